What follows belongs to an exercise in optimizing a design on an open flow for small area and a short achievable clock period; a production flow would make more cautious choices. Where RTL was checked, it was by simulation tests only, not by an equivalence proof against the original. Runs are listed by start time; runs that overlapped did not see each other's results, and the first one shown may already differ from the original design. The series may have gaps, and a smaller design here may also do less where the tests do not look. No functional check of the RTL was part of runs 2 to 4, 8, 9, 13, 19, 25, 27, 31, 32, 34, 39, 44, 51 to 53, 56 and 57. No activity file was given, so power comes from the tool's default toggle rates.

<file path="design/flow/design.v">
package conv_pkg;
	localparam int IMG_DIM = 8;
	localparam int TAPS = 5;
	localparam int OUT_DIM = IMG_DIM - TAPS + 1;
	localparam int ROW_SUM_COUNT = IMG_DIM * OUT_DIM;
	localparam int OUT_COUNT = OUT_DIM * OUT_DIM;
	typedef logic signed [3:0] sample_t;
	typedef logic signed [9:0] row_sum_t;
	typedef logic signed [15:0] result_t;
endpackage
`timescale 1ns/10ps
module filter_tap_loader (
	input  logic    clk,
	input  logic    rst_n,
	input  logic    filter_valid,
	input  conv_pkg::sample_t in_data,
	output conv_pkg::sample_t [conv_pkg::TAPS-1:0] row_taps,
	output conv_pkg::sample_t [conv_pkg::TAPS-1:0] col_taps
);
	logic [3:0] tap_cnt;
	logic [3:0] col_sel;
	assign col_sel = tap_cnt - 4'(conv_pkg::TAPS);
	always_ff @(posedge clk or negedge rst_n) begin
		if (!rst_n) begin
			tap_cnt <= '0;
		end else if (!filter_valid) begin
			tap_cnt <= '0;
		end else if (tap_cnt == 4'(2 * conv_pkg::TAPS - 1)) begin
			tap_cnt <= '0;
		end else begin
			tap_cnt <= tap_cnt + 4'd1;
		end
	end
	always_ff @(posedge clk) begin
		if (filter_valid) begin
			if (tap_cnt < 4'(conv_pkg::TAPS)) begin
				row_taps[tap_cnt[2:0]] <= in_data;
			end else begin
				col_taps[col_sel[2:0]] <= in_data;
			end
		end
	end
endmodule
`timescale 1ns/10ps
module horizontal_filter (
	input  logic     clk,
	input  logic     rst_n,
	input  logic     image_valid,
	input  conv_pkg::sample_t  in_data,
	input  conv_pkg::sample_t  [conv_pkg::TAPS-1:0] row_taps,
	output logic     row_sum_valid,
	output conv_pkg::row_sum_t row_sum
);
	conv_pkg::sample_t win [conv_pkg::TAPS-1];
	conv_pkg::sample_t pix [conv_pkg::TAPS];
	logic [2:0] col_cnt;
	logic win_full;
	logic signed [7:0] prod [conv_pkg::TAPS];
	logic prod_valid;
	conv_pkg::row_sum_t sum_c;
	always_ff @(posedge clk or negedge rst_n) begin
		if (!rst_n) begin
			col_cnt <= '0;
		end else if (image_valid) begin
			col_cnt <= col_cnt + 3'd1;
		end else begin
			col_cnt <= '0;
		end
	end
	always_ff @(posedge clk) begin
		if (image_valid) begin
			for (int k = 0; k < conv_pkg::TAPS - 2; k++) begin
				win[k] <= win[k+1];
			end
			win[conv_pkg::TAPS-2] <= in_data;
		end
	end
	always_comb begin
		for (int k = 0; k < conv_pkg::TAPS - 1; k++) begin
			pix[k] = win[k];
		end
		pix[conv_pkg::TAPS-1] = in_data;
	end
	assign win_full = image_valid && (col_cnt >= 3'(conv_pkg::TAPS - 1));
	always_ff @(posedge clk) begin
		for (int k = 0; k < conv_pkg::TAPS; k++) begin
			prod[k] <= pix[k] * $signed(row_taps[k]);
		end
	end
	always_comb begin
		sum_c = '0;
		for (int k = 0; k < conv_pkg::TAPS; k++) begin
			sum_c = sum_c + prod[k];
		end
	end
	always_ff @(posedge clk) begin
		row_sum <= sum_c;
	end
	always_ff @(posedge clk or negedge rst_n) begin
		if (!rst_n) begin
			prod_valid    <= 1'b0;
			row_sum_valid <= 1'b0;
		end else begin
			prod_valid    <= win_full;
			row_sum_valid <= prod_valid;
		end
	end
endmodule
`timescale 1ns/10ps
module row_result_store (
	input  logic     clk,
	input  logic     rst_n,
	input  logic     row_sum_valid,
	input  conv_pkg::row_sum_t row_sum,
	input  logic [1:0] rd_row,
	input  logic [1:0] rd_col,
	output logic     frame_ready,
	output conv_pkg::row_sum_t [conv_pkg::TAPS-1:0] rd_data
);
	conv_pkg::row_sum_t mem [conv_pkg::IMG_DIM][conv_pkg::OUT_DIM];
	logic [4:0] wr_idx;
	logic last_wr;
	assign last_wr = row_sum_valid && (wr_idx == 5'(conv_pkg::ROW_SUM_COUNT - 1));
	always_ff @(posedge clk) begin
		if (row_sum_valid) begin
			mem[wr_idx[4:2]][wr_idx[1:0]] <= row_sum;
		end
	end
	always_ff @(posedge clk or negedge rst_n) begin
		if (!rst_n) begin
			wr_idx <= '0;
		end else if (last_wr) begin
			wr_idx <= '0;
		end else if (row_sum_valid) begin
			wr_idx <= wr_idx + 5'd1;
		end
	end
	always_ff @(posedge clk or negedge rst_n) begin
		if (!rst_n) begin
			frame_ready <= 1'b0;
		end else begin
			frame_ready <= last_wr;
		end
	end
	always_ff @(posedge clk) begin
		for (int k = 0; k < conv_pkg::TAPS; k++) begin
			rd_data[k] <= mem[{1'b0, rd_row} + 3'(k)][rd_col];
		end
	end
endmodule
`timescale 1ns/10ps
module vertical_filter (
	input  logic     clk,
	input  logic     rst_n,
	input  logic     frame_ready,
	input  conv_pkg::row_sum_t [conv_pkg::TAPS-1:0] rd_data,
	input  conv_pkg::sample_t  [conv_pkg::TAPS-1:0] col_taps,
	output logic [1:0] rd_row,
	output logic [1:0] rd_col,
	output logic     out_valid,
	output conv_pkg::result_t  out_data
);
	logic [3:0] pos;
	logic busy;
	logic issue;
	logic rd_valid;
	logic prod_valid;
	logic signed [13:0] prod [conv_pkg::TAPS];
	conv_pkg::result_t sum_c;
	assign issue = frame_ready || busy;
	always_ff @(posedge clk or negedge rst_n) begin
		if (!rst_n) begin
			pos  <= '0;
			busy <= 1'b0;
		end else begin
			if (issue) begin
				pos <= pos + 4'd1;
			end
			busy <= issue && (pos != 4'(conv_pkg::OUT_COUNT - 1));
		end
	end
	assign rd_row = pos[3:2];
	assign rd_col = pos[1:0];
	always_ff @(posedge clk) begin
		for (int k = 0; k < conv_pkg::TAPS; k++) begin
			prod[k] <= $signed(rd_data[k]) * $signed(col_taps[k]);
		end
	end
	always_comb begin
		sum_c = '0;
		for (int k = 0; k < conv_pkg::TAPS; k++) begin
			sum_c = sum_c + prod[k];
		end
	end
	always_ff @(posedge clk or negedge rst_n) begin
		if (!rst_n) begin
			rd_valid   <= 1'b0;
			prod_valid <= 1'b0;
			out_valid  <= 1'b0;
			out_data   <= '0;
		end else begin
			rd_valid   <= issue;
			prod_valid <= rd_valid;
			out_valid  <= prod_valid;
			out_data   <= prod_valid ? sum_c : '0;
		end
	end
endmodule
`timescale 1ns/10ps
module conv_top (
	input  logic    clk,
	input  logic    rst_n,
	input  logic    filter_valid,
	input  logic    image_valid,
	input  conv_pkg::sample_t in_data,
	output logic    out_valid,
	output conv_pkg::result_t out_data
);
	conv_pkg::sample_t [conv_pkg::TAPS-1:0] row_taps;
	conv_pkg::sample_t [conv_pkg::TAPS-1:0] col_taps;
	logic     row_sum_valid;
	conv_pkg::row_sum_t row_sum;
	logic       frame_ready;
	logic [1:0] rd_row;
	logic [1:0] rd_col;
	conv_pkg::row_sum_t [conv_pkg::TAPS-1:0] rd_data;
	filter_tap_loader u_filter_tap_loader (
		.clk          (clk),
		.rst_n        (rst_n),
		.filter_valid (filter_valid),
		.in_data      (in_data),
		.row_taps     (row_taps),
		.col_taps     (col_taps)
	);
	horizontal_filter u_horizontal_filter (
		.clk           (clk),
		.rst_n         (rst_n),
		.image_valid   (image_valid),
		.in_data       (in_data),
		.row_taps      (row_taps),
		.row_sum_valid (row_sum_valid),
		.row_sum       (row_sum)
	);
	row_result_store u_row_result_store (
		.clk           (clk),
		.rst_n         (rst_n),
		.row_sum_valid (row_sum_valid),
		.row_sum       (row_sum),
		.rd_row        (rd_row),
		.rd_col        (rd_col),
		.frame_ready   (frame_ready),
		.rd_data       (rd_data)
	);
	vertical_filter u_vertical_filter (
		.clk         (clk),
		.rst_n       (rst_n),
		.frame_ready (frame_ready),
		.rd_data     (rd_data),
		.col_taps    (col_taps),
		.rd_row      (rd_row),
		.rd_col      (rd_col),
		.out_valid   (out_valid),
		.out_data    (out_data)
	);
endmodule
</file>
<file path="design/flow/run.sh">
#!/bin/bash
# synth_recipe.tcl (not shown) runs the flow's synth.tcl, then flattens the netlist and writes it again
# the make line also repeats each setting of config.mk as NAME=value (left out here)
make -C /OpenROAD-flow-scripts/flow DESIGN_CONFIG=/design/flow/config.mk WORK_HOME=/design/flow/orfs CLKGATE_MAP_FILE= SYNTH_SCRIPT=/design/flow/synth_recipe.tcl finish
</file>
<file path="design/flow/config.mk">
export PLATFORM = sky130hd
export DESIGN_NAME = conv_top
export DESIGN_NICKNAME = conv_top
export VERILOG_FILES = /design/flow/design.v
export SDC_FILE = /design/flow/constraint.sdc
export NUM_CORES = 4
export LEC_CHECK = 0
export CAP_MARGIN = 20
export CORE_MARGIN = 2
export CORE_UTILIZATION = 40
export SLEW_MARGIN = 20
</file>
<file path="design/flow/constraint.sdc">
create_clock -name core_clock -period 4.5 [get_ports {clk}]
set_input_delay 0.9000 -clock core_clock [delete_from_list [all_inputs] [get_ports {clk}]]
set_output_delay 0.9000 -clock core_clock [all_outputs]
set_load 0.01 [all_outputs]
</file>
==> results of run 1 <==
==> layout by cell type (no fill, tap or decap), types with 16 or more instances in the layout <==
cell type	n
nor2_1	106
xnor2_1	107
a221oi_1	20
clkdlybuf4s50_1	23
a21o_1	23
dfxtp_1	167
mux2i_1	33
and3_1	20
a21oi_1	85
a22o_1	40
inv_1	352
o21ai_0	59
buf_4	26
and2_1	111
nor2b_1	17
dfrtp_1	36
xor2_1	24
nand3_1	19
nand2_1	303
nand2b_1	67
clkbuf_16	68
fa_1	200
a31oi_1	16
edfxtp_1	376
ha_1	247
o22ai_1	25
o21a_1	19
mux4_2	80
==> how the worst max path moves through the flow <==
| stage | startpoint | endpoint |
|---|---|---|
| after global routing | u_vertical_filter.prod[1][0]$_DFF_P_ | u_vertical_filter.out_data[12]$_DFF_PN0_ |
| after floorplan | u_vertical_filter.prod[1][7]$_DFF_P_ | u_vertical_filter.out_data[15]$_DFF_PN0_ |
| after CTS | u_vertical_filter.prod[1][7]$_DFF_P_ | u_vertical_filter.out_data[15]$_DFF_PN0_ |
| after global placement | u_vertical_filter.prod[1][7]$_DFF_P_ | u_vertical_filter.out_data[15]$_DFF_PN0_ |
| after detailed placement | u_vertical_filter.prod[1][7]$_DFF_P_ | u_vertical_filter.out_data[15]$_DFF_PN0_ |
| final | u_vertical_filter.prod[1][7]$_DFF_P_ | u_vertical_filter.out_data[15]$_DFF_PN0_ |
==> what timing repair did <==
item	in CTS	in global routing
setup endpoints to repair	0	3
endpoints found under the hold margin	0	0
gates resized for setup	0	4
==> area by class of cell <==
class / instances / area share [%]
inverters: 353 / 3.567
diodes: 1 / 0.006737
repair buffers: 52 / 1.267
well taps: 1070 / 3.604
clock buffers: 82 / 4.776
flip-flops and latches: 585 / 42.21
multi-input cells: 1733 / 43.28
clock inverters: 41 / 1.283
==> stage by stage <==
step                      cells  power (mW)  hold WS, ps  instance area [um2]
after detailed placement   3793       14.13        438.0                34870
final                      3917       19.66        380.0                37140
after CTS                  3916       19.86        404.3                37130
after global routing       3917       21.06        412.7                37140
after floorplan            2746       12.18        331.2                33360
after global placement     3792       13.97        420.9                34870
==> cell families after synthesis <==
logic type / share of synthesized area [%]
and+or+nand+nor: 9.940
DFF: 46.98
adders and majority gates: 21.27
buffers and inverters: 5.041
AOI/OAI and AO/OA: 6.876
xor gates and xnor gates: 3.440
muxes: 6.459
==> worst max-delay path, cell delays in order, from the launching register on <==
cell      delay, ps
dfxtp_1         300
ha_1            350
a21oi_1         230
or3b_2          490
o21ai_2         180
nand2_1          80
xor2_1          160
fa_1            490
inv_1            60
fa_1            500
inv_1            40
ha_1            360
a21o_1          200
o21bai_1        220
a21oi_1         190
nand3_1          80
and3b_1         170
==> Yosys cell counts (all sizes together) (5+ instances only) <==
library cell    n  area [um2]
edfxtp        376       11290
inv           353        1325
nand2         303        1137
ha            247        3090
fa            200        4004
dfxtp         170        3403
and2          111       694.4
nor2          107       401.6
xnor2         107       937.2
a21oi          86       430.4
mux4           80        1802
nand2b         67       419.2
o21ai          61       305.3
clkbuf         42       157.7
a22o           40       350.3
dfrtp          39       975.9
buf            33       198.9
mux2i          33       330.3
o22ai          25       156.4
xor2           24       210.2
a21o           23       172.7
a221oi         23       220.2
and3           20       125.1
nand3          19       95.09
nor3           19       95.09
o21a           19       142.6
nor2b          18       112.6
a31oi          16       100.1
a211oi         15       117.6
nand4           9       56.30
o21bai          8       60.06
nor4            5       31.28
o31a            5       45.04
==> per-layer routing <==
layer	wire length, um	part of all wire (%)	GRT usage (%)	vias up
met5	0	0	0	-
met4	1776	2.3	4.891	0
met3	3511	4.6	2.542	102
met2	37160	49	30.33	450
met1	33870	44	24.33	10320
li1	-	-	-	9550
==> flip-flops by register name, summed over array words and instances (netlist names), 5 cells and up <==
signal / count
u_filter_tap_loader.col_taps: 20
u_filter_tap_loader.row_taps: 20
u_horizontal_filter.prod: 40
u_horizontal_filter.row_sum: 10
u_horizontal_filter.win: 16
u_row_result_store.mem: 320
u_row_result_store.rd_data: 50
u_row_result_store.wr_idx: 5
u_vertical_filter.out_data: 16
u_vertical_filter.prod: 70
==> report_power, final <==
| part | switching (mW) | leakage [nW] | internal, mW |
|---|---|---|---|
| sequential | 0.323 | 5.37 | 6.56 |
| clock | 2.29 | 1.09 | 3.26 |
| combinational | 4.20 | 9.24 | 3.02 |
==> summary.txt, run 1 <==
status complete, no violations; cells after synthesis 2746; Worst Path Arrival 4720 ps; Max IR drop VDD 0.8855 mV; DR iter-0 viols 1445; RD Place Congestion 0.8725; synth warn 8; Port Buf Inserts 24; Clock Path Buffers 3; Post-CTS Setup Inserts 0; initial antenna violation count 3; routed vias/inst 5.213; ys async rst share 6.667%; Layout fillers 7373; maxcap violations 0; Core ar. 82370 um2; Post-CTS Hold Buffers 0; GRT Resource Usage Total 17.99%; CTS Sinks 585; synthesized cell area 33360 um2; post-DP HPWL 56370 um; H-Tree Level Count 3; critical path class flip-flop to flip-flop; wire length per cell 19.48 um; total gr overflow 0; Net count, final 3247; Synth Flop Type edfxtp_1; DRC 0; Final min period 4214 ps; final core utilization 45.09%; Static Leak 15.70 nW; post-synthesis cell type count 62; Die X 292.8 um; Max Freq 237.3 MHz; Die Ht 292.8 um; Initial Utilization 40.50%; Reg2Reg Depth 16; TritonRoute pass-1 iters 5; clk root buf clkbuf_16; sequential cell area 15680 um2; vias 20420; area of the multi-input gates 16080 um2; Power Dens Cells 529.2 nW/um2; CTS tree built; R2R Path Start u_vertical_filter.prod[1][7]$_DFF_P_; Worst R2R Setup Slack 290 ps; worst slew pin tran 1084 ps; vias in the first global route 20940; crit path max fanout 6; Worst Path Required 5010 ps; first-pass GRT wire length 119300 um; Post-Place Worst Slack 224.6 ps; Startpoint Class flip-flop; final-report hold violation count 0; Clock Latency Late Sink 620 ps; Total Wirelength 76320 um; die area 85720 um2; ratio of cells with drive above 1 in the final layout 8.573%; register area share after synthesis 46.98%; Top-Level Pins 25; worst clock skew 24.77 ps; HP Class input pin to asynchronous set/reset pin; critical path endpoint category flip-flop; Routed Antenna Nets 0; mean area per synthesized cell 12.15 um2; Slew headroom 27.36%; Slew Limit Fails 0; Area growth syn-to-layout 11.35%; clock-pin slew on the worst setup and hold paths 60 ps; EDFF count, synth 376; end of the worst register-to-register path u_vertical_filter.out_data[15]$_DFF_PN0_; fin worst setup slack 285.7 ps; Seq cells post-synth 585; unrepaired setup endpoints after global routing true; # rows 105; final setup TNS 0 ps; Setup violations, final 0; CTS buffer count 67; period utilization 93.65%; largest net degree at the start of global routing 84
--- run 2: outline of the changes from run 1 ---
design/flow/design.v: 265 -> 937 lines; modules unchanged: 0
  filter_tap_loader: edited, 32 -> 20 lines, not shown
  horizontal_filter: edited, 64 -> 510 lines, shown in part
  row_result_store: edited, 41 -> 38 lines, not shown
  vertical_filter: edited, 57 -> 300 lines, not shown
  conv_top: edited, 56 -> 55 lines, not shown
  code outside the modules changed too, not shown
==> module horizontal_filter, changes in run 2, first 19 of 565 lines <==
@@ -1,64 +1,510 @@
 module horizontal_filter (
 	input  logic     clk,
-	input  logic     rst_n,
-	input  logic     image_valid,
-	input  conv_pkg::sample_t  in_data,
-	input  conv_pkg::sample_t  [conv_pkg::TAPS-1:0] row_taps,
-	output logic     row_sum_valid,
-	output conv_pkg::row_sum_t row_sum
+	input  conv_pkg::col_sum_t cs,
+	input  conv_pkg::sample_t [conv_pkg::TAPS-1:0] row_taps,
+	output conv_pkg::result_t out_data
 );
-	conv_pkg::sample_t win [conv_pkg::TAPS-1];
-	conv_pkg::sample_t pix [conv_pkg::TAPS];
-	logic [2:0] col_cnt;
-	logic win_full;
-	logic signed [7:0] prod [conv_pkg::TAPS];
-	logic prod_valid;
==> summary.txt, run 2 <==
status complete, no violations; Reg2Reg Depth 8; Worst Path Required 4920 ps; GR Util met1 21.03%; CTS-repair resized insts 0; final-report hold violation count 0; routed vias/inst 4.925; mean area per synthesized cell 12.11 um2; first-pass GRT wire length 56240 um; Synth Flop Type dfxtp_1; Routed Antenna Nets 0; Worst Path Arrival 3880 ps; GRT met3 Usage 3.222%; Slew Limit Fails 0; EDFF count, synth 168; synth warn 6; Clock Latency Late Sink 550 ps; wire length per cell 16.87 um; busiest grt layer met2; worst slew pin tran 1043 ps; post-synthesis mux area share 0.4475%; Clock Path Buffers 3; critical path endpoint category flip-flop; Die X 213.8 um; sw frac 36.11%; clock network fraction of total power 23.0%; total gr overflow 0; area of the multi-input gates 7515 um2; sequential cell area 9178 um2; Static Leak 7.809 nW; main combinational cell family by area after synthesis adder cells; crit path max fanout 20; Comb power frac 37.6%; Area growth syn-to-layout 11.64%; placed cell count 2002; worst clock skew 29.04 ps; post-DP HPWL 25490 um; Worst Setup SP u_filter_tap_loader.sr[34]$_DFFE_PP_; met3 wire len 1693 um; synthesized cell area 17610 um2; CTS buffer count 38; Seq cells post-synth 371; met2 Use GR 26.67%; area share of fa/ha/maj cells after synthesis 21.28%; Slew headroom 30.48%; Max IR drop VDD 0.3505 mV; Power Dens Cells 715.2 nW/um2; compound-cell area share of the yosys netlist 8.971%; CTS tree built; final std cells w/o fill 2071; Seq pwr share 39.5%; die area 45730 um2; metal1 wirelength 15470 um; ratio of cells with drive above 1 in the final layout 5.989%; DRC 0; RD Place Congestion 0.9067; critical path class flip-flop to flip-flop; Post-CTS Setup Inserts 0; synth top area cells edfxtp_1 29%, dfxtp_1 22%, fa_1 17%; final core utilization 45.45%; H-Tree Level Count 2; commonest non-fill, non-tap cells in the layout 190 x dfxtp_1, 168 x edfxtp_1, 158 x inv_1; Die Ht 213.8 um; CTS Sinks 371; reported net switching power 5.078 mW; Synth area leader edfxtp_1; XOR/XNOR share of the synthesized area 4.226%; Final min period 3459 ps; ys async rst share 3.504%; end of the worst register-to-register path u_horizontal_filter.rt_s0[12]$_DFF_P_; GRT Resource Usage Total 16.08%; largest net degree at the start of global routing 67; most common cell after layout, fill and taps aside dfxtp_1; Core ar. 43270 um2; unrepaired setup endpoints after global routing false; top-count cell post-synth dfxtp_1; met2 routed WL 16610 um; final setup TNS 0 ps; period utilization 76.86%; Post-Place Worst Slack 1091 ps; critical path endpoint u_horizontal_filter.rt_s0[12]$_DFF_P_; R2R Path Start u_filter_tap_loader.sr[34]$_DFFE_PP_; Net count, final 1649; Max Freq 289.1 MHz; Layout fillers 3898; n_diodes 0; top routing layer used met4; Initial Utilization 40.71%; Top-Level Pins 25; TritonRoute pass-1 iters 6; Commonest cells post-synth 190 x dfxtp_1, 168 x edfxtp_1, 158 x inv_1; simple-gate share of the synthesized area 7.735%; overall power 14.06 mW; register area share after synthesis 52.08%; # rows 76; HP Class flip-flop to flip-flop; Internal Dissipation 8.986 mW; clk root buf clkbuf_16; Port Buf Inserts 24; post-synthesis cell type count 55; Post-CTS Hold Buffers 0; vias in the first global route 10190; clock-pin slew on the worst setup and hold paths 60 ps; cells after synthesis 1455; vias 10200; Worst R2R Setup Slack 1040 ps; Total Wirelength 34930 um; maxcap violations 0; DR iter-0 viols 788; Synth top area share 28.64%; initial antenna violation count 0; Startpoint Class flip-flop; Setup violations, final 0; fin worst setup slack 1041 ps; max FFs per register 128
## run 2: cell types whose count changed in the layout (fill, tap and decap cells not counted), moves of 61 or more
cell,delta
mux4_2,-80
ha_1,-213
edfxtp_1,-208
xnor2_1,-80
nand2_1,-170
inv_1,-194
nand2b_1,-61
nor2_1,-78
and2_1,-65
## run 2: worst min-delay path by stage
stage / startpoint / endpoint / slack (ps) / cells past startpoint
2_1_floorplan: u_horizontal_filter.rt_s0[0]$_DFF_P_ / u_horizontal_filter.rt_s1[0]$_DFF_P_ / 310 / 0
3_5_place_dp: u_vertical_filter.ct_s0[2]$_DFF_P_ / u_vertical_filter.ct_s1[2]$_DFF_P_ / 310 / 0
6_report: u_vertical_filter.ct_s0[1]$_DFF_P_ / u_vertical_filter.ct_s1[1]$_DFF_P_ / 320 / 0
3_3_place_gp: u_vertical_filter.ct_s0[6]$_DFF_P_ / u_vertical_filter.ct_s1[4]$_DFF_P_ / 310 / 0
5_1_grt: u_vertical_filter.ct_s0[1]$_DFF_P_ / u_vertical_filter.ct_s1[1]$_DFF_P_ / 330 / 0
4_1_cts: u_vertical_filter.ct_s0[6]$_DFF_P_ / u_vertical_filter.ct_s1[4]$_DFF_P_ / 330 / 0
## run 2: power groups by stage
stage	Sequential (mW)	Combinational, mW	Clock (mW)
6_report	5.55	5.28	3.23
5_1_grt	5.67	6.22	3.45
4_1_cts	5.55	5.42	3.32
3_5_place_dp	5.62	5.39	0
3_3_place_gp	5.61	5.22	0
2_1_floorplan	5.20	3.96	0
## run 2: layout make-up
cell class,count,area share [%]
timing repair buffer,36,1.654
multi-input combinational,849,38.22
tap,585,3.722
sequential,371,46.67
clock inverter,17,0.9799
clock buffer,52,5.682
inverter,161,3.073
## run 2: through the flow
stage	instance area (um2)	hold WS [ps]
6_report	19660	323.0
5_1_grt	19660	327.5
4_1_cts	19660	325.5
3_5_place_dp	18350	312.1
3_3_place_gp	18350	313.3
2_1_floorplan	17610	309.6
## run 2: worst max-delay path, cell delays in order, from the launching register on
cell and delay (ps):
edfxtp_1 790, clkinv_1 440, o31ai_1 320, a21oi_1 130
fa_1 580, inv_1 70, fa_1 500, inv_1 50
fa_1 450
## Run 3: large edit since run 2, in outline
design/flow/design.v: 937 -> 1176 lines; modules unchanged: 1
  horizontal_filter: edited, 510 -> 758 lines, not shown
  row_result_store: edited, 38 -> 31 lines, not shown
  vertical_filter: edited, 300 -> 300 lines, not shown
  conv_top: edited, 55 -> 53 lines, not shown
--- a/design/flow/config.mk
+++ b/design/flow/config.mk
@@ -6,6 +6,8 @@
 export NUM_CORES = 4
 export LEC_CHECK = 0
+export ABC_CLOCK_PERIOD_IN_PS = 2300
 export CAP_MARGIN = 20
 export CORE_MARGIN = 2
 export CORE_UTILIZATION = 40
+export SETUP_SLACK_MARGIN = 2.2
 export SLEW_MARGIN = 20
==> summary.txt, run 3 <==
placed cell count 1946; area of the multi-input gates 7533 um2; Die Ht 216.0 um; die area 46650 um2; clk root buf clkbuf_16; RD Place Congestion 0.8275; GRT Resource Usage Total 14.19%; Worst Setup SP u_filter_tap_loader.sr[27]$_DFFE_PP_; compound-cell area share of the yosys netlist 1.448%; final std cells w/o fill 2077; Commonest cells post-synth 280 x inv_1, 234 x fa_1, 215 x dfxtp_1; synth warn 6; critical path class flip-flop to flip-flop; Max IR drop VDD 0.4433 mV; reported net switching power 6.258 mW; Slew Limit Fails 0; Static Leak 9.169 nW; R2R Path Start u_filter_tap_loader.sr[27]$_DFFE_PP_; HP Class flip-flop to flip-flop; clock-pin slew on the worst setup and hold paths 60 ps; clock network fraction of total power 21.1%; worst hold slack 325.4 ps; simple-gate share of the synthesized area 8.757%; post-synthesis mux area share 0.06265%; vias 9111; Seq pwr share 33.6%; status complete, no violations; mean area per synthesized cell 13.34 um2; Die X 216.0 um; sequential cell area 9652 um2; Slew headroom 36.38%; commonest non-fill, non-tap cells in the layout 247 x inv_1, 213 x dfxtp_1, 178 x fa_1; maxcap violations 0; worst slew pin tran 954.2 ps; Post-CTS Hold Buffers 0; final-report hold violation count 0; Synth Flop Type dfxtp_1; main combinational cell family by area after synthesis adder cells; Net count, final 1729; Seq cells post-synth 395; Total Wirelength 31250 um; comb pwr 7.68 mW; register area share after synthesis 53.68%; Max Freq 410.3 MHz; Power Dens Cells 801.4 nW/um2; post-synthesis cell type count 39; H-Tree Level Count 2; Worst Path Arrival 2890 ps; Synth area leader edfxtp_1; critical path endpoint category flip-flop; sw frac 36.89%; Post-Place Worst Slack 1239 ps; top-count cell post-synth inv_1; DRC 0; Internal Dissipation 10.70 mW; post-DP HPWL 22540 um; Initial Utilization 40.56%; max FFs per register 128; Clock Power 3.59 mW; fin worst setup slack 2063 ps; Synth top area share 28.07%; unrepaired setup endpoints after global routing true; final setup TNS 0 ps; area share of fa/ha/maj cells after synthesis 28.57%; Setup violations, final 0; Top power group combinational logic; XOR/XNOR share of the synthesized area 1.218%; routed vias/inst 4.387; crit path max fanout 8; CTS buffer count 42; most common cell after layout, fill and taps aside inv_1; synthesized cell area 17970 um2; Core ar. 44320 um2; ys async rst share 3.038%; wire length per cell 15.05 um; ratio of cells with drive above 1 in the final layout 18.11%; worst clock skew 32.71 ps; CTS Sinks 395; DR iter-0 viols 380; critical path endpoint u_horizontal_filter.rt_s0[20]$_DFF_P_; n_diodes 0; end of the worst register-to-register path u_horizontal_filter.rt_s0[20]$_DFF_P_; CTS tree built; largest net degree at the start of global routing 53; initial antenna violation count 0; total gr overflow 0; Clock Latency Late Sink 580 ps; first-pass GRT wire length 52160 um; seq pwr 5.70 mW; overall power 16.96 mW; Final min period 2437 ps; TritonRoute pass-1 iters 5; period utilization 54.16%; Area growth syn-to-layout 17.76%; Layout fillers 3927; dpl cell area 18990 um2; synth top area cells edfxtp_1 28%, fa_1 26%, dfxtp_1 24%; Port Buf Inserts 24; Routed Antenna Nets 0; Clock Path Buffers 3; final core utilization 47.76%; # rows 77; Worst Path Required 4950 ps; Comb power frac 45.3%; Worst R2R Setup Slack 2060 ps; cells after synthesis 1347; Design Area, Final 21170 um2; EDFF count, synth 168; Startpoint Class flip-flop; Reg2Reg Depth 5; vias in the first global route 10170; Top-Level Pins 25
## run 3: changes by cell type in the layout (fill, tap and decap cells not counted), moves of 28 or more
cell / before / now
fa_1: 150 / 178
inv_1: 158 / 247
fa_2: 0 / 56
and2_1: 46 / 96
maj3_1: 32 / 0
o21ai_0: 57 / 5
and2_4: 0 / 33
inv_2: 0 / 33
a21oi_1: 93 / 11
xor2_1: 58 / 9
nor3_1: 29 / 0
## run 3: timing repair
item | 4_1_cts | 5_1_grt
setup buffers | 41 | 12
resized for setup | 81 | 82
gates cloned | 0 | 0
pin swaps | 39 | 41
endpoints found under the setup margin | 83 | 55
## run 3: layout make-up
cell class,instances,area share (%)
flip-flops and latches,395,45.60
clock inverters,18,1.135
multi-input cells,653,35.59
clock buffers,60,5.858
well taps,592,3.499
inverters,280,4.965
repair buffers,79,3.357
## run 3: critical path, cell delays in order, from the launching register on
cell,delay [ps]
edfxtp_1,530
and2_4,210
fa_2,550
inv_1,50
fa_2,560
fa_1,400
## run 3: how the worst min path moves through the flow
stage                                           from  cells past startpoint  slack [ps]                                       to
2_1_floorplan   u_horizontal_filter.rt_s1[0]$_DFF_P_                      0         310  u_horizontal_filter.out_data[0]$_DFF_P_
3_3_place_gp    u_horizontal_filter.rt_s0[6]$_DFF_P_                      0         310     u_horizontal_filter.rt_s1[4]$_DFF_P_
3_5_place_dp   u_horizontal_filter.rt_s0[55]$_DFF_P_                      0         310    u_horizontal_filter.rt_s1[22]$_DFF_P_
4_1_cts        u_horizontal_filter.rt_s0[55]$_DFF_P_                      0         330    u_horizontal_filter.rt_s1[22]$_DFF_P_
5_1_grt           u_vertical_filter.ct_s0[2]$_DFF_P_                      0         330       u_vertical_filter.ct_s1[2]$_DFF_P_
6_report       u_horizontal_filter.rt_s0[55]$_DFF_P_                      0         330    u_horizontal_filter.rt_s1[22]$_DFF_P_
## run 3: metal layers
layer  vias to the layer above  routed length [um]  global-route usage (%)
met5                         -                   0                       0
met4                         0                 885                   4.772
met3                        56                1039                   2.678
met2                       141               15290                   23.95
met1                      4629               14040                   18.48
li1                       4285                   -                       -
## Run 4: large edit since run 3, in outline
design/flow/design.v: 1176 -> 928 lines; modules unchanged: 4
  horizontal_filter: edited, 758 -> 510 lines, not shown
==> summary.txt, run 4 <==
end of the worst register-to-register path u_horizontal_filter.rt_s0[38]$_DFF_P_; reported net switching power 5.504 mW; Commonest cells post-synth 204 x dfxtp_1, 199 x inv_1, 168 x edfxtp_1; Worst R2R Setup Slack 2090 ps; ys async rst share 3.125%; cells after synthesis 1489; overall power 15.15 mW; Final min period 2413 ps; final std cells w/o fill 2224; critical path class flip-flop to flip-flop; sequential cell area 9429 um2; register area share after synthesis 52.81%; hold depth 0; Max IR drop VDD 0.3762 mV; Max Freq 414.4 MHz; top-count cell post-synth dfxtp_1; post-synthesis cell type count 50; Worst Path Arrival 2900 ps; Initial Utilization 40.46%; vias 11110; Internal Dissipation 9.648 mW; n_diodes 0; HP Class flip-flop to flip-flop; Slew Limit Fails 0; critical path endpoint category flip-flop; first-pass GRT wire length 61130 um; DR iter-0 viols 841; Port Buf Inserts 24; EDFF count, synth 168; Net count, final 1793; Seq pwr share 37.7%; placed cell count 2039; maxcap violations 0; GRT Resource Usage Total 16.61%; Top-Level Pins 25; vias in the first global route 11330; TritonRoute pass-1 iters 5; CTS tree built; CTS Sinks 384; initial antenna violation count 0; CTS buffer count 41; Post-Place Worst Slack 1191 ps; final-report hold violation count 0; largest net degree at the start of global routing 59; critical path endpoint u_horizontal_filter.rt_s0[38]$_DFF_P_; clock network fraction of total power 22.9%; wire length per cell 17.24 um; clock-pin slew on the worst setup and hold paths 60 ps; unrepaired setup endpoints after global routing true; dpl cell area 18640 um2; Worst Setup SP u_filter_tap_loader.sr[29]$_DFFE_PP_; worst slew pin tran 1055 ps; total gr overflow 0; Clock Latency Late Sink 550 ps; Post-CTS Hold Buffers 0; worst clock skew 20.01 ps; crit path max fanout 6; Slew headroom 29.64%; Total Wirelength 38350 um; Comb power frac 39.3%; area of the multi-input gates 8000 um2; synthesized cell area 17850 um2; clk root buf clkbuf_16; fin worst setup slack 2087 ps; # rows 77; worst hold slack 314.9 ps; die area 46340 um2; Die Ht 215.3 um; RD Place Congestion 0.8600; routed vias/inst 4.995; sw frac 36.32%; final core utilization 49.04%; period utilization 53.63%; Die X 215.3 um; Design Area, Final 21640 um2; H-Tree Level Count 2; Startpoint Class flip-flop; Hold Crit Endpoint u_vertical_filter.ct_s1[4]$_DFF_P_; Layout fillers 3889; synth top area cells edfxtp_1 28%, dfxtp_1 23%, fa_1 17%; most common cell after layout, fill and taps aside dfxtp_1; ratio of cells with drive above 1 in the final layout 21.75%; Area growth syn-to-layout 21.21%; Worst Path Required 4990 ps; mean area per synthesized cell 11.99 um2; Synth Flop Type dfxtp_1; DRC 0; Setup violations, final 0; status complete, no violations; Seq cells post-synth 384; Routed Antenna Nets 0; Synth top area share 28.26%; final setup TNS 0 ps; max FFs per register 128; synth warn 6; Power Dens Cells 700.1 nW/um2; R2R Path Start u_filter_tap_loader.sr[29]$_DFFE_PP_; Reg2Reg Depth 9; Clock Path Buffers 3; min-delay src u_vertical_filter.ct_s0[6]$_DFF_P_; Synth area leader edfxtp_1; Static Leak 8.914 nW; commonest non-fill, non-tap cells in the layout 204 x dfxtp_1, 172 x inv_1, 168 x edfxtp_1; post-DP HPWL 25240 um; Core ar. 44120 um2
-- run 4: changes by cell type after synthesis, sizes merged, moves of 15 or more --
cell,previous run,this run
a21oi,11,105
nor3,0,23
o22ai,0,15
inv,280,199
buf,1,39
clkbuf,18,33
xor2,9,53
and2,129,30
maj3,0,22
fa,234,148
nor2,7,49
nand2,162,130
o21ai,5,48
a221oi,1,18
-- run 4: cell families after synthesis --
group | count (synthesis) | share of synthesized area (%)
buffers and inverters | 272 | 5.985
flip-flops | 384 | 52.81
adder cells (fa/ha/maj) | 208 | 20.49
AO/OA/AOI/OAI | 265 | 9.489
XOR/XNOR | 83 | 4.071
AND/OR/NAND/NOR | 273 | 6.903
multiplexers | 4 | 0.2523
-- run 4: routing by layer --
metal	global-route usage, %	vias up	part of all wire (%)
li1	-	5183	-
met1	21.07	5489	42
met2	28.69	346	50
met3	2.491	91	4.4
met4	6.391	0	3.6
met5	0	-	0
-- run 4: final cells by class --
| cell class | instances | area share, % |
|---|---|---|
| clock inverter | 20 | 1.284 |
| sequential | 384 | 43.57 |
| tap | 592 | 3.423 |
| timing repair buffer | 138 | 6.013 |
| inverter | 200 | 3.550 |
| clock buffer | 56 | 5.192 |
| multi-input combinational | 834 | 36.97 |
-- run 4: worst max-delay path, stage by stage (launching register included) --
cell and delay, ps:
edfxtp_1 380, buf_6 150, buf_12 130, buf_6 120, buf_4 130, xor2_1 170
a21oi_2 90, fa_2 610, inv_1 60, fa_2 510
-- run 4: power groups by stage --
stage               sequential (mW)  clock, mW  combinational (mW)
global route                   5.85       3.72                7.05
detailed placement             5.78          0                5.69
CTS                            5.69       3.58                5.90
floorplan                      5.38          0                4.32
global placement               5.76          0                5.50
finish                         5.72       3.48                5.96
-- run 4: repair_timing --
item                                    4_1_cts  5_1_grt
pin swaps                                    44       62
endpoints found under the setup margin       69       59
gates resized for setup                     106      128
setup buffers                                73       32
gates cloned                                  3        1
--- run 5: outline of the changes from run 4 ---
design/flow/design.v: 928 -> 955 lines; modules unchanged: 3
  csa_fa: new, 10 lines, not shown
  csa_ha: new, 9 lines
  horizontal_filter: edited, 510 -> 583 lines, not shown
  vertical_filter: edited, 300 -> 235 lines, not shown
==> module csa_ha as of run 5 <==
module csa_ha (
	input  logic a,
	input  logic b,
	output logic s,
	output logic co
);
	assign s  = a ^ b;
	assign co = a & b;
endmodule
--- a/design/flow/config.mk
+++ b/design/flow/config.mk
@@ -12,2 +12,3 @@
 export SETUP_SLACK_MARGIN = 2.2
 export SLEW_MARGIN = 20
+export SYNTH_HIERARCHICAL = 1
==> summary.txt, run 5 <==
status complete, no violations; max FFs per register 128; end of the worst register-to-register path u_horizontal_filter.rt_s0[20]$_DFF_P_; RD Place Congestion 0.8156; top-count cell post-synth fa_1; Power Dens Cells 818.2 nW/um2; commonest non-fill, non-tap cells in the layout 215 x dfxtp_1, 168 x edfxtp_1, 159 x and2_1; CTS buffer count 43; synthesized cell area 17360 um2; Area growth syn-to-layout 18.30%; Post-Place Worst Slack 1263 ps; EDFF count, synth 168; # rows 76; most common cell after layout, fill and taps aside dfxtp_1; vias in the first global route 9110; final-report hold violation count 0; critical path class flip-flop to flip-flop; H-Tree Level Count 2; critical path endpoint category flip-flop; worst path buffer plus inverter count 1; Final min period 2412 ps; GR Util met1 19.33%; GRT met3 Usage 2.821%; Routed Antenna Nets 0; DR iter-0 viols 502; clk root buf clkbuf_16; Clock Latency Late Sink 600 ps; routed vias/inst 4.485; n_diodes 0; min-delay src u_horizontal_filter.rt_s0[66]$_DFF_P_; critical path endpoint u_horizontal_filter.rt_s0[20]$_DFF_P_; Slew headroom 34.70%; CTS tree built; GRT Resource Usage Total 14.80%; Post-CTS Hold Buffers 0; CP top delay family adder cells; met2 Use GR 24.45%; Hold Crit Endpoint u_horizontal_filter.rt_s1[27]$_DFF_P_; Commonest cells post-synth 234 x fa_1, 215 x dfxtp_1, 190 x and2_1; Crit path depth 5; Synth Flop Type dfxtp_1; Worst R2R Setup Slack 2090 ps; Worst Path Required 5020 ps; CTS Sinks 395; Core ar. 42980 um2; Seq cells post-synth 395; initial antenna violation count 0; TritonRoute pass-1 iters 4; CP Cell Sequence buf_6 > and2_1 > fa_2 > fa_2 > fa_2; Setup violations, final 0; Clock Path Buffers 3; post-synthesis cell type count 45; slowest CP cell fa_2; Reg2Reg Depth 5; Worst Path Arrival 2930 ps; Startpoint Class flip-flop; Slew Limit Fails 0; vias 8194; final setup TNS 0 ps; synth top area cells edfxtp_1 29%, fa_1 27%, dfxtp_1 25%; fin worst setup slack 2088 ps; CP peak stage delay 580 ps; DRC 0; register area share after synthesis 55.59%; total gr overflow 0; wire length per cell 17.13 um; most used cell, CP fa_2; ys async rst share 3.038%; post-DP HPWL 22010 um; maxcap violations 0; busiest grt layer met2; Synth top area share 29.07%; clock-pin slew on the worst setup and hold paths 60 ps; synth warn 12; first-pass GRT wire length 50300 um; largest net degree at the start of global routing 71; Static Leak 8.011 nW; Die X 212.3 um; worst slew pin tran 979.6 ps; Total Wirelength 31300 um; HP Class flip-flop to flip-flop; Max IR drop VDD 0.3399 mV; crit path max fanout 7; Initial Utilization 40.38%; Net count, final 1486; R2R Path Start u_filter_tap_loader.sr[26]$_DFFE_PP_; Top-Level Pins 25; unrepaired setup endpoints after global routing true; Max Freq 414.5 MHz; Synth area leader edfxtp_1; mean area per synthesized cell 15.66 um2; worst hold slack 325.5 ps; cells after synthesis 1108; worst clock skew 41.83 ps; hold depth 0; period utilization 53.61%; Worst Setup SP u_filter_tap_loader.sr[26]$_DFFE_PP_; die area 45070 um2; Port Buf Inserts 24; Die Ht 212.3 um; ratio of cells with drive above 1 in the final layout 21.34%
run 5: cell types whose count changed in the layout (fill, tap and decap cells not counted), moves of 23 or more:
cell     before  now
a21oi_1      93    9
and2_1       15  159
buf_4        83   34
fa_1        117  155
fa_2         31   79
inv_1       172   33
inv_2        23    0
nand2_1     124   94
nor2_1       43   11
o21ai_0      35    6
xor2_1       49    9
run 5: per-stage QoR:
stage          instance area, um2  utilization, %  std cells  total power, mW
2_1_floorplan               17420               -       1108            10.62
3_3_place_gp                18220           42.38       1692            12.72
3_5_place_dp                18220           42.38       1692            12.90
6_report                    20530           47.77       1827            16.80
4_1_cts                     20220           47.05       1816            16.83
5_1_grt                     20530           47.77       1827            18.44
run 5: area by class of cell:
cell class                      instances  area [um2]
Clock buffer                           55        1191
Clock inverter                         25       355.3
Fill cell                            3729       22450
Inverter                               33       123.9
Multi-Input combinational cell        654        7754
Sequential cell                       395        9649
Tap cell                              585       732.0
Timing Repair Buffer                   80       726.9
run 5: routing by layer:
layer	part of all wire, %	wire length [um]	vias up
met3	3.7	1152	65
met4	3.1	979	0
met1	45	14000	4211
met5	0	0	-
li1	-	-	3800
met2	48	15170	118
run 5: modules after synthesis (local to each module, per instance):
module             cell area (um2)  cells inside
filter_tap_loader             1201            40
csa_ha                       12.51             1
row_result_store              4252           167
csa_fa                       20.02             1
vertical_filter               1991           191
conv_top                     150.1             6
horizontal_filter             5019           464
run 5: power breakdown:
group	leakage, nW	switching, mW	total (mW)	internal, mW
combinational	3.66	3.77	7.35	3.58
clock	0.744	1.49	3.73	2.25
sequential	3.61	0.660	5.72	5.06
run 5: logic make-up (layout without fill, tap and decap cells):
group / count (synthesis) / in the layout / share of synthesized area (%)
DFF: 395 / 395 / 55.59
and+or+nand+nor: 318 / 318 / 9.955
muxes: 3 / 3 / 0.1802
adders and majority gates: 271 / 271 / 29.66
xor gates and xnor gates: 22 / 22 / 1.110
AOI/OAI and AO/OA: 40 / 40 / 1.773
buffers and inverters: 59 / 193 / 1.730
run 5: what timing repair did:
item | CTS | global route
gates resized for setup | 67 | 91
gates cloned | 0 | 0
setup buffers | 44 | 11
endpoints found under the setup margin | 93 | 50
pin swaps | 32 | 73
==> run 6: changes to the inputs <==
--- a/design/flow/config.mk
+++ b/design/flow/config.mk
@@ -10,4 +10,6 @@
 export CORE_MARGIN = 2
 export CORE_UTILIZATION = 40
+export CTS_BUF_LIST = sky130_fd_sc_hd__clkbuf_4 sky130_fd_sc_hd__clkbuf_8
+export CTS_CLUSTER_SIZE = 30
 export SETUP_SLACK_MARGIN = 2.2
 export SLEW_MARGIN = 20
==> summary.txt, run 6 <==
status complete, no violations; worst clock skew 30.22 ps; HP Class flip-flop to flip-flop; clk root buf clkbuf_8; Layout fillers 3785; H-Tree Level Count 3; period utilization 52.35%; top-count cell post-synth fa_1; Comb power frac 45.1%; hold depth 0; register area share after synthesis 55.59%; Synth area leader edfxtp_1; GRT met3 Usage 3.545%; busiest grt layer met2; RD Place Congestion 0.8156; CTS buffer count 68; Die Ht 212.3 um; mean area per synthesized cell 15.66 um2; seq pwr 5.72 mW; Hold Crit Endpoint u_vertical_filter.ct_s1[9]$_DFF_P_; Initial Utilization 40.38%; vias in the first global route 9316; TritonRoute pass-1 iters 4; Seq pwr share 34.7%; Static Leak 7.993 nW; met2 routed WL 15240 um; min-delay src u_vertical_filter.ct_s0[21]$_DFF_P_; DR iter-0 viols 404; total gr overflow 0; Total Wirelength 31420 um; end of the worst register-to-register path u_horizontal_filter.rt_s0[14]$_DFF_P_; CTS Sinks 395; n_diodes 0; vias 8293; worst hold slack 318.5 ps; Crit path depth 5; final setup TNS 0 ps; ys async rst share 3.038%; Reg2Reg Depth 5; wire length per cell 16.79 um; critical path class flip-flop to flip-flop; initial antenna violation count 0; Clock Latency Late Sink 630 ps; clock network fraction of total power 20.2%; metal1 wirelength 14120 um; maxcap violations 0; sw frac 36.13%; Worst Path Arrival 2850 ps; GRT Resource Usage Total 14.88%; Synth Flop Type dfxtp_1; Clock Path Buffers 3; Setup violations, final 0; Seq cells post-synth 395; slowest CP cell fa_1; final std cells w/o fill 1871; top routing layer used met4; die area 45070 um2; worst slew pin tran 993.8 ps; Internal Dissipation 10.52 mW; post-DP HPWL 22010 um; DRC 0; Area growth syn-to-layout 17.68%; Final min period 2356 ps; Core ar. 42980 um2; Startpoint Class flip-flop; Slew Limit Fails 0; Max IR drop VDD 0.3298 mV; # rows 76; Routed Antenna Nets 0; critical path endpoint category flip-flop; CP Cell Sequence buf_4 > and2_1 > fa_1 > fa_2 > fa_1; GR Util met1 19.31%; Top power group combinational logic; most used cell, CP fa_1; met3 wire len 1260 um; sequential cell area 9649 um2; R2R Path Start u_filter_tap_loader.sr[26]$_DFFE_PP_; EDFF count, synth 168; Port Buf Inserts 24; largest net degree at the start of global routing 71; reported net switching power 5.953 mW; max FFs per register 128; final-report hold violation count 0; Slew headroom 33.75%; CP top delay family adder cells; Worst Path Required 4990 ps; unrepaired setup endpoints after global routing true; commonest non-fill, non-tap cells in the layout 215 x dfxtp_1, 168 x edfxtp_1, 167 x and2_1; most common cell after layout, fill and taps aside dfxtp_1; Die X 212.3 um; CP peak stage delay 580 ps; placed cell count 1692; clock-pin slew on the worst setup and hold paths 60 ps; synth warn 12; Net count, final 1512; Commonest cells post-synth 234 x fa_1, 215 x dfxtp_1, 190 x and2_1; Synth top area share 29.07%; ratio of cells with drive above 1 in the final layout 23.33%; area of the multi-input gates 7756 um2; Power Dens Cells 806.6 nW/um2; Worst R2R Setup Slack 2140 ps; met2 Use GR 24.38%; Clock Power 3.34 mW; crit path max fanout 4; cells after synthesis 1108; comb pwr 7.42 mW; Top-Level Pins 25; synthesized cell area 17360 um2; post-synthesis cell type count 45; routed vias/inst 4.432; worst path buffer plus inverter count 1; first-pass GRT wire length 50650 um; Max Freq 424.5 MHz; synth top area cells edfxtp_1 29%, fa_1 27%, dfxtp_1 25%; CTS tree built
==> run 6: worst register-to-register path: stages (launching register included) <==
cell and delay (ps):
edfxtp_1 390, buf_4 170, and2_1 150, fa_1 580, fa_2 470, fa_1 470
==> run 6: worst max-delay path by stage <==
stage                                         start                                     to  slack [ps]
2_1_floorplan                            in_data[1]     u_vertical_filter.ct_s0[9]$_DFF_P_        1870
5_1_grt        u_filter_tap_loader.sr[32]$_DFFE_PP_  u_horizontal_filter.rt_s0[14]$_DFF_P_        2090
3_5_place_dp                             in_data[2]     u_vertical_filter.ct_s0[9]$_DFF_P_        1260
4_1_cts        u_filter_tap_loader.sr[21]$_DFFE_PP_  u_horizontal_filter.rt_s0[14]$_DFF_P_        2100
3_3_place_gp                             in_data[2]     u_vertical_filter.ct_s0[9]$_DFF_P_        1280
6_report       u_filter_tap_loader.sr[26]$_DFFE_PP_  u_horizontal_filter.rt_s0[14]$_DFF_P_        2140
==> run 6: layout make-up <==
class,count,share of cell area [%]
tap,585,3.583
clock inverter,26,0.9862
inverter,33,0.6064
sequential,395,47.24
multi-input combinational,654,37.97
timing repair buffer,81,3.596
clock buffer,97,6.015
==> run 6: kinds of logic after synthesis <==
kind of cell             share of synthesized area [%]
flip-flops                                       55.59
AND/OR/NAND/NOR                                  9.955
adder cells (fa/ha/maj)                          29.66
buffers and inverters                            1.730
AO/OA/AOI/OAI                                    1.773
XOR/XNOR                                         1.110
multiplexers                                    0.1802
==> run 6: what timing repair did <==
item / 4_1_cts / 5_1_grt
setup endpoints to repair: 87 / 58
setup buffers: 38 / 18
hold buffers: 0 / 0
gates resized for setup: 44 / 99
pin swaps: 16 / 70
==> run 6: per-stage QoR <==
stage / util, % / power [mW] / instance area, um2 / setup slack (ps)
2_1_floorplan: - / 10.62 / 17420 / 1868
3_3_place_gp: 42.38 / 12.72 / 18220 / 1281
3_5_place_dp: 42.38 / 12.90 / 18220 / 1263
4_1_cts: 46.55 / 16.40 / 20010 / 2100
5_1_grt: 47.52 / 18.10 / 20430 / 2086
6_report: 47.52 / 16.47 / 20430 / 2144
==> run 7: changes to the inputs <==
--- a/design/flow/config.mk
+++ b/design/flow/config.mk
@@ -10,6 +10,7 @@
 export CORE_MARGIN = 2
 export CORE_UTILIZATION = 40
-export CTS_BUF_LIST = sky130_fd_sc_hd__clkbuf_4 sky130_fd_sc_hd__clkbuf_8
-export CTS_CLUSTER_SIZE = 30
+export CTS_BUF_LIST = sky130_fd_sc_hd__clkbuf_8 sky130_fd_sc_hd__clkbuf_16
+export CTS_CLUSTER_DIAMETER = 200
+export CTS_CLUSTER_SIZE = 20
 export SETUP_SLACK_MARGIN = 2.2
 export SLEW_MARGIN = 20
==> summary.txt, run 7 <==
status complete, no violations; mean area per synthesized cell 15.66 um2; Clock Path Buffers 3; worst slew pin tran 978.3 ps; Core ar. 42980 um2; critical path endpoint category flip-flop; initial antenna violation count 0; TritonRoute pass-1 iters 4; Slew Limit Fails 0; CTS tree built; R2R Path Start u_row_result_store.dl[125]$_DFFE_PP_; DRC 0; post-DP HPWL 22010 um; max FFs per register 128; Net count, final 1462; Hold Crit Endpoint u_vertical_filter.ct_s1[2]$_DFF_P_; CP Cell Sequence and2_4 > fa_2 > fa_2 > fa_2; vias 8028; synthesized cell area 17360 um2; Area growth syn-to-layout 12.65%; final std cells w/o fill 1780; EDFF count, synth 168; min-delay src u_vertical_filter.ct_s0[2]$_DFF_P_; Synth area leader edfxtp_1; Layout fillers 3842; H-Tree Level Count 1; Top-Level Pins 25; Clock Latency Late Sink 570 ps; commonest non-fill, non-tap cells in the layout 215 x dfxtp_1, 168 x edfxtp_1, 165 x and2_1; sequential cell area 9649 um2; n_diodes 0; Routed Antenna Nets 0; clk root buf clkbuf_16; most used cell, CP fa_2; Die X 212.3 um; Initial Utilization 40.38%; top-count cell post-synth fa_1; register area share after synthesis 55.59%; Final min period 2392 ps; Die Ht 212.3 um; Synth top area share 29.07%; RD Place Congestion 0.8156; vias in the first global route 8793; worst clock skew 24.57 ps; die area 45070 um2; CTS buffer count 23; final-report hold violation count 0; Total Wirelength 30490 um; Seq cells post-synth 395; Power Dens Cells 768.7 nW/um2; synth top area cells edfxtp_1 29%, fa_1 27%, dfxtp_1 25%; crit path max fanout 4; Startpoint Class flip-flop; Post-Place Worst Slack 1263 ps; ys async rst share 3.038%; period utilization 53.15%; Worst R2R Setup Slack 2110 ps; HP Class flip-flop to flip-flop; dpl cell area 18220 um2; Commonest cells post-synth 234 x fa_1, 215 x dfxtp_1, 190 x and2_1; Synth Flop Type dfxtp_1; final setup TNS 0 ps; Worst Path Required 5020 ps; Worst Setup SP u_row_result_store.dl[125]$_DFFE_PP_; Design Area, Final 19550 um2; routed vias/inst 4.510; Static Leak 7.596 nW; Worst Path Arrival 2910 ps; CTS Sinks 395; hold depth 0; synth warn 12; Reg2Reg Depth 4; Max Freq 418.1 MHz; CP peak stage delay 620 ps; placed cell count 1692; final core utilization 45.49%; end of the worst register-to-register path u_vertical_filter.ct_s0[9]$_DFF_P_; Port Buf Inserts 24; Slew headroom 34.78%; wire length per cell 17.13 um; critical path endpoint u_vertical_filter.ct_s0[9]$_DFF_P_; first-pass GRT wire length 48980 um; largest net degree at the start of global routing 71; area of the multi-input gates 7701 um2; unrepaired setup endpoints after global routing true; worst hold slack 330.3 ps; cells after synthesis 1108; post-synthesis cell type count 45; fin worst setup slack 2108 ps; overall power 15.03 mW; slowest CP cell fa_2; maxcap violations 0; total gr overflow 0; DR iter-0 viols 451; # rows 76; Post-CTS Hold Buffers 0; Setup violations, final 0; Max IR drop VDD 0.3497 mV; critical path class flip-flop to flip-flop; most common cell after layout, fill and taps aside dfxtp_1; GRT Resource Usage Total 14.23%; ratio of cells with drive above 1 in the final layout 16.74%; clock-pin slew on the worst setup and hold paths 90 ps
==> run 7: cell counts after synthesis <==
Identical to the previous run, type by type.
==> run 7: critical path, delay by kind of cell (launching register included) <==
family | cells | cell delay (ps)
adders and majority gates | 3 | 1600
DFF | 1 | 510
and+or+nand+nor | 1 | 220
==> run 7: routing by layer <==
layer  vias to the layer above  GRT usage [%]  share of wire, %
met3                        29          2.083               3.2
met1                      4169          19.53                46
li1                       3730              -                 -
met5                         -              0                 0
met2                       100          24.04                49
met4                         0          3.352               1.7
==> run 7: logic make-up after synthesis <==
| group | synth area share (%) |
|---|---|
| fa+ha+maj | 29.66 |
| compound gates | 1.773 |
| buf+inv | 1.730 |
| simple gates | 9.955 |
| xor+xnor | 1.110 |
| mux | 0.1802 |
| flops | 55.59 |
==> run 7: report_power, final <==
| group | switching [mW] | total [mW] | internal (mW) |
|---|---|---|---|
| sequential | 0.661 | 5.71 | 5.05 |
| combinational | 3.73 | 7.24 | 3.51 |
| clock | 1.15 | 2.09 | 0.938 |
==> run 7: layout make-up <==
class                      instances  share of cell area (%)
multi-input combinational        654                   39.39
sequential                       395                   49.35
clock inverter                    14                  0.3648
tap                              585                   3.744
clock buffer                      23                   2.944
timing repair buffer              76                   3.577
inverter                          33                  0.6335
==> run 7: per-module statistics from Yosys (local to each module, per instance) <==
| module | cells inside | copies in the design | cell area [um2] |
|---|---|---|---|
| vertical_filter | 191 | 1 | 1991 |
| csa_ha | 1 | 8 | 12.51 |
| horizontal_filter | 464 | 1 | 5019 |
| conv_top | 6 | 1 | 150.1 |
| csa_fa | 1 | 232 | 20.02 |
| row_result_store | 167 | 1 | 4252 |
| filter_tap_loader | 40 | 1 | 1201 |
==> run 7: timing repair <==
| item | CTS | global route |
|---|---|---|
| setup endpoints to repair | 95 | 53 |
| setup buffers | 40 | 10 |
| gates cloned | 0 | 1 |
| pin swaps | 48 | 69 |
| resized for setup | 66 | 73 |
## Run 8: large edit since run 7, in outline
design/flow/design.v: 955 -> 1513 lines; modules unchanged: 5
  csa_fx: new, 12 lines, not shown
  csa_x2: new, 7 lines
  horizontal_filter: edited, 583 -> 970 lines, not shown
  vertical_filter: edited, 235 -> 387 lines, not shown
==> module csa_x2 as of run 8 <==
module csa_x2 (
	input  logic a,
	input  logic b,
	output logic y
);
	assign y = a ^ b;
endmodule
--- a/design/flow/config.mk
+++ b/design/flow/config.mk
@@ -10,7 +10,7 @@
 export CORE_MARGIN = 2
 export CORE_UTILIZATION = 40
-export CTS_BUF_LIST = sky130_fd_sc_hd__clkbuf_8 sky130_fd_sc_hd__clkbuf_16
-export CTS_CLUSTER_DIAMETER = 200
-export CTS_CLUSTER_SIZE = 20
+export CTS_BUF_LIST = sky130_fd_sc_hd__clkbuf_16
+export CTS_CLUSTER_DIAMETER = 150
+export CTS_CLUSTER_SIZE = 25
 export SETUP_SLACK_MARGIN = 2.2
 export SLEW_MARGIN = 20
==> summary.txt, run 8 <==
worst slew pin tran 936.0 ps; seq pwr 5.41 mW; clock network fraction of total power 12.2%; Startpoint Class flip-flop; status complete, no violations; CTS tree built; Static Leak 7.176 nW; routed vias/inst 4.680; comb pwr 7.36 mW; Worst Path Arrival 2920 ps; wire length per cell 17.80 um; final-report hold violation count 0; Net count, final 1432; CTS buffer count 18; Setup violations, final 0; Top power group combinational logic; Die X 207.1 um; HP Class flip-flop to flip-flop; crit path max fanout 10; GRT Resource Usage Total 14.69%; unrepaired setup endpoints after global routing true; commonest non-fill, non-tap cells in the layout 185 x dfxtp_1, 174 x nand2_1, 168 x edfxtp_1; Power Dens Cells 759.6 nW/um2; DRC 0; Internal Dissipation 9.144 mW; vias in the first global route 8980; Area growth syn-to-layout 15.91%; final setup TNS 0 ps; RD Place Congestion 0.8410; reported net switching power 5.388 mW; most common cell after layout, fill and taps aside dfxtp_1; critical path class flip-flop to flip-flop; Die Ht 207.1 um; ratio of cells with drive above 1 in the final layout 27.64%; synth warn 12; area of the multi-input gates 7751 um2; Comb power frac 50.6%; sw frac 37.08%; worst clock skew 20.82 ps; Initial Utilization 40.52%; Routed Antenna Nets 0; mean area per synthesized cell 15.13 um2; post-DP HPWL 22130 um; die area 42900 um2; Core ar. 40740 um2; maxcap violations 0; CTS Sinks 366; Layout fillers 3541; sequential cell area 9070 um2; total gr overflow 0; Seq pwr share 37.2%; clock-pin slew on the worst setup and hold paths 110 ps; worst hold slack 337.0 ps; critical path endpoint category flip-flop; Final min period 2512 ps; initial antenna violation count 0; DR iter-0 viols 466; Max Freq 398.0 MHz; Total Wirelength 30530 um; vias 8026; Post-CTS Hold Buffers 0; period utilization 55.83%; Port Buf Inserts 24; largest net degree at the start of global routing 67; final core utilization 46.96%; Worst Path Required 4910 ps; Slew Limit Fails 0; Top-Level Pins 25; TritonRoute pass-1 iters 4; clk root buf clkbuf_16; max FFs per register 128; Clock Path Buffers 3; Clock Power 1.77 mW; Slew headroom 37.60%; synthesized cell area 16510 um2; H-Tree Level Count 1; Clock Latency Late Sink 530 ps; cells after synthesis 1091; # rows 74; n_diodes 0; Max IR drop VDD 0.3470 mV; first-pass GRT wire length 49760 um
run 8: final timing paths:
| check | startpoint | end | slack [ps] | cells past startpoint |
|---|---|---|---|---|
| max | u_filter_tap_loader.sr[39]$_DFFE_PP_ | u_horizontal_filter.rt_s0[38]$_DFF_P_ | 1990 | 7 |
| min | u_horizontal_filter.rt_s0[2]$_DFF_P_ | u_horizontal_filter.rt_s1[2]$_DFF_P_ | 340 | 0 |
| max reg2reg | u_filter_tap_loader.sr[39]$_DFFE_PP_ | u_horizontal_filter.rt_s0[38]$_DFF_P_ | 1990 | 7 |
| min reg2reg | u_horizontal_filter.rt_s0[2]$_DFF_P_ | u_horizontal_filter.rt_s1[2]$_DFF_P_ | 340 | 0 |
| max in group asynchronous | rst_n | res_pipe[2]$_DFF_PN0_ | 3460 | 1 |
| min in group asynchronous | rst_n | u_row_result_store.pix_pos[3]$_DFFE_PN0P_ | 700 | 1 |
run 8: through the flow:
step	cells	area (um2)	worst slack (ps)	power, mW
CTS	1704	18860	1997	14.62
global placement	1613	17510	1136	12.34
global route	1715	19130	1923	16.04
detailed placement	1613	17510	1104	12.57
finish	1715	19130	1988	14.53
floorplan	1091	16950	1808	10.37
run 8: layer usage:
layer | vias to the layer above | GRT usage [%] | part of all wire (%)
met4 | 0 | 3.227 | 1.7
met5 | - | 0 | 0
met2 | 142 | 25.03 | 49
met3 | 32 | 1.850 | 4.1
li1 | 3655 | - | -
met1 | 4197 | 20.25 | 45
run 8: final cells by class:
| class | count | area share (%) |
|---|---|---|
| clock buffers | 18 | 2.354 |
| flip-flops and latches | 366 | 47.41 |
| multi-input cells | 657 | 40.51 |
| well taps | 532 | 3.479 |
| clock inverters | 12 | 0.3335 |
| inverters | 32 | 0.6278 |
| repair buffers | 98 | 5.284 |
run 8: worst max-delay path: stages (launching register included):
cell and delay (ps):
edfxtp_1 430, buf_12 170, and2_4 140, fa_2 480, fa_2 400, fa_2 380
xor2_2 190, a22o_1 200
run 8: what timing repair did:
action                     CTS  global route
setup buffers               61            11
setup endpoints to repair   79            66
hold endpoints to repair     0             0
pin swaps                   45            47
resized for setup           98            66
--- run 9: outline of the changes from run 8 ---
design/flow/design.v: 1513 -> 1517 lines; modules unchanged: 7
  horizontal_filter: edited, 970 -> 974 lines, not shown
  conv_top: edited, 53 -> 53 lines
==> module conv_top, changes in run 9 <==
@@ -9,5 +9,5 @@
 );
 	localparam int COL_LAT = 3;
-	localparam int ROW_LAT = 3;
+	localparam int ROW_LAT = 4;
 	conv_pkg::sample_t [conv_pkg::TAPS-1:0] row_taps;
 	conv_pkg::sample_t [conv_pkg::TAPS-1:0] col_taps;
==> summary.txt, run 9 <==
metal1 wirelength 14490 um; Post-CTS Hold Buffers 0; # rows 77; worst clock skew 20.29 ps; Clock Power 2.08 mW; worst slew pin tran 937.8 ps; synthesized cell area 17880 um2; GR Util met1 19.17%; Area growth syn-to-layout 11.95%; Worst R2R Setup Slack 2150 ps; met2 routed WL 15260 um; CP Cell Sequence nand2_1 > fa_1 > fa_2 > fa_2 > xor2_2 > a22o_1; die area 46400 um2; unrepaired setup endpoints after global routing true; Max IR drop VDD 0.3351 mV; RD Place Congestion 0.8456; DR iter-0 viols 589; Slew Limit Fails 0; first-pass GRT wire length 50510 um; status complete, no violations; hold depth 0; worst path buffer plus inverter count 0; Clock Path Buffers 3; dpl cell area 18740 um2; met3 wire len 1371 um; Die X 215.4 um; clock network fraction of total power 14.7%; final setup TNS 0 ps; clk root buf clkbuf_16; Top-Level Pins 25; synth warn 12; largest net degree at the start of global routing 65; Comb power frac 39.8%; max FFs per register 128; Final min period 2352 ps; CTS Sinks 433; Layout fillers 3936; sw frac 35.26%; HP Class flip-flop to flip-flop; critical path class flip-flop to flip-flop; clock-pin slew on the worst setup and hold paths 100 ps; Initial Utilization 40.51%; Hold Crit Endpoint u_horizontal_filter.rt_s2[1]$_DFF_P_; ratio of cells with drive above 1 in the final layout 14.38%; seq pwr 6.41 mW; GRT met3 Usage 2.100%; Worst Path Arrival 2810 ps; mean area per synthesized cell 15.33 um2; Power Dens Cells 705.1 nW/um2; period utilization 52.27%; Clock Latency Late Sink 560 ps; busiest grt layer met2; H-Tree Level Count 1; Net count, final 1504; top routing layer used met5; cells after synthesis 1166; TritonRoute pass-1 iters 5; vias 8535; CTS tree built; comb pwr 5.62 mW; Crit path depth 6; Startpoint Class flip-flop; slowest CP cell edfxtp_1; R2R Path Start u_filter_tap_loader.sr[6]$_DFFE_PP_; reported net switching power 4.976 mW; end of the worst register-to-register path u_vertical_filter.ct_s0[18]$_DFF_P_; most used cell, CP fa_2; routed vias/inst 4.611; commonest non-fill, non-tap cells in the layout 251 x dfxtp_1, 188 x nand2_1, 182 x fa_1; most common cell after layout, fill and taps aside dfxtp_1; CP top delay family adder cells; vias in the first global route 9224; CTS buffer count 21; Routed Antenna Nets 0; Static Leak 7.681 nW; Max Freq 425.2 MHz; Post-CTS Setup Inserts 43; DRC 0; crit path max fanout 5; Slew headroom 37.48%; initial antenna violation count 1; n_diodes 0; CP peak stage delay 490 ps; GRT Resource Usage Total 14.01%; min-delay src u_horizontal_filter.rt_s1[1]$_DFF_P_; critical path endpoint category flip-flop; Seq pwr share 45.4%; total gr overflow 0; met2 Use GR 23.51%; post-DP HPWL 22340 um; Total Wirelength 31950 um; Top power group registers; CTS-repair resized insts 56; Internal Dissipation 9.136 mW; Worst Path Required 4950 ps; Die Ht 215.4 um; wire length per cell 17.26 um; Reg2Reg Depth 6; Design Area, Final 20010 um2; Setup violations, final 0; Core ar. 44120 um2; maxcap violations 0; Port Buf Inserts 24; final-report hold violation count 0
[run 9: cell types whose count changed in the layout (fill, tap and decap cells not counted), sizes merged]
cell	delta
a22o	+4
buf	-3
clkbuf	+5
clkdlybuf4s15	-1
clkdlybuf4s50	-4
clkinv	-3
dfrtp	+1
dfxtp	+66
dlygate4sd2	+11
dlymetal6s2s	-7
fa	-4
inv	+3
xor2	+8
[run 9: per-stage QoR]
step | total power, mW | utilization (%) | hold slack, ps | cells | setup WS [ps]
after CTS | 14.32 | 44.77 | 322.5 | 1824 | 2145
after detailed placement | 12.22 | 42.47 | 312.1 | 1748 | 1118
after global placement | 12.08 | 42.47 | 311.8 | 1748 | 1142
final | 14.11 | 45.36 | 332.1 | 1851 | 2148
after floorplan | 10.23 | - | 309.6 | 1166 | 1808
after global routing | 15.41 | 45.36 | 341.3 | 1851 | 2104
[run 9: worst max path at each step]
| stage | from | endpoint |
|---|---|---|
| 5_1_grt | u_row_result_store.dl[124]$_DFFE_PP_ | u_vertical_filter.ct_s0[22]$_DFF_P_ |
| 4_1_cts | u_row_result_store.dl[125]$_DFFE_PP_ | u_vertical_filter.ct_s0[18]$_DFF_P_ |
| 6_report | u_filter_tap_loader.sr[6]$_DFFE_PP_ | u_vertical_filter.ct_s0[18]$_DFF_P_ |
| 3_5_place_dp | in_data[2] | u_vertical_filter.ct_s0[19]$_DFF_P_ |
| 2_1_floorplan | in_data[2] | u_vertical_filter.ct_s0[19]$_DFF_P_ |
| 3_3_place_gp | in_data[2] | u_vertical_filter.ct_s0[19]$_DFF_P_ |
[run 9: final cells by class]
| class | instances | area (um2) | area share, % |
|---|---|---|---|
| clock buffers | 21 | 525.5 | 2.626 |
| clock inverters | 12 | 66.31 | 0.3313 |
| inverters | 32 | 120.1 | 0.6001 |
| multi-input cells | 665 | 7336 | 36.65 |
| flip-flops and latches | 433 | 10420 | 52.04 |
| well taps | 592 | 740.7 | 3.701 |
| repair buffers | 96 | 809.5 | 4.045 |
[run 9: worst reg2reg max path: cells and delay by family (launching register included)]
family	cells	cell delay, ps
adders and majority gates	3	1250
DFF	1	490
AOI/OAI and AO/OA	1	200
and+or+nand+nor	1	140
xor gates and xnor gates	1	160
==> run 10: changes to the inputs <==
==> design/flow/design.v: back to that of run 5 <==
==> summary.txt, run 10 <==
status complete, no violations; die area 45070 um2; worst hold slack 336.1 ps; Layout fillers 3832; worst clock skew 13.23 ps; first-pass GRT wire length 48760 um; cells after synthesis 1108; synthesized cell area 17360 um2; ys async rst share 3.038%; Commonest cells post-synth 234 x fa_1, 215 x dfxtp_1, 190 x and2_1; fin worst setup slack 2113 ps; Initial Utilization 40.38%; register area share after synthesis 55.59%; largest net degree at the start of global routing 71; RD Place Congestion 0.8156; most used cell, CP fa_2; Max Freq 419.0 MHz; Synth Flop Type dfxtp_1; worst slew pin tran 988.4 ps; EDFF count, synth 168; Clock Latency Late Sink 550 ps; HP Class flip-flop to flip-flop; sequential cell area 9649 um2; Port Buf Inserts 24; wire length per cell 17.05 um; vias in the first global route 8819; DR iter-0 viols 440; Setup violations, final 0; top-count cell post-synth fa_1; Synth area leader edfxtp_1; clock-pin slew on the worst setup and hold paths 100 ps; Worst Path Arrival 2880 ps; total gr overflow 0; final setup TNS 0 ps; Startpoint Class flip-flop; crit path max fanout 4; CTS Sinks 395; TritonRoute pass-1 iters 4; Slew Limit Fails 0; Routed Antenna Nets 0; final core utilization 45.38%; Power Dens Cells 762.3 nW/um2; dpl cell area 18220 um2; Die X 212.3 um; Synth top area share 29.07%; Design Area, Final 19510 um2; GRT Resource Usage Total 14.15%; mean area per synthesized cell 15.66 um2; clk root buf clkbuf_16; # rows 76; synth warn 12; Total Wirelength 30220 um; CP peak stage delay 620 ps; Core ar. 42980 um2; critical path class flip-flop to flip-flop; overall power 14.87 mW; vias 8009; Slew headroom 34.11%; most common cell after layout, fill and taps aside dfxtp_1; n_diodes 0; CP Cell Sequence and2_4 > fa_2 > fa_2 > fa_2; CTS tree built; Seq cells post-synth 395; unrepaired setup endpoints after global routing true; Static Leak 7.560 nW; maxcap violations 0; Top-Level Pins 25; placed cell count 1692; Net count, final 1457; Die Ht 212.3 um; Post-Place Worst Slack 1263 ps; critical path endpoint category flip-flop; Clock Path Buffers 3; H-Tree Level Count 1; initial antenna violation count 0; CTS buffer count 19; slowest CP cell fa_2; worst path buffer plus inverter count 0; ratio of cells with drive above 1 in the final layout 17.93%; Final min period 2387 ps; DRC 0; post-DP HPWL 22010 um; synth top area cells edfxtp_1 29%, fa_1 27%, dfxtp_1 25%; Area growth syn-to-layout 12.38%; max FFs per register 128; CP top delay family adder cells; final-report hold violation count 0; Max IR drop VDD 0.3200 mV; period utilization 53.04%; final std cells w/o fill 1773; commonest non-fill, non-tap cells in the layout 215 x dfxtp_1, 168 x edfxtp_1, 160 x and2_1; post-synthesis cell type count 45; Worst Path Required 4990 ps; area of the multi-input gates 7741 um2; routed vias/inst 4.517
run 10: routing by layer:
layer	vias to the layer above	part of all wire [%]	GRT usage [%]
li1	3721	-	-
met1	4168	46	19.10
met2	86	49	24.31
met3	34	3.2	1.965
met4	0	1.8	3.400
met5	-	0	0
run 10: final timing paths:
kind / start / slack, ps / endpoint / cells past startpoint
hold reg to reg: u_horizontal_filter.rt_s0[66]$_DFF_P_ / 340 / u_horizontal_filter.rt_s1[27]$_DFF_P_ / 0
hold / removal: u_horizontal_filter.rt_s0[66]$_DFF_P_ / 340 / u_horizontal_filter.rt_s1[27]$_DFF_P_ / 0
min in group asynchronous: rst_n / 700 / res_pipe[2]$_DFF_PN0_ / 1
setup / recovery: u_row_result_store.dl[125]$_DFFE_PP_ / 2110 / u_vertical_filter.ct_s0[9]$_DFF_P_ / 4
max in group asynchronous: rst_n / 3460 / res_pipe[1]$_DFF_PN0_ / 1
setup reg to reg: u_row_result_store.dl[125]$_DFFE_PP_ / 2110 / u_vertical_filter.ct_s0[9]$_DFF_P_ / 4
run 10: final cells by class:
| cell class | instances | share of cell area [%] |
|---|---|---|
| flip-flops and latches | 395 | 49.47 |
| multi-input cells | 654 | 39.69 |
| well taps | 585 | 3.753 |
| repair buffers | 75 | 3.746 |
| clock buffers | 19 | 2.438 |
| inverters | 33 | 0.6351 |
| clock inverters | 12 | 0.2694 |
run 10: logic make-up after synthesis:
group | after synthesis | synth area share, %
flip-flops | 395 | 55.59
AND/OR/NAND/NOR | 318 | 9.955
adder cells (fa/ha/maj) | 271 | 29.66
buffers and inverters | 59 | 1.730
AO/OA/AOI/OAI | 40 | 1.773
XOR/XNOR | 22 | 1.110
multiplexers | 3 | 0.1802
run 10: timing repair:
action / 4_1_cts / 5_1_grt
pin swaps: 44 / 77
endpoints found under the setup margin: 93 / 54
gates resized for setup: 70 / 93
gates cloned: 0 / 0
setup buffers: 40 / 10
hold buffers: 0 / 0
run 10: where the power goes:
part	total, mW	switching [mW]	internal, mW
registers	5.71	0.662	5.05
clock network	1.87	1.09	0.780
logic	7.29	3.74	3.55
total	14.9	5.49	9.38
==> run 11: changes to the inputs <==
--- a/design/flow/config.mk
+++ b/design/flow/config.mk
@@ -9,5 +9,5 @@
 export CAP_MARGIN = 20
 export CORE_MARGIN = 2
-export CORE_UTILIZATION = 40
+export CORE_UTILIZATION = 65
 export CTS_BUF_LIST = sky130_fd_sc_hd__clkbuf_16
 export CTS_CLUSTER_DIAMETER = 150
==> summary.txt, run 11 <==
R2R Path Start u_filter_tap_loader.sr[26]$_DFFE_PP_; CP Cell Sequence buf_4 > and2_1 > fa_1 > fa_2 > fa_2; worst clock skew 27.32 ps; first-pass GRT wire length 48350 um; CTS tree built; GRT Resource Usage Total 23.04%; XOR/XNOR share of the synthesized area 1.110%; most common cell after layout, fill and taps aside dfxtp_1; Slew Limit Fails 0; clock-pin slew on the worst setup and hold paths 100 ps; crit path max fanout 6; DR iter-0 viols 419; EDFF count, synth 168; n_diodes 0; worst path buffer plus inverter count 1; met2 Use GR 41.60%; Area growth syn-to-layout 10.77%; DRC 0; commonest non-fill, non-tap cells in the layout 215 x dfxtp_1, 168 x edfxtp_1, 161 x and2_1, 161 x fa_1, 95 x nand2_1; synth top area cells edfxtp_1 29%, fa_1 27%, dfxtp_1 25%; Clock Latency Late Sink 540 ps; slowest CP cell fa_2; period utilization 53.71%; largest net degree at the start of global routing 73; most used cell, CP fa_2; Worst Setup SP u_filter_tap_loader.sr[26]$_DFFE_PP_; clk root buf clkbuf_16; worst hold slack 331.6 ps; placed cell count 1444; Power Dens Cells 776.4 nW/um2; TritonRoute pass-1 iters 15; final setup TNS 0 ps; max FFs per register 128; Worst Path Arrival 2810 ps; wire length per cell 19.88 um; # rows 59; HP Class flip-flop to flip-flop; CP peak stage delay 620 ps; routed vias/inst 5.326; area share of fa/ha/maj cells after synthesis 29.66%; Initial Utilization 66.42%; Final min period 2417 ps; Seq cells post-synth 395; Die Ht 167.4 um; Die X 167.4 um; register area share after synthesis 55.59%; Synth area leader edfxtp_1; cells after synthesis 1108; busiest grt layer met2; fin worst setup slack 2083 ps; final core utilization 73.57%; initial antenna violation count 0; Worst Path Required 4900 ps; main combinational cell family by area after synthesis adder cells; vias 8186; dpl cell area 17920 um2; mean area per synthesized cell 15.66 um2; Slew headroom 38.20%; Port Buf Inserts 24; Net count, final 1470; simple-gate share of the synthesized area 9.955%; final-report hold violation count 0; Post-Place Worst Slack 1231 ps; status complete, no violations; Static Leak 7.682 nW; RD Place Congestion 0.8511; Post-CTS Hold Buffers 0; Commonest cells post-synth 234 x fa_1, 215 x dfxtp_1, 190 x and2_1; final std cells w/o fill 1537; die area 28030 um2; Design Area, Final 19230 um2; Routed Antenna Nets 0; synth warn 12; Startpoint Class flip-flop; critical path class flip-flop to flip-flop; min-delay src u_vertical_filter.ct_s0[0]$_DFF_P_; compound-cell area share of the yosys netlist 1.773%; post-synthesis cell type count 45; top-count cell post-synth fa_1; Synth Flop Type dfxtp_1; Top-Level Pins 25; unrepaired setup endpoints after global routing true; Setup violations, final 0; synthesized cell area 17360 um2; ys async rst share 3.038%; Core ar. 26130 um2; CTS Sinks 395; CTS buffer count 19; maxcap violations 0; worst slew pin tran 927.0 ps; post-DP HPWL 22200 um; Max Freq 413.8 MHz; critical path endpoint category flip-flop; overall power 14.93 mW; Clock Path Buffers 3; GR Util met1 29.66%; Total Wirelength 30560 um; vias in the first global route 8993; post-synthesis mux area share 0.1802%; CP top delay family adder cells; total gr overflow 0; ratio of cells with drive above 1 in the final layout 17.89%; Synth top area share 29.07%; H-Tree Level Count 1; GRT met3 Usage 2.576%; Max IR drop VDD 0.4515 mV
==> run 11: cell counts after synthesis <==
Identical to the previous run, type by type.
==> run 11: layout make-up <==
type / count / area, um2
multi-input cells: 654 / 7722
repair buffers: 88 / 779.5
clock inverters: 13 / 56.30
inverters: 33 / 123.9
well taps: 335 / 419.2
flip-flops and latches: 395 / 9649
fillers: 1701 / 6907
clock buffers: 19 / 475.5
==> run 11: path summary, 6_finish.rpt <==
| kind | endpoint | slack, ps | cells past startpoint |
|---|---|---|---|
| max | u_horizontal_filter.rt_s0[48]$_DFF_P_ | 2080 | 5 |
| min reg2reg | u_vertical_filter.ct_s1[0]$_DFF_P_ | 330 | 0 |
| min in group asynchronous | res_pipe[0]$_DFF_PN0_ | 710 | 1 |
| max in group asynchronous | u_row_result_store.pix_pos[2]$_DFFE_PN0P_ | 3420 | 1 |
| min | u_vertical_filter.ct_s1[0]$_DFF_P_ | 330 | 0 |
| max reg2reg | u_horizontal_filter.rt_s0[48]$_DFF_P_ | 2080 | 5 |
==> run 11: worst register-to-register path, stage by stage (launching register included) <==
cell,delay (ps)
edfxtp_1,420
buf_4,190
and2_1,150
fa_1,490
fa_2,620
fa_2,430
==> run 11: power breakdown <==
part	switching (mW)	leakage (nW)	internal, mW
Clock	1.06	0.302	0.781
Sequential	0.656	3.61	5.05
Combinational	3.79	3.77	3.59
==> run 11: Yosys stat by module (local to each module, per instance) <==
module             flip-flops and latches  cell area, um2  cells  times used
vertical_filter                        59            1991    191           1
filter_tap_loader                      40            1201     40           1
row_result_store                      134            4252    167           1
conv_top                                6           150.1      6           1
csa_fa                                  0           20.02      1         232
horizontal_filter                     156            5019    464           1
csa_ha                                  0           12.51      1           8
==> run 11: metal layers <==
metal | part of all wire (%) | wire [um] | vias up
li1 | - | - | 3743
met1 | 42 | 12700 | 4242
met2 | 53 | 16060 | 154
met3 | 3.1 | 962 | 47
met4 | 2.8 | 841 | 0
met5 | 0 | 0 | -
==> run 11: what timing repair did <==
item                       4_1_cts  5_1_grt
setup buffers                   54        7
resized for setup               58       92
setup endpoints to repair       76       74
hold endpoints to repair         0        0
gates cloned                     0        0
pin swaps                       36       52
==> run 12: changes to the inputs <==
==> design/flow/config.mk (replaced) <==
export PLATFORM = sky130hd
export DESIGN_NAME = conv_top
export DESIGN_NICKNAME = conv_top
export VERILOG_FILES = /design/flow/design.v
export SDC_FILE = /design/flow/constraint.sdc
export NUM_CORES = 4
export LEC_CHECK = 0
export ABC_CLOCK_PERIOD_IN_PS = 2000
export CAP_MARGIN = 20
export CORE_MARGIN = 2
export CORE_UTILIZATION = 40
export CTS_BUF_LIST = sky130_fd_sc_hd__clkbuf_16
export CTS_CLUSTER_DIAMETER = 150
export CTS_CLUSTER_SIZE = 25
export SETUP_SLACK_MARGIN = 2.5
export SLEW_MARGIN = 20
export SYNTH_HIERARCHICAL = 1
==> summary.txt, run 12 <==
status complete, no violations; overall power 15.70 mW; GRT met3 Usage 1.979%; Design Area, Final 20050 um2; die area 45070 um2; final std cells w/o fill 1786; wire length per cell 16.93 um; hold depth 0; final core utilization 46.65%; main combinational cell family by area after synthesis adder cells; first-pass GRT wire length 48790 um; CTS buffer count 19; Die Ht 212.3 um; Slew Limit Fails 0; CTS-repair resized insts 155; Port Buf Inserts 24; compound-cell area share of the yosys netlist 1.773%; vias in the first global route 8887; Post-CTS Setup Inserts 46; Core ar. 42980 um2; register area share after synthesis 55.59%; worst hold slack 334.4 ps; busiest grt layer met2; synth top area cells edfxtp_1 29%, fa_1 27%, dfxtp_1 25%; Post-CTS Hold Buffers 0; XOR/XNOR share of the synthesized area 1.110%; post-synthesis mux area share 0.1802%; period utilization 52.93%; Hold Crit Endpoint u_vertical_filter.ct_s1[0]$_DFF_P_; DR iter-0 viols 305; unrepaired setup endpoints after global routing true; ratio of cells with drive above 1 in the final layout 33.64%; Total Wirelength 30240 um; critical path class flip-flop to flip-flop; top-count cell post-synth fa_1; n_diodes 0; Synth area leader edfxtp_1; post-synthesis cell type count 45; ys async rst share 3.038%; Worst Path Required 4970 ps; largest net degree at the start of global routing 74; commonest non-fill, non-tap cells in the layout 212 x dfxtp_1, 168 x edfxtp_1, 161 x fa_2; most common cell after layout, fill and taps aside dfxtp_1; worst slew pin tran 933.5 ps; Net count, final 1470; met2 routed WL 14980 um; Area growth syn-to-layout 15.53%; Final min period 2382 ps; Initial Utilization 40.38%; met3 wire len 868 um; Top-Level Pins 25; EDFF count, synth 168; GRT Resource Usage Total 14.05%; post-DP HPWL 22340 um; Worst R2R Setup Slack 2120 ps; area share of fa/ha/maj cells after synthesis 29.66%; Clock Path Buffers 3; max FFs per register 128; Commonest cells post-synth 234 x fa_1, 215 x dfxtp_1, 190 x and2_1; Seq cells post-synth 395; CTS tree built; vias 7995; Reg2Reg Depth 5; Worst Path Arrival 2860 ps; clk root buf clkbuf_16; Power Dens Cells 783.2 nW/um2; critical path endpoint category flip-flop; R2R Path Start u_filter_tap_loader.sr[38]$_DFFE_PP_; GR Util met1 18.99%; cells after synthesis 1108; Synth Flop Type dfxtp_1; routed vias/inst 4.476; total gr overflow 0; crit path max fanout 10; DRC 0; H-Tree Level Count 1; Max Freq 419.8 MHz; RD Place Congestion 0.8256; met2 Use GR 24.25%; final-report hold violation count 0; Synth top area share 29.07%; end of the worst register-to-register path u_horizontal_filter.rt_s0[9]$_DFF_P_; Static Leak 7.657 nW; placed cell count 1692; min-delay src u_vertical_filter.ct_s0[0]$_DFF_P_; Max IR drop VDD 0.3112 mV; Slew headroom 37.77%; simple-gate share of the synthesized area 9.955%; CTS Sinks 395; top routing layer used met4; # rows 76; Routed Antenna Nets 0; synthesized cell area 17360 um2; synth warn 12; dpl cell area 18650 um2; Setup violations, final 0; TritonRoute pass-1 iters 7; clock-pin slew on the worst setup and hold paths 100 ps; fin worst setup slack 2118 ps; Post-Place Worst Slack 1286 ps; Clock Latency Late Sink 530 ps; metal1 wirelength 13850 um; mean area per synthesized cell 15.66 um2; maxcap violations 0; final setup TNS 0 ps; Die X 212.3 um; Startpoint Class flip-flop; worst clock skew 15.32 ps; HP Class flip-flop to flip-flop; initial antenna violation count 0
-- run 12: cell types whose count changed in the layout (fill, tap and decap cells not counted), moves of 6 or more --
cell            change
and2_1             -66
and2_4             +66
buf_12              +6
buf_2               +9
buf_4               -8
dlymetal6s2s_1     -12
fa_1               -88
fa_2               +88
ha_1                -6
-- run 12: Yosys stat by module, one instance, submodules excluded --
| module | area (um2) | flip-flops and latches | times used |
|---|---|---|---|
| conv_top | 150.1 | 6 | 1 |
| csa_fa | 20.02 | 0 | 232 |
| csa_ha | 12.51 | 0 | 8 |
| filter_tap_loader | 1201 | 40 | 1 |
| horizontal_filter | 5019 | 156 | 1 |
| row_result_store | 4252 | 134 | 1 |
| vertical_filter | 1991 | 59 | 1 |
-- run 12: worst max path at each step --
stage,from,end,slack [ps],cells past startpoint
6_report,u_filter_tap_loader.sr[38]$_DFFE_PP_,u_horizontal_filter.rt_s0[9]$_DFF_P_,2120,5
5_1_grt,u_filter_tap_loader.sr[38]$_DFFE_PP_,u_horizontal_filter.rt_s0[9]$_DFF_P_,2070,5
4_1_cts,u_filter_tap_loader.sr[38]$_DFFE_PP_,u_horizontal_filter.rt_s0[9]$_DFF_P_,2120,5
3_5_place_dp,in_data[2],u_vertical_filter.ct_s0[9]$_DFF_P_,1290,5
3_3_place_gp,in_data[2],u_vertical_filter.ct_s0[9]$_DFF_P_,1290,5
2_1_floorplan,in_data[1],u_vertical_filter.ct_s0[9]$_DFF_P_,1870,5
-- run 12: where the power goes --
group | switching [mW] | total (mW) | internal [mW]
Sequential | 0.676 | 5.73 | 5.05
Clock | 1.08 | 1.86 | 0.779
Combinational | 4.03 | 8.11 | 4.08
Total | 5.79 | 15.7 | 9.91
-- run 12: area by class of cell --
| cell class | instances | area, um2 |
|---|---|---|
| tap | 585 | 732.0 |
| inverter | 33 | 123.9 |
| multi-input combinational | 654 | 8240 |
| sequential | 395 | 9653 |
| fill | 3765 | 22930 |
| clock buffer | 19 | 475.5 |
| clock inverter | 12 | 52.55 |
| timing repair buffer | 88 | 774.5 |
-- run 12: worst max-delay path, stage by stage (launching register included) --
cell      delay, ps
edfxtp_1        430
buf_12          170
and2_4          160
fa_2            570
fa_2            450
fa_2            560
--- run 13: outline of the changes from run 12 ---
design/flow/design.v: 955 -> 1539 lines; modules unchanged: 5
  csa_fx: new, 12 lines, not shown
  csa_x2: new, 7 lines, not shown
  csa_hn: new, 9 lines, not shown
  csa_xn: new, 7 lines, not shown
  horizontal_filter: edited, 583 -> 978 lines, not shown
  vertical_filter: edited, 235 -> 389 lines, not shown
--- a/design/flow/config.mk
+++ b/design/flow/config.mk
@@ -6,5 +6,5 @@
 export NUM_CORES = 4
 export LEC_CHECK = 0
-export ABC_CLOCK_PERIOD_IN_PS = 2000
+export ABC_CLOCK_PERIOD_IN_PS = 2300
 export CAP_MARGIN = 20
 export CORE_MARGIN = 2
@@ -13,5 +13,5 @@
 export CTS_CLUSTER_DIAMETER = 150
 export CTS_CLUSTER_SIZE = 25
-export SETUP_SLACK_MARGIN = 2.5
+export SETUP_SLACK_MARGIN = 2.2
 export SLEW_MARGIN = 20
 export SYNTH_HIERARCHICAL = 1
==> summary.txt, run 13 <==
wire length per cell 17.30 um; Net count, final 1481; worst clock skew 22.94 ps; final-report hold violation count 0; period utilization 51.22%; RD Place Congestion 0.8621; DR iter-0 viols 514; clk root buf clkbuf_16; worst slew pin tran 964.4 ps; max FFs per register 128; H-Tree Level Count 1; unrepaired setup endpoints after global routing true; maxcap violations 0; n_diodes 0; Total Wirelength 31530 um; reported net switching power 5.685 mW; Clock Power 1.97 mW; Post-CTS Hold Buffers 0; Area growth syn-to-layout 11.00%; HP Class flip-flop to flip-flop; initial antenna violation count 0; mean area per synthesized cell 14.88 um2; status complete, no violations; clock-pin slew on the worst setup and hold paths 90 ps; placed cell count 1749; comb pwr 7.47 mW; Setup violations, final 0; Initial Utilization 40.61%; Worst Path Required 4940 ps; sw frac 37.08%; Comb power frac 48.7%; seq pwr 5.90 mW; most common cell after layout, fill and taps aside dfxtp_1; Worst Setup SP u_horizontal_filter.rt_s1[23]$_DFF_P_; Clock Latency Late Sink 550 ps; # rows 76; Post-Place Worst Slack 1417 ps; clock network fraction of total power 12.8%; first-pass GRT wire length 50810 um; Top-Level Pins 25; CTS buffer count 20; Max IR drop VDD 0.3403 mV; Post-CTS Setup Inserts 35; TritonRoute pass-1 iters 4; die area 45520 um2; Worst Path Arrival 2740 ps; Clock Path Buffers 3; synthesized cell area 17530 um2; total gr overflow 0; Slew headroom 35.70%; critical path endpoint category flip-flop; fin worst setup slack 2195 ps; Port Buf Inserts 24; dpl cell area 18340 um2; Slew Limit Fails 0; largest net degree at the start of global routing 66; vias 8584; Internal Dissipation 9.647 mW; CTS Sinks 403; crit path max fanout 7; ratio of cells with drive above 1 in the final layout 10.67%; R2R Path Start u_horizontal_filter.rt_s1[23]$_DFF_P_; Design Area, Final 19460 um2; Routed Antenna Nets 0; Startpoint Class flip-flop; cells after synthesis 1178; min-delay src u_horizontal_filter.rt_s0[4]$_DFF_P_; critical path class flip-flop to flip-flop; synth warn 12; routed vias/inst 4.711; Core ar. 43170 um2; final core utilization 45.07%; commonest non-fill, non-tap cells in the layout 221 x dfxtp_1, 195 x nand2_1, 184 x fa_1; CTS tree built; DRC 0; Final min period 2305 ps; Seq pwr share 38.5%; Static Leak 7.325 nW; final std cells w/o fill 1822; Die X 213.3 um; final setup TNS 0 ps; vias in the first global route 9278; Power Dens Cells 788.0 nW/um2; Layout fillers 3850; Top power group combinational logic; post-DP HPWL 23110 um; GRT Resource Usage Total 14.56%; Max Freq 433.8 MHz; Die Ht 213.3 um; CTS-repair resized insts 27
-- run 13: changes by cell type in the layout (fill, tap and decap cells not counted), sizes merged, moves of 4 or more --
| cell | before | now |
|---|---|---|
| and2 | 190 | 90 |
| nand2 | 100 | 200 |
| xor2 | 9 | 42 |
| buf | 77 | 45 |
| fa | 234 | 213 |
| inv | 45 | 24 |
| dlygate4sd2 | 0 | 18 |
| xnor2 | 13 | 30 |
| a22o | 0 | 16 |
| or2 | 0 | 12 |
| dfxtp | 215 | 223 |
| clkbuf | 27 | 20 |
| nand3 | 2 | 7 |
| a211oi | 5 | 1 |
-- run 13: final cells by class --
type / instances / area (um2) / share of cell area (%)
Clock inverter: 13 / 86.33 / 0.4437
Sequential cell: 403 / 9812 / 50.42
Multi-Input combinational cell: 720 / 7619 / 39.15
Tap cell: 585 / 732.0 / 3.762
Inverter: 14 / 52.55 / 0.2701
Clock buffer: 20 / 500.5 / 2.572
Timing Repair Buffer: 67 / 656.9 / 3.376
-- run 13: per-layer routing --
| metal | track usage [%] | wire length, um | vias up |
|---|---|---|---|
| met1 | 19.83 | 14390 | 4413 |
| met4 | 3.975 | 702 | 0 |
| met5 | 0 | 0 | - |
| met3 | 1.933 | 1306 | 45 |
| li1 | - | - | 3935 |
| met2 | 24.66 | 15130 | 191 |
-- run 13: critical path, stage by stage (launching register included) --
cell and delay, ps:
dfxtp_2 330, fa_1 470, ha_4 330, inv_1 60
or4_4 560, o221ai_4 240, a21oi_2 90, xnor2_1 120
-- run 13: worst paths after layout --
kind / endpoint / slack [ps] / depth (start not counted)
max: u_horizontal_filter.out_data[14]$_DFF_P_ / 2190 / 7
min: u_horizontal_filter.rt_s1[4]$_DFF_P_ / 330 / 0
max reg2reg: u_horizontal_filter.out_data[14]$_DFF_P_ / 2190 / 7
min reg2reg: u_horizontal_filter.rt_s1[4]$_DFF_P_ / 330 / 0
max in group asynchronous: u_row_result_store.pix_pos[5]$_DFFE_PN0P_ / 3460 / 1
min in group asynchronous: res_pipe[1]$_DFF_PN0_ / 690 / 1
-- run 13: through the flow --
stage	hold WS, ps	power, mW
floorplan	309.6	11.08
global placement	312.0	13.04
detailed placement	312.1	13.18
CTS	332.9	15.33
global route	335.8	16.75
finish	331.3	15.33
--- run 14: outline of the changes from run 13 ---
design/flow/design.v: 1539 -> 1539 lines; modules unchanged: 9
  horizontal_filter: edited, 978 -> 978 lines, shown in part
  vertical_filter: edited, 389 -> 389 lines, not shown
==> module horizontal_filter as of run 14, first 38 of 978 lines <==
module horizontal_filter (
	input  logic     clk,
	input  conv_pkg::col_sum_t cs,
	input  conv_pkg::sample_t [conv_pkg::TAPS-1:0] row_taps,
	output conv_pkg::result_t out_data
);
	conv_pkg::col_sum_t win [conv_pkg::TAPS];
	always_ff @(posedge clk) begin
		for (int k = 0; k < conv_pkg::TAPS - 2; k++) begin
			win[k] <= win[k+1];
		end
		win[conv_pkg::TAPS-2] <= cs;
	end
	always_comb begin
		win[conv_pkg::TAPS-1] = cs;
	end
	logic rt_n0;
	logic rt_n1;
	logic rt_n2;
	logic rt_n3;
	logic rt_n4;
	logic rt_n5;
	logic rt_n6;
	logic rt_n7;
	logic rt_n8;
	logic rt_n9;
	logic rt_n10;
	logic rt_n11;
	logic rt_n12;
	logic rt_n13;
	logic rt_n14;
	logic rt_n15;
	logic rt_n16;
	logic rt_n17;
	logic rt_n18;
	logic rt_n19;
	logic rt_n20;
	logic rt_n21;
==> summary.txt, run 14 <==
status complete, no violations; synthesized cell area 17800 um2; Slew Limit Fails 0; HP Class flip-flop to flip-flop; Slew headroom 35.45%; critical path class flip-flop to flip-flop; TritonRoute pass-1 iters 4; CP peak stage delay 350 ps; first-pass GRT wire length 52180 um; Port Buf Inserts 24; slowest CP cell dfxtp_2; final core utilization 44.79%; Setup violations, final 0; ratio of cells with drive above 1 in the final layout 9.580%; H-Tree Level Count 1; Area growth syn-to-layout 10.78%; DR iter-0 viols 566; Max IR drop VDD 0.4352 mV; Clock Latency Late Sink 550 ps; Die X 215.0 um; vias 8630; Static Leak 7.452 nW; largest net degree at the start of global routing 59; fin worst setup slack 2241 ps; n_diodes 0; commonest non-fill, non-tap cells in the layout 229 x dfxtp_1, 199 x nand2_1, 197 x fa_1; synth warn 12; clock-pin slew on the worst setup and hold paths 90 ps; final setup TNS 0 ps; Net count, final 1502; Routed Antenna Nets 0; critical path endpoint category flip-flop; mean area per synthesized cell 14.84 um2; final-report hold violation count 0; die area 46210 um2; Worst Path Required 4930 ps; CTS Sinks 415; Top-Level Pins 25; wire length per cell 17.29 um; GRT Resource Usage Total 14.46%; post-DP HPWL 23460 um; cells after synthesis 1200; clk root buf clkbuf_16; Layout fillers 3902; initial antenna violation count 0; vias in the first global route 9530; worst clock skew 24.00 ps; crit path max fanout 6; Clock Path Buffers 3; DRC 0; max FFs per register 128; most common cell after layout, fill and taps aside dfxtp_1; CTS buffer count 20; unrepaired setup endpoints after global routing true; Final min period 2259 ps; Post-Place Worst Slack 1500 ps; period utilization 50.20%; sequential cell area 10060 um2; dpl cell area 18590 um2; Total Wirelength 32070 um; Die Ht 215.0 um; Core ar. 44030 um2; Worst Path Arrival 2690 ps; Max Freq 442.7 MHz; routed vias/inst 4.652; CTS tree built; area of the multi-input gates 7619 um2; maxcap violations 0; Design Area, Final 19720 um2; Startpoint Class flip-flop; CP Cell Sequence xor2_2 > a22o_1 > ha_2 > nand2_1 > a21oi_2 > a211oi_2 > mux2_1 > a311o_1; # rows 77; worst slew pin tran 968.3 ps; Initial Utilization 40.43%; total gr overflow 0; Power Dens Cells 794.8 nW/um2; RD Place Congestion 0.8356
run 14: timing repair:
item                       CTS  global route
pin swaps                    5             6
hold buffers                 0             0
setup buffers               33            12
resized for setup           33            15
setup endpoints to repair   51            17
cloned                       0             0
run 14: path summary, 6_finish.rpt:
kind	startpoint	endpoint	slack, ps	cells past startpoint
setup reg to reg	u_horizontal_filter.rt_s1[19]$_DFF_P_	u_horizontal_filter.out_data[11]$_DFF_P_	2240	8
hold reg to reg	u_vertical_filter.ct_s0[0]$_DFF_P_	u_vertical_filter.ct_s1[0]$_DFF_P_	340	0
setup / recovery	u_horizontal_filter.rt_s1[19]$_DFF_P_	u_horizontal_filter.out_data[11]$_DFF_P_	2240	8
max in group asynchronous	rst_n	res_pipe[1]$_DFF_PN0_	3470	1
min in group asynchronous	rst_n	res_pipe[3]$_DFF_PN0_	690	1
hold / removal	u_vertical_filter.ct_s0[0]$_DFF_P_	u_vertical_filter.ct_s1[0]$_DFF_P_	340	0
run 14: area by class of cell:
cell class | instances | area share (%)
sequential | 415 | 51.00
multi-input combinational | 730 | 38.63
tap | 592 | 3.756
timing repair buffer | 71 | 3.464
clock buffer | 20 | 2.538
clock inverter | 13 | 0.3489
inverter | 14 | 0.2665
run 14: power breakdown:
group	total (mW)	internal, mW	switching (mW)
logic	7.61	3.70	3.91
clock network	1.97	0.826	1.15
registers	6.09	5.31	0.781
run 14: worst max-delay path: cells and delay by family (launching register included):
kind                     cells  cell delay (ps)
flip-flops                   1              350
adder cells (fa/ha/maj)      1              340
multiplexers                 1              350
AO/OA/AOI/OAI                4              800
AND/OR/NAND/NOR              1              140
XOR/XNOR                     1              190
run 14: metal layers:
| metal | GRT usage [%] | routed length, um | vias to the layer above |
|---|---|---|---|
| li1 | - | - | 4016 |
| met1 | 19.19 | 14640 | 4418 |
| met2 | 24.90 | 15510 | 157 |
| met3 | 2.576 | 1390 | 39 |
| met4 | 3.125 | 534 | 0 |
| met5 | 0 | 0 | - |
run 14: metrics by stage:
step                      std cells  power (mW)  hold slack, ps
after floorplan                1200       11.42           309.6
after global placement         1777       13.40           312.7
after detailed placement       1777       13.53           312.1
after CTS                      1843       15.65           338.0
after global routing           1855       17.18           344.0
final                          1855       15.68           335.3
==> run 15: changes to the inputs <==
--- a/design/flow/config.mk
+++ b/design/flow/config.mk
@@ -6,5 +6,5 @@
 export NUM_CORES = 4
 export LEC_CHECK = 0
-export ABC_CLOCK_PERIOD_IN_PS = 2300
+export ABC_CLOCK_PERIOD_IN_PS = 2150
 export CAP_MARGIN = 20
 export CORE_MARGIN = 2
@@ -13,5 +13,5 @@
 export CTS_CLUSTER_DIAMETER = 150
 export CTS_CLUSTER_SIZE = 25
-export SETUP_SLACK_MARGIN = 2.2
+export SETUP_SLACK_MARGIN = 2.35
 export SLEW_MARGIN = 20
 export SYNTH_HIERARCHICAL = 1
==> summary.txt, run 15 <==
clk root buf clkbuf_16; Net count, final 1523; Max IR drop VDD 0.4448 mV; mean area per synthesized cell 14.84 um2; routed vias/inst 4.679; vias in the first global route 9629; HP Class flip-flop to flip-flop; sw frac 37.35%; CTS buffer count 20; cells after synthesis 1200; Post-CTS Hold Buffers 0; Slew headroom 33.26%; status complete, no violations; critical path endpoint category flip-flop; Static Leak 7.581 nW; Worst Path Required 4930 ps; placed cell count 1778; Area growth syn-to-layout 13.57%; vias 8783; Clock Path Buffers 3; Power Dens Cells 803.5 nW/um2; GRT met3 Usage 2.137%; first-pass GRT wire length 52830 um; DRC 0; worst hold slack 334.9 ps; clock network fraction of total power 12.2%; Routed Antenna Nets 0; Port Buf Inserts 24; H-Tree Level Count 1; largest net degree at the start of global routing 76; Slew Limit Fails 0; Top-Level Pins 25; clock-pin slew on the worst setup and hold paths 100 ps; met2 routed WL 15590 um; Initial Utilization 40.43%; maxcap violations 0; wire length per cell 17.44 um; reported net switching power 6.067 mW; met2 Use GR 24.20%; unrepaired setup endpoints after global routing true; RD Place Congestion 0.8633; Internal Dissipation 10.18 mW; # rows 77; worst slew pin tran 1001 ps; most common cell after layout, fill and taps aside dfxtp_1; commonest non-fill, non-tap cells in the layout 229 x dfxtp_1, 188 x nand2_1, 168 x edfxtp_1; Max Freq 450.4 MHz; final-report hold violation count 0; metal1 wirelength 15040 um; Core ar. 44030 um2; worst clock skew 19.75 ps; Setup violations, final 0; die area 46210 um2; met3 wire len 1426 um; Die Ht 215.0 um; total gr overflow 0; final core utilization 45.92%; Comb power frac 50.3%; CTS Sinks 415; TritonRoute pass-1 iters 5; max FFs per register 128; synth warn 12; Seq pwr share 37.5%; DR iter-0 viols 540; critical path class flip-flop to flip-flop; final setup TNS 0 ps; CTS tree built; post-DP HPWL 23510 um; GRT Resource Usage Total 14.60%; Final min period 2220 ps; ratio of cells with drive above 1 in the final layout 17.98%; Startpoint Class flip-flop; Clock Latency Late Sink 550 ps; n_diodes 0; final std cells w/o fill 1877; initial antenna violation count 0; top routing layer used met4; GR Util met1 20.13%; Die X 215.0 um; period utilization 49.33%; Worst Path Arrival 2650 ps; Total Wirelength 32740 um; synthesized cell area 17800 um2; busiest grt layer met2; crit path max fanout 3
-- run 15: worst max-delay path: stages (launching register included) --
cell and delay [ps]:
dfxtp_1 350, xor2_2 190, xor2_1 160, ha_1 330
inv_1 120, or4_4 570, o221ai_4 170, a21oi_2 80
xnor2_1 120
-- run 15: area by class of cell --
type	count	area (um2)
timing repair buffer	92	858.3
tap	592	740.7
clock inverter	14	71.32
multi-input combinational	730	7938
sequential	415	10060
clock buffer	20	500.5
fill	3891	23810
inverter	14	52.55
-- run 15: path summary, 6_finish.rpt --
path / from / end / slack, ps / depth (start not counted)
hold reg to reg: u_vertical_filter.ct_s0[1]$_DFF_P_ / u_vertical_filter.ct_s1[1]$_DFF_P_ / 330 / 0
setup reg to reg: u_horizontal_filter.rt_s1[29]$_DFF_P_ / u_horizontal_filter.out_data[14]$_DFF_P_ / 2280 / 8
max in group asynchronous: rst_n / res_pipe[4]$_DFF_PN0_ / 3430 / 1
hold / removal: u_vertical_filter.ct_s0[1]$_DFF_P_ / u_vertical_filter.ct_s1[1]$_DFF_P_ / 330 / 0
min in group asynchronous: rst_n / u_row_result_store.pix_pos[4]$_DFFE_PN0P_ / 700 / 1
setup / recovery: u_horizontal_filter.rt_s1[29]$_DFF_P_ / u_horizontal_filter.out_data[14]$_DFF_P_ / 2280 / 8
-- run 15: power groups by stage --
stage	sequential, mW	combinational (mW)	clock [mW]
detailed placement	6.20	7.40	0
global route	6.25	9.32	2.22
CTS	6.08	7.83	2.08
global placement	6.18	7.26	0
finish	6.09	8.17	1.98
floorplan	5.95	5.55	0
-- run 15: metrics by stage --
step	total power [mW]	area, um2	setup slack, ps
2_1_floorplan	11.50	17890	2161
3_3_place_gp	13.44	18640	1532
3_5_place_dp	13.60	18640	1528
4_1_cts	16.00	19830	2193
5_1_grt	17.78	20220	2200
6_report	16.24	20220	2280
-- run 15: repair_timing --
item,in CTS,in global routing
endpoints found under the hold margin,0,0
cloned,0,0
pin swaps,15,26
resized for setup,55,84
endpoints found under the setup margin,69,46
setup buffers,53,12
==> run 16: changes to the inputs <==
--- a/design/flow/config.mk
+++ b/design/flow/config.mk
@@ -6,5 +6,5 @@
 export NUM_CORES = 4
 export LEC_CHECK = 0
-export ABC_CLOCK_PERIOD_IN_PS = 2150
+export ABC_CLOCK_PERIOD_IN_PS = 2400
 export CAP_MARGIN = 20
 export CORE_MARGIN = 2
@@ -13,5 +13,5 @@
 export CTS_CLUSTER_DIAMETER = 150
 export CTS_CLUSTER_SIZE = 25
-export SETUP_SLACK_MARGIN = 2.35
+export SETUP_SLACK_MARGIN = 2.1
 export SLEW_MARGIN = 20
 export SYNTH_HIERARCHICAL = 1
==> summary.txt, run 16 <==
Die Ht 215.0 um; Slew Limit Fails 0; TritonRoute pass-1 iters 5; initial antenna violation count 0; vias 8471; CP Cell Sequence nand2_1 > fa_1 > fa_1 > fa_1; Setup violations, final 0; DRC 0; worst slew pin tran 949.1 ps; H-Tree Level Count 1; worst clock skew 20.09 ps; worst hold slack 333.8 ps; Final min period 2346 ps; GRT Resource Usage Total 13.92%; first-pass GRT wire length 50550 um; ratio of cells with drive above 1 in the final layout 5.686%; Routed Antenna Nets 0; Worst Path Arrival 2760 ps; Die X 215.0 um; max FFs per register 128; routed vias/inst 4.647; Static Leak 7.248 nW; critical path endpoint category flip-flop; crit path max fanout 11; Worst Path Required 4910 ps; status complete, no violations; # rows 77; Layout fillers 3902; cells after synthesis 1200; synthesized cell area 17800 um2; final std cells w/o fill 1823; Initial Utilization 40.43%; post-DP HPWL 23140 um; Port Buf Inserts 24; Clock Latency Late Sink 550 ps; CP peak stage delay 680 ps; slowest CP cell edfxtp_1; period utilization 52.14%; unrepaired setup endpoints after global routing true; mean area per synthesized cell 14.84 um2; Power Dens Cells 795.7 nW/um2; DR iter-0 viols 514; most used cell, CP fa_1; CTS tree built; placed cell count 1777; CP top delay family adder cells; final setup TNS 0 ps; area of the multi-input gates 7523 um2; sequential cell area 10050 um2; largest net degree at the start of global routing 74; wire length per cell 17.07 um; Clock Path Buffers 3; RD Place Congestion 0.8431; total gr overflow 0; die area 46210 um2; critical path class flip-flop to flip-flop; CTS Sinks 415; Max IR drop VDD 0.4087 mV; maxcap violations 0; synth warn 12; CTS buffer count 20; Total Wirelength 31120 um; worst path buffer plus inverter count 0; n_diodes 0; Area growth syn-to-layout 8.701%; Worst Setup SP u_filter_tap_loader.sr[29]$_DFFE_PP_; HP Class flip-flop to flip-flop; commonest non-fill, non-tap cells in the layout 232 x dfxtp_1, 206 x fa_1, 200 x nand2_1; Slew headroom 36.73%; min-delay src u_vertical_filter.ct_s0[5]$_DFF_P_; Top-Level Pins 25; final-report hold violation count 0; Net count, final 1471; clock-pin slew on the worst setup and hold paths 90 ps; Core ar. 44030 um2; Max Freq 426.2 MHz; clk root buf clkbuf_16; most common cell after layout, fill and taps aside dfxtp_1; R2R Path Start u_filter_tap_loader.sr[29]$_DFFE_PP_; vias in the first global route 9204; Startpoint Class flip-flop
[run 16: metal layers]
metal	vias up	track usage, %	routed length, um
li1	3963	-	-
met1	4326	19.51	14720
met2	144	23.06	14580
met3	38	2.109	1210
met4	0	2.986	612
met5	-	0	0
[run 16: where the power goes]
| group | switching [mW] | internal [mW] |
|---|---|---|
| registers | 0.786 | 5.31 |
| clock network | 1.15 | 0.824 |
| logic | 3.78 | 3.56 |
[run 16: per-stage QoR]
step           power, mW  area, um2  setup WS (ps)  utilization (%)
5_1_grt            16.80      19350           2058            43.95
3_3_place_gp       13.36      18560           1518            42.16
2_1_floorplan      11.40      17810           2106                -
6_report           15.40      19350           2154            43.95
4_1_cts            15.51      19140           2102            43.48
3_5_place_dp       13.47      18560           1456            42.16
[run 16: what timing repair did]
item	in CTS	in global routing
setup endpoints to repair	7	29
pin swaps	0	2
setup buffers	0	14
gates resized for setup	5	13
hold buffers	0	0
[run 16: worst paths after layout]
check | to | slack (ps) | depth (start not counted)
worst min-delay path | u_vertical_filter.ct_s1[5]$_DFF_P_ | 330 | 0
worst min register to register | u_vertical_filter.ct_s1[5]$_DFF_P_ | 330 | 0
worst max register to register | u_horizontal_filter.rt_s0[36]$_DFF_P_ | 2150 | 4
min in group asynchronous | u_row_result_store.pix_pos[1]$_DFFE_PN0P_ | 690 | 1
max in group asynchronous | res_pipe[4]$_DFF_PN0_ | 3460 | 1
worst max-delay path | u_horizontal_filter.rt_s0[36]$_DFF_P_ | 2150 | 4
[run 16: area by class of cell]
| cell class | count | share of cell area [%] |
|---|---|---|
| sequential | 415 | 51.95 |
| tap | 592 | 3.828 |
| multi-input combinational | 730 | 38.88 |
| inverter | 14 | 0.2716 |
| clock inverter | 12 | 0.3362 |
| timing repair buffer | 40 | 2.147 |
| clock buffer | 20 | 2.586 |
==> run 17: changes to the inputs <==
==> design/flow/config.mk (replaced) <==
export PLATFORM = sky130hd
export DESIGN_NAME = conv_top
export DESIGN_NICKNAME = conv_top
export VERILOG_FILES = /design/flow/design.v
export SDC_FILE = /design/flow/constraint.sdc
export NUM_CORES = 4
export LEC_CHECK = 0
export ABC_CLOCK_PERIOD_IN_PS = 2300
export CAP_MARGIN = 20
export CORE_MARGIN = 2
export CORE_UTILIZATION = 40
export CTS_BUF_LIST = sky130_fd_sc_hd__clkbuf_16
export CTS_CLUSTER_DIAMETER = 120
export CTS_CLUSTER_SIZE = 30
export PLACE_DENSITY = 0.75
export SETUP_SLACK_MARGIN = 2.2
export SLEW_MARGIN = 20
export SYNTH_HIERARCHICAL = 1
==> summary.txt, run 17 <==
worst path buffer plus inverter count 1; placed cell count 1776; final std cells w/o fill 1856; Die Ht 215.0 um; HP Class flip-flop to flip-flop; H-Tree Level Count 1; mean area per synthesized cell 14.84 um2; Routed Antenna Nets 0; CTS buffer count 18; dpl cell area 18590 um2; total gr overflow 0; critical path class flip-flop to primary output; final setup TNS 0 ps; met2 routed WL 15640 um; Area growth syn-to-layout 11.02%; first-pass GRT wire length 51210 um; Max IR drop VDD 0.4561 mV; post-DP HPWL 23240 um; # rows 77; ratio of cells with drive above 1 in the final layout 10.36%; Post-CTS Hold Buffers 0; n_diodes 0; Total Wirelength 31910 um; Clock Path Buffers 3; routed vias/inst 4.768; maxcap violations 0; DRC 0; CTS Sinks 415; Worst Path Required 3600 ps; synth warn 12; Port Buf Inserts 24; GRT Resource Usage Total 14.08%; vias in the first global route 9640; final core utilization 44.89%; Slew Limit Fails 0; CP Cell Sequence clkdlybuf4s50_1; clk root buf clkbuf_16; max FFs per register 128; cells after synthesis 1200; die area 46210 um2; worst clock skew 28.45 ps; commonest non-fill, non-tap cells in the layout 229 x dfxtp_1, 198 x nand2_1, 196 x fa_1; Die X 215.0 um; Net count, final 1505; Max Freq 441.7 MHz; RD Place Congestion 0.8723; Startpoint Class flip-flop; CTS tree built; Initial Utilization 40.43%; most common cell after layout, fill and taps aside dfxtp_1; wire length per cell 17.19 um; Clock Latency Late Sink 540 ps; final-report hold violation count 0; CP top delay family buffers and inverters; Worst Path Arrival 1360 ps; crit path max fanout 1; metal1 wirelength 13670 um; Power Dens Cells 799.0 nW/um2; vias 8850; Design Area, Final 19760 um2; synthesized cell area 17800 um2; period utilization 50.31%; unrepaired setup endpoints after global routing true; met3 wire len 1787 um; status complete, no violations; Top-Level Pins 25; worst slew pin tran 970.0 ps; clock-pin slew on the worst setup and hold paths 100 ps; largest net degree at the start of global routing 69; initial antenna violation count 0; Core ar. 44030 um2; Static Leak 7.473 nW; top routing layer used met4; critical path endpoint category primary output; DR iter-0 viols 634; Slew headroom 35.33%; Final min period 2264 ps; TritonRoute pass-1 iters 5; Setup violations, final 0; overall power 15.79 mW; Worst R2R Setup Slack 2280 ps; slowest CP cell clkdlybuf4s50_1; CP peak stage delay 520 ps
run 17: where the power goes:
part	internal, mW	leakage, nW	switching (mW)
Clock	0.763	0.290	1.14
Sequential	5.31	3.78	0.795
Combinational	3.81	3.40	3.98
Total	9.88	7.47	5.91
run 17: worst paths after layout:
path	startpoint	end	cells after the start
worst min-delay path	u_horizontal_filter.rt_s0[3]$_DFF_P_	u_horizontal_filter.rt_s1[3]$_DFF_P_	0
worst max-delay path	u_horizontal_filter.out_data[4]$_DFF_P_	out_data[4]	1
min in group asynchronous	rst_n	u_row_result_store.pix_pos[1]$_DFFE_PN0P_	1
max in group asynchronous	rst_n	res_pipe[4]$_DFF_PN0_	1
worst max register to register	u_horizontal_filter.rt_s1[15]$_DFF_P_	u_horizontal_filter.out_data[11]$_DFF_P_	8
worst min register to register	u_horizontal_filter.rt_s0[3]$_DFF_P_	u_horizontal_filter.rt_s1[3]$_DFF_P_	0
run 17: through the flow:
stage               hold WS [ps]  setup WS [ps]
CTS                        338.3           2189
finish                     337.3           2236
global placement           310.8           1546
global route               343.2           2191
detailed placement         313.5           1506
floorplan                  309.6           2155
run 17: area by class of cell:
cell class	count	area [um2]
Inverter	14	52.55
Timing Repair Buffer	76	699.4
Clock buffer	18	450.4
Fill cell	3866	24260
Clock inverter	11	92.59
Multi-Input combinational cell	730	7671
Tap cell	592	740.7
Sequential cell	415	10060
run 17: routing by layer:
layer | track usage [%] | up-vias
met5 | 0 | -
met4 | 3.935 | 0
met3 | 2.392 | 60
met2 | 24.16 | 258
met1 | 18.48 | 4515
li1 | - | 4017
run 17: timing repair:
action                     CTS  global route
pin swaps                    6            10
resized for setup           31            24
setup buffers               36            15
setup endpoints to repair   48            26
==> run 18: changes to the inputs <==
--- a/design/flow/config.mk
+++ b/design/flow/config.mk
@@ -6,4 +6,5 @@
 export NUM_CORES = 4
 export LEC_CHECK = 0
+export ABC_AREA = 1
 export ABC_CLOCK_PERIOD_IN_PS = 2300
 export CAP_MARGIN = 20
@@ -11,7 +12,6 @@
 export CORE_UTILIZATION = 40
 export CTS_BUF_LIST = sky130_fd_sc_hd__clkbuf_16
-export CTS_CLUSTER_DIAMETER = 120
-export CTS_CLUSTER_SIZE = 30
-export PLACE_DENSITY = 0.75
+export CTS_CLUSTER_DIAMETER = 150
+export CTS_CLUSTER_SIZE = 25
 export SETUP_SLACK_MARGIN = 2.2
 export SLEW_MARGIN = 20
==> summary.txt, run 18 <==
Net count, final 1988; clock-pin slew on the worst setup and hold paths 90 ps; Worst Path Required 4920 ps; Initial Utilization 40.47%; hold depth 0; Core ar. 46560 um2; Max IR drop VDD 0.3734 mV; most common cell after layout, fill and taps aside nand2_1; Worst Setup SP in_data[3]; met3 wire len 1311 um; crit path max fanout 6; final setup TNS 0 ps; wire length per cell 14.83 um; total gr overflow 0; clk root buf clkbuf_16; Clock Path Buffers 3; R2R Path Start u_filter_tap_loader.sr[27]$_DFFE_PP_; commonest non-fill, non-tap cells in the layout 637 x nand2_1, 290 x inv_1, 235 x dfxtp_1; TritonRoute pass-1 iters 5; mean area per synthesized cell 11.08 um2; Startpoint Class input pin; Routed Antenna Nets 0; DRC 0; end of the worst register-to-register path u_horizontal_filter.rt_s0[44]$_DFF_P_; synth warn 12; Top-Level Pins 25; Comb power frac 47.8%; Die X 221.0 um; worst clock skew 13.58 ps; critical path class input pin to flip-flop; sw frac 40.35%; max FFs per register 128; status complete, no violations; Top power group combinational logic; n_diodes 0; # rows 79; comb pwr 7.34 mW; RD Place Congestion 0.8758; Reg2Reg Depth 10; worst slew pin tran 954.9 ps; Static Leak 9.552 nW; metal1 wirelength 16020 um; post-DP HPWL 26480 um; H-Tree Level Count 1; CTS tree built; Max Freq 459.0 MHz; Slew Limit Fails 0; period utilization 48.41%; CTS buffer count 20; synthesized cell area 18840 um2; Clock Power 1.98 mW; met2 routed WL 16920 um; Die Ht 221.0 um; Final min period 2179 ps; DR iter-0 viols 676; vias in the first global route 10980; Post-CTS Hold Buffers 0; Port Buf Inserts 24; final core utilization 44.10%; clock network fraction of total power 12.9%; Slew headroom 36.34%; dpl cell area 19670 um2; Area growth syn-to-layout 8.957%; unrepaired setup endpoints after global routing false; initial antenna violation count 0; routed vias/inst 4.458; GRT Resource Usage Total 14.89%; Setup violations, final 0; ratio of cells with drive above 1 in the final layout 4.863%; vias 10500; largest net degree at the start of global routing 77; Design Area, Final 20530 um2; overall power 15.36 mW; Clock Latency Late Sink 550 ps; reported net switching power 6.195 mW; Worst Path Arrival 2600 ps; maxcap violations 0; Internal Dissipation 9.160 mW; CTS Sinks 415; critical path endpoint u_vertical_filter.ct_s0[28]$_DFF_P_; Total Wirelength 34930 um; cells after synthesis 1700; final-report hold violation count 0; first-pass GRT wire length 58230 um; Worst R2R Setup Slack 2320 ps; Seq pwr share 39.3%; top routing layer used met4; Power Dens Cells 747.9 nW/um2; seq pwr 6.03 mW; HP Class flip-flop to flip-flop; critical path endpoint category flip-flop; die area 48860 um2
==> run 18: cell count changes in the layout (fill, tap and decap cells not counted), moves of 11 or more <==
cell and change:
nand2_1 +439, inv_1 +269, and2_1 -89, xor2_1 -34, xnor2_1 -23, a22o_1 -21
buf_4 -20, or2_1 -12, xor2_2 -11
==> run 18: worst min path at each step <==
stage                                         start                              endpoint  slack [ps]
2_1_floorplan  u_horizontal_filter.rt_s0[0]$_DFF_P_  u_horizontal_filter.rt_s1[0]$_DFF_P_         310
3_3_place_gp     u_vertical_filter.ct_s0[1]$_DFF_P_    u_vertical_filter.ct_s1[1]$_DFF_P_         310
3_5_place_dp   u_horizontal_filter.rt_s0[2]$_DFF_P_  u_horizontal_filter.rt_s1[2]$_DFF_P_         310
4_1_cts          u_vertical_filter.ct_s0[0]$_DFF_P_    u_vertical_filter.ct_s1[0]$_DFF_P_         340
5_1_grt          u_vertical_filter.ct_s0[0]$_DFF_P_    u_vertical_filter.ct_s1[0]$_DFF_P_         340
6_report       u_horizontal_filter.rt_s0[2]$_DFF_P_  u_horizontal_filter.rt_s1[2]$_DFF_P_         330
==> run 18: timing repair <==
action | CTS | global route
setup buffers | 14 | 16
resized for setup | 20 | 0
pin swaps | 0 | 0
setup endpoints to repair | 41 | 20
==> run 18: layer usage <==
metal / vias up / GRT usage (%)
li1: 5139 / -
met1: 5150 / 20.19
met2: 158 / 25.49
met3: 52 / 1.819
met4: 0 / 3.724
met5: - / 0
==> run 18: cell type report <==
cell class | count | area, um2
flip-flops and latches | 415 | 10050
fillers | 4260 | 26030
well taps | 607 | 759.5
clock inverters | 12 | 62.56
inverters | 282 | 1059
repair buffers | 57 | 568.0
clock buffers | 20 | 500.5
multi-input cells | 962 | 7532
==> run 18: per-stage QoR <==
step | hold slack, ps | instances | setup slack, ps
after global placement | 312.6 | 2293 | 1549
final | 334.0 | 2355 | 2321
after CTS | 336.8 | 2339 | 2201
after floorplan | 309.6 | 1700 | 2201
after global routing | 340.6 | 2355 | 2213
after detailed placement | 312.1 | 2293 | 1511
==> run 18: worst max-delay path: stages <==
cell and delay (ps):
clkdlybuf4s50_1 630, nand2_1 130, fa_1 520, fa_1 420
## Run 19: large edit since run 18, in outline
design/flow/design.v: 1539 -> 1546 lines; modules unchanged: 8
  horizontal_filter: edited, 978 -> 976 lines, not shown
  vertical_filter: edited, 389 -> 398 lines, not shown
  conv_top: edited, 53 -> 53 lines, not shown
--- a/design/flow/config.mk
+++ b/design/flow/config.mk
@@ -6,6 +6,5 @@
 export NUM_CORES = 4
 export LEC_CHECK = 0
-export ABC_AREA = 1
-export ABC_CLOCK_PERIOD_IN_PS = 2300
+export ABC_CLOCK_PERIOD_IN_PS = 2150
 export CAP_MARGIN = 20
 export CORE_MARGIN = 2
@@ -14,5 +13,5 @@
 export CTS_CLUSTER_DIAMETER = 150
 export CTS_CLUSTER_SIZE = 25
-export SETUP_SLACK_MARGIN = 2.2
+export SETUP_SLACK_MARGIN = 2.35
 export SLEW_MARGIN = 20
 export SYNTH_HIERARCHICAL = 1
==> summary.txt, run 19 <==
Routed Antenna Nets 0; Die X 220.1 um; total gr overflow 0; R2R Path Start u_filter_tap_loader.sr[37]$_DFFE_PP_; clock-pin slew on the worst setup and hold paths 90 ps; die area 48440 um2; Static Leak 7.792 nW; # rows 79; Worst Path Arrival 2570 ps; critical path class flip-flop to flip-flop; Total Wirelength 32850 um; final core utilization 44.30%; CTS buffer count 22; overall power 15.16 mW; final setup TNS 0 ps; CTS Sinks 460; max FFs per register 128; post-DP HPWL 24080 um; Core ar. 46360 um2; Setup violations, final 0; min-delay src u_vertical_filter.ct_s0[1]$_DFF_P_; Worst Setup SP u_filter_tap_loader.sr[37]$_DFFE_PP_; Port Buf Inserts 24; H-Tree Level Count 1; synthesized cell area 18680 um2; Worst Path Required 4940 ps; final std cells w/o fill 1901; HP Class flip-flop to flip-flop; final-report hold violation count 0; largest net degree at the start of global routing 58; period utilization 47.43%; Max IR drop VDD 0.5300 mV; n_diodes 0; Clock Latency Late Sink 550 ps; mean area per synthesized cell 15.15 um2; Slew headroom 35.02%; GRT Resource Usage Total 14.29%; initial antenna violation count 1; critical path endpoint category flip-flop; Final min period 2134 ps; routed vias/inst 4.651; crit path max fanout 9; Power Dens Cells 738.3 nW/um2; most common cell after layout, fill and taps aside dfxtp_1; clk root buf clkbuf_16; vias 8842; Top-Level Pins 25; Slew Limit Fails 0; Area growth syn-to-layout 9.947%; unrepaired setup endpoints after global routing true; cells after synthesis 1233; wire length per cell 17.28 um; ratio of cells with drive above 1 in the final layout 8.501%; placed cell count 1825; DRC 0; Die Ht 220.1 um; Net count, final 1541; Post-CTS Hold Buffers 0; DR iter-0 viols 567; maxcap violations 0; RD Place Congestion 0.8622; commonest non-fill, non-tap cells in the layout 279 x dfxtp_1, 201 x fa_1, 198 x nand2_1; worst slew pin tran 974.7 ps; area of the multi-input gates 7548 um2; TritonRoute pass-1 iters 5; worst clock skew 21.28 ps; Startpoint Class flip-flop; worst hold slack 330.0 ps; Clock Path Buffers 3; Max Freq 468.5 MHz; Layout fillers 4133; sequential cell area 10960 um2; first-pass GRT wire length 53130 um; status complete, no violations; vias in the first global route 9732; CTS tree built; Initial Utilization 40.29%; synth warn 12
-- run 19: per-stage QoR --
step / worst slack, ps / area [um2]
after floorplan: 2294 / 18730
after global placement: 1669 / 19490
after detailed placement: 1653 / 19490
after CTS: 2319 / 20420
after global routing: 2332 / 20540
final: 2366 / 20540
-- run 19: worst max-delay path: stages (launching register included) --
cell	delay, ps
edfxtp_1	340
buf_4	190
nand2_1	90
fa_1	430
fa_1	450
xor2_2	230
xor2_1	280
-- run 19: what timing repair did --
item | in CTS | in global routing
pin swaps | 1 | 6
setup buffers | 37 | 5
endpoints found under the setup margin | 39 | 18
gates resized for setup | 21 | 17
-- run 19: power breakdown --
part	leakage (nW)	internal [mW]	switching (mW)	total, mW
logic	3.28	2.99	3.28	6.27
registers	4.16	5.87	0.835	6.71
clock network	0.344	0.936	1.25	2.19
-- run 19: final timing paths --
path                                                             endpoint  slack [ps]  cells past startpoint
worst max-delay path                u_horizontal_filter.rt_s0[65]$_DFF_P_        2370                      6
worst min-delay path                   u_vertical_filter.ct_s1[1]$_DFF_P_         330                      0
worst max register to register      u_horizontal_filter.rt_s0[65]$_DFF_P_        2370                      6
worst min register to register         u_vertical_filter.ct_s1[1]$_DFF_P_         330                      0
max in group asynchronous                           res_pipe[3]$_DFF_PN0_        3430                      1
min in group asynchronous       u_row_result_store.pix_pos[1]$_DFFE_PN0P_         700                      1
-- run 19: routing by layer --
layer	vias up	wire, um	track usage [%]
met1	4524	14920	19.27
met4	2	727	3.758
li1	4103	-	-
met5	-	8	0
met2	160	15620	23.65
met3	53	1585	2.899
-- run 19: layout make-up --
| type | count | area share, % |
|---|---|---|
| clock buffers | 23 | 2.802 |
| clock inverters | 11 | 0.2620 |
| inverters | 14 | 0.2559 |
| multi-input cells | 718 | 36.76 |
| flip-flops and latches | 460 | 53.34 |
| well taps | 607 | 3.698 |
| repair buffers | 68 | 2.882 |
--- run 20: outline of the changes from run 19 ---
design/flow/design.v: 1546 -> 1564 lines; modules unchanged: 10
  horizontal_filter: edited, 976 -> 994 lines, not shown
==> summary.txt, run 20 <==
status complete, no violations; clk root buf clkbuf_16; critical path class flip-flop to flip-flop; most common cell after layout, fill and taps aside dfxtp_1; largest net degree at the start of global routing 65; ratio of cells with drive above 1 in the final layout 8.372%; end of the worst register-to-register path u_horizontal_filter.rt_s1[61]$_DFF_P_; CP peak stage delay 530 ps; Core ar. 45480 um2; Slew Limit Fails 0; Top-Level Pins 25; commonest non-fill, non-tap cells in the layout 253 x dfxtp_1, 198 x nand2_1, 193 x fa_1; # rows 78; period utilization 46.55%; maxcap violations 0; Hold Crit Endpoint u_horizontal_filter.rt_s2[3]$_DFF_P_; most used cell, CP fa_1; CTS-repair resized insts 26; worst hold slack 322.2 ps; final-report hold violation count 0; post-DP HPWL 23060 um; vias 8870; Layout fillers 4058; DR iter-0 viols 603; Initial Utilization 40.55%; Worst R2R Setup Slack 2410 ps; Post-CTS Hold Buffers 0; Static Leak 7.658 nW; CP Cell Sequence buf_4 > and2_1 > fa_1 > fa_1 > a22o_1; max FFs per register 128; HP Class flip-flop to flip-flop; Clock Latency Late Sink 560 ps; Net count, final 1536; CTS Sinks 441; Slew headroom 35.05%; routed vias/inst 4.664; Die Ht 218.7 um; worst slew pin tran 974.3 ps; min-delay src u_horizontal_filter.rt_s1[3]$_DFF_P_; Routed Antenna Nets 0; sequential cell area 10580 um2; CTS buffer count 21; final setup TNS 0 ps; RD Place Congestion 0.8245; unrepaired setup endpoints after global routing true; Clock Path Buffers 3; DRC 0; first-pass GRT wire length 52410 um; synthesized cell area 18440 um2; cells after synthesis 1246; vias in the first global route 9554; Startpoint Class flip-flop; GRT Resource Usage Total 14.01%; worst clock skew 20.72 ps; H-Tree Level Count 1; CP top delay family adder cells; slowest CP cell edfxtp_1; CTS tree built; initial antenna violation count 0; Area growth syn-to-layout 9.432%; Post-CTS Setup Inserts 21; Worst Path Arrival 2530 ps; die area 47830 um2; Max IR drop VDD 0.3288 mV; crit path max fanout 6; wire length per cell 16.80 um; TritonRoute pass-1 iters 5; Max Freq 477.4 MHz; R2R Path Start u_filter_tap_loader.sr[28]$_DFFE_PP_; hold depth 0; Power Dens Cells 783.0 nW/um2; area of the multi-input gates 7670 um2; Total Wirelength 31950 um; Final min period 2095 ps; mean area per synthesized cell 14.80 um2; critical path endpoint category flip-flop; clock-pin slew on the worst setup and hold paths 110 ps; synth warn 12; total gr overflow 0; Reg2Reg Depth 5; Die X 218.7 um; Port Buf Inserts 24; worst path buffer plus inverter count 1; n_diodes 0; Worst Path Required 4940 ps; Setup violations, final 0
-- run 20: cell types whose count changed in the layout (fill, tap and decap cells not counted), moves of 3 or more --
| cell | delta |
|---|---|
| dfxtp_1 | -26 |
| or2_1 | +6 |
| fa_2 | -3 |
| xnor2_1 | +7 |
| xor2_1 | +21 |
| dfxtp_2 | +7 |
| a22o_1 | +10 |
| buf_4 | -4 |
| fa_1 | -8 |
-- run 20: metrics by stage --
step           instance area (um2)  total power [mW]  setup WS [ps]  util (%)  instances
3_3_place_gp                 19250             13.65           1666     42.32       1833
5_1_grt                      20180             17.20           2342     44.37       1902
3_5_place_dp                 19250             13.80           1653     42.32       1833
2_1_floorplan                18490             11.76           2294         -       1246
4_1_cts                      20010             15.91           2364     44.01       1889
6_report                     20180             15.80           2405     44.37       1902
-- run 20: worst max path at each step --
stage	startpoint	slack [ps]	cells after the start	end
global placement	in_data[0]	1670	6	u_vertical_filter.ct_s0[19]$_DFF_P_
detailed placement	in_data[0]	1650	6	u_vertical_filter.ct_s0[19]$_DFF_P_
floorplan	in_data[0]	2290	6	u_vertical_filter.ct_s0[19]$_DFF_P_
global route	u_horizontal_filter.rt_s2[0]$_DFF_P_	2340	9	u_horizontal_filter.out_data[14]$_DFF_P_
finish	u_filter_tap_loader.sr[28]$_DFFE_PP_	2410	5	u_horizontal_filter.rt_s1[61]$_DFF_P_
CTS	u_horizontal_filter.rt_s2[0]$_DFF_P_	2360	9	u_horizontal_filter.out_data[14]$_DFF_P_
-- run 20: routing by layer --
metal | wire, um | share of wire (%) | global-route usage, % | up-vias
met5 | 0 | 0 | 0 | -
met4 | 478 | 1.5 | 3.018 | 0
met3 | 1205 | 3.8 | 1.893 | 41
met2 | 15280 | 48 | 23.59 | 144
met1 | 14990 | 47 | 19.42 | 4525
li1 | - | - | - | 4160
-- run 20: layout make-up --
cell class / count / share of cell area (%)
multi-input combinational: 750 / 38.01
timing repair buffer: 62 / 2.635
inverter: 14 / 0.2604
tap: 600 / 3.720
clock buffer: 21 / 2.604
clock inverter: 14 / 0.3224
sequential: 441 / 52.45
-- run 20: power breakdown --
part	switching [mW]	total (mW)	internal (mW)
sequential	0.872	6.51	5.64
combinational	3.69	7.21	3.52
clock	1.22	2.08	0.864
==> run 21: changes to the inputs <==
--- a/design/flow/config.mk
+++ b/design/flow/config.mk
@@ -6,5 +6,5 @@
 export NUM_CORES = 4
 export LEC_CHECK = 0
-export ABC_CLOCK_PERIOD_IN_PS = 2150
+export ABC_CLOCK_PERIOD_IN_PS = 2050
 export CAP_MARGIN = 20
 export CORE_MARGIN = 2
@@ -13,5 +13,5 @@
 export CTS_CLUSTER_DIAMETER = 150
 export CTS_CLUSTER_SIZE = 25
-export SETUP_SLACK_MARGIN = 2.35
+export SETUP_SLACK_MARGIN = 2.45
 export SLEW_MARGIN = 20
 export SYNTH_HIERARCHICAL = 1
==> summary.txt, run 21 <==
clock-pin slew on the worst setup and hold paths 100 ps; Startpoint Class flip-flop; unrepaired setup endpoints after global routing true; met2 routed WL 15830 um; clk root buf clkbuf_16; top routing layer used met4; Initial Utilization 40.55%; Final min period 2047 ps; vias 8980; R2R Path Start u_horizontal_filter.rt_s2[23]$_DFF_P_; Worst R2R Setup Slack 2450 ps; critical path endpoint category flip-flop; Routed Antenna Nets 0; Hold Crit Endpoint u_horizontal_filter.win[3][7]$_DFF_P_; final setup TNS 0 ps; sw frac 36.57%; largest net degree at the start of global routing 59; maxcap violations 0; Clock Latency Late Sink 560 ps; Power Dens Cells 784.3 nW/um2; Setup violations, final 0; CTS Sinks 441; Area growth syn-to-layout 10.72%; vias in the first global route 9926; Die X 218.7 um; Total Wirelength 32970 um; Layout fillers 4132; ratio of cells with drive above 1 in the final layout 12.67%; dpl cell area 19260 um2; routed vias/inst 4.682; Reg2Reg Depth 7; hold depth 0; met3 wire len 1213 um; Comb power frac 46.4%; mean area per synthesized cell 14.80 um2; H-Tree Level Count 1; Seq pwr share 40.6%; first-pass GRT wire length 53880 um; initial antenna violation count 1; commonest non-fill, non-tap cells in the layout 254 x dfxtp_1, 195 x nand2_1, 171 x fa_1; DRC 0; Port Buf Inserts 24; crit path max fanout 3; cells after synthesis 1246; RD Place Congestion 0.8373; period utilization 45.49%; synth warn 12; Max IR drop VDD 0.4195 mV; wire length per cell 17.19 um; met2 Use GR 24.39%; worst slew pin tran 993.2 ps; GR Util met1 19.59%; Post-CTS Hold Buffers 0; Clock Path Buffers 3; Static Leak 7.730 nW; metal1 wirelength 15290 um; clock network fraction of total power 13.0%; Top-Level Pins 25; Slew Limit Fails 0; reported net switching power 5.856 mW; HP Class flip-flop to flip-flop; total gr overflow 0; min-delay src u_vertical_filter.cs[7]$_DFF_P_; GRT Resource Usage Total 14.48%; Design Area, Final 20420 um2; CTS buffer count 21; Worst Path Required 4950 ps; Worst Path Arrival 2500 ps; post-DP HPWL 23480 um; # rows 78; synthesized cell area 18440 um2; Internal Dissipation 10.16 mW; TritonRoute pass-1 iters 4; die area 47830 um2; critical path class flip-flop to flip-flop; Slew headroom 33.78%; final-report hold violation count 0; end of the worst register-to-register path u_horizontal_filter.out_data[14]$_DFF_P_; Core ar. 45480 um2; n_diodes 0; final core utilization 44.89%; max FFs per register 128; Net count, final 1552; DR iter-0 viols 475; busiest grt layer met2; status complete, no violations; Max Freq 488.5 MHz; GRT met3 Usage 2.338%; CTS tree built; most common cell after layout, fill and taps aside dfxtp_1; worst clock skew 14.11 ps; Die Ht 218.7 um
==> run 21: repair_timing <==
item,4_1_cts,5_1_grt
pin swaps,6,14
gates resized for setup,53,51
gates cloned,0,0
endpoints found under the setup margin,58,45
setup buffers,39,12
==> run 21: through the flow <==
| step | hold slack, ps | cells | power (mW) | setup slack (ps) |
|---|---|---|---|---|
| after floorplan | 309.6 | 1246 | 11.76 | 2294 |
| after CTS | 336.9 | 1906 | 16.00 | 2357 |
| after global placement | 310.7 | 1832 | 13.65 | 1665 |
| after global routing | 344.0 | 1918 | 17.48 | 2359 |
| final | 328.4 | 1918 | 16.01 | 2453 |
| after detailed placement | 312.1 | 1832 | 13.83 | 1650 |
==> run 21: layout make-up <==
class	instances	area (um2)	share of cell area (%)
clock buffer	21	525.5	2.574
clock inverter	14	65.06	0.3187
inverter	14	52.55	0.2574
multi-input combinational	750	7795	38.18
sequential	441	10580	51.83
tap	600	750.7	3.677
timing repair buffer	78	645.6	3.162
==> run 21: power groups by stage <==
stage	combinational (mW)	clock (mW)	sequential, mW
after floorplan	5.45	0	6.31
after global placement	7.04	0	6.61
after detailed placement	7.20	0	6.63
after CTS	7.31	2.17	6.52
after global routing	8.50	2.32	6.66
final	7.42	2.08	6.51
==> run 21: how the worst max path moves through the flow <==
stage,start,to,slack [ps],depth (start not counted)
finish,u_horizontal_filter.rt_s2[23]$_DFF_P_,u_horizontal_filter.out_data[14]$_DFF_P_,2450,7
global route,u_horizontal_filter.rt_s2[0]$_DFF_P_,u_horizontal_filter.out_data[14]$_DFF_P_,2360,9
CTS,u_horizontal_filter.out_data[0]$_DFF_P_,out_data[0],2360,1
detailed placement,in_data[0],u_vertical_filter.ct_s0[19]$_DFF_P_,1650,6
global placement,in_data[0],u_vertical_filter.ct_s0[19]$_DFF_P_,1670,6
floorplan,in_data[0],u_vertical_filter.ct_s0[19]$_DFF_P_,2290,6
==> run 21: worst max-delay path: stages, from the launching register on <==
cell      delay, ps
dfxtp_1         330
or2_1           230
ha_1            320
inv_1            90
or4_4           550
o221ai_2        230
a21oi_2          90
xnor2_1         120
==> run 22: changes to the inputs <==
--- a/design/flow/config.mk
+++ b/design/flow/config.mk
@@ -6,5 +6,5 @@
 export NUM_CORES = 4
 export LEC_CHECK = 0
-export ABC_CLOCK_PERIOD_IN_PS = 2050
+export ABC_CLOCK_PERIOD_IN_PS = 2250
 export CAP_MARGIN = 20
 export CORE_MARGIN = 2
@@ -13,5 +13,5 @@
 export CTS_CLUSTER_DIAMETER = 150
 export CTS_CLUSTER_SIZE = 25
-export SETUP_SLACK_MARGIN = 2.45
+export SETUP_SLACK_MARGIN = 2.25
 export SLEW_MARGIN = 20
 export SYNTH_HIERARCHICAL = 1
==> summary.txt, run 22 <==
status complete, no violations; critical path class flip-flop to flip-flop; wire length per cell 17.01 um; commonest non-fill, non-tap cells in the layout 256 x dfxtp_1, 200 x nand2_1, 199 x fa_1; Routed Antenna Nets 0; Initial Utilization 40.55%; DRC 0; worst clock skew 11.86 ps; worst slew pin tran 1006 ps; met2 Use GR 23.43%; Net count, final 1522; unrepaired setup endpoints after global routing true; Port Buf Inserts 24; n_diodes 0; final setup TNS 0 ps; GR Util met1 19.58%; met2 routed WL 15260 um; slowest CP cell edfxtp_1; vias in the first global route 9589; busiest grt layer met2; HP Class flip-flop to flip-flop; Area growth syn-to-layout 8.454%; Slew headroom 32.91%; clk root buf clkbuf_16; routed vias/inst 4.685; Worst Path Arrival 2630 ps; RD Place Congestion 0.8280; most used cell, CP fa_1; maxcap violations 0; mean area per synthesized cell 14.80 um2; TritonRoute pass-1 iters 6; first-pass GRT wire length 52640 um; initial antenna violation count 0; CTS Sinks 441; Power Dens Cells 785.5 nW/um2; most common cell after layout, fill and taps aside dfxtp_1; clock-pin slew on the worst setup and hold paths 100 ps; Static Leak 7.591 nW; CP peak stage delay 540 ps; worst hold slack 329.0 ps; # rows 78; vias 8846; GRT met3 Usage 2.018%; Top-Level Pins 25; GRT Resource Usage Total 14.09%; ratio of cells with drive above 1 in the final layout 5.745%; max FFs per register 128; Final min period 2185 ps; metal1 wirelength 15120 um; Die X 218.7 um; Max IR drop VDD 0.3485 mV; Startpoint Class flip-flop; Total Wirelength 32120 um; CTS buffer count 21; total gr overflow 0; Core ar. 45480 um2; Layout fillers 4137; largest net degree at the start of global routing 73; H-Tree Level Count 1; Die Ht 218.7 um; Reg2Reg Depth 5; Setup violations, final 0; Clock Path Buffers 3; Max Freq 457.6 MHz; Clock Latency Late Sink 550 ps; top routing layer used met4; period utilization 48.56%; Worst Path Required 4950 ps; crit path max fanout 6; cells after synthesis 1246; Slew Limit Fails 0; CP Cell Sequence buf_2 > nand2_1 > fa_1 > fa_1 > a22o_1; DR iter-0 viols 492; final-report hold violation count 0; synth warn 12; post-DP HPWL 23040 um; CTS tree built; met3 wire len 1201 um; critical path endpoint category flip-flop; hold depth 0; die area 47830 um2; synthesized cell area 18440 um2; final core utilization 43.97%
-- run 22: worst max-delay path, delay by kind of cell, from the launching register on --
kind            cells  cell delay [ps]
compound gates      1              210
fa+ha+maj           2              980
buf+inv             1              250
flops               1              540
simple gates        1              100
-- run 22: repair_timing --
action | 4_1_cts | 5_1_grt
setup buffers | 4 | 17
hold buffers | 0 | 0
resized for setup | 21 | 5
pin swaps | 0 | 3
setup endpoints to repair | 24 | 11
-- run 22: layout make-up --
cell class / count / area [um2] / area share [%]
well taps: 600 / 750.7 / 3.754
clock buffers: 21 / 525.5 / 2.628
clock inverters: 14 / 76.32 / 0.3816
inverters: 14 / 52.55 / 0.2628
repair buffers: 48 / 424.2 / 2.121
flip-flops and latches: 441 / 10580 / 52.90
multi-input cells: 750 / 7590 / 37.95
-- run 22: stage by stage --
| step | power [mW] | std cells | area, um2 | setup WS, ps |
|---|---|---|---|---|
| floorplan | 11.75 | 1246 | 18450 | 2245 |
| global placement | 13.65 | 1832 | 19230 | 1659 |
| detailed placement | 13.79 | 1832 | 19230 | 1604 |
| CTS | 15.90 | 1871 | 19870 | 2111 |
| global route | 17.15 | 1888 | 20000 | 2208 |
| finish | 15.71 | 1888 | 20000 | 2315 |
-- run 22: path summary, 6_finish.rpt --
| check | slack (ps) | from | endpoint |
|---|---|---|---|
| min in group asynchronous | 700 | rst_n | u_row_result_store.pix_pos[3]$_DFFE_PN0P_ |
| worst min-delay path | 330 | u_vertical_filter.cs[6]$_DFF_P_ | u_horizontal_filter.win[3][6]$_DFF_P_ |
| worst min register to register | 330 | u_vertical_filter.cs[6]$_DFF_P_ | u_horizontal_filter.win[3][6]$_DFF_P_ |
| max in group asynchronous | 3420 | rst_n | res_pipe[6]$_DFF_PN0_ |
| worst max register to register | 2310 | u_filter_tap_loader.sr[30]$_DFFE_PP_ | u_horizontal_filter.rt_s1[35]$_DFF_P_ |
| worst max-delay path | 2310 | u_filter_tap_loader.sr[30]$_DFFE_PP_ | u_horizontal_filter.rt_s1[35]$_DFF_P_ |
-- run 22: where the power goes --
part	leakage [nW]	switching [mW]	total [mW]	internal, mW
sequential	4.00	0.876	6.51	5.63
clock	0.339	1.21	2.10	0.891
combinational	3.25	3.62	7.10	3.48
==> run 23: changes to the inputs <==
==> design/flow/config.mk (replaced) <==
export PLATFORM = sky130hd
export DESIGN_NAME = conv_top
export DESIGN_NICKNAME = conv_top
export VERILOG_FILES = /design/flow/design.v
export SDC_FILE = /design/flow/constraint.sdc
export NUM_CORES = 4
export LEC_CHECK = 0
export ABC_CLOCK_PERIOD_IN_PS = 2150
export CAP_MARGIN = 20
export CORE_MARGIN = 2
export CORE_UTILIZATION = 40
export CTS_BUF_LIST = sky130_fd_sc_hd__clkbuf_16
export CTS_CLUSTER_DIAMETER = 120
export CTS_CLUSTER_SIZE = 30
export PLACE_DENSITY = 0.75
export SETUP_SLACK_MARGIN = 2.35
export SLEW_MARGIN = 20
export SYNTH_HIERARCHICAL = 1
==> summary.txt, run 23 <==
Clock Path Buffers 3; Max IR drop VDD 0.3420 mV; Worst Path Required 4940 ps; period utilization 46.56%; sw frac 36.66%; dpl cell area 19240 um2; end of the worst register-to-register path u_horizontal_filter.rt_s1[41]$_DFF_P_; CTS buffer count 19; crit path max fanout 5; Slew Limit Fails 0; clock network fraction of total power 13.0%; Design Area, Final 20120 um2; n_diodes 0; synth warn 12; die area 47830 um2; CTS tree built; # rows 78; HP Class flip-flop to flip-flop; total gr overflow 0; Internal Dissipation 10.03 mW; Max Freq 477.3 MHz; maxcap violations 0; Die Ht 218.7 um; vias in the first global route 9787; Clock Latency Late Sink 550 ps; R2R Path Start u_filter_tap_loader.sr[26]$_DFFE_PP_; Routed Antenna Nets 0; Port Buf Inserts 24; Post-Place Worst Slack 1622 ps; Initial Utilization 40.55%; Setup violations, final 0; post-DP HPWL 22230 um; initial antenna violation count 0; Die X 218.7 um; clock-pin slew on the worst setup and hold paths 110 ps; slowest CP cell edfxtp_1; critical path endpoint category flip-flop; commonest non-fill, non-tap cells in the layout 254 x dfxtp_1, 198 x nand2_1, 190 x fa_1; placed cell count 1832; DR iter-0 viols 659; unrepaired setup endpoints after global routing false; TritonRoute pass-1 iters 7; GRT Resource Usage Total 13.54%; Reg2Reg Depth 6; wire length per cell 16.34 um; final setup TNS 0 ps; mean area per synthesized cell 14.80 um2; final std cells w/o fill 1893; Total Wirelength 30930 um; RD Place Congestion 0.8692; ratio of cells with drive above 1 in the final layout 8.043%; reported net switching power 5.804 mW; cells after synthesis 1246; Area growth syn-to-layout 9.106%; synthesized cell area 18440 um2; Seq pwr share 41.1%; DRC 0; fin worst setup slack 2405 ps; Static Leak 7.611 nW; Layout fillers 4040; Net count, final 1528; Core ar. 45480 um2; CTS Sinks 441; final-report hold violation count 0; worst slew pin tran 1011 ps; overall power 15.83 mW; Comb power frac 45.9%; critical path endpoint u_horizontal_filter.rt_s1[41]$_DFF_P_; routed vias/inst 4.744; Hold Crit Endpoint u_horizontal_filter.rt_s2[2]$_DFF_P_; Final min period 2095 ps; vias 8981; status complete, no violations; max FFs per register 128; Slew headroom 32.63%; worst hold slack 333.9 ps; worst clock skew 22.74 ps; critical path class flip-flop to flip-flop; Worst Path Arrival 2530 ps; final core utilization 44.24%; first-pass GRT wire length 51260 um; CP Cell Sequence buf_4 > buf_4 > nand2_1 > fa_1 > fa_1 > a22o_1; hold depth 0; most common cell after layout, fill and taps aside dfxtp_1; min-delay src u_horizontal_filter.rt_s1[2]$_DFF_P_; Startpoint Class flip-flop; Worst Setup SP u_filter_tap_loader.sr[26]$_DFFE_PP_; Worst R2R Setup Slack 2400 ps; H-Tree Level Count 1; Power Dens Cells 786.8 nW/um2; largest net degree at the start of global routing 74; Top-Level Pins 25; clk root buf clkbuf_16; CP peak stage delay 500 ps
-- run 23: cell types whose count changed in the layout (fill, tap and decap cells not counted), sizes merged --
| cell | before | now |
|---|---|---|
| bufinv | 1 | 0 |
| clkbuf | 22 | 20 |
| dlymetal6s2s | 1 | 0 |
| dlygate4sd2 | 19 | 20 |
| buf | 25 | 34 |
| inv | 27 | 26 |
-- run 23: area by class of cell --
| type | count | area, um2 | area share (%) |
|---|---|---|---|
| flip-flops and latches | 441 | 10580 | 52.60 |
| repair buffers | 56 | 460.4 | 2.289 |
| multi-input cells | 750 | 7690 | 38.22 |
| inverters | 14 | 52.55 | 0.2612 |
| well taps | 600 | 750.7 | 3.731 |
| clock buffers | 20 | 500.5 | 2.488 |
| clock inverters | 12 | 82.58 | 0.4104 |
-- run 23: layer usage --
| metal | vias up | part of all wire, % | global-route usage (%) |
|---|---|---|---|
| li1 | 4128 | - | - |
| met1 | 4594 | 44 | 18.09 |
| met2 | 219 | 49 | 23.05 |
| met3 | 40 | 4.8 | 2.004 |
| met4 | 0 | 1.9 | 3.761 |
| met5 | - | 0 | 0 |
-- run 23: timing repair --
| item | CTS | global route |
|---|---|---|
| endpoints found under the hold margin | 0 | 0 |
| resized for setup | 22 | 21 |
| pin swaps | 0 | 4 |
| hold buffers | 0 | 0 |
| setup buffers | 10 | 19 |
| setup endpoints to repair | 35 | 18 |
-- run 23: power groups by stage --
stage | Sequential [mW] | Clock [mW] | Combinational, mW
2_1_floorplan | 6.31 | 0 | 5.44
3_3_place_gp | 6.57 | 0 | 6.89
3_5_place_dp | 6.61 | 0 | 7.15
4_1_cts | 6.51 | 2.12 | 7.15
5_1_grt | 6.65 | 2.26 | 8.32
6_report | 6.50 | 2.05 | 7.27
-- run 23: critical path: cells and delay by family, from the launching register on --
kind	cells	cell delay [ps]
adders and majority gates	2	920
DFF	1	500
buffers and inverters	2	280
AOI/OAI and AO/OA	1	200
and+or+nand+nor	1	80
==> run 24: changes to the inputs <==
==> design/flow/config.mk (replaced) <==
export PLATFORM = sky130hd
export DESIGN_NAME = conv_top
export DESIGN_NICKNAME = conv_top
export VERILOG_FILES = /design/flow/design.v
export SDC_FILE = /design/flow/constraint.sdc
export NUM_CORES = 4
export LEC_CHECK = 0
export ABC_CLOCK_PERIOD_IN_PS = 1900
export CAP_MARGIN = 20
export CORE_MARGIN = 2
export CORE_UTILIZATION = 40
export CTS_BUF_LIST = sky130_fd_sc_hd__clkbuf_16
export CTS_CLUSTER_DIAMETER = 150
export CTS_CLUSTER_SIZE = 25
export SETUP_SLACK_MARGIN = 2.6
export SLEW_MARGIN = 20
export SYNTH_HIERARCHICAL = 1
==> summary.txt, run 24 <==
status complete, no violations; Max Freq 478.5 MHz; Slew Limit Fails 0; Reg2Reg Depth 7; end of the worst register-to-register path u_horizontal_filter.out_data[14]$_DFF_P_; crit path max fanout 3; Total Wirelength 33780 um; TritonRoute pass-1 iters 5; Initial Utilization 40.55%; Routed Antenna Nets 0; Max IR drop VDD 0.3954 mV; H-Tree Level Count 1; RD Place Congestion 0.8366; unrepaired setup endpoints after global routing true; Worst Path Arrival 2540 ps; worst hold slack 328.7 ps; CP peak stage delay 570 ps; final-report hold violation count 0; Post-Place Worst Slack 1625 ps; Clock Path Buffers 3; # rows 78; Startpoint Class flip-flop; Worst Setup SP u_horizontal_filter.rt_s2[23]$_DFF_P_; clock-pin slew on the worst setup and hold paths 100 ps; Post-CTS Hold Buffers 0; final setup TNS 0 ps; final core utilization 46.81%; Core ar. 45480 um2; Die Ht 218.7 um; CTS tree built; maxcap violations 0; final std cells w/o fill 1954; worst clock skew 20.20 ps; Net count, final 1588; initial antenna violation count 0; Area growth syn-to-layout 15.44%; clk root buf clkbuf_16; R2R Path Start u_horizontal_filter.rt_s2[23]$_DFF_P_; cells after synthesis 1246; hold depth 0; fin worst setup slack 2410 ps; most common cell after layout, fill and taps aside dfxtp_1; Worst R2R Setup Slack 2410 ps; slowest CP cell or4_1; Clock Latency Late Sink 560 ps; commonest non-fill, non-tap cells in the layout 240 x dfxtp_1, 169 x nand2_1, 168 x edfxtp_1; total gr overflow 0; min-delay src u_horizontal_filter.rt_s1[1]$_DFF_P_; mean area per synthesized cell 14.80 um2; critical path class flip-flop to flip-flop; ratio of cells with drive above 1 in the final layout 24.45%; Power Dens Cells 781.6 nW/um2; wire length per cell 17.29 um; period utilization 46.44%; routed vias/inst 4.730; Top-Level Pins 25; placed cell count 1831; DR iter-0 viols 457; DRC 0; max FFs per register 128; Worst Path Required 4950 ps; CP Cell Sequence or2_1 > ha_1 > inv_1 > or4_1 > o221ai_2 > a21oi_2 > xnor2_1; critical path endpoint category flip-flop; Setup violations, final 0; n_diodes 0; Slew headroom 33.91%; HP Class flip-flop to flip-flop; Port Buf Inserts 24; Static Leak 8.026 nW; first-pass GRT wire length 54000 um; Final min period 2090 ps; post-DP HPWL 23040 um; Hold Crit Endpoint u_horizontal_filter.rt_s2[1]$_DFF_P_; largest net degree at the start of global routing 79; CTS Sinks 441; GRT Resource Usage Total 14.46%; synth warn 12; synthesized cell area 18440 um2; die area 47830 um2; CTS buffer count 21; Die X 218.7 um; vias in the first global route 9835; worst slew pin tran 991.3 ps; vias 9243
[run 24: repair_timing]
action	CTS	global route
setup buffers	62	24
endpoints found under the hold margin	0	0
cloned	0	2
pin swaps	35	86
endpoints found under the setup margin	119	80
resized for setup	145	134
[run 24: worst max-delay path, delay by kind of cell, from the launching register on]
| family | cells | cell delay, ps |
|---|---|---|
| compound gates | 2 | 340 |
| xor+xnor | 1 | 120 |
| fa+ha+maj | 1 | 310 |
| buf+inv | 1 | 90 |
| flops | 1 | 330 |
| simple gates | 2 | 790 |
[run 24: worst max-delay path by stage]
stage | to | slack [ps]
after floorplan | u_vertical_filter.ct_s0[19]$_DFF_P_ | 2290
after global placement | u_vertical_filter.ct_s0[31]$_DFF_P_ | 1670
after detailed placement | u_vertical_filter.ct_s0[31]$_DFF_P_ | 1620
after CTS | u_horizontal_filter.out_data[14]$_DFF_P_ | 2390
after global routing | u_horizontal_filter.out_data[14]$_DFF_P_ | 2280
final | u_horizontal_filter.out_data[14]$_DFF_P_ | 2410
[run 24: power breakdown]
| part | internal (mW) | switching (mW) |
|---|---|---|
| sequential | 5.66 | 0.900 |
| combinational | 3.98 | 3.92 |
| clock | 0.952 | 1.23 |
[run 24: area by class of cell]
class / count / area, um2
multi-input combinational: 750 / 8203
timing repair buffer: 114 / 1040
inverter: 14 / 52.55
clock buffer: 22 / 550.5
sequential: 441 / 10610
tap: 600 / 750.7
clock inverter: 13 / 80.08
fill: 4036 / 24190
[run 24: stage by stage]
stage               area [um2]  power (mW)
floorplan                18620       11.81
CTS                      20620       16.19
finish                   21290       16.64
global placement         19330       13.71
global route             21290       18.16
detailed placement       19330       13.85
[run 24: layer usage]
metal	GRT usage (%)	vias to the layer above	routed length [um]
met5	0	-	0
met4	3.581	0	663
met3	2.241	47	1254
met2	24.25	141	16430
met1	19.74	4803	15430
li1	-	4252	-
==> run 25: changes to the inputs <==
--- a/design/flow/design.v
+++ b/design/flow/design.v
@@ -100,4 +100,12 @@
 		win[conv_pkg::TAPS-1] = cs;
 	end
+	localparam int WIN_EXTRA = 0;
+	conv_pkg::col_sum_t win_old [WIN_EXTRA > 0 ? WIN_EXTRA : 1];
+	always_ff @(posedge clk) begin
+		win_old[0] <= win[0];
+		for (int e = 1; e < WIN_EXTRA; e++) begin
+			win_old[e] <= win_old[e-1];
+		end
+	end
 	logic rt_n0;
 	logic rt_n1;
@@ -677,84 +685,84 @@
 	logic [30:0] rt_s2;
 	logic [14:0] rt_sum;
-	assign rt_n0 = ~(win[0][0] & row_taps[0][0]);
-	assign rt_n1 = ~(win[0][0] & row_taps[0][1]);
-	assign rt_n2 = ~(win[0][0] & row_taps[0][2]);
-	assign rt_n3 = ~(win[0][1] & row_taps[0][0]);
-	assign rt_n4 = ~(win[0][1] & row_taps[0][1]);
-	assign rt_n5 = ~(win[0][1] & row_taps[0][2]);
-	assign rt_n6 = ~(win[0][2] & row_taps[0][0]);
-	assign rt_n7 = ~(win[0][2] & row_taps[0][1]);
-	assign rt_n8 = ~(win[0][2] & row_taps[0][2]);
-	assign rt_n9 = ~(win[0][3] & row_taps[0][0]);
-	assign rt_n10 = ~(win[0][3] & row_taps[0][1]);
-	assign rt_n11 = ~(win[0][3] & row_taps[0][2]);
-	assign rt_n12 = ~(win[0][4] & row_taps[0][0]);
-	assign rt_n13 = ~(win[0][4] & row_taps[0][1]);
-	assign rt_n14 = ~(win[0][4] & row_taps[0][2]);
-	assign rt_n15 = ~(win[0][5] & row_taps[0][0]);
-	assign rt_n16 = ~(win[0][5] & row_taps[0][1]);
-	assign rt_n17 = ~(win[0][5] & row_taps[0][2]);
-	assign rt_n18 = ~(win[0][6] & row_taps[0][0]);
-	assign rt_n19 = ~(win[0][6] & row_taps[0][1]);
-	assign rt_n20 = ~(win[0][6] & row_taps[0][2]);
-	assign rt_n21 = ~(win[0][7] & row_taps[0][0]);
-	assign rt_n22 = ~(win[0][7] & row_taps[0][1]);
-	assign rt_n23 = ~(win[0][7] & row_taps[0][2]);
-	assign rt_n24 = ~(win[0][8] & row_taps[0][0]);
-	assign rt_n25 = ~(win[0][8] & row_taps[0][1]);
-	assign rt_n26 = ~(win[0][8] & row_taps[0][2]);
-	assign rt_n27 = ~(win[0][9] & row_taps[0][3]);
-	assign rt_n28 = win[0][0] & row_taps[0][3];
-	assign rt_n29 = win[0][1] & row_taps[0][3];
-	assign rt_n30 = win[0][2] & row_taps[0][3];
-	assign rt_n31 = win[0][3] & row_taps[0][3];
-	assign rt_n32 = win[0][4] & row_taps[0][3];
-	assign rt_n33 = win[0][5] & row_taps[0][3];
-	assign rt_n34 = win[0][6] & row_taps[0][3];
-	assign rt_n35 = win[0][7] & row_taps[0][3];
-	assign rt_n36 = win[0][8] & row_taps[0][3];
-	assign rt_n37 = win[0][9] & row_taps[0][0];
-	assign rt_n38 = win[0][9] & row_taps[0][1];
-	assign rt_n39 = win[0][9] & row_taps[0][2];
-	assign rt_n40 = ~(win[1][0] & row_taps[1][0]);
-	assign rt_n41 = ~(win[1][0] & row_taps[1][1]);
-	assign rt_n42 = ~(win[1][0] & row_taps[1][2]);
-	assign rt_n43 = ~(win[1][1] & row_taps[1][0]);
-	assign rt_n44 = ~(win[1][1] & row_taps[1][1]);
-	assign rt_n45 = ~(win[1][1] & row_taps[1][2]);
-	assign rt_n46 = ~(win[1][2] & row_taps[1][0]);
-	assign rt_n47 = ~(win[1][2] & row_taps[1][1]);
-	assign rt_n48 = ~(win[1][2] & row_taps[1][2]);
-	assign rt_n49 = ~(win[1][3] & row_taps[1][0]);
-	assign rt_n50 = ~(win[1][3] & row_taps[1][1]);
-	assign rt_n51 = ~(win[1][3] & row_taps[1][2]);
-	assign rt_n52 = ~(win[1][4] & row_taps[1][0]);
-	assign rt_n53 = ~(win[1][4] & row_taps[1][1]);
-	assign rt_n54 = ~(win[1][4] & row_taps[1][2]);
-	assign rt_n55 = ~(win[1][5] & row_taps[1][0]);
-	assign rt_n56 = ~(win[1][5] & row_taps[1][1]);
-	assign rt_n57 = ~(win[1][5] & row_taps[1][2]);
-	assign rt_n58 = ~(win[1][6] & row_taps[1][0]);
-	assign rt_n59 = ~(win[1][6] & row_taps[1][1]);
-	assign rt_n60 = ~(win[1][6] & row_taps[1][2]);
-	assign rt_n61 = ~(win[1][7] & row_taps[1][0]);
-	assign rt_n62 = ~(win[1][7] & row_taps[1][1]);
-	assign rt_n63 = ~(win[1][7] & row_taps[1][2]);
-	assign rt_n64 = ~(win[1][8] & row_taps[1][0]);
-	assign rt_n65 = ~(win[1][8] & row_taps[1][1]);
-	assign rt_n66 = ~(win[1][8] & row_taps[1][2]);
-	assign rt_n67 = ~(win[1][9] & row_taps[1][3]);
-	assign rt_n68 = win[1][0] & row_taps[1][3];
-	assign rt_n69 = win[1][1] & row_taps[1][3];
-	assign rt_n70 = win[1][2] & row_taps[1][3];
-	assign rt_n71 = win[1][3] & row_taps[1][3];
-	assign rt_n72 = win[1][4] & row_taps[1][3];
-	assign rt_n73 = win[1][5] & row_taps[1][3];
-	assign rt_n74 = win[1][6] & row_taps[1][3];
-	assign rt_n75 = win[1][7] & row_taps[1][3];
-	assign rt_n76 = win[1][8] & row_taps[1][3];
-	assign rt_n77 = win[1][9] & row_taps[1][0];
-	assign rt_n78 = win[1][9] & row_taps[1][1];
-	assign rt_n79 = win[1][9] & row_taps[1][2];
+	assign rt_n0 = ~(win[1][0] & row_taps[0][0]);
+	assign rt_n1 = ~(win[1][0] & row_taps[0][1]);
+	assign rt_n2 = ~(win[1][0] & row_taps[0][2]);
+	assign rt_n3 = ~(win[1][1] & row_taps[0][0]);
+	assign rt_n4 = ~(win[1][1] & row_taps[0][1]);
+	assign rt_n5 = ~(win[1][1] & row_taps[0][2]);
+	assign rt_n6 = ~(win[1][2] & row_taps[0][0]);
+	assign rt_n7 = ~(win[1][2] & row_taps[0][1]);
+	assign rt_n8 = ~(win[1][2] & row_taps[0][2]);
+	assign rt_n9 = ~(win[1][3] & row_taps[0][0]);
+	assign rt_n10 = ~(win[1][3] & row_taps[0][1]);
+	assign rt_n11 = ~(win[1][3] & row_taps[0][2]);
+	assign rt_n12 = ~(win[1][4] & row_taps[0][0]);
+	assign rt_n13 = ~(win[1][4] & row_taps[0][1]);
+	assign rt_n14 = ~(win[1][4] & row_taps[0][2]);
+	assign rt_n15 = ~(win[1][5] & row_taps[0][0]);
+	assign rt_n16 = ~(win[1][5] & row_taps[0][1]);
+	assign rt_n17 = ~(win[1][5] & row_taps[0][2]);
+	assign rt_n18 = ~(win[1][6] & row_taps[0][0]);
+	assign rt_n19 = ~(win[1][6] & row_taps[0][1]);
+	assign rt_n20 = ~(win[1][6] & row_taps[0][2]);
+	assign rt_n21 = ~(win[1][7] & row_taps[0][0]);
+	assign rt_n22 = ~(win[1][7] & row_taps[0][1]);
+	assign rt_n23 = ~(win[1][7] & row_taps[0][2]);
+	assign rt_n24 = ~(win[1][8] & row_taps[0][0]);
+	assign rt_n25 = ~(win[1][8] & row_taps[0][1]);
+	assign rt_n26 = ~(win[1][8] & row_taps[0][2]);
+	assign rt_n27 = ~(win[1][9] & row_taps[0][3]);
+	assign rt_n28 = win[1][0] & row_taps[0][3];
+	assign rt_n29 = win[1][1] & row_taps[0][3];
+	assign rt_n30 = win[1][2] & row_taps[0][3];
+	assign rt_n31 = win[1][3] & row_taps[0][3];
+	assign rt_n32 = win[1][4] & row_taps[0][3];
+	assign rt_n33 = win[1][5] & row_taps[0][3];
+	assign rt_n34 = win[1][6] & row_taps[0][3];
+	assign rt_n35 = win[1][7] & row_taps[0][3];
+	assign rt_n36 = win[1][8] & row_taps[0][3];
+	assign rt_n37 = win[1][9] & row_taps[0][0];
+	assign rt_n38 = win[1][9] & row_taps[0][1];
+	assign rt_n39 = win[1][9] & row_taps[0][2];
+	assign rt_n40 = ~(win[2][0] & row_taps[1][0]);
+	assign rt_n41 = ~(win[2][0] & row_taps[1][1]);
+	assign rt_n42 = ~(win[2][0] & row_taps[1][2]);
+	assign rt_n43 = ~(win[2][1] & row_taps[1][0]);
+	assign rt_n44 = ~(win[2][1] & row_taps[1][1]);
+	assign rt_n45 = ~(win[2][1] & row_taps[1][2]);
+	assign rt_n46 = ~(win[2][2] & row_taps[1][0]);
+	assign rt_n47 = ~(win[2][2] & row_taps[1][1]);
+	assign rt_n48 = ~(win[2][2] & row_taps[1][2]);
+	assign rt_n49 = ~(win[2][3] & row_taps[1][0]);
+	assign rt_n50 = ~(win[2][3] & row_taps[1][1]);
+	assign rt_n51 = ~(win[2][3] & row_taps[1][2]);
+	assign rt_n52 = ~(win[2][4] & row_taps[1][0]);
+	assign rt_n53 = ~(win[2][4] & row_taps[1][1]);
+	assign rt_n54 = ~(win[2][4] & row_taps[1][2]);
+	assign rt_n55 = ~(win[2][5] & row_taps[1][0]);
+	assign rt_n56 = ~(win[2][5] & row_taps[1][1]);
+	assign rt_n57 = ~(win[2][5] & row_taps[1][2]);
+	assign rt_n58 = ~(win[2][6] & row_taps[1][0]);
+	assign rt_n59 = ~(win[2][6] & row_taps[1][1]);
+	assign rt_n60 = ~(win[2][6] & row_taps[1][2]);
+	assign rt_n61 = ~(win[2][7] & row_taps[1][0]);
+	assign rt_n62 = ~(win[2][7] & row_taps[1][1]);
+	assign rt_n63 = ~(win[2][7] & row_taps[1][2]);
+	assign rt_n64 = ~(win[2][8] & row_taps[1][0]);
+	assign rt_n65 = ~(win[2][8] & row_taps[1][1]);
+	assign rt_n66 = ~(win[2][8] & row_taps[1][2]);
+	assign rt_n67 = ~(win[2][9] & row_taps[1][3]);
+	assign rt_n68 = win[2][0] & row_taps[1][3];
+	assign rt_n69 = win[2][1] & row_taps[1][3];
+	assign rt_n70 = win[2][2] & row_taps[1][3];
+	assign rt_n71 = win[2][3] & row_taps[1][3];
+	assign rt_n72 = win[2][4] & row_taps[1][3];
+	assign rt_n73 = win[2][5] & row_taps[1][3];
+	assign rt_n74 = win[2][6] & row_taps[1][3];
+	assign rt_n75 = win[2][7] & row_taps[1][3];
+	assign rt_n76 = win[2][8] & row_taps[1][3];
+	assign rt_n77 = win[2][9] & row_taps[1][0];
+	assign rt_n78 = win[2][9] & row_taps[1][1];
+	assign rt_n79 = win[2][9] & row_taps[1][2];
 	csa_fa u_rt_0 (.a(rt_n1), .b(rt_n3), .c(rt_n41), .s(rt_n80), .co(rt_n81));
 	csa_fa u_rt_1 (.a(rt_n2), .b(rt_n4), .c(rt_n6), .s(rt_n82), .co(rt_n83));
@@ -804,124 +812,124 @@
 	csa_fa u_rt_45 (.a(rt_n27), .b(rt_n67), .c(rt_n165), .s(rt_n170), .co(rt_n171));
 	csa_hn u_rt_46 (.a(rt_n167), .b(rt_n170), .s(rt_n172), .co(rt_n173));
-	assign rt_n174 = ~(win[1][0] & row_taps[2][0]);
-	assign rt_n175 = ~(win[1][0] & row_taps[2][1]);
-	assign rt_n176 = ~(win[1][0] & row_taps[2][2]);
-	assign rt_n177 = ~(win[1][1] & row_taps[2][0]);
-	assign rt_n178 = ~(win[1][1] & row_taps[2][1]);
-	assign rt_n179 = ~(win[1][1] & row_taps[2][2]);
-	assign rt_n180 = ~(win[1][2] & row_taps[2][0]);
-	assign rt_n181 = ~(win[1][2] & row_taps[2][1]);
-	assign rt_n182 = ~(win[1][2] & row_taps[2][2]);
-	assign rt_n183 = ~(win[1][3] & row_taps[2][0]);
-	assign rt_n184 = ~(win[1][3] & row_taps[2][1]);
-	assign rt_n185 = ~(win[1][3] & row_taps[2][2]);
-	assign rt_n186 = ~(win[1][4] & row_taps[2][0]);
-	assign rt_n187 = ~(win[1][4] & row_taps[2][1]);
-	assign rt_n188 = ~(win[1][4] & row_taps[2][2]);
-	assign rt_n189 = ~(win[1][5] & row_taps[2][0]);
-	assign rt_n190 = ~(win[1][5] & row_taps[2][1]);
-	assign rt_n191 = ~(win[1][5] & row_taps[2][2]);
-	assign rt_n192 = ~(win[1][6] & row_taps[2][0]);
-	assign rt_n193 = ~(win[1][6] & row_taps[2][1]);
-	assign rt_n194 = ~(win[1][6] & row_taps[2][2]);
-	assign rt_n195 = ~(win[1][7] & row_taps[2][0]);
-	assign rt_n196 = ~(win[1][7] & row_taps[2][1]);
-	assign rt_n197 = ~(win[1][7] & row_taps[2][2]);
-	assign rt_n198 = ~(win[1][8] & row_taps[2][0]);
-	assign rt_n199 = ~(win[1][8] & row_taps[2][1]);
-	assign rt_n200 = ~(win[1][8] & row_taps[2][2]);
-	assign rt_n201 = ~(win[1][9] & row_taps[2][3]);
-	assign rt_n202 = win[1][0] & row_taps[2][3];
-	assign rt_n203 = win[1][1] & row_taps[2][3];
-	assign rt_n204 = win[1][2] & row_taps[2][3];
-	assign rt_n205 = win[1][3] & row_taps[2][3];
-	assign rt_n206 = win[1][4] & row_taps[2][3];
-	assign rt_n207 = win[1][5] & row_taps[2][3];
-	assign rt_n208 = win[1][6] & row_taps[2][3];
-	assign rt_n209 = win[1][7] & row_taps[2][3];
-	assign rt_n210 = win[1][8] & row_taps[2][3];
-	assign rt_n211 = win[1][9] & row_taps[2][0];
-	assign rt_n212 = win[1][9] & row_taps[2][1];
-	assign rt_n213 = win[1][9] & row_taps[2][2];
-	assign rt_n214 = ~(win[2][0] & row_taps[3][0]);
-	assign rt_n215 = ~(win[2][0] & row_taps[3][1]);
-	assign rt_n216 = ~(win[2][0] & row_taps[3][2]);
-	assign rt_n217 = ~(win[2][1] & row_taps[3][0]);
-	assign rt_n218 = ~(win[2][1] & row_taps[3][1]);
-	assign rt_n219 = ~(win[2][1] & row_taps[3][2]);
-	assign rt_n220 = ~(win[2][2] & row_taps[3][0]);
-	assign rt_n221 = ~(win[2][2] & row_taps[3][1]);
-	assign rt_n222 = ~(win[2][2] & row_taps[3][2]);
-	assign rt_n223 = ~(win[2][3] & row_taps[3][0]);
-	assign rt_n224 = ~(win[2][3] & row_taps[3][1]);
-	assign rt_n225 = ~(win[2][3] & row_taps[3][2]);
-	assign rt_n226 = ~(win[2][4] & row_taps[3][0]);
-	assign rt_n227 = ~(win[2][4] & row_taps[3][1]);
-	assign rt_n228 = ~(win[2][4] & row_taps[3][2]);
-	assign rt_n229 = ~(win[2][5] & row_taps[3][0]);
-	assign rt_n230 = ~(win[2][5] & row_taps[3][1]);
-	assign rt_n231 = ~(win[2][5] & row_taps[3][2]);
-	assign rt_n232 = ~(win[2][6] & row_taps[3][0]);
-	assign rt_n233 = ~(win[2][6] & row_taps[3][1]);
-	assign rt_n234 = ~(win[2][6] & row_taps[3][2]);
-	assign rt_n235 = ~(win[2][7] & row_taps[3][0]);
-	assign rt_n236 = ~(win[2][7] & row_taps[3][1]);
-	assign rt_n237 = ~(win[2][7] & row_taps[3][2]);
-	assign rt_n238 = ~(win[2][8] & row_taps[3][0]);
-	assign rt_n239 = ~(win[2][8] & row_taps[3][1]);
-	assign rt_n240 = ~(win[2][8] & row_taps[3][2]);
-	assign rt_n241 = ~(win[2][9] & row_taps[3][3]);
-	assign rt_n242 = win[2][0] & row_taps[3][3];
-	assign rt_n243 = win[2][1] & row_taps[3][3];
-	assign rt_n244 = win[2][2] & row_taps[3][3];
-	assign rt_n245 = win[2][3] & row_taps[3][3];
-	assign rt_n246 = win[2][4] & row_taps[3][3];
-	assign rt_n247 = win[2][5] & row_taps[3][3];
-	assign rt_n248 = win[2][6] & row_taps[3][3];
-	assign rt_n249 = win[2][7] & row_taps[3][3];
-	assign rt_n250 = win[2][8] & row_taps[3][3];
-	assign rt_n251 = win[2][9] & row_taps[3][0];
-	assign rt_n252 = win[2][9] & row_taps[3][1];
-	assign rt_n253 = win[2][9] & row_taps[3][2];
-	assign rt_n254 = ~(win[3][0] & row_taps[4][0]);
-	assign rt_n255 = ~(win[3][0] & row_taps[4][1]);
-	assign rt_n256 = ~(win[3][0] & row_taps[4][2]);
-	assign rt_n257 = ~(win[3][1] & row_taps[4][0]);
-	assign rt_n258 = ~(win[3][1] & row_taps[4][1]);
-	assign rt_n259 = ~(win[3][1] & row_taps[4][2]);
-	assign rt_n260 = ~(win[3][2] & row_taps[4][0]);
-	assign rt_n261 = ~(win[3][2] & row_taps[4][1]);
-	assign rt_n262 = ~(win[3][2] & row_taps[4][2]);
-	assign rt_n263 = ~(win[3][3] & row_taps[4][0]);
-	assign rt_n264 = ~(win[3][3] & row_taps[4][1]);
-	assign rt_n265 = ~(win[3][3] & row_taps[4][2]);
-	assign rt_n266 = ~(win[3][4] & row_taps[4][0]);
-	assign rt_n267 = ~(win[3][4] & row_taps[4][1]);
-	assign rt_n268 = ~(win[3][4] & row_taps[4][2]);
-	assign rt_n269 = ~(win[3][5] & row_taps[4][0]);
-	assign rt_n270 = ~(win[3][5] & row_taps[4][1]);
-	assign rt_n271 = ~(win[3][5] & row_taps[4][2]);
-	assign rt_n272 = ~(win[3][6] & row_taps[4][0]);
-	assign rt_n273 = ~(win[3][6] & row_taps[4][1]);
-	assign rt_n274 = ~(win[3][6] & row_taps[4][2]);
-	assign rt_n275 = ~(win[3][7] & row_taps[4][0]);
-	assign rt_n276 = ~(win[3][7] & row_taps[4][1]);
-	assign rt_n277 = ~(win[3][7] & row_taps[4][2]);
-	assign rt_n278 = ~(win[3][8] & row_taps[4][0]);
-	assign rt_n279 = ~(win[3][8] & row_taps[4][1]);
-	assign rt_n280 = ~(win[3][8] & row_taps[4][2]);
-	assign rt_n281 = ~(win[3][9] & row_taps[4][3]);
-	assign rt_n282 = win[3][0] & row_taps[4][3];
-	assign rt_n283 = win[3][1] & row_taps[4][3];
-	assign rt_n284 = win[3][2] & row_taps[4][3];
-	assign rt_n285 = win[3][3] & row_taps[4][3];
-	assign rt_n286 = win[3][4] & row_taps[4][3];
-	assign rt_n287 = win[3][5] & row_taps[4][3];
-	assign rt_n288 = win[3][6] & row_taps[4][3];
-	assign rt_n289 = win[3][7] & row_taps[4][3];
-	assign rt_n290 = win[3][8] & row_taps[4][3];
-	assign rt_n291 = win[3][9] & row_taps[4][0];
-	assign rt_n292 = win[3][9] & row_taps[4][1];
-	assign rt_n293 = win[3][9] & row_taps[4][2];
+	assign rt_n174 = ~(win[2][0] & row_taps[2][0]);
+	assign rt_n175 = ~(win[2][0] & row_taps[2][1]);
+	assign rt_n176 = ~(win[2][0] & row_taps[2][2]);
+	assign rt_n177 = ~(win[2][1] & row_taps[2][0]);
+	assign rt_n178 = ~(win[2][1] & row_taps[2][1]);
+	assign rt_n179 = ~(win[2][1] & row_taps[2][2]);
+	assign rt_n180 = ~(win[2][2] & row_taps[2][0]);
+	assign rt_n181 = ~(win[2][2] & row_taps[2][1]);
+	assign rt_n182 = ~(win[2][2] & row_taps[2][2]);
+	assign rt_n183 = ~(win[2][3] & row_taps[2][0]);
+	assign rt_n184 = ~(win[2][3] & row_taps[2][1]);
+	assign rt_n185 = ~(win[2][3] & row_taps[2][2]);
+	assign rt_n186 = ~(win[2][4] & row_taps[2][0]);
+	assign rt_n187 = ~(win[2][4] & row_taps[2][1]);
+	assign rt_n188 = ~(win[2][4] & row_taps[2][2]);
+	assign rt_n189 = ~(win[2][5] & row_taps[2][0]);
+	assign rt_n190 = ~(win[2][5] & row_taps[2][1]);
+	assign rt_n191 = ~(win[2][5] & row_taps[2][2]);
+	assign rt_n192 = ~(win[2][6] & row_taps[2][0]);
+	assign rt_n193 = ~(win[2][6] & row_taps[2][1]);
+	assign rt_n194 = ~(win[2][6] & row_taps[2][2]);
+	assign rt_n195 = ~(win[2][7] & row_taps[2][0]);
+	assign rt_n196 = ~(win[2][7] & row_taps[2][1]);
+	assign rt_n197 = ~(win[2][7] & row_taps[2][2]);
+	assign rt_n198 = ~(win[2][8] & row_taps[2][0]);
+	assign rt_n199 = ~(win[2][8] & row_taps[2][1]);
+	assign rt_n200 = ~(win[2][8] & row_taps[2][2]);
+	assign rt_n201 = ~(win[2][9] & row_taps[2][3]);
+	assign rt_n202 = win[2][0] & row_taps[2][3];
+	assign rt_n203 = win[2][1] & row_taps[2][3];
+	assign rt_n204 = win[2][2] & row_taps[2][3];
+	assign rt_n205 = win[2][3] & row_taps[2][3];
+	assign rt_n206 = win[2][4] & row_taps[2][3];
+	assign rt_n207 = win[2][5] & row_taps[2][3];
+	assign rt_n208 = win[2][6] & row_taps[2][3];
+	assign rt_n209 = win[2][7] & row_taps[2][3];
+	assign rt_n210 = win[2][8] & row_taps[2][3];
+	assign rt_n211 = win[2][9] & row_taps[2][0];
+	assign rt_n212 = win[2][9] & row_taps[2][1];
+	assign rt_n213 = win[2][9] & row_taps[2][2];
+	assign rt_n214 = ~(win[3][0] & row_taps[3][0]);
+	assign rt_n215 = ~(win[3][0] & row_taps[3][1]);
+	assign rt_n216 = ~(win[3][0] & row_taps[3][2]);
+	assign rt_n217 = ~(win[3][1] & row_taps[3][0]);
+	assign rt_n218 = ~(win[3][1] & row_taps[3][1]);
+	assign rt_n219 = ~(win[3][1] & row_taps[3][2]);
+	assign rt_n220 = ~(win[3][2] & row_taps[3][0]);
+	assign rt_n221 = ~(win[3][2] & row_taps[3][1]);
+	assign rt_n222 = ~(win[3][2] & row_taps[3][2]);
+	assign rt_n223 = ~(win[3][3] & row_taps[3][0]);
+	assign rt_n224 = ~(win[3][3] & row_taps[3][1]);
+	assign rt_n225 = ~(win[3][3] & row_taps[3][2]);
+	assign rt_n226 = ~(win[3][4] & row_taps[3][0]);
+	assign rt_n227 = ~(win[3][4] & row_taps[3][1]);
+	assign rt_n228 = ~(win[3][4] & row_taps[3][2]);
+	assign rt_n229 = ~(win[3][5] & row_taps[3][0]);
+	assign rt_n230 = ~(win[3][5] & row_taps[3][1]);
+	assign rt_n231 = ~(win[3][5] & row_taps[3][2]);
+	assign rt_n232 = ~(win[3][6] & row_taps[3][0]);
+	assign rt_n233 = ~(win[3][6] & row_taps[3][1]);
+	assign rt_n234 = ~(win[3][6] & row_taps[3][2]);
+	assign rt_n235 = ~(win[3][7] & row_taps[3][0]);
+	assign rt_n236 = ~(win[3][7] & row_taps[3][1]);
+	assign rt_n237 = ~(win[3][7] & row_taps[3][2]);
+	assign rt_n238 = ~(win[3][8] & row_taps[3][0]);
+	assign rt_n239 = ~(win[3][8] & row_taps[3][1]);
+	assign rt_n240 = ~(win[3][8] & row_taps[3][2]);
+	assign rt_n241 = ~(win[3][9] & row_taps[3][3]);
+	assign rt_n242 = win[3][0] & row_taps[3][3];
+	assign rt_n243 = win[3][1] & row_taps[3][3];
+	assign rt_n244 = win[3][2] & row_taps[3][3];
+	assign rt_n245 = win[3][3] & row_taps[3][3];
+	assign rt_n246 = win[3][4] & row_taps[3][3];
+	assign rt_n247 = win[3][5] & row_taps[3][3];
+	assign rt_n248 = win[3][6] & row_taps[3][3];
+	assign rt_n249 = win[3][7] & row_taps[3][3];
+	assign rt_n250 = win[3][8] & row_taps[3][3];
+	assign rt_n251 = win[3][9] & row_taps[3][0];
+	assign rt_n252 = win[3][9] & row_taps[3][1];
+	assign rt_n253 = win[3][9] & row_taps[3][2];
+	assign rt_n254 = ~(win[4][0] & row_taps[4][0]);
+	assign rt_n255 = ~(win[4][0] & row_taps[4][1]);
+	assign rt_n256 = ~(win[4][0] & row_taps[4][2]);
+	assign rt_n257 = ~(win[4][1] & row_taps[4][0]);
+	assign rt_n258 = ~(win[4][1] & row_taps[4][1]);
+	assign rt_n259 = ~(win[4][1] & row_taps[4][2]);
+	assign rt_n260 = ~(win[4][2] & row_taps[4][0]);
+	assign rt_n261 = ~(win[4][2] & row_taps[4][1]);
+	assign rt_n262 = ~(win[4][2] & row_taps[4][2]);
+	assign rt_n263 = ~(win[4][3] & row_taps[4][0]);
+	assign rt_n264 = ~(win[4][3] & row_taps[4][1]);
+	assign rt_n265 = ~(win[4][3] & row_taps[4][2]);
+	assign rt_n266 = ~(win[4][4] & row_taps[4][0]);
+	assign rt_n267 = ~(win[4][4] & row_taps[4][1]);
+	assign rt_n268 = ~(win[4][4] & row_taps[4][2]);
+	assign rt_n269 = ~(win[4][5] & row_taps[4][0]);
+	assign rt_n270 = ~(win[4][5] & row_taps[4][1]);
+	assign rt_n271 = ~(win[4][5] & row_taps[4][2]);
+	assign rt_n272 = ~(win[4][6] & row_taps[4][0]);
+	assign rt_n273 = ~(win[4][6] & row_taps[4][1]);
+	assign rt_n274 = ~(win[4][6] & row_taps[4][2]);
+	assign rt_n275 = ~(win[4][7] & row_taps[4][0]);
+	assign rt_n276 = ~(win[4][7] & row_taps[4][1]);
+	assign rt_n277 = ~(win[4][7] & row_taps[4][2]);
+	assign rt_n278 = ~(win[4][8] & row_taps[4][0]);
+	assign rt_n279 = ~(win[4][8] & row_taps[4][1]);
+	assign rt_n280 = ~(win[4][8] & row_taps[4][2]);
+	assign rt_n281 = ~(win[4][9] & row_taps[4][3]);
+	assign rt_n282 = win[4][0] & row_taps[4][3];
+	assign rt_n283 = win[4][1] & row_taps[4][3];
+	assign rt_n284 = win[4][2] & row_taps[4][3];
+	assign rt_n285 = win[4][3] & row_taps[4][3];
+	assign rt_n286 = win[4][4] & row_taps[4][3];
+	assign rt_n287 = win[4][5] & row_taps[4][3];
+	assign rt_n288 = win[4][6] & row_taps[4][3];
+	assign rt_n289 = win[4][7] & row_taps[4][3];
+	assign rt_n290 = win[4][8] & row_taps[4][3];
+	assign rt_n291 = win[4][9] & row_taps[4][0];
+	assign rt_n292 = win[4][9] & row_taps[4][1];
+	assign rt_n293 = win[4][9] & row_taps[4][2];
 	csa_fa u_rt_47 (.a(rt_s0[0]), .b(rt_s0[1]), .c(rt_n174), .s(rt_n294), .co(rt_n295));
 	csa_hn u_rt_48 (.a(rt_n214), .b(rt_n254), .s(rt_n296), .co(rt_n297));
@@ -1520,5 +1528,5 @@
 );
 	localparam int COL_LAT = 3;
-	localparam int ROW_LAT = 4;
+	localparam int ROW_LAT = 3;
 	conv_pkg::sample_t [conv_pkg::TAPS-1:0] row_taps;
 	conv_pkg::sample_t [conv_pkg::TAPS-1:0] col_taps;
--- a/design/flow/config.mk
+++ b/design/flow/config.mk
@@ -6,5 +6,5 @@
 export NUM_CORES = 4
 export LEC_CHECK = 0
-export ABC_CLOCK_PERIOD_IN_PS = 1900
+export ABC_CLOCK_PERIOD_IN_PS = 2050
 export CAP_MARGIN = 20
 export CORE_MARGIN = 2
@@ -13,5 +13,5 @@
 export CTS_CLUSTER_DIAMETER = 150
 export CTS_CLUSTER_SIZE = 25
-export SETUP_SLACK_MARGIN = 2.6
+export SETUP_SLACK_MARGIN = 2.45
 export SLEW_MARGIN = 20
 export SYNTH_HIERARCHICAL = 1
==> summary.txt, run 25 <==
status complete, no violations; area of the multi-input gates 7809 um2; fin worst setup slack 2427 ps; Clock Latency Late Sink 560 ps; min-delay src u_horizontal_filter.rt_s1[0]$_DFF_P_; clk root buf clkbuf_16; post-DP HPWL 22910 um; Net count, final 1545; hold depth 0; DRC 0; GR Util met1 19.34%; mean area per synthesized cell 14.75 um2; Post-Place Worst Slack 1641 ps; Post-CTS Hold Buffers 0; met2 Use GR 23.60%; Setup violations, final 0; R2R Path Start u_horizontal_filter.rt_s2[23]$_DFF_P_; # rows 78; Power Dens Cells 780.1 nW/um2; sequential cell area 10360 um2; Layout fillers 4021; total gr overflow 0; TritonRoute pass-1 iters 4; Area growth syn-to-layout 11.26%; synthesized cell area 18210 um2; CTS-repair resized insts 65; DR iter-0 viols 454; Top-Level Pins 25; worst hold slack 330.2 ps; Static Leak 7.671 nW; CTS Sinks 430; Clock Path Buffers 3; Port Buf Inserts 24; Startpoint Class flip-flop; Comb power frac 46.4%; Reg2Reg Depth 7; largest net degree at the start of global routing 86; vias 8937; Max IR drop VDD 0.3803 mV; Final min period 2073 ps; routed vias/inst 4.674; dpl cell area 19030 um2; HP Class flip-flop to flip-flop; n_diodes 0; Slew headroom 31.87%; max FFs per register 128; reported net switching power 5.836 mW; ratio of cells with drive above 1 in the final layout 13.95%; initial antenna violation count 0; clock network fraction of total power 13.2%; CTS buffer count 21; Die X 217.4 um; Post-CTS Setup Inserts 38; final setup TNS 0 ps; synth warn 13; unrepaired setup endpoints after global routing true; Core ar. 45190 um2; RD Place Congestion 0.8750; vias in the first global route 9672; Initial Utilization 40.31%; critical path endpoint u_horizontal_filter.out_data[14]$_DFF_P_; commonest non-fill, non-tap cells in the layout 241 x dfxtp_1, 191 x nand2_1, 168 x fa_1, 168 x edfxtp_1, 88 x and2_1; Die Ht 217.4 um; cells after synthesis 1235; clock-pin slew on the worst setup and hold paths 100 ps; critical path endpoint category flip-flop; Worst Path Required 4940 ps; Slew Limit Fails 0; crit path max fanout 3; worst slew pin tran 1022 ps; final-report hold violation count 0; Worst Setup SP u_horizontal_filter.rt_s2[23]$_DFF_P_; Design Area, Final 20270 um2; end of the worst register-to-register path u_horizontal_filter.out_data[14]$_DFF_P_; sw frac 36.91%; Seq pwr share 40.4%; Max Freq 482.5 MHz; CTS tree built; Routed Antenna Nets 0; Internal Dissipation 9.973 mW; GRT Resource Usage Total 14.26%; worst clock skew 19.79 ps; maxcap violations 0; most common cell after layout, fill and taps aside dfxtp_1; Worst Path Arrival 2520 ps; die area 47260 um2; busiest grt layer met2; H-Tree Level Count 1; Worst R2R Setup Slack 2430 ps; first-pass GRT wire length 52600 um; Total Wirelength 32510 um; period utilization 46.06%; GRT met3 Usage 2.572%; wire length per cell 17.01 um; critical path class flip-flop to flip-flop
==> run 25: cell count changes in the layout (fill, tap and decap cells not counted), moves of 8 or more <==
cell / change
nand2_1: +22
fa_1: +40
fa_2: -40
and2_1: +12
nand2_2: -14
nand2_4: -8
and2_4: -12
buf_2: -11
buf_6: -24
==> run 25: worst min-delay path by stage <==
stage / endpoint / slack (ps)
floorplan: u_horizontal_filter.rt_s2[0]$_DFF_P_ / 310
global placement: u_vertical_filter.ct_s1[0]$_DFF_P_ / 310
detailed placement: u_horizontal_filter.rt_s2[0]$_DFF_P_ / 310
CTS: u_horizontal_filter.rt_s2[0]$_DFF_P_ / 340
global route: u_horizontal_filter.rt_s2[0]$_DFF_P_ / 340
finish: u_horizontal_filter.rt_s2[0]$_DFF_P_ / 330
==> run 25: power by group through the flow <==
stage               Clock (mW)  Combinational, mW  Sequential (mW)
finish                    2.09               7.33             6.38
global route              2.32               8.36             6.53
CTS                       2.18               7.29             6.39
detailed placement           0               7.15             6.49
global placement             0               6.99             6.46
floorplan                    0               5.45             6.16
==> run 25: layout make-up <==
class / instances / area share [%]
inverter: 14 / 0.2593
clock inverter: 15 / 0.4322
sequential: 430 / 51.13
timing repair buffer: 82 / 3.352
tap: 600 / 3.704
multi-input combinational: 750 / 38.53
clock buffer: 21 / 2.593
==> run 25: layer usage <==
metal  share of wire [%]  vias to the layer above
li1                    -                     4153
met1                  45                     4570
met2                  48                      164
met3                 4.6                       50
met4                 2.1                        0
met5                   0                        -
==> run 25: through the flow <==
| stage | cells | power (mW) | utilization (%) |
|---|---|---|---|
| 2_1_floorplan | 1235 | 11.61 | - |
| 3_3_place_gp | 1819 | 13.45 | 42.12 |
| 6_report | 1912 | 15.81 | 44.85 |
| 4_1_cts | 1893 | 15.86 | 44.31 |
| 5_1_grt | 1912 | 17.21 | 44.85 |
| 3_5_place_dp | 1819 | 13.64 | 42.12 |
==> run 25: worst max-delay path, cell delays in order, from the launching register on <==
cell	delay [ps]
dfxtp_1	330
or2_1	230
ha_1	310
inv_1	90
or4_1	570
o221ai_2	240
a21oi_2	80
xnor2_1	120
--- run 26: outline of the changes from run 25 ---
design/flow/design.v: 1572 -> 1545 lines; modules unchanged: 9
  horizontal_filter: edited, 1002 -> 984 lines, shown in part
  vertical_filter: edited, 398 -> 389 lines, not shown
==> module horizontal_filter as of run 26, first 30 of 984 lines <==
module horizontal_filter (
	input  logic     clk,
	input  conv_pkg::col_sum_t cs,
	input  conv_pkg::sample_t [conv_pkg::TAPS-1:0] row_taps,
	output conv_pkg::result_t out_data
);
	conv_pkg::col_sum_t win [conv_pkg::TAPS];
	always_ff @(posedge clk) begin
		for (int k = 0; k < conv_pkg::TAPS - 2; k++) begin
			win[k] <= win[k+1];
		end
		win[conv_pkg::TAPS-2] <= cs;
	end
	always_comb begin
		win[conv_pkg::TAPS-1] = cs;
	end
	localparam int WIN_EXTRA = 0;
	conv_pkg::col_sum_t win_old [WIN_EXTRA > 0 ? WIN_EXTRA : 1];
	always_ff @(posedge clk) begin
		win_old[0] <= win[0];
		for (int e = 1; e < WIN_EXTRA; e++) begin
			win_old[e] <= win_old[e-1];
		end
	end
	logic rt_n0;
	logic rt_n1;
	logic rt_n2;
	logic rt_n3;
	logic rt_n4;
	logic rt_n5;
==> summary.txt, run 26 <==
Max IR drop VDD 0.3097 mV; commonest non-fill, non-tap cells in the layout 235 x dfxtp_1, 194 x nand2_1, 176 x fa_1; Net count, final 1492; RD Place Congestion 0.8362; total gr overflow 0; Total Wirelength 31550 um; clock-pin slew on the worst setup and hold paths 100 ps; ratio of cells with drive above 1 in the final layout 13.76%; # rows 77; CTS tree built; post-DP HPWL 22360 um; Post-CTS Hold Buffers 0; mean area per synthesized cell 15.09 um2; TritonRoute pass-1 iters 5; synthesized cell area 17760 um2; sequential cell area 10240 um2; critical path endpoint category flip-flop; Final min period 2032 ps; Worst Path Required 4940 ps; Area growth syn-to-layout 11.35%; clk root buf clkbuf_16; largest net degree at the start of global routing 58; CTS Sinks 424; Die X 214.7 um; critical path class flip-flop to flip-flop; vias 8567; Worst R2R Setup Slack 2470 ps; Power Dens Cells 751.1 nW/um2; first-pass GRT wire length 51050 um; final setup TNS 0 ps; Initial Utilization 40.35%; worst hold slack 333.3 ps; DRC 0; status complete, no violations; Static Leak 7.483 nW; Worst Path Arrival 2470 ps; Clock Latency Late Sink 560 ps; Routed Antenna Nets 0; max FFs per register 128; Core ar. 44030 um2; most common cell after layout, fill and taps aside dfxtp_1; Layout fillers 3914; Max Freq 492.2 MHz; maxcap violations 0; top routing layer used met4; n_diodes 0; CTS buffer count 20; cells after synthesis 1177; Clock Path Buffers 3; Slew headroom 37.05%; Port Buf Inserts 24; worst slew pin tran 944.2 ps; HP Class flip-flop to flip-flop; unrepaired setup endpoints after global routing true; period utilization 45.15%; die area 46110 um2; synth warn 13; worst clock skew 31.29 ps; vias in the first global route 9284; met3 wire len 1092 um; GRT Resource Usage Total 14.04%; Die Ht 214.7 um; met2 routed WL 15310 um; initial antenna violation count 0; H-Tree Level Count 1; Setup violations, final 0; final-report hold violation count 0; area of the multi-input gates 7481 um2; crit path max fanout 6; wire length per cell 17.13 um; Slew Limit Fails 0; DR iter-0 viols 455; Top-Level Pins 25; metal1 wirelength 14740 um; Startpoint Class flip-flop; routed vias/inst 4.651
[run 26: area by class of cell]
class	instances	area share, %
Sequential cell	424	51.77
Clock inverter	11	0.3416
Tap cell	592	3.744
Multi-Input combinational cell	702	37.82
Clock buffer	20	2.530
Inverter	13	0.2467
Timing Repair Buffer	80	3.548
[run 26: worst paths after layout]
path	startpoint	endpoint	cells after the start
setup / recovery	u_filter_tap_loader.sr[27]$_DFFE_PP_	u_horizontal_filter.rt_s1[52]$_DFF_P_	6
hold / removal	u_horizontal_filter.rt_s1[2]$_DFF_P_	u_horizontal_filter.rt_s2[2]$_DFF_P_	0
setup reg to reg	u_filter_tap_loader.sr[27]$_DFFE_PP_	u_horizontal_filter.rt_s1[52]$_DFF_P_	6
hold reg to reg	u_horizontal_filter.rt_s1[2]$_DFF_P_	u_horizontal_filter.rt_s2[2]$_DFF_P_	0
max in group asynchronous	rst_n	res_pipe[1]$_DFF_PN0_	1
min in group asynchronous	rst_n	res_pipe[3]$_DFF_PN0_	1
[run 26: routing by layer]
layer | vias up | global-route usage, %
met5 | - | 0
met4 | 0 | 3.495
met3 | 31 | 1.854
met2 | 137 | 23.44
met1 | 4450 | 19.55
li1 | 3949 | -
[run 26: per-stage QoR]
stage	util, %	total power, mW	cell area [um2]	worst slack, ps	cells
final	44.93	14.86	19780	2468	1842
after global routing	44.93	16.32	19780	2382	1842
after CTS	44.45	14.91	19570	2407	1827
after detailed placement	42.23	12.86	18590	1627	1757
after global placement	42.23	12.74	18590	1662	1757
after floorplan	-	10.87	17830	2287	1177
[run 26: report_power, final]
part           leakage [nW]  switching, mW  total [mW]  internal, mW
logic                  3.31           3.35        6.53          3.17
clock network         0.314           1.15        2.00         0.846
registers              3.85          0.894        6.33          5.44
total                  7.48           5.40        14.9          9.46
[run 26: critical path: stages, from the launching register on]
cell	delay [ps]
edfxtp_1	480
buf_6	180
buf_6	110
and2_4	140
fa_1	450
fa_2	360
a22o_1	180
[run 26: what timing repair did]
item | in CTS | in global routing
setup buffers | 39 | 15
pin swaps | 4 | 20
endpoints found under the hold margin | 0 | 0
endpoints found under the setup margin | 64 | 50
resized for setup | 54 | 64
--- run 27: outline of the changes from run 26 ---
design/flow/design.v: 1545 -> 1545 lines; modules unchanged: 8
  horizontal_filter: edited, 984 -> 984 lines, shown in part
  vertical_filter: edited, 389 -> 389 lines, not shown
  conv_top: edited, 53 -> 53 lines, not shown
==> module horizontal_filter as of run 27, first 8 of 984 lines <==
module horizontal_filter (
	input  logic     clk,
	input  conv_pkg::col_sum_t cs,
	input  conv_pkg::sample_t [conv_pkg::TAPS-1:0] row_taps,
	output conv_pkg::result_t out_data
);
	conv_pkg::col_sum_t win [conv_pkg::TAPS];
	always_ff @(posedge clk) begin
--- a/design/flow/config.mk
+++ b/design/flow/config.mk
@@ -6,5 +6,5 @@
 export NUM_CORES = 4
 export LEC_CHECK = 0
-export ABC_CLOCK_PERIOD_IN_PS = 2050
+export ABC_CLOCK_PERIOD_IN_PS = 2100
 export CAP_MARGIN = 20
 export CORE_MARGIN = 2
@@ -13,5 +13,5 @@
 export CTS_CLUSTER_DIAMETER = 150
 export CTS_CLUSTER_SIZE = 25
-export SETUP_SLACK_MARGIN = 2.45
+export SETUP_SLACK_MARGIN = 2.4
 export SLEW_MARGIN = 20
 export SYNTH_HIERARCHICAL = 1
==> summary.txt, run 27 <==
GRT met3 Usage 2.015%; Top-Level Pins 25; synth warn 13; Initial Utilization 40.49%; n_diodes 0; Max IR drop VDD 0.3534 mV; Total Wirelength 30280 um; GR Util met1 18.93%; RD Place Congestion 0.8511; Post-Place Worst Slack 1656 ps; Clock Path Buffers 3; CTS Sinks 405; ratio of cells with drive above 1 in the final layout 12.15%; post-DP HPWL 21040 um; initial antenna violation count 0; # rows 76; Core ar. 43080 um2; fin worst setup slack 2440 ps; CP peak stage delay 390 ps; Port Buf Inserts 24; final std cells w/o fill 1820; max FFs per register 128; clock-pin slew on the worst setup and hold paths 100 ps; routed vias/inst 4.641; Clock Latency Late Sink 560 ps; total gr overflow 0; critical path endpoint category flip-flop; most common cell after layout, fill and taps aside dfxtp_1; worst slew pin tran 1009 ps; period utilization 45.77%; crit path max fanout 6; Area growth syn-to-layout 11.33%; Die Ht 212.8 um; HP Class flip-flop to flip-flop; largest net degree at the start of global routing 72; Worst Path Arrival 2510 ps; most used cell, CP fa_2; Power Dens Cells 796.0 nW/um2; min-delay src u_vertical_filter.ct_s0[1]$_DFF_P_; Slew Limit Fails 0; met2 Use GR 24.27%; TritonRoute pass-1 iters 4; worst clock skew 34.44 ps; unrepaired setup endpoints after global routing true; H-Tree Level Count 1; GRT Resource Usage Total 14.17%; slowest CP cell fa_2; Setup violations, final 0; critical path class input pin to flip-flop; Worst Path Required 4950 ps; Max Freq 485.5 MHz; Worst Setup SP in_data[2]; cells after synthesis 1167; busiest grt layer met2; DRC 0; placed cell count 1729; vias 8447; R2R Path Start u_horizontal_filter.rt_s2[16]$_DFF_P_; die area 45290 um2; mean area per synthesized cell 14.95 um2; CTS buffer count 20; Final min period 2060 ps; commonest non-fill, non-tap cells in the layout 211 x dfxtp_1, 195 x fa_1, 191 x nand2_1; Net count, final 1473; CTS tree built; final core utilization 45.08%; Startpoint Class input pin; CP Cell Sequence dlygate4sd2_1 > nand2_1 > fa_2 > fa_2 > xor2_2 > a22o_1; final-report hold violation count 0; first-pass GRT wire length 49820 um; vias in the first global route 9335; synthesized cell area 17440 um2; clk root buf clkbuf_16; Static Leak 7.350 nW; overall power 15.46 mW; status complete, no violations; Routed Antenna Nets 0; Worst R2R Setup Slack 2450 ps; maxcap violations 0; Post-CTS Hold Buffers 0; Slew headroom 32.75%; DR iter-0 viols 463; Die X 212.8 um; final setup TNS 0 ps; wire length per cell 16.64 um
[run 27: layout make-up]
type                       count  area, um2
multi-input combinational    700       7460
timing repair buffer          82      709.4
sequential                   405       9881
tap                          585      732.0
clock inverter                14      82.58
clock buffer                  20      500.5
fill                        3750      23660
inverter                      14      52.55
[run 27: routing by layer]
layer  share of wire [%]  up-vias  routed length, um
met5                   0        -                  0
met4                 2.1        0                647
met3                 3.5       35               1065
met2                  49      135              14770
met1                  46     4363              13800
li1                    -     3914                  -
[run 27: through the flow]
stage | instance area [um2] | hold WS [ps]
detailed placement | 18200 | 312.1
global route | 19420 | 355.2
floorplan | 17490 | 309.6
CTS | 19140 | 335.0
global placement | 18200 | 313.0
finish | 19420 | 335.4
[run 27: worst paths after layout]
check,end,depth (start not counted)
max in group asynchronous,res_pipe[2]$_DFF_PN0_,1
worst max-delay path,u_vertical_filter.ct_s0[29]$_DFF_P_,6
worst min-delay path,u_vertical_filter.ct_s1[1]$_DFF_P_,0
min in group asynchronous,res_pipe[1]$_DFF_PN0_,1
worst max register to register,u_horizontal_filter.out_data[13]$_DFF_P_,8
worst min register to register,u_vertical_filter.ct_s1[1]$_DFF_P_,0
[run 27: report_power, final]
| part | internal (mW) | total (mW) | leakage (nW) | switching [mW] |
|---|---|---|---|---|
| combinational | 3.64 | 7.41 | 3.34 | 3.77 |
| sequential | 5.21 | 6.07 | 3.69 | 0.856 |
| clock | 0.834 | 1.98 | 0.324 | 1.14 |
[run 27: worst max-delay path, delay by kind of cell]
family,cells,cell delay (ps)
fa+ha+maj,2,760
simple gates,1,150
xor+xnor,1,170
compound gates,1,200
buf+inv,1,330
[run 27: what timing repair did]
action                     4_1_cts  5_1_grt
resized for setup               39       38
pin swaps                       11       16
setup buffers                   37       20
setup endpoints to repair       70       34
hold endpoints to repair         0        0
==> run 28: changes to the inputs <==
--- a/design/flow/design.v
+++ b/design/flow/design.v
@@ -1075,5 +1075,6 @@
 	input  conv_pkg::sample_t in_data,
 	output logic    res_flag,
-	output conv_pkg::sample_t [conv_pkg::TAPS-1:0] col_pix
+	output conv_pkg::sample_t [conv_pkg::TAPS-1:0] col_pix,
+	output conv_pkg::sample_t [conv_pkg::TAPS-1:0] col_pix_d
 );
 	localparam int DEPTH = conv_pkg::IMG_DIM * (conv_pkg::TAPS - 1);
@@ -1099,4 +1100,10 @@
 		end
 	end
+	always_comb begin
+		col_pix_d[0] = dl[DEPTH-1];
+		for (int j = 1; j < conv_pkg::TAPS; j++) begin
+			col_pix_d[j] = dl[conv_pkg::IMG_DIM * (conv_pkg::TAPS - 1 - j)];
+		end
+	end
 endmodule
 `timescale 1ns/10ps
@@ -1104,4 +1111,5 @@
 	input  logic     clk,
 	input  conv_pkg::sample_t [conv_pkg::TAPS-1:0] col_pix,
+	input  conv_pkg::sample_t [conv_pkg::TAPS-1:0] col_pix_d,
 	input  conv_pkg::sample_t [conv_pkg::TAPS-1:0] col_taps,
 	output conv_pkg::col_sum_t cs
@@ -1326,6 +1334,6 @@
 	logic ct_n217;
 	logic [9:0] ct_cpa;
-	logic [34:0] ct_s0;
-	logic [17:0] ct_s1;
+	logic [27:0] ct_s0;
+	logic [18:0] ct_s1;
 	logic [9:0] ct_sum;
 	assign ct_n0 = ~(col_pix[0][0] & col_taps[0][0]);
@@ -1393,96 +1401,96 @@
 	assign ct_n62 = col_pix[3][3] & col_taps[3][1];
 	assign ct_n63 = col_pix[3][3] & col_taps[3][2];
-	assign ct_n64 = ~(col_pix[4][0] & col_taps[4][0]);
-	assign ct_n65 = ~(col_pix[4][0] & col_taps[4][1]);
-	assign ct_n66 = ~(col_pix[4][0] & col_taps[4][2]);
-	assign ct_n67 = ~(col_pix[4][1] & col_taps[4][0]);
-	assign ct_n68 = ~(col_pix[4][1] & col_taps[4][1]);
-	assign ct_n69 = ~(col_pix[4][1] & col_taps[4][2]);
-	assign ct_n70 = ~(col_pix[4][2] & col_taps[4][0]);
-	assign ct_n71 = ~(col_pix[4][2] & col_taps[4][1]);
-	assign ct_n72 = ~(col_pix[4][2] & col_taps[4][2]);
-	assign ct_n73 = ~(col_pix[4][3] & col_taps[4][3]);
-	assign ct_n74 = col_pix[4][0] & col_taps[4][3];
-	assign ct_n75 = col_pix[4][1] & col_taps[4][3];
-	assign ct_n76 = col_pix[4][2] & col_taps[4][3];
-	assign ct_n77 = col_pix[4][3] & col_taps[4][0];
-	assign ct_n78 = col_pix[4][3] & col_taps[4][1];
-	assign ct_n79 = col_pix[4][3] & col_taps[4][2];
-	csa_fa u_ct_0 (.a(ct_n0), .b(ct_n16), .c(ct_n32), .s(ct_n80), .co(ct_n81));
-	csa_fa u_ct_1 (.a(ct_n48), .b(ct_n64), .c(ct_n80), .s(ct_n82), .co(ct_n83));
-	csa_fa u_ct_2 (.a(ct_n1), .b(ct_n3), .c(ct_n17), .s(ct_n84), .co(ct_n85));
-	csa_fa u_ct_3 (.a(ct_n19), .b(ct_n33), .c(ct_n35), .s(ct_n86), .co(ct_n87));
-	csa_fa u_ct_4 (.a(ct_n49), .b(ct_n51), .c(ct_n65), .s(ct_n88), .co(ct_n89));
-	csa_fa u_ct_5 (.a(ct_n67), .b(ct_n81), .c(ct_n84), .s(ct_n90), .co(ct_n91));
-	csa_fx u_ct_6 (.a(ct_n86), .b(ct_n88), .c(ct_n83), .s(ct_n92), .co(ct_n93));
-	csa_fa u_ct_7 (.a(ct_n2), .b(ct_n4), .c(ct_n6), .s(ct_n94), .co(ct_n95));
-	csa_fa u_ct_8 (.a(ct_n18), .b(ct_n20), .c(ct_n22), .s(ct_n96), .co(ct_n97));
-	csa_fa u_ct_9 (.a(ct_n34), .b(ct_n36), .c(ct_n38), .s(ct_n98), .co(ct_n99));
-	csa_fa u_ct_10 (.a(ct_n50), .b(ct_n52), .c(ct_n54), .s(ct_n100), .co(ct_n101));
-	csa_fa u_ct_11 (.a(ct_n66), .b(ct_n68), .c(ct_n70), .s(ct_n102), .co(ct_n103));
-	csa_fa u_ct_12 (.a(ct_n85), .b(ct_n87), .c(ct_n89), .s(ct_n104), .co(ct_n105));
-	csa_fa u_ct_13 (.a(ct_n94), .b(ct_n96), .c(ct_n98), .s(ct_n106), .co(ct_n107));
-	csa_fx u_ct_14 (.a(ct_n100), .b(ct_n102), .c(ct_n91), .s(ct_n108), .co(ct_n109));
-	csa_fa u_ct_15 (.a(ct_n5), .b(ct_n7), .c(ct_n21), .s(ct_n110), .co(ct_n111));
-	csa_fa u_ct_16 (.a(ct_n23), .b(ct_n37), .c(ct_n39), .s(ct_n112), .co(ct_n113));
-	csa_fa u_ct_17 (.a(ct_n53), .b(ct_n55), .c(ct_n69), .s(ct_n114), .co(ct_n115));
-	csa_fa u_ct_18 (.a(ct_n71), .b(ct_n10), .c(ct_n13), .s(ct_n116), .co(ct_n117));
-	csa_fa u_ct_19 (.a(ct_n26), .b(ct_n29), .c(ct_n42), .s(ct_n118), .co(ct_n119));
-	csa_fa u_ct_20 (.a(ct_n45), .b(ct_n58), .c(ct_n61), .s(ct_n120), .co(ct_n121));
-	csa_fa u_ct_21 (.a(ct_n74), .b(ct_n77), .c(ct_n95), .s(ct_n122), .co(ct_n123));
-	csa_fa u_ct_22 (.a(ct_n97), .b(ct_n99), .c(ct_n101), .s(ct_n124), .co(ct_n125));
-	csa_fa u_ct_23 (.a(ct_n103), .b(ct_n110), .c(ct_n112), .s(ct_n126), .co(ct_n127));
-	csa_fa u_ct_24 (.a(ct_n114), .b(ct_n116), .c(ct_n118), .s(ct_n128), .co(ct_n129));
-	csa_fx u_ct_25 (.a(ct_n120), .b(ct_n105), .c(ct_n122), .s(ct_n130), .co(ct_n131));
-	csa_ha u_ct_26 (.a(ct_n8), .b(ct_n24), .s(ct_n132), .co(ct_n133));
-	csa_fa u_ct_27 (.a(ct_n40), .b(ct_n56), .c(ct_n72), .s(ct_n134), .co(ct_n135));
-	csa_fa u_ct_28 (.a(ct_n11), .b(ct_n14), .c(ct_n27), .s(ct_n136), .co(ct_n137));
-	csa_fa u_ct_29 (.a(ct_n30), .b(ct_n43), .c(ct_n46), .s(ct_n138), .co(ct_n139));
-	csa_fa u_ct_30 (.a(ct_n59), .b(ct_n62), .c(ct_n75), .s(ct_n140), .co(ct_n141));
-	csa_fa u_ct_31 (.a(ct_n78), .b(ct_n132), .c(ct_n111), .s(ct_n142), .co(ct_n143));
-	csa_fa u_ct_32 (.a(ct_n113), .b(ct_n115), .c(ct_n117), .s(ct_n144), .co(ct_n145));
-	csa_fa u_ct_33 (.a(ct_n119), .b(ct_n121), .c(ct_n134), .s(ct_n146), .co(ct_n147));
-	csa_fa u_ct_34 (.a(ct_n136), .b(ct_n138), .c(ct_n140), .s(ct_n148), .co(ct_n149));
-	csa_fx u_ct_35 (.a(ct_n123), .b(ct_n125), .c(ct_n142), .s(ct_n150), .co(ct_n151));
-	csa_fa u_ct_36 (.a(ct_n12), .b(ct_n15), .c(ct_n28), .s(ct_n152), .co(ct_n153));
-	csa_fa u_ct_37 (.a(ct_n31), .b(ct_n44), .c(ct_n47), .s(ct_n154), .co(ct_n155));
-	csa_fa u_ct_38 (.a(ct_n60), .b(ct_n63), .c(ct_n76), .s(ct_n156), .co(ct_n157));
-	csa_fa u_ct_39 (.a(ct_n79), .b(ct_n133), .c(ct_n135), .s(ct_n158), .co(ct_n159));
-	csa_fa u_ct_40 (.a(ct_n137), .b(ct_n139), .c(ct_n141), .s(ct_n160), .co(ct_n161));
-	csa_fa u_ct_41 (.a(ct_n152), .b(ct_n154), .c(ct_n156), .s(ct_n162), .co(ct_n163));
-	csa_fx u_ct_42 (.a(ct_n143), .b(ct_n145), .c(ct_n158), .s(ct_n164), .co(ct_n165));
-	csa_ha u_ct_43 (.a(ct_n9), .b(ct_n25), .s(ct_n166), .co(ct_n167));
-	csa_fa u_ct_44 (.a(ct_n41), .b(ct_n57), .c(ct_n73), .s(ct_n168), .co(ct_n169));
-	csa_fa u_ct_45 (.a(ct_n166), .b(ct_n153), .c(ct_n155), .s(ct_n170), .co(ct_n171));
-	csa_fa u_ct_46 (.a(ct_n157), .b(ct_n168), .c(ct_n159), .s(ct_n172), .co(ct_n173));
-	csa_ha u_ct_47 (.a(ct_n167), .b(ct_n169), .s(ct_n174), .co(ct_n175));
-	csa_fa u_ct_48 (.a(ct_s0[3]), .b(ct_s0[4]), .c(ct_s0[5]), .s(ct_n176), .co(ct_n177));
-	csa_fa u_ct_49 (.a(ct_s0[7]), .b(ct_s0[8]), .c(ct_s0[9]), .s(ct_n178), .co(ct_n179));
-	csa_fa u_ct_50 (.a(ct_s0[10]), .b(ct_s0[11]), .c(ct_s0[12]), .s(ct_n180), .co(ct_n181));
-	csa_fa u_ct_51 (.a(ct_n177), .b(ct_n178), .c(ct_n180), .s(ct_n182), .co(ct_n183));
-	csa_fa u_ct_52 (.a(ct_s0[13]), .b(ct_s0[14]), .c(ct_s0[15]), .s(ct_n184), .co(ct_n185));
-	csa_fa u_ct_53 (.a(ct_s0[16]), .b(ct_s0[17]), .c(ct_s0[18]), .s(ct_n186), .co(ct_n187));
-	csa_fa u_ct_54 (.a(ct_s0[19]), .b(ct_n179), .c(ct_n181), .s(ct_n188), .co(ct_n189));
-	csa_fa u_ct_55 (.a(ct_n184), .b(ct_n186), .c(ct_n183), .s(ct_n190), .co(ct_n191));
-	csa_fa u_ct_56 (.a(ct_s0[20]), .b(ct_s0[21]), .c(ct_s0[22]), .s(ct_n192), .co(ct_n193));
-	csa_fa u_ct_57 (.a(ct_s0[23]), .b(ct_s0[24]), .c(ct_s0[25]), .s(ct_n194), .co(ct_n195));
-	csa_fa u_ct_58 (.a(ct_n185), .b(ct_n187), .c(ct_n192), .s(ct_n196), .co(ct_n197));
-	csa_fa u_ct_59 (.a(ct_n194), .b(ct_n189), .c(ct_n196), .s(ct_n198), .co(ct_n199));
-	csa_fa u_ct_60 (.a(ct_s0[26]), .b(ct_s0[27]), .c(ct_s0[28]), .s(ct_n200), .co(ct_n201));
-	csa_fa u_ct_61 (.a(ct_s0[29]), .b(ct_s0[30]), .c(ct_n193), .s(ct_n202), .co(ct_n203));
-	csa_fa u_ct_62 (.a(ct_n195), .b(ct_n200), .c(ct_n197), .s(ct_n204), .co(ct_n205));
-	csa_fa u_ct_63 (.a(ct_s0[31]), .b(ct_s0[32]), .c(ct_s0[33]), .s(ct_n206), .co(ct_n207));
-	csa_fa u_ct_64 (.a(ct_n201), .b(ct_n206), .c(ct_n203), .s(ct_n208), .co(ct_n209));
-	csa_ha u_ct_65 (.a(ct_s0[34]), .b(ct_n207), .s(ct_n210), .co(ct_n211));
-	csa_hn u_ct_66 (.a(ct_s1[10]), .b(ct_s1[11]), .s(ct_n212), .co(ct_n213));
-	csa_hn u_ct_67 (.a(ct_s1[13]), .b(ct_s1[14]), .s(ct_n214), .co(ct_n215));
-	csa_hn u_ct_68 (.a(ct_s1[15]), .b(ct_s1[16]), .s(ct_n216), .co(ct_n217));
-	assign ct_cpa = {ct_s1[17], ct_n215, ct_n213, ct_s1[12], ct_s1[8], ct_s1[6], ct_s1[5], ct_s1[3], ct_s1[1], ct_s1[0]} + {ct_n217, ct_n216, ct_n214, ct_n212, ct_s1[9], ct_s1[7], 1'b1, ct_s1[4], ct_s1[2], 1'b1} + 10'd1;
+	csa_fa u_ct_0 (.a(ct_n0), .b(ct_n16), .c(ct_n32), .s(ct_n64), .co(ct_n65));
+	csa_fa u_ct_1 (.a(ct_n1), .b(ct_n3), .c(ct_n17), .s(ct_n66), .co(ct_n67));
+	csa_fa u_ct_2 (.a(ct_n19), .b(ct_n33), .c(ct_n35), .s(ct_n68), .co(ct_n69));
+	csa_fa u_ct_3 (.a(ct_n49), .b(ct_n51), .c(ct_n65), .s(ct_n70), .co(ct_n71));
+	csa_fx u_ct_4 (.a(ct_n66), .b(ct_n68), .c(ct_n70), .s(ct_n72), .co(ct_n73));
+	csa_fa u_ct_5 (.a(ct_n2), .b(ct_n4), .c(ct_n6), .s(ct_n74), .co(ct_n75));
+	csa_fa u_ct_6 (.a(ct_n18), .b(ct_n20), .c(ct_n22), .s(ct_n76), .co(ct_n77));
+	csa_fa u_ct_7 (.a(ct_n34), .b(ct_n36), .c(ct_n38), .s(ct_n78), .co(ct_n79));
+	csa_fa u_ct_8 (.a(ct_n50), .b(ct_n52), .c(ct_n54), .s(ct_n80), .co(ct_n81));
+	csa_fa u_ct_9 (.a(ct_n67), .b(ct_n69), .c(ct_n74), .s(ct_n82), .co(ct_n83));
+	csa_fa u_ct_10 (.a(ct_n76), .b(ct_n78), .c(ct_n80), .s(ct_n84), .co(ct_n85));
+	csa_fa u_ct_11 (.a(ct_n5), .b(ct_n7), .c(ct_n21), .s(ct_n86), .co(ct_n87));
+	csa_fa u_ct_12 (.a(ct_n23), .b(ct_n37), .c(ct_n39), .s(ct_n88), .co(ct_n89));
+	csa_fa u_ct_13 (.a(ct_n53), .b(ct_n55), .c(ct_n10), .s(ct_n90), .co(ct_n91));
+	csa_fa u_ct_14 (.a(ct_n13), .b(ct_n26), .c(ct_n29), .s(ct_n92), .co(ct_n93));
+	csa_fa u_ct_15 (.a(ct_n42), .b(ct_n45), .c(ct_n58), .s(ct_n94), .co(ct_n95));
+	csa_fa u_ct_16 (.a(ct_n61), .b(ct_n75), .c(ct_n77), .s(ct_n96), .co(ct_n97));
+	csa_fa u_ct_17 (.a(ct_n79), .b(ct_n81), .c(ct_n86), .s(ct_n98), .co(ct_n99));
+	csa_fa u_ct_18 (.a(ct_n88), .b(ct_n90), .c(ct_n92), .s(ct_n100), .co(ct_n101));
+	csa_fx u_ct_19 (.a(ct_n94), .b(ct_n83), .c(ct_n96), .s(ct_n102), .co(ct_n103));
+	csa_ha u_ct_20 (.a(ct_n8), .b(ct_n24), .s(ct_n104), .co(ct_n105));
+	csa_fa u_ct_21 (.a(ct_n40), .b(ct_n56), .c(ct_n11), .s(ct_n106), .co(ct_n107));
+	csa_fa u_ct_22 (.a(ct_n14), .b(ct_n27), .c(ct_n30), .s(ct_n108), .co(ct_n109));
+	csa_fa u_ct_23 (.a(ct_n43), .b(ct_n46), .c(ct_n59), .s(ct_n110), .co(ct_n111));
+	csa_fa u_ct_24 (.a(ct_n62), .b(ct_n104), .c(ct_n87), .s(ct_n112), .co(ct_n113));
+	csa_fa u_ct_25 (.a(ct_n89), .b(ct_n91), .c(ct_n93), .s(ct_n114), .co(ct_n115));
+	csa_fa u_ct_26 (.a(ct_n95), .b(ct_n106), .c(ct_n108), .s(ct_n116), .co(ct_n117));
+	csa_fx u_ct_27 (.a(ct_n110), .b(ct_n97), .c(ct_n112), .s(ct_n118), .co(ct_n119));
+	csa_fa u_ct_28 (.a(ct_n12), .b(ct_n15), .c(ct_n28), .s(ct_n120), .co(ct_n121));
+	csa_fa u_ct_29 (.a(ct_n31), .b(ct_n44), .c(ct_n47), .s(ct_n122), .co(ct_n123));
+	csa_fa u_ct_30 (.a(ct_n60), .b(ct_n63), .c(ct_n105), .s(ct_n124), .co(ct_n125));
+	csa_fa u_ct_31 (.a(ct_n107), .b(ct_n109), .c(ct_n111), .s(ct_n126), .co(ct_n127));
+	csa_fa u_ct_32 (.a(ct_n120), .b(ct_n122), .c(ct_n124), .s(ct_n128), .co(ct_n129));
+	csa_fx u_ct_33 (.a(ct_n113), .b(ct_n115), .c(ct_n117), .s(ct_n130), .co(ct_n131));
+	csa_ha u_ct_34 (.a(ct_n9), .b(ct_n25), .s(ct_n132), .co(ct_n133));
+	csa_fa u_ct_35 (.a(ct_n41), .b(ct_n57), .c(ct_n132), .s(ct_n134), .co(ct_n135));
+	csa_fa u_ct_36 (.a(ct_n121), .b(ct_n123), .c(ct_n125), .s(ct_n136), .co(ct_n137));
+	csa_fx u_ct_37 (.a(ct_n134), .b(ct_n127), .c(ct_n136), .s(ct_n138), .co(ct_n139));
+	csa_ha u_ct_38 (.a(ct_n133), .b(ct_n135), .s(ct_n140), .co(ct_n141));
+	assign ct_n142 = ~(col_pix_d[4][0] & col_taps[4][0]);
+	assign ct_n143 = ~(col_pix_d[4][0] & col_taps[4][1]);
+	assign ct_n144 = ~(col_pix_d[4][0] & col_taps[4][2]);
+	assign ct_n145 = ~(col_pix_d[4][1] & col_taps[4][0]);
+	assign ct_n146 = ~(col_pix_d[4][1] & col_taps[4][1]);
+	assign ct_n147 = ~(col_pix_d[4][1] & col_taps[4][2]);
+	assign ct_n148 = ~(col_pix_d[4][2] & col_taps[4][0]);
+	assign ct_n149 = ~(col_pix_d[4][2] & col_taps[4][1]);
+	assign ct_n150 = ~(col_pix_d[4][2] & col_taps[4][2]);
+	assign ct_n151 = ~(col_pix_d[4][3] & col_taps[4][3]);
+	assign ct_n152 = col_pix_d[4][0] & col_taps[4][3];
+	assign ct_n153 = col_pix_d[4][1] & col_taps[4][3];
+	assign ct_n154 = col_pix_d[4][2] & col_taps[4][3];
+	assign ct_n155 = col_pix_d[4][3] & col_taps[4][0];
+	assign ct_n156 = col_pix_d[4][3] & col_taps[4][1];
+	assign ct_n157 = col_pix_d[4][3] & col_taps[4][2];
+	csa_fa u_ct_39 (.a(ct_s0[0]), .b(ct_s0[1]), .c(ct_n142), .s(ct_n158), .co(ct_n159));
+	csa_fa u_ct_40 (.a(ct_s0[2]), .b(ct_n143), .c(ct_n145), .s(ct_n160), .co(ct_n161));
+	csa_fa u_ct_41 (.a(ct_s0[3]), .b(ct_s0[4]), .c(ct_s0[5]), .s(ct_n162), .co(ct_n163));
+	csa_fa u_ct_42 (.a(ct_s0[6]), .b(ct_n144), .c(ct_n146), .s(ct_n164), .co(ct_n165));
+	csa_fa u_ct_43 (.a(ct_n148), .b(ct_n162), .c(ct_n161), .s(ct_n166), .co(ct_n167));
+	csa_fa u_ct_44 (.a(ct_s0[7]), .b(ct_s0[8]), .c(ct_s0[9]), .s(ct_n168), .co(ct_n169));
+	csa_fa u_ct_45 (.a(ct_s0[10]), .b(ct_n147), .c(ct_n149), .s(ct_n170), .co(ct_n171));
+	csa_fa u_ct_46 (.a(ct_n152), .b(ct_n155), .c(ct_n163), .s(ct_n172), .co(ct_n173));
+	csa_fa u_ct_47 (.a(ct_n168), .b(ct_n165), .c(ct_n170), .s(ct_n174), .co(ct_n175));
+	csa_fx u_ct_48 (.a(ct_n172), .b(ct_n167), .c(ct_n174), .s(ct_n176), .co(ct_n177));
+	csa_fa u_ct_49 (.a(ct_s0[11]), .b(ct_s0[12]), .c(ct_s0[13]), .s(ct_n178), .co(ct_n179));
+	csa_fa u_ct_50 (.a(ct_s0[14]), .b(ct_s0[15]), .c(ct_s0[16]), .s(ct_n180), .co(ct_n181));
+	csa_fa u_ct_51 (.a(ct_n150), .b(ct_n153), .c(ct_n156), .s(ct_n182), .co(ct_n183));
+	csa_fa u_ct_52 (.a(ct_n169), .b(ct_n178), .c(ct_n180), .s(ct_n184), .co(ct_n185));
+	csa_fa u_ct_53 (.a(ct_n171), .b(ct_n182), .c(ct_n173), .s(ct_n186), .co(ct_n187));
+	csa_fx u_ct_54 (.a(ct_n184), .b(ct_n175), .c(ct_n186), .s(ct_n188), .co(ct_n189));
+	csa_fa u_ct_55 (.a(ct_s0[17]), .b(ct_s0[18]), .c(ct_s0[19]), .s(ct_n190), .co(ct_n191));
+	csa_fa u_ct_56 (.a(ct_s0[20]), .b(ct_n154), .c(ct_n157), .s(ct_n192), .co(ct_n193));
+	csa_fa u_ct_57 (.a(ct_n179), .b(ct_n181), .c(ct_n190), .s(ct_n194), .co(ct_n195));
+	csa_fa u_ct_58 (.a(ct_n183), .b(ct_n192), .c(ct_n185), .s(ct_n196), .co(ct_n197));
+	csa_fa u_ct_59 (.a(ct_s0[21]), .b(ct_s0[22]), .c(ct_s0[23]), .s(ct_n198), .co(ct_n199));
+	csa_fa u_ct_60 (.a(ct_n151), .b(ct_n191), .c(ct_n198), .s(ct_n200), .co(ct_n201));
+	csa_fa u_ct_61 (.a(ct_n193), .b(ct_n195), .c(ct_n200), .s(ct_n202), .co(ct_n203));
+	csa_fa u_ct_62 (.a(ct_s0[24]), .b(ct_s0[25]), .c(ct_s0[26]), .s(ct_n204), .co(ct_n205));
+	csa_fa u_ct_63 (.a(ct_n199), .b(ct_n204), .c(ct_n201), .s(ct_n206), .co(ct_n207));
+	csa_ha u_ct_64 (.a(ct_s0[27]), .b(ct_n205), .s(ct_n208), .co(ct_n209));
+	csa_fx u_ct_65 (.a(ct_s1[8]), .b(ct_s1[9]), .c(ct_s1[10]), .s(ct_n210), .co(ct_n211));
+	csa_hn u_ct_66 (.a(ct_s1[12]), .b(ct_s1[13]), .s(ct_n212), .co(ct_n213));
+	csa_hn u_ct_67 (.a(ct_s1[14]), .b(ct_s1[15]), .s(ct_n214), .co(ct_n215));
+	csa_hn u_ct_68 (.a(ct_s1[16]), .b(ct_s1[17]), .s(ct_n216), .co(ct_n217));
+	assign ct_cpa = {ct_s1[18], ct_n215, ct_n213, ct_n211, ct_s1[11], ct_s1[6], ct_s1[5], ct_s1[3], ct_s1[1], ct_s1[0]} + {ct_n217, ct_n216, ct_n214, ct_n212, ct_n210, ct_s1[7], 1'b1, ct_s1[4], ct_s1[2], 1'b1} + 10'd1;
 	assign ct_sum = ~ct_cpa;
 	always_ff @(posedge clk) begin
-		ct_s0 <= {ct_n175, ct_n173, ct_n171, ct_n174, ct_n172, ct_n165, ct_n163, ct_n170, ct_n161, ct_n164, ct_n151, ct_n162, ct_n160, ct_n149, ct_n147, ct_n150, ct_n131, ct_n148, ct_n146, ct_n129, ct_n144, ct_n127, ct_n130, ct_n109, ct_n128, ct_n126, ct_n124, ct_n107, ct_n93, ct_n108, ct_n106, ct_n104, ct_n92, ct_n90, ct_n82};
+		ct_s0 <= {ct_n141, ct_n139, ct_n140, ct_n137, ct_n138, ct_n131, ct_n129, ct_n130, ct_n119, ct_n128, ct_n126, ct_n103, ct_n118, ct_n116, ct_n101, ct_n114, ct_n99, ct_n102, ct_n100, ct_n98, ct_n85, ct_n73, ct_n84, ct_n82, ct_n71, ct_n72, ct_n64, ct_n48};
 	end
 	always_ff @(posedge clk) begin
-		ct_s1 <= {ct_n211, ct_n210, ct_n209, ct_n208, ct_n205, ct_n204, ct_n199, ct_n202, ct_n198, ct_n191, ct_n190, ct_n188, ct_n182, ct_n176, ct_s0[6], ct_s0[2], ct_s0[1], ct_s0[0]};
+		ct_s1 <= {ct_n209, ct_n208, ct_n207, ct_n206, ct_n203, ct_n202, ct_n197, ct_n189, ct_n196, ct_n187, ct_n194, ct_n188, ct_n177, ct_n176, ct_n166, ct_n164, ct_n160, ct_n159, ct_n158};
 	end
 	always_ff @(posedge clk) begin
@@ -1506,4 +1514,5 @@
 	logic       res_flag;
 	conv_pkg::sample_t [conv_pkg::TAPS-1:0] col_pix;
+	conv_pkg::sample_t [conv_pkg::TAPS-1:0] col_pix_d;
 	conv_pkg::col_sum_t cs;
 	logic [COL_LAT+ROW_LAT-1:0] res_pipe;
@@ -1521,9 +1530,11 @@
 		.in_data     (in_data),
 		.res_flag    (res_flag),
-		.col_pix     (col_pix)
+		.col_pix     (col_pix),
+		.col_pix_d   (col_pix_d)
 	);
 	vertical_filter u_vertical_filter (
 		.clk       (clk),
 		.col_pix   (col_pix),
+		.col_pix_d (col_pix_d),
 		.col_taps  (col_taps),
 		.cs        (cs)
--- a/design/flow/config.mk
+++ b/design/flow/config.mk
@@ -6,5 +6,5 @@
 export NUM_CORES = 4
 export LEC_CHECK = 0
-export ABC_CLOCK_PERIOD_IN_PS = 2100
+export ABC_CLOCK_PERIOD_IN_PS = 2050
 export CAP_MARGIN = 20
 export CORE_MARGIN = 2
@@ -13,5 +13,5 @@
 export CTS_CLUSTER_DIAMETER = 150
 export CTS_CLUSTER_SIZE = 25
-export SETUP_SLACK_MARGIN = 2.4
+export SETUP_SLACK_MARGIN = 2.45
 export SLEW_MARGIN = 20
 export SYNTH_HIERARCHICAL = 1
==> summary.txt, run 28 <==
synthesized cell area 17340 um2; HP Class flip-flop to flip-flop; wire length per cell 16.55 um; ratio of cells with drive above 1 in the final layout 14.70%; clock-pin slew on the worst setup and hold paths 100 ps; Startpoint Class flip-flop; crit path max fanout 4; period utilization 45.42%; Routed Antenna Nets 0; Port Buf Inserts 24; status complete, no violations; RD Place Congestion 0.8635; DR iter-0 viols 520; clk root buf clkbuf_16; Total Wirelength 30300 um; worst clock skew 14.16 ps; die area 45030 um2; Post-Place Worst Slack 2240 ps; final-report hold violation count 0; Worst Path Arrival 2480 ps; maxcap violations 0; final std cells w/o fill 1830; Die Ht 212.2 um; routed vias/inst 4.679; Core ar. 42890 um2; met2 Use GR 24.00%; Max IR drop VDD 0.4251 mV; Slew Limit Fails 0; busiest grt layer met2; CP peak stage delay 450 ps; GRT Resource Usage Total 14.18%; Power Dens Cells 813.6 nW/um2; vias 8562; top routing layer used met4; vias in the first global route 9271; cells after synthesis 1167; synth warn 13; most used cell, CP fa_1; Worst Path Required 4930 ps; Static Leak 7.358 nW; H-Tree Level Count 1; TritonRoute pass-1 iters 6; first-pass GRT wire length 49530 um; mean area per synthesized cell 14.86 um2; n_diodes 0; Post-CTS Hold Buffers 0; Die X 212.2 um; CP Cell Sequence buf_4 > nand2_1 > fa_1 > fa_1 > xor2_2 > a22o_1; CTS Sinks 399; slowest CP cell edfxtp_1; CTS tree built; dpl cell area 18060 um2; Clock Latency Late Sink 540 ps; Final min period 2044 ps; worst slew pin tran 1005 ps; Setup violations, final 0; critical path endpoint category flip-flop; initial antenna violation count 0; final setup TNS 0 ps; largest net degree at the start of global routing 87; critical path class flip-flop to flip-flop; CTS buffer count 19; post-DP HPWL 21090 um; Design Area, Final 19490 um2; Area growth syn-to-layout 12.39%; GR Util met1 19.44%; Slew headroom 32.98%; GRT met3 Usage 1.876%; most common cell after layout, fill and taps aside dfxtp_1; Clock Path Buffers 3; Initial Utilization 40.43%; unrepaired setup endpoints after global routing true; Net count, final 1483; # rows 76; placed cell count 1729; commonest non-fill, non-tap cells in the layout 207 x dfxtp_1, 190 x nand2_1, 179 x fa_1; fin worst setup slack 2456 ps; DRC 0; met3 wire len 1163 um; max FFs per register 128; Top-Level Pins 25; metal1 wirelength 13690 um; met2 routed WL 14820 um; total gr overflow 0; Max Freq 489.3 MHz
run 28: worst paths after layout:
path / from / to / slack (ps) / depth (start not counted)
worst max-delay path: u_filter_tap_loader.sr[36]$_DFFE_PP_ / u_horizontal_filter.rt_s0[48]$_DFF_P_ / 2460 / 6
worst min-delay path: u_horizontal_filter.rt_s0[0]$_DFF_P_ / u_horizontal_filter.rt_s1[0]$_DFF_P_ / 340 / 0
worst max register to register: u_filter_tap_loader.sr[36]$_DFFE_PP_ / u_horizontal_filter.rt_s0[48]$_DFF_P_ / 2460 / 6
worst min register to register: u_horizontal_filter.rt_s0[0]$_DFF_P_ / u_horizontal_filter.rt_s1[0]$_DFF_P_ / 340 / 0
max in group asynchronous: rst_n / u_row_result_store.pix_pos[0]$_DFFE_PN0P_ / 3510 / 1
min in group asynchronous: rst_n / res_pipe[3]$_DFF_PN0_ / 680 / 1
run 28: through the flow:
stage / power [mW] / hold slack (ps) / util (%)
finish: 15.86 / 339.3 / 45.44
global route: 17.37 / 352.4 / 45.44
CTS: 15.69 / 341.8 / 44.67
detailed placement: 13.53 / 318.2 / 42.12
global placement: 13.35 / 315.8 / 42.12
floorplan: 11.48 / 309.6 / -
run 28: power breakdown:
group / switching (mW) / leakage [nW] / internal (mW)
registers: 0.825 / 3.64 / 5.15
clock network: 1.08 / 0.292 / 0.777
logic: 4.06 / 3.43 / 3.97
total: 5.96 / 7.36 / 9.90
run 28: layout make-up:
type / count / area (um2)
inverters: 14 / 52.55
clock inverters: 11 / 46.29
fillers: 3751 / 23400
repair buffers: 96 / 872.1
well taps: 585 / 732.0
multi-input cells: 706 / 7560
clock buffers: 19 / 475.5
flip-flops and latches: 399 / 9751
run 28: worst max-delay path, delay by kind of cell, from the launching register on:
kind / cells / cell delay [ps]
buffers and inverters: 1 / 170
xor gates and xnor gates: 1 / 210
and+or+nand+nor: 1 / 70
adders and majority gates: 2 / 820
DFF: 1 / 450
AOI/OAI and AO/OA: 1 / 210
run 28: repair_timing:
item                                    CTS  global route
endpoints found under the setup margin   58            52
setup buffers                            55            16
pin swaps                                11            21
gates resized for setup                  47            71
hold endpoints to repair                  0             0
==> run 29: changes to the inputs <==
--- a/design/flow/config.mk
+++ b/design/flow/config.mk
@@ -6,5 +6,5 @@
 export NUM_CORES = 4
 export LEC_CHECK = 0
-export ABC_CLOCK_PERIOD_IN_PS = 2050
+export ABC_CLOCK_PERIOD_IN_PS = 2100
 export CAP_MARGIN = 20
 export CORE_MARGIN = 2
@@ -13,5 +13,5 @@
 export CTS_CLUSTER_DIAMETER = 150
 export CTS_CLUSTER_SIZE = 25
-export SETUP_SLACK_MARGIN = 2.45
+export SETUP_SLACK_MARGIN = 2.4
 export SLEW_MARGIN = 20
 export SYNTH_HIERARCHICAL = 1
==> summary.txt, run 29 <==
Area growth syn-to-layout 11.42%; Routed Antenna Nets 0; max FFs per register 128; die area 45030 um2; DRC 0; min-delay src u_horizontal_filter.rt_s0[53]$_DFF_P_; Core ar. 42890 um2; clock-pin slew on the worst setup and hold paths 90 ps; total gr overflow 0; most common cell after layout, fill and taps aside dfxtp_1; post-DP HPWL 20870 um; commonest non-fill, non-tap cells in the layout 207 x dfxtp_1, 194 x nand2_1, 194 x fa_1; # rows 76; dpl cell area 18070 um2; vias in the first global route 9195; vias 8431; Setup violations, final 0; CTS buffer count 20; critical path class flip-flop to flip-flop; critical path endpoint category flip-flop; Total Wirelength 30160 um; largest net degree at the start of global routing 66; Die Ht 212.2 um; Die X 212.2 um; Slew headroom 35.22%; maxcap violations 0; crit path max fanout 5; Worst Path Arrival 2490 ps; Initial Utilization 40.43%; Clock Path Buffers 3; synth warn 13; GRT Resource Usage Total 14.15%; CTS tree built; Power Dens Cells 803.0 nW/um2; ratio of cells with drive above 1 in the final layout 11.92%; period utilization 45.49%; worst slew pin tran 971.7 ps; Top-Level Pins 25; HP Class flip-flop to flip-flop; mean area per synthesized cell 14.86 um2; CP peak stage delay 500 ps; wire length per cell 16.51 um; initial antenna violation count 0; DR iter-0 viols 477; Worst Setup SP u_row_result_store.dl[62]$_DFFE_PP_; CTS Sinks 399; Startpoint Class flip-flop; worst clock skew 27.49 ps; Slew Limit Fails 0; routed vias/inst 4.615; final-report hold violation count 0; CP Cell Sequence nand2_1 > fa_1 > fa_2 > xor2_2 > a22o_1; Net count, final 1478; H-Tree Level Count 1; RD Place Congestion 0.8416; Final min period 2047 ps; slowest CP cell edfxtp_1; Post-CTS Hold Buffers 0; Port Buf Inserts 24; Static Leak 7.332 nW; Max IR drop VDD 0.4201 mV; final setup TNS 0 ps; TritonRoute pass-1 iters 5; clk root buf clkbuf_16; n_diodes 0; Max Freq 488.5 MHz; first-pass GRT wire length 49560 um; cells after synthesis 1167; Clock Latency Late Sink 550 ps; Worst Path Required 4940 ps; Design Area, Final 19320 um2; R2R Path Start u_row_result_store.dl[62]$_DFFE_PP_; unrepaired setup endpoints after global routing true; synthesized cell area 17340 um2; status complete, no violations; final core utilization 45.05%
==> run 29: layer usage <==
layer | GRT usage [%] | vias up | wire length [um]
met5 | 0 | - | 0
met4 | 3.231 | 0 | 448
met3 | 2.053 | 31 | 1080
met2 | 24.27 | 146 | 15050
met1 | 19.13 | 4322 | 13580
li1 | - | 3932 | -
==> run 29: timing repair <==
item                                    in CTS  in global routing
pin swaps                                    4                 21
setup buffers                               45                 19
gates resized for setup                     35                 35
endpoints found under the setup margin      46                 32
==> run 29: worst paths after layout <==
path                                                              to  slack [ps]  cells past startpoint
setup / recovery                 u_vertical_filter.ct_s0[26]$_DFF_P_        2450                      5
hold / removal                 u_horizontal_filter.rt_s1[37]$_DFF_P_         330                      0
setup reg to reg                 u_vertical_filter.ct_s0[26]$_DFF_P_        2450                      5
hold reg to reg                u_horizontal_filter.rt_s1[37]$_DFF_P_         330                      0
max in group asynchronous                      res_pipe[3]$_DFF_PN0_        3460                      1
min in group asynchronous  u_row_result_store.pix_pos[0]$_DFFE_PN0P_         690                      1
==> run 29: cell type report <==
type,count,area (um2)
Sequential cell,399,9756
Clock buffer,20,500.5
Clock inverter,13,81.33
Fill cell,3763,23570
Timing Repair Buffer,90,774.5
Inverter,14,52.55
Multi-Input combinational cell,706,7423
Tap cell,585,732.0
==> run 29: worst max-delay path, delay by kind of cell (launching register included) <==
| family | cells | cell delay, ps |
|---|---|---|
| compound gates | 1 | 210 |
| flops | 1 | 500 |
| xor+xnor | 1 | 200 |
| fa+ha+maj | 2 | 910 |
| simple gates | 1 | 130 |
==> run 29: stage by stage <==
step / worst slack (ps) / hold slack [ps] / std cells / total power, mW
after floorplan: 2437 / 309.6 / 1167 / 11.48
after global placement: 2210 / 315.6 / 1730 / 13.30
after detailed placement: 2170 / 314.3 / 1730 / 13.52
after CTS: 2375 / 337.0 / 1808 / 15.58
after global routing: 2337 / 343.6 / 1827 / 17.09
final: 2453 / 333.1 / 1827 / 15.51
==> run 29: where the power goes <==
group          switching, mW  internal (mW)  total, mW
sequential             0.825           5.15       5.97
combinational           3.87           3.72       7.58
clock                   1.12          0.834       1.96
==> run 30: changes to the inputs <==
--- a/design/flow/config.mk
+++ b/design/flow/config.mk
@@ -12,5 +12,5 @@
 export CTS_BUF_LIST = sky130_fd_sc_hd__clkbuf_16
 export CTS_CLUSTER_DIAMETER = 150
-export CTS_CLUSTER_SIZE = 25
+export CTS_CLUSTER_SIZE = 32
 export SETUP_SLACK_MARGIN = 2.4
 export SLEW_MARGIN = 20
==> summary.txt, run 30 <==
Worst Path Arrival 2560 ps; final std cells w/o fill 1827; Core ar. 42890 um2; CTS buffer count 17; Worst Setup SP u_filter_tap_loader.sr[39]$_DFFE_PP_; Top-Level Pins 25; Startpoint Class flip-flop; most common cell after layout, fill and taps aside dfxtp_1; CTS tree built; DRC 0; R2R Path Start u_filter_tap_loader.sr[39]$_DFFE_PP_; RD Place Congestion 0.8416; synthesized cell area 17340 um2; dpl cell area 18070 um2; Max IR drop VDD 0.3749 mV; Total Wirelength 30460 um; synth warn 13; DR iter-0 viols 530; # rows 76; Power Dens Cells 804.1 nW/um2; mean area per synthesized cell 14.86 um2; Final min period 2108 ps; HP Class flip-flop to flip-flop; sequential cell area 9754 um2; post-DP HPWL 20870 um; Worst R2R Setup Slack 2390 ps; Clock Path Buffers 3; GRT Resource Usage Total 14.18%; Design Area, Final 19300 um2; crit path max fanout 6; routed vias/inst 4.645; H-Tree Level Count 1; wire length per cell 16.67 um; Port Buf Inserts 24; min-delay src u_horizontal_filter.rt_s0[53]$_DFF_P_; die area 45030 um2; Static Leak 7.321 nW; Max Freq 474.4 MHz; placed cell count 1730; Initial Utilization 40.43%; vias 8487; critical path class flip-flop to flip-flop; max FFs per register 128; Slew headroom 34.85%; Area growth syn-to-layout 11.31%; clock-pin slew on the worst setup and hold paths 120 ps; maxcap violations 0; Net count, final 1479; CTS Sinks 399; clk root buf clkbuf_16; first-pass GRT wire length 49560 um; Clock Latency Late Sink 540 ps; total gr overflow 0; Setup violations, final 0; period utilization 46.84%; ratio of cells with drive above 1 in the final layout 11.67%; unrepaired setup endpoints after global routing true; TritonRoute pass-1 iters 5; Worst Path Required 4950 ps; Routed Antenna Nets 0; cells after synthesis 1167; commonest non-fill, non-tap cells in the layout 206 x dfxtp_1, 197 x fa_1, 195 x nand2_1; worst clock skew 33.99 ps; status complete, no violations; vias in the first global route 9201; n_diodes 0; worst slew pin tran 977.2 ps; initial antenna violation count 0; Die X 212.2 um; Layout fillers 3766; largest net degree at the start of global routing 66; area of the multi-input gates 7438 um2; Slew Limit Fails 0; final setup TNS 0 ps; critical path endpoint category flip-flop; worst hold slack 338.6 ps; final-report hold violation count 0; Die Ht 212.2 um
run 30: final timing paths:
| kind | cells past startpoint | endpoint |
|---|---|---|
| max | 5 | u_horizontal_filter.rt_s0[48]$_DFF_P_ |
| min | 0 | u_horizontal_filter.rt_s1[37]$_DFF_P_ |
| max reg2reg | 5 | u_horizontal_filter.rt_s0[48]$_DFF_P_ |
| min reg2reg | 0 | u_horizontal_filter.rt_s1[37]$_DFF_P_ |
| max in group asynchronous | 1 | res_pipe[2]$_DFF_PN0_ |
| min in group asynchronous | 1 | u_row_result_store.pix_pos[4]$_DFFE_PN0P_ |
run 30: worst max-delay path, stage by stage (launching register included):
cell and delay, ps:
edfxtp_1 540, buf_2 240, and2_1 170, fa_1 440, fa_1 440, a22o_1 190
run 30: cell type report:
| cell class | instances | share of cell area, % |
|---|---|---|
| sequential | 399 | 50.54 |
| multi-input combinational | 706 | 38.54 |
| timing repair buffer | 94 | 4.123 |
| tap | 585 | 3.792 |
| clock buffer | 17 | 2.204 |
| clock inverter | 12 | 0.5316 |
| inverter | 14 | 0.2723 |
run 30: routing by layer:
layer  part of all wire, %  GRT usage (%)  up-vias
met5                     0              0        -
met3                   4.1          1.787       40
met4                   2.0          3.545        0
met1                    44          19.11     4344
li1                      -              -     3930
met2                    50          24.47      173
run 30: power breakdown:
group / internal [mW] / total, mW / leakage [nW] / switching, mW
clock: 0.730 / 1.85 / 0.285 / 1.12
sequential: 5.15 / 5.98 / 3.64 / 0.831
combinational: 3.77 / 7.69 / 3.40 / 3.92
run 30: through the flow:
stage	power, mW	util [%]	setup slack, ps
after floorplan	11.48	-	2437
after global placement	13.30	42.14	2210
after detailed placement	13.52	42.14	2170
after CTS	15.60	44.41	2394
after global routing	17.08	45.01	2337
final	15.52	45.01	2392
run 30: timing repair:
item                                    CTS  global route
resized for setup                        38            30
pin swaps                                 3             8
hold buffers                              0             0
setup buffers                            51            17
endpoints found under the setup margin   46            31
--- run 31: outline of the changes from run 30 ---
design/flow/design.v: 1556 -> 1556 lines; modules unchanged: 8
  horizontal_filter: edited, 984 -> 984 lines, not shown
  vertical_filter: edited, 390 -> 390 lines, not shown
  conv_top: edited, 56 -> 56 lines, not shown
--- a/design/flow/config.mk
+++ b/design/flow/config.mk
@@ -6,5 +6,5 @@
 export NUM_CORES = 4
 export LEC_CHECK = 0
-export ABC_CLOCK_PERIOD_IN_PS = 2100
+export ABC_CLOCK_PERIOD_IN_PS = 1950
 export CAP_MARGIN = 20
 export CORE_MARGIN = 2
@@ -12,6 +12,6 @@
 export CTS_BUF_LIST = sky130_fd_sc_hd__clkbuf_16
 export CTS_CLUSTER_DIAMETER = 150
-export CTS_CLUSTER_SIZE = 32
-export SETUP_SLACK_MARGIN = 2.4
+export CTS_CLUSTER_SIZE = 25
+export SETUP_SLACK_MARGIN = 2.55
 export SLEW_MARGIN = 20
 export SYNTH_HIERARCHICAL = 1
==> summary.txt, run 31 <==
unrepaired setup endpoints after global routing true; Initial Utilization 40.49%; DRC 0; HP Class flip-flop to flip-flop; cells after synthesis 1177; CTS tree built; DR iter-0 viols 494; Area growth syn-to-layout 12.30%; area of the multi-input gates 7512 um2; Slew Limit Fails 0; mean area per synthesized cell 15.18 um2; Layout fillers 3959; Post-CTS Hold Buffers 0; H-Tree Level Count 1; synth warn 13; maxcap violations 0; Slew headroom 35.79%; Design Area, Final 20060 um2; crit path max fanout 1; Clock Path Buffers 3; worst path buffer plus inverter count 1; Power Dens Cells 744.9 nW/um2; CP Cell Sequence clkdlybuf4s15_1; Max Freq 499.0 MHz; Final min period 2004 ps; critical path endpoint out_data[1]; sequential cell area 10360 um2; Worst Path Required 3600 ps; Die Ht 215.3 um; CTS Sinks 430; total gr overflow 0; max FFs per register 128; die area 46370 um2; clock-pin slew on the worst setup and hold paths 100 ps; Worst R2R Setup Slack 2500 ps; final setup TNS 0 ps; vias 8682; most common cell after layout, fill and taps aside dfxtp_1; slowest CP cell dfxtp_1; Total Wirelength 32120 um; Net count, final 1508; overall power 14.95 mW; Max IR drop VDD 0.3305 mV; Worst Setup SP u_horizontal_filter.out_data[1]$_DFF_P_; Top-Level Pins 25; R2R Path Start u_filter_tap_loader.sr[34]$_DFFE_PP_; routed vias/inst 4.678; Core ar. 44120 um2; initial antenna violation count 0; Setup violations, final 0; status complete, no violations; Crit path depth 1; end of the worst register-to-register path u_horizontal_filter.rt_s0[48]$_DFF_P_; vias in the first global route 9598; clk root buf clkbuf_16; Startpoint Class flip-flop; Die X 215.3 um; CP top delay family flip-flops; Routed Antenna Nets 0; largest net degree at the start of global routing 78; Port Buf Inserts 24; synthesized cell area 17870 um2; fin worst setup slack 2496 ps; commonest non-fill, non-tap cells in the layout 241 x dfxtp_1, 187 x nand2_1, 181 x fa_1; Post-Place Worst Slack 1625 ps; first-pass GRT wire length 52120 um; worst slew pin tran 963.2 ps; TritonRoute pass-1 iters 6; # rows 77; RD Place Congestion 0.8538; n_diodes 0; worst clock skew 20.35 ps; critical path endpoint category primary output; Clock Latency Late Sink 550 ps; ratio of cells with drive above 1 in the final layout 15.51%; final-report hold violation count 0; dpl cell area 18720 um2; critical path class flip-flop to primary output; CP peak stage delay 320 ps; Worst Path Arrival 1100 ps; Reg2Reg Depth 5; Static Leak 7.615 nW; GRT Resource Usage Total 14.36%; period utilization 44.53%; CTS buffer count 21; post-DP HPWL 22550 um; wire length per cell 17.31 um
-- run 31: final cells by class --
type,count,area share [%]
Clock buffer,21,2.619
Multi-Input combinational cell,696,37.44
Sequential cell,430,51.64
Clock inverter,12,0.3305
Tap cell,592,3.692
Inverter,13,0.2432
Timing Repair Buffer,92,4.035
-- run 31: worst min-delay path by stage --
stage	cells past startpoint	from	to	slack, ps
2_1_floorplan	0	u_horizontal_filter.rt_s1[0]$_DFF_P_	u_horizontal_filter.rt_s2[0]$_DFF_P_	310
3_3_place_gp	0	u_horizontal_filter.rt_s1[2]$_DFF_P_	u_horizontal_filter.rt_s2[2]$_DFF_P_	310
3_5_place_dp	0	u_horizontal_filter.rt_s1[4]$_DFF_P_	u_horizontal_filter.rt_s2[4]$_DFF_P_	310
4_1_cts	0	u_horizontal_filter.rt_s1[4]$_DFF_P_	u_horizontal_filter.rt_s2[4]$_DFF_P_	340
5_1_grt	0	u_horizontal_filter.rt_s1[4]$_DFF_P_	u_horizontal_filter.rt_s2[4]$_DFF_P_	350
6_report	0	u_horizontal_filter.rt_s1[4]$_DFF_P_	u_horizontal_filter.rt_s2[4]$_DFF_P_	330
-- run 31: per-stage QoR --
| stage | hold slack (ps) | util, % | instances |
|---|---|---|---|
| 2_1_floorplan | 309.6 | - | 1177 |
| 3_5_place_dp | 312.1 | 42.43 | 1756 |
| 5_1_grt | 346.0 | 45.47 | 1856 |
| 6_report | 334.1 | 45.47 | 1856 |
| 3_3_place_gp | 312.4 | 42.43 | 1756 |
| 4_1_cts | 335.1 | 44.86 | 1843 |
-- run 31: timing repair --
action	in CTS	in global routing
gates resized for setup	91	56
endpoints found under the setup margin	86	46
cloned	0	0
setup buffers	54	13
pin swaps	6	21
-- run 31: metal layers --
metal | GRT usage, % | vias to the layer above | part of all wire, %
li1 | - | 3972 | -
met1 | 19.32 | 4486 | 46
met2 | 24.19 | 162 | 48
met3 | 1.925 | 62 | 3.1
met4 | 4.667 | 0 | 2.8
met5 | 0 | - | 0
-- run 31: report_power, final --
part	leakage (nW)	switching, mW	internal [mW]
Sequential	3.90	0.899	5.50
Clock	0.326	1.18	0.867
Combinational	3.38	3.33	3.17
Total	7.61	5.41	9.54
==> run 32: too many edits to list; what changed since run 31 <==
design/flow/design.v: 1556 -> 1234 lines; modules unchanged: 7
  csa_bpp: new, 12 lines, not shown
  csa_bsel: new, 9 lines, not shown
  filter_tap_loader: edited, 20 -> 39 lines, not shown
  horizontal_filter: edited, 984 -> 618 lines, shown in part
  vertical_filter: edited, 390 -> 390 lines, not shown
  conv_top: edited, 56 -> 60 lines, not shown
==> module horizontal_filter as of run 32, first 4 of 618 lines <==
module horizontal_filter (
	input  logic     clk,
	input  conv_pkg::col_sum_t cs,
	input  logic [conv_pkg::TAPS-1:0][1:0] bt_one,
--- a/design/flow/config.mk
+++ b/design/flow/config.mk
@@ -6,5 +6,5 @@
 export NUM_CORES = 4
 export LEC_CHECK = 0
-export ABC_CLOCK_PERIOD_IN_PS = 1950
+export ABC_CLOCK_PERIOD_IN_PS = 2100
 export CAP_MARGIN = 20
 export CORE_MARGIN = 2
@@ -13,5 +13,5 @@
 export CTS_CLUSTER_DIAMETER = 150
 export CTS_CLUSTER_SIZE = 25
-export SETUP_SLACK_MARGIN = 2.55
+export SETUP_SLACK_MARGIN = 2.4
 export SLEW_MARGIN = 20
 export SYNTH_HIERARCHICAL = 1
==> summary.txt, run 32 <==
routed vias/inst 4.742; Post-Place Worst Slack 2034 ps; H-Tree Level Count 1; synthesized cell area 17020 um2; initial antenna violation count 0; Final min period 2072 ps; Slew Limit Fails 0; RD Place Congestion 0.7950; critical path class flip-flop to flip-flop; CTS tree built; Worst Path Required 4940 ps; Port Buf Inserts 24; # rows 75; ratio of cells with drive above 1 in the final layout 21.07%; Initial Utilization 40.57%; max FFs per register 128; synth warn 15; critical path endpoint category flip-flop; HP Class flip-flop to flip-flop; period utilization 46.04%; clock network fraction of total power 12.9%; Top-Level Pins 25; Clock Latency Late Sink 550 ps; Power Dens Cells 750.9 nW/um2; vias 8408; mean area per synthesized cell 15.36 um2; first-pass GRT wire length 49050 um; Slew headroom 39.42%; worst hold slack 337.7 ps; Die X 210.3 um; overall power 14.48 mW; Total Wirelength 30690 um; Area growth syn-to-layout 13.34%; Seq pwr share 39.5%; worst clock skew 21.04 ps; Internal Dissipation 8.990 mW; post-DP HPWL 21260 um; CP peak stage delay 490 ps; final std cells w/o fill 1773; fin worst setup slack 2428 ps; worst slew pin tran 908.7 ps; most common cell after layout, fill and taps aside dfxtp_1; Max IR drop VDD 0.3393 mV; commonest non-fill, non-tap cells in the layout 180 x dfxtp_1, 178 x xor2_1, 178 x edfxtp_1; largest net degree at the start of global routing 78; TritonRoute pass-1 iters 4; Core ar. 41950 um2; Clock Path Buffers 3; placed cell count 1660; unrepaired setup endpoints after global routing false; DR iter-0 viols 408; CP Cell Sequence and2_1 > fa_1 > fa_2 > xor2_1 > a22o_1; Worst Path Arrival 2510 ps; Design Area, Final 19290 um2; reported net switching power 5.492 mW; Comb power frac 47.6%; final core utilization 45.98%; DRC 0; cells after synthesis 1108; CTS buffer count 19; dpl cell area 17820 um2; Startpoint Class flip-flop; CTS Sinks 378; crit path max fanout 5; total gr overflow 0; n_diodes 0; GRT Resource Usage Total 14.15%; Net count, final 1383; slowest CP cell fa_1; Static Leak 7.337 nW; clock-pin slew on the worst setup and hold paths 100 ps; Max Freq 482.7 MHz; die area 44210 um2; Setup violations, final 0; Die Ht 210.3 um; status complete, no violations; maxcap violations 0; sw frac 37.92%; clk root buf clkbuf_16; final setup TNS 0 ps; wire length per cell 17.31 um; vias in the first global route 8797; Routed Antenna Nets 0; final-report hold violation count 0
## run 32: final timing paths
kind / startpoint / end / slack [ps] / cells after the start
min in group asynchronous: rst_n / res_pipe[0]$_DFF_PN0_ / 690 / 1
hold / removal: u_horizontal_filter.rt_s1[28]$_DFF_P_ / u_horizontal_filter.rt_s2[27]$_DFF_P_ / 340 / 0
setup / recovery: u_row_result_store.dl[61]$_DFFE_PP_ / u_vertical_filter.ct_s0[26]$_DFF_P_ / 2430 / 5
hold reg to reg: u_horizontal_filter.rt_s1[28]$_DFF_P_ / u_horizontal_filter.rt_s2[27]$_DFF_P_ / 340 / 0
max in group asynchronous: rst_n / u_row_result_store.pix_pos[0]$_DFFE_PN0P_ / 3450 / 1
setup reg to reg: u_row_result_store.dl[61]$_DFFE_PP_ / u_vertical_filter.ct_s0[26]$_DFF_P_ / 2430 / 5
## run 32: power by group through the flow
stage / Combinational [mW] / Sequential (mW) / Clock [mW]
2_1_floorplan: 5.14 / 5.61 / 0
3_3_place_gp: 6.56 / 5.85 / 0
3_5_place_dp: 6.67 / 5.87 / 0
4_1_cts: 6.72 / 5.76 / 1.95
5_1_grt: 7.81 / 5.85 / 2.06
6_report: 6.90 / 5.72 / 1.86
## run 32: timing repair
action / 4_1_cts / 5_1_grt
setup buffers: 39 / 42
resized for setup: 28 / 21
hold buffers: 0 / 0
pin swaps: 0 / 9
endpoints found under the hold margin: 0 / 0
endpoints found under the setup margin: 76 / 59
## run 32: critical path: cells and delay by family, from the launching register on
family / cells / cell delay [ps]
adder cells (fa/ha/maj): 2 / 870
AO/OA/AOI/OAI: 1 / 210
AND/OR/NAND/NOR: 1 / 220
XOR/XNOR: 1 / 190
flip-flops: 1 / 480
## run 32: routing by layer
metal,track usage (%),part of all wire [%],up-vias
met3,1.684,2.1,30
met2,22.63,46,79
met1,20.73,50,4218
li1,-,-,4081
met4,3.253,1.8,0
met5,0,0,-
## run 32: layout make-up
cell class | count | area (um2)
Fill cell | 3670 | 22660
Sequential cell | 378 | 9418
Multi-Input combinational cell | 682 | 7431
Timing Repair Buffer | 111 | 1091
Tap cell | 539 | 674.4
Clock buffer | 19 | 475.5
Inverter | 31 | 116.4
Clock inverter | 13 | 80.08
## Run 33: large edit since run 32, in outline
design/flow/design.v: 1234 -> 1234 lines; modules unchanged: 12
  horizontal_filter: edited, 618 -> 618 lines, shown in part
==> module horizontal_filter, changes in run 33, first 8 of 453 lines <==
@@ -368,238 +368,238 @@
 	logic [28:0] rt_s2;
 	logic [14:0] rt_sum;
-	csa_bpp u_rt_0 (.x1(win[2][0]), .x0(1'b0), .one(bt_one[0][0]), .two(bt_two[0][0]), .neg(bt_neg[0][0]), .y(rt_n0));
-	csa_bpp u_rt_1 (.x1(win[2][1]), .x0(win[2][0]), .one(bt_one[0][0]), .two(bt_two[0][0]), .neg(bt_neg[0][0]), .y(rt_n1));
-	csa_bpp u_rt_2 (.x1(win[2][2]), .x0(win[2][1]), .one(bt_one[0][0]), .two(bt_two[0][0]), .neg(bt_neg[0][0]), .y(rt_n2));
-	csa_bpp u_rt_3 (.x1(win[2][3]), .x0(win[2][2]), .one(bt_one[0][0]), .two(bt_two[0][0]), .neg(bt_neg[0][0]), .y(rt_n3));
-	csa_bpp u_rt_4 (.x1(win[2][4]), .x0(win[2][3]), .one(bt_one[0][0]), .two(bt_two[0][0]), .neg(bt_neg[0][0]), .y(rt_n4));
==> summary.txt, run 33 <==
status complete, no violations; GRT met3 Usage 2.032%; worst path buffer plus inverter count 2; largest net degree at the start of global routing 69; TritonRoute pass-1 iters 5; synthesized cell area 16500 um2; Die X 207.1 um; n_diodes 0; Port Buf Inserts 24; Net count, final 1308; worst clock skew 22.19 ps; final setup TNS 0 ps; met2 Use GR 24.37%; CTS buffer count 19; Clock Latency Late Sink 530 ps; Worst Path Arrival 2510 ps; Max IR drop VDD 0.3152 mV; routed vias/inst 4.941; HP Class flip-flop to flip-flop; busiest grt layer met2; vias 8351; Slew Limit Fails 0; CTS Sinks 378; Core ar. 40740 um2; max FFs per register 128; CP top delay family XOR/XNOR gates; Die Ht 207.1 um; Slew headroom 44.29%; RD Place Congestion 0.7890; commonest non-fill, non-tap cells in the layout 181 x dfxtp_1, 178 x edfxtp_1, 140 x xnor2_1; Top-Level Pins 25; Clock Path Buffers 3; DRC 0; Layout fillers 3653; clk root buf clkbuf_16; CTS tree built; post-DP HPWL 20740 um; most used cell, CP xor2_1; Hold Crit Endpoint u_horizontal_filter.rt_s2[27]$_DFF_P_; final std cells w/o fill 1690; overall power 13.93 mW; Max Freq 487.2 MHz; Final min period 2052 ps; Routed Antenna Nets 0; unrepaired setup endpoints after global routing false; wire length per cell 17.60 um; placed cell count 1625; critical path class flip-flop to flip-flop; Total Wirelength 29740 um; DR iter-0 viols 546; synth warn 13; period utilization 45.61%; GRT Resource Usage Total 14.03%; ratio of cells with drive above 1 in the final layout 9.154%; H-Tree Level Count 1; Static Leak 6.643 nW; Setup violations, final 0; worst slew pin tran 835.7 ps; hold depth 0; Worst Path Required 4960 ps; min-delay src u_horizontal_filter.rt_s1[28]$_DFF_P_; vias in the first global route 8778; initial antenna violation count 0; crit path max fanout 7; mean area per synthesized cell 14.59 um2; Initial Utilization 40.51%; Startpoint Class flip-flop; GR Util met1 18.44%; cells after synthesis 1131; first-pass GRT wire length 48270 um; maxcap violations 0; end of the worst register-to-register path u_horizontal_filter.rt_s1[10]$_DFF_P_; R2R Path Start u_filter_tap_loader.sr[7]$_DFFE_PP_; Worst R2R Setup Slack 2450 ps; Area growth syn-to-layout 9.158%; CP Cell Sequence clkinvlp_4 > buf_4 > xnor2_1 > fa_1 > xor2_1 > xor2_1; CP peak stage delay 470 ps; most common cell after layout, fill and taps aside dfxtp_1; total gr overflow 0; critical path endpoint category flip-flop; slowest CP cell edfxtp_1; Reg2Reg Depth 6; # rows 74; Power Dens Cells 773.0 nW/um2; final-report hold violation count 0; die area 42900 um2; clock-pin slew on the worst setup and hold paths 100 ps
==> run 33: area by class of cell <==
class | instances | area [um2] | area share (%)
Sequential cell | 378 | 9414 | 52.25
Multi-Input combinational cell | 670 | 6714 | 37.27
Tap cell | 532 | 665.6 | 3.695
Timing Repair Buffer | 60 | 565.5 | 3.139
Clock buffer | 19 | 475.5 | 2.639
Inverter | 19 | 105.1 | 0.5834
Clock inverter | 12 | 76.32 | 0.4236
==> run 33: worst max path at each step <==
stage                                          from  depth (start not counted)                               endpoint  slack, ps
2_1_floorplan  u_filter_tap_loader.sc[17]$_DFFE_PP_                          6    u_vertical_filter.ct_s0[26]$_DFF_P_       2450
3_3_place_gp                            image_valid                          2   u_row_result_store.dl[124]$_DFFE_PP_       2190
3_5_place_dp                            image_valid                          2    u_row_result_store.dl[93]$_DFFE_PP_       2160
4_1_cts                       res_pipe[4]$_DFF_PN0_                          1                              out_valid       2360
5_1_grt         u_row_result_store.dl[92]$_DFFE_PP_                          5    u_vertical_filter.ct_s0[22]$_DFF_P_       2390
6_report        u_filter_tap_loader.sr[7]$_DFFE_PP_                          6  u_horizontal_filter.rt_s1[10]$_DFF_P_       2450
==> run 33: metrics by stage <==
stage / util [%] / worst slack [ps] / area [um2] / hold slack (ps)
CTS: 43.55 / 2363 / 17740 / 343.1
finish: 44.22 / 2448 / 18020 / 337.1
floorplan: - / 2450 / 16510 / 309.6
detailed placement: 41.95 / 2158 / 17090 / 320.0
global placement: 41.95 / 2193 / 17090 / 313.6
global route: 44.22 / 2393 / 18020 / 351.0
==> run 33: power breakdown <==
group          internal [mW]  switching (mW)
logic                   3.21            3.26
registers               4.78           0.824
clock network          0.790            1.06
==> run 33: routing by layer <==
| metal | part of all wire, % | wire length, um |
|---|---|---|
| met5 | 0 | 0 |
| met1 | 44 | 13230 |
| met3 | 3.5 | 1055 |
| met4 | 2.1 | 624 |
| met2 | 50 | 14830 |
==> run 33: repair_timing <==
| item | 4_1_cts | 5_1_grt |
|---|---|---|
| pin swaps | 0 | 3 |
| setup endpoints to repair | 50 | 53 |
| hold buffers | 0 | 0 |
| gates resized for setup | 24 | 22 |
| setup buffers | 11 | 23 |
--- run 34: outline of the changes from run 33 ---
design/flow/design.v: 1234 -> 1234 lines; modules unchanged: 10
  horizontal_filter: edited, 618 -> 618 lines, shown in part
  vertical_filter: edited, 390 -> 390 lines, not shown
  conv_top: edited, 60 -> 60 lines, not shown
==> module horizontal_filter, changes in run 34, first 8 of 412 lines <==
@@ -365,83 +365,83 @@
 	logic [14:0] rt_cpa;
 	logic [38:0] rt_s0;
-	logic [28:0] rt_s1;
-	logic [28:0] rt_s2;
+	logic [40:0] rt_s1;
+	logic [24:0] rt_s2;
 	logic [14:0] rt_sum;
--- a/design/flow/config.mk
+++ b/design/flow/config.mk
@@ -6,5 +6,5 @@
 export NUM_CORES = 4
 export LEC_CHECK = 0
-export ABC_CLOCK_PERIOD_IN_PS = 2100
+export ABC_CLOCK_PERIOD_IN_PS = 2050
 export CAP_MARGIN = 20
 export CORE_MARGIN = 2
@@ -13,5 +13,5 @@
 export CTS_CLUSTER_DIAMETER = 150
 export CTS_CLUSTER_SIZE = 25
-export SETUP_SLACK_MARGIN = 2.4
+export SETUP_SLACK_MARGIN = 2.45
 export SLEW_MARGIN = 20
 export SYNTH_HIERARCHICAL = 1
==> summary.txt, run 34 <==
status complete, no violations; cells after synthesis 1133; clock-pin slew on the worst setup and hold paths 90 ps; initial antenna violation count 0; top routing layer used met4; synthesized cell area 16850 um2; CTS tree built; TritonRoute pass-1 iters 5; vias in the first global route 8981; synth warn 13; CTS Sinks 402; critical path class flip-flop to flip-flop; dpl cell area 17510 um2; placed cell count 1635; mean area per synthesized cell 14.87 um2; Post-CTS Hold Buffers 0; Die X 209.2 um; fin worst setup slack 2393 ps; most used cell, CP ha_4; Power Dens Cells 734.5 nW/um2; routed vias/inst 4.868; CP top delay family compound AO/OA/AOI/OAI gates; max FFs per register 128; maxcap violations 0; slowest CP cell or4b_4; Top-Level Pins 25; CP peak stage delay 480 ps; Post-Place Worst Slack 1601 ps; total gr overflow 0; HP Class flip-flop to flip-flop; worst hold slack 333.8 ps; clk root buf clkbuf_16; final core utilization 45.75%; GRT Resource Usage Total 14.60%; met3 wire len 1060 um; period utilization 46.82%; Setup violations, final 0; Max IR drop VDD 0.3565 mV; largest net degree at the start of global routing 79; Clock Latency Late Sink 550 ps; H-Tree Level Count 1; met2 routed WL 15570 um; CP Cell Sequence inv_2 > ha_4 > ha_4 > or4b_4 > a2111oi_4 > buf_4 > o211ai_1 > xnor2_1; Startpoint Class flip-flop; RD Place Congestion 0.8533; final setup TNS 0 ps; Slew headroom 53.86%; vias 8601; metal1 wirelength 14490 um; CTS buffer count 20; final std cells w/o fill 1767; Port Buf Inserts 24; # rows 75; die area 43780 um2; worst path buffer plus inverter count 2; ratio of cells with drive above 1 in the final layout 17.43%; overall power 14.03 mW; Static Leak 7.126 nW; Clock Path Buffers 3; Design Area, Final 19110 um2; Net count, final 1379; Max Freq 474.6 MHz; DRC 0; wire length per cell 17.95 um; Worst Path Required 4920 ps; crit path max fanout 3; worst slew pin tran 692.2 ps; Worst Path Arrival 2530 ps; n_diodes 0; unrepaired setup endpoints after global routing true; Total Wirelength 31720 um; Initial Utilization 40.35%; critical path endpoint category flip-flop; final-report hold violation count 0; Die Ht 209.2 um; most common cell after layout, fill and taps aside dfxtp_1; DR iter-0 viols 463; Core ar. 41760 um2; Area growth syn-to-layout 13.39%; worst clock skew 22.45 ps; Slew Limit Fails 0; commonest non-fill, non-tap cells in the layout 210 x dfxtp_1, 178 x edfxtp_1, 132 x xnor2_1; Routed Antenna Nets 0; post-DP HPWL 21960 um; first-pass GRT wire length 50120 um; Final min period 2107 ps
-- run 34: cell types whose count changed in the layout (fill, tap and decap cells not counted), sizes merged, moves of 3 or more --
cell / change
a21o: -3
a21oi: -4
buf: +63
clkbuf: +7
clkdlybuf4s15: +14
clkdlybuf4s50: -4
dfxtp: +23
dlygate4sd2: -14
fa: +5
ha: -3
or2: -3
xnor2: -8
-- run 34: cell type report --
| class | count | area [um2] |
|---|---|---|
| repair buffers | 125 | 1032 |
| well taps | 539 | 674.4 |
| inverters | 20 | 112.6 |
| multi-input cells | 648 | 6807 |
| clock inverters | 13 | 87.58 |
| clock buffers | 20 | 500.5 |
| flip-flops and latches | 402 | 9892 |
| fillers | 3642 | 22650 |
-- run 34: repair_timing --
item | CTS | global route
pin swaps | 8 | 17
gates resized for setup | 57 | 53
endpoints found under the setup margin | 78 | 60
cloned | 0 | 0
setup buffers | 37 | 62
-- run 34: path summary, 6_finish.rpt --
| kind | startpoint | endpoint | slack (ps) | cells after the start |
|---|---|---|---|---|
| worst min register to register | u_horizontal_filter.rt_s1[1]$_DFF_P_ | u_horizontal_filter.rt_s2[1]$_DFF_P_ | 330 | 0 |
| max in group asynchronous | rst_n | u_row_result_store.pix_pos[3]$_DFFE_PN0P_ | 3450 | 1 |
| worst min-delay path | u_horizontal_filter.rt_s1[1]$_DFF_P_ | u_horizontal_filter.rt_s2[1]$_DFF_P_ | 330 | 0 |
| worst max register to register | u_horizontal_filter.rt_s2[1]$_DFF_P_ | u_horizontal_filter.out_data[12]$_DFF_P_ | 2390 | 8 |
| min in group asynchronous | rst_n | u_row_result_store.pix_pos[1]$_DFFE_PN0P_ | 680 | 1 |
| worst max-delay path | u_horizontal_filter.rt_s2[1]$_DFF_P_ | u_horizontal_filter.out_data[12]$_DFF_P_ | 2390 | 8 |
-- run 34: power by group --
part           switching, mW  internal, mW
clock network           1.13         0.832
logic                   3.06          3.10
registers              0.837          5.08
-- run 34: per-layer routing --
metal	track usage [%]	vias to the layer above
met5	0	-
met4	2.882	0
met3	1.984	37
met2	25.05	171
met1	19.97	4370
li1	-	4023
==> run 35: changes to the inputs <==
==> design/flow/design.v: back to that of run 33 <==
==> summary.txt, run 35 <==
Static Leak 6.767 nW; Top-Level Pins 25; CP Cell Sequence clkinvlp_4 > fa_2 > fa_1 > xor2_1 > a22o_1; Clock Latency Late Sink 540 ps; # rows 74; Die Ht 207.1 um; Slew Limit Fails 0; Max IR drop VDD 0.3541 mV; GRT Resource Usage Total 13.83%; vias in the first global route 8662; synthesized cell area 16500 um2; status complete, no violations; n_diodes 0; critical path class flip-flop to flip-flop; final core utilization 44.86%; final setup TNS 0 ps; period utilization 44.78%; synth warn 13; RD Place Congestion 0.7962; Worst Path Required 4930 ps; slowest CP cell edfxtp_1; ratio of cells with drive above 1 in the final layout 12.92%; unrepaired setup endpoints after global routing true; Net count, final 1334; Final min period 2015 ps; worst clock skew 28.30 ps; Worst Path Arrival 2450 ps; post-DP HPWL 20620 um; routed vias/inst 4.920; Internal Dissipation 8.817 mW; Initial Utilization 40.51%; CP peak stage delay 460 ps; Routed Antenna Nets 0; clock network fraction of total power 13.2%; TritonRoute pass-1 iters 5; total gr overflow 0; clk root buf clkbuf_16; first-pass GRT wire length 47400 um; CTS Sinks 378; Port Buf Inserts 24; mean area per synthesized cell 14.59 um2; Total Wirelength 29540 um; Area growth syn-to-layout 10.72%; H-Tree Level Count 1; commonest non-fill, non-tap cells in the layout 180 x dfxtp_1, 178 x edfxtp_1, 140 x xnor2_1; maxcap violations 0; max FFs per register 128; cells after synthesis 1131; wire length per cell 17.22 um; fin worst setup slack 2485 ps; most common cell after layout, fill and taps aside dfxtp_1; largest net degree at the start of global routing 71; HP Class flip-flop to flip-flop; die area 42900 um2; Seq pwr share 40.1%; final-report hold violation count 0; Max Freq 496.2 MHz; DR iter-0 viols 514; overall power 13.96 mW; critical path endpoint category flip-flop; clock-pin slew on the worst setup and hold paths 100 ps; CTS tree built; Post-CTS Hold Buffers 0; Comb power frac 46.7%; sw frac 36.85%; worst slew pin tran 983.7 ps; Die X 207.1 um; Startpoint Class flip-flop; Clock Path Buffers 3; initial antenna violation count 0; crit path max fanout 4; reported net switching power 5.145 mW; vias 8442; CTS buffer count 19; Post-Place Worst Slack 2144 ps; Setup violations, final 0; Power Dens Cells 764.1 nW/um2; Slew headroom 34.42%; Core ar. 40740 um2; DRC 0
[run 35: power by group through the flow]
stage,registers [mW],logic [mW],clock network (mW)
floorplan,5.33,5.19,0
global placement,5.68,6.50,0
detailed placement,5.70,6.57,0
CTS,5.62,6.58,1.92
global route,5.74,7.44,2.04
finish,5.60,6.52,1.85
[run 35: through the flow]
step                cells  hold slack [ps]  instance area [um2]
finish               1716            328.5                18270
global route         1716            349.9                18270
floorplan            1131            309.6                16510
global placement     1625            316.8                17090
CTS                  1680            339.7                17930
detailed placement   1625            316.4                17090
[run 35: repair_timing]
| item | in CTS | in global routing |
|---|---|---|
| setup endpoints to repair | 66 | 66 |
| gates resized for setup | 38 | 41 |
| pin swaps | 1 | 8 |
| setup buffers | 24 | 36 |
[run 35: final timing paths]
path,endpoint,slack [ps],depth (start not counted),from
min in group asynchronous,u_row_result_store.pix_pos[1]$_DFFE_PN0P_,680,1,rst_n
max in group asynchronous,u_row_result_store.pix_pos[5]$_DFFE_PN0P_,3470,1,rst_n
worst max-delay path,u_horizontal_filter.rt_s1[5]$_DFF_P_,2480,5,u_filter_tap_loader.sr[7]$_DFFE_PP_
worst max register to register,u_horizontal_filter.rt_s1[5]$_DFF_P_,2480,5,u_filter_tap_loader.sr[7]$_DFFE_PP_
worst min-delay path,u_horizontal_filter.rt_s2[27]$_DFF_P_,330,0,u_horizontal_filter.rt_s1[28]$_DFF_P_
worst min register to register,u_horizontal_filter.rt_s2[27]$_DFF_P_,330,0,u_horizontal_filter.rt_s1[28]$_DFF_P_
[run 35: layout make-up]
type                    count  area (um2)
clock buffers              19       475.5
clock inverters            12       76.32
fillers                  3671       22470
inverters                  19       105.1
multi-input cells         670        6761
flip-flops and latches    378        9415
well taps                 532       665.6
repair buffers             86       774.5
[run 35: per-layer routing]
layer	track usage, %	wire length (um)	part of all wire, %
met1	17.95	12800	43
met2	24.33	15040	51
met3	1.941	959	3.2
met4	3.596	748	2.5
met5	0	0	0
[run 35: critical path, delay by kind of cell, from the launching register on]
family / cells / cell delay [ps]
fa+ha+maj: 2 / 820
flops: 1 / 460
buf+inv: 1 / 230
compound gates: 1 / 210
xor+xnor: 1 / 200
==> run 36: changes to the inputs <==
--- a/design/flow/config.mk
+++ b/design/flow/config.mk
@@ -6,5 +6,5 @@
 export NUM_CORES = 4
 export LEC_CHECK = 0
-export ABC_CLOCK_PERIOD_IN_PS = 2050
+export ABC_CLOCK_PERIOD_IN_PS = 1950
 export CAP_MARGIN = 20
 export CORE_MARGIN = 2
@@ -13,5 +13,5 @@
 export CTS_CLUSTER_DIAMETER = 150
 export CTS_CLUSTER_SIZE = 25
-export SETUP_SLACK_MARGIN = 2.45
+export SETUP_SLACK_MARGIN = 2.55
 export SLEW_MARGIN = 20
 export SYNTH_HIERARCHICAL = 1
==> summary.txt, run 36 <==
commonest non-fill, non-tap cells in the layout 178 x edfxtp_1, 177 x dfxtp_1, 136 x xnor2_1; H-Tree Level Count 1; Slew Limit Fails 0; Max Freq 507.1 MHz; Post-CTS Hold Buffers 0; Worst Setup SP u_row_result_store.dl[1]$_DFFE_PP_; worst slew pin tran 958.1 ps; post-DP HPWL 20840 um; Die X 207.1 um; DR iter-0 viols 401; n_diodes 0; period utilization 43.82%; Post-Place Worst Slack 2154 ps; ratio of cells with drive above 1 in the final layout 23.11%; Top-Level Pins 25; Total Wirelength 30800 um; HP Class flip-flop to flip-flop; initial antenna violation count 0; wire length per cell 17.62 um; Worst Path Required 4930 ps; final-report hold violation count 0; CTS buffer count 19; clk root buf clkbuf_16; DRC 0; vias in the first global route 9081; maxcap violations 0; most common cell after layout, fill and taps aside edfxtp_1; RD Place Congestion 0.8144; R2R Path Start u_row_result_store.dl[1]$_DFFE_PP_; Power Dens Cells 766.8 nW/um2; CTS Sinks 378; Die Ht 207.1 um; Slew headroom 36.13%; Initial Utilization 40.51%; Worst Path Arrival 2410 ps; first-pass GRT wire length 49490 um; critical path class flip-flop to flip-flop; Setup violations, final 0; Port Buf Inserts 24; routed vias/inst 4.896; synthesized cell area 16500 um2; Clock Latency Late Sink 540 ps; # rows 74; total gr overflow 0; CTS tree built; Core ar. 40740 um2; GRT Resource Usage Total 14.42%; final core utilization 46.35%; Net count, final 1365; Max IR drop VDD 0.4248 mV; status complete, no violations; min-delay src u_horizontal_filter.rt_s1[28]$_DFF_P_; Routed Antenna Nets 0; worst clock skew 27.70 ps; unrepaired setup endpoints after global routing true; Area growth syn-to-layout 14.41%; Final min period 1972 ps; max FFs per register 128; die area 42900 um2; Static Leak 6.973 nW; vias 8558; cells after synthesis 1131; Startpoint Class flip-flop; TritonRoute pass-1 iters 5; critical path endpoint category flip-flop; crit path max fanout 5; final setup TNS 0 ps; largest net degree at the start of global routing 73; fin worst setup slack 2528 ps; synth warn 13; clock-pin slew on the worst setup and hold paths 100 ps; Clock Path Buffers 3; mean area per synthesized cell 14.59 um2; worst hold slack 334.1 ps
run 36: worst paths after layout:
path	end	slack (ps)	cells past startpoint
max	u_vertical_filter.ct_s1[11]$_DFF_P_	2530	5
min in group asynchronous	u_row_result_store.pix_pos[4]$_DFFE_PN0P_	670	1
max reg2reg	u_vertical_filter.ct_s1[11]$_DFF_P_	2530	5
min reg2reg	u_horizontal_filter.rt_s2[27]$_DFF_P_	330	0
max in group asynchronous	u_row_result_store.pix_pos[1]$_DFFE_PN0P_	3490	1
min	u_horizontal_filter.rt_s2[27]$_DFF_P_	330	0
run 36: cell type report:
cell class	instances	area, um2
repair buffers	117	993.5
clock inverters	13	80.08
inverters	19	105.1
well taps	532	665.6
fillers	3580	21860
flip-flops and latches	378	9419
clock buffers	19	475.5
multi-input cells	670	7144
run 36: worst max-delay path, cell delays in order, from the launching register on:
cell	delay, ps
edfxtp_1	530
nand2_1	140
fa_1	430
fa_2	380
xor2_2	190
a22o_1	190
run 36: metal layers:
| layer | part of all wire (%) | up-vias | track usage, % | wire, um |
|---|---|---|---|---|
| met5 | 0 | - | 0 | 0 |
| met4 | 2.5 | 0 | 3.966 | 779 |
| met3 | 3.2 | 42 | 2.183 | 989 |
| met2 | 51 | 160 | 25.28 | 15580 |
| met1 | 44 | 4353 | 18.61 | 13460 |
| li1 | - | 4003 | - | - |
run 36: per-stage QoR:
| step | area (um2) | power, mW | cells |
|---|---|---|---|
| after floorplan | 16520 | 10.53 | 1131 |
| after global placement | 17100 | 12.18 | 1625 |
| after detailed placement | 17100 | 12.30 | 1625 |
| after CTS | 18230 | 14.21 | 1713 |
| after global routing | 18880 | 15.73 | 1748 |
| final | 18880 | 14.48 | 1748 |
run 36: report_power, final:
part	internal (mW)	total (mW)	switching, mW	leakage [nW]
Sequential	4.78	5.59	0.813	3.48
Combinational	3.57	7.04	3.46	3.19
Clock	0.791	1.85	1.06	0.309
Total	9.15	14.5	5.33	6.97
run 36: timing repair:
| action | in CTS | in global routing |
|---|---|---|
| cloned | 0 | 1 |
| resized for setup | 125 | 84 |
| setup buffers | 56 | 34 |
| pin swaps | 20 | 42 |
| endpoints found under the setup margin | 81 | 72 |
==> run 37: changes to the inputs <==
--- a/design/flow/config.mk
+++ b/design/flow/config.mk
@@ -6,5 +6,5 @@
 export NUM_CORES = 4
 export LEC_CHECK = 0
-export ABC_CLOCK_PERIOD_IN_PS = 1950
+export ABC_CLOCK_PERIOD_IN_PS = 2150
 export CAP_MARGIN = 20
 export CORE_MARGIN = 2
@@ -13,5 +13,5 @@
 export CTS_CLUSTER_DIAMETER = 150
 export CTS_CLUSTER_SIZE = 25
-export SETUP_SLACK_MARGIN = 2.55
+export SETUP_SLACK_MARGIN = 2.5
 export SLEW_MARGIN = 20
 export SYNTH_HIERARCHICAL = 1
==> summary.txt, run 37 <==
CP top delay family adder cells; H-Tree Level Count 1; Power Dens Cells 764.5 nW/um2; Layout fillers 3644; # rows 74; DRC 0; Max IR drop VDD 0.3552 mV; largest net degree at the start of global routing 71; Slew headroom 32.33%; Worst R2R Setup Slack 2500 ps; dpl cell area 17090 um2; routed vias/inst 4.922; clock-pin slew on the worst setup and hold paths 100 ps; most common cell after layout, fill and taps aside edfxtp_1; final core utilization 45.76%; Port Buf Inserts 24; placed cell count 1625; max FFs per register 128; vias 8604; first-pass GRT wire length 47800 um; Core ar. 40740 um2; Post-Place Worst Slack 2144 ps; TritonRoute pass-1 iters 6; Clock Latency Late Sink 540 ps; final-report hold violation count 0; Clock Path Buffers 3; clk root buf clkbuf_16; CP peak stage delay 480 ps; fin worst setup slack 2504 ps; min-delay src u_horizontal_filter.rt_s1[28]$_DFF_P_; HP Class flip-flop to flip-flop; die area 42900 um2; DR iter-0 viols 491; worst path buffer plus inverter count 0; wire length per cell 17.47 um; critical path class flip-flop to flip-flop; post-DP HPWL 20620 um; worst hold slack 329.9 ps; RD Place Congestion 0.7962; final std cells w/o fill 1748; critical path endpoint category flip-flop; Net count, final 1366; Design Area, Final 18640 um2; ratio of cells with drive above 1 in the final layout 19.74%; Total Wirelength 30540 um; Die Ht 207.1 um; Startpoint Class flip-flop; Setup violations, final 0; cells after synthesis 1131; total gr overflow 0; worst slew pin tran 1015 ps; Initial Utilization 40.51%; CTS tree built; Post-CTS Hold Buffers 0; Worst Path Required 4930 ps; mean area per synthesized cell 14.59 um2; n_diodes 0; Slew Limit Fails 0; Routed Antenna Nets 0; Hold Crit Endpoint u_horizontal_filter.rt_s2[27]$_DFF_P_; slowest CP cell edfxtp_1; Worst Path Arrival 2430 ps; Reg2Reg Depth 5; end of the worst register-to-register path u_vertical_filter.ct_s0[22]$_DFF_P_; most used cell, CP fa_2; commonest non-fill, non-tap cells in the layout 178 x edfxtp_1, 174 x dfxtp_1, 139 x xnor2_1; period utilization 44.36%; hold depth 0; final setup TNS 0 ps; CTS buffer count 19; Area growth syn-to-layout 12.96%; CP Cell Sequence and2_1 > fa_2 > fa_2 > xor2_2 > a22o_1; status complete, no violations; overall power 14.25 mW; synth warn 13; GRT Resource Usage Total 13.96%; Die X 207.1 um; synthesized cell area 16500 um2; crit path max fanout 5; maxcap violations 0; Top-Level Pins 25; Final min period 1996 ps; CTS Sinks 378; initial antenna violation count 0; vias in the first global route 8786; Static Leak 6.931 nW; R2R Path Start u_row_result_store.dl[92]$_DFFE_PP_; unrepaired setup endpoints after global routing true; worst clock skew 25.51 ps; Max Freq 500.9 MHz
[run 37: final cells by class]
type	instances	area, um2	area share [%]
inverters	19	105.1	0.5637
clock inverters	12	76.32	0.4094
multi-input cells	670	6923	37.13
flip-flops and latches	378	9423	50.54
clock buffers	19	475.5	2.550
repair buffers	118	975.9	5.235
well taps	532	665.6	3.570
[run 37: routing by layer]
| metal | up-vias | GRT usage (%) | share of wire [%] |
|---|---|---|---|
| met3 | 48 | 1.895 | 2.6 |
| li1 | 4013 | - | - |
| met5 | - | 0 | 0 |
| met4 | 0 | 3.990 | 2.8 |
| met2 | 129 | 24.52 | 51 |
| met1 | 4414 | 18.05 | 44 |
[run 37: how the worst max path moves through the flow]
stage	start	to	cells past startpoint
detailed placement	image_valid	u_row_result_store.dl[31]$_DFFE_PP_	2
global placement	filter_valid	u_filter_tap_loader.sr[19]$_DFFE_PP_	2
finish	u_row_result_store.dl[92]$_DFFE_PP_	u_vertical_filter.ct_s0[22]$_DFF_P_	5
global route	u_row_result_store.dl[127]$_DFFE_PP_	u_vertical_filter.ct_s0[22]$_DFF_P_	5
floorplan	u_filter_tap_loader.sc[16]$_DFFE_PP_	u_vertical_filter.ct_s0[22]$_DFF_P_	6
CTS	res_pipe[4]$_DFF_PN0_	out_valid	1
[run 37: repair_timing]
item | in CTS | in global routing
setup buffers | 41 | 51
resized for setup | 89 | 67
pin swaps | 5 | 29
endpoints found under the setup margin | 74 | 82
[run 37: where the power goes]
part | internal, mW | total (mW) | switching, mW
logic | 3.43 | 6.80 | 3.38
registers | 4.78 | 5.60 | 0.816
clock network | 0.789 | 1.85 | 1.06
[run 37: worst reg2reg max path, stage by stage, from the launching register on]
cell and delay [ps]:
edfxtp_1 480, and2_1 220, fa_2 400, fa_2 410, xor2_2 200, a22o_1 200
==> run 38: changes to the inputs <==
--- a/design/flow/design.v
+++ b/design/flow/design.v
@@ -62,25 +62,4 @@
 	assign y = ~(a ^ b);
 endmodule
-module csa_bpp (
-	input  logic x1,
-	input  logic x0,
-	input  logic one,
-	input  logic two,
-	input  logic neg,
-	output logic y
-);
-	logic s;
-	csa_bsel u_sel (.x1(x1), .x0(x0), .one(one), .two(two), .s(s));
-	assign y = s ^ neg;
-endmodule
-module csa_bsel (
-	input  logic x1,
-	input  logic x0,
-	input  logic one,
-	input  logic two,
-	output logic s
-);
-	assign s = ~((one & x1) | (two & x0));
-endmodule
 `timescale 1ns/10ps
 module filter_tap_loader (
@@ -142,12 +121,4 @@
 		win[conv_pkg::TAPS-1] = cs;
 	end
-	localparam int WIN_EXTRA = 0;
-	conv_pkg::col_sum_t win_old [WIN_EXTRA > 0 ? WIN_EXTRA : 1];
-	always_ff @(posedge clk) begin
-		win_old[0] <= win[0];
-		for (int e = 1; e < WIN_EXTRA; e++) begin
-			win_old[e] <= win_old[e-1];
-		end
-	end
 	logic rt_n0;
 	logic rt_n1;
--- a/design/flow/config.mk
+++ b/design/flow/config.mk
@@ -6,5 +6,5 @@
 export NUM_CORES = 4
 export LEC_CHECK = 0
-export ABC_CLOCK_PERIOD_IN_PS = 2150
+export ABC_CLOCK_PERIOD_IN_PS = 2050
 export CAP_MARGIN = 20
 export CORE_MARGIN = 2
@@ -13,5 +13,5 @@
 export CTS_CLUSTER_DIAMETER = 150
 export CTS_CLUSTER_SIZE = 25
-export SETUP_SLACK_MARGIN = 2.5
+export SETUP_SLACK_MARGIN = 2.45
 export SLEW_MARGIN = 20
 export SYNTH_HIERARCHICAL = 1
==> summary.txt, run 38 <==
synth warn 12; CP Cell Sequence and2_1 > fa_2 > fa_2 > xor2_2 > a22o_1; met3 wire len 865 um; n_diodes 0; total gr overflow 0; Post-CTS Hold Buffers 0; final setup TNS 0 ps; Clock Path Buffers 3; final-report hold violation count 0; Reg2Reg Depth 5; Static Leak 6.886 nW; RD Place Congestion 0.7619; largest net degree at the start of global routing 89; CP peak stage delay 490 ps; Initial Utilization 40.51%; Routed Antenna Nets 0; hold depth 0; cells after synthesis 1131; synthesized cell area 16500 um2; Max Freq 496.8 MHz; Area growth syn-to-layout 11.91%; Slew headroom 30.21%; Die X 207.1 um; Clock Latency Late Sink 540 ps; most used cell, CP fa_2; met2 routed WL 14880 um; Final min period 2013 ps; Port Buf Inserts 24; Top-Level Pins 25; top routing layer used met4; Worst Path Arrival 2450 ps; Setup violations, final 0; ratio of cells with drive above 1 in the final layout 14.76%; clk root buf clkbuf_16; Net count, final 1355; busiest grt layer met2; mean area per synthesized cell 14.59 um2; Startpoint Class flip-flop; DR iter-0 viols 597; commonest non-fill, non-tap cells in the layout 179 x dfxtp_1, 178 x edfxtp_1, 139 x xnor2_1; met2 Use GR 24.20%; overall power 14.07 mW; metal1 wirelength 13410 um; vias 8552; first-pass GRT wire length 48210 um; CTS tree built; Max IR drop VDD 0.3294 mV; # rows 74; slowest CP cell edfxtp_1; TritonRoute pass-1 iters 5; Worst Path Required 4940 ps; status complete, no violations; Design Area, Final 18470 um2; DRC 0; vias in the first global route 8764; critical path class flip-flop to flip-flop; max FFs per register 128; CTS Sinks 378; period utilization 44.73%; Total Wirelength 29810 um; initial antenna violation count 0; Die Ht 207.1 um; crit path max fanout 5; clock-pin slew on the worst setup and hold paths 90 ps; H-Tree Level Count 1; maxcap violations 0; GRT met3 Usage 1.789%; GRT Resource Usage Total 13.95%; unrepaired setup endpoints after global routing true; GR Util met1 18.72%; most common cell after layout, fill and taps aside dfxtp_1; Power Dens Cells 761.7 nW/um2; critical path endpoint category flip-flop; Slew Limit Fails 0; worst slew pin tran 1047 ps; wire length per cell 17.15 um; worst clock skew 25.34 ps; routed vias/inst 4.921; dpl cell area 17090 um2; post-DP HPWL 20300 um; Core ar. 40740 um2; HP Class flip-flop to flip-flop; die area 42900 um2; CTS buffer count 19
[run 38: layout make-up]
class,instances,area (um2)
inverter,19,105.1
sequential,378,9417
clock inverter,13,80.08
timing repair buffer,107,924.6
multi-input combinational,670,6803
fill,3670,22270
tap,532,665.6
clock buffer,19,475.5
[run 38: report_power, final]
| group | switching (mW) | leakage [nW] | internal, mW | total [mW] |
|---|---|---|---|---|
| clock | 1.05 | 0.309 | 0.790 | 1.84 |
| combinational | 3.32 | 3.10 | 3.32 | 6.64 |
| sequential | 0.803 | 3.48 | 4.78 | 5.58 |
[run 38: worst paths after layout]
| path | startpoint | to | slack, ps |
|---|---|---|---|
| setup / recovery | u_row_result_store.dl[93]$_DFFE_PP_ | u_vertical_filter.ct_s0[26]$_DFF_P_ | 2490 |
| hold / removal | u_horizontal_filter.rt_s1[28]$_DFF_P_ | u_horizontal_filter.rt_s2[27]$_DFF_P_ | 340 |
| setup reg to reg | u_row_result_store.dl[93]$_DFFE_PP_ | u_vertical_filter.ct_s0[26]$_DFF_P_ | 2490 |
| hold reg to reg | u_horizontal_filter.rt_s1[28]$_DFF_P_ | u_horizontal_filter.rt_s2[27]$_DFF_P_ | 340 |
| max in group asynchronous | rst_n | u_row_result_store.pix_pos[4]$_DFFE_PN0P_ | 3510 |
| min in group asynchronous | rst_n | u_row_result_store.pix_pos[5]$_DFFE_PN0P_ | 670 |
[run 38: timing repair]
item / 4_1_cts / 5_1_grt
setup buffers: 26 / 55
setup endpoints to repair: 64 / 69
gates cloned: 0 / 0
resized for setup: 39 / 43
hold endpoints to repair: 0 / 0
pin swaps: 1 / 8
[run 38: through the flow]
stage	setup slack (ps)	instances	util, %	hold slack (ps)
2_1_floorplan	2501	1131	-	309.6
3_3_place_gp	2112	1625	41.96	316.4
3_5_place_dp	2079	1625	41.96	319.8
4_1_cts	2357	1683	43.95	343.6
5_1_grt	2415	1738	45.34	349.5
6_report	2487	1738	45.34	338.5
[run 38: critical path: cells and delay by family (launching register included)]
| kind | cells | cell delay [ps] |
|---|---|---|
| compound gates | 1 | 200 |
| fa+ha+maj | 2 | 790 |
| flops | 1 | 490 |
| simple gates | 1 | 230 |
| xor+xnor | 1 | 200 |
## Run 39: large edit since run 38, in outline
design/flow/design.v: 1205 -> 1220 lines; modules unchanged: 9
  horizontal_filter: edited, 610 -> 625 lines, not shown
  vertical_filter: edited, 390 -> 390 lines, not shown
==> summary.txt, run 39 <==
routed vias/inst 4.991; CP Cell Sequence and2_1 > fa_2 > fa_2 > xor2_2 > a22o_1; final-report hold violation count 0; CTS tree built; synthesized cell area 16850 um2; Top-Level Pins 25; commonest non-fill, non-tap cells in the layout 190 x dfxtp_1, 178 x edfxtp_1, 147 x xnor2_1; initial antenna violation count 0; vias 8750; final setup TNS 0 ps; Post-Place Worst Slack 1587 ps; mean area per synthesized cell 14.38 um2; Startpoint Class flip-flop; clock-pin slew on the worst setup and hold paths 100 ps; final core utilization 44.61%; busiest grt layer met2; Slew Limit Fails 0; max FFs per register 128; GR Util met1 18.40%; clk root buf clkbuf_16; Worst R2R Setup Slack 2490 ps; first-pass GRT wire length 49740 um; unrepaired setup endpoints after global routing true; most used cell, CP fa_2; HP Class flip-flop to flip-flop; slowest CP cell edfxtp_1; Routed Antenna Nets 0; Clock Latency Late Sink 530 ps; Max IR drop VDD 0.4297 mV; H-Tree Level Count 1; Port Buf Inserts 24; crit path max fanout 5; synth warn 12; vias in the first global route 9079; Post-CTS Hold Buffers 0; TritonRoute pass-1 iters 5; R2R Path Start u_row_result_store.dl[94]$_DFFE_PP_; Net count, final 1363; Area growth syn-to-layout 10.51%; die area 43800 um2; wire length per cell 17.54 um; CP top delay family adder cells; Total Wirelength 30750 um; Initial Utilization 40.36%; worst clock skew 15.83 ps; ratio of cells with drive above 1 in the final layout 12.69%; most common cell after layout, fill and taps aside dfxtp_1; largest net degree at the start of global routing 72; GRT met3 Usage 1.586%; CTS Sinks 388; critical path endpoint category flip-flop; n_diodes 0; Slew headroom 43.66%; # rows 75; period utilization 44.66%; post-DP HPWL 21240 um; Die X 209.3 um; worst path buffer plus inverter count 0; Hold Crit Endpoint u_vertical_filter.ct_s1[1]$_DFF_P_; cells after synthesis 1172; maxcap violations 0; hold depth 0; CTS buffer count 19; CP peak stage delay 540 ps; Core ar. 41760 um2; Reg2Reg Depth 5; Clock Path Buffers 3; critical path class flip-flop to flip-flop; Worst Path Required 4920 ps; worst slew pin tran 845.0 ps; Final min period 2009 ps; RD Place Congestion 0.8365; end of the worst register-to-register path u_vertical_filter.ct_s0[33]$_DFF_P_; overall power 14.21 mW; worst hold slack 336.2 ps; Power Dens Cells 763.0 nW/um2; met2 Use GR 26.16%; Die Ht 209.3 um; DRC 0; fin worst setup slack 2491 ps; status complete, no violations; Max Freq 497.6 MHz; total gr overflow 0; DR iter-0 viols 594; GRT Resource Usage Total 14.26%; Static Leak 6.836 nW; min-delay src u_vertical_filter.ct_s0[1]$_DFF_P_; Setup violations, final 0; Worst Path Arrival 2430 ps
-- run 39: final cells by class --
type | count | area, um2
fillers | 3707 | 23130
flip-flops and latches | 388 | 9615
multi-input cells | 697 | 6972
repair buffers | 74 | 699.4
well taps | 539 | 674.4
clock buffers | 19 | 475.5
inverters | 23 | 123.9
clock inverters | 13 | 66.31
-- run 39: how the worst max path moves through the flow --
stage	from	end	slack [ps]	cells past startpoint
floorplan	in_data[2]	u_vertical_filter.ct_s0[33]$_DFF_P_	2290	6
detailed placement	in_data[2]	u_vertical_filter.ct_s0[30]$_DFF_P_	1590	6
global placement	in_data[1]	u_vertical_filter.ct_s0[30]$_DFF_P_	1600	6
global route	u_filter_tap_loader.sr[13]$_DFFE_PP_	u_horizontal_filter.rt_s0[22]$_DFF_P_	2390	6
CTS	u_row_result_store.dl[126]$_DFFE_PP_	u_vertical_filter.ct_s0[33]$_DFF_P_	2430	5
finish	u_row_result_store.dl[94]$_DFFE_PP_	u_vertical_filter.ct_s0[33]$_DFF_P_	2490	5
-- run 39: worst reg2reg max path: stages (launching register included) --
cell	delay, ps
edfxtp_1	540
and2_1	240
fa_2	350
fa_2	380
xor2_2	190
a22o_1	210
-- run 39: timing repair --
item | CTS | global route
gates cloned | 0 | 0
pin swaps | 1 | 3
setup endpoints to repair | 77 | 48
resized for setup | 53 | 33
setup buffers | 22 | 25
-- run 39: metrics by stage --
step	cell area [um2]	cells
after floorplan	16920	1172
after global placement	17500	1674
after detailed placement	17500	1674
after CTS	18350	1728
after global routing	18630	1753
final	18630	1753
-- run 39: layer usage --
layer,routed length (um),vias up
li1,-,4059
met1,13460,4517
met2,15910,145
met3,853,29
met4,518,0
met5,0,-
-- run 39: report_power, final --
group | internal, mW | switching (mW) | total, mW
logic | 3.27 | 3.36 | 6.64
clock network | 0.785 | 1.07 | 1.86
registers | 4.89 | 0.825 | 5.72
total | 8.95 | 5.26 | 14.2
==> run 40: changes to the inputs <==
==> design/flow/design.v: back to that of run 38 <==
--- a/design/flow/config.mk
+++ b/design/flow/config.mk
@@ -12,5 +12,5 @@
 export CTS_BUF_LIST = sky130_fd_sc_hd__clkbuf_16
 export CTS_CLUSTER_DIAMETER = 150
-export CTS_CLUSTER_SIZE = 25
+export CTS_CLUSTER_SIZE = 20
 export SETUP_SLACK_MARGIN = 2.45
 export SLEW_MARGIN = 20
==> summary.txt, run 40 <==
H-Tree Level Count 1; maxcap violations 0; met3 wire len 977 um; Die Ht 207.1 um; max FFs per register 128; routed vias/inst 4.941; GRT Resource Usage Total 14.03%; clock-pin slew on the worst setup and hold paths 80 ps; Clock Path Buffers 3; dpl cell area 17090 um2; Routed Antenna Nets 0; Port Buf Inserts 24; largest net degree at the start of global routing 89; commonest non-fill, non-tap cells in the layout 179 x dfxtp_1, 178 x edfxtp_1, 139 x xnor2_1; Crit path depth 6; Reg2Reg Depth 6; Final min period 2049 ps; R2R Path Start u_row_result_store.dl[61]$_DFFE_PP_; Layout fillers 3649; die area 42900 um2; Setup violations, final 0; DRC 0; sw frac 36.66%; period utilization 45.53%; wire length per cell 17.24 um; Worst Path Required 4920 ps; Clock Latency Late Sink 530 ps; CP Cell Sequence buf_4 > nand2_1 > fa_1 > fa_2 > xor2_2 > a22o_1; Worst Path Arrival 2470 ps; critical path endpoint u_vertical_filter.ct_s0[16]$_DFF_P_; Slew headroom 30.36%; TritonRoute pass-1 iters 4; critical path endpoint category flip-flop; CP top delay family adder cells; metal1 wirelength 13350 um; final-report hold violation count 0; Area growth syn-to-layout 11.89%; vias 8583; Total Wirelength 29940 um; # rows 74; Seq pwr share 39.4%; initial antenna violation count 0; Design Area, Final 18470 um2; Net count, final 1353; crit path max fanout 5; slowest CP cell edfxtp_1; status complete, no violations; cells after synthesis 1131; critical path class flip-flop to flip-flop; Max IR drop VDD 0.3465 mV; CTS tree built; final setup TNS 0 ps; post-DP HPWL 20300 um; mean area per synthesized cell 14.59 um2; clk root buf clkbuf_16; most common cell after layout, fill and taps aside dfxtp_1; CP peak stage delay 500 ps; worst path buffer plus inverter count 1; worst clock skew 16.91 ps; unrepaired setup endpoints after global routing true; Slew Limit Fails 0; Core ar. 40740 um2; Internal Dissipation 8.984 mW; worst slew pin tran 1045 ps; Initial Utilization 40.51%; Post-CTS Hold Buffers 0; CTS-repair resized insts 31; Worst Setup SP u_row_result_store.dl[61]$_DFFE_PP_; Startpoint Class flip-flop; RD Place Congestion 0.7619; end of the worst register-to-register path u_vertical_filter.ct_s0[16]$_DFF_P_; Worst R2R Setup Slack 2450 ps; HP Class flip-flop to flip-flop; n_diodes 0; Post-CTS Setup Inserts 28; Max Freq 488.1 MHz; clock network fraction of total power 13.9%; DR iter-0 viols 532; Power Dens Cells 768.0 nW/um2; Die X 207.1 um; synth warn 12; CTS Sinks 378; met2 routed WL 15150 um; Comb power frac 46.8%; Static Leak 6.893 nW; first-pass GRT wire length 48600 um; ratio of cells with drive above 1 in the final layout 14.02%; Top-Level Pins 25; CTS buffer count 22; reported net switching power 5.199 mW; total gr overflow 0; synthesized cell area 16500 um2; vias in the first global route 8785; top routing layer used met4
## run 40: area by class of cell
cell class                 count  area (um2)  area share (%)
sequential                   378        9417           50.99
multi-input combinational    670        6788           36.75
timing repair buffer         102       877.1           4.749
tap                          532       665.6           3.604
clock buffer                  22       550.5           2.981
inverter                      19       105.1          0.5691
clock inverter                14       65.06          0.3523
## run 40: how the worst min path moves through the flow
stage	start	end	slack [ps]	cells past startpoint
floorplan	u_horizontal_filter.rt_s1[28]$_DFF_P_	u_horizontal_filter.rt_s2[27]$_DFF_P_	310	0
detailed placement	u_horizontal_filter.rt_s1[28]$_DFF_P_	u_horizontal_filter.rt_s2[27]$_DFF_P_	320	0
finish	u_horizontal_filter.rt_s1[28]$_DFF_P_	u_horizontal_filter.rt_s2[27]$_DFF_P_	330	0
global route	u_horizontal_filter.rt_s1[28]$_DFF_P_	u_horizontal_filter.rt_s2[27]$_DFF_P_	350	0
global placement	u_horizontal_filter.rt_s1[28]$_DFF_P_	u_horizontal_filter.rt_s2[27]$_DFF_P_	320	0
CTS	u_horizontal_filter.rt_s1[28]$_DFF_P_	u_horizontal_filter.rt_s2[27]$_DFF_P_	340	0
## run 40: power by group through the flow
stage,clock network [mW],logic [mW],registers (mW)
finish,1.96,6.64,5.58
global route,2.17,7.53,5.74
CTS,2.04,6.62,5.61
detailed placement,0,6.61,5.69
global placement,0,6.51,5.68
floorplan,0,5.19,5.33
## run 40: metal layers
metal  up-vias  track usage [%]
li1       3997                -
met1      4402            19.02
met2       154            24.56
met3        30            1.592
met4         0            2.488
met5         -                0
## run 40: metrics by stage
| stage | instances | hold WS [ps] | power (mW) | util, % | setup WS (ps) |
|---|---|---|---|---|---|
| 6_report | 1737 | 334.8 | 14.18 | 45.33 | 2451 |
| 5_1_grt | 1737 | 345.4 | 15.44 | 45.33 | 2404 |
| 3_5_place_dp | 1625 | 319.8 | 12.30 | 41.96 | 2079 |
| 2_1_floorplan | 1131 | 309.6 | 10.53 | - | 2501 |
| 4_1_cts | 1689 | 340.3 | 14.28 | 44.12 | 2363 |
| 3_3_place_gp | 1625 | 316.4 | 12.19 | 41.96 | 2112 |
==> run 41: changes to the inputs <==
--- a/design/flow/config.mk
+++ b/design/flow/config.mk
@@ -12,5 +12,6 @@
 export CTS_BUF_LIST = sky130_fd_sc_hd__clkbuf_16
 export CTS_CLUSTER_DIAMETER = 150
-export CTS_CLUSTER_SIZE = 20
+export CTS_CLUSTER_SIZE = 25
+export GPL_TIMING_DRIVEN = 0
 export SETUP_SLACK_MARGIN = 2.45
 export SLEW_MARGIN = 20
==> summary.txt, run 41 <==
Core ar. 40740 um2; Static Leak 6.962 nW; final setup TNS 0 ps; mean area per synthesized cell 14.59 um2; clock-pin slew on the worst setup and hold paths 90 ps; crit path max fanout 5; Post-Place Worst Slack 2151 ps; Power Dens Cells 770.8 nW/um2; Max Freq 495.3 MHz; Startpoint Class flip-flop; n_diodes 0; critical path class flip-flop to flip-flop; clk root buf clkbuf_16; Die Ht 207.1 um; Max IR drop VDD 0.3728 mV; first-pass GRT wire length 47750 um; final-report hold violation count 0; Final min period 2019 ps; # rows 74; die area 42900 um2; Die X 207.1 um; CTS tree built; maxcap violations 0; worst clock skew 25.27 ps; Top-Level Pins 25; Worst Path Required 4950 ps; Net count, final 1371; most common cell after layout, fill and taps aside dfxtp_1; critical path endpoint category flip-flop; final core utilization 45.58%; Slew Limit Fails 0; unrepaired setup endpoints after global routing true; period utilization 44.87%; Slew headroom 53.71%; total gr overflow 0; DR iter-0 viols 485; Post-CTS Hold Buffers 0; Routed Antenna Nets 0; vias in the first global route 8903; Total Wirelength 29050 um; ratio of cells with drive above 1 in the final layout 16.78%; Port Buf Inserts 24; initial antenna violation count 0; Area growth syn-to-layout 12.51%; RD Place Congestion 0.8138; synth warn 12; HP Class flip-flop to flip-flop; synthesized cell area 16500 um2; Initial Utilization 40.51%; commonest non-fill, non-tap cells in the layout 181 x dfxtp_1, 178 x edfxtp_1, 140 x xnor2_1; wire length per cell 16.56 um; vias 8475; CTS Sinks 378; GRT Resource Usage Total 13.79%; TritonRoute pass-1 iters 5; status complete, no violations; max FFs per register 128; Clock Latency Late Sink 540 ps; DRC 0; H-Tree Level Count 1; post-DP HPWL 21320 um; fin worst setup slack 2481 ps; worst slew pin tran 694.3 ps; Worst Path Arrival 2470 ps; CTS buffer count 19; Clock Path Buffers 3; cells after synthesis 1131; largest net degree at the start of global routing 90; routed vias/inst 4.832; Setup violations, final 0
run 41: path summary, 6_finish.rpt:
path                       cells after the start  slack [ps]                                        end                                  start
min in group asynchronous                      1         690                      res_pipe[3]$_DFF_PN0_                                  rst_n
hold / removal                                 0         340      u_horizontal_filter.rt_s2[27]$_DFF_P_  u_horizontal_filter.rt_s1[28]$_DFF_P_
max in group asynchronous                      1        3430  u_row_result_store.pix_pos[1]$_DFFE_PN0P_                                  rst_n
setup reg to reg                               5        2480        u_vertical_filter.ct_s0[20]$_DFF_P_   u_filter_tap_loader.sc[12]$_DFFE_PP_
setup / recovery                               5        2480        u_vertical_filter.ct_s0[20]$_DFF_P_   u_filter_tap_loader.sc[12]$_DFFE_PP_
hold reg to reg                                0         340      u_horizontal_filter.rt_s2[27]$_DFF_P_  u_horizontal_filter.rt_s1[28]$_DFF_P_
run 41: critical path: stages, from the launching register on:
cell,delay [ps]
edfxtp_1,490
and2_4,210
fa_2,410
fa_2,420
xor2_2,180
xor2_1,210
run 41: report_power, final:
part	total, mW	internal, mW	switching (mW)
logic	7.04	3.45	3.59
clock network	1.85	0.790	1.06
registers	5.43	4.78	0.650
run 41: cell type report:
| cell class | count | area (um2) |
|---|---|---|
| buffer | 64 | 436.7 |
| clock buffer | 19 | 475.5 |
| clock inverter | 13 | 80.08 |
| fill | 3676 | 22170 |
| inverter | 19 | 71.32 |
| multi-input combinational | 670 | 6923 |
| sequential | 378 | 9414 |
| tap | 532 | 665.6 |
| timing repair buffer | 59 | 503.0 |
run 41: through the flow:
step	power, mW	hold WS, ps	instances	cell area, um2
after global routing	15.60	343.9	1754	18570
final	14.31	335.5	1754	18570
after detailed placement	12.43	312.1	1688	17440
after CTS	14.32	335.4	1736	18170
after floorplan	10.53	309.6	1131	16510
after global placement	12.35	316.9	1687	17420
run 41: timing repair:
| action | 4_1_cts | 5_1_grt |
|---|---|---|
| gates resized for setup | 68 | 92 |
| pin swaps | 2 | 19 |
| endpoints found under the setup margin | 81 | 66 |
| setup buffers | 16 | 18 |
run 41: metal layers:
metal  part of all wire, %  global-route usage (%)
met1                    45                   18.35
met2                    50                   24.15
met3                   2.7                   1.759
met4                   2.3                   2.980
met5                     0                       0
==> run 42: changes to the inputs <==
--- a/design/flow/config.mk
+++ b/design/flow/config.mk
@@ -6,5 +6,5 @@
 export NUM_CORES = 4
 export LEC_CHECK = 0
-export ABC_CLOCK_PERIOD_IN_PS = 2050
+export ABC_CLOCK_PERIOD_IN_PS = 2600
 export CAP_MARGIN = 20
 export CORE_MARGIN = 2
@@ -13,5 +13,4 @@
 export CTS_CLUSTER_DIAMETER = 150
 export CTS_CLUSTER_SIZE = 25
-export GPL_TIMING_DRIVEN = 0
 export SETUP_SLACK_MARGIN = 2.45
 export SLEW_MARGIN = 20
==> summary.txt, run 42 <==
status complete, no violations; Static Leak 6.886 nW; cells after synthesis 1131; Slew headroom 30.21%; H-Tree Level Count 1; TritonRoute pass-1 iters 5; synthesized cell area 16500 um2; worst clock skew 25.34 ps; dpl cell area 17090 um2; worst slew pin tran 1047 ps; max FFs per register 128; Core ar. 40740 um2; post-DP HPWL 20300 um; Power Dens Cells 761.7 nW/um2; Net count, final 1355; wire length per cell 17.15 um; Setup violations, final 0; clock-pin slew on the worst setup and hold paths 90 ps; fin worst setup slack 2487 ps; Max Freq 496.8 MHz; initial antenna violation count 0; final setup TNS 0 ps; # rows 74; period utilization 44.73%; Routed Antenna Nets 0; Die Ht 207.1 um; synth warn 12; worst hold slack 338.5 ps; Initial Utilization 40.51%; Startpoint Class flip-flop; mean area per synthesized cell 14.59 um2; Design Area, Final 18470 um2; total gr overflow 0; most common cell after layout, fill and taps aside dfxtp_1; CTS Sinks 378; HP Class flip-flop to flip-flop; Top-Level Pins 25; Worst Path Arrival 2450 ps; maxcap violations 0; DRC 0; CTS tree built; DR iter-0 viols 597; Slew Limit Fails 0; Post-CTS Hold Buffers 0; largest net degree at the start of global routing 89; Worst Path Required 4940 ps; GRT Resource Usage Total 13.95%; Max IR drop VDD 0.3294 mV; commonest non-fill, non-tap cells in the layout 179 x dfxtp_1, 178 x edfxtp_1, 139 x xnor2_1; Clock Latency Late Sink 540 ps; first-pass GRT wire length 48210 um; Total Wirelength 29810 um; Post-Place Worst Slack 2079 ps; critical path endpoint category flip-flop; Die X 207.1 um; placed cell count 1625; critical path class flip-flop to flip-flop; RD Place Congestion 0.7619; routed vias/inst 4.921; overall power 14.07 mW; ratio of cells with drive above 1 in the final layout 14.76%; crit path max fanout 5; unrepaired setup endpoints after global routing true; final-report hold violation count 0; Port Buf Inserts 24; Area growth syn-to-layout 11.91%; vias in the first global route 8764; die area 42900 um2; clk root buf clkbuf_16; n_diodes 0; Clock Path Buffers 3; final std cells w/o fill 1738; vias 8552; final core utilization 45.34%; CTS buffer count 19; Final min period 2013 ps
[run 42: cell type report]
| cell class | count | area (um2) |
|---|---|---|
| multi-input combinational | 670 | 6803 |
| clock inverter | 13 | 80.08 |
| timing repair buffer | 107 | 924.6 |
| clock buffer | 19 | 475.5 |
| fill | 3670 | 22270 |
| sequential | 378 | 9417 |
| tap | 532 | 665.6 |
| inverter | 19 | 105.1 |
[run 42: metal layers]
metal / part of all wire (%) / track usage (%) / vias to the layer above / wire length [um]
li1: - / - / 3995 / -
met5: 0 / 0 / - / 0
met3: 2.9 / 1.789 / 40 / 865
met4: 2.2 / 3.103 / 0 / 649
met2: 50 / 24.20 / 146 / 14880
met1: 45 / 18.72 / 4371 / 13410
[run 42: timing repair]
action                                  CTS  global route
endpoints found under the hold margin     0             0
gates resized for setup                  39            43
endpoints found under the setup margin   64            69
pin swaps                                 1             8
setup buffers                            26            55
[run 42: where the power goes]
group | total (mW) | internal [mW] | switching (mW)
logic | 6.64 | 3.32 | 3.32
registers | 5.58 | 4.78 | 0.803
clock network | 1.84 | 0.790 | 1.05
total | 14.1 | 8.89 | 5.18
[run 42: path summary, 6_finish.rpt]
kind,slack (ps),from,end,cells past startpoint
min,340,u_horizontal_filter.rt_s1[28]$_DFF_P_,u_horizontal_filter.rt_s2[27]$_DFF_P_,0
max reg2reg,2490,u_row_result_store.dl[93]$_DFFE_PP_,u_vertical_filter.ct_s0[26]$_DFF_P_,5
min reg2reg,340,u_horizontal_filter.rt_s1[28]$_DFF_P_,u_horizontal_filter.rt_s2[27]$_DFF_P_,0
max,2490,u_row_result_store.dl[93]$_DFFE_PP_,u_vertical_filter.ct_s0[26]$_DFF_P_,5
min in group asynchronous,670,rst_n,u_row_result_store.pix_pos[5]$_DFFE_PN0P_,1
max in group asynchronous,3510,rst_n,u_row_result_store.pix_pos[4]$_DFFE_PN0P_,1
[run 42: worst max-delay path, cell delays in order (launching register included)]
cell,delay (ps)
edfxtp_1,490
and2_1,230
fa_2,390
fa_2,400
xor2_2,200
a22o_1,200
==> run 43: changes to the inputs <==
--- a/design/flow/config.mk
+++ b/design/flow/config.mk
@@ -6,5 +6,5 @@
 export NUM_CORES = 4
 export LEC_CHECK = 0
-export ABC_CLOCK_PERIOD_IN_PS = 2600
+export ABC_CLOCK_PERIOD_IN_PS = 1700
 export CAP_MARGIN = 20
 export CORE_MARGIN = 2
==> summary.txt, run 43 <==
status complete, no violations; CTS tree built; met3 wire len 865 um; ratio of cells with drive above 1 in the final layout 14.76%; final core utilization 45.34%; reported net switching power 5.177 mW; final setup TNS 0 ps; Port Buf Inserts 24; synthesized cell area 16500 um2; CTS buffer count 19; top routing layer used met4; most common cell after layout, fill and taps aside dfxtp_1; total gr overflow 0; Die X 207.1 um; HP Class flip-flop to flip-flop; post-DP HPWL 20300 um; Layout fillers 3670; Internal Dissipation 8.892 mW; Seq pwr share 39.7%; Net count, final 1355; Area growth syn-to-layout 11.91%; Max IR drop VDD 0.3294 mV; max FFs per register 128; critical path endpoint category flip-flop; DR iter-0 viols 597; critical path class flip-flop to flip-flop; vias in the first global route 8764; Clock Latency Late Sink 540 ps; Routed Antenna Nets 0; clk root buf clkbuf_16; routed vias/inst 4.921; Max Freq 496.8 MHz; crit path max fanout 5; Startpoint Class flip-flop; met2 Use GR 24.20%; die area 42900 um2; area of the multi-input gates 6803 um2; initial antenna violation count 0; Core ar. 40740 um2; Post-CTS Hold Buffers 0; wire length per cell 17.15 um; Comb power frac 47.2%; Clock Path Buffers 3; H-Tree Level Count 1; Worst Path Required 4940 ps; clock-pin slew on the worst setup and hold paths 90 ps; Die Ht 207.1 um; Power Dens Cells 761.7 nW/um2; commonest non-fill, non-tap cells in the layout 179 x dfxtp_1, 178 x edfxtp_1, 139 x xnor2_1; n_diodes 0; overall power 14.07 mW; Worst Path Arrival 2450 ps; sequential cell area 9417 um2; TritonRoute pass-1 iters 5; Total Wirelength 29810 um; GRT met3 Usage 1.789%; met2 routed WL 14880 um; Slew headroom 30.21%; period utilization 44.73%; worst slew pin tran 1047 ps; metal1 wirelength 13410 um; Initial Utilization 40.51%; RD Place Congestion 0.7619; CTS Sinks 378; unrepaired setup endpoints after global routing true; largest net degree at the start of global routing 89; Slew Limit Fails 0; maxcap violations 0; Top-Level Pins 25; synth warn 12; busiest grt layer met2; Static Leak 6.886 nW; Final min period 2013 ps; DRC 0; sw frac 36.80%; GRT Resource Usage Total 13.95%; GR Util met1 18.72%; first-pass GRT wire length 48210 um; # rows 74; final-report hold violation count 0; vias 8552; Setup violations, final 0; worst clock skew 25.34 ps; mean area per synthesized cell 14.59 um2; cells after synthesis 1131; clock network fraction of total power 13.1%
-- run 43: timing repair --
item / 4_1_cts / 5_1_grt
resized for setup: 39 / 43
cloned: 0 / 0
setup buffers: 26 / 55
endpoints found under the setup margin: 64 / 69
pin swaps: 1 / 8
-- run 43: worst max-delay path: stages (launching register included) --
cell      delay (ps)
edfxtp_1         490
and2_1           230
fa_2             390
fa_2             400
xor2_2           200
a22o_1           200
-- run 43: power by group through the flow --
stage / Combinational [mW] / Clock [mW] / Sequential (mW)
2_1_floorplan: 5.19 / 0 / 5.33
6_report: 6.64 / 1.84 / 5.58
5_1_grt: 7.55 / 2.04 / 5.74
3_5_place_dp: 6.61 / 0 / 5.69
3_3_place_gp: 6.51 / 0 / 5.68
4_1_cts: 6.62 / 1.93 / 5.62
-- run 43: per-stage QoR --
step	worst slack, ps	instance area, um2	instances	hold WS (ps)
2_1_floorplan	2501	16510	1131	309.6
3_3_place_gp	2112	17090	1625	316.4
3_5_place_dp	2079	17090	1625	319.8
4_1_cts	2357	17900	1683	343.6
5_1_grt	2415	18470	1738	349.5
6_report	2487	18470	1738	338.5
-- run 43: worst paths after layout --
kind | depth (start not counted) | startpoint | slack, ps | endpoint
min in group asynchronous | 1 | rst_n | 670 | u_row_result_store.pix_pos[5]$_DFFE_PN0P_
worst min-delay path | 0 | u_horizontal_filter.rt_s1[28]$_DFF_P_ | 340 | u_horizontal_filter.rt_s2[27]$_DFF_P_
worst min register to register | 0 | u_horizontal_filter.rt_s1[28]$_DFF_P_ | 340 | u_horizontal_filter.rt_s2[27]$_DFF_P_
max in group asynchronous | 1 | rst_n | 3510 | u_row_result_store.pix_pos[4]$_DFFE_PN0P_
worst max register to register | 5 | u_row_result_store.dl[93]$_DFFE_PP_ | 2490 | u_vertical_filter.ct_s0[26]$_DFF_P_
worst max-delay path | 5 | u_row_result_store.dl[93]$_DFFE_PP_ | 2490 | u_vertical_filter.ct_s0[26]$_DFF_P_
-- run 43: final cells by class --
type	count	share of cell area, %
Multi-Input combinational cell	670	36.83
Timing Repair Buffer	107	5.006
Inverter	19	0.5690
Tap cell	532	3.604
Clock inverter	13	0.4335
Sequential cell	378	50.98
Clock buffer	19	2.574
--- run 44: outline of the changes from run 43 ---
design/flow/design.v: 1205 -> 1385 lines; modules unchanged: 9
  filter_tap_loader: edited, 39 -> 39 lines, not shown
  horizontal_filter: edited, 610 -> 790 lines, not shown
--- a/design/flow/config.mk
+++ b/design/flow/config.mk
@@ -6,5 +6,5 @@
 export NUM_CORES = 4
 export LEC_CHECK = 0
-export ABC_CLOCK_PERIOD_IN_PS = 1700
+export ABC_CLOCK_PERIOD_IN_PS = 2050
 export CAP_MARGIN = 20
 export CORE_MARGIN = 2
==> summary.txt, run 44 <==
status complete, no violations; CTS buffer count 19; first-pass GRT wire length 47030 um; clock-pin slew on the worst setup and hold paths 100 ps; H-Tree Level Count 1; critical path class flip-flop to flip-flop; # rows 74; Net count, final 1303; RD Place Congestion 0.7970; Power Dens Cells 770.0 nW/um2; Die Ht 207.0 um; unrepaired setup endpoints after global routing true; Clock Path Buffers 3; clk root buf clkbuf_16; final core utilization 44.44%; Worst Path Required 4900 ps; Startpoint Class flip-flop; initial antenna violation count 0; max FFs per register 128; final setup TNS 0 ps; Worst Path Arrival 2500 ps; Core ar. 40740 um2; TritonRoute pass-1 iters 5; HP Class flip-flop to flip-flop; Final min period 2093 ps; post-DP HPWL 20880 um; die area 42840 um2; Setup violations, final 0; wire length per cell 17.50 um; DR iter-0 viols 503; routed vias/inst 4.960; worst path buffer plus inverter count 1; dpl cell area 17080 um2; Max Freq 477.7 MHz; worst clock skew 22.40 ps; Clock Latency Late Sink 520 ps; mean area per synthesized cell 14.70 um2; final-report hold violation count 0; CTS tree built; Die X 207.0 um; n_diodes 0; synth warn 12; most common cell after layout, fill and taps aside dfxtp_1; Area growth syn-to-layout 9.838%; CP peak stage delay 500 ps; vias in the first global route 8562; crit path max fanout 4; cells after synthesis 1121; total gr overflow 0; period utilization 46.52%; Static Leak 6.898 nW; maxcap violations 0; Design Area, Final 18100 um2; worst slew pin tran 878.6 ps; slowest CP cell edfxtp_1; CTS Sinks 378; Total Wirelength 29490 um; GRT Resource Usage Total 14.08%; Port Buf Inserts 24; critical path endpoint category flip-flop; CP top delay family adder cells; Routed Antenna Nets 0; Post-CTS Hold Buffers 0; commonest non-fill, non-tap cells in the layout 179 x dfxtp_1, 178 x edfxtp_1, 162 x xor2_1; Top-Level Pins 25; largest net degree at the start of global routing 79; fin worst setup slack 2407 ps; DRC 0; Initial Utilization 40.46%; ratio of cells with drive above 1 in the final layout 11.45%; Slew headroom 41.43%; CP Cell Sequence buf_4 > nand2_1 > fa_1 > fa_2 > xor2_1 > a22o_1; overall power 13.94 mW; Slew Limit Fails 0; synthesized cell area 16480 um2; Max IR drop VDD 0.3695 mV; Post-Place Worst Slack 2141 ps; vias 8357
## run 44: area by class of cell
cell class,instances,area [um2]
Fill cell,3620,22640
Sequential cell,378,9417
Multi-Input combinational cell,661,6808
Tap cell,532,665.6
Timing Repair Buffer,63,578.1
Clock buffer,19,475.5
Clock inverter,13,88.84
Inverter,19,71.32
## run 44: final timing paths
| kind | cells past startpoint | slack (ps) | startpoint | endpoint |
|---|---|---|---|---|
| min | 0 | 330 | u_horizontal_filter.rt_s1[28]$_DFF_P_ | u_horizontal_filter.rt_s2[27]$_DFF_P_ |
| min in group asynchronous | 1 | 710 | rst_n | u_row_result_store.pix_pos[5]$_DFFE_PN0P_ |
| max | 6 | 2410 | u_row_result_store.dl[126]$_DFFE_PP_ | u_vertical_filter.ct_s0[16]$_DFF_P_ |
| min reg2reg | 0 | 330 | u_horizontal_filter.rt_s1[28]$_DFF_P_ | u_horizontal_filter.rt_s2[27]$_DFF_P_ |
| max in group asynchronous | 1 | 3450 | rst_n | u_row_result_store.pix_pos[0]$_DFFE_PN0P_ |
| max reg2reg | 6 | 2410 | u_row_result_store.dl[126]$_DFFE_PP_ | u_vertical_filter.ct_s0[16]$_DFF_P_ |
## run 44: routing by layer
layer | up-vias | track usage [%] | wire [um]
met1 | 4283 | 19.28 | 13470
met4 | 0 | 2.913 | 532
met2 | 146 | 23.95 | 14370
li1 | 3895 | - | -
met5 | - | 0 | 0
met3 | 33 | 2.009 | 1123
## run 44: power by group
group	leakage, nW	switching (mW)	internal (mW)
clock	0.317	1.04	0.815
combinational	3.10	3.31	3.21
sequential	3.48	0.787	4.77
total	6.90	5.14	8.80
## run 44: what timing repair did
item                                    CTS  global route
gates resized for setup                  37            47
endpoints found under the setup margin   68            65
pin swaps                                 6             0
setup buffers                            37             0
## run 44: through the flow
step / hold slack [ps] / cells
2_1_floorplan: 309.6 / 1121
3_3_place_gp: 320.2 / 1616
3_5_place_dp: 319.8 / 1616
4_1_cts: 341.8 / 1685
5_1_grt: 343.1 / 1685
6_report: 334.1 / 1685
==> run 45: too many edits to list; what changed since run 44 <==
design/flow/design.v: 1385 -> 1205 lines; modules unchanged: 9
  horizontal_filter: edited, 790 -> 610 lines, shown in part
  vertical_filter: edited, 390 -> 390 lines, not shown
==> module horizontal_filter as of run 45, first 34 of 610 lines <==
module horizontal_filter (
	input  logic     clk,
	input  conv_pkg::col_sum_t cs,
	input  logic [conv_pkg::TAPS-1:0][1:0] bt_one,
	input  logic [conv_pkg::TAPS-1:0][1:0] bt_two,
	input  logic [conv_pkg::TAPS-1:0][1:0] bt_neg,
	output conv_pkg::result_t out_data
);
	conv_pkg::col_sum_t win [conv_pkg::TAPS];
	always_ff @(posedge clk) begin
		for (int k = 0; k < conv_pkg::TAPS - 2; k++) begin
			win[k] <= win[k+1];
		end
		win[conv_pkg::TAPS-2] <= cs;
	end
	always_comb begin
		win[conv_pkg::TAPS-1] = cs;
	end
	logic rt_n0;
	logic rt_n1;
	logic rt_n2;
	logic rt_n3;
	logic rt_n4;
	logic rt_n5;
	logic rt_n6;
	logic rt_n7;
	logic rt_n8;
	logic rt_n9;
	logic rt_n10;
	logic rt_n11;
	logic rt_n12;
	logic rt_n13;
	logic rt_n14;
	logic rt_n15;
==> summary.txt, run 45 <==
status complete, no violations; Setup violations, final 0; commonest non-fill, non-tap cells in the layout 202 x dfxtp_1, 178 x edfxtp_1, 140 x xnor2_1; reported net switching power 5.064 mW; max FFs per register 128; critical path class input pin to flip-flop; DR iter-0 viols 551; multi-input gate share of total cell area 36.55%; final setup TNS 0 ps; Inverters 19; worst slew pin tran 969.3 ps; Die Ht 209.5 um; Slew Limit Fails 0; period utilization 44.80%; dpl cell area 17540 um2; # rows 75; CP Cell Sequence dlygate4sd2_1 > nand2_1 > fa_1 > fa_2 > a22o_1; Max IR drop VDD 0.4086 mV; most common cell after layout, fill and taps aside dfxtp_1; mean area per synthesized cell 14.93 um2; Seq pwr share 42.1%; RD Place Congestion 0.8177; HP Class flip-flop to flip-flop; clk root buf clkbuf_16; largest net degree at the start of global routing 78; CP peak stage delay 480 ps; clock-pin slew on the worst setup and hold paths 100 ps; Worst Path Required 4960 ps; wire length per cell 18.09 um; overall power 14.01 mW; Core ar. 41850 um2; sw frac 36.14%; cells after synthesis 1132; Power Dens Cells 765.6 nW/um2; Die X 209.5 um; H-Tree Level Count 1; Layout fillers 3739; Clock Latency Late Sink 570 ps; Max Freq 496.1 MHz; slowest CP cell fa_1; Internal Dissipation 8.949 mW; Post-CTS Setup Inserts 4; Net count, final 1303; ratio of cells with drive above 1 in the final layout 8.844%; CTS buffer count 20; total gr overflow 0; final-report hold violation count 0; CTS tree built; ClkCell Share 3.363%; Top-Level Pins 25; Clock Path Buffers 3; area of the multi-input gates 6690 um2; sequential cells 401; unrepaired setup endpoints after global routing false; vias 8358; vias in the first global route 8847; fin worst setup slack 2484 ps; TritonRoute pass-1 iters 5; post-DP HPWL 21040 um; synthesized cell area 16900 um2; largest cell class by area flip-flops and latches; CTS-repair resized insts 34; Area growth syn-to-layout 8.315%; final core utilization 43.73%; initial antenna violation count 0; Design Area, Final 18300 um2; Total Wirelength 30420 um; Post-CTS Hold Buffers 0; Comb power frac 43.4%; DRC 0; Port Buf Inserts 24; Worst Path Arrival 2480 ps; Initial Utilization 40.38%; Slew headroom 35.38%; fraction of area in registers 53.96%; sequential cell area 9877 um2; clock network fraction of total power 14.4%; GRT Resource Usage Total 14.32%; routed vias/inst 4.972; Routed Antenna Nets 0; nonclk buf count 40; synth warn 12; Static Leak 6.704 nW; tap cells 539; n_diodes 0; Multi-In Gates 649; NonClk Buf Share 1.907%; maxcap violations 0; clkbuf count 20; Final min period 2016 ps; Startpoint Class input pin; worst clock skew 35.01 ps; critical path endpoint category flip-flop; first-pass GRT wire length 49370 um; Post-Place Worst Slack 1584 ps; die area 43910 um2; crit path max fanout 6; CTS Sinks 401
run 45: cell types whose count changed in the layout (fill, tap and decap cells not counted), sizes merged, moves of 11 or more:
cell / previous run / this run
fa: 124 / 135
buf: 41 / 18
xnor2: 30 / 140
dfxtp: 189 / 212
xor2: 171 / 49
a22o: 31 / 20
run 45: path summary, 6_finish.rpt:
check	from	end	slack, ps	cells after the start
hold / removal	u_vertical_filter.ct_s0[0]$_DFF_P_	u_vertical_filter.ct_s1[0]$_DFF_P_	340	0
max in group asynchronous	rst_n	res_pipe[0]$_DFF_PN0_	3530	1
min in group asynchronous	rst_n	u_row_result_store.pix_pos[3]$_DFFE_PN0P_	660	1
setup / recovery	in_data[0]	u_vertical_filter.ct_s0[6]$_DFF_P_	2480	5
hold reg to reg	u_vertical_filter.ct_s0[0]$_DFF_P_	u_vertical_filter.ct_s1[0]$_DFF_P_	340	0
setup reg to reg	u_horizontal_filter.rt_s0[5]$_DFF_P_	u_horizontal_filter.rt_s1[12]$_DFF_P_	2510	4
run 45: per-layer routing:
| layer | global-route usage, % | wire, um | part of all wire [%] | up-vias |
|---|---|---|---|---|
| met5 | 0 | 0 | 0 | - |
| met4 | 2.715 | 523 | 1.7 | 0 |
| met3 | 1.855 | 983 | 3.2 | 38 |
| met2 | 25.07 | 15380 | 51 | 133 |
| met1 | 19.32 | 13530 | 44 | 4339 |
| li1 | - | - | - | 3848 |
run 45: worst max-delay path: cells and delay by family:
kind	cells	cell delay (ps)
adders and majority gates	2	870
AOI/OAI and AO/OA	1	200
buffers and inverters	1	380
and+or+nand+nor	1	130
run 45: power by group through the flow:
stage	logic (mW)	clock network (mW)	registers, mW
2_1_floorplan	4.84	0	5.62
3_3_place_gp	6.07	0	5.98
3_5_place_dp	6.17	0	5.99
4_1_cts	6.15	2.10	5.92
5_1_grt	7.00	2.23	6.04
6_report	6.09	2.02	5.90
run 45: stage by stage:
stage | hold WS, ps | instances
2_1_floorplan | 309.6 | 1132
3_3_place_gp | 317.7 | 1635
3_5_place_dp | 316.4 | 1635
4_1_cts | 341.7 | 1672
5_1_grt | 350.8 | 1681
6_report | 337.9 | 1681
==> run 46: changes to the inputs <==
--- a/design/flow/config.mk
+++ b/design/flow/config.mk
@@ -13,5 +13,5 @@
 export CTS_CLUSTER_DIAMETER = 150
 export CTS_CLUSTER_SIZE = 25
-export SETUP_SLACK_MARGIN = 2.45
+export SETUP_SLACK_MARGIN = 2.65
 export SLEW_MARGIN = 20
 export SYNTH_HIERARCHICAL = 1
==> summary.txt, run 46 <==
max FFs per register 128; synthesized cell area 16900 um2; DR iter-0 viols 477; total gr overflow 0; synth warn 12; Total Wirelength 30740 um; Clock Path Buffers 3; overall power 14.71 mW; Core ar. 41850 um2; critical path class flip-flop to primary output; CP Cell Sequence buf_6; worst slew pin tran 770.9 ps; CTS-repair resized insts 141; Initial Utilization 40.38%; cells after synthesis 1132; Post-CTS Hold Buffers 0; # rows 75; die area 43910 um2; Final min period 1947 ps; Post-CTS Setup Inserts 38; Clock Latency Late Sink 570 ps; worst path buffer plus inverter count 1; ratio of cells with drive above 1 in the final layout 21.81%; largest net degree at the start of global routing 89; final-report hold violation count 0; DRC 0; slowest CP cell dfrtp_1; HP Class flip-flop to flip-flop; Die Ht 209.5 um; CTS buffer count 20; Area growth syn-to-layout 12.85%; Static Leak 7.007 nW; final setup TNS 0 ps; maxcap violations 0; CP peak stage delay 380 ps; Worst Path Arrival 1050 ps; clk root buf clkbuf_16; unrepaired setup endpoints after global routing true; Top-Level Pins 25; Routed Antenna Nets 0; RD Place Congestion 0.8238; clock-pin slew on the worst setup and hold paths 90 ps; critical path endpoint category primary output; GRT Resource Usage Total 14.44%; Startpoint Class flip-flop; Net count, final 1351; initial antenna violation count 0; CTS Sinks 401; status complete, no violations; mean area per synthesized cell 14.93 um2; vias in the first global route 9120; CP top delay family flip-flops; most common cell after layout, fill and taps aside dfxtp_1; wire length per cell 17.76 um; worst clock skew 29.75 ps; Die X 209.5 um; vias 8487; commonest non-fill, non-tap cells in the layout 190 x dfxtp_1, 178 x edfxtp_1, 134 x xnor2_1; Setup violations, final 0; Max Freq 513.6 MHz; Power Dens Cells 771.3 nW/um2; Port Buf Inserts 24; n_diodes 0; CTS tree built; TritonRoute pass-1 iters 4; Slew headroom 48.61%; routed vias/inst 4.903; post-DP HPWL 20810 um; period utilization 43.26%; Worst Path Required 3600 ps; Max IR drop VDD 0.4141 mV; H-Tree Level Count 1; Slew Limit Fails 0; crit path max fanout 1; first-pass GRT wire length 50110 um
run 46: area by class of cell:
| cell class | instances | area [um2] |
|---|---|---|
| fillers | 3721 | 22780 |
| flip-flops and latches | 401 | 9892 |
| multi-input cells | 649 | 7059 |
| repair buffers | 88 | 730.7 |
| well taps | 539 | 674.4 |
| clock buffers | 20 | 500.5 |
| clock inverters | 15 | 108.9 |
| inverters | 19 | 105.1 |
run 46: power breakdown:
group	leakage, nW	total (mW)	internal, mW	switching, mW
logic	3.00	6.78	3.51	3.27
clock network	0.339	1.99	0.841	1.15
registers	3.67	5.93	5.05	0.882
total	7.01	14.7	9.40	5.31
run 46: through the flow:
step | std cells | cell area (um2) | util, % | setup WS [ps] | hold WS, ps
finish | 1731 | 19070 | 45.57 | 2553 | 337.5
global route | 1731 | 19070 | 45.57 | 2500 | 347.7
CTS | 1709 | 18630 | 44.50 | 2513 | 340.1
detailed placement | 1636 | 17570 | 41.99 | 1566 | 317.2
global placement | 1636 | 17570 | 41.99 | 1617 | 315.7
floorplan | 1132 | 16990 | - | 2318 | 309.6
run 46: path summary, 6_finish.rpt:
path	startpoint	endpoint	slack (ps)	depth (start not counted)
setup / recovery	res_pipe[4]$_DFF_PN0_	out_valid	2550	1
hold / removal	u_vertical_filter.ct_s0[2]$_DFF_P_	u_vertical_filter.ct_s1[2]$_DFF_P_	340	0
setup reg to reg	u_filter_tap_loader.sr[1]$_DFFE_PP_	u_horizontal_filter.rt_s2[6]$_DFF_P_	2560	5
hold reg to reg	u_vertical_filter.ct_s0[2]$_DFF_P_	u_vertical_filter.ct_s1[2]$_DFF_P_	340	0
max in group asynchronous	rst_n	res_pipe[3]$_DFF_PN0_	3500	1
min in group asynchronous	rst_n	u_row_result_store.pix_pos[0]$_DFFE_PN0P_	670	1
run 46: metal layers:
metal | track usage, % | vias to the layer above | share of wire (%) | wire, um
li1 | - | 3939 | - | -
met1 | 19.09 | 4389 | 44 | 13490
met2 | 25.61 | 119 | 51 | 15800
met3 | 1.945 | 40 | 2.9 | 880
met4 | 2.886 | 0 | 1.9 | 571
met5 | 0 | - | 0 | 0
==> run 47: changes to the inputs <==
--- a/design/flow/config.mk
+++ b/design/flow/config.mk
@@ -13,5 +13,5 @@
 export CTS_CLUSTER_DIAMETER = 150
 export CTS_CLUSTER_SIZE = 25
-export SETUP_SLACK_MARGIN = 2.65
+export SETUP_SLACK_MARGIN = 2.75
 export SLEW_MARGIN = 20
 export SYNTH_HIERARCHICAL = 1
==> summary.txt, run 47 <==
Power Dens Cells 773.8 nW/um2; Total Wirelength 32010 um; most common cell after layout, fill and taps aside edfxtp_1; synthesized cell area 16900 um2; worst slew pin tran 685.9 ps; Die Ht 209.5 um; status complete, no violations; Worst Path Arrival 2470 ps; overall power 15.24 mW; slowest CP cell fa_1; Core ar. 41850 um2; Slew headroom 54.28%; TritonRoute pass-1 iters 5; commonest non-fill, non-tap cells in the layout 178 x edfxtp_1, 175 x dfxtp_1, 128 x xnor2_1; Top-Level Pins 25; clk root buf clkbuf_16; Clock Path Buffers 3; Layout fillers 3632; unrepaired setup endpoints after global routing true; clock-pin slew on the worst setup and hold paths 100 ps; ratio of cells with drive above 1 in the final layout 29.46%; final setup TNS 0 ps; synth warn 12; vias in the first global route 9341; critical path class flip-flop to flip-flop; CP top delay family adder cells; largest net degree at the start of global routing 80; mean area per synthesized cell 14.93 um2; post-DP HPWL 21110 um; DR iter-0 viols 524; HP Class flip-flop to flip-flop; final core utilization 47.07%; Area growth syn-to-layout 16.57%; maxcap violations 0; H-Tree Level Count 1; Max IR drop VDD 0.4127 mV; min-delay src u_vertical_filter.ct_s0[0]$_DFF_P_; die area 43910 um2; crit path max fanout 1; vias 8698; Setup violations, final 0; critical path endpoint category flip-flop; Max Freq 508.8 MHz; Clock Latency Late Sink 560 ps; initial antenna violation count 0; wire length per cell 18.18 um; total gr overflow 0; Worst Path Required 5010 ps; period utilization 43.68%; CTS buffer count 20; Startpoint Class flip-flop; Routed Antenna Nets 0; worst path buffer plus inverter count 0; DRC 0; routed vias/inst 4.939; sequential cell area 9921 um2; n_diodes 0; Net count, final 1381; Final min period 1965 ps; first-pass GRT wire length 51090 um; CP Cell Sequence fa_1 > fa_1 > fa_2; # rows 75; Worst Setup SP u_vertical_filter.ct_s0[20]$_DFF_P_; Port Buf Inserts 24; area of the multi-input gates 7338 um2; max FFs per register 128; cells after synthesis 1132; Post-CTS Hold Buffers 0; worst clock skew 31.12 ps; CTS Sinks 401; most used cell, CP fa_1; final-report hold violation count 0; CP peak stage delay 600 ps; Static Leak 7.225 nW; Die X 209.5 um; RD Place Congestion 0.8432; GRT Resource Usage Total 14.80%; Slew Limit Fails 0; Initial Utilization 40.38%; CTS tree built; R2R Path Start u_vertical_filter.ct_s0[20]$_DFF_P_
run 47: layout make-up:
cell class / count / area share, %
inverter: 19 / 0.5526
clock inverter: 15 / 0.5526
multi-input combinational: 649 / 37.25
tap: 539 / 3.424
timing repair buffer: 118 / 5.316
sequential: 401 / 50.36
clock buffer: 20 / 2.541
run 47: worst register-to-register path: cells and delay by family (launching register included):
kind                     cells  cell delay (ps)
flip-flops                   1              340
adder cells (fa/ha/maj)      3             1580
run 47: per-layer routing:
layer	wire (um)	track usage (%)	up-vias
li1	-	-	3991
met1	14320	19.84	4550
met2	16090	25.52	117
met3	786	1.840	40
met4	813	4.109	0
met5	0	0	-
run 47: worst paths after layout:
path	to	slack [ps]	cells past startpoint
worst min-delay path	u_vertical_filter.ct_s1[0]$_DFF_P_	340	0
worst max register to register	u_vertical_filter.ct_s1[7]$_DFF_P_	2530	3
min in group asynchronous	u_row_result_store.pix_pos[1]$_DFFE_PN0P_	660	1
worst min register to register	u_vertical_filter.ct_s1[0]$_DFF_P_	340	0
worst max-delay path	u_vertical_filter.ct_s1[7]$_DFF_P_	2530	3
max in group asynchronous	res_pipe[4]$_DFF_PN0_	3530	1
run 47: metrics by stage:
step / setup WS (ps) / hold slack, ps / area [um2] / instances
2_1_floorplan: 2318 / 309.6 / 17060 / 1132
3_3_place_gp: 1651 / 315.0 / 17620 / 1636
3_5_place_dp: 1643 / 315.0 / 17620 / 1636
4_1_cts: 2500 / 338.5 / 19100 / 1737
5_1_grt: 2474 / 350.0 / 19700 / 1761
6_report: 2535 / 337.7 / 19700 / 1761
run 47: report_power, final:
group / total, mW / switching (mW) / internal, mW
Sequential: 5.96 / 0.889 / 5.07
Clock: 1.99 / 1.15 / 0.841
Combinational: 7.29 / 3.50 / 3.79
run 47: repair_timing:
action / CTS / global route
pin swaps: 71 / 66
endpoints found under the setup margin: 177 / 109
endpoints found under the hold margin: 0 / 0
cloned: 0 / 0
gates resized for setup: 208 / 82
setup buffers: 66 / 24
==> run 48: changes to the inputs <==
--- a/design/flow/config.mk
+++ b/design/flow/config.mk
@@ -13,5 +13,5 @@
 export CTS_CLUSTER_DIAMETER = 150
 export CTS_CLUSTER_SIZE = 25
-export SETUP_SLACK_MARGIN = 2.75
+export SETUP_SLACK_MARGIN = 2.5
 export SLEW_MARGIN = 20
 export SYNTH_HIERARCHICAL = 1
==> summary.txt, run 48 <==
HP Class flip-flop to flip-flop; period utilization 43.53%; DRC 0; Max IR drop VDD 0.4604 mV; Static Leak 6.739 nW; RD Place Congestion 0.8208; final setup TNS 0 ps; Comb power frac 43.9%; sw frac 36.12%; CP Cell Sequence dlygate4sd2_1 > nand2_2 > fa_2 > fa_2 > a22o_1; post-DP HPWL 20920 um; Seq pwr share 42.0%; Max Freq 510.5 MHz; clk root buf clkbuf_16; Layout fillers 3712; Die Ht 209.5 um; reported net switching power 5.087 mW; mean area per synthesized cell 14.93 um2; placed cell count 1636; Power Dens Cells 767.9 nW/um2; ratio of cells with drive above 1 in the final layout 11.44%; final std cells w/o fill 1693; Internal Dissipation 8.997 mW; GRT Resource Usage Total 14.27%; n_diodes 0; H-Tree Level Count 1; clock-pin slew on the worst setup and hold paths 100 ps; slowest CP cell fa_2; synth warn 12; CTS Sinks 401; Clock Latency Late Sink 570 ps; dpl cell area 17540 um2; Worst Path Required 4970 ps; TritonRoute pass-1 iters 5; total gr overflow 0; vias 8430; first-pass GRT wire length 49220 um; CTS buffer count 20; Slew Limit Fails 0; Core ar. 41850 um2; Slew headroom 42.51%; unrepaired setup endpoints after global routing true; final-report hold violation count 0; initial antenna violation count 0; Area growth syn-to-layout 8.544%; commonest non-fill, non-tap cells in the layout 201 x dfxtp_1, 178 x edfxtp_1, 140 x xnor2_1; worst slew pin tran 862.3 ps; clock network fraction of total power 14.1%; largest net degree at the start of global routing 74; CP peak stage delay 460 ps; die area 43910 um2; status complete, no violations; crit path max fanout 6; maxcap violations 0; CP top delay family adder cells; critical path endpoint category flip-flop; CTS tree built; worst path buffer plus inverter count 1; Final min period 1959 ps; Total Wirelength 30510 um; Net count, final 1315; most common cell after layout, fill and taps aside dfxtp_1; Top-Level Pins 25; critical path class input pin to flip-flop; Die X 209.5 um; # rows 75; DR iter-0 viols 607; Initial Utilization 40.38%; Setup violations, final 0; Port Buf Inserts 24; worst hold slack 338.4 ps; Startpoint Class input pin; worst clock skew 26.07 ps; cells after synthesis 1132; Design Area, Final 18340 um2; synthesized cell area 16900 um2; max FFs per register 128; Clock Path Buffers 3; most used cell, CP fa_2; routed vias/inst 4.979; vias in the first global route 8845; wire length per cell 18.02 um; Worst Path Arrival 2430 ps; Routed Antenna Nets 0
run 48: power groups by stage:
stage	registers (mW)	clock network, mW	logic [mW]
floorplan	5.62	0	4.84
global placement	5.98	0	6.07
detailed placement	6.00	0	6.15
CTS	5.92	2.08	6.11
global route	6.05	2.20	7.09
finish	5.91	1.99	6.18
run 48: layout make-up:
type | count | area [um2] | share of cell area, %
inverter | 19 | 97.59 | 0.5321
multi-input combinational | 649 | 6728 | 36.68
timing repair buffer | 52 | 362.8 | 1.978
sequential | 401 | 9878 | 53.85
tap | 539 | 674.4 | 3.677
clock inverter | 13 | 101.3 | 0.5525
clock buffer | 20 | 500.5 | 2.729
run 48: metrics by stage:
stage               power (mW)  util, %  worst slack [ps]
floorplan                10.46        -              2318
global placement         12.05    41.91              1628
detailed placement       12.15    41.91              1626
CTS                      14.11    43.40              2354
global route             15.34    43.83              2479
finish                   14.08    43.83              2541
run 48: timing repair:
action | CTS | global route
gates cloned | 0 | 0
resized for setup | 80 | 24
hold buffers | 0 | 0
pin swaps | 0 | 3
setup buffers | 10 | 14
setup endpoints to repair | 53 | 28
run 48: metal layers:
layer,up-vias,track usage [%],wire [um]
met5,-,0,0
met2,143,24.97,15210
met1,4372,18.85,13600
li1,3868,-,-
met4,0,3.253,682
met3,47,2.155,1024
run 48: worst paths after layout:
check,from,to,slack [ps],depth (start not counted)
hold reg to reg,u_vertical_filter.ct_s0[0]$_DFF_P_,u_vertical_filter.ct_s1[0]$_DFF_P_,340,0
setup / recovery,in_data[1],u_vertical_filter.ct_s0[13]$_DFF_P_,2540,5
hold / removal,u_vertical_filter.ct_s0[0]$_DFF_P_,u_vertical_filter.ct_s1[0]$_DFF_P_,340,0
setup reg to reg,u_filter_tap_loader.sr[7]$_DFFE_PP_,u_horizontal_filter.rt_s1[6]$_DFF_P_,2550,5
min in group asynchronous,rst_n,u_row_result_store.pix_pos[1]$_DFFE_PN0P_,650,1
max in group asynchronous,rst_n,res_pipe[3]$_DFF_PN0_,3530,1
==> run 49: changes to the inputs <==
--- a/design/flow/config.mk
+++ b/design/flow/config.mk
@@ -13,5 +13,5 @@
 export CTS_CLUSTER_DIAMETER = 150
 export CTS_CLUSTER_SIZE = 25
-export SETUP_SLACK_MARGIN = 2.5
+export SETUP_SLACK_MARGIN = 2.6
 export SLEW_MARGIN = 20
 export SYNTH_HIERARCHICAL = 1
==> summary.txt, run 49 <==
status complete, no violations; area of the multi-input gates 6903 um2; DR iter-0 viols 548; CTS Sinks 401; mean area per synthesized cell 14.93 um2; Worst Path Arrival 1070 ps; critical path class flip-flop to primary output; vias 8429; Post-CTS Hold Buffers 0; CTS tree built; Power Dens Cells 772.9 nW/um2; clock-pin slew on the worst setup and hold paths 100 ps; period utilization 43.73%; clk root buf clkbuf_16; worst path buffer plus inverter count 1; initial antenna violation count 0; CTS buffer count 20; routed vias/inst 4.901; Slew headroom 43.63%; post-DP HPWL 21030 um; CP top delay family flip-flops; Setup violations, final 0; Max IR drop VDD 0.3392 mV; Core ar. 41850 um2; Port Buf Inserts 24; n_diodes 0; H-Tree Level Count 1; Top-Level Pins 25; placed cell count 1635; maxcap violations 0; CP Cell Sequence buf_2; final std cells w/o fill 1720; RD Place Congestion 0.7999; Total Wirelength 30920 um; Final min period 1968 ps; vias in the first global route 8946; Startpoint Class flip-flop; sequential cell area 9886 um2; Die Ht 209.5 um; Slew Limit Fails 0; Area growth syn-to-layout 11.50%; Max Freq 508.2 MHz; wire length per cell 17.98 um; first-pass GRT wire length 49570 um; TritonRoute pass-1 iters 4; Worst Path Required 3600 ps; DRC 0; synthesized cell area 16900 um2; HP Class flip-flop to flip-flop; synth warn 12; GRT Resource Usage Total 14.30%; Initial Utilization 40.38%; slowest CP cell dfrtp_1; # rows 75; Layout fillers 3690; worst slew pin tran 845.6 ps; largest net degree at the start of global routing 70; commonest non-fill, non-tap cells in the layout 195 x dfxtp_1, 178 x edfxtp_1, 138 x xnor2_1; max FFs per register 128; critical path endpoint category primary output; most common cell after layout, fill and taps aside dfxtp_1; CP peak stage delay 380 ps; final-report hold violation count 0; Clock Latency Late Sink 560 ps; Clock Path Buffers 3; die area 43910 um2; Routed Antenna Nets 0; total gr overflow 0; worst clock skew 35.53 ps; cells after synthesis 1132; Net count, final 1342; Static Leak 6.917 nW; crit path max fanout 1; final setup TNS 0 ps; unrepaired setup endpoints after global routing true; ratio of cells with drive above 1 in the final layout 17.95%; Die X 209.5 um
==> run 49: what timing repair did <==
action | 4_1_cts | 5_1_grt
setup endpoints to repair | 80 | 52
gates resized for setup | 109 | 53
setup buffers | 22 | 30
pin swaps | 4 | 26
==> run 49: through the flow <==
stage	worst slack [ps]	hold WS (ps)	instance area, um2	util (%)	total power [mW]
3_5_place_dp	1625	319.2	17560	41.96	12.21
5_1_grt	2472	353.1	18840	45.02	15.81
4_1_cts	2494	341.8	18390	43.94	14.28
3_3_place_gp	1653	319.7	17560	41.96	12.09
2_1_floorplan	2318	309.6	16970	-	10.46
6_report	2532	341.8	18840	45.02	14.56
==> run 49: path summary, 6_finish.rpt <==
check                      slack [ps]  cells past startpoint                                        end                                 from
setup reg to reg                 2590                      5       u_horizontal_filter.rt_s2[6]$_DFF_P_  u_filter_tap_loader.sr[1]$_DFFE_PP_
max in group asynchronous        3520                      1  u_row_result_store.pix_pos[2]$_DFFE_PN0P_                                rst_n
setup / recovery                 2530                      1                                  out_valid                res_pipe[4]$_DFF_PN0_
hold / removal                    340                      0         u_vertical_filter.ct_s1[0]$_DFF_P_   u_vertical_filter.ct_s0[0]$_DFF_P_
hold reg to reg                   340                      0         u_vertical_filter.ct_s1[0]$_DFF_P_   u_vertical_filter.ct_s0[0]$_DFF_P_
min in group asynchronous         650                      1                      res_pipe[3]$_DFF_PN0_                                rst_n
==> run 49: routing by layer <==
| layer | GRT usage, % | up-vias | share of wire (%) |
|---|---|---|---|
| li1 | - | 3920 | - |
| met1 | 18.98 | 4361 | 45 |
| met2 | 25.53 | 117 | 51 |
| met3 | 1.736 | 31 | 2.9 |
| met4 | 2.617 | 0 | 1.7 |
| met5 | 0 | - | 0 |
==> run 49: where the power goes <==
| group | internal, mW | switching [mW] | total, mW |
|---|---|---|---|
| registers | 5.04 | 0.866 | 5.91 |
| logic | 3.41 | 3.23 | 6.64 |
| clock network | 0.866 | 1.15 | 2.01 |
==> run 49: final cells by class <==
type / count / share of cell area, %
clock buffers: 20 / 2.656
flip-flops and latches: 401 / 52.47
repair buffers: 79 / 3.513
inverters: 19 / 0.5379
multi-input cells: 649 / 36.64
well taps: 539 / 3.579
clock inverters: 13 / 0.6109
==> run 50: changes to the inputs <==
--- a/design/flow/config.mk
+++ b/design/flow/config.mk
@@ -13,5 +13,5 @@
 export CTS_CLUSTER_DIAMETER = 150
 export CTS_CLUSTER_SIZE = 25
-export SETUP_SLACK_MARGIN = 2.6
+export SETUP_SLACK_MARGIN = 2.55
 export SLEW_MARGIN = 20
 export SYNTH_HIERARCHICAL = 1
==> summary.txt, run 50 <==
status complete, no violations; routed vias/inst 4.991; vias in the first global route 9062; final setup TNS 0 ps; Worst Setup SP res_pipe[4]$_DFF_PN0_; Layout fillers 3755; initial antenna violation count 0; GR Util met1 19.10%; period utilization 43.53%; CTS tree built; final core utilization 44.20%; Slew Limit Fails 0; Top-Level Pins 25; synth warn 12; Setup violations, final 0; GRT Resource Usage Total 14.53%; HP Class flip-flop to flip-flop; first-pass GRT wire length 49960 um; Die Ht 209.5 um; critical path class flip-flop to primary output; commonest non-fill, non-tap cells in the layout 197 x dfxtp_1, 178 x edfxtp_1, 140 x xnor2_1; CP top delay family flip-flops; critical path endpoint category primary output; Total Wirelength 30390 um; die area 43910 um2; Worst Path Required 3600 ps; min-delay src u_vertical_filter.ct_s0[2]$_DFF_P_; TritonRoute pass-1 iters 5; Worst Path Arrival 1060 ps; GRT met3 Usage 1.975%; Core ar. 41850 um2; post-DP HPWL 20820 um; worst hold slack 338.3 ps; Power Dens Cells 768.3 nW/um2; Slew headroom 42.95%; n_diodes 0; crit path max fanout 1; Max Freq 510.4 MHz; Area growth syn-to-layout 9.470%; cells after synthesis 1132; largest net degree at the start of global routing 69; Initial Utilization 40.38%; Worst R2R Setup Slack 2590 ps; Net count, final 1321; sequential cell area 9883 um2; mean area per synthesized cell 14.93 um2; CP peak stage delay 370 ps; worst slew pin tran 855.7 ps; vias 8479; worst clock skew 28.82 ps; Clock Path Buffers 3; # rows 75; slowest CP cell dfrtp_1; worst path buffer plus inverter count 1; Static Leak 6.788 nW; Port Buf Inserts 24; wire length per cell 17.89 um; Routed Antenna Nets 0; unrepaired setup endpoints after global routing true; clock-pin slew on the worst setup and hold paths 100 ps; Max IR drop VDD 0.4559 mV; final-report hold violation count 0; CTS Sinks 401; DR iter-0 viols 487; RD Place Congestion 0.8128; ratio of cells with drive above 1 in the final layout 13.97%; clk root buf clkbuf_16; Startpoint Class flip-flop; CTS buffer count 20; H-Tree Level Count 1; maxcap violations 0; area of the multi-input gates 6785 um2; R2R Path Start u_vertical_filter.ct_s0[15]$_DFF_P_; most common cell after layout, fill and taps aside dfxtp_1; max FFs per register 128; met2 Use GR 25.71%; total gr overflow 0; Final min period 1959 ps; Clock Latency Late Sink 560 ps; synthesized cell area 16900 um2; Die X 209.5 um; DRC 0; CP Cell Sequence clkbuf_2; busiest grt layer met2
-- run 50: layer usage --
metal | part of all wire, % | vias up
met4 | 2.1 | 0
met1 | 44 | 4421
met2 | 50 | 122
li1 | - | 3885
met3 | 3.1 | 51
met5 | 0 | -
-- run 50: cell type report --
class	count	share of cell area, %
Sequential cell	401	53.43
Clock inverter	13	0.6222
Clock buffer	20	2.705
Timing Repair Buffer	58	2.394
Inverter	19	0.5276
Multi-Input combinational cell	649	36.68
Tap cell	539	3.646
-- run 50: worst paths after layout --
kind                                                             end  cells after the start
min reg2reg                       u_vertical_filter.ct_s1[2]$_DFF_P_                      0
max reg2reg                       u_vertical_filter.ct_s1[7]$_DFF_P_                      3
min in group asynchronous  u_row_result_store.pix_pos[1]$_DFFE_PN0P_                      1
max in group asynchronous                      res_pipe[3]$_DFF_PN0_                      1
max                                                        out_valid                      1
min                               u_vertical_filter.ct_s1[2]$_DFF_P_                      0
-- run 50: repair_timing --
| action | CTS | global route |
|---|---|---|
| setup endpoints to repair | 69 | 37 |
| resized for setup | 91 | 37 |
| cloned | 0 | 0 |
| pin swaps | 0 | 12 |
| setup buffers | 11 | 21 |
| hold buffers | 0 | 0 |
-- run 50: report_power, final --
group          internal, mW  leakage (nW)  switching, mW
Clock                 0.866         0.335           1.15
Sequential             5.04          3.67          0.870
Combinational          3.16          2.78           3.13
Total                  9.07          6.79           5.14
-- run 50: per-stage QoR --
stage / cell area [um2] / setup WS, ps / instances / total power, mW
global placement: 17540 / 1627 / 1634 / 12.05
CTS: 18210 / 2374 / 1678 / 14.18
floorplan: 16960 / 2318 / 1132 / 10.46
global route: 18500 / 2484 / 1699 / 15.52
detailed placement: 17540 / 1583 / 1634 / 12.17
finish: 18500 / 2541 / 1699 / 14.21
==> run 51: changes to the inputs <==
==> design/flow/design.v: back to that of run 44 <==
==> summary.txt, run 51 <==
slowest CP cell fa_1; Worst R2R Setup Slack 2520 ps; cells after synthesis 1121; post-DP HPWL 20810 um; sw frac 37.38%; RD Place Congestion 0.7962; H-Tree Level Count 1; Routed Antenna Nets 0; final setup TNS 0 ps; first-pass GRT wire length 47020 um; unrepaired setup endpoints after global routing true; Clock Path Buffers 3; mean area per synthesized cell 14.70 um2; maxcap violations 0; Total Wirelength 30140 um; total gr overflow 0; crit path max fanout 5; n_diodes 0; Max Freq 503.9 MHz; Clock Latency Late Sink 540 ps; worst clock skew 21.13 ps; Die Ht 207.0 um; Design Area, Final 18840 um2; routed vias/inst 4.952; Internal Dissipation 9.171 mW; CP peak stage delay 600 ps; CTS Sinks 378; Worst Path Required 4970 ps; Port Buf Inserts 24; Power Dens Cells 777.2 nW/um2; Startpoint Class flip-flop; status complete, no violations; Seq pwr share 38.5%; GRT Resource Usage Total 14.25%; wire length per cell 17.71 um; CTS buffer count 19; overall power 14.64 mW; synth warn 12; DR iter-0 viols 560; largest net degree at the start of global routing 70; most common cell after layout, fill and taps aside edfxtp_1; placed cell count 1616; period utilization 44.10%; synthesized cell area 16480 um2; initial antenna violation count 0; Comb power frac 48.4%; dpl cell area 17090 um2; Slew Limit Fails 0; Post-CTS Hold Buffers 0; Initial Utilization 40.46%; final std cells w/o fill 1702; clock network fraction of total power 13.0%; final-report hold violation count 0; Layout fillers 3602; vias in the first global route 8627; commonest non-fill, non-tap cells in the layout 178 x edfxtp_1, 175 x dfxtp_1, 116 x xor2_1; CTS tree built; ratio of cells with drive above 1 in the final layout 24.19%; # rows 74; die area 42840 um2; CP top delay family adder cells; reported net switching power 5.473 mW; critical path class flip-flop to flip-flop; worst path buffer plus inverter count 0; Net count, final 1318; critical path endpoint category flip-flop; Max IR drop VDD 0.3297 mV; Top-Level Pins 25; clock-pin slew on the worst setup and hold paths 90 ps; DRC 0; HP Class flip-flop to flip-flop; Area growth syn-to-layout 14.32%; Die X 207.0 um; max FFs per register 128; Static Leak 7.051 nW; Slew headroom 44.60%; Core ar. 40740 um2; worst slew pin tran 831.0 ps; CP Cell Sequence and2_4 > fa_2 > fa_1 > xor2_1; TritonRoute pass-1 iters 5; Worst Path Arrival 2450 ps; Final min period 1985 ps; Setup violations, final 0; clk root buf clkbuf_16; vias 8428
[run 51: what timing repair did]
item,4_1_cts,5_1_grt
pin swaps,19,44
setup buffers,35,17
resized for setup,120,127
endpoints found under the setup margin,89,69
[run 51: power by group through the flow]
stage	registers [mW]	clock network, mW	logic [mW]
after floorplan	5.30	0	5.16
final	5.64	1.91	7.09
after CTS	5.58	1.98	6.64
after global routing	5.77	2.08	7.98
after global placement	5.65	0	6.38
after detailed placement	5.67	0	6.50
[run 51: layer usage]
| layer | vias to the layer above | GRT usage (%) | part of all wire (%) |
|---|---|---|---|
| met4 | 0 | 4.382 | 2.6 |
| met5 | - | 0 | 0 |
| met1 | 4327 | 19.40 | 45 |
| li1 | 3891 | - | - |
| met2 | 158 | 23.65 | 49 |
| met3 | 52 | 2.057 | 3.6 |
[run 51: worst paths after layout]
path | cells past startpoint | end | from
setup reg to reg | 4 | u_vertical_filter.ct_s0[23]$_DFF_P_ | u_row_result_store.dl[94]$_DFFE_PP_
setup / recovery | 4 | u_vertical_filter.ct_s0[23]$_DFF_P_ | u_row_result_store.dl[94]$_DFFE_PP_
max in group asynchronous | 1 | u_row_result_store.pix_pos[0]$_DFFE_PN0P_ | rst_n
hold reg to reg | 0 | u_horizontal_filter.rt_s2[27]$_DFF_P_ | u_horizontal_filter.rt_s1[28]$_DFF_P_
min in group asynchronous | 1 | u_row_result_store.pix_pos[5]$_DFFE_PN0P_ | rst_n
hold / removal | 0 | u_horizontal_filter.rt_s2[27]$_DFF_P_ | u_horizontal_filter.rt_s1[28]$_DFF_P_
[run 51: cell type report]
type	instances	area [um2]	share of cell area, %
clock buffer	19	475.5	2.523
clock inverter	15	101.3	0.5378
inverter	19	71.32	0.3785
multi-input combinational	661	7455	39.56
sequential	378	9432	50.05
tap	532	665.6	3.533
timing repair buffer	78	643.1	3.413
[run 51: through the flow]
step / setup slack (ps) / utilization (%) / hold WS [ps]
finish: 2515 / 46.25 / 342.2
global route: 2464 / 46.25 / 351.6
CTS: 2452 / 44.35 / 351.0
detailed placement: 2143 / 41.94 / 328.6
global placement: 2181 / 41.94 / 323.6
floorplan: 2531 / - / 309.6
==> run 52: changes to the inputs <==
==> design/flow/design.v: back to that of run 39 <==
==> summary.txt, run 52 <==
status complete, no violations; Max IR drop VDD 0.3766 mV; R2R Path Start u_row_result_store.dl[127]$_DFFE_PP_; overall power 14.76 mW; CP peak stage delay 500 ps; Post-CTS Hold Buffers 0; TritonRoute pass-1 iters 5; worst path buffer plus inverter count 0; CP Cell Sequence and2_4 > fa_2 > fa_2 > xor2_1 > a22o_1; end of the worst register-to-register path u_vertical_filter.ct_s0[30]$_DFF_P_; Top-Level Pins 25; total gr overflow 0; final setup TNS 0 ps; critical path class flip-flop to flip-flop; Startpoint Class flip-flop; CTS Sinks 388; vias 8908; min-delay src u_vertical_filter.ct_s0[1]$_DFF_P_; commonest non-fill, non-tap cells in the layout 184 x dfxtp_1, 178 x edfxtp_1, 147 x xnor2_1; HP Class flip-flop to flip-flop; vias in the first global route 9212; Slew Limit Fails 0; routed vias/inst 4.908; Net count, final 1425; RD Place Congestion 0.8422; sequential cell area 9623 um2; unrepaired setup endpoints after global routing true; mean area per synthesized cell 14.38 um2; clk root buf clkbuf_16; most common cell after layout, fill and taps aside dfxtp_1; Clock Latency Late Sink 540 ps; final-report hold violation count 0; CP top delay family adder cells; H-Tree Level Count 1; Die Ht 209.3 um; clock-pin slew on the worst setup and hold paths 90 ps; GRT Resource Usage Total 14.64%; CTS tree built; Slew headroom 39.16%; Total Wirelength 31750 um; Initial Utilization 40.36%; Final min period 1955 ps; slowest CP cell edfxtp_1; Die X 209.3 um; Worst Path Required 4930 ps; Layout fillers 3668; DR iter-0 viols 539; Port Buf Inserts 24; # rows 75; synth warn 12; max FFs per register 128; initial antenna violation count 1; Worst Path Arrival 2390 ps; Worst R2R Setup Slack 2540 ps; period utilization 43.45%; worst hold slack 327.6 ps; Hold Crit Endpoint u_vertical_filter.ct_s1[1]$_DFF_P_; Static Leak 7.138 nW; die area 43800 um2; wire length per cell 17.49 um; Power Dens Cells 763.2 nW/um2; most used cell, CP fa_2; critical path endpoint category flip-flop; Routed Antenna Nets 0; ratio of cells with drive above 1 in the final layout 23.75%; area of the multi-input gates 7276 um2; post-DP HPWL 21300 um; largest net degree at the start of global routing 58; worst clock skew 20.38 ps; synthesized cell area 16850 um2; maxcap violations 0; Reg2Reg Depth 5; DRC 0; Area growth syn-to-layout 14.74%; CTS buffer count 19; Core ar. 41760 um2; first-pass GRT wire length 50850 um; crit path max fanout 4; hold depth 0; cells after synthesis 1172; worst slew pin tran 912.6 ps; Setup violations, final 0; n_diodes 0; Clock Path Buffers 3; Max Freq 511.4 MHz
[run 52: metal layers]
metal	global-route usage, %	vias up	part of all wire (%)
li1	-	4189	-
met1	19.70	4539	45
met2	25.53	142	50
met3	1.960	36	3.0
met4	2.857	2	1.6
met5	0	-	0.025
[run 52: per-stage QoR]
step / worst slack [ps] / instances / instance area [um2] / utilization [%]
global placement: 1632 / 1675 / 17520 / 41.97
finish: 2545 / 1815 / 19340 / 46.31
CTS: 2475 / 1759 / 18640 / 44.64
detailed placement: 1573 / 1675 / 17520 / 41.97
global route: 2481 / 1815 / 19340 / 46.31
floorplan: 2287 / 1172 / 16950 / -
[run 52: area by class of cell]
| class | count | share of cell area [%] |
|---|---|---|
| clock buffer | 19 | 2.459 |
| clock inverter | 13 | 0.3429 |
| inverter | 23 | 0.6405 |
| multi-input combinational | 697 | 37.62 |
| sequential | 388 | 49.76 |
| tap | 539 | 3.487 |
| timing repair buffer | 136 | 5.687 |
[run 52: repair_timing]
item,CTS,global route
pin swaps,9,22
setup endpoints to repair,102,65
resized for setup,125,81
setup buffers,52,56
[run 52: worst max-delay path by stage]
stage	slack, ps	depth (start not counted)	start	end
global route	2480	5	u_row_result_store.dl[93]$_DFFE_PP_	u_vertical_filter.ct_s0[30]$_DFF_P_
global placement	1630	6	in_data[2]	u_vertical_filter.ct_s0[30]$_DFF_P_
CTS	2480	1	u_horizontal_filter.out_data[14]$_DFF_P_	out_data[14]
detailed placement	1570	6	in_data[2]	u_vertical_filter.ct_s0[33]$_DFF_P_
finish	2540	5	u_row_result_store.dl[127]$_DFFE_PP_	u_vertical_filter.ct_s0[30]$_DFF_P_
floorplan	2290	6	in_data[2]	u_vertical_filter.ct_s0[33]$_DFF_P_
[run 52: power by group]
part,total (mW),internal (mW),switching [mW],leakage (nW)
clock network,1.87,0.785,1.08,0.304
logic,7.17,3.55,3.61,3.27
registers,5.73,4.90,0.832,3.56
total,14.8,9.23,5.53,7.14
--- run 53: outline of the changes from run 52 ---
design/flow/design.v: 1220 -> 1205 lines; modules unchanged: 8
  filter_tap_loader: edited, 39 -> 39 lines, not shown
  horizontal_filter: edited, 625 -> 610 lines, not shown
  vertical_filter: edited, 390 -> 390 lines, not shown
==> summary.txt, run 53 <==
DR iter-0 viols 610; Die X 207.6 um; CTS tree built; Total Wirelength 31570 um; clock network fraction of total power 12.6%; CTS Sinks 381; Slew Limit Fails 0; dpl cell area 17290 um2; n_diodes 0; fraction of area in registers 50.30%; GRT Resource Usage Total 14.47%; tap cells 532; Final min period 1958 ps; Area growth syn-to-layout 13.77%; vias in the first global route 8997; mean area per synthesized cell 14.55 um2; CP Cell Sequence buf_2; Port Buf Inserts 24; Layout fillers 3627; clk root buf clkbuf_16; synthesized cell area 16590 um2; die area 43110 um2; vias 8713; HP Class flip-flop to flip-flop; reported net switching power 5.543 mW; max FFs per register 128; Static Leak 7.020 nW; final core utilization 46.11%; RD Place Congestion 0.8089; clock-pin slew on the worst setup and hold paths 90 ps; Clock Path Buffers 3; sw frac 37.22%; Startpoint Class flip-flop; nonclk buf count 122; cells after synthesis 1140; Inverters 19; Multi-In Gates 677; largest cell class by area flip-flops and latches; most common cell after layout, fill and taps aside edfxtp_1; Slew headroom 41.65%; Max Freq 510.7 MHz; Internal Dissipation 9.348 mW; H-Tree Level Count 1; Max IR drop VDD 0.3708 mV; maxcap violations 0; status complete, no violations; hold depth 0; first-pass GRT wire length 49670 um; Crit path depth 1; largest net degree at the start of global routing 67; slowest CP cell dfrtp_1; routed vias/inst 4.939; initial antenna violation count 0; area of the multi-input gates 7118 um2; sequential cell area 9492 um2; clkbuf count 19; critical path class flip-flop to primary output; total gr overflow 0; CP peak stage delay 390 ps; synth warn 12; crit path max fanout 1; Seq pwr share 38.1%; post-DP HPWL 20910 um; worst path buffer plus inverter count 1; period utilization 43.51%; worst clock skew 23.84 ps; Reg2Reg Depth 3; Initial Utilization 40.53%; NonClk Buf Share 5.006%; sequential cells 381; # rows 74; commonest non-fill, non-tap cells in the layout 178 x edfxtp_1, 170 x dfxtp_1, 136 x xnor2_1; final-report hold violation count 0; Routed Antenna Nets 0; Post-CTS Hold Buffers 0; ratio of cells with drive above 1 in the final layout 22.56%; DRC 0; TritonRoute pass-1 iters 5; worst slew pin tran 875.3 ps; unrepaired setup endpoints after global routing true; wire length per cell 17.90 um; CP top delay family flip-flops; overall power 14.89 mW; critical path endpoint category primary output; Worst Path Arrival 1060 ps; Worst Path Required 3600 ps; Power Dens Cells 789.1 nW/um2; CTS buffer count 19; Net count, final 1378; Core ar. 40920 um2; final setup TNS 0 ps; Comb power frac 49.3%; Die Ht 207.6 um; Clock Latency Late Sink 540 ps; multi-input gate share of total cell area 37.72%; Design Area, Final 18870 um2; ClkCell Share 2.911%; Setup violations, final 0; Top-Level Pins 25
run 53: changes by cell type in the layout (fill, tap and decap cells not counted), sizes merged, moves of 3 or more:
cell,delta
dfxtp,-7
a22o,+4
xor2,+9
buf,-11
a21oi,-8
nand3,-3
nor2,-4
o21ai,-5
a21o,+4
xnor2,-7
or2,-8
run 53: final timing paths:
check                                                           start  slack (ps)                                   endpoint
worst max-delay path                            res_pipe[4]$_DFF_PN0_        2540                                  out_valid
worst min-delay path            u_horizontal_filter.rt_s1[28]$_DFF_P_         340      u_horizontal_filter.rt_s2[27]$_DFF_P_
worst max register to register   u_horizontal_filter.rt_s0[6]$_DFF_P_        2560       u_horizontal_filter.rt_s1[6]$_DFF_P_
worst min register to register  u_horizontal_filter.rt_s1[28]$_DFF_P_         340      u_horizontal_filter.rt_s2[27]$_DFF_P_
max in group asynchronous                                       rst_n        3470                      res_pipe[3]$_DFF_PN0_
min in group asynchronous                                       rst_n         690  u_row_result_store.pix_pos[0]$_DFFE_PN0P_
run 53: power groups by stage:
stage | clock network [mW] | registers (mW) | logic, mW
6_report | 1.88 | 5.67 | 7.34
3_5_place_dp | 0 | 5.73 | 6.82
3_3_place_gp | 0 | 5.72 | 6.69
5_1_grt | 2.08 | 5.80 | 8.27
4_1_cts | 1.96 | 5.65 | 6.87
2_1_floorplan | 0 | 5.37 | 5.39
run 53: worst reg2reg max path, delay by kind of cell (launching register included):
kind / cells / cell delay (ps)
fa+ha+maj: 3 / 1470
flops: 1 / 340
run 53: what timing repair did:
action	CTS	global route
setup endpoints to repair	94	66
pin swaps	3	37
cloned	0	0
setup buffers	46	48
gates resized for setup	114	79
run 53: per-stage QoR:
step / hold WS (ps) / std cells / setup WS [ps]
global placement: 314.2 / 1637 / 1458
global route: 351.7 / 1764 / 2480
finish: 336.7 / 1764 / 2542
floorplan: 309.6 / 1140 / 2151
CTS: 341.4 / 1716 / 2487
detailed placement: 317.9 / 1637 / 1410
run 53: per-layer routing:
metal  routed length, um  share of wire (%)  global-route usage, %
met5                   0                  0                      0
met4                 577                1.8                  2.886
met3                1114                3.5                  2.315
met2               15710                 50                  24.89
met1               14180                 45                  19.49
==> run 54: changes to the inputs <==
==> design/flow/design.v: back to that of run 45 <==
--- a/design/flow/config.mk
+++ b/design/flow/config.mk
@@ -9,5 +9,5 @@
 export CAP_MARGIN = 20
 export CORE_MARGIN = 2
-export CORE_UTILIZATION = 40
+export CORE_UTILIZATION = 50
 export CTS_BUF_LIST = sky130_fd_sc_hd__clkbuf_16
 export CTS_CLUSTER_DIAMETER = 150
==> summary.txt, run 54 <==
Worst Path Arrival 1030 ps; clk root buf clkbuf_16; worst clock skew 22.55 ps; vias 8386; Static Leak 6.796 nW; Die Ht 187.8 um; vias in the first global route 8901; ratio of cells with drive above 1 in the final layout 14.46%; Top-Level Pins 25; sequential cell area 9887 um2; Post-CTS Hold Buffers 0; n_diodes 0; CP Cell Sequence buf_2; max FFs per register 128; first-pass GRT wire length 49670 um; DR iter-0 viols 520; area of the multi-input gates 6792 um2; clock-pin slew on the worst setup and hold paths 100 ps; Final min period 1932 ps; final-report hold violation count 0; synth warn 12; CTS tree built; metal1 wirelength 13620 um; Seq pwr share 41.5%; Slew headroom 41.15%; met2 routed WL 15980 um; Comb power frac 44.4%; final setup TNS 0 ps; synthesized cell area 16900 um2; routed vias/inst 5.209; cells after synthesis 1132; Max IR drop VDD 0.4191 mV; DRC 0; unrepaired setup endpoints after global routing true; Core ar. 33450 um2; die area 35280 um2; overall power 14.27 mW; Port Buf Inserts 24; Startpoint Class flip-flop; Layout fillers 2761; Area growth syn-to-layout 8.848%; sw frac 36.20%; crit path max fanout 1; largest net degree at the start of global routing 67; mean area per synthesized cell 14.93 um2; Total Wirelength 30960 um; GRT Resource Usage Total 18.05%; worst slew pin tran 882.8 ps; Slew Limit Fails 0; critical path endpoint category primary output; clock network fraction of total power 14.1%; critical path class flip-flop to primary output; placed cell count 1544; Initial Utilization 50.52%; commonest non-fill, non-tap cells in the layout 194 x dfxtp_1, 178 x edfxtp_1, 139 x xnor2_1; final std cells w/o fill 1610; Internal Dissipation 9.105 mW; Max Freq 517.6 MHz; H-Tree Level Count 1; CP peak stage delay 370 ps; most common cell after layout, fill and taps aside dfxtp_1; total gr overflow 0; worst path buffer plus inverter count 1; Setup violations, final 0; RD Place Congestion 0.7970; post-DP HPWL 21000 um; top routing layer used met4; CTS Sinks 401; maxcap violations 0; initial antenna violation count 0; Power Dens Cells 775.9 nW/um2; Clock Latency Late Sink 540 ps; Die X 187.8 um; met3 wire len 795 um; Net count, final 1322; Routed Antenna Nets 0; # rows 67; CP top delay family flip-flops; status complete, no violations; slowest CP cell dfrtp_1; wire length per cell 19.23 um; HP Class flip-flop to flip-flop; period utilization 42.93%; TritonRoute pass-1 iters 5; Clock Path Buffers 3; reported net switching power 5.167 mW; CTS buffer count 20; Worst Path Required 3600 ps
==> run 54: metrics by stage <==
step	hold slack (ps)	area [um2]	util (%)	setup WS, ps
2_1_floorplan	309.6	16960	-	2318
3_3_place_gp	313.5	17440	52.13	1649
3_5_place_dp	314.3	17440	52.13	1607
4_1_cts	343.4	18080	54.05	2487
5_1_grt	345.8	18390	54.99	2527
6_report	338.5	18390	54.99	2568
==> run 54: final cells by class <==
cell class / count / area share (%)
clock buffer: 20 / 2.721
clock inverter: 14 / 0.5714
inverter: 19 / 0.5510
tap: 448 / 3.047
sequential: 401 / 53.75
timing repair buffer: 59 / 2.435
multi-input combinational: 649 / 36.92
==> run 54: power by group through the flow <==
stage                     Clock (mW)  Sequential [mW]  Combinational, mW
after floorplan                    0             5.62               4.84
after global placement             0             5.99               6.11
after detailed placement           0             6.00               6.18
after CTS                       2.09             5.93               6.16
after global routing            2.20             6.05               7.27
final                           2.01             5.92               6.33
==> run 54: routing by layer <==
metal  track usage [%]  vias up
met5                 0        -
met4             3.907        0
met3             1.928       38
met2             32.39      136
met1             23.78     4316
li1                  -     3896
==> run 54: what timing repair did <==
item	in CTS	in global routing
pin swaps	0	20
gates resized for setup	92	48
endpoints found under the setup margin	64	37
setup buffers	11	21
==> run 54: path summary, 6_finish.rpt <==
| path | startpoint | to | slack (ps) | cells past startpoint |
|---|---|---|---|---|
| min in group asynchronous | rst_n | u_row_result_store.pix_pos[4]$_DFFE_PN0P_ | 680 | 1 |
| hold reg to reg | u_horizontal_filter.rt_s1[33]$_DFF_P_ | u_horizontal_filter.rt_s2[27]$_DFF_P_ | 340 | 0 |
| max in group asynchronous | rst_n | res_pipe[1]$_DFF_PN0_ | 3500 | 1 |
| setup / recovery | res_pipe[4]$_DFF_PN0_ | out_valid | 2570 | 1 |
| hold / removal | u_horizontal_filter.rt_s1[33]$_DFF_P_ | u_horizontal_filter.rt_s2[27]$_DFF_P_ | 340 | 0 |
| setup reg to reg | u_filter_tap_loader.sr[7]$_DFFE_PP_ | u_horizontal_filter.rt_s1[6]$_DFF_P_ | 2570 | 5 |
==> run 55: changes to the inputs <==
--- a/design/flow/config.mk
+++ b/design/flow/config.mk
@@ -9,5 +9,5 @@
 export CAP_MARGIN = 20
 export CORE_MARGIN = 2
-export CORE_UTILIZATION = 50
+export CORE_UTILIZATION = 30
 export CTS_BUF_LIST = sky130_fd_sc_hd__clkbuf_16
 export CTS_CLUSTER_DIAMETER = 150
==> summary.txt, run 55 <==
critical path class flip-flop to primary output; CP peak stage delay 370 ps; vias in the first global route 8776; cells after synthesis 1132; mean area per synthesized cell 14.93 um2; worst hold slack 335.1 ps; Slew headroom 43.47%; critical path endpoint category primary output; commonest non-fill, non-tap cells in the layout 196 x dfxtp_1, 178 x edfxtp_1, 140 x xnor2_1; GRT Resource Usage Total 10.42%; worst clock skew 37.50 ps; ratio of cells with drive above 1 in the final layout 12.96%; # rows 86; period utilization 43.73%; Worst Path Arrival 1070 ps; Die X 241.3 um; Final min period 1968 ps; clk root buf clkbuf_16; final-report hold violation count 0; worst path buffer plus inverter count 1; Worst Path Required 3600 ps; Routed Antenna Nets 0; Area growth syn-to-layout 10.67%; CTS Sinks 401; max FFs per register 128; Clock Latency Late Sink 570 ps; Core ar. 55420 um2; Startpoint Class flip-flop; DR iter-0 viols 455; post-DP HPWL 20770 um; Max Freq 508.1 MHz; H-Tree Level Count 1; Max IR drop VDD 0.4071 mV; initial antenna violation count 0; CTS tree built; most common cell after layout, fill and taps aside dfxtp_1; status complete, no violations; n_diodes 0; synth warn 12; vias 8290; HP Class flip-flop to flip-flop; Die Ht 241.3 um; Initial Utilization 30.49%; CP Cell Sequence buf_2; worst slew pin tran 848.0 ps; routed vias/inst 4.352; CTS buffer count 20; wire length per cell 15.79 um; slowest CP cell dfrtp_1; final core utilization 33.75%; DRC 0; Top-Level Pins 25; first-pass GRT wire length 48040 um; Setup violations, final 0; largest net degree at the start of global routing 77; Total Wirelength 30080 um; die area 58240 um2; CP top delay family flip-flops; crit path max fanout 1; Power Dens Cells 751.0 nW/um2; Slew Limit Fails 0; Port Buf Inserts 24; Static Leak 6.777 nW; final setup TNS 0 ps; TritonRoute pass-1 iters 4; synthesized cell area 16900 um2; unrepaired setup endpoints after global routing true; RD Place Congestion 0.7883; Post-CTS Hold Buffers 0; clock-pin slew on the worst setup and hold paths 90 ps; maxcap violations 0; Net count, final 1317; Clock Path Buffers 3; total gr overflow 0
[run 55: changes by cell type in the layout (fill, tap and decap cells not counted), moves of 2 or more]
cell     delta
buf_2       -4
buf_6       +3
fa_1        +3
fa_2        -3
a21oi_1     +2
a21oi_2     -2
buf_4       -2
dfxtp_1     +2
dfxtp_2     -2
[run 55: repair_timing]
action	4_1_cts	5_1_grt
gates resized for setup	94	30
endpoints found under the setup margin	57	39
setup buffers	8	20
pin swaps	0	10
[run 55: path summary, 6_finish.rpt]
kind | slack, ps | cells past startpoint | startpoint | endpoint
max in group asynchronous | 3510 | 1 | rst_n | res_pipe[1]$_DFF_PN0_
min reg2reg | 340 | 0 | u_vertical_filter.ct_s0[0]$_DFF_P_ | u_vertical_filter.ct_s1[0]$_DFF_P_
max reg2reg | 2570 | 4 | u_horizontal_filter.rt_s0[14]$_DFF_P_ | u_horizontal_filter.rt_s1[8]$_DFF_P_
max | 2530 | 1 | res_pipe[4]$_DFF_PN0_ | out_valid
min in group asynchronous | 660 | 1 | rst_n | u_row_result_store.pix_pos[1]$_DFFE_PN0P_
min | 340 | 0 | u_vertical_filter.ct_s0[0]$_DFF_P_ | u_vertical_filter.ct_s1[0]$_DFF_P_
[run 55: routing by layer]
layer | vias to the layer above | global-route usage, % | part of all wire (%)
met5 | - | 0 | 0
met1 | 4204 | 14.29 | 47
li1 | 3884 | - | -
met3 | 47 | 1.436 | 3.6
met4 | 0 | 2.937 | 2.1
met2 | 155 | 17.28 | 47
[run 55: final cells by class]
cell class              count  area [um2]
inverters                  19       97.59
well taps                 748       935.9
multi-input cells         649        6754
repair buffers             54       410.4
fillers                  5347       36710
flip-flops and latches    401        9884
clock buffers              20       500.5
clock inverters            14       118.9
[run 55: report_power, final]
group / leakage, nW / internal, mW / switching, mW
logic: 2.76 / 3.12 / 3.00
clock network: 0.341 / 0.868 / 1.15
registers: 3.67 / 5.04 / 0.854
total: 6.78 / 9.03 / 5.01
[run 55: through the flow]
stage               power, mW  instance area (um2)  std cells  setup WS (ps)
finish                  14.04                18700       1905           2532
CTS                     14.00                18430       1885           2487
global placement        11.85                17800       1843           1682
detailed placement      12.00                17800       1843           1637
floorplan               10.46                16960       1132           2318
global route            15.24                18700       1905           2486
==> run 56: too many edits to list; what changed since run 55 <==
design/flow/design.v: 1205 -> 1205 lines; modules unchanged: 10
  horizontal_filter: edited, 610 -> 610 lines, shown in part
==> module horizontal_filter as of run 56, first 20 of 610 lines <==
module horizontal_filter (
	input  logic     clk,
	input  conv_pkg::col_sum_t cs,
	input  logic [conv_pkg::TAPS-1:0][1:0] bt_one,
	input  logic [conv_pkg::TAPS-1:0][1:0] bt_two,
	input  logic [conv_pkg::TAPS-1:0][1:0] bt_neg,
	output conv_pkg::result_t out_data
);
	conv_pkg::col_sum_t win [conv_pkg::TAPS];
	always_ff @(posedge clk) begin
		for (int k = 0; k < conv_pkg::TAPS - 2; k++) begin
			win[k] <= win[k+1];
		end
		win[conv_pkg::TAPS-2] <= cs;
	end
	always_comb begin
		win[conv_pkg::TAPS-1] = cs;
	end
	logic rt_n0;
	logic rt_n1;
--- a/design/flow/config.mk
+++ b/design/flow/config.mk
@@ -9,5 +9,5 @@
 export CAP_MARGIN = 20
 export CORE_MARGIN = 2
-export CORE_UTILIZATION = 30
+export CORE_UTILIZATION = 40
 export CTS_BUF_LIST = sky130_fd_sc_hd__clkbuf_16
 export CTS_CLUSTER_DIAMETER = 150
==> summary.txt, run 56 <==
status complete, no violations; largest net degree at the start of global routing 79; Die X 208.2 um; Clock Latency Late Sink 530 ps; Routed Antenna Nets 0; CTS tree built; vias 8633; Post-CTS Hold Buffers 0; CTS Sinks 387; Worst Setup SP u_filter_tap_loader.sr[7]$_DFFE_PP_; R2R Path Start u_filter_tap_loader.sr[7]$_DFFE_PP_; Clock Path Buffers 3; Max Freq 515.5 MHz; period utilization 43.10%; Net count, final 1355; crit path max fanout 3; area of the multi-input gates 6985 um2; final core utilization 45.52%; ratio of cells with drive above 1 in the final layout 18.84%; synth warn 12; routed vias/inst 4.970; worst clock skew 17.15 ps; commonest non-fill, non-tap cells in the layout 182 x dfxtp_1, 178 x edfxtp_1, 138 x xnor2_1; critical path endpoint category flip-flop; n_diodes 0; sequential cell area 9604 um2; post-DP HPWL 20670 um; DRC 0; GRT Resource Usage Total 14.41%; H-Tree Level Count 1; Top-Level Pins 25; Static Leak 6.901 nW; wire length per cell 17.73 um; vias in the first global route 9047; final-report hold violation count 0; Port Buf Inserts 24; clock-pin slew on the worst setup and hold paths 100 ps; Reg2Reg Depth 5; max FFs per register 128; end of the worst register-to-register path u_horizontal_filter.rt_s1[5]$_DFF_P_; Die Ht 208.2 um; Core ar. 41020 um2; maxcap violations 0; Power Dens Cells 769.3 nW/um2; Post-Place Worst Slack 1577 ps; Slew headroom 37.77%; total gr overflow 0; most common cell after layout, fill and taps aside dfxtp_1; CTS buffer count 19; TritonRoute pass-1 iters 7; overall power 14.36 mW; hold depth 0; # rows 74; Worst Path Arrival 2350 ps; Max IR drop VDD 0.3342 mV; Initial Utilization 40.67%; fin worst setup slack 2560 ps; cells after synthesis 1138; Layout fillers 3617; final setup TNS 0 ps; RD Place Congestion 0.7737; Startpoint Class flip-flop; die area 43350 um2; dpl cell area 17320 um2; Worst Path Required 4910 ps; critical path class flip-flop to flip-flop; synthesized cell area 16680 um2; initial antenna violation count 0; Final min period 1940 ps; placed cell count 1634; Setup violations, final 0; mean area per synthesized cell 14.66 um2; Total Wirelength 30800 um; clk root buf clkbuf_16; worst slew pin tran 933.4 ps; DR iter-0 viols 596; worst hold slack 335.3 ps; Worst R2R Setup Slack 2560 ps; critical path endpoint u_horizontal_filter.rt_s1[5]$_DFF_P_; Slew Limit Fails 0; Area growth syn-to-layout 11.93%; Design Area, Final 18670 um2; final std cells w/o fill 1737; first-pass GRT wire length 49940 um; unrepaired setup endpoints after global routing true; HP Class flip-flop to flip-flop
[run 56: layout make-up]
type / count / share of cell area (%)
Clock buffer: 19 / 2.547
Timing Repair Buffer: 97 / 4.095
Inverter: 19 / 0.5629
Sequential cell: 387 / 51.44
Clock inverter: 14 / 0.3753
Tap cell: 532 / 3.565
Multi-Input combinational cell: 669 / 37.41
[run 56: worst min-delay path by stage]
| stage | slack, ps | end | startpoint |
|---|---|---|---|
| 3_3_place_gp | 310 | u_horizontal_filter.rt_s2[27]$_DFF_P_ | u_horizontal_filter.rt_s1[28]$_DFF_P_ |
| 3_5_place_dp | 310 | u_vertical_filter.ct_s1[2]$_DFF_P_ | u_vertical_filter.ct_s0[2]$_DFF_P_ |
| 5_1_grt | 340 | u_vertical_filter.ct_s1[2]$_DFF_P_ | u_vertical_filter.ct_s0[2]$_DFF_P_ |
| 4_1_cts | 330 | u_vertical_filter.ct_s1[2]$_DFF_P_ | u_vertical_filter.ct_s0[2]$_DFF_P_ |
| 6_report | 340 | u_vertical_filter.ct_s1[2]$_DFF_P_ | u_vertical_filter.ct_s0[2]$_DFF_P_ |
| 2_1_floorplan | 310 | u_horizontal_filter.rt_s2[27]$_DFF_P_ | u_horizontal_filter.rt_s1[28]$_DFF_P_ |
[run 56: timing repair]
action | CTS | global route
pin swaps | 0 | 15
setup buffers | 37 | 33
resized for setup | 98 | 66
endpoints found under the setup margin | 91 | 61
[run 56: metal layers]
layer	share of wire, %	track usage [%]
met1	44	19.26
met2	50	24.89
met3	4.0	2.038
met4	1.6	3.374
met5	0	0
[run 56: critical path: stages, from the launching register on]
cell	delay, ps
edfxtp_1	440
clkinvlp_4	220
fa_2	390
fa_2	380
xor2_1	190
a22o_1	210
[run 56: where the power goes]
| part | switching, mW | internal, mW |
|---|---|---|
| sequential | 0.819 | 4.87 |
| clock | 1.08 | 0.786 |
| combinational | 3.35 | 3.46 |
## Run 57: large edit since run 56, in outline
design/flow/design.v: 1205 -> 1205 lines; modules unchanged: 9
  horizontal_filter: edited, 610 -> 610 lines, shown in part
  vertical_filter: edited, 390 -> 390 lines, not shown
==> module horizontal_filter as of run 57, first 34 of 610 lines <==
module horizontal_filter (
	input  logic     clk,
	input  conv_pkg::col_sum_t cs,
	input  logic [conv_pkg::TAPS-1:0][1:0] bt_one,
	input  logic [conv_pkg::TAPS-1:0][1:0] bt_two,
	input  logic [conv_pkg::TAPS-1:0][1:0] bt_neg,
	output conv_pkg::result_t out_data
);
	conv_pkg::col_sum_t win [conv_pkg::TAPS];
	always_ff @(posedge clk) begin
		for (int k = 0; k < conv_pkg::TAPS - 2; k++) begin
			win[k] <= win[k+1];
		end
		win[conv_pkg::TAPS-2] <= cs;
	end
	always_comb begin
		win[conv_pkg::TAPS-1] = cs;
	end
	logic rt_n0;
	logic rt_n1;
	logic rt_n2;
	logic rt_n3;
	logic rt_n4;
	logic rt_n5;
	logic rt_n6;
	logic rt_n7;
	logic rt_n8;
	logic rt_n9;
	logic rt_n10;
	logic rt_n11;
	logic rt_n12;
	logic rt_n13;
	logic rt_n14;
	logic rt_n15;
==> summary.txt, run 57 <==
R2R Path Start u_horizontal_filter.rt_s0[5]$_DFF_P_; Worst Path Required 3600 ps; commonest non-fill, non-tap cells in the layout 185 x dfxtp_1, 178 x edfxtp_1, 138 x xnor2_1; n_diodes 0; worst slew pin tran 847.9 ps; area of the multi-input gates 6924 um2; Net count, final 1341; Max Freq 513.9 MHz; Setup violations, final 0; H-Tree Level Count 1; Post-CTS Hold Buffers 0; Clock Latency Late Sink 530 ps; most common cell after layout, fill and taps aside dfxtp_1; Power Dens Cells 777.0 nW/um2; maxcap violations 0; DR iter-0 viols 634; hold depth 0; HP Class flip-flop to flip-flop; max FFs per register 128; Die Ht 209.0 um; Area growth syn-to-layout 10.75%; critical path endpoint category primary output; CTS buffer count 19; Final min period 1946 ps; total gr overflow 0; first-pass GRT wire length 50640 um; slowest CP cell dfrtp_1; final std cells w/o fill 1723; Layout fillers 3696; CTS Sinks 395; Crit path depth 1; cells after synthesis 1134; worst path buffer plus inverter count 1; sequential cell area 9771 um2; # rows 75; unrepaired setup endpoints after global routing true; wire length per cell 17.97 um; Max IR drop VDD 0.3528 mV; vias 8498; vias in the first global route 9181; CP peak stage delay 390 ps; RD Place Congestion 0.8191; CP top delay family flip-flops; crit path max fanout 1; Routed Antenna Nets 0; clock-pin slew on the worst setup and hold paths 100 ps; Top-Level Pins 25; mean area per synthesized cell 14.82 um2; Die X 209.0 um; Slew headroom 43.47%; Clock Path Buffers 3; initial antenna violation count 0; CTS tree built; Total Wirelength 30960 um; final core utilization 44.67%; Static Leak 6.854 nW; final setup TNS 0 ps; Worst Path Arrival 1050 ps; status complete, no violations; Slew Limit Fails 0; period utilization 43.24%; placed cell count 1638; clk root buf clkbuf_16; GRT Resource Usage Total 14.60%; CP Cell Sequence buf_2; Initial Utilization 40.33%; synth warn 12; DRC 0; largest net degree at the start of global routing 45; post-DP HPWL 20940 um; TritonRoute pass-1 iters 5; Port Buf Inserts 24; Reg2Reg Depth 4; synthesized cell area 16800 um2; Worst Setup SP res_pipe[4]$_DFF_PN0_; final-report hold violation count 0; min-delay src u_horizontal_filter.rt_s1[33]$_DFF_P_; Core ar. 41670 um2; worst clock skew 19.28 ps; routed vias/inst 4.932; Startpoint Class flip-flop; critical path class flip-flop to primary output; die area 43660 um2; ratio of cells with drive above 1 in the final layout 18.33%
[run 57: final cells by class]
| class | instances | share of cell area, % |
|---|---|---|
| multi-input combinational | 657 | 37.21 |
| timing repair buffer | 81 | 3.288 |
| clock buffer | 19 | 2.555 |
| inverter | 19 | 0.5244 |
| sequential | 395 | 52.50 |
| clock inverter | 13 | 0.3025 |
| tap | 539 | 3.624 |
[run 57: routing by layer]
metal  up-vias  share of wire (%)  global-route usage (%)  wire length (um)
li1       3949                  -                       -                 -
met1      4372                 45                   19.26             13900
met2       143                 50                   25.76             15570
met3        34                3.0                   1.939               921
met4         0                1.8                   3.128               571
met5         -                  0                       0                 0
[run 57: what timing repair did]
item                       4_1_cts  5_1_grt
pin swaps                        1       27
setup endpoints to repair       66       37
resized for setup              117       44
setup buffers                   30       23
[run 57: path summary, 6_finish.rpt]
check,endpoint,slack (ps)
setup / recovery,out_valid,2550
hold / removal,u_horizontal_filter.rt_s2[27]$_DFF_P_,340
setup reg to reg,u_horizontal_filter.rt_s1[12]$_DFF_P_,2560
hold reg to reg,u_horizontal_filter.rt_s2[27]$_DFF_P_,340
max in group asynchronous,u_row_result_store.pix_pos[0]$_DFFE_PN0P_,3470
min in group asynchronous,u_row_result_store.pix_pos[3]$_DFFE_PN0P_,700
[run 57: metrics by stage]
stage | worst slack [ps] | hold slack [ps] | area [um2] | power (mW)
floorplan | 2151 | 309.6 | 16940 | 10.69
global placement | 1451 | 318.6 | 17520 | 12.33
detailed placement | 1429 | 315.0 | 17520 | 12.46
CTS | 2494 | 353.4 | 18240 | 14.35
global route | 2490 | 354.8 | 18610 | 15.78
finish | 2554 | 341.6 | 18610 | 14.46
[run 57: report_power, final]
group	internal, mW	switching, mW	total [mW]
combinational	3.41	3.29	6.70
clock	0.782	1.09	1.87
sequential	5.00	0.892	5.89
total	9.19	5.27	14.5

-- afterwards: timing with drivers on the ports --
Ports are ideal in the flow. The routed layouts listed here were re-timed in OpenROAD. Step 1 sets driving cells, clkbuf_16 on the clock port and buf_2 on the other inputs (assumed; they add their load-dependent delay and slew). Step 2 moves the port delays by t, midway between the first and last clock arrival at a register: inputs arrive t later, outputs are due t later. That takes back most of the time a late clock gives input paths. Three values: ideal, step 1, step 2; two values: the first two.
run | t, ns | setup WS [ns] | hold slack, ns | worst register clock-pin slew, ns | worst data-port slew with drivers (ns)
run 1 | 0.665 | 0.286 / 0.286 / 0.286 | 0.380 / 0.337 / 0.437 | 0.07 / 0.07 | 0.09
run 2 | 0.585 | 1.041 / 1.041 / 1.041 | 0.323 / 0.323 / 0.323 | 0.07 / 0.07 | 0.03
run 3 | 0.617 | 2.063 / 2.063 / 1.590 | 0.325 / 0.325 / 0.325 | 0.06 / 0.06 | 0.03
run 4 | 0.591 | 2.087 / 2.087 / 1.575 | 0.315 / 0.315 / 0.315 | 0.06 / 0.06 | 0.03
run 5 | 0.629 | 2.088 / 2.088 / 1.712 | 0.325 / 0.325 / 0.325 | 0.06 / 0.06 | 0.03
run 6 | 0.656 | 2.144 / 2.144 / 1.600 | 0.319 / 0.319 / 0.319 | 0.07 / 0.07 | 0.03
run 7 | 0.610 | 2.108 / 2.108 / 1.555 | 0.330 / 0.330 / 0.330 | 0.09 / 0.09 | 0.03
run 8 | 0.572 | 1.988 / 1.988 / 1.612 | 0.337 / 0.337 / 0.337 | 0.11 / 0.11 | 0.03
run 9 | 0.598 | 2.148 / 2.148 / 1.624 | 0.332 / 0.332 / 0.332 | 0.11 / 0.11 | 0.03
run 10 | 0.589 | 2.113 / 2.113 / 1.661 | 0.336 / 0.336 / 0.336 | 0.10 / 0.10 | 0.03
run 11 | 0.571 | 2.083 / 2.083 / 1.650 | 0.332 / 0.332 / 0.332 | 0.10 / 0.10 | 0.03
run 12 | 0.575 | 2.118 / 2.118 / 1.669 | 0.334 / 0.334 / 0.334 | 0.11 / 0.11 | 0.03
run 13 | 0.593 | 2.195 / 2.195 / 1.714 | 0.331 / 0.331 / 0.331 | 0.11 / 0.11 | 0.03
run 14 | 0.595 | 2.241 / 2.241 / 1.753 | 0.335 / 0.335 / 0.335 | 0.11 / 0.11 | 0.03
run 15 | 0.593 | 2.280 / 2.280 / 1.845 | 0.335 / 0.335 / 0.335 | 0.10 / 0.10 | 0.03
run 16 | 0.593 | 2.154 / 2.141 / 1.728 | 0.334 / 0.334 / 0.334 | 0.11 / 0.11 | 0.03
run 17 | 0.578 | 2.236 / 2.188 / 1.736 | 0.337 / 0.337 / 0.337 | 0.11 / 0.11 | 0.03
run 18 | 0.596 | 2.321 / 2.322 / 1.756 | 0.334 / 0.334 / 0.334 | 0.10 / 0.10 | 0.03
run 19 | 0.592 | 2.366 / 2.365 / 1.840 | 0.330 / 0.330 / 0.330 | 0.11 / 0.11 | 0.03
run 20 | 0.601 | 2.405 / 2.372 / 1.905 | 0.322 / 0.322 / 0.322 | 0.11 / 0.11 | 0.03
run 21 | 0.599 | 2.453 / 2.443 / 1.940 | 0.328 / 0.328 / 0.328 | 0.10 / 0.10 | 0.03
run 22 | 0.599 | 2.315 / 2.315 / 1.877 | 0.329 / 0.329 / 0.329 | 0.10 / 0.10 | 0.03
run 23 | 0.587 | 2.405 / 2.373 / 1.863 | 0.334 / 0.334 / 0.334 | 0.12 / 0.12 | 0.03
run 24 | 0.605 | 2.410 / 2.410 / 1.980 | 0.329 / 0.329 / 0.329 | 0.10 / 0.10 | 0.03
run 25 | 0.598 | 2.427 / 2.427 / 1.922 | 0.330 / 0.330 / 0.330 | 0.10 / 0.10 | 0.03
run 26 | 0.601 | 2.468 / 2.450 / 1.912 | 0.333 / 0.333 / 0.333 | 0.10 / 0.10 | 0.03
run 27 | 0.593 | 2.440 / 2.413 / 1.882 | 0.335 / 0.335 / 0.335 | 0.11 / 0.11 | 0.03
run 28 | 0.585 | 2.456 / 2.446 / 2.259 | 0.339 / 0.339 / 0.339 | 0.10 / 0.10 | 0.03
run 29 | 0.584 | 2.453 / 2.424 / 2.209 | 0.333 / 0.333 / 0.333 | 0.10 / 0.10 | 0.03
run 30 | 0.581 | 2.392 / 2.392 / 2.224 | 0.339 / 0.339 / 0.339 | 0.12 / 0.12 | 0.03
run 31 | 0.591 | 2.496 / 2.445 / 2.049 | 0.334 / 0.334 / 0.334 | 0.10 / 0.10 | 0.03
run 32 | 0.583 | 2.428 / 2.412 / 2.051 | 0.338 / 0.338 / 0.338 | 0.11 / 0.11 | 0.04
run 33 | 0.575 | 2.448 / 2.420 / 2.169 | 0.337 / 0.337 / 0.337 | 0.11 / 0.11 | 0.05
run 34 | 0.589 | 2.393 / 2.393 / 1.911 | 0.334 / 0.334 / 0.334 | 0.11 / 0.11 | 0.03
run 35 | 0.577 | 2.485 / 2.443 / 2.161 | 0.329 / 0.329 / 0.329 | 0.11 / 0.11 | 0.05
run 36 | 0.573 | 2.528 / 2.503 / 2.167 | 0.334 / 0.334 / 0.334 | 0.10 / 0.10 | 0.04
run 37 | 0.579 | 2.504 / 2.478 / 2.154 | 0.330 / 0.330 / 0.330 | 0.11 / 0.11 | 0.05
run 38 | 0.579 | 2.487 / 2.441 / 2.110 | 0.338 / 0.338 / 0.338 | 0.10 / 0.10 | 0.04
run 39 | 0.573 | 2.491 / 2.449 / 1.977 | 0.336 / 0.336 / 0.336 | 0.10 / 0.10 | 0.04
run 40 | 0.572 | 2.451 / 2.445 / 2.107 | 0.335 / 0.335 / 0.335 | 0.09 / 0.09 | 0.04
run 41 | 0.581 | 2.481 / 2.441 / 2.259 | 0.335 / 0.335 / 0.335 | 0.11 / 0.11 | 0.04
run 42 | 0.579 | 2.487 / 2.441 / 2.110 | 0.338 / 0.338 / 0.338 | 0.10 / 0.10 | 0.04
run 43 | 0.579 | 2.487 / 2.441 / 2.110 | 0.338 / 0.338 / 0.338 | 0.10 / 0.10 | 0.04
run 44 | 0.561 | 2.407 / 2.407 / 2.183 | 0.334 / 0.334 / 0.334 | 0.11 / 0.11 | 0.04
run 45 | 0.603 | 2.484 / 2.436 / 1.911 | 0.338 / 0.338 / 0.338 | 0.11 / 0.11 | 0.03
run 46 | 0.598 | 2.553 / 2.503 / 2.089 | 0.338 / 0.338 / 0.338 | 0.11 / 0.11 | 0.04
run 47 | 0.598 | 2.535 / 2.490 / 2.081 | 0.338 / 0.338 / 0.338 | 0.11 / 0.11 | 0.04
run 48 | 0.601 | 2.541 / 2.506 / 1.965 | 0.338 / 0.338 / 0.338 | 0.10 / 0.10 | 0.03
run 49 | 0.595 | 2.532 / 2.480 / 2.043 | 0.342 / 0.342 / 0.342 | 0.11 / 0.11 | 0.03
run 50 | 0.599 | 2.541 / 2.492 / 1.998 | 0.338 / 0.338 / 0.338 | 0.10 / 0.10 | 0.03
run 51 | 0.583 | 2.515 / 2.515 / 2.163 | 0.342 / 0.342 / 0.342 | 0.10 / 0.10 | 0.03
run 52 | 0.578 | 2.545 / 2.518 / 2.025 | 0.328 / 0.328 / 0.328 | 0.11 / 0.11 | 0.04
run 53 | 0.585 | 2.542 / 2.488 / 2.007 | 0.337 / 0.337 / 0.337 | 0.12 / 0.12 | 0.03
run 54 | 0.577 | 2.568 / 2.517 / 2.060 | 0.338 / 0.338 / 0.338 | 0.11 / 0.11 | 0.03
run 55 | 0.599 | 2.532 / 2.481 / 2.032 | 0.335 / 0.335 / 0.335 | 0.10 / 0.10 | 0.03
run 56 | 0.570 | 2.560 / 2.524 / 2.032 | 0.335 / 0.335 / 0.335 | 0.11 / 0.11 | 0.03
run 57 | 0.576 | 2.554 / 2.500 / 2.037 | 0.342 / 0.342 / 0.342 | 0.10 / 0.10 | 0.03
After both steps every run listed still meets setup and hold. For run 48, which loses most, drivers alone change the setup slack by -0.035 ns; drivers and shift together by -0.576 ns.
